This design comes from an exercise in tuning for small area, a short achievable clock period and few clock cycles on the open sky130 flow, not from production work.
Where RTL was checked, it was by simulation tests only, not by an equivalence proof against the original.
The runs stand in the order in which they began. Some may have run side by side, so a run need not build on the results above it, and the first need not be the original design.
The series may have gaps, and a smaller design here may also do less where the tests do not look.
Only the layout flow was run in runs 2 to 4, 6 to 8, 11, 13 to 18 and 21; the RTL was not checked for function there.
Power is estimated from default activity; no workload was simulated.

<file path="flow/run.sh">
#!/bin/bash
# synth_recipe.tcl (not shown) runs the flow's synth.tcl, then flattens the netlist and writes it again
# the make line also repeats each setting of config.mk as NAME=value (left out here)
make -C /OpenROAD-flow-scripts/flow DESIGN_CONFIG=/design/flow/config.mk WORK_HOME=/design/flow/orfs CLKGATE_MAP_FILE= SYNTH_SCRIPT=/design/flow/synth_recipe.tcl finish
</file>
<file path="flow/config.mk">
export PLATFORM = sky130hd
export DESIGN_NAME = execution
export DESIGN_NICKNAME = execution
export VERILOG_FILES = /design/flow/design.v
export SDC_FILE = /design/flow/constraint.sdc
export NUM_CORES = 4
export LEC_CHECK = 0
export CAP_MARGIN = 20
export CORE_MARGIN = 2
export CORE_UTILIZATION = 40
export SLEW_MARGIN = 20
</file>
<file path="flow/constraint.sdc">
create_clock -name core_clock -period 10.0 [get_ports {CLK}]
set_input_delay 2.0000 -clock core_clock [delete_from_list [all_inputs] [get_ports {CLK}]]
set_output_delay 2.0000 -clock core_clock [all_outputs]
set_load 0.01 [all_outputs]
</file>
<file path="flow/design.v">
package isa_pkg;
	localparam int PC_WIDTH       = 8;
	localparam int DATA_WIDTH     = 32;
	localparam int REG_ADDR_WIDTH = 5;
	localparam int SHAMT_WIDTH    = 5;
	localparam int IMM_WIDTH      = 16;
	localparam int INDEX_WIDTH    = 26;
	typedef logic [REG_ADDR_WIDTH-1:0] reg_addr_t;
	localparam reg_addr_t LINK_REG = 5'd31;
	typedef enum logic [3:0] {
		ALU_ADD, ALU_SUB, ALU_AND, ALU_OR, ALU_XOR, ALU_NOR,
		ALU_SLT, ALU_SLTU, ALU_SLL, ALU_SRL, ALU_SRA, ALU_LUI,
		ALU_FADD, ALU_FSUB, ALU_FMUL
	} alu_op_e;
	typedef enum logic {OP1_REG_S, OP1_REG_T} op1_src_e;
	typedef enum logic [1:0] {OP2_REG_T, OP2_SHAMT, OP2_IMM_SIGN, OP2_IMM_ZERO} op2_src_e;
	typedef enum logic [1:0] {DEST_RD, DEST_RT, DEST_LINK} dest_src_e;
	typedef enum logic [1:0] {BR_BEQ, BR_BNE, BR_JUMP, BR_NONE} branch_e;
	typedef struct packed {
		logic                                reg_write;
		logic [1:0]                          mem_to_reg;
		logic                                mem_write;
		logic                                mem_read;
		logic                                uart_to_reg;
		branch_e                    branch;
		logic [INDEX_WIDTH-1:0]     inst_index;
		logic [PC_WIDTH-1:0]        pc1;
	} pass_ctrl_t;
	typedef struct packed {
		pass_ctrl_t                          pass;
		logic                                is_fp;
		op1_src_e                   op1_src;
		op2_src_e                   op2_src;
		dest_src_e                  dest_src;
		alu_op_e                    alu_op;
		logic [DATA_WIDTH-1:0]      rs_val;
		logic [DATA_WIDTH-1:0]      rt_val;
		reg_addr_t                  rt;
		reg_addr_t                  rd;
		logic [SHAMT_WIDTH-1:0]     shamt;
		logic [IMM_WIDTH-1:0]       imm16;
		logic [PC_WIDTH-1:0]        pc;
	} issue_t;
	typedef struct packed {
		pass_ctrl_t                          pass;
		logic                                is_fp;
		logic [DATA_WIDTH-1:0]      result;
		logic [DATA_WIDTH-1:0]      store_data;
		reg_addr_t                  dest;
		logic [PC_WIDTH-1:0]        branch_target;
	} exec_result_t;
endpackage
module operand_select (
	input  isa_pkg::issue_t                   instr,
	output logic [isa_pkg::DATA_WIDTH-1:0]     op1,
	output logic [isa_pkg::DATA_WIDTH-1:0]     op2,
	output isa_pkg::reg_addr_t                 dest,
	output logic [isa_pkg::PC_WIDTH-1:0]       branch_target
);
	always_comb begin
		unique case (instr.op1_src)
			isa_pkg::OP1_REG_T: op1 = instr.rt_val;
			default:            op1 = instr.rs_val;
		endcase
	end
	always_comb begin
		unique case (instr.op2_src)
			isa_pkg::OP2_SHAMT:
				op2 = {{(isa_pkg::DATA_WIDTH - isa_pkg::SHAMT_WIDTH){1'b0}}, instr.shamt};
			isa_pkg::OP2_IMM_SIGN:
				op2 = {{(isa_pkg::DATA_WIDTH - isa_pkg::IMM_WIDTH){instr.imm16[isa_pkg::IMM_WIDTH-1]}},
					instr.imm16};
			isa_pkg::OP2_IMM_ZERO:
				op2 = {{(isa_pkg::DATA_WIDTH - isa_pkg::IMM_WIDTH){1'b0}}, instr.imm16};
			default:
				op2 = instr.rt_val;
		endcase
	end
	always_comb begin
		unique case (instr.dest_src)
			isa_pkg::DEST_RT:   dest = instr.rt;
			isa_pkg::DEST_LINK: dest = isa_pkg::LINK_REG;
			default:            dest = instr.rd;
		endcase
	end
	assign branch_target = instr.pass.pc1 + instr.imm16[isa_pkg::PC_WIDTH-1:0];
endmodule
module alu (
	input  isa_pkg::alu_op_e                   op,
	input  logic [isa_pkg::DATA_WIDTH-1:0]     a,
	input  logic [isa_pkg::DATA_WIDTH-1:0]     b,
	output logic [isa_pkg::DATA_WIDTH-1:0]     y
);
	logic [isa_pkg::SHAMT_WIDTH-1:0] sh;
	logic                            lt_signed;
	logic                            lt_unsigned;
	assign sh          = b[isa_pkg::SHAMT_WIDTH-1:0];
	assign lt_signed   = $signed(a) < $signed(b);
	assign lt_unsigned = a < b;
	always_comb begin
		unique case (op)
			isa_pkg::ALU_ADD:  y = a + b;
			isa_pkg::ALU_SUB:  y = a - b;
			isa_pkg::ALU_AND:  y = a & b;
			isa_pkg::ALU_OR:   y = a | b;
			isa_pkg::ALU_XOR:  y = a ^ b;
			isa_pkg::ALU_NOR:  y = ~(a | b);
			isa_pkg::ALU_SLT:
				y = {{(isa_pkg::DATA_WIDTH-1){1'b0}}, lt_signed};
			isa_pkg::ALU_SLTU:
				y = {{(isa_pkg::DATA_WIDTH-1){1'b0}}, lt_unsigned};
			isa_pkg::ALU_SLL:  y = a << sh;
			isa_pkg::ALU_SRL:  y = a >> sh;
			isa_pkg::ALU_SRA:  y = $signed(a) >>> sh;
			isa_pkg::ALU_LUI:  y = b << 16;
			default:           y = '0;
		endcase
	end
endmodule
module fpu (
	input  logic                               CLK,
	input  logic                               reset,
	input  logic                               start,
	input  isa_pkg::alu_op_e                   op,
	input  logic [isa_pkg::DATA_WIDTH-1:0]     a,
	input  logic [isa_pkg::DATA_WIDTH-1:0]     b,
	output logic                               done,
	output logic [isa_pkg::DATA_WIDTH-1:0]     y
);
	typedef enum logic [2:0] {IDLE, UNPACK, ALIGN_MUL, NORMALIZE, PACK} state_e;
	state_e             state;
	logic               sign_a;
	logic               sign_b;
	logic [7:0]         exp_a;
	logic [7:0]         exp_b;
	logic [23:0]        man_a;
	logic [23:0]        man_b;
	logic               sign_r;
	logic signed [9:0]  exp_r;
	logic [24:0]        man_r;
	logic               eff_sign_b;
	logic [7:0]         shift_amt;
	logic [7:0]         big_e;
	logic [23:0]        big_m;
	logic [23:0]        small_m;
	logic               big_s;
	logic               small_s;
	logic [24:0]        add_sum;
	logic               add_sign;
	logic [47:0]        product;
	logic signed [9:0]  mul_exp;
	always_comb begin
		eff_sign_b = sign_b ^ (op == isa_pkg::ALU_FSUB);
		if (exp_a >= exp_b) begin
			shift_amt = exp_a - exp_b;
			big_e     = exp_a;
			big_m     = man_a;
			big_s     = sign_a;
			small_m   = man_b >> shift_amt;
			small_s   = eff_sign_b;
		end else begin
			shift_amt = exp_b - exp_a;
			big_e     = exp_b;
			big_m     = man_b;
			big_s     = eff_sign_b;
			small_m   = man_a >> shift_amt;
			small_s   = sign_a;
		end
		if (big_s == small_s) begin
			add_sum  = {1'b0, big_m} + {1'b0, small_m};
			add_sign = big_s;
		end else if (big_m >= small_m) begin
			add_sum  = {1'b0, big_m - small_m};
			add_sign = big_s;
		end else begin
			add_sum  = {1'b0, small_m - big_m};
			add_sign = small_s;
		end
		product = man_a * man_b;
		mul_exp = $signed({2'b00, exp_a}) + $signed({2'b00, exp_b}) - 10'sd127;
	end
	always_ff @(posedge CLK) begin
		if (reset) begin
			state <= IDLE;
			done  <= 1'b0;
		end else begin
			done <= 1'b0;
			unique case (state)
				IDLE:      if (start) state <= UNPACK;
				UNPACK:    state <= ALIGN_MUL;
				ALIGN_MUL: state <= NORMALIZE;
				NORMALIZE: if (man_r[24] || man_r[23] || man_r == '0) state <= PACK;
				default: begin
					done  <= 1'b1;
					state <= IDLE;
				end
			endcase
		end
	end
	always_ff @(posedge CLK) begin
		unique case (state)
			UNPACK: begin
				sign_a <= a[31];
				sign_b <= b[31];
				exp_a  <= a[30:23];
				exp_b  <= b[30:23];
				man_a  <= (a[30:23] == 8'd0) ? 24'd0 : {1'b1, a[22:0]};
				man_b  <= (b[30:23] == 8'd0) ? 24'd0 : {1'b1, b[22:0]};
			end
			ALIGN_MUL: begin
				if (op == isa_pkg::ALU_FMUL) begin
					sign_r <= sign_a ^ sign_b;
					exp_r  <= mul_exp;
					man_r  <= product[47:23];
				end else begin
					sign_r <= add_sign;
					exp_r  <= $signed({2'b00, big_e});
					man_r  <= add_sum;
				end
			end
			NORMALIZE: begin
				if (man_r[24]) begin
					man_r <= man_r >> 1;
					exp_r <= exp_r + 10'sd1;
				end else if (!man_r[23] && man_r != '0) begin
					man_r <= man_r << 1;
					exp_r <= exp_r - 10'sd1;
				end
			end
			PACK: begin
				if (!man_r[23] || exp_r < 10'sd1)
					y <= '0;
				else
					y <= {sign_r, exp_r[7:0], man_r[22:0]};
			end
			default: ;
		endcase
	end
endmodule
module execution (
	input  logic                     CLK,
	input  logic                     reset,
	input  logic [154:0]             issue,
	input  logic                     issue_req,
	output logic                     issue_ack,
	output logic [119:0]             result,
	output logic                     result_valid
);
	isa_pkg::issue_t                  issue_in;
	isa_pkg::exec_result_t            result_r;
	assign issue_in = issue;
	assign result   = result_r;
	typedef enum logic [1:0] {IDLE, INT_EXEC, FP_WAIT} state_e;
	state_e                            state;
	isa_pkg::issue_t                  instr;
	logic                              accept;
	logic [isa_pkg::DATA_WIDTH-1:0]    op1;
	logic [isa_pkg::DATA_WIDTH-1:0]    op2;
	logic [isa_pkg::DATA_WIDTH-1:0]    alu_y;
	logic [isa_pkg::DATA_WIDTH-1:0]    fpu_y;
	isa_pkg::reg_addr_t                dest;
	logic [isa_pkg::PC_WIDTH-1:0]      branch_target;
	logic                              fpu_start;
	logic                              fpu_done;
	isa_pkg::exec_result_t            result_next;
	assign accept = issue_req && !issue_ack && (state == IDLE);
	operand_select operand_select_inst (
		.instr         (instr),
		.op1           (op1),
		.op2           (op2),
		.dest          (dest),
		.branch_target (branch_target)
	);
	alu alu_inst (
		.op (instr.alu_op),
		.a  (op1),
		.b  (op2),
		.y  (alu_y)
	);
	fpu fpu_inst (
		.CLK   (CLK),
		.reset (reset),
		.start (fpu_start),
		.op    (instr.alu_op),
		.a     (op1),
		.b     (op2),
		.done  (fpu_done),
		.y     (fpu_y)
	);
	always_comb begin
		result_next.pass          = instr.pass;
		result_next.is_fp         = instr.is_fp;
		result_next.result        = instr.is_fp ? fpu_y : alu_y;
		result_next.store_data    = instr.rt_val;
		result_next.dest          = dest;
		result_next.branch_target = branch_target;
	end
	always_ff @(posedge CLK) begin
		if (accept)
			instr <= issue_in;
	end
	always_ff @(posedge CLK) begin
		if (reset) begin
			state              <= IDLE;
			issue_ack          <= 1'b0;
			fpu_start          <= 1'b0;
			result_valid       <= 1'b0;
			result_r             <= '0;
			result_r.pass.branch <= isa_pkg::BR_NONE;
		end else begin
			result_valid <= 1'b0;
			fpu_start    <= 1'b0;
			if (accept)
				issue_ack <= 1'b1;
			else if (issue_ack && !issue_req)
				issue_ack <= 1'b0;
			unique case (state)
				IDLE: begin
					if (accept) begin
						state     <= issue_in.is_fp ? FP_WAIT : INT_EXEC;
						fpu_start <= issue_in.is_fp;
					end
				end
				INT_EXEC: begin
					result_r     <= result_next;
					result_valid <= 1'b1;
					state        <= IDLE;
				end
				default: begin
					if (fpu_done) begin
						result_r     <= result_next;
						result_valid <= 1'b1;
						state        <= IDLE;
					end
				end
			endcase
		end
	end
endmodule
</file>
==> run notes, run 1 <==
status = finished clean
Post-Synthesis Cell Area = 50600 um^2
die area = 129000 um^2
Vias/cell = 5.82
initial DRC count = 4520
slew margin rel. = 0.275
Worst-path clk slew = 0.07 ns
aggregate global routing overflow = 0
Synth Area per Inst = 8.58 um^2
CTS tree = built
synth cell count leaders = nand2_1, inv_1, fa_1
Synth area leader = fa_1
io pins = 280
Wirelength per Cell = 24.7 um
Final Total Pwr = 16.2 mW
DRC viols = 0
CTS resizes = 0
post-route insts no fill = 7655
count leader, synth = nand2_1
sequential fraction of the synthesis area = 0.218
combinational family with the most area after synthesis = adder cells
LEAKAGE = 24.2 nW
placed cell area = 55000 um^2
maximum number of pins on one net before global-route repair = 144
initial core utilization = 0.403
Max Clk Rate = 118 MHz
Via Count = 44500
post-route cell area = 56500 um^2
Pins Over Slew Limit = 0
Synth Register Bits = 410
worst path required time = 10.31 ns
Detailed Route WL = 189 mm
antenna viol nets, final = 0
FFs w/ async S/R, synth = 0
worst slew pin tran = 1.09 ns
cts bufs inserted = 44
share of the synthesized area in the top cell type = 0.194
crit end category = flip-flop
Port-buffer cells = 271
CTS root buf = clkbuf_16
mux cell area share after synthesis = 0.0577
DP Cell Count = 7572
max-cap violations = 0
Skew-Pair Late Insertion Delay = 0.62 ns
Simple-Gate Fraction of Synth Area = 0.167
Power Dens Cells = 286 nW/um^2
layout net count = 6989
primary flip-flop cell chosen by synthesis mapping = edfxtp_1
die width = 360 um
GRT Total Usage = 0.288
Startpoint Class = flip-flop
setup TNS = 0 ns
final hold violation count = 0
worst-case clock buffer depth = 3
yosys warns = 4
Critical Path AT = 8.76 ns
filler instances = 12400
Post-Synthesis Cells = 5899
Post-synth EDFFs = 281
Final min period = 8.45 ns
Setup-failing EPs final = 0
Layout Area Growth over Synthesis = 11.8%
CP Max Fanout = 22
Worst VDD drop = 0.000593 V
Sequential Area = 11000 um^2
first-pass GRT wire length = 286 mm
Compound-Gate Fraction of Synth Area = 0.165
H-tree levels = 2
area of the multi-input gates = 35300 um^2
Final period util = 0.845
Hold WC Path Type = reg2reg
Setup Buffers After CTS = 0
row cnt = 130
CTS Hold Buffers Added = 0
clock sinks = 410
GP Congestion = 1.00
RSZ-0062 raised after global routing = no
vias in the first global route = 44600
die height = 360 um
initial antenna violation count = 12
ratio of cells with drive above 1 in the final layout = 0.0598
xor/xnor share of the synthesized area = 0.0187
adder-cell share of the synthesized area = 0.286
half-perimeter wire length after detailed placement = 148 mm
largest cells by area after synthesis = fa_1, edfxtp_1, ha_1, nand2_1, inv_1
Final Skew = 0.0404 ns
core area = 126000 um^2
router iterations before antenna repair = 6
synth unique cells = 101
critical path class = reg2reg
## final timing paths
kind	to	slack, ns	depth (start not counted)	startpoint
setup / recovery	fpu_inst.man_r[17]	1.55	27	fpu_inst.exp_b[1]
hold / removal	result_r[29]	0.45	2	result_r[29]
setup reg to reg	fpu_inst.man_r[17]	1.55	27	fpu_inst.exp_b[1]
hold reg to reg	result_r[29]	0.45	2	result_r[29]
## power by group
part	switching [mW]	total (mW)	internal (mW)
sequential	0.102	2.05	1.95
clock	0.748	1.73	0.984
combinational	7.73	12.4	4.65
total	8.58	16.2	7.59
## critical path, stage by stage (launching register included)
cell       delay (ns)
edfxtp_1         0.57
inv_1            0.15
fa_1             0.59
nor2b_1          0.15
o21ai_0          0.10
a21boi_0         0.33
o21a_1           0.16
nor2_1           0.05
xnor2_1          0.32
nand2b_1         0.43
a21oi_1          0.67
nand3_1          0.14
o21ai_0          0.14
o2bb2ai_1        0.18
ha_1             0.21
inv_1            0.06
fa_1             0.44
nand2b_1         0.12
a221o_1          0.18
a21oi_1          0.14
o2111ai_1        0.42
nand4_2          0.78
a2111oi_0        0.66
o22ai_1          0.28
a32oi_1          0.26
o21ai_1          0.09
xnor2_1          0.32
o221ai_1         0.18
## layout make-up
cell class                      instances  area share
Tap cell                             1650      0.0365
Antenna cell                            1   0.0000443
Clock inverter                         16     0.00436
Multi-Input combinational cell       4348       0.625
Sequential cell                       410       0.195
Timing Repair Buffer                  418      0.0679
Clock buffer                           66      0.0222
Inverter                              746      0.0496
## sequential cells by signal, indices dropped and copies added, names as in the netlist, 8 cells and up
signal          count
fpu_inst.man_b     24
result_r          120
instr             147
fpu_inst.man_r     25
fpu_inst.exp_r     10
fpu_inst.exp_a      8
fpu_inst.man_a     24
fpu_inst.exp_b      8
fpu_inst.y         32
## placed cells by master (no fill, tap or decap), drive strengths merged, types with 172 or more instances in the layout
cell type,instances
a21oi,454
and2,320
clkdlybuf4s50,270
edfxtp,281
fa,490
ha,373
inv,746
mux2i,172
nand2,783
nor2,336
o21ai,282
## metrics by stage
| step | setup slack (ns) | hold WS [ns] | utilization |
|---|---|---|---|
| 3_3_place_gp | 1.66 | 0.437 | 0.438 |
| 3_5_place_dp | 1.63 | 0.445 | 0.438 |
| 4_1_cts | 1.54 | 0.452 | 0.450 |
| 2_1_floorplan | 2.67 | 0.433 | - |
| 5_1_grt | 1.14 | 0.470 | 0.450 |
| 6_report | 1.55 | 0.448 | 0.450 |
## kinds of logic after synthesis
| group | Yosys count |
|---|---|
| buf+inv | 1141 |
| fa+ha+maj | 863 |
| simple gates | 1818 |
| compound gates | 1313 |
| xor+xnor | 108 |
| flops | 410 |
| mux | 246 |
## routing by layer
layer  GRT usage  vias to the layer above  wire length (um)
met4       0.128                        6              9790
li1            -                    20000                 -
met5           0                        -                37
met2       0.453                     2063             84000
met3      0.0554                      402             16600
met1       0.386                    22000             79000
Testbench counts, summed over its fixed seeds: cycles 18,989.
==> run 2, diff against run 1 <==
==> flow/design.v (replaced) <==
package isa_pkg;
	localparam int PC_WIDTH       = 8;
	localparam int DATA_WIDTH     = 32;
	localparam int REG_ADDR_WIDTH = 5;
	localparam int SHAMT_WIDTH    = 5;
	localparam int IMM_WIDTH      = 16;
	localparam int INDEX_WIDTH    = 26;
	typedef logic [REG_ADDR_WIDTH-1:0] reg_addr_t;
	localparam reg_addr_t LINK_REG = 5'd31;
	typedef enum logic [3:0] {
		ALU_ADD, ALU_SUB, ALU_AND, ALU_OR, ALU_XOR, ALU_NOR,
		ALU_SLT, ALU_SLTU, ALU_SLL, ALU_SRL, ALU_SRA, ALU_LUI,
		ALU_FADD, ALU_FSUB, ALU_FMUL
	} alu_op_e;
	typedef enum logic {OP1_REG_S, OP1_REG_T} op1_src_e;
	typedef enum logic [1:0] {OP2_REG_T, OP2_SHAMT, OP2_IMM_SIGN, OP2_IMM_ZERO} op2_src_e;
	typedef enum logic [1:0] {DEST_RD, DEST_RT, DEST_LINK} dest_src_e;
	typedef enum logic [1:0] {BR_BEQ, BR_BNE, BR_JUMP, BR_NONE} branch_e;
	typedef struct packed {
		logic                                reg_write;
		logic [1:0]                          mem_to_reg;
		logic                                mem_write;
		logic                                mem_read;
		logic                                uart_to_reg;
		branch_e                    branch;
		logic [INDEX_WIDTH-1:0]     inst_index;
		logic [PC_WIDTH-1:0]        pc1;
	} pass_ctrl_t;
	typedef struct packed {
		pass_ctrl_t                          pass;
		logic                                is_fp;
		op1_src_e                   op1_src;
		op2_src_e                   op2_src;
		dest_src_e                  dest_src;
		alu_op_e                    alu_op;
		logic [DATA_WIDTH-1:0]      rs_val;
		logic [DATA_WIDTH-1:0]      rt_val;
		reg_addr_t                  rt;
		reg_addr_t                  rd;
		logic [SHAMT_WIDTH-1:0]     shamt;
		logic [IMM_WIDTH-1:0]       imm16;
		logic [PC_WIDTH-1:0]        pc;
	} issue_t;
	typedef struct packed {
		pass_ctrl_t                          pass;
		logic                                is_fp;
		logic [DATA_WIDTH-1:0]      result;
		logic [DATA_WIDTH-1:0]      store_data;
		reg_addr_t                  dest;
		logic [PC_WIDTH-1:0]        branch_target;
	} exec_result_t;
endpackage
module operand_select (
	input  isa_pkg::issue_t                   instr,
	output logic [isa_pkg::DATA_WIDTH-1:0]     op1,
	output logic [isa_pkg::DATA_WIDTH-1:0]     op2,
	output isa_pkg::reg_addr_t                 dest
);
	always_comb begin
		unique case (instr.op1_src)
			isa_pkg::OP1_REG_T: op1 = instr.rt_val;
			default:            op1 = instr.rs_val;
		endcase
	end
	always_comb begin
		unique case (instr.op2_src)
			isa_pkg::OP2_SHAMT:
				op2 = {{(isa_pkg::DATA_WIDTH - isa_pkg::SHAMT_WIDTH){1'b0}}, instr.shamt};
			isa_pkg::OP2_IMM_SIGN:
				op2 = {{(isa_pkg::DATA_WIDTH - isa_pkg::IMM_WIDTH){instr.imm16[isa_pkg::IMM_WIDTH-1]}},
					instr.imm16};
			isa_pkg::OP2_IMM_ZERO:
				op2 = {{(isa_pkg::DATA_WIDTH - isa_pkg::IMM_WIDTH){1'b0}}, instr.imm16};
			default:
				op2 = instr.rt_val;
		endcase
	end
	always_comb begin
		unique case (instr.dest_src)
			isa_pkg::DEST_RT:   dest = instr.rt;
			isa_pkg::DEST_LINK: dest = isa_pkg::LINK_REG;
			default:            dest = instr.rd;
		endcase
	end
endmodule
module alu (
	input  logic [3:0]                         op,
	input  logic [isa_pkg::DATA_WIDTH-1:0]     a,
	input  logic [isa_pkg::DATA_WIDTH-1:0]     b,
	output logic [isa_pkg::DATA_WIDTH-1:0]     y
);
	logic        do_sub;
	logic        cout;
	logic [31:0] sum;
	logic        lt_signed;
	logic        lt_unsigned;
	logic        left;
	logic        fill;
	logic [31:0] sh_in;
	logic [31:0] sh_out;
	logic [32:0] sh_wide;
	logic [31:0] sh_res;
	assign do_sub      = op[0] | op[1];
	assign {cout, sum} = {1'b0, a} + {1'b0, b ^ {32{do_sub}}} + {32'd0, do_sub};
	assign lt_unsigned = ~cout;
	assign lt_signed   = (a[31] ^ b[31]) ? a[31] : sum[31];
	function automatic logic [31:0] rev32(input logic [31:0] x);
		for (int i = 0; i < 32; i++) rev32[i] = x[31-i];
	endfunction
	assign left   = (op == isa_pkg::ALU_SLL);
	assign fill   = (op == isa_pkg::ALU_SRA) & a[31];
	assign sh_in  = left ? rev32(a) : a;
	assign sh_wide = $signed({fill, sh_in}) >>> b[4:0];
	assign sh_out  = sh_wide[31:0];
	assign sh_res = left ? rev32(sh_out) : sh_out;
	always_comb begin
		case (op)
			isa_pkg::ALU_AND:  y = a & b;
			isa_pkg::ALU_OR:   y = a | b;
			isa_pkg::ALU_XOR:  y = a ^ b;
			isa_pkg::ALU_NOR:  y = ~(a | b);
			isa_pkg::ALU_SLT:  y = {31'd0, lt_signed};
			isa_pkg::ALU_SLTU: y = {31'd0, lt_unsigned};
			isa_pkg::ALU_SLL,
			isa_pkg::ALU_SRL,
			isa_pkg::ALU_SRA:  y = sh_res;
			isa_pkg::ALU_LUI:  y = {b[15:0], 16'd0};
			default:           y = sum;
		endcase
	end
endmodule
module fpu (
	input  logic        CLK,
	input  logic [31:0] a,
	input  logic [31:0] b,
	input  logic        is_sub,
	input  logic [3:0]  mul_it,    
	output logic [31:0] add_y,     
	output logic [31:0] mul_y      
);
	function automatic logic [4:0] lzc24(input logic [23:0] x);
		lzc24 = 5'd24;
		for (int i = 0; i < 24; i++)
			if (x[i]) lzc24 = 23 - i;
	endfunction
	logic        sa, sb, sbe, eff_sub;
	logic [7:0]  ea, eb;
	logic [23:0] ma, mb;
	assign sa      = a[31];
	assign sb      = b[31];
	assign sbe     = sb ^ is_sub;
	assign eff_sub = sa ^ sbe;
	assign ea      = a[30:23];
	assign eb      = b[30:23];
	assign ma      = (ea == 8'd0) ? 24'd0 : {1'b1, a[22:0]};
	assign mb      = (eb == 8'd0) ? 24'd0 : {1'b1, b[22:0]};
	logic [8:0]  dab, dba;
	logic        ge_e;
	logic [7:0]  d;
	logic [23:0] sm, shifted;
	logic        gt, is_near;
	logic [23:0] nx, ny0, ny, near_diff;
	logic [23:0] r1_d;
	logic        sign_d;
	assign dab     = {1'b0, ea} - {1'b0, eb};
	assign dba     = {1'b0, eb} - {1'b0, ea};
	assign ge_e    = ~dab[8];
	assign d       = ge_e ? dab[7:0] : dba[7:0];
	assign sm      = ge_e ? mb : ma;
	assign shifted = (d[7:5] != 3'd0) ? 24'd0 : (sm >> d[4:0]);
	assign is_near = eff_sub & (d[7:1] == 7'd0);
	assign gt        = a[30:0] >= b[30:0];
	assign nx        = gt ? ma : mb;
	assign ny0       = gt ? mb : ma;
	assign ny        = d[0] ? {1'b0, ny0[23:1]} : ny0;
	assign near_diff = nx - ny;
	assign r1_d      = is_near ? near_diff : shifted;
	assign sign_d    = gt ? sa : sbe;
	logic [23:0] r1;
	logic        r1_ge, r1_near, r1_sign;
	always_ff @(posedge CLK) begin
		r1      <= r1_d;
		r1_ge   <= ge_e;
		r1_near <= is_near;
		r1_sign <= sign_d;
	end
	logic [23:0]       bg;
	logic [7:0]        be;
	logic [24:0]       far_sum;
	logic [22:0]       f_frac, n_frac, frac;
	logic signed [9:0] f_exp, n_exp, r_exp;
	logic              f_zero, n_zero, a_zero;
	logic [4:0]        lz;
	logic [23:0]       n_m;
	assign bg      = r1_ge ? ma : mb;
	assign be      = r1_ge ? ea : eb;
	assign far_sum = eff_sub ? ({1'b0, bg} - {1'b0, r1}) : ({1'b0, bg} + {1'b0, r1});
	always_comb begin
		if (far_sum[24]) begin
			f_frac = far_sum[23:1];
			f_exp  = $signed({2'b00, be}) + 10'sd1;
		end else if (far_sum[23]) begin
			f_frac = far_sum[22:0];
			f_exp  = $signed({2'b00, be});
		end else begin
			f_frac = {far_sum[21:0], 1'b0};
			f_exp  = $signed({2'b00, be}) - 10'sd1;
		end
	end
	assign f_zero = (far_sum[24:22] == 3'd0);
	assign lz     = lzc24(r1);
	assign n_m    = r1 << lz;
	assign n_frac = n_m[22:0];
	assign n_exp  = $signed({2'b00, be}) - $signed({5'd0, lz});
	assign n_zero = (r1 == 24'd0);
	assign frac   = r1_near ? n_frac : f_frac;
	assign r_exp  = r1_near ? n_exp : f_exp;
	assign a_zero = (r1_near ? n_zero : f_zero) || (r_exp < 10'sd1);
	assign add_y  = a_zero ? 32'd0 : {r1_sign, r_exp[7:0], frac};
	logic [23:0] ms, mc;
	logic [5:0]  ls, lc;
	logic [5:0]  chunk;
	logic        first;
	logic [23:0] s_in, c_in;
	logic [6:0]  lo_sum;
	logic        cin;
	assign first  = mul_it[0];
	assign chunk  = ({6{mul_it[0]}} & mb[5:0])   | ({6{mul_it[1]}} & mb[11:6]) |
	                ({6{mul_it[2]}} & mb[17:12]) | ({6{mul_it[3]}} & mb[23:18]);
	assign s_in   = first ? 24'd0 : ms;
	assign c_in   = first ? 24'd0 : mc;
	assign lo_sum = {1'b0, ls} + {1'b0, lc};
	assign cin    = ~first & lo_sum[6];
	logic [5:0][29:0] pp;
	logic [29:0] t_s1, t_c1, t_s2, t_c2, t_s3, t_c3, t_s4, t_c4, t_s5, t_c5, t_s6, t_c6;
	logic [29:0] acc_s, acc_c;
	logic [29:0] t_in, t_cn, t_ci;
	always_comb begin
		for (int i = 0; i < 6; i++)
			pp[i] = {6'd0, {24{chunk[i]}} & ma} << i;
	end
	assign t_in = {6'd0, s_in};
	assign t_cn = {6'd0, c_in};
	assign t_ci = {29'd0, cin};
	assign t_s1 = pp[0] ^ pp[1] ^ pp[2];
	assign t_c1 = {pp[0][28:0] & pp[1][28:0] | pp[0][28:0] & pp[2][28:0] | pp[1][28:0] & pp[2][28:0], 1'b0};
	assign t_s2 = pp[3] ^ pp[4] ^ pp[5];
	assign t_c2 = {pp[3][28:0] & pp[4][28:0] | pp[3][28:0] & pp[5][28:0] | pp[4][28:0] & pp[5][28:0], 1'b0};
	assign t_s3 = t_in ^ t_cn ^ t_ci;
	assign t_c3 = {t_in[28:0] & t_cn[28:0] | t_in[28:0] & t_ci[28:0] | t_cn[28:0] & t_ci[28:0], 1'b0};
	assign t_s4 = t_s1 ^ t_c1 ^ t_s2;
	assign t_c4 = {t_s1[28:0] & t_c1[28:0] | t_s1[28:0] & t_s2[28:0] | t_c1[28:0] & t_s2[28:0], 1'b0};
	assign t_s5 = t_c2 ^ t_s3 ^ t_c3;
	assign t_c5 = {t_c2[28:0] & t_s3[28:0] | t_c2[28:0] & t_c3[28:0] | t_s3[28:0] & t_c3[28:0], 1'b0};
	assign t_s6 = t_s4 ^ t_c4 ^ t_s5;
	assign t_c6 = {t_s4[28:0] & t_c4[28:0] | t_s4[28:0] & t_s5[28:0] | t_c4[28:0] & t_s5[28:0], 1'b0};
	assign acc_s = t_s6 ^ t_c6 ^ t_c5;
	assign acc_c = {t_s6[28:0] & t_c6[28:0] | t_s6[28:0] & t_c5[28:0] | t_c6[28:0] & t_c5[28:0], 1'b0};
	always_ff @(posedge CLK) begin
		ms <= acc_s[29:6];
		mc <= acc_c[29:6];
		ls <= acc_s[5:0];
		lc <= acc_c[5:0];
	end
	logic [23:0]       hi;
	logic              p23;
	logic signed [9:0] m_exp;
	logic [22:0]       m_frac;
	logic              m_zero;
	assign p23    = lo_sum[5];
	assign hi     = ms + mc + {23'd0, lo_sum[6]};
	assign m_exp  = $signed({2'b00, ea}) + $signed({2'b00, eb}) - 10'sd127 + $signed({9'd0, hi[23]});
	assign m_frac = hi[23] ? hi[22:0] : {hi[21:0], p23};
	assign m_zero = ~(hi[23] | hi[22]) || (m_exp < 10'sd1);
	assign mul_y  = m_zero ? 32'd0 : {sa ^ sb, m_exp[7:0], m_frac};
endmodule
module execution (
	input  logic                     CLK,
	input  logic                     reset,
	input  logic [154:0]             issue,
	input  logic                     issue_req,
	output logic                     issue_ack,
	output logic [119:0]             result,
	output logic                     result_valid
);
	isa_pkg::issue_t                  issue_in;
	assign issue_in = issue;
	logic [31:0]        a_in;
	logic [31:0]        b_in;
	isa_pkg::reg_addr_t dest_in;
	operand_select operand_select_inst (
		.instr (issue_in),
		.op1   (a_in),
		.op2   (b_in),
		.dest  (dest_in)
	);
	logic       ack_r;
	logic       valid_r;
	logic       v_int;       
	logic       v_add1;      
	logic       v_add2;      
	logic [4:0] v_mul;       
	logic       busy;
	logic       accept;
	logic       in_fp;
	logic       in_mul;
	assign busy   = v_add1 | (|v_mul[3:0]);
	assign accept = issue_req & ~ack_r & ~busy;
	assign in_fp  = issue_in.is_fp;
	assign in_mul = issue_in.alu_op[1];
	always_ff @(posedge CLK) begin
		if (reset) begin
			ack_r   <= 1'b0;
			valid_r <= 1'b0;
			v_int   <= 1'b0;
			v_add1  <= 1'b0;
			v_add2  <= 1'b0;
			v_mul   <= '0;
		end else begin
			ack_r   <= issue_req & (ack_r | ~busy);
			v_int   <= accept & ~in_fp;
			v_add1  <= accept & in_fp & ~in_mul;
			v_add2  <= v_add1;
			v_mul   <= {v_mul[3:0], accept & in_fp & in_mul};
			valid_r <= v_int | v_add2 | v_mul[4];
		end
	end
	assign issue_ack    = ack_r;
	assign result_valid = valid_r;
	isa_pkg::pass_ctrl_t cap_pass;
	logic                cap_fp;
	logic [3:0]          cap_op;
	logic [31:0]         cap_a;
	logic [31:0]         cap_b;
	logic [31:0]         cap_rt;
	isa_pkg::reg_addr_t  cap_dest;
	logic [7:0]          cap_imm8;
	always_ff @(posedge CLK) begin
		if (!busy) begin
			cap_pass <= issue_in.pass;
			cap_fp   <= issue_in.is_fp;
			cap_op   <= issue_in.alu_op;
			cap_a    <= a_in;
			cap_b    <= b_in;
			cap_rt   <= issue_in.rt_val;
			cap_dest <= dest_in;
			cap_imm8 <= issue_in.imm16[7:0];
		end
	end
	logic [31:0] alu_y;
	logic [31:0] add_y;
	logic [31:0] mul_y;
	alu alu_inst (
		.op (cap_op),
		.a  (cap_a),
		.b  (cap_b),
		.y  (alu_y)
	);
	fpu fpu_inst (
		.CLK    (CLK),
		.a      (cap_a),
		.b      (cap_b),
		.is_sub (cap_op[0]),
		.mul_it (v_mul[3:0]),
		.add_y  (add_y),
		.mul_y  (mul_y)
	);
	isa_pkg::exec_result_t result_r;
	always_ff @(posedge CLK) begin
		result_r.pass          <= cap_pass;
		result_r.is_fp         <= cap_fp;
		result_r.result        <= v_int ? alu_y : (v_add2 ? add_y : mul_y);
		result_r.store_data    <= cap_rt;
		result_r.dest          <= cap_dest;
		result_r.branch_target <= cap_pass.pc1 + cap_imm8;
	end
	assign result = result_r;
endmodule
==> run 2 against run 1 <==
Still clean. Utilization increased by 2.0 points. Sequential power decreased by 5%. Worst hold slack got worse by 0.15 ns. Largest cell class unchanged.
==> run notes, run 2 <==
worst path required time = 10.51 ns
DP Cell Count = 5056
CTS resizes = 0
commonest cells after routing, fill and taps aside = nand2_1, inv_1, clkdlybuf4s50_1
Reg-to-Reg Start = cap_b[1]
Worst-path clk slew = 0.06 ns
final hold violation count = 0
Post-synth EDFFs = 156
worst-case clock buffer depth = 3
post-route insts no fill = 5135
antenna viol nets, final = 0
Critical Path AT = 7.90 ns
Max stage delay on crit path = 0.73 ns
row cnt = 106
initial core utilization = 0.404
CTS tree = built
CTS Hold Buffers Added = 0
Layout Area Growth over Synthesis = 16.3%
cts bufs inserted = 43
synth unique cells = 92
Setup Buffers After CTS = 0
count leader, synth = nand2_1
hold path startpoint = cap_rt[30]
primary flip-flop cell chosen by synthesis mapping = dfxtp_1
FFs w/ async S/R, synth = 0
ratio of cells with drive above 1 in the final layout = 0.0860
max-cap violations = 0
Final min period = 7.39 ns
status = finished clean
synth cell count leaders = nand2_1, inv_1, ha_1
CP startpoint = cap_b[1]
H-tree levels = 2
CP max stage cell = a41o_2
layout net count = 4537
Top reg by flops = result_r
die width = 295 um
Post-Synthesis Cell Area = 33800 um^2
core area = 83700 um^2
Power Dens Cells = 300 nW/um^2
Final period util = 0.739
worst slew pin tran = 1.18 ns
Crit path top cell by count = a21oi_1
router iterations before antenna repair = 6
half-perimeter wire length after detailed placement = 97.7 mm
Port-buffer cells = 271
yosys warns = 4
slew margin rel. = 0.194
Largest regs = result_r (120), cap_pass (42)
aggregate global routing overflow = 0
Startpoint Class = flip-flop
sequential fraction of the synthesis area = 0.265
crit end category = flip-flop
Synth area leader = edfxtp_1
Max Clk Rate = 135 MHz
Sequential Area = 8950 um^2
io pins = 280
critical path class = reg2reg
Worst VDD drop = 0.000338 V
max reg flops = 120
die height = 295 um
initial antenna violation count = 2
Vias/cell = 5.82
GP Congestion = 1.02
DRC viols = 0
Synth Area per Inst = 8.95 um^2
Setup-failing EPs final = 0
number of diodes = 0
maximum number of pins on one net before global-route repair = 159
Hold WC Path Type = reg2reg
Synth Register Bits = 369
RSZ-0062 raised after global routing = no
Final Skew = 0.0603 ns
filler instances = 8141
GRT Total Usage = 0.284
area of the multi-input gates = 22900 um^2
LEAKAGE = 16.9 nW
Detailed Route WL = 125 mm
first-pass GRT wire length = 185 mm
most common cell after layout, fill and taps aside = nand2_1
largest cells by area after synthesis = edfxtp_1, dfxtp_1, ha_1, fa_1, mux2i_1
Post-Synthesis Cells = 3779
Skew-Pair Late Insertion Delay = 0.64 ns
clock sinks = 369
initial DRC count = 3003
share of the synthesized area in the top cell type = 0.139
CTS root buf = clkbuf_16
CP Max Fanout = 43
setup TNS = 0 ns
vias in the first global route = 28600
Via Count = 29900
die area = 86900 um^2
Pins Over Slew Limit = 0
Wirelength per Cell = 24.4 um
-- run 2: changes by cell type after synthesis, moves of 106 or more --
| cell | previous run | this run |
|---|---|---|
| inv_1 | 733 | 302 |
| edfxtp_1 | 281 | 156 |
| nand2_1 | 783 | 345 |
| fa_1 | 490 | 145 |
| and2_1 | 319 | 125 |
| a21oi_1 | 452 | 243 |
| nor2_1 | 334 | 226 |
| ha_1 | 373 | 267 |
| clkbuf_1 | 308 | 167 |
-- run 2: layout make-up --
cell class                      count  area share
Sequential cell                   369       0.228
Clock inverter                     23     0.00684
Tap cell                         1134      0.0361
Inverter                          310      0.0296
Multi-Input combinational cell   2877       0.582
Timing Repair Buffer              366      0.0873
Clock buffer                       56      0.0304
-- run 2: path summary, 6_finish.rpt --
check / cells after the start / slack, ns / to
max reg2reg: 27 / 2.61 / fpu_inst.r1[22]
min: 0 / 0.30 / result_r[43]
max: 27 / 2.61 / fpu_inst.r1[22]
min reg2reg: 0 / 0.30 / result_r[43]
-- run 2: stage by stage --
stage          hold WS, ns  area, um^2  power, mW  utilization  setup WS [ns]
6_report             0.299       39300       11.8        0.470           2.61
5_1_grt              0.310       39300       12.5        0.470           2.16
4_1_cts              0.309       39300       11.7        0.470           2.80
3_5_place_dp         0.327       37900       9.96        0.452           2.82
3_3_place_gp         0.324       37900       9.96        0.452           2.85
2_1_floorplan        0.323       33800       7.46            -           1.57
-- run 2: routing by layer --
| layer | up-vias | wire [um] | GRT usage |
|---|---|---|---|
| met5 | - | 23 | 0 |
| met4 | 4 | 5860 | 0.118 |
| met3 | 267 | 12400 | 0.0670 |
| met2 | 1482 | 53500 | 0.429 |
| met1 | 14300 | 53600 | 0.388 |
| li1 | 13800 | - | - |
-- run 2: worst max-delay path: cells and delay by family, from the launching register on --
family	cells	cell delay, ns
and+or+nand+nor	1	0.12
buffers and inverters	3	1.31
AOI/OAI and AO/OA	18	3.96
DFF	1	0.36
muxes	1	0.32
adders and majority gates	3	1.10
xor gates and xnor gates	1	0.09
-- run 2: logic make-up (layout without fill, tap and decap cells) --
kind of cell / count (synthesis) / count (layout) / share of synthesized area
AOI/OAI and AO/OA: 968 / 968 / 0.188
and+or+nand+nor: 1041 / 1041 / 0.149
xor gates and xnor gates: 175 / 175 / 0.0461
buffers and inverters: 533 / 755 / 0.0609
adders and majority gates: 412 / 412 / 0.185
DFF: 369 / 369 / 0.265
muxes: 281 / 281 / 0.106
-- run 2: report_power, final --
| group | internal, mW | switching, mW |
|---|---|---|
| combinational | 2.93 | 5.27 |
| clock | 0.956 | 0.692 |
| sequential | 1.76 | 0.175 |
==> run 3, diff against run 2 <==
--- a/flow/config.mk
+++ b/flow/config.mk
@@ -7,5 +7,7 @@
 export LEC_CHECK = 0
+export ABC_CLOCK_PERIOD_IN_PS = 3000
 export CAP_MARGIN = 20
 export CORE_MARGIN = 2
-export CORE_UTILIZATION = 40
+export CORE_UTILIZATION = 55
+export SETUP_SLACK_MARGIN = 5
 export SLEW_MARGIN = 20
==> run 3 against run 2 <==
Still clean on timing, DRC and antenna. Worst setup slack gained 2.0 ns. Global-route usage grew 11 points. Clock power shrank about 10%. Cell area grew 5.9%. Synthesized area unchanged. Sequential cell count unchanged. Cell count shrank 4.0%. Die area shrank 27%. Critical path type unchanged.
==> run notes, run 3 <==
LEAKAGE = 18.0 nW
die width = 252 um
crit end category = flip-flop
worst setup path end = fpu_inst.r1[23]
vias in the first global route = 31100
GRT Total Usage = 0.398
count leader, synth = nand2_1
final core occ = 0.687
first-pass GRT wire length = 191 mm
die area = 63500 um^2
Final Total Pwr = 13.4 mW
r2r endpoint = fpu_inst.r1[23]
initial antenna violation count = 3
half-perimeter wire length after detailed placement = 95.4 mm
worst path required time = 10.47 ns
final hold violation count = 0
cells on worst reg2reg path = 23
met3 usage = 0.114
max reg flops = 120
die height = 252 um
layout net count = 4688
commonest cells after routing, fill and taps aside = nand2_1, inv_1, clkdlybuf4s50_1
cts bufs inserted = 39
Synth Register Bits = 369
Port-buffer cells = 271
H-tree levels = 2
Pins Over Slew Limit = 0
CP startpoint = cap_b[15]
CTS tree = built
yosys warns = 4
FFs w/ async S/R, synth = 0
row cnt = 90
initial DRC count = 4358
antenna viol nets, final = 0
Top reg by flops = result_r
CP Max Fanout = 7
io pins = 280
Setup-failing EPs final = 0
Reg-to-Reg Start = cap_b[15]
Layout Area Growth over Synthesis = 23.1%
Startpoint Class = flip-flop
max-cap violations = 0
initial core utilization = 0.558
Post-synth EDFFs = 156
CTS root buf = clkbuf_16
router iterations before antenna repair = 10
core area = 60600 um^2
Final min period = 5.40 ns
synth cell count leaders = nand2_1, inv_1, ha_1
Detailed Route WL = 131 mm
Hold WC Path Type = reg2reg
GRT met1 Usage = 0.518
reg-to-reg setup timing slack = 4.60 ns
Max Clk Rate = 185 MHz
area of the multi-input gates = 24200 um^2
largest cells by area after synthesis = edfxtp_1, dfxtp_1, ha_1, fa_1, mux2i_1
primary flip-flop cell chosen by synthesis mapping = dfxtp_1
DRC viols = 0
Synth Area per Inst = 8.95 um^2
status = finished clean
Power Dens Cells = 323 nW/um^2
filler instances = 4667
Largest regs = result_r (120), cap_pass (42)
Skew-Pair Late Insertion Delay = 0.59 ns
slew margin rel. = 0.142
Worst VDD drop = 0.000411 V
DP Cell Count = 4680
met2 usage = 0.603
sequential fraction of the synthesis area = 0.265
Synth area leader = edfxtp_1
GP Congestion = 1.02
aggregate global routing overflow = 0
setup TNS = 0 ns
worst slew pin tran = 1.25 ns
Final Skew = 0.0345 ns
GR peak layer = met2
Vias/cell = 6.52
Via Count = 32200
worst-case clock buffer depth = 3
critical path class = reg2reg
RSZ-0062 raised after global routing = yes
Wirelength per Cell = 26.6 um
Final period util = 0.540
clock sinks = 369
synth unique cells = 92
CTS Hold Buffers Added = 0
ratio of cells with drive above 1 in the final layout = 0.162
maximum number of pins on one net before global-route repair = 82
Worst-path clk slew = 0.06 ns
post-route insts no fill = 4932
share of the synthesized area in the top cell type = 0.139
most common cell after layout, fill and taps aside = nand2_1
Post-Synthesis Cell Area = 33800 um^2
Post-Synthesis Cells = 3779
Sequential Area = 8960 um^2
Critical Path AT = 5.87 ns
==> run 3: routing by layer <==
| layer | routed length (um) | up-vias |
|---|---|---|
| met4 | 8560 | 6 |
| met1 | 49700 | 15400 |
| met5 | 48 | - |
| met3 | 16400 | 503 |
| li1 | - | 14100 |
| met2 | 56300 | 2131 |
==> run 3: cell type report <==
type / count / share of cell area
multi-input combinational: 2883 / 0.582
sequential: 369 / 0.215
timing repair buffer: 512 / 0.118
inverter: 310 / 0.0292
clock buffer: 49 / 0.0261
tap: 782 / 0.0235
clock inverter: 21 / 0.00499
timing repair inverter: 3 / 0.000541
antenna: 3 / 0.000180
==> run 3: worst min-delay path by stage <==
stage	slack, ns	cells after the start	start	endpoint
CTS	0.30	0	cap_rt[26]	result_r[39]
global placement	0.32	0	cap_pass[35]	result_r[113]
global route	0.31	0	cap_rt[26]	result_r[39]
detailed placement	0.33	0	cap_pass[41]	result_r[119]
floorplan	0.32	0	cap_pass[22]	result_r[100]
finish	0.31	0	cap_rt[26]	result_r[39]
==> run 3: kinds of logic (layout without fill, tap and decap cells) <==
kind of cell | Yosys count | in the layout | synth area share
AO/OA/AOI/OAI | 968 | 971 | 0.188
buffers and inverters | 533 | 895 | 0.0609
other | 0 | 3 | 0
XOR/XNOR | 175 | 176 | 0.0461
AND/OR/NAND/NOR | 1041 | 1043 | 0.149
multiplexers | 281 | 281 | 0.106
adder cells (fa/ha/maj) | 412 | 412 | 0.185
flip-flops | 369 | 369 | 0.265
==> run 3: what timing repair did <==
item / 4_1_cts / 5_1_grt
pin swaps: 81 / 67
gates resized for setup: 182 / 137
setup buffers: 117 / 47
setup endpoints to repair: 107 / 66
cloned: 12 / 3
endpoints found under the hold margin: 0 / 0
==> run 3: critical path, cell delays in order, from the launching register on <==
cell and delay (ns):
edfxtp_1 0.69, inv_1 0.20, ha_1 0.35, nor4_1 0.39, a31oi_1 0.17, a21oi_2 0.16
buf_6 0.16, a41o_4 0.31, mux2i_4 0.28, nor2_2 0.06, or2_4 0.30, ha_4 0.27
nor2b_4 0.14, o21ai_2 0.08, a21boi_2 0.20, nor4_2 0.05, buf_4 0.15, o31ai_4 0.28
a21oi_2 0.12, a21oi_2 0.25, a31oi_4 0.15, a21oi_2 0.20, xnor2_2 0.10, a22o_1 0.24
==> run 3: report_power, final <==
group | leakage (nW) | switching [mW] | internal, mW
Sequential | 3.41 | 0.175 | 1.77
Clock | 0.632 | 0.623 | 0.854
Combinational | 13.9 | 6.15 | 3.87
Total | 18.0 | 6.95 | 6.49
==> run 3: through the flow <==
step	setup slack (ns)	area, um^2	hold WS, ns
after floorplan	4.98	34100	0.323
after global placement	2.52	37400	0.324
after detailed placement	2.41	37400	0.328
after CTS	4.81	40600	0.301
after global routing	4.50	41600	0.312
final	4.60	41600	0.306
==> run 4, diff against run 3 <==
--- a/flow/config.mk
+++ b/flow/config.mk
@@ -7,3 +7,3 @@
 export LEC_CHECK = 0
-export ABC_CLOCK_PERIOD_IN_PS = 3000
+export ABC_CLOCK_PERIOD_IN_PS = 5000
 export CAP_MARGIN = 20
==> run 4 against run 3 <==
Via count did not move. Largest power group unchanged. Highest routed layer unchanged. Critical path depth did not move. Die area did not move. Utilization did not move. Worst setup slack did not move. Combinational power barely moved. Synthesized cell count did not move. Maximum frequency did not move.
==> run notes, run 4 <==
Buf+Inv Stages, Crit Path = 3
Final Total Pwr = 13.4 mW
Skew-Pair Late Insertion Delay = 0.59 ns
Power Dens Cells = 323 nW/um^2
Post-Synthesis Cells = 3779
Max Clk Rate = 185 MHz
die width = 252 um
final hold violation count = 0
initial antenna violation count = 3
post-route cell area = 41600 um^2
CP max stage cell = edfxtp_1
slew margin rel. = 0.142
Hold WC Path Type = reg2reg
count leader, synth = nand2_1
Compound-Gate Fraction of Synth Area = 0.188
Via Count = 32200
Synth area leader = edfxtp_1
synth unique cells = 92
critical path class = reg2reg
CP delay by family, top = compound AO/OA/AOI/OAI gates
yosys warns = 4
sequential fraction of the synthesis area = 0.265
worst path required time = 10.47 ns
Reg-to-Reg Start = cap_b[15]
status = finished clean
Critical Path AT = 5.87 ns
placed cell area = 37400 um^2
Port-buffer cells = 271
Crit path top cell by count = a21oi_2
die area = 63500 um^2
primary flip-flop cell chosen by synthesis mapping = dfxtp_1
setup TNS = 0 ns
Layout Area Growth over Synthesis = 23.1%
Vias/cell = 6.52
CTS tree = built
initial core utilization = 0.558
row cnt = 90
FFs w/ async S/R, synth = 0
LEAKAGE = 18.0 nW
synth cell count leaders = nand2_1, inv_1, ha_1
first-pass GRT wire length = 191 mm
CP Max Fanout = 7
Worst VDD drop = 0.000411 V
filler instances = 4667
Startpoint Class = flip-flop
Pins Over Slew Limit = 0
GRT Total Usage = 0.398
worst slew pin tran = 1.25 ns
Final Worst Setup Slack = 4.60 ns
initial DRC count = 4358
H-tree levels = 2
half-perimeter wire length after detailed placement = 95.4 mm
hold path startpoint = cap_rt[26]
cts bufs inserted = 39
commonest cells after routing, fill and taps aside = nand2_1, inv_1, clkdlybuf4s50_1
Final Skew = 0.0345 ns
Top reg by flops = result_r
Worst-path clk slew = 0.06 ns
vias in the first global route = 31100
most common cell after layout, fill and taps aside = nand2_1
core area = 60600 um^2
max-cap violations = 0
DRC viols = 0
CP Cell Sequence = inv_1 -> ha_1 -> nor4_1 -> a31oi_1 -> a21oi_2 -> buf_6 -> a41o_4 -> mux2i_4 -> nor2_2 -> or2_4 -> ha_4 -> nor2b_4 -> o21ai_2 -> a21boi_2 -> nor4_2 -> buf_4 -> o31ai_4 -> a21oi_2 -> a21oi_2 -> a31oi_4 -> a21oi_2 -> xnor2_2 -> a22o_1
combinational family with the most area after synthesis = compound AO/OA/AOI/OAI gates
RSZ-0062 raised after global routing = yes
Place WS = 2.41 ns
Synth Register Bits = 369
clock sinks = 369
io pins = 280
router iterations before antenna repair = 10
adder-cell share of the synthesized area = 0.185
Synth Area per Inst = 8.95 um^2
maximum number of pins on one net before global-route repair = 82
xor/xnor share of the synthesized area = 0.0461
GP Congestion = 1.02
reg-to-reg setup timing slack = 4.60 ns
largest cells by area after synthesis = edfxtp_1, dfxtp_1, ha_1, fa_1, mux2i_1
worst-case clock buffer depth = 3
Final period util = 0.540
antenna viol nets, final = 0
Final min period = 5.40 ns
aggregate global routing overflow = 0
ratio of cells with drive above 1 in the final layout = 0.162
CP startpoint = cap_b[15]
CTS root buf = clkbuf_16
max reg flops = 120
mux cell area share after synthesis = 0.106
Wirelength per Cell = 26.6 um
Max stage delay on crit path = 0.69 ns
layout net count = 4688
crit end category = flip-flop
die height = 252 um
Setup-failing EPs final = 0
share of the synthesized area in the top cell type = 0.139
Detailed Route WL = 131 mm
Largest regs = result_r (120), cap_pass (42)
Simple-Gate Fraction of Synth Area = 0.149
Post-synth EDFFs = 156
Post-Synthesis Cell Area = 33800 um^2
-- run 4: cell counts after synthesis --
Identical to the previous run, type by type.
-- run 4: metrics by stage --
step,cells,utilization,hold WS (ns)
final,4932,0.687,0.306
after global routing,4929,0.687,0.312
after CTS,4879,0.669,0.301
after detailed placement,4680,0.617,0.328
after global placement,4680,0.617,0.324
after floorplan,3779,-,0.323
-- run 4: power breakdown --
group	internal [mW]	switching, mW
clock	0.854	0.623
sequential	1.77	0.175
combinational	3.87	6.15
-- run 4: cell families after synthesis --
logic type,after synthesis
adder cells (fa/ha/maj),412
AND/OR/NAND/NOR,1041
buffers and inverters,533
XOR/XNOR,175
flip-flops,369
AO/OA/AOI/OAI,968
multiplexers,281
-- run 4: layout make-up --
| cell class | count | area [um^2] | area share |
|---|---|---|---|
| flip-flops and latches | 369 | 8960 | 0.215 |
| inverters | 310 | 1220 | 0.0292 |
| multi-input cells | 2883 | 24200 | 0.582 |
| diodes | 3 | 7.51 | 0.000180 |
| repair buffers | 512 | 4920 | 0.118 |
| clock buffers | 49 | 1090 | 0.0261 |
| well taps | 782 | 978 | 0.0235 |
| clock inverters | 21 | 208 | 0.00499 |
| repair inverters | 3 | 22.5 | 0.000541 |
-- run 4: final timing paths --
| check | to | cells after the start |
|---|---|---|
| worst max register to register | fpu_inst.r1[23] | 23 |
| worst min register to register | result_r[39] | 0 |
| worst min-delay path | result_r[39] | 0 |
| worst max-delay path | fpu_inst.r1[23] | 23 |
-- run 4: timing repair --
action / 4_1_cts / 5_1_grt
setup endpoints to repair: 107 / 66
cloned: 12 / 3
pin swaps: 81 / 67
hold endpoints to repair: 0 / 0
hold buffers: 0 / 0
gates resized for setup: 182 / 137
setup buffers: 117 / 47
-- run 4: routing by layer --
layer  vias to the layer above  wire length [um]  part of all wire  global-route usage
li1                      14100                 -                 -                   -
met1                     15400             49700              0.38               0.518
met2                      2131             56300              0.43               0.603
met3                       503             16400              0.13               0.114
met4                         6              8560             0.065               0.210
met5                         -                48           0.00037                   0
-- run 4: worst reg2reg max path: cells and delay by family (launching register included) --
family	cells	cell delay, ns
flops	1	0.69
buf+inv	3	0.52
mux	1	0.28
compound gates	11	2.16
fa+ha+maj	2	0.62
xor+xnor	1	0.10
simple gates	5	0.95
==> run 5, diff against run 4 <==
--- a/flow/design.v
+++ b/flow/design.v
@@ -56,3 +56,5 @@
 	output logic [isa_pkg::DATA_WIDTH-1:0]     op2,
-	output isa_pkg::reg_addr_t                 dest
+	output isa_pkg::reg_addr_t                 dest,
+	output logic                               exp_ge,    
+	output logic [7:0]                         exp_diff   
 );
@@ -84,2 +86,8 @@
 	end
+	logic [8:0] dab;
+	logic [8:0] dba;
+	assign dab      = {1'b0, op1[30:23]} - {1'b0, op2[30:23]};
+	assign dba      = {1'b0, op2[30:23]} - {1'b0, op1[30:23]};
+	assign exp_ge   = ~dab[8];
+	assign exp_diff = exp_ge ? dab[7:0] : dba[7:0];
 endmodule
@@ -136,2 +144,5 @@
 	input  logic        is_sub,
+	input  logic        exp_ge,    
+	input  logic [7:0]  exp_diff,  
+	input  logic [5:0]  b_next,    
 	input  logic [3:0]  mul_it,    
@@ -156,24 +167,19 @@
 	assign mb      = (eb == 8'd0) ? 24'd0 : {1'b1, b[22:0]};
-	logic [8:0]  dab, dba;
-	logic        ge_e;
-	logic [7:0]  d;
 	logic [23:0] sm, shifted;
-	logic        gt, is_near;
-	logic [23:0] nx, ny0, ny, near_diff;
+	logic        is_near;
+	logic [23:0] ma1, mb1;
+	logic [24:0] x1, x2;
+	logic        sel_x1;
 	logic [23:0] r1_d;
 	logic        sign_d;
-	assign dab     = {1'b0, ea} - {1'b0, eb};
-	assign dba     = {1'b0, eb} - {1'b0, ea};
-	assign ge_e    = ~dab[8];
-	assign d       = ge_e ? dab[7:0] : dba[7:0];
-	assign sm      = ge_e ? mb : ma;
-	assign shifted = (d[7:5] != 3'd0) ? 24'd0 : (sm >> d[4:0]);
-	assign is_near = eff_sub & (d[7:1] == 7'd0);
-	assign gt        = a[30:0] >= b[30:0];
-	assign nx        = gt ? ma : mb;
-	assign ny0       = gt ? mb : ma;
-	assign ny        = d[0] ? {1'b0, ny0[23:1]} : ny0;
-	assign near_diff = nx - ny;
-	assign r1_d      = is_near ? near_diff : shifted;
-	assign sign_d    = gt ? sa : sbe;
+	assign sm      = exp_ge ? mb : ma;
+	assign shifted = (exp_diff[7:5] != 3'd0) ? 24'd0 : (sm >> exp_diff[4:0]);
+	assign is_near = eff_sub & (exp_diff[7:1] == 7'd0);
+	assign ma1     = exp_diff[0] ? {1'b0, ma[23:1]} : ma;
+	assign mb1     = exp_diff[0] ? {1'b0, mb[23:1]} : mb;
+	assign x1      = {1'b0, ma} - {1'b0, mb1};
+	assign x2      = {1'b0, mb} - {1'b0, ma1};
+	assign sel_x1  = exp_ge & (exp_diff[0] | ~x1[24]);
+	assign r1_d    = is_near ? (sel_x1 ? x1[23:0] : x2[23:0]) : shifted;
+	assign sign_d  = is_near ? (sel_x1 ? sa : sbe) : (exp_ge ? sa : sbe);
 	logic [23:0] r1;
@@ -182,3 +188,3 @@
 		r1      <= r1_d;
-		r1_ge   <= ge_e;
+		r1_ge   <= exp_ge;
 		r1_near <= is_near;
@@ -219,5 +225,6 @@
 	assign add_y  = a_zero ? 32'd0 : {r1_sign, r_exp[7:0], frac};
+	logic [23:0] ma_r, mb_r;
+	logic [5:0]  chunk;
 	logic [23:0] ms, mc;
 	logic [5:0]  ls, lc;
-	logic [5:0]  chunk;
 	logic        first;
@@ -226,5 +233,11 @@
 	logic        cin;
+	assign ma_r = {1'b1, a[22:0]};
+	assign mb_r = {1'b1, b[22:0]};
+	always_ff @(posedge CLK) begin
+		if (mul_it[0])      chunk <= mb_r[11:6];
+		else if (mul_it[1]) chunk <= mb_r[17:12];
+		else if (mul_it[2]) chunk <= mb_r[23:18];
+		else                chunk <= b_next;
+	end
 	assign first  = mul_it[0];
-	assign chunk  = ({6{mul_it[0]}} & mb[5:0])   | ({6{mul_it[1]}} & mb[11:6]) |
-	                ({6{mul_it[2]}} & mb[17:12]) | ({6{mul_it[3]}} & mb[23:18]);
 	assign s_in   = first ? 24'd0 : ms;
@@ -239,3 +252,3 @@
 		for (int i = 0; i < 6; i++)
-			pp[i] = {6'd0, {24{chunk[i]}} & ma} << i;
+			pp[i] = {6'd0, {24{chunk[i]}} & ma_r} << i;
 	end
@@ -273,3 +286,3 @@
 	assign m_frac = hi[23] ? hi[22:0] : {hi[21:0], p23};
-	assign m_zero = ~(hi[23] | hi[22]) || (m_exp < 10'sd1);
+	assign m_zero = (ea == 8'd0) || (eb == 8'd0) || (m_exp < 10'sd1);
 	assign mul_y  = m_zero ? 32'd0 : {sa ^ sb, m_exp[7:0], m_frac};
@@ -290,7 +303,11 @@
 	isa_pkg::reg_addr_t dest_in;
+	logic               ge_in;
+	logic [7:0]         diff_in;
 	operand_select operand_select_inst (
-		.instr (issue_in),
-		.op1   (a_in),
-		.op2   (b_in),
-		.dest  (dest_in)
+		.instr    (issue_in),
+		.op1      (a_in),
+		.op2      (b_in),
+		.dest     (dest_in),
+		.exp_ge   (ge_in),
+		.exp_diff (diff_in)
 	);
@@ -349,2 +366,8 @@
 	end
+	logic       cap_ge;
+	logic [7:0] cap_diff;
+	always_ff @(posedge CLK) begin
+		cap_ge   <= ge_in;
+		cap_diff <= diff_in;
+	end
 	logic [31:0] alu_y;
@@ -359,9 +382,12 @@
 	fpu fpu_inst (
-		.CLK    (CLK),
-		.a      (cap_a),
-		.b      (cap_b),
-		.is_sub (cap_op[0]),
-		.mul_it (v_mul[3:0]),
-		.add_y  (add_y),
-		.mul_y  (mul_y)
+		.CLK      (CLK),
+		.a        (cap_a),
+		.b        (cap_b),
+		.is_sub   (cap_op[0]),
+		.exp_ge   (cap_ge),
+		.exp_diff (cap_diff),
+		.b_next   (b_in[5:0]),
+		.mul_it   (v_mul[3:0]),
+		.add_y    (add_y),
+		.mul_y    (mul_y)
 	);
@@ -371,3 +397,4 @@
 		result_r.is_fp         <= cap_fp;
-		result_r.result        <= v_int ? alu_y : (v_add2 ? add_y : mul_y);
+		result_r.result        <= ({32{v_int}} & alu_y) | ({32{v_add2}} & add_y) |
+		                          ({32{v_mul[4]}} & mul_y);
 		result_r.store_data    <= cap_rt;
--- a/flow/config.mk
+++ b/flow/config.mk
@@ -7,3 +7,3 @@
 export LEC_CHECK = 0
-export ABC_CLOCK_PERIOD_IN_PS = 5000
+export ABC_CLOCK_PERIOD_IN_PS = 3000
 export CAP_MARGIN = 20
==> run 5 against run 4 <==
Highest routed layer unchanged. Combinational power fell by 4%. Routed wire length is 0.26% lower. Maximum frequency grew 2.5%. Sequential share of layout area grew 0.19 points. Sequential power is about 10% higher. Global-route usage decreased by 1.2 points. Critical path type unchanged.
==> run notes, run 5 <==
Final period util = 0.526
synth cell count leaders = nand2_1, inv_1, nor2_1
Top reg by flops = result_r
Sw Pwr = 6.74 mW
LEAKAGE = 18.6 nW
ratio of cells with drive above 1 in the final layout = 0.155
Final Skew = 0.0237 ns
CP Max Fanout = 12
Clk pwr share = 0.120
hold endpoint = result_r[89]
layout net count = 4859
worst path required time = 10.43 ns
primary flip-flop cell chosen by synthesis mapping = dfxtp_1
CP max stage cell = edfxtp_1
core area = 61800 um^2
router iterations before antenna repair = 8
Vias/cell = 6.25
Synth Area per Inst = 8.76 um^2
setup TNS = 0 ns
sequential fraction of the synthesis area = 0.268
slew margin rel. = 0.237
Skew-Pair Late Insertion Delay = 0.59 ns
max reg flops = 120
Wirelength per Cell = 25.3 um
aggregate global routing overflow = 0
CP delay by family, top = compound AO/OA/AOI/OAI gates
commonest cells after routing, fill and taps aside = nand2_1, inv_1, clkdlybuf4s50_1
row cnt = 91
CTS tree = built
GP Congestion = 1.05
critical path class = reg2reg
filler instances = 5050
post-route cell area = 42700 um^2
maximum number of pins on one net before global-route repair = 155
initial DRC count = 3895
FFs w/ async S/R, synth = 0
yosys warns = 4
antenna viol nets, final = 0
Buf+Inv Stages, Crit Path = 9
share of the synthesized area in the top cell type = 0.136
die area = 64700 um^2
GRT Total Usage = 0.386
initial antenna violation count = 4
Max stage delay on crit path = 0.40 ns
most common cell after layout, fill and taps aside = nand2_1
reg-to-reg setup timing slack = 4.74 ns
DRC viols = 0
Final min period = 5.26 ns
cts bufs inserted = 43
Port-buffer cells = 271
final hold violation count = 0
placed cell area = 38000 um^2
Hold WC Path Type = reg2reg
CTS root buf = clkbuf_16
die width = 254 um
max-cap violations = 0
Max Clk Rate = 190 MHz
P_int = 6.64 mW
Worst VDD drop = 0.000349 V
Post-Synthesis Cells = 3935
Via Count = 32300
hold path startpoint = cap_pass[11]
Reg power frac = 0.160
Post-Synthesis Cell Area = 34500 um^2
hold-critical path depth = 0
Largest regs = result_r (120), cap_pass (42)
Critical Path AT = 5.69 ns
Power Dens Cells = 314 nW/um^2
worst slew pin tran = 1.12 ns
r2r endpoint = result_r[65]
half-perimeter wire length after detailed placement = 94.3 mm
first-pass GRT wire length = 187 mm
Pins Over Slew Limit = 0
initial core utilization = 0.558
Setup-failing EPs final = 0
Startpoint Class = flip-flop
clock sinks = 384
cells on worst reg2reg path = 26
synth unique cells = 94
Synth Register Bits = 384
RSZ-0062 raised after global routing = yes
largest cells by area after synthesis = edfxtp_1, dfxtp_1, ha_1, fa_1, mux2i_1
status = finished clean
Layout Area Growth over Synthesis = 23.8%
count leader, synth = nand2_1
Reg-to-Reg Start = cap_a[23]
Synth area leader = edfxtp_1
io pins = 280
Worst-path clk slew = 0.06 ns
crit end category = flip-flop
Comb power frac = 0.720
die height = 254 um
switching share of power = 0.504
worst-case clock buffer depth = 3
Post-synth EDFFs = 156
vias in the first global route = 30300
Detailed Route WL = 131 mm
H-tree levels = 2
run 5: cell count changes after synthesis, sizes merged, moves of 19 or more:
cell and delta:
mux4 -25, nor2 +52, mux2i +19, nand2 +34, inv +27, a21oi +23
run 5: area by class of cell:
type                    instances  area, um^2  share of cell area
repair buffers                510        5070               0.119
diodes                          3        7.51            0.000176
clock inverters                19         215             0.00504
inverters                     338        1290              0.0302
flip-flops and latches        384        9270               0.217
multi-input cells            3010       24600               0.576
clock buffers                  60        1200              0.0281
well taps                     837        1050              0.0245
run 5: worst max-delay path by stage:
stage / depth (start not counted) / slack, ns / end / from
final: 26 / 4.74 / result_r[65] / cap_a[23]
after detailed placement: 21 / 3.18 / result_r[76] / cap_a[27]
after floorplan: 20 / 5.01 / cap_diff[6] / issue[109]
after CTS: 24 / 4.93 / result_r[66] / cap_a[28]
after global routing: 22 / 4.44 / result_r[53] / cap_a[23]
after global placement: 21 / 3.21 / result_r[76] / cap_a[27]
run 5: timing repair:
action	in CTS	in global routing
resized for setup	164	196
cloned	13	7
setup buffers	86	71
pin swaps	57	86
setup endpoints to repair	65	62
hold buffers	0	0
run 5: kinds of logic after synthesis:
| group | after synthesis | synth area share |
|---|---|---|
| buffers and inverters | 548 | 0.0609 |
| DFF | 384 | 0.268 |
| and+or+nand+nor | 1106 | 0.151 |
| xor gates and xnor gates | 181 | 0.0460 |
| AOI/OAI and AO/OA | 1009 | 0.192 |
| adders and majority gates | 414 | 0.182 |
| muxes | 293 | 0.0995 |
run 5: per-layer routing:
| layer | vias up | global-route usage | routed length [um] |
|---|---|---|---|
| li1 | 14600 | - | - |
| met5 | - | 0 | 13 |
| met4 | 2 | 0.221 | 8630 |
| met3 | 438 | 0.0886 | 14100 |
| met2 | 1841 | 0.589 | 56900 |
| met1 | 15400 | 0.506 | 51100 |
run 5: worst register-to-register path, stage by stage (launching register included):
cell        delay, ns
edfxtp_1         0.40
nor4_1           0.31
and2_4           0.22
buf_12           0.10
clkinvlp_4       0.23
buf_6            0.21
buf_12           0.14
nand2_1          0.08
inv_1            0.06
nand2_1          0.11
o21ai_4          0.11
ha_4             0.26
a21o_1           0.16
a21o_1           0.17
a21o_1           0.19
a31o_2           0.24
a21oi_4          0.18
inv_1            0.14
nor2_4           0.16
buf_6            0.18
nand4_1          0.15
a32o_2           0.36
a211o_4          0.36
o21ai_4          0.23
buf_12           0.15
buf_16           0.12
o221ai_2         0.08
run 5: metrics by stage:
step                      worst slack, ns  std cells  hold WS (ns)  total power [mW]  utilization
after CTS                            4.93       5079         0.337              12.4        0.665
after global placement               3.21       4901         0.323              9.95        0.615
final                                4.74       5161         0.334              13.4        0.690
after floorplan                      5.01       3935         0.323              7.66            -
after detailed placement             3.18       4901         0.327              10.0        0.615
after global routing                 4.44       5160         0.343              14.1        0.690
run 5: power groups by stage:
stage               clock network, mW  registers (mW)  logic (mW)
CTS                              1.63            2.12        8.68
detailed placement                  0            2.18        7.85
floorplan                           0            2.09        5.57
global placement                    0            2.17        7.77
global route                     1.69            2.16        10.3
finish                           1.60            2.14        9.64
Testbench counts for the RTL of run 5, summed over its fixed seeds: cycles 11,255.
==> run 6, diff against run 5 <==
--- a/flow/design.v
+++ b/flow/design.v
@@ -57,4 +57,5 @@
 	output isa_pkg::reg_addr_t                 dest,
-	output logic                               exp_ge,    
-	output logic [7:0]                         exp_diff   
+	output logic [8:0]                         exp_diff,  
+	output logic                               z1,        
+	output logic                               z2         
 );
@@ -86,8 +87,5 @@
 	end
-	logic [8:0] dab;
-	logic [8:0] dba;
-	assign dab      = {1'b0, op1[30:23]} - {1'b0, op2[30:23]};
-	assign dba      = {1'b0, op2[30:23]} - {1'b0, op1[30:23]};
-	assign exp_ge   = ~dab[8];
-	assign exp_diff = exp_ge ? dab[7:0] : dba[7:0];
+	assign exp_diff = {1'b0, op1[30:23]} - {1'b0, op2[30:23]};
+	assign z1       = (op1[30:23] == 8'd0);
+	assign z2       = (op2[30:23] == 8'd0);
 endmodule
@@ -144,6 +142,7 @@
 	input  logic        is_sub,
-	input  logic        exp_ge,    
-	input  logic [7:0]  exp_diff,  
-	input  logic [5:0]  b_next,    
-	input  logic [3:0]  mul_it,    
+	input  logic [8:0]  dab,       
+	input  logic        za,        
+	input  logic        zb,        
+	input  logic [7:0]  b_next,    
+	input  logic [2:0]  mul_it,    
 	output logic [31:0] add_y,     
@@ -151,6 +150,19 @@
 );
-	function automatic logic [4:0] lzc24(input logic [23:0] x);
-		lzc24 = 5'd24;
-		for (int i = 0; i < 24; i++)
-			if (x[i]) lzc24 = 23 - i;
+	function automatic logic [4:0] lzc24(input logic [23:0] v);
+		logic [31:0] x;
+		logic        z16, z8, z4, z2;
+		logic [15:0] h16;
+		logic [7:0]  h8;
+		logic [3:0]  h4;
+		logic [1:0]  h2;
+		x      = {v, 1'b1, 7'd0};
+		z16    = (x[31:16] == 16'd0);
+		h16    = z16 ? x[15:0] : x[31:16];
+		z8     = (h16[15:8] == 8'd0);
+		h8     = z8 ? h16[7:0] : h16[15:8];
+		z4     = (h8[7:4] == 4'd0);
+		h4     = z4 ? h8[3:0] : h8[7:4];
+		z2     = (h4[3:2] == 2'd0);
+		h2     = z2 ? h4[1:0] : h4[3:2];
+		lzc24  = {z16, z8, z4, z2, ~h2[1]};
 	endfunction
@@ -165,6 +177,7 @@
 	assign eb      = b[30:23];
-	assign ma      = (ea == 8'd0) ? 24'd0 : {1'b1, a[22:0]};
-	assign mb      = (eb == 8'd0) ? 24'd0 : {1'b1, b[22:0]};
-	logic [23:0] sm, shifted;
-	logic        is_near;
+	assign ma      = {~za, a[22:0] & {23{~za}}};
+	assign mb      = {~zb, b[22:0] & {23{~zb}}};
+	logic        neg_d, ge, d0, is_near, far_sub;
+	logic [7:0]  dx;
+	logic [23:0] sm, sh1, shifted;
 	logic [23:0] ma1, mb1;
@@ -174,19 +187,28 @@
 	logic        sign_d;
-	assign sm      = exp_ge ? mb : ma;
-	assign shifted = (exp_diff[7:5] != 3'd0) ? 24'd0 : (sm >> exp_diff[4:0]);
-	assign is_near = eff_sub & (exp_diff[7:1] == 7'd0);
-	assign ma1     = exp_diff[0] ? {1'b0, ma[23:1]} : ma;
-	assign mb1     = exp_diff[0] ? {1'b0, mb[23:1]} : mb;
+	assign neg_d   = dab[8];
+	assign ge      = ~neg_d;
+	assign dx      = dab[7:0] ^ {8{neg_d}};
+	assign d0      = dab[0];
+	assign is_near = eff_sub & ((dab[8:1] == 8'd0) | (dab == 9'h1ff));
+	assign far_sub = eff_sub & ~is_near;
+	assign sm      = ge ? mb : ma;
+	assign sh1     = sm >> dx[4:0];
+	assign shifted = (dx[7:5] != 3'd0) ? 24'd0 : (neg_d ? {1'b0, sh1[23:1]} : sh1);
+	assign ma1     = d0 ? {1'b0, ma[23:1]} : ma;
+	assign mb1     = d0 ? {1'b0, mb[23:1]} : mb;
 	assign x1      = {1'b0, ma} - {1'b0, mb1};
 	assign x2      = {1'b0, mb} - {1'b0, ma1};
-	assign sel_x1  = exp_ge & (exp_diff[0] | ~x1[24]);
-	assign r1_d    = is_near ? (sel_x1 ? x1[23:0] : x2[23:0]) : shifted;
-	assign sign_d  = is_near ? (sel_x1 ? sa : sbe) : (exp_ge ? sa : sbe);
+	assign sel_x1  = ge & (d0 | ~x1[24]);
+	assign r1_d    = ({24{is_near & sel_x1}} & x1[23:0]) | ({24{is_near & ~sel_x1}} & x2[23:0]) |
+	                 ({24{~is_near}} & (shifted ^ {24{far_sub}}));
+	assign sign_d  = (is_near ? sel_x1 : ge) ? sa : sbe;
 	logic [23:0] r1;
-	logic        r1_ge, r1_near, r1_sign;
+	logic        r1_ge, r1_near, r1_sub, r1_sign, r1_zero;
 	always_ff @(posedge CLK) begin
 		r1      <= r1_d;
-		r1_ge   <= exp_ge;
+		r1_ge   <= ge;
 		r1_near <= is_near;
+		r1_sub  <= far_sub;
 		r1_sign <= sign_d;
+		r1_zero <= za & zb;
 	end
@@ -195,10 +217,10 @@
 	logic [24:0]       far_sum;
-	logic [22:0]       f_frac, n_frac, frac;
-	logic signed [9:0] f_exp, n_exp, r_exp;
-	logic              f_zero, n_zero, a_zero;
+	logic [22:0]       f_frac, n_frac;
+	logic [7:0]        f_exp, n_exp;
+	logic              n_zero;
 	logic [4:0]        lz;
 	logic [23:0]       n_m;
-	assign bg      = r1_ge ? ma : mb;
+	assign bg      = r1_ge ? {1'b1, a[22:0]} : {1'b1, b[22:0]};
 	assign be      = r1_ge ? ea : eb;
-	assign far_sum = eff_sub ? ({1'b0, bg} - {1'b0, r1}) : ({1'b0, bg} + {1'b0, r1});
+	assign far_sum = {1'b0, bg} + {r1_sub, r1} + {24'd0, r1_sub};
 	always_comb begin
@@ -206,12 +228,11 @@
 			f_frac = far_sum[23:1];
-			f_exp  = $signed({2'b00, be}) + 10'sd1;
+			f_exp  = be + 8'd1;
 		end else if (far_sum[23]) begin
 			f_frac = far_sum[22:0];
-			f_exp  = $signed({2'b00, be});
+			f_exp  = be;
 		end else begin
 			f_frac = {far_sum[21:0], 1'b0};
-			f_exp  = $signed({2'b00, be}) - 10'sd1;
+			f_exp  = be - 8'd1;
 		end
 	end
-	assign f_zero = (far_sum[24:22] == 3'd0);
 	assign lz     = lzc24(r1);
@@ -219,71 +240,87 @@
 	assign n_frac = n_m[22:0];
-	assign n_exp  = $signed({2'b00, be}) - $signed({5'd0, lz});
-	assign n_zero = (r1 == 24'd0);
-	assign frac   = r1_near ? n_frac : f_frac;
-	assign r_exp  = r1_near ? n_exp : f_exp;
-	assign a_zero = (r1_near ? n_zero : f_zero) || (r_exp < 10'sd1);
-	assign add_y  = a_zero ? 32'd0 : {r1_sign, r_exp[7:0], frac};
+	assign n_exp  = be - {3'd0, lz};
+	assign n_zero = (r1 == 24'd0) || ({3'd0, lz} >= be);
+	assign add_y  = (r1_zero || (r1_near && n_zero)) ? 32'd0 :
+	                r1_near ? {r1_sign, n_exp, n_frac} : {r1_sign, f_exp, f_frac};
 	logic [23:0] ma_r, mb_r;
-	logic [5:0]  chunk;
-	logic [23:0] ms, mc;
-	logic [5:0]  ls, lc;
-	logic        first;
-	logic [23:0] s_in, c_in;
-	logic [6:0]  lo_sum;
-	logic        cin;
 	assign ma_r = {1'b1, a[22:0]};
 	assign mb_r = {1'b1, b[22:0]};
+	function automatic logic [12:0] booth8(input logic [7:0] c);
+		logic [8:0] x;
+		x = {c, 1'b0};
+		for (int i = 0; i < 4; i++) begin
+			booth8[3*i]     = x[2*i+1] ^ x[2*i];
+			booth8[3*i + 1] = (x[2*i+2] & ~x[2*i+1] & ~x[2*i]) | (~x[2*i+2] & x[2*i+1] & x[2*i]);
+			booth8[3*i + 2] = x[2*i+2];
+		end
+		booth8[12] = c[7];
+	endfunction
+	logic [12:0] dig;
 	always_ff @(posedge CLK) begin
-		if (mul_it[0])      chunk <= mb_r[11:6];
-		else if (mul_it[1]) chunk <= mb_r[17:12];
-		else if (mul_it[2]) chunk <= mb_r[23:18];
-		else                chunk <= b_next;
-	end
-	assign first  = mul_it[0];
-	assign s_in   = first ? 24'd0 : ms;
-	assign c_in   = first ? 24'd0 : mc;
-	assign lo_sum = {1'b0, ls} + {1'b0, lc};
-	assign cin    = ~first & lo_sum[6];
-	logic [5:0][29:0] pp;
-	logic [29:0] t_s1, t_c1, t_s2, t_c2, t_s3, t_c3, t_s4, t_c4, t_s5, t_c5, t_s6, t_c6;
-	logic [29:0] acc_s, acc_c;
-	logic [29:0] t_in, t_cn, t_ci;
+		if (mul_it[0])      dig <= booth8(mb_r[15:8]);
+		else if (mul_it[1]) dig <= booth8(mb_r[23:16]);
+		else                dig <= booth8(b_next);
+	end
+	logic [3:0][32:0] rw;
+	logic [32:0]      rx;
+	logic [24:0]      ms, mc;
+	logic [7:0]       ls, lc;
+	logic [32:0]      t_in, t_cn;
+	logic [32:0]      t_s1, t_c1, t_s2, t_c2, t_s3, t_c3, t_s4, t_c4;
+	logic [32:0]      acc_s, acc_c;
+	logic [24:0]      bm;
+	logic [6:0]       negs;
 	always_comb begin
-		for (int i = 0; i < 6; i++)
-			pp[i] = {6'd0, {24{chunk[i]}} & ma_r} << i;
+		negs = '0;
+		for (int i = 0; i < 4; i++) begin
+			bm = ({25{dig[3*i]}} & {1'b0, ma_r}) | ({25{dig[3*i+1]}} & {ma_r, 1'b0});
+			rw[i] = {7'd0, ~dig[3*i+2], bm ^ {25{dig[3*i+2]}}} << (2 * i);
+			negs[2*i] = dig[3*i+2];
+		end
 	end
-	assign t_in = {6'd0, s_in};
-	assign t_cn = {6'd0, c_in};
-	assign t_ci = {29'd0, cin};
-	assign t_s1 = pp[0] ^ pp[1] ^ pp[2];
-	assign t_c1 = {pp[0][28:0] & pp[1][28:0] | pp[0][28:0] & pp[2][28:0] | pp[1][28:0] & pp[2][28:0], 1'b0};
-	assign t_s2 = pp[3] ^ pp[4] ^ pp[5];
-	assign t_c2 = {pp[3][28:0] & pp[4][28:0] | pp[3][28:0] & pp[5][28:0] | pp[4][28:0] & pp[5][28:0], 1'b0};
-	assign t_s3 = t_in ^ t_cn ^ t_ci;
-	assign t_c3 = {t_in[28:0] & t_cn[28:0] | t_in[28:0] & t_ci[28:0] | t_cn[28:0] & t_ci[28:0], 1'b0};
-	assign t_s4 = t_s1 ^ t_c1 ^ t_s2;
-	assign t_c4 = {t_s1[28:0] & t_c1[28:0] | t_s1[28:0] & t_s2[28:0] | t_c1[28:0] & t_s2[28:0], 1'b0};
-	assign t_s5 = t_c2 ^ t_s3 ^ t_c3;
-	assign t_c5 = {t_c2[28:0] & t_s3[28:0] | t_c2[28:0] & t_c3[28:0] | t_s3[28:0] & t_c3[28:0], 1'b0};
-	assign t_s6 = t_s4 ^ t_c4 ^ t_s5;
-	assign t_c6 = {t_s4[28:0] & t_c4[28:0] | t_s4[28:0] & t_s5[28:0] | t_c4[28:0] & t_s5[28:0], 1'b0};
-	assign acc_s = t_s6 ^ t_c6 ^ t_c5;
-	assign acc_c = {t_s6[28:0] & t_c6[28:0] | t_s6[28:0] & t_c5[28:0] | t_c6[28:0] & t_c5[28:0], 1'b0};
+	assign rx   = {1'b0, {24{dig[12]}} & ma_r, 1'b0, negs};
+	assign t_in = mul_it[0] ? 33'd0 : {8'd0, ms};
+	assign t_cn = mul_it[0] ? 33'd0 : {8'd0, mc};
+	assign t_s1 = rw[0] ^ rw[1] ^ rw[2];
+	assign t_c1 = {rw[0][31:0] & rw[1][31:0] | rw[0][31:0] & rw[2][31:0] | rw[1][31:0] & rw[2][31:0], 1'b0};
+	assign t_s2 = rw[3] ^ rx ^ t_in;
+	assign t_c2 = {rw[3][31:0] & rx[31:0] | rw[3][31:0] & t_in[31:0] | rx[31:0] & t_in[31:0], 1'b0};
+	assign t_s3 = t_s1 ^ t_c1 ^ t_s2;
+	assign t_c3 = {t_s1[31:0] & t_c1[31:0] | t_s1[31:0] & t_s2[31:0] | t_c1[31:0] & t_s2[31:0], 1'b0};
+	assign t_s4 = t_s3 ^ t_c3 ^ t_c2;
+	assign t_c4 = {t_s3[31:0] & t_c3[31:0] | t_s3[31:0] & t_c2[31:0] | t_c3[31:0] & t_c2[31:0], 1'b0};
+	assign acc_s = t_s4 ^ t_c4 ^ t_cn;
+	assign acc_c = {t_s4[31:0] & t_c4[31:0] | t_s4[31:0] & t_cn[31:0] | t_c4[31:0] & t_cn[31:0], 1'b0};
+	always_ff @(posedge CLK) begin
+		ms <= acc_s[32:8];
+		mc <= acc_c[32:8];
+		ls <= acc_s[7:0];
+		lc <= acc_c[7:0];
+	end
+	logic [8:0] lo_sum;
+	logic       cy;
+	assign lo_sum = {1'b0, ls} + {1'b0, lc} + {8'd0, cy & mul_it[2]};
 	always_ff @(posedge CLK) begin
-		ms <= acc_s[29:6];
-		mc <= acc_c[29:6];
-		ls <= acc_s[5:0];
-		lc <= acc_c[5:0];
+		cy <= lo_sum[8];
 	end
+	localparam logic [32:0] MUL_BIAS = 33'd2863311360;
+	logic [32:0]       q;
 	logic [23:0]       hi;
 	logic              p23;
-	logic signed [9:0] m_exp;
+	logic [9:0]        e0, e1;
+	logic              z0, z1;
+	logic [7:0]        m_exp;
 	logic [22:0]       m_frac;
 	logic              m_zero;
-	assign p23    = lo_sum[5];
-	assign hi     = ms + mc + {23'd0, lo_sum[6]};
-	assign m_exp  = $signed({2'b00, ea}) + $signed({2'b00, eb}) - 10'sd127 + $signed({9'd0, hi[23]});
+	assign q      = {ms, ls} + {mc, lc} + {32'd0, cy} - MUL_BIAS;
+	assign hi     = q[31:8];
+	assign p23    = q[7];
+	assign e0     = {2'b00, ea} + {2'b00, eb} - 10'd127;
+	assign e1     = {2'b00, ea} + {2'b00, eb} - 10'd126;
+	assign z0     = e0[9] | (e0 == 10'd0);
+	assign z1     = e1[9] | (e1 == 10'd0);
+	assign m_exp  = hi[23] ? e1[7:0] : e0[7:0];
 	assign m_frac = hi[23] ? hi[22:0] : {hi[21:0], p23};
-	assign m_zero = (ea == 8'd0) || (eb == 8'd0) || (m_exp < 10'sd1);
-	assign mul_y  = m_zero ? 32'd0 : {sa ^ sb, m_exp[7:0], m_frac};
+	assign m_zero = (ea == 8'd0) || (eb == 8'd0) || (hi[23] ? z1 : z0);
+	assign mul_y  = m_zero ? 32'd0 : {sa ^ sb, m_exp, m_frac};
 endmodule
@@ -303,4 +340,5 @@
 	isa_pkg::reg_addr_t dest_in;
-	logic               ge_in;
-	logic [7:0]         diff_in;
+	logic [8:0]         diff_in;
+	logic               za_in;
+	logic               zb_in;
 	operand_select operand_select_inst (
@@ -310,4 +348,5 @@
 		.dest     (dest_in),
-		.exp_ge   (ge_in),
-		.exp_diff (diff_in)
+		.exp_diff (diff_in),
+		.z1       (za_in),
+		.z2       (zb_in)
 	);
@@ -318,3 +357,3 @@
 	logic       v_add2;      
-	logic [4:0] v_mul;       
+	logic [3:0] v_mul;       
 	logic       busy;
@@ -323,3 +362,3 @@
 	logic       in_mul;
-	assign busy   = v_add1 | (|v_mul[3:0]);
+	assign busy   = v_add1 | (|v_mul[2:0]);
 	assign accept = issue_req & ~ack_r & ~busy;
@@ -340,4 +379,4 @@
 			v_add2  <= v_add1;
-			v_mul   <= {v_mul[3:0], accept & in_fp & in_mul};
-			valid_r <= v_int | v_add2 | v_mul[4];
+			v_mul   <= {v_mul[2:0], accept & in_fp & in_mul};
+			valid_r <= v_int | v_add2 | v_mul[3];
 		end
@@ -366,7 +405,9 @@
 	end
-	logic       cap_ge;
-	logic [7:0] cap_diff;
+	logic [8:0] cap_diff;
+	logic       cap_za;
+	logic       cap_zb;
 	always_ff @(posedge CLK) begin
-		cap_ge   <= ge_in;
 		cap_diff <= diff_in;
+		cap_za   <= za_in;
+		cap_zb   <= zb_in;
 	end
@@ -386,6 +427,7 @@
 		.is_sub   (cap_op[0]),
-		.exp_ge   (cap_ge),
-		.exp_diff (cap_diff),
-		.b_next   (b_in[5:0]),
-		.mul_it   (v_mul[3:0]),
+		.dab      (cap_diff),
+		.za       (cap_za),
+		.zb       (cap_zb),
+		.b_next   (b_in[7:0]),
+		.mul_it   (v_mul[2:0]),
 		.add_y    (add_y),
@@ -398,3 +440,3 @@
 		result_r.result        <= ({32{v_int}} & alu_y) | ({32{v_add2}} & add_y) |
-		                          ({32{v_mul[4]}} & mul_y);
+		                          ({32{v_mul[3]}} & mul_y);
 		result_r.store_data    <= cap_rt;
==> run 6 against run 5 <==
Critical path depth down 5. Worst hold slack gained 0.0017 ns. Clock skew grew 0.026 ns. Register-to-register slack improved by 0.18 ns. Critical endpoint is now result_r[46]. Synthesized area increased by 4.8%. Sequential power increased by 15%. Utilization shrank 4.2 points. Cell count increased by 0.31%. Still clean on timing, DRC and antenna. Non-clock buffer count shrank 125. Global-route usage grew 0.60 points. Die area up 4.8%.
==> run notes, run 6 <==
status = finished clean
Max Clk Rate = 197 MHz
clock sinks = 403
ratio of cells with drive above 1 in the final layout = 0.0931
Hold WC Path Type = reg2reg
vias in the first global route = 31500
Layout Area Growth over Synthesis = 16.0%
sequential fraction of the synthesis area = 0.266
switching share of power = 0.493
DP Cell Count = 5059
core area = 64700 um^2
aggregate global routing overflow = 0
post-route cell area = 41900 um^2
yosys warns = 4
maximum number of pins on one net before global-route repair = 144
share of the synthesized area in the top cell type = 0.137
row cnt = 93
P_int = 6.37 mW
Largest regs = result_r (120), cap_pass (42)
Max stage delay on crit path = 0.81 ns
initial core utilization = 0.559
Final period util = 0.508
CTS tree = built
placed cell area = 39800 um^2
Post-Synthesis Cells = 4080
Synth area leader = dfxtp_1
Worst-path clk slew = 0.06 ns
Sw Pwr = 6.19 mW
commonest cells after routing, fill and taps aside = nand2_1, inv_1, ha_1
largest cells by area after synthesis = dfxtp_1, edfxtp_1, ha_1, fa_1, xnor2_1
GRT Total Usage = 0.392
die area = 67800 um^2
primary flip-flop cell chosen by synthesis mapping = dfxtp_1
cts bufs inserted = 47
Power Dens Cells = 299 nW/um^2
RSZ-0062 raised after global routing = yes
setup TNS = 0 ns
Worst VDD drop = 0.000267 V
Detailed Route WL = 135 mm
initial DRC count = 4036
max reg flops = 120
Final Worst Setup Slack = 4.92 ns
Buf+Inv Stages, Crit Path = 3
io pins = 280
slew margin rel. = 0.143
CP delay by family, top = compound AO/OA/AOI/OAI gates
antenna viol nets, final = 0
Vias/cell = 6.49
Post-Synthesis Cell Area = 36100 um^2
GP Congestion = 1.06
Skew-Pair Late Insertion Delay = 0.64 ns
router iterations before antenna repair = 6
Synth Register Bits = 403
initial antenna violation count = 4
Comb power frac = 0.662
reg-to-reg setup timing slack = 4.92 ns
Port-buffer cells = 271
die width = 260 um
worst path required time = 10.47 ns
Final Skew = 0.0494 ns
Place WS = 3.75 ns
Clk pwr share = 0.142
layout net count = 4848
Setup-failing EPs final = 0
DRC viols = 0
crit end category = flip-flop
worst slew pin tran = 1.27 ns
H-tree levels = 2
Reg power frac = 0.197
post-route insts no fill = 5177
CTS root buf = clkbuf_16
most common cell after layout, fill and taps aside = nand2_1
die height = 260 um
Wirelength per Cell = 26.1 um
Final min period = 5.08 ns
Final Total Pwr = 12.6 mW
final hold violation count = 0
CP max stage cell = a222oi_1
CP Max Fanout = 14
max-cap violations = 0
Via Count = 33600
FFs w/ async S/R, synth = 0
Synth Area per Inst = 8.86 um^2
Startpoint Class = flip-flop
Top reg by flops = result_r
critical path class = reg2reg
synth cell count leaders = nand2_1, inv_1, ha_1
LEAKAGE = 17.7 nW
count leader, synth = nand2_1
Post-synth EDFFs = 156
first-pass GRT wire length = 200 mm
Critical Path AT = 5.55 ns
half-perimeter wire length after detailed placement = 101 mm
worst-case clock buffer depth = 3
CP Cell Sequence = or4_4 -> buf_4 -> nor2_4 -> a221oi_1 -> nand2_1 -> or3_4 -> nand3_4 -> inv_12 -> ha_1 -> inv_1 -> fa_2 -> a21o_1 -> a21o_1 -> a21oi_2 -> a31oi_1 -> o22ai_2 -> nor3_1 -> nand2_1 -> nor2_1 -> a222oi_1 -> o41ai_1
synth unique cells = 98
Pins Over Slew Limit = 0
==> run 6: routing by layer <==
| layer | wire length [um] | global-route usage |
|---|---|---|
| met5 | 13 | 0 |
| met4 | 8220 | 0.208 |
| met3 | 16900 | 0.101 |
| met2 | 56600 | 0.573 |
| met1 | 53300 | 0.534 |
==> run 6: repair_timing <==
item / in CTS / in global routing
endpoints found under the setup margin: 43 / 40
endpoints found under the hold margin: 0 / 0
gates cloned: 1 / 0
resized for setup: 40 / 45
hold buffers: 0 / 0
setup buffers: 6 / 20
pin swaps: 5 / 11
==> run 6: cell families (layout without fill, tap and decap cells) <==
kind of cell,after synthesis,count (layout),synth area share
xor gates and xnor gates,283,283,0.0686
muxes,267,267,0.0957
and+or+nand+nor,1049,1049,0.138
DFF,403,403,0.266
AOI/OAI and AO/OA,1116,1116,0.205
buffers and inverters,553,793,0.0586
adders and majority gates,409,409,0.168
other,0,2,0
==> run 6: worst paths after layout <==
path	from	endpoint	cells past startpoint
setup / recovery	fpu_inst.r1[19]	result_r[46]	21
hold / removal	cap_rt[21]	result_r[34]	0
setup reg to reg	fpu_inst.r1[19]	result_r[46]	21
hold reg to reg	cap_rt[21]	result_r[34]	0
==> run 6: power groups by stage <==
stage               registers (mW)  logic, mW  clock network, mW
finish                        2.47       8.31               1.78
global route                  2.48       9.09               1.86
CTS                           2.45       8.06               1.81
detailed placement            2.48       7.97                  0
global placement              2.48       7.81                  0
floorplan                     2.31       5.61                  0
==> run 6: metrics by stage <==
step / hold slack (ns) / utilization
3_3_place_gp: 0.324 / 0.615
5_1_grt: 0.343 / 0.648
6_report: 0.336 / 0.648
4_1_cts: 0.336 / 0.643
3_5_place_dp: 0.327 / 0.615
2_1_floorplan: 0.323 / -
==> run 6: layout make-up <==
| class | count | area [um^2] |
|---|---|---|
| multi-input cells | 3124 | 24700 |
| fillers | 5600 | 22800 |
| flip-flops and latches | 403 | 9650 |
| repair buffers | 385 | 3690 |
| clock buffers | 60 | 1260 |
| inverters | 319 | 1220 |
| well taps | 855 | 1070 |
| clock inverters | 28 | 327 |
| repair inverters | 1 | 8.76 |
| diodes | 2 | 5.00 |
==> run 7, diff against run 6 <==
--- a/flow/design.v
+++ b/flow/design.v
@@ -150,3 +150,3 @@
 );
-	function automatic logic [4:0] lzc24(input logic [23:0] v);
+	function automatic logic [4:0] lzc25(input logic [24:0] v);
 		logic [31:0] x;
@@ -157,12 +157,12 @@
 		logic [1:0]  h2;
-		x      = {v, 1'b1, 7'd0};
-		z16    = (x[31:16] == 16'd0);
-		h16    = z16 ? x[15:0] : x[31:16];
-		z8     = (h16[15:8] == 8'd0);
-		h8     = z8 ? h16[7:0] : h16[15:8];
-		z4     = (h8[7:4] == 4'd0);
-		h4     = z4 ? h8[3:0] : h8[7:4];
-		z2     = (h4[3:2] == 2'd0);
-		h2     = z2 ? h4[1:0] : h4[3:2];
-		lzc24  = {z16, z8, z4, z2, ~h2[1]};
+		x     = {v, 1'b1, 6'd0};
+		z16   = (x[31:16] == 16'd0);
+		h16   = z16 ? x[15:0] : x[31:16];
+		z8    = (h16[15:8] == 8'd0);
+		h8    = z8 ? h16[7:0] : h16[15:8];
+		z4    = (h8[7:4] == 4'd0);
+		h4    = z4 ? h8[3:0] : h8[7:4];
+		z2    = (h4[3:2] == 2'd0);
+		h2    = z2 ? h4[1:0] : h4[3:2];
+		lzc25 = {z16, z8, z4, z2, ~h2[1]};
 	endfunction
@@ -179,10 +179,6 @@
 	assign mb      = {~zb, b[22:0] & {23{~zb}}};
-	logic        neg_d, ge, d0, is_near, far_sub;
+	logic        neg_d, ge, d0, is_near, mge, xa, psel;
 	logic [7:0]  dx;
-	logic [23:0] sm, sh1, shifted;
-	logic [23:0] ma1, mb1;
-	logic [24:0] x1, x2;
-	logic        sel_x1;
+	logic [23:0] sm, sh1, shifted, ny, ny1;
 	logic [23:0] r1_d;
-	logic        sign_d;
 	assign neg_d   = dab[8];
@@ -191,4 +187,3 @@
 	assign d0      = dab[0];
-	assign is_near = eff_sub & ((dab[8:1] == 8'd0) | (dab == 9'h1ff));
-	assign far_sub = eff_sub & ~is_near;
+	assign is_near = (dab[8:1] == 8'd0) | (dab == 9'h1ff);
 	assign sm      = ge ? mb : ma;
@@ -196,50 +191,39 @@
 	assign shifted = (dx[7:5] != 3'd0) ? 24'd0 : (neg_d ? {1'b0, sh1[23:1]} : sh1);
-	assign ma1     = d0 ? {1'b0, ma[23:1]} : ma;
-	assign mb1     = d0 ? {1'b0, mb[23:1]} : mb;
-	assign x1      = {1'b0, ma} - {1'b0, mb1};
-	assign x2      = {1'b0, mb} - {1'b0, ma1};
-	assign sel_x1  = ge & (d0 | ~x1[24]);
-	assign r1_d    = ({24{is_near & sel_x1}} & x1[23:0]) | ({24{is_near & ~sel_x1}} & x2[23:0]) |
-	                 ({24{~is_near}} & (shifted ^ {24{far_sub}}));
-	assign sign_d  = (is_near ? sel_x1 : ge) ? sa : sbe;
+	assign mge     = a[22:0] >= b[22:0];
+	assign xa      = d0 ? ge : mge;
+	assign ny      = xa ? mb : ma;
+	assign ny1     = d0 ? {1'b0, ny[23:1]} : ny;
+	assign psel    = is_near ? xa : ge;
+	assign r1_d    = (is_near ? ny1 : shifted) ^ {24{eff_sub}};
 	logic [23:0] r1;
-	logic        r1_ge, r1_near, r1_sub, r1_sign, r1_zero;
+	logic        r1_psel, r1_sub, r1_sign;
 	always_ff @(posedge CLK) begin
 		r1      <= r1_d;
-		r1_ge   <= ge;
-		r1_near <= is_near;
-		r1_sub  <= far_sub;
-		r1_sign <= sign_d;
-		r1_zero <= za & zb;
+		r1_psel <= psel;
+		r1_sub  <= eff_sub;
+		r1_sign <= psel ? sa : sbe;
 	end
-	logic [23:0]       bg;
-	logic [7:0]        be;
-	logic [24:0]       far_sum;
-	logic [22:0]       f_frac, n_frac;
-	logic [7:0]        f_exp, n_exp;
-	logic              n_zero;
-	logic [4:0]        lz;
-	logic [23:0]       n_m;
-	assign bg      = r1_ge ? {1'b1, a[22:0]} : {1'b1, b[22:0]};
-	assign be      = r1_ge ? ea : eb;
-	assign far_sum = {1'b0, bg} + {r1_sub, r1} + {24'd0, r1_sub};
-	always_comb begin
-		if (far_sum[24]) begin
-			f_frac = far_sum[23:1];
-			f_exp  = be + 8'd1;
-		end else if (far_sum[23]) begin
-			f_frac = far_sum[22:0];
-			f_exp  = be;
-		end else begin
-			f_frac = {far_sum[21:0], 1'b0};
-			f_exp  = be - 8'd1;
-		end
+	logic [24:0] sum_d;
+	logic [24:0] r2;
+	logic        r2_psel, r2_sign;
+	assign sum_d = {1'b0, (r1_psel ? {1'b1, a[22:0]} : {1'b1, b[22:0]})} + {r1_sub, r1} +
+	               {24'd0, r1_sub};
+	always_ff @(posedge CLK) begin
+		r2      <= sum_d;
+		r2_psel <= r1_psel;
+		r2_sign <= r1_sign;
 	end
-	assign lz     = lzc24(r1);
-	assign n_m    = r1 << lz;
-	assign n_frac = n_m[22:0];
-	assign n_exp  = be - {3'd0, lz};
-	assign n_zero = (r1 == 24'd0) || ({3'd0, lz} >= be);
-	assign add_y  = (r1_zero || (r1_near && n_zero)) ? 32'd0 :
-	                r1_near ? {r1_sign, n_exp, n_frac} : {r1_sign, f_exp, f_frac};
+	logic [7:0]  be;
+	logic [4:0]  lz;
+	logic [24:0] nm;
+	logic [7:0]  n_exp;
+	logic [24:0] low_mask;
+	logic        n_zero;
+	assign be       = r2_psel ? ea : eb;
+	assign lz       = lzc25(r2);
+	assign nm       = r2 << lz;
+	assign n_exp    = be + 8'd1 - {3'd0, lz};
+	assign low_mask = (be >= 8'd24) ? 25'd0 : (25'h1ffffff >> (be + 8'd1));
+	assign n_zero   = ((r2 & ~low_mask) == 25'd0);
+	assign add_y    = n_zero ? 32'd0 : {r2_sign, n_exp, nm[23:1]};
 	logic [23:0] ma_r, mb_r;
@@ -263,2 +247,3 @@
 	end
+	localparam logic [32:0] MUL_NBIAS = 33'd5726623232;
 	logic [3:0][32:0] rw;
@@ -268,3 +253,4 @@
 	logic [32:0]      t_in, t_cn;
-	logic [32:0]      t_s1, t_c1, t_s2, t_c2, t_s3, t_c3, t_s4, t_c4;
+	logic [32:0]      t_s1, t_c1, t_s2, t_c2, t_s3, t_c3, t_s4, t_c4, t_s5, t_c5;
+	logic [32:0]      kr;
 	logic [32:0]      acc_s, acc_c;
@@ -283,12 +269,15 @@
 	assign t_cn = mul_it[0] ? 33'd0 : {8'd0, mc};
+	assign kr   = {33{mul_it[2]}} & MUL_NBIAS;
 	assign t_s1 = rw[0] ^ rw[1] ^ rw[2];
 	assign t_c1 = {rw[0][31:0] & rw[1][31:0] | rw[0][31:0] & rw[2][31:0] | rw[1][31:0] & rw[2][31:0], 1'b0};
-	assign t_s2 = rw[3] ^ rx ^ t_in;
-	assign t_c2 = {rw[3][31:0] & rx[31:0] | rw[3][31:0] & t_in[31:0] | rx[31:0] & t_in[31:0], 1'b0};
+	assign t_s2 = rw[3] ^ rx ^ kr;
+	assign t_c2 = {rw[3][31:0] & rx[31:0] | rw[3][31:0] & kr[31:0] | rx[31:0] & kr[31:0], 1'b0};
 	assign t_s3 = t_s1 ^ t_c1 ^ t_s2;
 	assign t_c3 = {t_s1[31:0] & t_c1[31:0] | t_s1[31:0] & t_s2[31:0] | t_c1[31:0] & t_s2[31:0], 1'b0};
-	assign t_s4 = t_s3 ^ t_c3 ^ t_c2;
-	assign t_c4 = {t_s3[31:0] & t_c3[31:0] | t_s3[31:0] & t_c2[31:0] | t_c3[31:0] & t_c2[31:0], 1'b0};
-	assign acc_s = t_s4 ^ t_c4 ^ t_cn;
-	assign acc_c = {t_s4[31:0] & t_c4[31:0] | t_s4[31:0] & t_cn[31:0] | t_c4[31:0] & t_cn[31:0], 1'b0};
+	assign t_s4 = t_c2 ^ t_in ^ t_cn;
+	assign t_c4 = {t_c2[31:0] & t_in[31:0] | t_c2[31:0] & t_cn[31:0] | t_in[31:0] & t_cn[31:0], 1'b0};
+	assign t_s5 = t_s3 ^ t_c3 ^ t_s4;
+	assign t_c5 = {t_s3[31:0] & t_c3[31:0] | t_s3[31:0] & t_s4[31:0] | t_c3[31:0] & t_s4[31:0], 1'b0};
+	assign acc_s = t_s5 ^ t_c5 ^ t_c4;
+	assign acc_c = {t_s5[31:0] & t_c5[31:0] | t_s5[31:0] & t_c4[31:0] | t_c5[31:0] & t_c4[31:0], 1'b0};
 	always_ff @(posedge CLK) begin
@@ -305,3 +294,2 @@
 	end
-	localparam logic [32:0] MUL_BIAS = 33'd2863311360;
 	logic [32:0]       q;
@@ -314,3 +302,3 @@
 	logic              m_zero;
-	assign q      = {ms, ls} + {mc, lc} + {32'd0, cy} - MUL_BIAS;
+	assign q      = {ms, ls} + {mc, lc} + {32'd0, cy};
 	assign hi     = q[31:8];
@@ -354,5 +342,7 @@
 	logic       valid_r;
-	logic       v_int;       
+	logic       v_int1;      
+	logic       v_int2;      
 	logic       v_add1;      
 	logic       v_add2;      
+	logic       v_add3;      
 	logic [3:0] v_mul;       
@@ -362,3 +352,3 @@
 	logic       in_mul;
-	assign busy   = v_add1 | (|v_mul[2:0]);
+	assign busy   = v_int1 | v_add1 | v_add2 | (|v_mul[2:0]);
 	assign accept = issue_req & ~ack_r & ~busy;
@@ -370,5 +360,7 @@
 			valid_r <= 1'b0;
-			v_int   <= 1'b0;
+			v_int1  <= 1'b0;
+			v_int2  <= 1'b0;
 			v_add1  <= 1'b0;
 			v_add2  <= 1'b0;
+			v_add3  <= 1'b0;
 			v_mul   <= '0;
@@ -376,7 +368,9 @@
 			ack_r   <= issue_req & (ack_r | ~busy);
-			v_int   <= accept & ~in_fp;
+			v_int1  <= accept & ~in_fp;
+			v_int2  <= v_int1;
 			v_add1  <= accept & in_fp & ~in_mul;
 			v_add2  <= v_add1;
+			v_add3  <= v_add2;
 			v_mul   <= {v_mul[2:0], accept & in_fp & in_mul};
-			valid_r <= v_int | v_add2 | v_mul[3];
+			valid_r <= v_int2 | v_add3 | v_mul[3];
 		end
@@ -422,2 +416,6 @@
 	);
+	logic [31:0] alu_r;
+	always_ff @(posedge CLK) begin
+		alu_r <= alu_y;
+	end
 	fpu fpu_inst (
@@ -439,3 +437,3 @@
 		result_r.is_fp         <= cap_fp;
-		result_r.result        <= ({32{v_int}} & alu_y) | ({32{v_add2}} & add_y) |
+		result_r.result        <= ({32{v_int2}} & alu_r) | ({32{v_add3}} & add_y) |
 		                          ({32{v_mul[3]}} & mul_y);
==> run 7 against run 6 <==
Cell count shrank 7.7%. Via count fell by 7.6%. Register-to-register slack improved by 0.16 ns. Sequential share of layout area is 3.8 points higher. Synthesized area fell by 3.6%. Highest routed layer unchanged.
==> run notes, run 7 <==
Detailed Route WL = 123 mm
sequential fraction of the synthesis area = 0.310
crit end category = flip-flop
switching share of power = 0.471
Post-Synthesis Cell Area = 34800 um^2
reg-to-reg setup timing slack = 5.07 ns
half-perimeter wire length after detailed placement = 91.1 mm
Final Worst Setup Slack = 5.07 ns
Worst-path clk slew = 0.07 ns
Skew-Pair Late Insertion Delay = 0.63 ns
post-route cell area = 40200 um^2
r2r endpoint = alu_r[0]
initial core utilization = 0.554
combinational family with the most area after synthesis = compound AO/OA/AOI/OAI gates
Top reg by flops = result_r
Final min period = 4.93 ns
adder-cell share of the synthesized area = 0.163
DRC viols = 0
maximum number of pins on one net before global-route repair = 159
RSZ-0062 raised after global routing = yes
max reg flops = 120
Post-synth EDFFs = 156
cells on worst reg2reg path = 14
Simple-Gate Fraction of Synth Area = 0.115
Comb power frac = 0.601
cts bufs inserted = 50
ratio of cells with drive above 1 in the final layout = 0.0842
CP Max Fanout = 33
Port-buffer cells = 271
GRT Total Usage = 0.365
synth cell count leaders = dfxtp_1, inv_1, nand2_1
critical path class = reg2reg
Synth area leader = dfxtp_1
first-pass GRT wire length = 184 mm
post-route insts no fill = 4777
hold endpoint = result_r[30]
antenna viol nets, final = 0
synth unique cells = 85
io pins = 280
router iterations before antenna repair = 6
die height = 256 um
status = finished clean
H-tree levels = 2
worst-case clock buffer depth = 3
hold-critical path depth = 0
Synth Register Bits = 461
row cnt = 92
final hold violation count = 0
Power Dens Cells = 308 nW/um^2
xor/xnor share of the synthesized area = 0.0679
count leader, synth = dfxtp_1
worst slew pin tran = 1.15 ns
yosys warns = 4
slew margin rel. = 0.235
Worst VDD drop = 0.000211 V
Startpoint Class = flip-flop
largest cells by area after synthesis = dfxtp_1, edfxtp_1, ha_1, fa_1, xnor2_1
layout net count = 4417
Vias/cell = 6.50
Synth Area per Inst = 9.34 um^2
DP Cell Count = 4674
Post-Synthesis Cells = 3730
Pins Over Slew Limit = 0
die width = 256 um
Reg-to-Reg Start = cap_b[0]
hold path startpoint = cap_rt[17]
die area = 65400 um^2
CTS root buf = clkbuf_16
share of the synthesized area in the top cell type = 0.175
Final Skew = 0.0251 ns
most common cell after layout, fill and taps aside = dfxtp_1
vias in the first global route = 30100
clock sinks = 461
Place WS = 4.31 ns
Compound-Gate Fraction of Synth Area = 0.199
GP Congestion = 1.08
Largest regs = result_r (120), cap_pass (42)
Reg power frac = 0.244
mux cell area share after synthesis = 0.0884
CTS tree = built
primary flip-flop cell chosen by synthesis mapping = dfxtp_1
LEAKAGE = 16.4 nW
initial DRC count = 3567
Max Clk Rate = 203 MHz
max-cap violations = 0
Sw Pwr = 5.83 mW
core area = 62900 um^2
aggregate global routing overflow = 0
FFs w/ async S/R, synth = 0
Via Count = 31000
CTS Hold Buffers Added = 0
P_int = 6.55 mW
placed cell area = 38300 um^2
initial antenna violation count = 2
Wirelength per Cell = 25.8 um
setup TNS = 0 ns
worst path required time = 10.46 ns
commonest cells after routing, fill and taps aside = dfxtp_1, inv_1, clkdlybuf4s50_1
Critical Path AT = 5.39 ns
Hold WC Path Type = reg2reg
Final period util = 0.493
Clk pwr share = 0.155
Setup-failing EPs final = 0
Layout Area Growth over Synthesis = 15.5%
[run 7: cell count changes in the layout (fill, tap and decap cells not counted), moves of 18 or more]
cell,before,now
buf_4,96,74
nor2_1,265,195
a32oi_1,7,39
xor2_1,73,53
a21oi_1,253,228
o21ai_0,219,196
dfxtp_1,234,302
inv_1,310,271
a22oi_1,114,144
ha_1,282,235
nand2_1,357,265
nand2b_1,53,34
mux2i_1,156,138
[run 7: final cells by class]
class                           instances  area, um^2
Clock buffer                           72        1440
Clock inverter                         21         272
Tap cell                              846        1060
Sequential cell                       461       10800
Inverter                              279        1050
Antenna cell                            2        5.00
Timing Repair Buffer                  348        3330
Multi-Input combinational cell       2748       22300
Fill cell                            5138       22600
[run 7: metrics by stage]
stage / hold slack [ns] / util / power (mW)
2_1_floorplan: 0.310 / - / 7.87
3_3_place_gp: 0.318 / 0.609 / 9.95
3_5_place_dp: 0.326 / 0.609 / 10.2
4_1_cts: 0.340 / 0.637 / 12.2
5_1_grt: 0.348 / 0.640 / 13.2
6_report: 0.339 / 0.640 / 12.4
[run 7: metal layers]
metal,vias up,GRT usage,part of all wire
li1,13800,-,-
met1,14900,0.458,0.38
met2,1823,0.590,0.46
met3,461,0.0699,0.092
met4,2,0.207,0.064
met5,-,0,0.00011
[run 7: logic make-up (layout without fill, tap and decap cells)]
kind of cell    after synthesis  count (layout)
mux                         241             241
flops                       461             461
other cells                   0               2
buf+inv                     522             720
simple gates                834             834
compound gates             1031            1032
xor+xnor                    270             270
fa+ha+maj                   371             371
[run 7: power groups by stage]
stage	Sequential [mW]	Clock (mW)	Combinational [mW]
2_1_floorplan	2.73	0	5.14
3_3_place_gp	3.01	0	6.94
3_5_place_dp	3.02	0	7.21
4_1_cts	2.99	1.95	7.28
5_1_grt	3.04	2.02	8.17
6_report	3.02	1.92	7.44
[run 7: worst max path at each step]
| stage | slack, ns | end | cells after the start | start |
|---|---|---|---|---|
| 2_1_floorplan | 4.99 | v_mul[0] | 5 | v_mul[0] |
| 3_3_place_gp | 4.32 | cap_diff[7] | 13 | issue[110] |
| 3_5_place_dp | 4.31 | cap_diff[7] | 13 | issue[110] |
| 4_1_cts | 5.02 | result_r[75] | 19 | fpu_inst.r2[14] |
| 5_1_grt | 4.97 | result_r[75] | 19 | fpu_inst.r2[14] |
| 6_report | 5.07 | alu_r[0] | 14 | cap_b[0] |
[run 7: critical path, stage by stage, from the launching register on]
cell       delay [ns]
edfxtp_1         0.35
buf_4            0.29
nor3_1           0.72
or2_2            0.25
fa_1             0.20
nor2b_1          0.07
o31a_1           0.31
o21ai_0          0.37
a31o_2           0.26
a211oi_1         0.11
o41ai_2          0.72
a21oi_1          0.29
o2111ai_1        0.26
a31oi_1          0.11
o211ai_1         0.42
[run 7: repair_timing]
item | 4_1_cts | 5_1_grt
resized for setup | 7 | 20
setup buffers | 3 | 3
gates cloned | 0 | 1
endpoints found under the setup margin | 14 | 23
hold endpoints to repair | 0 | 0
pin swaps | 1 | 1
==> run 8, diff against run 7 <==
--- a/flow/config.mk
+++ b/flow/config.mk
@@ -13 +13,3 @@
 export SLEW_MARGIN = 20
+export SYNTH_HIERARCHICAL = 1
+export SYNTH_MINIMUM_KEEP_SIZE = 0
==> run 8 against run 7 <==
Still clean on timing, DRC and antenna. Die area is 0.13% lower. Clock power is 4% higher. Maximum frequency hardly changed. Non-clock buffer count is 45 higher. Largest power group unchanged. Highest routed layer is now met4.
==> run notes, run 8 <==
post-route cell area = 40700 um^2
RSZ-0062 raised after global routing = no
Final min period = 4.93 ns
Top reg by flops = result_r
synth cell count leaders = inv_1, dfxtp_1, nand2_1
die height = 255 um
filler instances = 5093
initial antenna violation count = 3
core area = 62900 um^2
Critical Path AT = 5.48 ns
Largest regs = result_r (120), cap_pass (42)
most common cell after layout, fill and taps aside = inv_1
Via Count = 31000
hold path startpoint = cap_rt[31]
worst path required time = 10.56 ns
DRC viols = 0
setup TNS = 0 ns
Hold WC Path Type = reg2reg
io pins = 280
Final period util = 0.493
ratio of cells with drive above 1 in the final layout = 0.0981
LEAKAGE = 17.2 nW
final hold violation count = 0
crit end category = flip-flop
placed cell area = 38400 um^2
sequential fraction of the synthesis area = 0.310
initial DRC count = 3734
count leader, synth = inv_1
clock sinks = 461
Synth Register Bits = 461
H-tree levels = 2
maximum number of pins on one net before global-route repair = 76
Vias/cell = 6.44
Skew-Pair Late Insertion Delay = 0.63 ns
primary flip-flop cell chosen by synthesis mapping = dfxtp_1
row cnt = 92
die width = 255 um
max-cap violations = 0
initial core utilization = 0.553
CTS Hold Buffers Added = 0
reg-to-reg setup timing slack = 5.07 ns
cts bufs inserted = 51
worst-case clock buffer depth = 3
Synth area leader = dfxtp_1
CP startpoint = fpu_inst.ls[4]
share of the synthesized area in the top cell type = 0.176
Pins Over Slew Limit = 0
layout net count = 4459
GRT Total Usage = 0.371
critical path class = reg2reg
Power Dens Cells = 312 nW/um^2
die area = 65300 um^2
slew margin rel. = 0.204
max reg flops = 120
Wirelength per Cell = 25.9 um
antenna viol nets, final = 0
Worst-path clk slew = 0.08 ns
Max Clk Rate = 203 MHz
vias in the first global route = 30700
Synth Area per Inst = 9.41 um^2
Reg-to-Reg Start = fpu_inst.ls[4]
Startpoint Class = flip-flop
Final Skew = 0.0202 ns
Post-Synthesis Cell Area = 34800 um^2
number of diodes = 0
FFs w/ async S/R, synth = 0
yosys warns = 10
worst slew pin tran = 1.19 ns
GP Congestion = 1.07
Detailed Route WL = 125 mm
CTS root buf = clkbuf_16
Post-Synthesis Cells = 3697
commonest cells after routing, fill and taps aside = inv_1, dfxtp_1, nand2_1
router iterations before antenna repair = 10
largest cells by area after synthesis = dfxtp_1, edfxtp_1, ha_1, fa_1, xnor2_1
synth unique cells = 100
Layout Area Growth over Synthesis = 16.9%
first-pass GRT wire length = 186 mm
half-perimeter wire length after detailed placement = 92.1 mm
Port-buffer cells = 271
Setup-failing EPs final = 0
status = finished clean
Post-synth EDFFs = 156
CTS tree = built
Worst VDD drop = 0.000249 V
CP Max Fanout = 23
aggregate global routing overflow = 0
[run 8: cell count changes after synthesis, sizes merged, moves of 25 or more]
cell / previous run / this run
a32oi: 39 / 6
a22oi: 144 / 118
clkbuf: 203 / 168
a22o: 13 / 38
inv: 275 / 317
o21ai: 199 / 165
a222oi: 4 / 35
[run 8: modules after synthesis, one instance, submodules excluded]
| module | flip-flops and latches | times used |
|---|---|---|
| fpu | 131 | 1 |
| execution | 330 | 1 |
| alu | 0 | 1 |
| operand_select | 0 | 1 |
[run 8: per-stage QoR]
stage	hold WS [ns]	cells	setup slack, ns	total power, mW	utilization
final	0.324	4810	5.07	12.7	0.647
after global routing	0.339	4810	5.01	13.5	0.647
after CTS	0.328	4786	4.93	12.5	0.642
after detailed placement	0.327	4685	4.14	10.3	0.611
after global placement	0.320	4684	4.30	10.0	0.611
after floorplan	0.310	3697	5.19	7.68	-
[run 8: cells by family after synthesis]
group / after synthesis / share of synthesized area
multiplexers: 229 / 0.0845
adder cells (fa/ha/maj): 379 / 0.166
flip-flops: 461 / 0.310
XOR/XNOR: 267 / 0.0674
AND/OR/NAND/NOR: 825 / 0.114
AO/OA/AOI/OAI: 995 / 0.197
buffers and inverters: 541 / 0.0612
[run 8: power breakdown]
group	internal (mW)	total (mW)	switching, mW
sequential	2.47	2.84	0.373
clock	1.18	2.00	0.820
combinational	3.04	7.85	4.81
total	6.69	12.7	6.00
[run 8: worst paths after layout]
kind                            depth (start not counted)      endpoint
worst min-delay path                                    0  result_r[44]
worst max-delay path                                   17  result_r[60]
worst max register to register                         17  result_r[60]
worst min register to register                          0  result_r[44]
[run 8: cell type report]
class	count	area, um^2	area share
timing repair buffer	393	3670	0.0903
multi-input combinational	2695	22100	0.544
inverter	319	1210	0.0297
tap	846	1060	0.0260
timing repair inverter	1	5.00	0.000123
clock buffer	66	1400	0.0343
sequential	461	10800	0.266
clock inverter	29	389	0.00957
[run 8: routing by layer]
| metal | vias up | global-route usage | routed length [um] | part of all wire |
|---|---|---|---|---|
| met4 | 0 | 0.210 | 8150 | 0.065 |
| met2 | 1858 | 0.584 | 55500 | 0.45 |
| met1 | 15000 | 0.475 | 47500 | 0.38 |
| li1 | 13700 | - | - | - |
| met3 | 391 | 0.0827 | 13400 | 0.11 |
| met5 | - | 0 | 0 | 0 |
[run 8: what timing repair did]
action	CTS	global route
pin swaps	3	9
cloned	0	1
gates resized for setup	27	36
setup buffers	6	23
endpoints found under the setup margin	25	25
[run 8: critical path: stages (launching register included)]
cell and delay, ns:
dfxtp_1 0.30, ha_1 0.31, o21a_1 0.19, o21ai_0 0.18
a31oi_1 0.10, a31oi_1 0.39, o31ai_4 0.15, a21oi_2 0.22
o211ai_1 0.22, or3_1 0.44, and3_4 0.25, buf_6 0.19
or3_1 0.39, a311o_2 0.41, buf_6 0.20, a2111oi_4 0.56
a222oi_1 0.23, inv_1 0.11
==> run 9, diff against run 8 <==
--- a/flow/design.v
+++ b/flow/design.v
@@ -150,57 +150,6 @@
 );
-	function automatic logic [4:0] lzc25(input logic [24:0] v);
-		logic [31:0] x;
-		logic        z16, z8, z4, z2;
-		logic [15:0] h16;
-		logic [7:0]  h8;
-		logic [3:0]  h4;
-		logic [1:0]  h2;
-		x     = {v, 1'b1, 6'd0};
-		z16   = (x[31:16] == 16'd0);
-		h16   = z16 ? x[15:0] : x[31:16];
-		z8    = (h16[15:8] == 8'd0);
-		h8    = z8 ? h16[7:0] : h16[15:8];
-		z4    = (h8[7:4] == 4'd0);
-		h4    = z4 ? h8[3:0] : h8[7:4];
-		z2    = (h4[3:2] == 2'd0);
-		h2    = z2 ? h4[1:0] : h4[3:2];
-		lzc25 = {z16, z8, z4, z2, ~h2[1]};
-	endfunction
-	logic        sa, sb, sbe, eff_sub;
-	logic [7:0]  ea, eb;
-	logic [23:0] ma, mb;
-	assign sa      = a[31];
-	assign sb      = b[31];
-	assign sbe     = sb ^ is_sub;
-	assign eff_sub = sa ^ sbe;
-	assign ea      = a[30:23];
-	assign eb      = b[30:23];
-	assign ma      = {~za, a[22:0] & {23{~za}}};
-	assign mb      = {~zb, b[22:0] & {23{~zb}}};
-	logic        neg_d, ge, d0, is_near, mge, xa, psel;
-	logic [7:0]  dx;
-	logic [23:0] sm, sh1, shifted, ny, ny1;
 	logic [23:0] r1_d;
-	assign neg_d   = dab[8];
-	assign ge      = ~neg_d;
-	assign dx      = dab[7:0] ^ {8{neg_d}};
-	assign d0      = dab[0];
-	assign is_near = (dab[8:1] == 8'd0) | (dab == 9'h1ff);
-	assign sm      = ge ? mb : ma;
-	assign sh1     = sm >> dx[4:0];
-	assign shifted = (dx[7:5] != 3'd0) ? 24'd0 : (neg_d ? {1'b0, sh1[23:1]} : sh1);
-	assign mge     = a[22:0] >= b[22:0];
-	assign xa      = d0 ? ge : mge;
-	assign ny      = xa ? mb : ma;
-	assign ny1     = d0 ? {1'b0, ny[23:1]} : ny;
-	assign psel    = is_near ? xa : ge;
-	assign r1_d    = (is_near ? ny1 : shifted) ^ {24{eff_sub}};
+	logic        psel_d, sub_d, sign_d;
 	logic [23:0] r1;
 	logic        r1_psel, r1_sub, r1_sign;
-	always_ff @(posedge CLK) begin
-		r1      <= r1_d;
-		r1_psel <= psel;
-		r1_sub  <= eff_sub;
-		r1_sign <= psel ? sa : sbe;
-	end
 	logic [24:0] sum_d;
@@ -208,4 +157,28 @@
 	logic        r2_psel, r2_sign;
-	assign sum_d = {1'b0, (r1_psel ? {1'b1, a[22:0]} : {1'b1, b[22:0]})} + {r1_sub, r1} +
-	               {24'd0, r1_sub};
+	fadd_align fadd_align_inst (
+		.a      (a),
+		.b      (b),
+		.is_sub (is_sub),
+		.dab    (dab),
+		.za     (za),
+		.zb     (zb),
+		.q      (r1_d),
+		.psel   (psel_d),
+		.sub    (sub_d),
+		.sign   (sign_d)
+	);
+	always_ff @(posedge CLK) begin
+		r1      <= r1_d;
+		r1_psel <= psel_d;
+		r1_sub  <= sub_d;
+		r1_sign <= sign_d;
+	end
+	fadd_add fadd_add_inst (
+		.fa   (a[22:0]),
+		.fb   (b[22:0]),
+		.q    (r1),
+		.psel (r1_psel),
+		.sub  (r1_sub),
+		.sum  (sum_d)
+	);
 	always_ff @(posedge CLK) begin
@@ -215,18 +188,8 @@
 	end
-	logic [7:0]  be;
-	logic [4:0]  lz;
-	logic [24:0] nm;
-	logic [7:0]  n_exp;
-	logic [24:0] low_mask;
-	logic        n_zero;
-	assign be       = r2_psel ? ea : eb;
-	assign lz       = lzc25(r2);
-	assign nm       = r2 << lz;
-	assign n_exp    = be + 8'd1 - {3'd0, lz};
-	assign low_mask = (be >= 8'd24) ? 25'd0 : (25'h1ffffff >> (be + 8'd1));
-	assign n_zero   = ((r2 & ~low_mask) == 25'd0);
-	assign add_y    = n_zero ? 32'd0 : {r2_sign, n_exp, nm[23:1]};
-	logic [23:0] ma_r, mb_r;
-	assign ma_r = {1'b1, a[22:0]};
-	assign mb_r = {1'b1, b[22:0]};
+	fadd_pack fadd_pack_inst (
+		.sum  (r2),
+		.be   (r2_psel ? a[30:23] : b[30:23]),
+		.sign (r2_sign),
+		.y    (add_y)
+	);
 	function automatic logic [12:0] booth8(input logic [7:0] c);
@@ -243,15 +206,136 @@
 	always_ff @(posedge CLK) begin
-		if (mul_it[0])      dig <= booth8(mb_r[15:8]);
-		else if (mul_it[1]) dig <= booth8(mb_r[23:16]);
+		if (mul_it[0])      dig <= booth8(b[15:8]);
+		else if (mul_it[1]) dig <= booth8({1'b1, b[22:16]});
 		else                dig <= booth8(b_next);
 	end
+	logic [24:0] ms, mc;
+	logic [7:0]  ls, lc;
+	logic [32:0] acc_s, acc_c;
+	fmul_step fmul_step_inst (
+		.ma    ({1'b1, a[22:0]}),
+		.dig   (dig),
+		.s_in  (mul_it[0] ? 25'd0 : ms),
+		.c_in  (mul_it[0] ? 25'd0 : mc),
+		.last  (mul_it[2]),
+		.acc_s (acc_s),
+		.acc_c (acc_c)
+	);
+	always_ff @(posedge CLK) begin
+		ms <= acc_s[32:8];
+		mc <= acc_c[32:8];
+		ls <= acc_s[7:0];
+		lc <= acc_c[7:0];
+	end
+	logic [8:0] lo_sum;
+	logic       cy;
+	assign lo_sum = {1'b0, ls} + {1'b0, lc} + {8'd0, cy & mul_it[2]};
+	always_ff @(posedge CLK) begin
+		cy <= lo_sum[8];
+	end
+	fmul_pack fmul_pack_inst (
+		.s    ({ms, ls}),
+		.c    ({mc, lc}),
+		.cy   (cy),
+		.a_se (a[31:23]),
+		.b_se (b[31:23]),
+		.y    (mul_y)
+	);
+endmodule
+module fadd_align (
+	input  logic [31:0] a,
+	input  logic [31:0] b,
+	input  logic        is_sub,
+	input  logic [8:0]  dab,
+	input  logic        za,
+	input  logic        zb,
+	output logic [23:0] q,
+	output logic        psel,      
+	output logic        sub,       
+	output logic        sign
+);
+	logic        sa, sbe;
+	logic [23:0] ma, mb;
+	logic        neg_d, ge, d0, is_near, mge, xa;
+	logic [7:0]  dx;
+	logic [23:0] sm, sh1, shifted, ny, ny1;
+	assign sa      = a[31];
+	assign sbe     = b[31] ^ is_sub;
+	assign sub     = sa ^ sbe;
+	assign ma      = {~za, a[22:0] & {23{~za}}};
+	assign mb      = {~zb, b[22:0] & {23{~zb}}};
+	assign neg_d   = dab[8];
+	assign ge      = ~neg_d;
+	assign dx      = dab[7:0] ^ {8{neg_d}};
+	assign d0      = dab[0];
+	assign is_near = (dab[8:1] == 8'd0) | (dab == 9'h1ff);
+	assign sm      = ge ? mb : ma;
+	assign sh1     = sm >> dx[4:0];
+	assign shifted = (dx[7:5] != 3'd0) ? 24'd0 : (neg_d ? {1'b0, sh1[23:1]} : sh1);
+	assign mge     = a[22:0] >= b[22:0];
+	assign xa      = d0 ? ge : mge;
+	assign ny      = xa ? mb : ma;
+	assign ny1     = d0 ? {1'b0, ny[23:1]} : ny;
+	assign psel    = is_near ? xa : ge;
+	assign q       = (is_near ? ny1 : shifted) ^ {24{sub}};
+	assign sign    = psel ? sa : sbe;
+endmodule
+module fadd_add (
+	input  logic [22:0] fa,
+	input  logic [22:0] fb,
+	input  logic [23:0] q,
+	input  logic        psel,
+	input  logic        sub,
+	output logic [24:0] sum
+);
+	assign sum = {2'b01, (psel ? fa : fb)} + {sub, q} + {24'd0, sub};
+endmodule
+module fadd_pack (
+	input  logic [24:0] sum,
+	input  logic [7:0]  be,
+	input  logic        sign,
+	output logic [31:0] y
+);
+	function automatic logic [4:0] lzc25(input logic [24:0] v);
+		logic [31:0] x;
+		logic        z16, z8, z4, z2;
+		logic [15:0] h16;
+		logic [7:0]  h8;
+		logic [3:0]  h4;
+		logic [1:0]  h2;
+		x     = {v, 1'b1, 6'd0};
+		z16   = (x[31:16] == 16'd0);
+		h16   = z16 ? x[15:0] : x[31:16];
+		z8    = (h16[15:8] == 8'd0);
+		h8    = z8 ? h16[7:0] : h16[15:8];
+		z4    = (h8[7:4] == 4'd0);
+		h4    = z4 ? h8[3:0] : h8[7:4];
+		z2    = (h4[3:2] == 2'd0);
+		h2    = z2 ? h4[1:0] : h4[3:2];
+		lzc25 = {z16, z8, z4, z2, ~h2[1]};
+	endfunction
+	logic [4:0]  lz;
+	logic [24:0] nm;
+	logic [7:0]  n_exp;
+	logic [24:0] low_mask;
+	logic        n_zero;
+	assign lz       = lzc25(sum);
+	assign nm       = sum << lz;
+	assign n_exp    = be + 8'd1 - {3'd0, lz};
+	assign low_mask = (be >= 8'd24) ? 25'd0 : (25'h1ffffff >> (be + 8'd1));
+	assign n_zero   = ((sum & ~low_mask) == 25'd0);
+	assign y        = n_zero ? 32'd0 : {sign, n_exp, nm[23:1]};
+endmodule
+module fmul_step (
+	input  logic [23:0] ma,
+	input  logic [12:0] dig,
+	input  logic [24:0] s_in,
+	input  logic [24:0] c_in,
+	input  logic        last,
+	output logic [32:0] acc_s,
+	output logic [32:0] acc_c
+);
 	localparam logic [32:0] MUL_NBIAS = 33'd5726623232;
 	logic [3:0][32:0] rw;
-	logic [32:0]      rx;
-	logic [24:0]      ms, mc;
-	logic [7:0]       ls, lc;
-	logic [32:0]      t_in, t_cn;
+	logic [32:0]      rx, kr, t_in, t_cn;
 	logic [32:0]      t_s1, t_c1, t_s2, t_c2, t_s3, t_c3, t_s4, t_c4, t_s5, t_c5;
-	logic [32:0]      kr;
-	logic [32:0]      acc_s, acc_c;
 	logic [24:0]      bm;
@@ -261,3 +345,3 @@
 		for (int i = 0; i < 4; i++) begin
-			bm = ({25{dig[3*i]}} & {1'b0, ma_r}) | ({25{dig[3*i+1]}} & {ma_r, 1'b0});
+			bm = ({25{dig[3*i]}} & {1'b0, ma}) | ({25{dig[3*i+1]}} & {ma, 1'b0});
 			rw[i] = {7'd0, ~dig[3*i+2], bm ^ {25{dig[3*i+2]}}} << (2 * i);
@@ -266,6 +350,6 @@
 	end
-	assign rx   = {1'b0, {24{dig[12]}} & ma_r, 1'b0, negs};
-	assign t_in = mul_it[0] ? 33'd0 : {8'd0, ms};
-	assign t_cn = mul_it[0] ? 33'd0 : {8'd0, mc};
-	assign kr   = {33{mul_it[2]}} & MUL_NBIAS;
+	assign rx   = {1'b0, {24{dig[12]}} & ma, 1'b0, negs};
+	assign kr   = {33{last}} & MUL_NBIAS;
+	assign t_in = {8'd0, s_in};
+	assign t_cn = {8'd0, c_in};
 	assign t_s1 = rw[0] ^ rw[1] ^ rw[2];
@@ -282,23 +366,23 @@
 	assign acc_c = {t_s5[31:0] & t_c5[31:0] | t_s5[31:0] & t_c4[31:0] | t_c5[31:0] & t_c4[31:0], 1'b0};
-	always_ff @(posedge CLK) begin
-		ms <= acc_s[32:8];
-		mc <= acc_c[32:8];
-		ls <= acc_s[7:0];
-		lc <= acc_c[7:0];
-	end
-	logic [8:0] lo_sum;
-	logic       cy;
-	assign lo_sum = {1'b0, ls} + {1'b0, lc} + {8'd0, cy & mul_it[2]};
-	always_ff @(posedge CLK) begin
-		cy <= lo_sum[8];
-	end
-	logic [32:0]       q;
-	logic [23:0]       hi;
-	logic              p23;
-	logic [9:0]        e0, e1;
-	logic              z0, z1;
-	logic [7:0]        m_exp;
-	logic [22:0]       m_frac;
-	logic              m_zero;
-	assign q      = {ms, ls} + {mc, lc} + {32'd0, cy};
+endmodule
+module fmul_pack (
+	input  logic [32:0] s,
+	input  logic [32:0] c,
+	input  logic        cy,
+	input  logic [8:0]  a_se,      
+	input  logic [8:0]  b_se,      
+	output logic [31:0] y
+);
+	logic [7:0]  ea, eb;
+	logic [32:0] q;
+	logic [23:0] hi;
+	logic        p23;
+	logic [9:0]  e0, e1;
+	logic        z0, z1;
+	logic [7:0]  m_exp;
+	logic [22:0] m_frac;
+	logic        m_zero;
+	assign ea     = a_se[7:0];
+	assign eb     = b_se[7:0];
+	assign q      = s + c + {32'd0, cy};
 	assign hi     = q[31:8];
@@ -312,3 +396,3 @@
 	assign m_zero = (ea == 8'd0) || (eb == 8'd0) || (hi[23] ? z1 : z0);
-	assign mul_y  = m_zero ? 32'd0 : {sa ^ sb, m_exp, m_frac};
+	assign y      = m_zero ? 32'd0 : {a_se[8] ^ b_se[8], m_exp, m_frac};
 endmodule
==> run 9 against run 8 <==
Power grew 1.0%. Worst setup slack gained 0.17 ns. Clock power fell by 3%. First-iteration DRC count is 8.2% higher. Largest power group unchanged. Worst hold slack better by 0.012 ns. Sequential share of layout area is 1.8 points lower. Cell count increased by 8.1%. Critical endpoint is now result_r[53]. Sequential power rose by 4%. Global-route usage down 1.2 points. Sequential cell count up 2. Routed wire length up 7.6%.
==> run notes, run 9 <==
filler instances = 6072
LEAKAGE = 17.9 nW
CP startpoint = cap_b[23]
first-pass GRT wire length = 202 mm
worst-case clock buffer depth = 3
r2r endpoint = result_r[53]
Power Dens Cells = 293 nW/um^2
Vias/cell = 6.50
Final Worst Setup Slack = 5.24 ns
clock sinks = 463
Post-Synthesis Cells = 4053
Worst-path clk slew = 0.06 ns
max reg flops = 120
worst slew pin tran = 1.13 ns
worst setup path end = result_r[53]
Critical Path AT = 5.26 ns
FFs w/ async S/R, synth = 0
Layout Area Growth over Synthesis = 12.9%
Skew-Pair Late Insertion Delay = 0.63 ns
Worst VDD drop = 0.000223 V
largest cells by area after synthesis = dfxtp_1, edfxtp_1, ha_1, fa_1, xnor2_1
aggregate global routing overflow = 0
die width = 269 um
crit end category = flip-flop
status = finished clean
Synth Area per Inst = 9.55 um^2
Place WS = 4.55 ns
primary flip-flop cell chosen by synthesis mapping = dfxtp_1
placed cell area = 41900 um^2
Final Skew = 0.0362 ns
Final Total Pwr = 12.8 mW
Detailed Route WL = 134 mm
setup TNS = 0 ns
Final period util = 0.476
CTS tree = built
final hold violation count = 0
maximum number of pins on one net before global-route repair = 145
sequential fraction of the synthesis area = 0.280
synth unique cells = 134
commonest cells after routing, fill and taps aside = inv_1, dfxtp_1, clkdlybuf4s50_1
cts bufs inserted = 53
cells on worst reg2reg path = 13
router iterations before antenna repair = 8
reg-to-reg setup timing slack = 5.24 ns
yosys warns = 12
vias in the first global route = 32500
Port-buffer cells = 271
Final min period = 4.76 ns
GP Congestion = 1.02
H-tree levels = 2
Reg-to-Reg Start = cap_b[23]
io pins = 280
layout net count = 4766
WHS = 0.335 ns
GRT Total Usage = 0.359
core area = 69900 um^2
CP Max Fanout = 21
most common cell after layout, fill and taps aside = inv_1
Synth area leader = dfxtp_1
share of the synthesized area in the top cell type = 0.159
Wirelength per Cell = 25.8 um
Setup-failing EPs final = 0
critical path class = reg2reg
CTS root buf = clkbuf_16
post-route cell area = 43700 um^2
row cnt = 97
die height = 269 um
Startpoint Class = flip-flop
Max Clk Rate = 210 MHz
Synth Register Bits = 463
Post-Synthesis Cell Area = 38700 um^2
DRC viols = 0
RSZ-0062 raised after global routing = yes
post-route insts no fill = 5200
worst path required time = 10.51 ns
count leader, synth = inv_1
max-cap violations = 0
synth cell count leaders = inv_1, dfxtp_1, ha_1
half-perimeter wire length after detailed placement = 95.6 mm
Via Count = 33800
ratio of cells with drive above 1 in the final layout = 0.113
initial antenna violation count = 6
Post-synth EDFFs = 156
hold path startpoint = cap_pass[21]
Hold WC Path Type = reg2reg
antenna viol nets, final = 0
Top reg by flops = result_r
initial DRC count = 4039
DP Cell Count = 5099
Pins Over Slew Limit = 0
CTS Hold Buffers Added = 0
final core occ = 0.625
initial core utilization = 0.554
Largest regs = result_r (120), cap_pass (42)
slew margin rel. = 0.249
die area = 72500 um^2
==> run 9: cell types whose count changed in the layout (fill, tap and decap cells not counted), moves of 23 or more <==
cell	change
a211oi_1	+36
inv_1	+34
mux2_2	+35
mux2i_1	-36
nand2_1	-23
nor2_1	-39
nor2_4	+24
o21ai_0	-26
==> run 9: timing repair <==
item	4_1_cts	5_1_grt
resized for setup	3	4
endpoints found under the setup margin	7	25
pin swaps	0	2
setup buffers	0	3
hold endpoints to repair	0	0
==> run 9: how the worst min path moves through the flow <==
stage | endpoint | depth (start not counted) | slack, ns
2_1_floorplan | fpu_inst.r2_sign | 0 | 0.31
3_3_place_gp | fpu_inst.r2_sign | 0 | 0.31
3_5_place_dp | result_r[108] | 0 | 0.33
4_1_cts | result_r[94] | 0 | 0.33
5_1_grt | result_r[33] | 0 | 0.34
6_report | result_r[99] | 0 | 0.34
==> run 9: cell type report <==
class,count,area [um^2],share of cell area
tap,940,1180,0.0269
timing repair buffer,372,3480,0.0796
multi-input combinational,2969,25100,0.575
clock inverter,29,260,0.00596
inverter,358,1340,0.0308
clock buffer,68,1460,0.0335
sequential,463,10800,0.248
antenna,1,2.50,0.0000573
==> run 9: modules after synthesis, one instance, submodules excluded <==
module	copies in the design	cells inside	area [um^2]
operand_select	1	188	1370
fadd_add	1	177	1410
fmul_pack	1	350	2780
fmul_step	1	625	5840
fadd_align	1	684	5140
execution	1	467	9100
fadd_pack	1	414	2720
fpu	1	291	3740
alu	1	857	6610
==> run 9: cell families (layout without fill, tap and decap cells) <==
group,count (synthesis),count (layout),synth area share
AOI/OAI and AO/OA,1133,1133,0.212
xor gates and xnor gates,276,276,0.0633
adders and majority gates,391,391,0.153
buffers and inverters,622,827,0.0725
DFF,463,463,0.280
muxes,253,253,0.0913
other,2,4,0.000194
and+or+nand+nor,913,913,0.129
==> run 9: critical path, cell delays in order, from the launching register on <==
cell and delay (ns):
edfxtp_1 0.60, mux2_2 0.47, ha_1 0.27, xnor2_1 0.56
inv_1 0.30, a221oi_1 0.32, o31ai_1 0.11, a221oi_1 0.32
o221a_2 0.24, and4_2 0.62, or2_2 0.33, a211oi_1 0.07
a222oi_1 0.37, inv_1 0.07
==> run 9: power breakdown <==
part	total (mW)	internal [mW]	leakage (nW)	switching (mW)
logic	7.93	3.17	12.8	4.77
clock network	1.93	1.10	0.849	0.830
registers	2.96	2.47	4.19	0.493
==> run 9: layer usage <==
layer / wire (um) / part of all wire / global-route usage
met3: 13500 / 0.10 / 0.0703
met1: 54700 / 0.41 / 0.492
met5: 27 / 0.00020 / 0
met4: 6720 / 0.050 / 0.155
met2: 59200 / 0.44 / 0.554
Testbench counts for the RTL of run 9, summed over its fixed seeds: cycles 11,756.
==> run 10, diff against run 9 <==
==> flow/flow/run.sh (new file) <==
#!/bin/bash
# The standard flow's own layout (standard.sh), with the repair steps aiming for a larger setup margin.
set -euo pipefail
sed -e 's/SETUP_SLACK_MARGIN=[-0-9.]*/SETUP_SLACK_MARGIN=7/' standard.sh > own_standard.sh
bash own_standard.sh > layout.log 2>&1
==> flow/standard.sh (new file) <==
#!/bin/bash
# synth_recipe.tcl (not shown) runs the flow's synth.tcl, then flattens the netlist and writes it again
# the make line also repeats each setting of config.mk as NAME=value (left out here)
make -C /OpenROAD-flow-scripts/flow DESIGN_CONFIG=/design/flow/config.mk WORK_HOME=/design/flow/orfs CLKGATE_MAP_FILE= SYNTH_SCRIPT=/design/flow/synth_recipe.tcl "${@:-finish}"
removed: flow/run.sh
==> run 10 against run 9 <==
Combinational power grew 31%. Largest power group unchanged. Synthesized area did not move. Cell area grew 22%. Sequential share of layout area down 4.1 points. Sequential power rose by 1%. Register-to-register slack better by 0.87 ns. Highest routed layer unchanged. Worst hold slack worse by 0.0020 ns. Critical endpoint is now result_r[62]. Clock skew down 0.0011 ns.
==> run notes, run 10 <==
half-perimeter wire length after detailed placement = 96.0 mm
Port-buffer cells = 271
Post-Synthesis Cells = 4053
H-tree levels = 2
status = finished clean
antenna viol nets, final = 0
die width = 269 um
Detailed Route WL = 161 mm
Max Clk Rate = 257 MHz
Post-Synthesis Cell Area = 38700 um^2
Hold WC Path Type = reg2reg
Skew-Pair Late Insertion Delay = 0.63 ns
share of the synthesized area in the top cell type = 0.159
Worst-path clk slew = 0.07 ns
final hold violation count = 0
Startpoint Class = flip-flop
setup TNS = 0 ns
Pins Over Slew Limit = 0
CTS Hold Buffers Added = 0
CTS tree = built
Synth Area per Inst = 9.55 um^2
sequential fraction of the synthesis area = 0.280
cells on worst reg2reg path = 15
FFs w/ async S/R, synth = 0
synth cell count leaders = inv_1, dfxtp_1, ha_1
Final Worst Setup Slack = 6.12 ns
max reg flops = 120
LEAKAGE = 21.9 nW
CTS root buf = clkbuf_16
maximum number of pins on one net before global-route repair = 77
Place WS = 4.65 ns
router iterations before antenna repair = 12
Layout Area Growth over Synthesis = 37.6%
initial antenna violation count = 20
Power Dens Cells = 287 nW/um^2
yosys warns = 12
RSZ-0062 raised after global routing = yes
placed cell area = 42500 um^2
post-route cell area = 53300 um^2
Setup-failing EPs final = 0
worst-case clock buffer depth = 3
clock sinks = 463
initial DRC count = 5412
aggregate global routing overflow = 0
Final min period = 3.88 ns
core area = 69900 um^2
max-cap violations = 0
row cnt = 97
Largest regs = result_r (120), cap_pass (42)
most common cell after layout, fill and taps aside = buf_4
Via Count = 38300
largest cells by area after synthesis = dfxtp_1, edfxtp_1, ha_1, fa_1, xnor2_1
primary flip-flop cell chosen by synthesis mapping = dfxtp_1
GP Congestion = 1.02
synth unique cells = 134
commonest cells after routing, fill and taps aside = buf_4, inv_1, nand2_1
initial core utilization = 0.554
vias in the first global route = 35500
count leader, synth = inv_1
ratio of cells with drive above 1 in the final layout = 0.374
Final period util = 0.388
io pins = 280
Critical Path AT = 4.37 ns
DRC viols = 0
worst slew pin tran = 1.25 ns
Post-synth EDFFs = 156
die area = 72500 um^2
CP Max Fanout = 9
Wirelength per Cell = 28.4 um
Worst VDD drop = 0.000280 V
hold-critical path depth = 0
Top reg by flops = result_r
cts bufs inserted = 49
Synth Register Bits = 463
Final Skew = 0.0351 ns
worst path required time = 10.49 ns
critical path class = reg2reg
first-pass GRT wire length = 225 mm
Vias/cell = 6.76
crit end category = flip-flop
layout net count = 5223
slew margin rel. = 0.163
die height = 269 um
WHS = 0.333 ns
GRT Total Usage = 0.406
Synth area leader = dfxtp_1
## run 10: path summary, 6_finish.rpt
| path | startpoint | endpoint | slack (ns) |
|---|---|---|---|
| worst max-delay path | fpu_inst.r2[9] | result_r[62] | 6.12 |
| worst min-delay path | cap_pass[8] | result_r[86] | 0.33 |
| worst max register to register | fpu_inst.r2[9] | result_r[62] | 6.12 |
| worst min register to register | cap_pass[8] | result_r[86] | 0.33 |
## run 10: repair_timing
action                                  in CTS  in global routing
resized for setup                         1178                478
setup buffers                              276                144
pin swaps                                  214                263
cloned                                      39                 12
endpoints found under the setup margin     416                379
## run 10: layer usage
| layer | up-vias | wire [um] | GRT usage |
|---|---|---|---|
| met5 | - | 91 | 0 |
| met4 | 14 | 12300 | 0.208 |
| met3 | 902 | 21200 | 0.108 |
| met2 | 3012 | 69400 | 0.629 |
| met1 | 18200 | 58100 | 0.522 |
| li1 | 16200 | - | - |
## run 10: stage by stage
step / util / power [mW] / cells
global route: 0.761 / 16.1 / 5656
detailed placement: 0.608 / 10.9 / 5092
floorplan: - / 8.74 / 4054
finish: 0.762 / 15.3 / 5667
CTS: 0.711 / 14.1 / 5498
global placement: 0.608 / 10.8 / 5092
## run 10: area by class of cell
type	count	area (um^2)
Multi-Input combinational cell	2979	29100
Fill cell	4762	16700
Sequential cell	463	11000
Timing Repair Buffer	822	8850
Clock buffer	69	1420
Inverter	358	1380
Tap cell	940	1180
Clock inverter	22	231
Antenna cell	13	32.5
Timing Repair inverter	1	5.00
## run 10: critical path: stages, from the launching register on
cell	delay (ns)
dfxtp_4	0.41
or4_4	0.57
nor4_4	0.35
inv_2	0.10
nor4b_4	0.33
or3_4	0.21
and2_4	0.15
nand2_4	0.07
inv_6	0.07
buf_4	0.11
buf_12	0.09
mux4_2	0.50
a21oi_2	0.22
o22ai_1	0.10
a222oi_1	0.40
inv_1	0.08
## run 10: power by group
| group | switching [mW] | total (mW) | leakage, nW | internal, mW |
|---|---|---|---|---|
| Clock | 0.806 | 1.88 | 0.812 | 1.08 |
| Combinational | 5.84 | 10.4 | 16.8 | 4.55 |
| Sequential | 0.498 | 3.00 | 4.21 | 2.50 |
| Total | 7.14 | 15.3 | 21.9 | 8.12 |
## run 10: kinds of logic (layout without fill, tap and decap cells)
group | Yosys count | after routing | share of synthesized area
other cells | 2 | 16 | 0.000194
flops | 463 | 463 | 0.280
simple gates | 913 | 923 | 0.129
compound gates | 1133 | 1133 | 0.212
fa+ha+maj | 391 | 391 | 0.153
buf+inv | 622 | 1272 | 0.0725
xor+xnor | 276 | 276 | 0.0633
mux | 253 | 253 | 0.0913
## run 10: modules after synthesis (local to each module, per instance), excerpt
| module | area, um^2 | cells | flops+latches | times used |
|---|---|---|---|---|
| execution | 9100 | 467 | 330 | 1 |
| alu | 6610 | 857 | 0 | 1 |
| fadd_align | 5140 | 684 | 0 | 1 |
| fmul_step | 5840 | 625 | 0 | 1 |
| fmul_pack | 2780 | 350 | 0 | 1 |
| fpu | 3740 | 291 | 133 | 1 |
| operand_select | 1370 | 188 | 0 | 1 |
| fadd_pack | 2720 | 414 | 0 | 1 |
==> run 11, diff against run 10 <==
--- a/flow/design.v
+++ b/flow/design.v
@@ -92,3 +92,3 @@
 module alu (
-	input  logic [3:0]                         op,
+	input  logic [10:0]                        ctl,
 	input  logic [isa_pkg::DATA_WIDTH-1:0]     a,
@@ -97,3 +97,3 @@
 );
-	logic        do_sub;
+	logic        do_sub, s_sum, s_and, s_or, s_xor, s_nor, s_slt, s_sltu, s_sh, left, arith;
 	logic        cout;
@@ -102,9 +102,7 @@
 	logic        lt_unsigned;
-	logic        left;
-	logic        fill;
 	logic [31:0] sh_in;
-	logic [31:0] sh_out;
 	logic [32:0] sh_wide;
+	logic [31:0] sh_out;
 	logic [31:0] sh_res;
-	assign do_sub      = op[0] | op[1];
+	assign {do_sub, s_sum, s_and, s_or, s_xor, s_nor, s_slt, s_sltu, s_sh, left, arith} = ctl;
 	assign {cout, sum} = {1'b0, a} + {1'b0, b ^ {32{do_sub}}} + {32'd0, do_sub};
@@ -115,24 +113,33 @@
 	endfunction
-	assign left   = (op == isa_pkg::ALU_SLL);
-	assign fill   = (op == isa_pkg::ALU_SRA) & a[31];
-	assign sh_in  = left ? rev32(a) : a;
-	assign sh_wide = $signed({fill, sh_in}) >>> b[4:0];
+	assign sh_in   = left ? rev32(a) : a;
+	assign sh_wide = $signed({arith & a[31], sh_in}) >>> b[4:0];
 	assign sh_out  = sh_wide[31:0];
-	assign sh_res = left ? rev32(sh_out) : sh_out;
+	assign sh_res  = left ? rev32(sh_out) : sh_out;
 	always_comb begin
-		case (op)
-			isa_pkg::ALU_AND:  y = a & b;
-			isa_pkg::ALU_OR:   y = a | b;
-			isa_pkg::ALU_XOR:  y = a ^ b;
-			isa_pkg::ALU_NOR:  y = ~(a | b);
-			isa_pkg::ALU_SLT:  y = {31'd0, lt_signed};
-			isa_pkg::ALU_SLTU: y = {31'd0, lt_unsigned};
-			isa_pkg::ALU_SLL,
-			isa_pkg::ALU_SRL,
-			isa_pkg::ALU_SRA:  y = sh_res;
-			isa_pkg::ALU_LUI:  y = {b[15:0], 16'd0};
-			default:           y = sum;
-		endcase
+		if (s_sum | s_and | s_or | s_xor | s_nor | s_slt | s_sltu | s_sh)
+			y = ({32{s_sum}} & sum) | ({32{s_and}} & (a & b)) | ({32{s_or}} & (a | b)) |
+			    ({32{s_xor}} & (a ^ b)) | ({32{s_nor}} & ~(a | b)) |
+			    {31'd0, (s_slt & lt_signed) | (s_sltu & lt_unsigned)} | ({32{s_sh}} & sh_res);
+		else
+			y = {b[15:0], 16'd0};
 	end
 endmodule
+module alu_decode (
+	input  isa_pkg::alu_op_e                   op,
+	output logic [10:0]                        ctl
+);
+	logic do_sub, s_sum, s_and, s_or, s_xor, s_nor, s_slt, s_sltu, s_sh, left, arith;
+	assign do_sub = (op == isa_pkg::ALU_SUB) | (op == isa_pkg::ALU_SLT) | (op == isa_pkg::ALU_SLTU);
+	assign s_sum  = (op == isa_pkg::ALU_ADD) | (op == isa_pkg::ALU_SUB);
+	assign s_and  = (op == isa_pkg::ALU_AND);
+	assign s_or   = (op == isa_pkg::ALU_OR);
+	assign s_xor  = (op == isa_pkg::ALU_XOR);
+	assign s_nor  = (op == isa_pkg::ALU_NOR);
+	assign s_slt  = (op == isa_pkg::ALU_SLT);
+	assign s_sltu = (op == isa_pkg::ALU_SLTU);
+	assign s_sh   = (op == isa_pkg::ALU_SLL) | (op == isa_pkg::ALU_SRL) | (op == isa_pkg::ALU_SRA);
+	assign left   = (op == isa_pkg::ALU_SLL);
+	assign arith  = (op == isa_pkg::ALU_SRA);
+	assign ctl    = {do_sub, s_sum, s_and, s_or, s_xor, s_nor, s_slt, s_sltu, s_sh, left, arith};
+endmodule
 module fpu (
@@ -156,3 +163,4 @@
 	logic [24:0] r2;
-	logic        r2_psel, r2_sign;
+	logic [8:0]  r2_be1;
+	logic        r2_sign;
 	fadd_align fadd_align_inst (
@@ -185,3 +193,3 @@
 		r2      <= sum_d;
-		r2_psel <= r1_psel;
+		r2_be1  <= {1'b0, (r1_psel ? a[30:23] : b[30:23])} + 9'd1;
 		r2_sign <= r1_sign;
@@ -190,3 +198,3 @@
 		.sum  (r2),
-		.be   (r2_psel ? a[30:23] : b[30:23]),
+		.be1  (r2_be1),
 		.sign (r2_sign),
@@ -234,2 +242,13 @@
 	end
+	logic [9:0] e0, e1;
+	logic [7:0] me0, me1;
+	logic       mz0, mz1;
+	assign e0 = {2'b00, a[30:23]} + {2'b00, b[30:23]} - 10'd127;
+	assign e1 = {2'b00, a[30:23]} + {2'b00, b[30:23]} - 10'd126;
+	always_ff @(posedge CLK) begin
+		me0 <= e0[7:0];
+		me1 <= e1[7:0];
+		mz0 <= (a[30:23] == 8'd0) | (b[30:23] == 8'd0) | e0[9] | (e0 == 10'd0);
+		mz1 <= (a[30:23] == 8'd0) | (b[30:23] == 8'd0) | e1[9] | (e1 == 10'd0);
+	end
 	fmul_pack fmul_pack_inst (
@@ -238,4 +257,7 @@
 		.cy   (cy),
-		.a_se (a[31:23]),
-		.b_se (b[31:23]),
+		.sign (a[31] ^ b[31]),
+		.me0  (me0),
+		.me1  (me1),
+		.mz0  (mz0),
+		.mz1  (mz1),
 		.y    (mul_y)
@@ -257,5 +279,5 @@
 	logic [23:0] ma, mb;
-	logic        neg_d, ge, d0, is_near, mge, xa;
+	logic        neg_d, ge, same, mge;
 	logic [7:0]  dx;
-	logic [23:0] sm, sh1, shifted, ny, ny1;
+	logic [23:0] sm, sh1, shifted;
 	assign sa      = a[31];
@@ -268,4 +290,3 @@
 	assign dx      = dab[7:0] ^ {8{neg_d}};
-	assign d0      = dab[0];
-	assign is_near = (dab[8:1] == 8'd0) | (dab == 9'h1ff);
+	assign same    = (dab == 9'd0);
 	assign sm      = ge ? mb : ma;
@@ -274,7 +295,4 @@
 	assign mge     = a[22:0] >= b[22:0];
-	assign xa      = d0 ? ge : mge;
-	assign ny      = xa ? mb : ma;
-	assign ny1     = d0 ? {1'b0, ny[23:1]} : ny;
-	assign psel    = is_near ? xa : ge;
-	assign q       = (is_near ? ny1 : shifted) ^ {24{sub}};
+	assign psel    = same ? mge : ge;
+	assign q       = (same ? (mge ? mb : ma) : shifted) ^ {24{sub}};
 	assign sign    = psel ? sa : sbe;
@@ -293,3 +311,3 @@
 	input  logic [24:0] sum,
-	input  logic [7:0]  be,
+	input  logic [8:0]  be1,       
 	input  logic        sign,
@@ -322,4 +340,4 @@
 	assign nm       = sum << lz;
-	assign n_exp    = be + 8'd1 - {3'd0, lz};
-	assign low_mask = (be >= 8'd24) ? 25'd0 : (25'h1ffffff >> (be + 8'd1));
+	assign n_exp    = be1[7:0] - {3'd0, lz};
+	assign low_mask = (be1 >= 9'd25) ? 25'd0 : (25'h1ffffff >> be1);
 	assign n_zero   = ((sum & ~low_mask) == 25'd0);
@@ -371,7 +389,9 @@
 	input  logic        cy,
-	input  logic [8:0]  a_se,      
-	input  logic [8:0]  b_se,      
+	input  logic        sign,
+	input  logic [7:0]  me0,       
+	input  logic [7:0]  me1,       
+	input  logic        mz0,       
+	input  logic        mz1,       
 	output logic [31:0] y
 );
-	logic [7:0]  ea, eb;
 	logic [32:0] q;
@@ -379,20 +399,7 @@
 	logic        p23;
-	logic [9:0]  e0, e1;
-	logic        z0, z1;
-	logic [7:0]  m_exp;
-	logic [22:0] m_frac;
-	logic        m_zero;
-	assign ea     = a_se[7:0];
-	assign eb     = b_se[7:0];
-	assign q      = s + c + {32'd0, cy};
-	assign hi     = q[31:8];
-	assign p23    = q[7];
-	assign e0     = {2'b00, ea} + {2'b00, eb} - 10'd127;
-	assign e1     = {2'b00, ea} + {2'b00, eb} - 10'd126;
-	assign z0     = e0[9] | (e0 == 10'd0);
-	assign z1     = e1[9] | (e1 == 10'd0);
-	assign m_exp  = hi[23] ? e1[7:0] : e0[7:0];
-	assign m_frac = hi[23] ? hi[22:0] : {hi[21:0], p23};
-	assign m_zero = (ea == 8'd0) || (eb == 8'd0) || (hi[23] ? z1 : z0);
-	assign y      = m_zero ? 32'd0 : {a_se[8] ^ b_se[8], m_exp, m_frac};
+	assign q   = s + c + {32'd0, cy};
+	assign hi  = q[31:8];
+	assign p23 = q[7];
+	assign y   = (hi[23] ? mz1 : mz0) ? 32'd0 :
+	             hi[23] ? {sign, me1, hi[22:0]} : {sign, me0, hi[21:0], p23};
 endmodule
@@ -483,2 +490,11 @@
 	end
+	logic [10:0] ctl_in;
+	logic [10:0] cap_ctl;
+	alu_decode alu_decode_inst (
+		.op  (issue_in.alu_op),
+		.ctl (ctl_in)
+	);
+	always_ff @(posedge CLK) begin
+		cap_ctl <= ctl_in;
+	end
 	logic [8:0] cap_diff;
@@ -495,6 +511,6 @@
 	alu alu_inst (
-		.op (cap_op),
-		.a  (cap_a),
-		.b  (cap_b),
-		.y  (alu_y)
+		.ctl (cap_ctl),
+		.a   (cap_a),
+		.b   (cap_b),
+		.y   (alu_y)
 	);
==> flow/flow/run.sh (replaced) <==
#!/bin/bash
# The standard flow's own layout (standard.sh), with the repair steps aiming for a larger setup margin.
set -euo pipefail
sed -e 's/SETUP_SLACK_MARGIN=[-0-9.]*/SETUP_SLACK_MARGIN=6/' standard.sh > own_standard.sh
bash own_standard.sh > layout.log 2>&1
==> run 11 against run 10 <==
Routed wire length fell by 17%. Cell count fell by 6.1%. Register-to-register slack got worse by 0.25 ns. Non-clock buffer count fell by 431. Sequential power rose by 6%. Via count fell by 11%. Power fell by 15%. Cell area fell by 16%. Utilization fell by 13 points. Critical endpoint is now result_r[75].
==> run notes, run 11 <==
primary flip-flop cell chosen by synthesis mapping = dfxtp_1
Buf+Inv Stages, Crit Path = 2
Largest regs = result_r (120), cap_pass (42)
Synth Register Bits = 497
Hold WC Path Type = reg2reg
vias in the first global route = 32400
Worst-path clk slew = 0.06 ns
Detailed Route WL = 134 mm
FFs w/ async S/R, synth = 0
filler instances = 5979
core area = 70300 um^2
DRC viols = 0
router iterations before antenna repair = 10
sequential fraction of the synthesis area = 0.293
switching share of power = 0.462
maximum number of pins on one net before global-route repair = 77
CP Cell Sequence = or4_1 -> a21bo_2 -> a211oi_1 -> o211ai_1 -> o211a_4 -> nor2_4 -> buf_4 -> ha_2 -> nor2b_4 -> o21ai_1 -> nand2b_1 -> a21o_1 -> a2111o_1 -> xor2_1 -> nor2_1 -> a222oi_1 -> inv_1
CP delay by family, top = compound AO/OA/AOI/OAI gates
die width = 271 um
slew margin rel. = 0.242
Reg power frac = 0.245
first-pass GRT wire length = 200 mm
Top reg by flops = result_r
WHS = 0.337 ns
Final Skew = 0.0244 ns
worst slew pin tran = 1.14 ns
Post-Synthesis Cells = 4149
antenna viol nets, final = 0
initial DRC count = 4084
GP Congestion = 1.03
Vias/cell = 6.43
Max Clk Rate = 242 MHz
Worst VDD drop = 0.000203 V
commonest cells after routing, fill and taps aside = inv_1, dfxtp_1, clkdlybuf4s50_1
io pins = 280
Clk pwr share = 0.161
initial core utilization = 0.557
Pins Over Slew Limit = 0
row cnt = 97
share of the synthesized area in the top cell type = 0.176
H-tree levels = 2
crit end category = flip-flop
layout net count = 4889
Layout Area Growth over Synthesis = 14.3%
Power Dens Cells = 289 nW/um^2
worst-case clock buffer depth = 3
ratio of cells with drive above 1 in the final layout = 0.112
Skew-Pair Late Insertion Delay = 0.64 ns
CTS Hold Buffers Added = 0
GRT Total Usage = 0.354
Wirelength per Cell = 25.2 um
Startpoint Class = flip-flop
CTS tree = built
status = finished clean
Post-Synthesis Cell Area = 39100 um^2
Setup-failing EPs final = 0
Final min period = 4.13 ns
RSZ-0062 raised after global routing = yes
Final Total Pwr = 12.9 mW
clock sinks = 497
aggregate global routing overflow = 0
largest cells by area after synthesis = dfxtp_1, edfxtp_1, ha_1, fa_1, xnor2_1
die area = 73300 um^2
cts bufs inserted = 54
Sw Pwr = 5.98 mW
LEAKAGE = 18.7 nW
setup TNS = 0 ns
CP Max Fanout = 9
CP max stage cell = or4_1
synth cell count leaders = inv_1, dfxtp_1, ha_1
initial antenna violation count = 9
worst path required time = 10.50 ns
Max stage delay on crit path = 0.57 ns
half-perimeter wire length after detailed placement = 94.5 mm
P_int = 6.96 mW
Synth area leader = dfxtp_1
CTS root buf = clkbuf_16
max reg flops = 120
Post-synth EDFFs = 153
critical path class = reg2reg
Port-buffer cells = 271
count leader, synth = inv_1
final hold violation count = 0
most common cell after layout, fill and taps aside = inv_1
Final period util = 0.413
max-cap violations = 0
synth unique cells = 129
Synth Area per Inst = 9.43 um^2
Comb power frac = 0.594
Via Count = 34200
yosys warns = 12
die height = 271 um
Critical Path AT = 4.63 ns
## run 11: cell types whose count changed in the layout (fill, tap and decap cells not counted), sizes merged, moves of 23 or more
cell           previous run  this run
a211oi                   83        58
a21oi                   241       217
a221oi                   51        26
buf                     649       121
clkdlybuf4s50           129       270
dfxtp                   307       344
mux2i                    90       158
mux4                     68        45
nor2                    189       228
xnor2                   216       185
xor2                     60        87
## run 11: final cells by class
class	instances	area, um^2	area share
flip-flops and latches	497	11500	0.257
clock inverters	27	304	0.00680
repair inverters	1	5.00	0.000112
multi-input cells	3026	25100	0.562
diodes	5	12.5	0.000280
repair buffers	391	3640	0.0813
clock buffers	73	1570	0.0350
well taps	940	1180	0.0263
inverters	362	1390	0.0310
## run 11: per-module statistics from Yosys (local to each module, per instance)
module	flops+latches	copies in the design
alu	0	1
alu_decode	0	1
execution	338	1
fadd_add	0	1
fadd_align	0	1
fadd_pack	0	1
fmul_pack	0	1
fmul_step	0	1
fpu	159	1
operand_select	0	1
## run 11: what timing repair did
item / 4_1_cts / 5_1_grt
pin swaps: 13 / 16
endpoints found under the setup margin: 39 / 39
gates resized for setup: 41 / 33
cloned: 5 / 0
setup buffers: 18 / 16
## run 11: metrics by stage
step | instance area (um^2) | setup slack, ns | std cells | util
5_1_grt | 44700 | 5.76 | 5320 | 0.636
3_5_place_dp | 42300 | 4.65 | 5178 | 0.602
2_1_floorplan | 39200 | 5.97 | 4150 | -
4_1_cts | 44500 | 5.94 | 5301 | 0.633
3_3_place_gp | 42300 | 4.67 | 5178 | 0.602
6_report | 44700 | 5.87 | 5322 | 0.636
## run 11: per-layer routing
layer | vias up | routed length (um) | share of wire | track usage
met5 | - | 24 | 0.00018 | 0
met4 | 4 | 6700 | 0.050 | 0.160
met3 | 397 | 13300 | 0.099 | 0.0627
met2 | 1957 | 59000 | 0.44 | 0.545
met1 | 16400 | 54900 | 0.41 | 0.487
li1 | 15400 | - | - | -
## run 11: final timing paths
path,slack (ns),end,startpoint,cells past startpoint
setup / recovery,5.87,result_r[75],fpu_inst.r2[6],17
setup reg to reg,5.87,result_r[75],fpu_inst.r2[6],17
hold reg to reg,0.34,result_r[10],cap_dest[2],0
hold / removal,0.34,result_r[10],cap_dest[2],0
## run 11: logic make-up (layout without fill, tap and decap cells)
logic type / Yosys count / after routing / share of synthesized area
muxes: 303 / 304 / 0.0957
buffers and inverters: 630 / 854 / 0.0713
other: 2 / 8 / 0.000192
xor gates and xnor gates: 272 / 272 / 0.0611
adders and majority gates: 398 / 398 / 0.153
AOI/OAI and AO/OA: 1093 / 1093 / 0.201
and+or+nand+nor: 954 / 956 / 0.124
DFF: 497 / 497 / 0.293
## run 11: power by group through the flow
stage               sequential (mW)  clock (mW)  combinational (mW)
finish                         3.17        2.09                7.69
global route                   3.19        2.20                8.46
CTS                            3.13        2.13                7.48
detailed placement             3.16           0                7.33
global placement               3.16           0                7.21
floorplan                      2.93           0                5.36
==> run 12, diff against run 11 <==
==> flow/design.v: back to that of run 9 <==
==> run 12 against run 11 <==
Still clean on timing, DRC and antenna. Maximum frequency is 0.97% higher. First-iteration DRC count is 2.3% higher. Sequential cell count is 34 lower. Clock skew is 0.013 ns higher. Critical path depth is 3 higher. Critical endpoint is now result_r[74].
==> run notes, run 12 <==
final hold violation count = 0
area of the multi-input gates = 25600 um^2
Worst VDD drop = 0.000233 V
Port-buffer cells = 271
Setup-failing EPs final = 0
Pins Over Slew Limit = 0
Post-synth EDFFs = 156
setup TNS = 0 ns
maximum number of pins on one net before global-route repair = 145
met3 wire length = 13.9 mm
antenna viol nets, final = 0
GRT Total Usage = 0.363
CP delay by family, top = simple AND/OR/NAND/NOR gates
cts bufs inserted = 53
Via Count = 34400
max reg flops = 120
largest cells by area after synthesis = dfxtp_1, edfxtp_1, ha_1, fa_1, xnor2_1
count leader, synth = inv_1
Layout Area Growth over Synthesis = 16.0%
commonest cells after routing, fill and taps aside = inv_1, dfxtp_1, clkdlybuf4s50_1
Skew-Pair Late Insertion Delay = 0.63 ns
Hold WC Path Type = reg2reg
worst-case clock buffer depth = 3
Wirelength per Cell = 25.9 um
Worst-path clk slew = 0.06 ns
Startpoint Class = flip-flop
H-tree levels = 2
sequential fraction of the synthesis area = 0.280
status = finished clean
met2 WL = 60.3 mm
Critical Path AT = 4.60 ns
LEAKAGE = 18.4 nW
Synth Area per Inst = 9.55 um^2
Vias/cell = 6.52
ratio of cells with drive above 1 in the final layout = 0.146
core area = 69900 um^2
die area = 72500 um^2
Max Clk Rate = 244 MHz
worst slew pin tran = 1.12 ns
initial antenna violation count = 5
first-pass GRT wire length = 204 mm
Sequential Area = 10900 um^2
synth cell count leaders = inv_1, dfxtp_1, ha_1
layout net count = 4836
die height = 269 um
Synth area leader = dfxtp_1
CTS root buf = clkbuf_16
Buf+Inv Stages, Crit Path = 4
clock sinks = 463
aggregate global routing overflow = 0
router iterations before antenna repair = 15
yosys warns = 12
die width = 269 um
Max stage delay on crit path = 0.57 ns
share of the synthesized area in the top cell type = 0.159
CP Max Fanout = 10
WHS = 0.336 ns
CTS tree = built
max-cap violations = 0
Power Dens Cells = 299 nW/um^2
CP max stage cell = or4_4
Synth Register Bits = 463
filler instances = 5972
CP Cell Sequence = or4_4 -> nor4_4 -> buf_6 -> buf_6 -> a221oi_4 -> or3_4 -> and2_4 -> nand2_4 -> inv_6 -> ha_4 -> fa_2 -> nor2b_2 -> o21ai_1 -> nand2b_1 -> nand2_1 -> nand2_2 -> xnor2_2 -> nor2_1 -> a222oi_1 -> inv_1
crit end category = flip-flop
Final Skew = 0.0378 ns
FFs w/ async S/R, synth = 0
Detailed Route WL = 136 mm
Final min period = 4.09 ns
Post-Synthesis Cell Area = 38700 um^2
GP Congestion = 1.02
io pins = 280
RSZ-0062 raised after global routing = yes
row cnt = 97
critical path class = reg2reg
Largest regs = result_r (120), cap_pass (42)
vias in the first global route = 32900
max layer used = met5
slew margin rel. = 0.250
wl on met1 = 55.0 mm
half-perimeter wire length after detailed placement = 95.6 mm
DRC viols = 0
Final period util = 0.409
primary flip-flop cell chosen by synthesis mapping = dfxtp_1
most common cell after layout, fill and taps aside = inv_1
initial DRC count = 4177
Post-Synthesis Cells = 4053
worst path required time = 10.51 ns
Crit path top cell by count = buf_6
synth unique cells = 134
Top reg by flops = result_r
initial core utilization = 0.554
[run 12: cell count changes in the layout (fill, tap and decap cells not counted), sizes merged, moves of 19 or more]
cell,delta
a211oi,+25
a21oi,+24
a221oi,+25
buf,+46
dfxtp,-37
mux2i,-68
mux4,+23
nor2,-40
o211ai,+19
xnor2,+31
xor2,-27
[run 12: per-module statistics from Yosys (local to each module, per instance), a selection]
module	times used	cell area (um^2)	cells
fmul_step	1	5840	625
fmul_pack	1	2780	350
fadd_add	1	1410	177
fpu	1	3740	291
operand_select	1	1370	188
execution	1	9100	467
fadd_align	1	5140	684
fadd_pack	1	2720	414
[run 12: path summary, 6_finish.rpt]
| path | cells past startpoint | endpoint | slack [ns] | from |
|---|---|---|---|---|
| max | 20 | result_r[74] | 5.91 | fpu_inst.r2[13] |
| min | 0 | result_r[99] | 0.34 | cap_pass[21] |
| max reg2reg | 20 | result_r[74] | 5.91 | fpu_inst.r2[13] |
| min reg2reg | 0 | result_r[99] | 0.34 | cap_pass[21] |
[run 12: through the flow]
| stage | total power, mW | utilization | setup WS (ns) | cell area, um^2 | instances |
|---|---|---|---|---|---|
| 6_report | 13.4 | 0.642 | 5.91 | 44900 | 5270 |
| 5_1_grt | 14.3 | 0.642 | 5.76 | 44900 | 5269 |
| 4_1_cts | 13.0 | 0.633 | 5.98 | 44300 | 5237 |
| 3_5_place_dp | 10.8 | 0.600 | 4.55 | 41900 | 5099 |
| 3_3_place_gp | 10.7 | 0.600 | 4.57 | 41900 | 5099 |
| 2_1_floorplan | 8.57 | - | 6.01 | 38700 | 4054 |
[run 12: cell type report]
type / count / area share
antenna: 1 / 0.0000557
clock buffer: 68 / 0.0326
clock inverter: 29 / 0.00579
inverter: 358 / 0.0303
multi-input combinational: 2972 / 0.570
sequential: 463 / 0.242
tap: 940 / 0.0262
timing repair buffer: 439 / 0.0928
[run 12: cell families (layout without fill, tap and decap cells)]
logic type,count (synthesis),count (layout),synth area share
and+or+nand+nor,913,916,0.129
xor gates and xnor gates,276,276,0.0633
DFF,463,463,0.280
buffers and inverters,622,894,0.0725
AOI/OAI and AO/OA,1133,1133,0.212
other,2,4,0.000194
adders and majority gates,391,391,0.153
muxes,253,253,0.0913
[run 12: power by group]
part	total (mW)	switching [mW]	internal, mW
Clock	1.93	0.831	1.10
Sequential	2.97	0.481	2.49
Combinational	8.51	5.00	3.51
Total	13.4	6.31	7.10
[run 12: layer usage]
layer  track usage  vias to the layer above
met5             0                        -
met3        0.0745                      426
met1         0.494                    16600
li1              -                    15300
met4         0.162                        2
met2         0.560                     1993
[run 12: worst reg2reg max path: cells and delay by family (launching register included)]
family | cells | cell delay (ns)
and+or+nand+nor | 10 | 2.06
xor gates and xnor gates | 1 | 0.12
AOI/OAI and AO/OA | 3 | 0.42
adders and majority gates | 2 | 0.55
buffers and inverters | 4 | 0.42
DFF | 1 | 0.42
[run 12: repair_timing]
action | CTS | global route
setup buffers | 38 | 31
pin swaps | 19 | 35
setup endpoints to repair | 56 | 66
gates resized for setup | 72 | 89
cloned | 3 | 1
hold buffers | 0 | 0
Testbench counts for the RTL of run 12, summed over its fixed seeds: cycles 11,756.
==> run 13, diff against run 12 <==
==> flow/design.v: back to that of run 11 <==
--- a/flow/config.mk
+++ b/flow/config.mk
@@ -10,3 +10,3 @@
 export CORE_MARGIN = 2
-export CORE_UTILIZATION = 55
+export CORE_UTILIZATION = 70
 export SETUP_SLACK_MARGIN = 5
==> run 13 against run 12 <==
Still clean. Critical path depth shrank 3. Synthesized area grew 1.1%. Die area shrank 20%.
==> run notes, run 13 <==
reg-to-reg setup timing slack = 5.98 ns
initial DRC count = 5465
Final Skew = 0.0251 ns
ratio of cells with drive above 1 in the final layout = 0.115
primary flip-flop cell chosen by synthesis mapping = dfxtp_1
GR peak layer = met2
io pins = 280
die area = 57800 um^2
sequential fraction of the synthesis area = 0.293
Post-synth EDFFs = 153
Port-buffer cells = 271
Top reg by flops = result_r
Final period util = 0.402
Synth Area per Inst = 9.43 um^2
antenna viol nets, final = 0
Worst VDD drop = 0.000239 V
area of the multi-input gates = 25200 um^2
synth cell count leaders = inv_1, dfxtp_1, ha_1
cells on worst reg2reg path = 17
GRT met1 Usage = 0.590
final core occ = 0.808
max reg flops = 120
clock sinks = 497
critical path class = reg2reg
setup TNS = 0 ns
GP Congestion = 1.05
Worst-path clk slew = 0.06 ns
core area = 55200 um^2
Detailed Route WL = 140 mm
CP Max Fanout = 7
Post-Synthesis Cells = 4149
count leader, synth = inv_1
initial core utilization = 0.709
die height = 240 um
most common cell after layout, fill and taps aside = inv_1
vias in the first global route = 35100
first-pass GRT wire length = 207 mm
router iterations before antenna repair = 12
die width = 240 um
Hold WC Path Type = reg2reg
LEAKAGE = 18.8 nW
aggregate global routing overflow = 0
yosys warns = 12
Power Dens Cells = 297 nW/um^2
largest cells by area after synthesis = dfxtp_1, edfxtp_1, ha_1, fa_1, xnor2_1
maximum number of pins on one net before global-route repair = 78
row cnt = 86
worst path required time = 10.50 ns
DRC viols = 0
Final Total Pwr = 13.2 mW
initial antenna violation count = 9
worst slew pin tran = 1.17 ns
Pins Over Slew Limit = 0
Wirelength per Cell = 27.3 um
half-perimeter wire length after detailed placement = 92.6 mm
Via Count = 36400
CP startpoint = fpu_inst.r2[14]
Setup-failing EPs final = 0
Sequential Area = 11500 um^2
Largest regs = result_r (120), cap_pass (42)
slew margin rel. = 0.222
FFs w/ async S/R, synth = 0
commonest cells after routing, fill and taps aside = inv_1, dfxtp_1, clkdlybuf4s50_1
CTS tree = built
CTS Hold Buffers Added = 0
cts bufs inserted = 54
Critical Path AT = 4.52 ns
met2 usage = 0.721
synth unique cells = 129
share of the synthesized area in the top cell type = 0.176
max-cap violations = 0
GRT Total Usage = 0.473
H-tree levels = 2
crit end category = flip-flop
RSZ-0062 raised after global routing = yes
Skew-Pair Late Insertion Delay = 0.63 ns
Post-Synthesis Cell Area = 39100 um^2
Startpoint Class = flip-flop
Final min period = 4.02 ns
Max Clk Rate = 249 MHz
Layout Area Growth over Synthesis = 14.0%
placed cell area = 42000 um^2
post-route cell area = 44600 um^2
final hold violation count = 0
layout net count = 4896
worst-case clock buffer depth = 3
CTS root buf = clkbuf_16
Vias/cell = 7.08
worst setup path end = result_r[74]
status = finished clean
Synth Register Bits = 497
met3 usage = 0.131
r2r endpoint = result_r[74]
Reg-to-Reg Start = fpu_inst.r2[14]
Synth area leader = dfxtp_1
filler instances = 3413
==> run 13: cell count changes in the layout (fill, tap and decap cells not counted), sizes merged, moves of 23 or more <==
| cell | delta |
|---|---|
| xor2 | +27 |
| a211oi | -25 |
| dfxtp | +37 |
| a21oi | -24 |
| buf | -43 |
| mux2i | +68 |
| a221oi | -25 |
| mux4 | -23 |
| xnor2 | -31 |
| nor2 | +41 |
==> run 13: worst max-delay path, cell delays in order (launching register included) <==
cell and delay [ns]:
dfxtp_4 0.38, nor4_4 0.34, nand4_1 0.22, mux2_4 0.37
and2_4 0.17, o32a_4 0.35, nor2_8 0.16, clkinv_8 0.09
buf_4 0.14, fa_2 0.41, a21o_1 0.16, a21oi_1 0.18
nor2b_1 0.09, nor3_2 0.14, xnor2_1 0.18, nor2_1 0.08
a222oi_1 0.34, inv_1 0.09
==> run 13: logic make-up (layout without fill, tap and decap cells) <==
| group | count (synthesis) | count (layout) | synth area share |
|---|---|---|---|
| mux | 303 | 304 | 0.0957 |
| other cells | 2 | 9 | 0.000192 |
| buf+inv | 630 | 862 | 0.0713 |
| xor+xnor | 272 | 272 | 0.0611 |
| compound gates | 1093 | 1093 | 0.201 |
| flops | 497 | 497 | 0.293 |
| simple gates | 954 | 957 | 0.124 |
| fa+ha+maj | 398 | 398 | 0.153 |
==> run 13: what timing repair did <==
action	in CTS	in global routing
gates resized for setup	41	55
pin swaps	12	24
setup endpoints to repair	40	40
setup buffers	15	30
gates cloned	4	3
==> run 13: layout make-up <==
| type | count | area share |
|---|---|---|
| timing repair buffer | 396 | 0.0835 |
| clock buffer | 70 | 0.0337 |
| antenna | 6 | 0.000337 |
| tap | 748 | 0.0210 |
| sequential | 497 | 0.259 |
| multi-input combinational | 3027 | 0.564 |
| clock inverter | 32 | 0.00755 |
| timing repair inverter | 2 | 0.000309 |
| inverter | 362 | 0.0309 |
==> run 13: where the power goes <==
group | total [mW] | internal, mW | switching (mW)
logic | 7.96 | 3.20 | 4.76
clock network | 2.09 | 1.18 | 0.903
registers | 3.18 | 2.65 | 0.537
total | 13.2 | 7.03 | 6.20
==> run 13: worst min path at each step <==
stage,cells past startpoint,to,slack [ns],from
CTS,0,result_r[42],0.34,cap_rt[29]
finish,0,result_r[112],0.34,cap_pass[34]
global placement,0,fpu_inst.r2_sign,0.31,fpu_inst.r1_sign
detailed placement,0,result_r[110],0.33,cap_pass[32]
floorplan,0,fpu_inst.r2_sign,0.31,fpu_inst.r1_sign
global route,0,result_r[9],0.34,cap_dest[1]
==> run 13: layer usage <==
layer  vias to the layer above  wire, um
met3                       811     19500
met5                         -        42
met4                         8     11100
met1                     17200     48400
met2                      2985     61300
li1                      15400         -
==> run 13: modules after synthesis, one instance, submodules excluded <==
module / flip-flops and latches / times used / cell area (um^2) / cells inside
fpu: 159 / 1 / 5180 / 451
fadd_add: 0 / 1 / 1410 / 177
alu: 0 / 1 / 7060 / 939
fadd_align: 0 / 1 / 4370 / 615
execution: 338 / 1 / 9230 / 475
fmul_pack: 0 / 1 / 2020 / 281
fadd_pack: 0 / 1 / 2460 / 369
fmul_step: 0 / 1 / 5840 / 625
alu_decode: 0 / 1 / 188 / 29
operand_select: 0 / 1 / 1370 / 188
==> run 13: metrics by stage <==
stage / hold WS, ns / instances / setup WS [ns]
after floorplan: 0.310 / 4150 / 5.97
after global placement: 0.310 / 4980 / 4.86
after detailed placement: 0.327 / 4980 / 4.85
after CTS: 0.336 / 5101 / 5.92
after global routing: 0.344 / 5134 / 5.79
final: 0.339 / 5140 / 5.98
==> run 14, diff against run 13 <==
==> flow/flow/run.sh (replaced) <==
#!/bin/bash
# The standard flow's own layout (standard.sh) with two changes: the repair steps aim for a
# 6 ns setup margin instead of 5, and the port buffers are buf_2 cells.
set -euo pipefail
s=$(cat standard.sh)
s=${s//SETUP_SLACK_MARGIN=5/SETUP_SLACK_MARGIN=6}
s=${s//'"${@:-finish}"'/'"BUFFER_PORTS_ARGS=-buffer_cell sky130_fd_sc_hd__buf_2" "${@:-finish}"'}
printf '%s\n' "$s" > own_standard.sh
bash own_standard.sh > layout.log 2>&1
--- a/flow/config.mk
+++ b/flow/config.mk
@@ -10,3 +10,3 @@
 export CORE_MARGIN = 2
-export CORE_UTILIZATION = 70
+export CORE_UTILIZATION = 55
 export SETUP_SLACK_MARGIN = 5
==> run 14 against run 13 <==
Via count fell by 6.6%. Routed wire length shrank 4.7%. First-iteration DRC count is 21% lower. Combinational power decreased by 2.8%. Sequential power about the same. Critical endpoint unchanged. Largest power group unchanged. Highest routed layer unchanged.
==> run notes, run 14 <==
die width = 271 um
Clk pwr share = 0.166
Final Skew = 0.0170 ns
Post-Synthesis Cell Area = 39100 um^2
Via Count = 34000
Detailed Route WL = 134 mm
Comb power frac = 0.593
Vias/cell = 6.37
CTS tree = built
initial core utilization = 0.557
most common cell after layout, fill and taps aside = inv_1
Final period util = 0.416
Worst-path clk slew = 0.06 ns
Port-buffer cells = 271
initial antenna violation count = 16
GRT Total Usage = 0.354
ratio of cells with drive above 1 in the final layout = 0.178
Max Clk Rate = 240 MHz
setup TNS = 0 ns
Top reg by flops = result_r
initial DRC count = 4325
Sw Pwr = 6.02 mW
router iterations before antenna repair = 10
Wirelength per Cell = 25.0 um
worst-case clock buffer depth = 3
max reg flops = 120
largest cells by area after synthesis = dfxtp_1, edfxtp_1, ha_1, fa_1, xnor2_1
Pins Over Slew Limit = 0
io pins = 280
LEAKAGE = 18.9 nW
Worst VDD drop = 0.000256 V
Final min period = 4.16 ns
max-cap violations = 0
clock sinks = 497
Setup-failing EPs final = 0
status = finished clean
half-perimeter wire length after detailed placement = 94.5 mm
GP Congestion = 1.04
share of the synthesized area in the top cell type = 0.176
Startpoint Class = flip-flop
Synth area leader = dfxtp_1
post-route cell area = 43600 um^2
yosys warns = 12
maximum number of pins on one net before global-route repair = 77
worst slew pin tran = 1.14 ns
CTS Hold Buffers Added = 0
Reg power frac = 0.242
H-tree levels = 2
aggregate global routing overflow = 0
Post-Synthesis Cells = 4149
cts bufs inserted = 56
primary flip-flop cell chosen by synthesis mapping = dfxtp_1
Critical Path AT = 4.67 ns
DRC viols = 0
synth unique cells = 129
CTS root buf = clkbuf_16
Synth Area per Inst = 9.43 um^2
die height = 271 um
row cnt = 97
worst path required time = 10.51 ns
count leader, synth = inv_1
antenna viol nets, final = 0
switching share of power = 0.461
GRT met1 Usage = 0.487
RSZ-0062 raised after global routing = yes
Final Total Pwr = 13.1 mW
final core occ = 0.620
placed cell area = 40900 um^2
Post-synth EDFFs = 153
critical path class = reg2reg
FFs w/ async S/R, synth = 0
met2 usage = 0.542
Synth Register Bits = 497
Hold WC Path Type = reg2reg
core area = 70300 um^2
die area = 73300 um^2
vias in the first global route = 32300
Layout Area Growth over Synthesis = 11.4%
final hold violation count = 0
GR peak layer = met2
CP Max Fanout = 8
synth cell count leaders = inv_1, dfxtp_1, ha_1
met3 usage = 0.0655
post-route insts no fill = 5335
commonest cells after routing, fill and taps aside = inv_1, dfxtp_1, buf_2
DP Cell Count = 5176
first-pass GRT wire length = 200 mm
sequential fraction of the synthesis area = 0.293
layout net count = 4896
Skew-Pair Late Insertion Delay = 0.64 ns
Largest regs = result_r (120), cap_pass (42)
slew margin rel. = 0.240
Power Dens Cells = 299 nW/um^2
P_int = 7.03 mW
crit end category = flip-flop
==> run 14: changes by cell type in the layout (fill, tap and decap cells not counted), sizes merged <==
cell           previous run  this run
buf                     124       394
bufinv                    4         6
clkbuf                   71        75
clkdlybuf4s50           270         0
clkinv                   21        18
clkinvlp                  7         8
diode                     6         8
dlymetal6s2s              1         0
inv                     364       363
nor2                    229       228
==> run 14: layout make-up <==
| class | instances | area [um^2] |
|---|---|---|
| Multi-Input combinational cell | 3026 | 25200 |
| Tap cell | 940 | 1180 |
| Fill cell | 6103 | 26700 |
| Clock buffer | 73 | 1570 |
| Inverter | 362 | 1380 |
| Antenna cell | 8 | 20.0 |
| Clock inverter | 32 | 374 |
| Sequential cell | 497 | 11500 |
| Timing Repair Buffer | 396 | 2360 |
| Timing Repair inverter | 1 | 5.00 |
==> run 14: stage by stage <==
| stage | hold slack [ns] | setup slack [ns] |
|---|---|---|
| final | 0.328 | 5.84 |
| after global routing | 0.327 | 5.74 |
| after CTS | 0.326 | 5.90 |
| after detailed placement | 0.312 | 4.70 |
| after global placement | 0.310 | 4.64 |
| after floorplan | 0.310 | 5.97 |
==> run 14: routing by layer <==
layer	vias up	wire, um
met5	-	53
met1	16300	55000
li1	15400	-
met4	8	6800
met2	1824	58700
met3	411	13100
==> run 14: final timing paths <==
path / from / endpoint / slack, ns / depth (start not counted)
worst max register to register: fpu_inst.r2[18] / result_r[74] / 5.84 / 18
worst max-delay path: fpu_inst.r2[18] / result_r[74] / 5.84 / 18
worst min-delay path: fpu_inst.r1_sign / fpu_inst.r2_sign / 0.33 / 0
worst min register to register: fpu_inst.r1_sign / fpu_inst.r2_sign / 0.33 / 0
==> run 14: worst max-delay path, cell delays in order (launching register included) <==
cell,delay (ns)
dfxtp_2,0.39
nor4_4,0.34
buf_4,0.23
a41oi_1,0.17
a21oi_1,0.49
a31oi_2,0.16
o211a_4,0.22
nor2_4,0.16
ha_1,0.16
inv_1,0.05
fa_1,0.40
a21o_1,0.18
a21oi_1,0.16
nor2b_1,0.09
nor3_2,0.20
xnor2_1,0.13
nor2_1,0.06
a222oi_1,0.39
inv_1,0.07
==> run 14: kinds of logic (layout without fill, tap and decap cells) <==
family	count (synthesis)	after routing	share of synthesized area
fa+ha+maj	398	398	0.153
buf+inv	630	864	0.0713
other cells	2	11	0.000192
flops	497	497	0.293
compound gates	1093	1093	0.201
mux	303	304	0.0957
simple gates	954	956	0.124
xor+xnor	272	272	0.0611
==> run 14: modules after synthesis (local to each module, per instance) <==
| module | cells inside | cell area, um^2 | times used |
|---|---|---|---|
| alu_decode | 29 | 188 | 1 |
| fadd_align | 615 | 4370 | 1 |
| alu | 939 | 7060 | 1 |
| fadd_pack | 369 | 2460 | 1 |
| fpu | 451 | 5180 | 1 |
| fadd_add | 177 | 1410 | 1 |
| fmul_pack | 281 | 2020 | 1 |
| execution | 475 | 9230 | 1 |
| operand_select | 188 | 1370 | 1 |
| fmul_step | 625 | 5840 | 1 |
==> run 14: what timing repair did <==
item	4_1_cts	5_1_grt
endpoints found under the setup margin	44	39
setup buffers	22	18
pin swaps	14	22
gates cloned	4	2
resized for setup	44	41
==> run 14: power by group through the flow <==
stage                     Clock [mW]  Combinational [mW]  Sequential (mW)
final                           2.16                7.74             3.15
after global routing            2.26                8.51             3.18
after CTS                       2.19                7.41             3.12
after detailed placement           0                7.26             3.14
after global placement             0                7.16             3.14
after floorplan                    0                5.36             2.93
==> run 15, diff against run 14 <==
--- a/flow/design.v
+++ b/flow/design.v
@@ -158,10 +158,8 @@
 	logic [23:0] r1_d;
-	logic        psel_d, sub_d, sign_d;
+	logic        ge_d, near_d, fsub_d, sign_d, zero_d;
+	logic [7:0]  be_d;
 	logic [23:0] r1;
-	logic        r1_psel, r1_sub, r1_sign;
-	logic [24:0] sum_d;
-	logic [24:0] r2;
-	logic [8:0]  r2_be1;
-	logic        r2_sign;
-	fadd_align fadd_align_inst (
+	logic        r1_ge, r1_near, r1_sub, r1_sign, r1_zero;
+	logic [7:0]  r1_be;
+	fadd_s1 fadd_s1_inst (
 		.a      (a),
@@ -173,5 +171,8 @@
 		.q      (r1_d),
-		.psel   (psel_d),
-		.sub    (sub_d),
-		.sign   (sign_d)
+		.ge     (ge_d),
+		.near   (near_d),
+		.fsub   (fsub_d),
+		.sign   (sign_d),
+		.zero   (zero_d),
+		.be     (be_d)
 	);
@@ -179,7 +180,10 @@
 		r1      <= r1_d;
-		r1_psel <= psel_d;
-		r1_sub  <= sub_d;
+		r1_ge   <= ge_d;
+		r1_near <= near_d;
+		r1_sub  <= fsub_d;
 		r1_sign <= sign_d;
+		r1_zero <= zero_d;
+		r1_be   <= be_d;
 	end
-	fadd_add fadd_add_inst (
+	fadd_s2 fadd_s2_inst (
 		.fa   (a[22:0]),
@@ -187,15 +191,8 @@
 		.q    (r1),
-		.psel (r1_psel),
-		.sub  (r1_sub),
-		.sum  (sum_d)
-	);
-	always_ff @(posedge CLK) begin
-		r2      <= sum_d;
-		r2_be1  <= {1'b0, (r1_psel ? a[30:23] : b[30:23])} + 9'd1;
-		r2_sign <= r1_sign;
-	end
-	fadd_pack fadd_pack_inst (
-		.sum  (r2),
-		.be1  (r2_be1),
-		.sign (r2_sign),
+		.ge   (r1_ge),
+		.near (r1_near),
+		.fsub (r1_sub),
+		.sign (r1_sign),
+		.zero (r1_zero),
+		.be   (r1_be),
 		.y    (add_y)
@@ -265,3 +262,3 @@
 endmodule
-module fadd_align (
+module fadd_s1 (
 	input  logic [31:0] a,
@@ -273,14 +270,20 @@
 	output logic [23:0] q,
-	output logic        psel,      
-	output logic        sub,       
-	output logic        sign
+	output logic        ge,        
+	output logic        near,
+	output logic        fsub,      
+	output logic        sign,
+	output logic        zero,      
+	output logic [7:0]  be         
 );
-	logic        sa, sbe;
+	logic        sa, sbe, eff_sub;
 	logic [23:0] ma, mb;
-	logic        neg_d, ge, same, mge;
+	logic        neg_d, d0;
 	logic [7:0]  dx;
 	logic [23:0] sm, sh1, shifted;
+	logic [23:0] ma1, mb1;
+	logic [24:0] x1, x2;
+	logic        sel_x1;
 	assign sa      = a[31];
 	assign sbe     = b[31] ^ is_sub;
-	assign sub     = sa ^ sbe;
+	assign eff_sub = sa ^ sbe;
 	assign ma      = {~za, a[22:0] & {23{~za}}};
@@ -290,3 +293,5 @@
 	assign dx      = dab[7:0] ^ {8{neg_d}};
-	assign same    = (dab == 9'd0);
+	assign d0      = dab[0];
+	assign near    = eff_sub & ((dab[8:1] == 8'd0) | (dab == 9'h1ff));
+	assign fsub    = eff_sub & ~near;
 	assign sm      = ge ? mb : ma;
@@ -294,8 +299,14 @@
 	assign shifted = (dx[7:5] != 3'd0) ? 24'd0 : (neg_d ? {1'b0, sh1[23:1]} : sh1);
-	assign mge     = a[22:0] >= b[22:0];
-	assign psel    = same ? mge : ge;
-	assign q       = (same ? (mge ? mb : ma) : shifted) ^ {24{sub}};
-	assign sign    = psel ? sa : sbe;
+	assign ma1     = d0 ? {1'b0, ma[23:1]} : ma;
+	assign mb1     = d0 ? {1'b0, mb[23:1]} : mb;
+	assign x1      = {1'b0, ma} - {1'b0, mb1};
+	assign x2      = {1'b0, mb} - {1'b0, ma1};
+	assign sel_x1  = ge & (d0 | ~x1[24]);
+	assign q       = ({24{near & sel_x1}} & x1[23:0]) | ({24{near & ~sel_x1}} & x2[23:0]) |
+	                 ({24{~near}} & (shifted ^ {24{fsub}}));
+	assign sign    = (near ? sel_x1 : ge) ? sa : sbe;
+	assign zero    = za & zb;
+	assign be      = ge ? a[30:23] : b[30:23];
 endmodule
-module fadd_add (
+module fadd_s2 (
 	input  logic [22:0] fa,
@@ -303,15 +314,11 @@
 	input  logic [23:0] q,
-	input  logic        psel,
-	input  logic        sub,
-	output logic [24:0] sum
-);
-	assign sum = {2'b01, (psel ? fa : fb)} + {sub, q} + {24'd0, sub};
-endmodule
-module fadd_pack (
-	input  logic [24:0] sum,
-	input  logic [8:0]  be1,       
+	input  logic        ge,
+	input  logic        near,
+	input  logic        fsub,
 	input  logic        sign,
+	input  logic        zero,
+	input  logic [7:0]  be,
 	output logic [31:0] y
 );
-	function automatic logic [4:0] lzc25(input logic [24:0] v);
+	function automatic logic [4:0] lzc24(input logic [23:0] v);
 		logic [31:0] x;
@@ -322,24 +329,41 @@
 		logic [1:0]  h2;
-		x     = {v, 1'b1, 6'd0};
-		z16   = (x[31:16] == 16'd0);
-		h16   = z16 ? x[15:0] : x[31:16];
-		z8    = (h16[15:8] == 8'd0);
-		h8    = z8 ? h16[7:0] : h16[15:8];
-		z4    = (h8[7:4] == 4'd0);
-		h4    = z4 ? h8[3:0] : h8[7:4];
-		z2    = (h4[3:2] == 2'd0);
-		h2    = z2 ? h4[1:0] : h4[3:2];
-		lzc25 = {z16, z8, z4, z2, ~h2[1]};
+		x      = {v, 1'b1, 7'd0};
+		z16    = (x[31:16] == 16'd0);
+		h16    = z16 ? x[15:0] : x[31:16];
+		z8     = (h16[15:8] == 8'd0);
+		h8     = z8 ? h16[7:0] : h16[15:8];
+		z4     = (h8[7:4] == 4'd0);
+		h4     = z4 ? h8[3:0] : h8[7:4];
+		z2     = (h4[3:2] == 2'd0);
+		h2     = z2 ? h4[1:0] : h4[3:2];
+		lzc24  = {z16, z8, z4, z2, ~h2[1]};
 	endfunction
+	logic [24:0] far_sum;
+	logic [22:0] f_frac;
+	logic [7:0]  f_exp;
 	logic [4:0]  lz;
-	logic [24:0] nm;
+	logic [23:0] n_m;
 	logic [7:0]  n_exp;
-	logic [24:0] low_mask;
+	logic [23:0] low_mask;
 	logic        n_zero;
-	assign lz       = lzc25(sum);
-	assign nm       = sum << lz;
-	assign n_exp    = be1[7:0] - {3'd0, lz};
-	assign low_mask = (be1 >= 9'd25) ? 25'd0 : (25'h1ffffff >> be1);
-	assign n_zero   = ((sum & ~low_mask) == 25'd0);
-	assign y        = n_zero ? 32'd0 : {sign, n_exp, nm[23:1]};
+	assign far_sum = {2'b01, (ge ? fa : fb)} + {fsub, q} + {24'd0, fsub};
+	always_comb begin
+		if (far_sum[24]) begin
+			f_frac = far_sum[23:1];
+			f_exp  = be + 8'd1;
+		end else if (far_sum[23]) begin
+			f_frac = far_sum[22:0];
+			f_exp  = be;
+		end else begin
+			f_frac = {far_sum[21:0], 1'b0};
+			f_exp  = be - 8'd1;
+		end
+	end
+	assign lz       = lzc24(q);
+	assign n_m      = q << lz;
+	assign n_exp    = be - {3'd0, lz};
+	assign low_mask = (be > 8'd24) ? 24'd0 : (24'hffffff >> be);
+	assign n_zero   = ((q & ~low_mask) == 24'd0);
+	assign y = (zero || (near && n_zero)) ? 32'd0 :
+	           near ? {sign, n_exp, n_m[22:0]} : {sign, f_exp, f_frac};
 endmodule
@@ -437,3 +461,2 @@
 	logic       v_add2;      
-	logic       v_add3;      
 	logic [3:0] v_mul;       
@@ -443,3 +466,3 @@
 	logic       in_mul;
-	assign busy   = v_int1 | v_add1 | v_add2 | (|v_mul[2:0]);
+	assign busy   = v_int1 | v_add1 | (|v_mul[2:0]);
 	assign accept = issue_req & ~ack_r & ~busy;
@@ -455,3 +478,2 @@
 			v_add2  <= 1'b0;
-			v_add3  <= 1'b0;
 			v_mul   <= '0;
@@ -463,5 +485,4 @@
 			v_add2  <= v_add1;
-			v_add3  <= v_add2;
 			v_mul   <= {v_mul[2:0], accept & in_fp & in_mul};
-			valid_r <= v_int2 | v_add3 | v_mul[3];
+			valid_r <= v_int2 | v_add2 | v_mul[3];
 		end
@@ -537,3 +558,3 @@
 		result_r.is_fp         <= cap_fp;
-		result_r.result        <= ({32{v_int2}} & alu_r) | ({32{v_add3}} & add_y) |
+		result_r.result        <= ({32{v_int2}} & alu_r) | ({32{v_add2}} & add_y) |
 		                          ({32{v_mul[3]}} & mul_y);
==> run 15 against run 14 <==
Combinational power is 18% higher. First-iteration DRC count increased by 5.4%. Sequential power shrank 7.6%. Cell count up 9.5%. Critical path type unchanged. Critical endpoint is now result_r[71]. Largest cell class unchanged. Highest routed layer unchanged.
==> run notes, run 15 <==
status = finished clean
setup TNS = 0 ns
CP Cell Sequence = buf_12 -> mux2_4 -> fa_2 -> inv_2 -> fa_2 -> nor2b_2 -> o31a_1 -> o21ai_2 -> a21oi_2 -> a2111o_1 -> a21oi_4 -> buf_4 -> xnor2_4 -> clkbuf_16 -> buf_4 -> nand4_1 -> a31oi_1 -> a222oi_1 -> inv_1
Final Skew = 0.0364 ns
Buf+Inv Stages, Crit Path = 6
hold endpoint = result_r[28]
aggregate global routing overflow = 0
max reg flops = 120
H-tree levels = 2
yosys warns = 12
hold path startpoint = cap_rt[15]
vias in the first global route = 35800
ratio of cells with drive above 1 in the final layout = 0.218
Final Total Pwr = 14.1 mW
initial DRC count = 4559
Final period util = 0.437
Worst VDD drop = 0.000215 V
Reg-to-Reg Start = cap_a[0]
Port-buffer cells = 271
io pins = 280
Vias/cell = 6.51
FFs w/ async S/R, synth = 0
largest cells by area after synthesis = dfxtp_1, edfxtp_1, ha_1, fa_1, xnor2_1
Power Dens Cells = 292 nW/um^2
post-route insts no fill = 5842
synth unique cells = 133
cells on worst reg2reg path = 19
die area = 77200 um^2
CTS root buf = clkbuf_16
hold-critical path depth = 0
Via Count = 38000
CP delay by family, top = compound AO/OA/AOI/OAI gates
Largest regs = result_r (120), cap_pass (42)
Max stage delay on crit path = 0.58 ns
reg-to-reg setup timing slack = 5.63 ns
half-perimeter wire length after detailed placement = 107 mm
worst slew pin tran = 1.10 ns
sequential fraction of the synthesis area = 0.266
Wirelength per Cell = 26.6 um
die height = 278 um
slew margin rel. = 0.265
Synth Area per Inst = 9.01 um^2
share of the synthesized area in the top cell type = 0.154
Setup-failing EPs final = 0
cts bufs inserted = 53
primary flip-flop cell chosen by synthesis mapping = dfxtp_1
Critical Path AT = 4.84 ns
row cnt = 100
filler instances = 6256
crit end category = flip-flop
GRT Total Usage = 0.386
CTS Hold Buffers Added = 0
Max Clk Rate = 229 MHz
die width = 278 um
Sequential Area = 11000 um^2
Hold WC Path Type = reg2reg
worst-case clock buffer depth = 3
Detailed Route WL = 155 mm
count leader, synth = inv_1
CTS tree = built
final hold violation count = 0
antenna viol nets, final = 0
commonest cells after routing, fill and taps aside = inv_1, nand2_1, dfxtp_1
clock sinks = 471
r2r endpoint = result_r[71]
critical path class = reg2reg
LEAKAGE = 20.8 nW
Synth area leader = dfxtp_1
Worst-path clk slew = 0.07 ns
maximum number of pins on one net before global-route repair = 85
DP Cell Count = 5601
Startpoint Class = flip-flop
CP Max Fanout = 13
initial antenna violation count = 13
max-cap violations = 0
worst path required time = 10.47 ns
DRC viols = 0
core area = 74300 um^2
Final min period = 4.37 ns
Post-Synthesis Cells = 4577
first-pass GRT wire length = 227 mm
router iterations before antenna repair = 6
area of the multi-input gates = 28900 um^2
Pins Over Slew Limit = 0
layout net count = 5411
Layout Area Growth over Synthesis = 16.9%
CP max stage cell = a222oi_1
Top reg by flops = result_r
RSZ-0062 raised after global routing = yes
GP Congestion = 1.01
Post-synth EDFFs = 153
synth cell count leaders = inv_1, dfxtp_1, nand2_1
initial core utilization = 0.555
Post-Synthesis Cell Area = 41200 um^2
Synth Register Bits = 471
most common cell after layout, fill and taps aside = inv_1
Skew-Pair Late Insertion Delay = 0.63 ns
==> run 15: how the worst max path moves through the flow <==
stage	from	endpoint	slack [ns]	cells after the start
after floorplan	fpu_inst.r1[21]	result_r[74]	5.78	21
after global placement	fpu_inst.r1[15]	result_r[75]	4.08	15
after detailed placement	fpu_inst.r1[11]	result_r[75]	4.22	15
after CTS	cap_a[0]	result_r[75]	5.70	18
after global routing	cap_a[0]	result_r[71]	5.52	18
final	cap_a[0]	result_r[71]	5.63	19
==> run 15: metal layers <==
metal  vias up  share of wire  GRT usage
li1      17100              -          -
met1     18200           0.39      0.509
met2      2135           0.44      0.596
met3       559           0.10     0.0777
met4         6          0.066      0.211
met5         -        0.00075          0
==> run 15: final cells by class <==
class	instances	share of cell area
clock inverter	28	0.00789
tap	969	0.0251
multi-input combinational	3443	0.600
antenna	6	0.000311
clock buffer	68	0.0304
timing repair buffer	490	0.0782
inverter	367	0.0293
sequential	471	0.229
==> run 15: worst reg2reg max path, stage by stage, from the launching register on <==
cell and delay, ns:
edfxtp_1 0.44, buf_12 0.18, mux2_4 0.27, fa_2 0.37, inv_2 0.07, fa_2 0.22
nor2b_2 0.05, o31a_1 0.27, o21ai_2 0.18, a21oi_2 0.09, a2111o_1 0.39, a21oi_4 0.20
buf_4 0.17, xnor2_4 0.10, clkbuf_16 0.21, buf_4 0.16, nand4_1 0.09, a31oi_1 0.10
a222oi_1 0.58, inv_1 0.07
==> run 15: cells by family (layout without fill, tap and decap cells) <==
kind of cell	Yosys count	after routing	share of synthesized area
DFF	471	471	0.266
other	2	9	0.000182
xor gates and xnor gates	278	278	0.0594
AOI/OAI and AO/OA	1244	1246	0.212
and+or+nand+nor	1172	1173	0.141
muxes	314	315	0.0957
buffers and inverters	668	953	0.0707
adders and majority gates	428	428	0.155
==> run 15: per-stage QoR <==
stage / hold slack (ns) / worst slack [ns] / instance area [um^2] / util
CTS: 0.335 / 5.70 / 46800 / 0.629
finish: 0.335 / 5.63 / 48200 / 0.649
floorplan: 0.323 / 5.78 / 41300 / -
detailed placement: 0.327 / 4.22 / 43000 / 0.578
global route: 0.340 / 5.52 / 48200 / 0.649
global placement: 0.323 / 4.08 / 43000 / 0.578
==> run 15: where the power goes <==
part | switching, mW | leakage (nW) | internal [mW]
Sequential | 0.450 | 4.26 | 2.46
Combinational | 5.39 | 15.6 | 3.73
Clock | 0.844 | 0.897 | 1.22
==> run 15: timing repair <==
item | 4_1_cts | 5_1_grt
gates resized for setup | 228 | 195
endpoints found under the setup margin | 63 | 62
setup buffers | 77 | 45
hold endpoints to repair | 0 | 0
pin swaps | 70 | 84
gates cloned | 12 | 5
==> run 15: modules after synthesis (local to each module, per instance) <==
module | area, um^2 | cells
fpu | 4400 | 390
fadd_s2 | 4760 | 726
operand_select | 1370 | 188
execution | 9180 | 471
alu | 7060 | 939
fmul_pack | 2020 | 281
alu_decode | 188 | 29
fadd_s1 | 6420 | 928
fmul_step | 5840 | 625
==> run 16, diff against run 15 <==
==> flow/design.v: back to that of run 11 <==
==> flow/flow/run.sh (replaced) <==
#!/bin/bash
# The standard flow's own layout (standard.sh) with two changes: the repair steps aim for a
# 5.5 ns setup margin instead of 5, and the port buffers are buf_2 cells.
set -euo pipefail
s=$(cat standard.sh)
s=${s//SETUP_SLACK_MARGIN=5/SETUP_SLACK_MARGIN=5.5}
s=${s//'"${@:-finish}"'/'"BUFFER_PORTS_ARGS=-buffer_cell sky130_fd_sc_hd__buf_2" "${@:-finish}"'}
printf '%s\n' "$s" > own_standard.sh
bash own_standard.sh > layout.log 2>&1
==> run 16 against run 15 <==
Non-clock buffer count decreased by 129. Highest routed layer is now met4. Global-route usage down 3.5 points. Die area fell by 5.0%. Maximum frequency up 0.52%.
==> run notes, run 16 <==
vias in the first global route = 31800
largest cells by area after synthesis = dfxtp_1, edfxtp_1, ha_1, fa_1, xnor2_1
DRC viols = 0
commonest cells after routing, fill and taps aside = inv_1, dfxtp_1, buf_2
die area = 73300 um^2
cts bufs inserted = 54
filler instances = 6135
Top reg by flops = result_r
CP Cell Sequence = or4_1 -> a21bo_2 -> a21o_2 -> nor2_4 -> buf_6 -> a22o_4 -> nor2_8 -> inv_4 -> ha_1 -> nor2b_1 -> o21ai_0 -> nand2b_1 -> a21o_1 -> a2111o_1 -> xor2_1 -> nor2_1 -> a222oi_1 -> inv_1
Max Clk Rate = 230 MHz
aggregate global routing overflow = 0
Synth Register Bits = 497
RSZ-0062 raised after global routing = yes
status = finished clean
primary flip-flop cell chosen by synthesis mapping = dfxtp_1
worst-case clock buffer depth = 3
Via Count = 33900
GP Congestion = 1.02
wl on met1 = 56.0 mm
layout net count = 4858
maximum number of pins on one net before global-route repair = 77
Skew-Pair Late Insertion Delay = 0.66 ns
Port-buffer cells = 271
Final min period = 4.35 ns
synth cell count leaders = inv_1, dfxtp_1, ha_1
setup TNS = 0 ns
CP max stage cell = or4_1
Place WS = 4.14 ns
CTS Hold Buffers Added = 0
initial DRC count = 3954
Critical Path AT = 4.87 ns
initial core utilization = 0.557
crit end category = flip-flop
CTS root buf = clkbuf_16
yosys warns = 12
final hold violation count = 0
router iterations before antenna repair = 10
met2 WL = 58.7 mm
Wirelength per Cell = 25.1 um
Synth area leader = dfxtp_1
Power Dens Cells = 296 nW/um^2
worst slew pin tran = 1.23 ns
critical path class = reg2reg
Startpoint Class = flip-flop
first-pass GRT wire length = 198 mm
most common cell after layout, fill and taps aside = inv_1
slew margin rel. = 0.181
CP Max Fanout = 15
CTS tree = built
count leader, synth = inv_1
die height = 271 um
Post-synth EDFFs = 153
share of the synthesized area in the top cell type = 0.176
Final period util = 0.435
half-perimeter wire length after detailed placement = 94.3 mm
max reg flops = 120
Post-Synthesis Cell Area = 39100 um^2
Post-Synthesis Cells = 4149
Final Worst Setup Slack = 5.65 ns
Synth Area per Inst = 9.43 um^2
ratio of cells with drive above 1 in the final layout = 0.163
Pins Over Slew Limit = 0
Largest regs = result_r (120), cap_pass (42)
die width = 271 um
worst path required time = 10.53 ns
antenna viol nets, final = 0
Worst VDD drop = 0.000238 V
max layer used = met4
Worst-path clk slew = 0.07 ns
sequential fraction of the synthesis area = 0.293
FFs w/ async S/R, synth = 0
max-cap violations = 0
Layout Area Growth over Synthesis = 9.78%
LEAKAGE = 18.6 nW
Setup-failing EPs final = 0
initial antenna violation count = 7
clock sinks = 497
Final Skew = 0.0504 ns
io pins = 280
core area = 70300 um^2
GRT Total Usage = 0.351
row cnt = 97
Detailed Route WL = 133 mm
met3 wire length = 12.5 mm
H-tree levels = 2
Max stage delay on crit path = 0.56 ns
synth unique cells = 129
Vias/cell = 6.41
Hold WC Path Type = reg2reg
-- run 16: changes by cell type in the layout (fill, tap and decap cells not counted), sizes merged, moves of 26 or more --
cell   delta
nor2     -73
a21oi    -44
nor2b    -29
dfxtp    +26
ha       -27
nand2    -66
buf     -118
o21ai    -35
-- run 16: kinds of logic (layout without fill, tap and decap cells) --
logic type	after synthesis	in the layout	share of synthesized area
AO/OA/AOI/OAI	1093	1093	0.201
XOR/XNOR	272	272	0.0611
adder cells (fa/ha/maj)	398	398	0.153
buffers and inverters	630	826	0.0713
flip-flops	497	497	0.293
multiplexers	303	303	0.0957
other	2	8	0.000192
AND/OR/NAND/NOR	954	956	0.124
-- run 16: critical path: cells and delay by family, from the launching register on --
kind | cells | cell delay [ns]
XOR/XNOR | 1 | 0.14
AO/OA/AOI/OAI | 7 | 1.89
flip-flops | 1 | 0.42
AND/OR/NAND/NOR | 6 | 1.06
buffers and inverters | 3 | 0.45
adder cells (fa/ha/maj) | 1 | 0.26
-- run 16: stage by stage --
step | power, mW | area [um^2] | util | cells | hold WS [ns]
global placement | 10.3 | 40900 | 0.582 | 5174 | 0.323
global route | 13.6 | 43000 | 0.611 | 5291 | 0.342
floorplan | 8.28 | 39100 | - | 4150 | 0.310
CTS | 12.6 | 42800 | 0.610 | 5281 | 0.335
detailed placement | 10.4 | 40900 | 0.582 | 5174 | 0.327
finish | 12.7 | 43000 | 0.611 | 5293 | 0.335
-- run 16: path summary, 6_finish.rpt --
check            startpoint      endpoint  slack, ns  cells after the start
max          fpu_inst.r2[6]  result_r[75]       5.65                     18
min            cap_pass[17]  result_r[95]       0.33                      0
max reg2reg  fpu_inst.r2[6]  result_r[75]       5.65                     18
min reg2reg    cap_pass[17]  result_r[95]       0.33                      0
-- run 16: modules after synthesis, one instance, submodules excluded --
| module | times used | cells inside | flops+latches | area, um^2 |
|---|---|---|---|---|
| fpu | 1 | 451 | 159 | 5180 |
| fmul_pack | 1 | 281 | 0 | 2020 |
| execution | 1 | 475 | 338 | 9230 |
| fadd_add | 1 | 177 | 0 | 1410 |
| fadd_align | 1 | 615 | 0 | 4370 |
| alu | 1 | 939 | 0 | 7060 |
| fmul_step | 1 | 625 | 0 | 5840 |
| fadd_pack | 1 | 369 | 0 | 2460 |
| alu_decode | 1 | 29 | 0 | 188 |
| operand_select | 1 | 188 | 0 | 1370 |
-- run 16: layout make-up --
class,instances,area [um^2],share of cell area
multi-input combinational,3025,25000,0.582
sequential,497,11500,0.268
timing repair buffer,361,2030,0.0473
clock buffer,75,1550,0.0361
inverter,362,1370,0.0318
tap,940,1180,0.0274
clock inverter,27,318,0.00740
antenna,5,12.5,0.000291
timing repair inverter,1,5.00,0.000116
-- run 16: per-layer routing --
layer / vias up / GRT usage
met5: - / 0
met4: 0 / 0.134
met3: 348 / 0.0584
met2: 1796 / 0.548
met1: 16400 / 0.489
li1: 15400 / -
-- run 16: timing repair --
item,4_1_cts,5_1_grt
cloned,2,2
endpoints found under the hold margin,0,0
setup endpoints to repair,30,5
resized for setup,12,23
pin swaps,4,9
setup buffers,3,5
-- run 16: power breakdown --
part           switching, mW  total [mW]  internal [mW]
registers              0.505        3.14           2.63
logic                   4.51        7.47           2.96
clock network          0.902        2.10           1.20
total                   5.92        12.7           6.79
==> run 17, diff against run 16 <==
==> flow/flow/run.sh (replaced) <==
#!/bin/bash
# The standard flow's own layout (standard.sh) with two changes: the repair steps aim for a
# 6.5 ns setup margin instead of 5, and the port buffers are buf_2 cells.
set -euo pipefail
s=$(cat standard.sh)
s=${s//SETUP_SLACK_MARGIN=5/SETUP_SLACK_MARGIN=6.5}
s=${s//'"${@:-finish}"'/'"BUFFER_PORTS_ARGS=-buffer_cell sky130_fd_sc_hd__buf_2" "${@:-finish}"'}
printf '%s\n' "$s" > own_standard.sh
bash own_standard.sh > layout.log 2>&1
==> run 17 against run 16 <==
Maximum frequency rose by 6.0%. Routed wire length is 3.6% higher. Utilization up 3.2 points. Combinational power increased by 14%. Sequential share of layout area decreased by 1.3 points. Still clean on timing, DRC and antenna. Worst setup slack gained 0.25 ns. Sequential cell count unchanged. Global-route usage up 1.1 points. Critical path depth up 1.
==> run notes, run 17 <==
final hold violation count = 0
antenna viol nets, final = 0
Worst-path clk slew = 0.06 ns
Critical Path AT = 4.60 ns
Vias/cell = 6.44
Final Skew = 0.0408 ns
layout net count = 4970
max-cap violations = 0
CTS Hold Buffers Added = 0
Top reg by flops = result_r
CP startpoint = fpu_inst.r2[18]
ratio of cells with drive above 1 in the final layout = 0.218
count leader, synth = inv_1
router iterations before antenna repair = 10
Place WS = 4.69 ns
share of the synthesized area in the top cell type = 0.176
Post-Synthesis Cell Area = 39100 um^2
max reg flops = 120
Port-buffer cells = 271
Reg-to-Reg Start = fpu_inst.r2[18]
commonest cells after routing, fill and taps aside = inv_1, dfxtp_1, buf_2
worst slew pin tran = 1.14 ns
die area = 73300 um^2
synth cell count leaders = inv_1, dfxtp_1, ha_1
Max Clk Rate = 244 MHz
CTS tree = built
CTS root buf = clkbuf_16
crit end category = flip-flop
Setup-failing EPs final = 0
die width = 271 um
Worst VDD drop = 0.000198 V
Final min period = 4.10 ns
RSZ-0062 raised after global routing = yes
primary flip-flop cell chosen by synthesis mapping = dfxtp_1
cts bufs inserted = 54
switching share of power = 0.466
critical path class = reg2reg
Via Count = 34800
initial antenna violation count = 6
Wirelength per Cell = 25.5 um
Power Dens Cells = 305 nW/um^2
Layout Area Growth over Synthesis = 15.5%
clock sinks = 497
Synth area leader = dfxtp_1
core area = 70300 um^2
Comb power frac = 0.616
Pins Over Slew Limit = 0
GP Congestion = 0.984
Synth Register Bits = 497
maximum number of pins on one net before global-route repair = 77
die height = 271 um
Synth Area per Inst = 9.43 um^2
Hold WC Path Type = reg2reg
half-perimeter wire length after detailed placement = 95.2 mm
worst-case clock buffer depth = 3
most common cell after layout, fill and taps aside = inv_1
slew margin rel. = 0.237
Detailed Route WL = 138 mm
CP Max Fanout = 8
Final Total Pwr = 13.8 mW
Skew-Pair Late Insertion Delay = 0.66 ns
io pins = 280
setup TNS = 0 ns
Startpoint Class = flip-flop
worst path required time = 10.50 ns
status = finished clean
yosys warns = 12
hold path startpoint = cap_rt[29]
DRC viols = 0
H-tree levels = 2
largest cells by area after synthesis = dfxtp_1, edfxtp_1, ha_1, fa_1, xnor2_1
FFs w/ async S/R, synth = 0
sequential fraction of the synthesis area = 0.293
GRT Total Usage = 0.363
Post-synth EDFFs = 153
initial DRC count = 4137
post-route insts no fill = 5403
DP Cell Count = 5173
filler instances = 5864
Largest regs = result_r (120), cap_pass (42)
Final period util = 0.410
Final Worst Setup Slack = 5.90 ns
P_int = 7.36 mW
LEAKAGE = 19.5 nW
row cnt = 97
Clk pwr share = 0.154
initial core utilization = 0.557
Sw Pwr = 6.41 mW
aggregate global routing overflow = 0
Reg power frac = 0.230
first-pass GRT wire length = 205 mm
vias in the first global route = 33200
synth unique cells = 129
Post-Synthesis Cells = 4149
run 17: layer usage:
metal,GRT usage,wire length (um)
met1,0.496,56600
met5,0,13
met3,0.0691,12900
met2,0.554,60800
met4,0.171,7440
run 17: path summary, 6_finish.rpt:
kind,end,slack (ns),cells after the start
worst min-delay path,result_r[42],0.34,0
worst min register to register,result_r[42],0.34,0
worst max-delay path,result_r[75],5.90,19
worst max register to register,result_r[75],5.90,19
run 17: worst max-delay path: stages, from the launching register on:
cell	delay, ns
dfxtp_4	0.40
nor4_4	0.33
buf_4	0.16
nand4_1	0.12
mux2_4	0.35
and2_4	0.19
buf_6	0.12
a22o_4	0.24
nor2_8	0.17
inv_8	0.05
ha_4	0.21
nor2b_4	0.12
o21ai_2	0.10
nand2b_1	0.10
a21o_1	0.20
a2111o_1	0.42
xor2_1	0.14
nor2_1	0.05
a222oi_1	0.38
inv_1	0.07
run 17: repair_timing:
action	CTS	global route
setup buffers	69	46
resized for setup	159	105
setup endpoints to repair	174	133
pin swaps	63	73
cloned	10	0
run 17: through the flow:
| step | area, um^2 | utilization | hold slack (ns) |
|---|---|---|---|
| floorplan | 39400 | - | 0.310 |
| global placement | 41100 | 0.584 | 0.323 |
| detailed placement | 41100 | 0.584 | 0.327 |
| CTS | 44300 | 0.631 | 0.340 |
| global route | 45200 | 0.643 | 0.344 |
| finish | 45200 | 0.643 | 0.339 |
run 17: cell type report:
| type | count | area [um^2] | share of cell area |
|---|---|---|---|
| repair inverters | 1 | 7.51 | 0.000166 |
| clock inverters | 41 | 475 | 0.0105 |
| multi-input cells | 3029 | 26100 | 0.577 |
| clock buffers | 61 | 1420 | 0.0314 |
| repair buffers | 469 | 3100 | 0.0686 |
| inverters | 362 | 1390 | 0.0307 |
| flip-flops and latches | 497 | 11500 | 0.255 |
| well taps | 940 | 1180 | 0.0260 |
| diodes | 3 | 7.51 | 0.000166 |
run 17: power groups by stage:
stage	Clock, mW	Sequential, mW	Combinational (mW)
final	2.12	3.17	8.48
after global routing	2.22	3.19	9.26
after CTS	2.15	3.13	7.94
after detailed placement	0	3.15	7.28
after global placement	0	3.14	7.19
after floorplan	0	2.93	5.38
run 17: cell families (layout without fill, tap and decap cells):
family	Yosys count	after routing	synth area share
AO/OA/AOI/OAI	1093	1094	0.201
AND/OR/NAND/NOR	954	956	0.124
buffers and inverters	630	934	0.0713
flip-flops	497	497	0.293
adder cells (fa/ha/maj)	398	398	0.153
multiplexers	303	306	0.0957
XOR/XNOR	272	272	0.0611
other	2	6	0.000192
run 17: per-module statistics from Yosys (local to each module, per instance):
module          times used  cells inside  flip-flops and latches
alu                      1           939                       0
alu_decode               1            29                       0
execution                1           475                     338
fadd_add                 1           177                       0
fadd_align               1           615                       0
fadd_pack                1           369                       0
fmul_pack                1           281                       0
fmul_step                1           625                       0
fpu                      1           451                     159
operand_select           1           188                       0
==> run 18, diff against run 17 <==
==> flow/flow/run.sh (replaced) <==
#!/bin/bash
# The standard flow's own layout (standard.sh) with two changes: the repair steps aim for a
# 6 ns setup margin instead of 5, and the port buffers are buf_2 cells.
set -euo pipefail
s=$(cat standard.sh)
s=${s//SETUP_SLACK_MARGIN=5/SETUP_SLACK_MARGIN=6}
s=${s//'"${@:-finish}"'/'"BUFFER_PORTS_ARGS=-buffer_cell sky130_fd_sc_hd__buf_2" "${@:-finish}"'}
printf '%s\n' "$s" > own_standard.sh
bash own_standard.sh > layout.log 2>&1
--- a/flow/config.mk
+++ b/flow/config.mk
@@ -10,3 +10,3 @@
 export CORE_MARGIN = 2
-export CORE_UTILIZATION = 55
+export CORE_UTILIZATION = 70
 export SETUP_SLACK_MARGIN = 5
==> run 18 against run 17 <==
Die area is 21% lower. Still clean on timing, DRC and antenna. Highest routed layer unchanged. Largest cell class unchanged. Routed wire length down 4.5%. Non-clock buffer count is 77 lower. Clock skew shrank 0.011 ns. Synthesized cell count unchanged. Worst hold slack is essentially flat. Via count is 1.5% higher. Sequential cell count unchanged.
==> run notes, run 18 <==
antenna viol nets, final = 0
CTS tree = built
synth unique cells = 129
worst slew pin tran = 1.13 ns
maximum number of pins on one net before global-route repair = 77
GRT Total Usage = 0.441
max-cap violations = 0
die height = 240 um
status = finished clean
primary flip-flop cell chosen by synthesis mapping = dfxtp_1
LEAKAGE = 18.9 nW
first-pass GRT wire length = 194 mm
Largest regs = result_r (120), cap_pass (42)
crit end category = flip-flop
largest cells by area after synthesis = dfxtp_1, edfxtp_1, ha_1, fa_1, xnor2_1
yosys warns = 12
Port-buffer cells = 271
core area = 55200 um^2
Power Dens Cells = 304 nW/um^2
Pins Over Slew Limit = 0
critical path class = reg2reg
Critical Path AT = 4.62 ns
Setup-failing EPs final = 0
layout net count = 4890
CP Cell Sequence = or4_1 -> a21bo_2 -> a21o_2 -> nor2_4 -> buf_8 -> buf_4 -> clkinvlp_4 -> ha_1 -> o21ai_2 -> nand2b_1 -> a21o_1 -> a2111o_1 -> xor2_1 -> nor2_1 -> a222oi_1 -> inv_1
adder-cell share of the synthesized area = 0.153
Startpoint Class = flip-flop
count leader, synth = inv_1
CP Max Fanout = 9
mux cell area share after synthesis = 0.0957
max reg flops = 120
CTS root buf = clkbuf_16
initial core utilization = 0.709
final hold violation count = 0
Buf+Inv Stages, Crit Path = 4
Skew-Pair Late Insertion Delay = 0.64 ns
Synth area leader = dfxtp_1
Wirelength per Cell = 25.7 um
initial DRC count = 5119
sequential fraction of the synthesis area = 0.293
die area = 57800 um^2
GP Congestion = 1.08
Detailed Route WL = 132 mm
synth cell count leaders = inv_1, dfxtp_1, ha_1
DP Cell Count = 4975
FFs w/ async S/R, synth = 0
slew margin rel. = 0.248
die width = 240 um
Sequential Area = 11500 um^2
Compound-Gate Fraction of Synth Area = 0.201
worst path required time = 10.51 ns
Post-synth EDFFs = 153
row cnt = 86
DRC viols = 0
filler instances = 3716
cts bufs inserted = 54
Final Skew = 0.0298 ns
Final min period = 4.11 ns
router iterations before antenna repair = 11
ratio of cells with drive above 1 in the final layout = 0.175
placed cell area = 40600 um^2
Max Clk Rate = 243 MHz
Final period util = 0.411
initial antenna violation count = 8
RSZ-0062 raised after global routing = yes
Via Count = 35300
Hold WC Path Type = reg2reg
io pins = 280
WHS = 0.339 ns
Vias/cell = 6.88
Max stage delay on crit path = 0.50 ns
xor/xnor share of the synthesized area = 0.0611
Layout Area Growth over Synthesis = 10.5%
Worst-path clk slew = 0.07 ns
commonest cells after routing, fill and taps aside = inv_1, dfxtp_1, buf_2
share of the synthesized area in the top cell type = 0.176
Post-Synthesis Cell Area = 39100 um^2
post-route insts no fill = 5129
CP max stage cell = or4_1
CP delay by family, top = compound AO/OA/AOI/OAI gates
area of the multi-input gates = 25200 um^2
setup TNS = 0 ns
aggregate global routing overflow = 0
Synth Register Bits = 497
Worst VDD drop = 0.000264 V
Synth Area per Inst = 9.43 um^2
Simple-Gate Fraction of Synth Area = 0.124
Top reg by flops = result_r
clock sinks = 497
combinational family with the most area after synthesis = compound AO/OA/AOI/OAI gates
vias in the first global route = 33300
half-perimeter wire length after detailed placement = 89.0 mm
worst-case clock buffer depth = 3
CTS Hold Buffers Added = 0
H-tree levels = 2
Post-Synthesis Cells = 4149
post-route cell area = 43200 um^2
most common cell after layout, fill and taps aside = inv_1
==> run 18: cell counts after synthesis <==
No cell type changed its count.
==> run 18: cell type report <==
type / instances / share of cell area
Clock inverter: 31 / 0.00859
Multi-Input combinational cell: 3026 / 0.583
Timing Repair inverter: 1 / 0.000116
Sequential cell: 497 / 0.266
Antenna cell: 3 / 0.000174
Tap cell: 748 / 0.0216
Inverter: 362 / 0.0320
Clock buffer: 69 / 0.0340
Timing Repair Buffer: 392 / 0.0537
==> run 18: layer usage <==
metal / global-route usage / vias to the layer above / share of wire / wire length [um]
li1: - / 15400 / - / -
met1: 0.575 / 16600 / 0.36 / 47900
met2: 0.665 / 2582 / 0.43 / 57000
met3: 0.110 / 657 / 0.13 / 17400
met4: 0.261 / 6 / 0.070 / 9230
met5: 0 / - / 0.00027 / 36
==> run 18: stage by stage <==
stage | utilization | total power, mW | setup WS (ns)
finish | 0.783 | 13.1 | 5.89
floorplan | - | 8.29 | 5.97
global placement | 0.735 | 10.1 | 4.73
detailed placement | 0.735 | 10.3 | 4.79
CTS | 0.774 | 12.5 | 5.85
global route | 0.783 | 13.9 | 5.75
==> run 18: path summary, 6_finish.rpt <==
kind	startpoint	endpoint	slack [ns]	cells past startpoint
setup / recovery	fpu_inst.r2[8]	result_r[75]	5.89	16
hold / removal	cap_pass[36]	result_r[114]	0.34	0
setup reg to reg	fpu_inst.r2[8]	result_r[75]	5.89	16
hold reg to reg	cap_pass[36]	result_r[114]	0.34	0
==> run 18: report_power, final <==
| part | switching, mW | total (mW) | internal, mW |
|---|---|---|---|
| sequential | 0.544 | 3.18 | 2.64 |
| clock | 0.873 | 2.08 | 1.20 |
| combinational | 4.69 | 7.88 | 3.18 |
==> run 18: logic make-up after synthesis <==
family | Yosys count
compound gates | 1093
simple gates | 954
buf+inv | 630
flops | 497
fa+ha+maj | 398
mux | 303
xor+xnor | 272
other cells | 2
==> run 18: per-module statistics from Yosys (local to each module, per instance) <==
module | copies in the design | area, um^2
alu_decode | 1 | 188
operand_select | 1 | 1370
alu | 1 | 7060
fmul_pack | 1 | 2020
fadd_align | 1 | 4370
fadd_pack | 1 | 2460
fadd_add | 1 | 1410
fpu | 1 | 5180
fmul_step | 1 | 5840
execution | 1 | 9230
==> run 18: repair_timing <==
item / 4_1_cts / 5_1_grt
resized for setup: 34 / 53
setup buffers: 15 / 30
cloned: 4 / 2
pin swaps: 13 / 24
setup endpoints to repair: 34 / 33
==> run 19, diff against run 18 <==
--- a/flow/design.v
+++ b/flow/design.v
@@ -183,2 +183,4 @@
 	end
+	logic [4:0] lz_d;
+	logic [4:0] r2_lz;
 	fadd_add fadd_add_inst (
@@ -189,3 +191,4 @@
 		.sub  (r1_sub),
-		.sum  (sum_d)
+		.sum  (sum_d),
+		.lz   (lz_d)
 	);
@@ -193,2 +196,3 @@
 		r2      <= sum_d;
+		r2_lz   <= lz_d;
 		r2_be1  <= {1'b0, (r1_psel ? a[30:23] : b[30:23])} + 9'd1;
@@ -199,2 +203,3 @@
 		.be1  (r2_be1),
+		.lz   (r2_lz),
 		.sign (r2_sign),
@@ -305,11 +310,4 @@
 	input  logic        sub,
-	output logic [24:0] sum
-);
-	assign sum = {2'b01, (psel ? fa : fb)} + {sub, q} + {24'd0, sub};
-endmodule
-module fadd_pack (
-	input  logic [24:0] sum,
-	input  logic [8:0]  be1,       
-	input  logic        sign,
-	output logic [31:0] y
+	output logic [24:0] sum,
+	output logic [4:0]  lz
 );
@@ -333,13 +331,29 @@
 	endfunction
-	logic [4:0]  lz;
+	logic [24:0] pa, qa, f;
+	assign pa  = {2'b01, (psel ? fa : fb)};
+	assign qa  = {1'b0, q ^ {24{sub}}};
+	assign sum = pa + {sub, q} + {24'd0, sub};
+	assign f   = (pa ^ qa) & {(pa[23:0] | ~qa[23:0]), 1'b1};
+	assign lz  = sub ? lzc25(f) : 5'd0;
+endmodule
+module fadd_pack (
+	input  logic [24:0] sum,
+	input  logic [8:0]  be1,       
+	input  logic [4:0]  lz,        
+	input  logic        sign,
+	output logic [31:0] y
+);
 	logic [24:0] nm;
-	logic [7:0]  n_exp;
+	logic        one_more;
+	logic [7:0]  e0, e1;
 	logic [24:0] low_mask;
 	logic        n_zero;
-	assign lz       = lzc25(sum);
 	assign nm       = sum << lz;
-	assign n_exp    = be1[7:0] - {3'd0, lz};
+	assign one_more = ~nm[24];
+	assign e0       = be1[7:0] - {3'd0, lz};
+	assign e1       = be1[7:0] - {3'd0, lz} - 8'd1;
 	assign low_mask = (be1 >= 9'd25) ? 25'd0 : (25'h1ffffff >> be1);
 	assign n_zero   = ((sum & ~low_mask) == 25'd0);
-	assign y        = n_zero ? 32'd0 : {sign, n_exp, nm[23:1]};
+	assign y        = n_zero ? 32'd0 :
+	                  one_more ? {sign, e1, nm[22:0]} : {sign, e0, nm[23:1]};
 endmodule
==> run 19 against run 18 <==
Cell count grew 2.1%. Register-to-register slack gained 0.21 ns. Routed wire length grew 3.7%. Clock skew is 0.035 ns higher. Critical endpoint is now alu_r[24]. Largest cell class unchanged. Highest routed layer unchanged.
==> run notes, run 19 <==
Post-Synthesis Cell Area = 40200 um^2
max reg flops = 120
worst-case clock buffer depth = 3
share of the synthesized area in the top cell type = 0.174
worst slew pin tran = 1.17 ns
H-tree levels = 2
initial DRC count = 5094
count leader, synth = inv_1
Reg power frac = 0.240
WHS = 0.333 ns
critical path class = reg2reg
CP max stage cell = buf_4
aggregate global routing overflow = 0
Startpoint Class = flip-flop
Clk pwr share = 0.150
Post-synth EDFFs = 153
half-perimeter wire length after detailed placement = 95.9 mm
CP Max Fanout = 44
primary flip-flop cell chosen by synthesis mapping = dfxtp_1
Critical Path AT = 4.33 ns
GRT Total Usage = 0.446
max-cap violations = 0
synth cell count leaders = inv_1, dfxtp_1, ha_1
commonest cells after routing, fill and taps aside = inv_1, dfxtp_1, ha_1
RSZ-0062 raised after global routing = yes
die width = 244 um
status = finished clean
crit end category = flip-flop
initial core utilization = 0.711
Synth Register Bits = 502
GP Congestion = 1.08
ratio of cells with drive above 1 in the final layout = 0.152
Skew-Pair Late Insertion Delay = 0.66 ns
Port-buffer cells = 271
row cnt = 87
CTS root buf = clkbuf_16
Post-Synthesis Cells = 4279
Final Worst Setup Slack = 6.10 ns
Via Count = 35600
synth unique cells = 126
Final min period = 3.90 ns
Detailed Route WL = 136 mm
Max stage delay on crit path = 0.51 ns
Power Dens Cells = 303 nW/um^2
yosys warns = 12
core area = 56600 um^2
Sw Pwr = 6.18 mW
most common cell after layout, fill and taps aside = inv_1
Layout Area Growth over Synthesis = 8.55%
Comb power frac = 0.610
cts bufs inserted = 53
worst path required time = 10.43 ns
Final period util = 0.390
slew margin rel. = 0.217
Largest regs = result_r (120), cap_pass (42)
Top reg by flops = result_r
final core occ = 0.772
LEAKAGE = 19.4 nW
FFs w/ async S/R, synth = 0
Worst VDD drop = 0.000274 V
die height = 244 um
Place WS = 5.23 ns
Final Skew = 0.0651 ns
setup TNS = 0 ns
Worst-path clk slew = 0.07 ns
maximum number of pins on one net before global-route repair = 82
first-pass GRT wire length = 204 mm
P_int = 7.05 mW
DRC viols = 0
CP Cell Sequence = buf_4 -> xor2_1 -> inv_1 -> fa_1 -> o21ai_1 -> a21oi_2 -> o311ai_2 -> a31o_2 -> a21oi_1 -> o31ai_1 -> a22oi_1
Pins Over Slew Limit = 0
Hold WC Path Type = reg2reg
vias in the first global route = 34300
io pins = 280
final hold violation count = 0
Wirelength per Cell = 26.1 um
Synth area leader = dfxtp_1
antenna viol nets, final = 0
Max Clk Rate = 256 MHz
Final Total Pwr = 13.2 mW
Setup-failing EPs final = 0
clock sinks = 502
largest cells by area after synthesis = dfxtp_1, edfxtp_1, ha_1, fa_1, mux2i_1
switching share of power = 0.467
layout net count = 5007
initial antenna violation count = 15
sequential fraction of the synthesis area = 0.288
CTS tree = built
router iterations before antenna repair = 9
die area = 59400 um^2
Vias/cell = 6.80
Synth Area per Inst = 9.41 um^2
## run 19: cell count changes in the layout (fill, tap and decap cells not counted), sizes merged, moves of 23 or more
| cell | delta |
|---|---|
| mux2i | +53 |
| nor2 | +35 |
| ha | +23 |
| xor2 | +26 |
| buf | -34 |
| inv | +33 |
## run 19: logic make-up after synthesis
family,share of synthesized area
xor+xnor,0.0653
flops,0.288
simple gates,0.127
other cells,0.000187
buf+inv,0.0718
mux,0.110
compound gates,0.181
fa+ha+maj,0.157
## run 19: timing repair
item,CTS,global route
endpoints found under the setup margin,11,27
endpoints found under the hold margin,0,0
hold buffers,0,0
setup buffers,0,4
pin swaps,0,1
gates resized for setup,5,11
gates cloned,0,1
## run 19: Yosys stat by module, one instance, submodules excluded
module          flip-flops and latches  cells
fadd_add                             0    324
fadd_pack                            0    349
operand_select                       0    188
fadd_align                           0    615
alu_decode                           0     29
fmul_step                            0    625
fpu                                164    454
execution                          338    475
alu                                  0    939
fmul_pack                            0    281
## run 19: power by group through the flow
stage | logic [mW] | registers [mW] | clock network, mW
after CTS | 7.85 | 3.14 | 1.99
after global placement | 7.44 | 3.16 | 0
after global routing | 8.86 | 3.19 | 2.07
after floorplan | 5.77 | 2.98 | 0
final | 8.07 | 3.17 | 1.99
after detailed placement | 7.72 | 3.17 | 0
## run 19: layout make-up
class | count | area (um^2)
diodes | 9 | 22.5
clock buffers | 76 | 1500
clock inverters | 23 | 263
fillers | 3905 | 12900
inverters | 398 | 1510
multi-input cells | 3115 | 25800
flip-flops and latches | 502 | 11600
well taps | 756 | 946
repair buffers | 357 | 2040
## run 19: worst max-delay path: cells and delay by family, from the launching register on
| kind | cells | cell delay [ns] |
|---|---|---|
| AO/OA/AOI/OAI | 7 | 2.00 |
| XOR/XNOR | 1 | 0.27 |
| adder cells (fa/ha/maj) | 1 | 0.44 |
| buffers and inverters | 2 | 0.60 |
| flip-flops | 1 | 0.32 |
## run 19: path summary, 6_finish.rpt
path | start | endpoint | slack (ns) | depth (start not counted)
max reg2reg | cap_b[1] | alu_r[24] | 6.10 | 11
max | cap_b[1] | alu_r[24] | 6.10 | 11
min reg2reg | cap_rt[14] | result_r[27] | 0.33 | 0
min | cap_rt[14] | result_r[27] | 0.33 | 0
## run 19: layer usage
| metal | global-route usage | part of all wire | up-vias |
|---|---|---|---|
| met2 | 0.668 | 0.43 | 2494 |
| met3 | 0.119 | 0.13 | 557 |
| met1 | 0.580 | 0.37 | 16800 |
| li1 | - | - | 15700 |
| met4 | 0.262 | 0.068 | 8 |
| met5 | 0 | 0.00041 | - |
## run 19: per-stage QoR
stage | cells | area (um^2)
after floorplan | 4280 | 40300
after global placement | 5122 | 41800
after detailed placement | 5122 | 41800
after CTS | 5221 | 43600
after global routing | 5232 | 43700
final | 5236 | 43700
Testbench counts for the RTL of run 19, summed over its fixed seeds: cycles 11,756.
==> run 20, diff against run 19 <==
--- a/flow/config.mk
+++ b/flow/config.mk
@@ -11,2 +11,3 @@
 export CORE_UTILIZATION = 70
+export CTS_BUF_LIST = sky130_fd_sc_hd__clkbuf_8
 export SETUP_SLACK_MARGIN = 5
==> run 20 against run 19 <==
Worst setup slack worse by 0.057 ns. Sequential power hardly changed. Power increased by 0.11%. Clock power up 2%. Highest routed layer unchanged.
==> run notes, run 20 <==
initial core utilization = 0.711
router iterations before antenna repair = 7
aggregate global routing overflow = 0
synth unique cells = 126
Worst VDD drop = 0.000256 V
Synth Area per Inst = 9.41 um^2
final core occ = 0.774
CP startpoint = cap_b[1]
first-pass GRT wire length = 205 mm
slew margin rel. = 0.234
status = finished clean
yosys warns = 12
Simple-Gate Fraction of Synth Area = 0.127
vias in the first global route = 34600
count leader, synth = inv_1
H-tree levels = 3
WHS = 0.337 ns
setup TNS = 0 ns
P_int = 7.01 mW
Max Clk Rate = 252 MHz
CP Max Fanout = 44
xor/xnor share of the synthesized area = 0.0653
final hold violation count = 0
Post-Synthesis Cells = 4279
DRC viols = 0
Detailed Route WL = 137 mm
CTS tree = built
layout net count = 5038
io pins = 280
Skew-Pair Late Insertion Delay = 0.77 ns
crit end category = flip-flop
Final min period = 3.96 ns
Reg-to-Reg Start = cap_b[1]
ratio of cells with drive above 1 in the final layout = 0.160
Clk pwr share = 0.153
primary flip-flop cell chosen by synthesis mapping = dfxtp_1
Port-buffer cells = 271
Layout Area Growth over Synthesis = 8.79%
Largest regs = result_r (120), cap_pass (42)
CTS root buf = clkbuf_8
Via Count = 35800
core area = 56600 um^2
Post-Synthesis Cell Area = 40200 um^2
share of the synthesized area in the top cell type = 0.174
half-perimeter wire length after detailed placement = 95.9 mm
LEAKAGE = 19.6 nW
initial DRC count = 4981
Reg power frac = 0.240
GRT Total Usage = 0.449
Startpoint Class = flip-flop
commonest cells after routing, fill and taps aside = inv_1, dfxtp_1, ha_1
Pins Over Slew Limit = 0
Setup-failing EPs final = 0
row cnt = 87
worst slew pin tran = 1.15 ns
largest cells by area after synthesis = dfxtp_1, edfxtp_1, ha_1, fa_1, mux2i_1
Top reg by flops = result_r
Post-synth EDFFs = 153
adder-cell share of the synthesized area = 0.157
Final period util = 0.396
die width = 244 um
most common cell after layout, fill and taps aside = inv_1
Synth Register Bits = 502
max reg flops = 120
Compound-Gate Fraction of Synth Area = 0.181
critical path class = reg2reg
clock sinks = 502
Hold WC Path Type = reg2reg
initial antenna violation count = 18
antenna viol nets, final = 0
Wirelength per Cell = 25.8 um
cts bufs inserted = 83
post-route cell area = 43800 um^2
sequential fraction of the synthesis area = 0.288
Final Skew = 0.0725 ns
Sw Pwr = 6.23 mW
hold path startpoint = cap_pass[9]
RSZ-0062 raised after global routing = yes
worst-case clock buffer depth = 3
max-cap violations = 0
Power Dens Cells = 302 nW/um^2
die height = 244 um
placed cell area = 41800 um^2
FFs w/ async S/R, synth = 0
Comb power frac = 0.607
die area = 59400 um^2
Vias/cell = 6.77
synth cell count leaders = inv_1, dfxtp_1, ha_1
Critical Path AT = 4.62 ns
switching share of power = 0.470
Synth area leader = dfxtp_1
combinational family with the most area after synthesis = compound AO/OA/AOI/OAI gates
GP Congestion = 1.08
Worst-path clk slew = 0.07 ns
mux cell area share after synthesis = 0.110
worst path required time = 10.66 ns
maximum number of pins on one net before global-route repair = 82
run 20: cell types whose count changed in the layout (fill, tap and decap cells not counted), sizes merged:
cell      previous run  this run
diode                9        16
inv                395       418
buf                356       357
clkbuf              77        97
clkinvlp             8         6
bufinv               2         7
clkinv              16        21
run 20: routing by layer:
metal / wire length [um] / part of all wire / vias up / global-route usage
met4: 9240 / 0.067 / 12 / 0.257
li1: - / - / 15800 / -
met3: 18600 / 0.14 / 582 / 0.128
met1: 50400 / 0.37 / 16900 / 0.580
met5: 76 / 0.00056 / - / 0
met2: 58600 / 0.43 / 2564 / 0.675
run 20: repair_timing:
item                       in CTS  in global routing
resized for setup               3                 10
setup endpoints to repair       8                 37
pin swaps                       0                  0
setup buffers                   0                  6
gates cloned                    0                  1
hold buffers                    0                  0
run 20: cells by family (layout without fill, tap and decap cells):
logic type | Yosys count | count (layout)
multiplexers | 354 | 355
adder cells (fa/ha/maj) | 423 | 423
AO/OA/AOI/OAI | 1022 | 1022
XOR/XNOR | 300 | 300
buffers and inverters | 664 | 906
other | 2 | 19
flip-flops | 502 | 502
AND/OR/NAND/NOR | 1012 | 1012
run 20: worst max-delay path: stages (launching register included):
cell       delay [ns]
edfxtp_1         0.32
buf_4            0.48
clkinv_1         0.92
mux4_2           0.55
mux2_2           0.30
o22ai_1          0.14
a21oi_1          0.11
nor3b_2          0.21
a2111oi_2        0.58
a21o_1           0.20
run 20: final timing paths:
| kind | endpoint | slack, ns | cells past startpoint |
|---|---|---|---|
| min | result_r[87] | 0.34 | 0 |
| min reg2reg | result_r[87] | 0.34 | 0 |
| max reg2reg | alu_r[27] | 6.04 | 9 |
| max | alu_r[27] | 6.04 | 9 |
run 20: per-module statistics from Yosys (local to each module, per instance):
| module | flops+latches | times used |
|---|---|---|
| execution | 338 | 1 |
| alu | 0 | 1 |
| fmul_step | 0 | 1 |
| fpu | 164 | 1 |
| fadd_align | 0 | 1 |
| fadd_pack | 0 | 1 |
| fadd_add | 0 | 1 |
| fmul_pack | 0 | 1 |
| operand_select | 0 | 1 |
| alu_decode | 0 | 1 |
run 20: through the flow:
stage | worst slack [ns] | std cells | power (mW)
floorplan | 6.14 | 4280 | 8.74
global placement | 5.31 | 5122 | 10.6
detailed placement | 5.23 | 5122 | 10.9
CTS | 5.96 | 5272 | 13.0
global route | 5.95 | 5287 | 14.1
finish | 6.04 | 5295 | 13.2
run 20: final cells by class:
type | count | area, um^2
Antenna cell | 16 | 40.0
Clock buffer | 96 | 1320
Clock inverter | 54 | 541
Fill cell | 3923 | 12800
Inverter | 398 | 1500
Multi-Input combinational cell | 3115 | 25800
Sequential cell | 502 | 11600
Tap cell | 756 | 946
Timing Repair Buffer | 358 | 2020
run 20: power groups by stage:
stage	Clock [mW]	Sequential, mW	Combinational [mW]
2_1_floorplan	0	2.98	5.77
3_3_place_gp	0	3.16	7.44
3_5_place_dp	0	3.17	7.72
4_1_cts	2.04	3.14	7.81
5_1_grt	2.13	3.19	8.81
6_report	2.03	3.17	8.04
==> run 21, diff against run 20 <==
--- a/flow/design.v
+++ b/flow/design.v
@@ -95,2 +95,3 @@
 	input  logic [isa_pkg::DATA_WIDTH-1:0]     b,
+	input  logic [31:0]                        sh_out,    
 	output logic [isa_pkg::DATA_WIDTH-1:0]     y
@@ -102,5 +103,2 @@
 	logic        lt_unsigned;
-	logic [31:0] sh_in;
-	logic [32:0] sh_wide;
-	logic [31:0] sh_out;
 	logic [31:0] sh_res;
@@ -113,6 +111,3 @@
 	endfunction
-	assign sh_in   = left ? rev32(a) : a;
-	assign sh_wide = $signed({arith & a[31], sh_in}) >>> b[4:0];
-	assign sh_out  = sh_wide[31:0];
-	assign sh_res  = left ? rev32(sh_out) : sh_out;
+	assign sh_res = left ? rev32(sh_out) : sh_out;
 	always_comb begin
@@ -126,2 +121,35 @@
 endmodule
+module shift_src (
+	input  logic [31:0] a,
+	input  logic [31:0] b,
+	input  logic        left,
+	input  logic        arith,
+	input  logic        fp,
+	input  logic [8:0]  dab,       
+	input  logic        za,        
+	input  logic        zb,        
+	output logic [31:0] val,
+	output logic [4:0]  amt,
+	output logic        fill
+);
+	function automatic logic [31:0] rev32(input logic [31:0] x);
+		for (int i = 0; i < 32; i++) rev32[i] = x[31-i];
+	endfunction
+	logic [23:0] ma, mb;
+	assign ma   = {~za, a[22:0] & {23{~za}}};
+	assign mb   = {~zb, b[22:0] & {23{~zb}}};
+	assign val  = fp ? {8'd0, (dab[8] ? ma : mb)} : (left ? rev32(a) : a);
+	assign amt  = fp ? (dab[4:0] ^ {5{dab[8]}}) : b[4:0];
+	assign fill = ~fp & arith & a[31];
+endmodule
+module rshift (
+	input  logic [31:0] val,
+	input  logic [4:0]  amt,
+	input  logic        fill,
+	output logic [31:0] out
+);
+	logic [32:0] wide;
+	assign wide = $signed({fill, val}) >>> amt;
+	assign out  = wide[31:0];
+endmodule
 module alu_decode (
@@ -152,2 +180,3 @@
 	input  logic        zb,        
+	input  logic [23:0] sh,        
 	input  logic [7:0]  b_next,    
@@ -172,2 +201,3 @@
 		.zb     (zb),
+		.sh1    (sh),
 		.q      (r1_d),
@@ -277,2 +307,3 @@
 	input  logic        zb,
+	input  logic [23:0] sh1,       
 	output logic [23:0] q,
@@ -286,3 +317,3 @@
 	logic [7:0]  dx;
-	logic [23:0] sm, sh1, shifted;
+	logic [23:0] shifted;
 	assign sa      = a[31];
@@ -296,4 +327,2 @@
 	assign same    = (dab == 9'd0);
-	assign sm      = ge ? mb : ma;
-	assign sh1     = sm >> dx[4:0];
 	assign shifted = (dx[7:5] != 3'd0) ? 24'd0 : (neg_d ? {1'b0, sh1[23:1]} : sh1);
@@ -524,7 +553,31 @@
 	logic [31:0] mul_y;
+	logic [31:0] sh_val;
+	logic [4:0]  sh_amt;
+	logic        sh_fill;
+	logic [31:0] sh_out;
+	shift_src shift_src_inst (
+		.a     (cap_a),
+		.b     (cap_b),
+		.left  (cap_ctl[1]),
+		.arith (cap_ctl[0]),
+		.fp    (cap_fp),
+		.dab   (cap_diff),
+		.za    (cap_za),
+		.zb    (cap_zb),
+		.val   (sh_val),
+		.amt   (sh_amt),
+		.fill  (sh_fill)
+	);
+	rshift rshift_inst (
+		.val  (sh_val),
+		.amt  (sh_amt),
+		.fill (sh_fill),
+		.out  (sh_out)
+	);
 	alu alu_inst (
-		.ctl (cap_ctl),
-		.a   (cap_a),
-		.b   (cap_b),
-		.y   (alu_y)
+		.ctl    (cap_ctl),
+		.a      (cap_a),
+		.b      (cap_b),
+		.sh_out (sh_out),
+		.y      (alu_y)
 	);
@@ -542,2 +595,3 @@
 		.zb       (cap_zb),
+		.sh       (sh_out[23:0]),
 		.b_next   (b_in[7:0]),
--- a/flow/config.mk
+++ b/flow/config.mk
@@ -11,3 +11,2 @@
 export CORE_UTILIZATION = 70
-export CTS_BUF_LIST = sky130_fd_sc_hd__clkbuf_8
 export SETUP_SLACK_MARGIN = 5
==> run 21 against run 20 <==
Worst hold slack worse by 0.0072 ns. Clock-buffer cell count down 27. Synthesized area fell by 0.78%. Cell area shrank 0.33%. Combinational power grew 3.1%. Sequential cell count is the same. Non-clock buffer count grew 4. Power grew 2.5%. Global-route usage is 2.4 points lower. Critical path depth is 3 higher. Cell count fell by 3.2%. Routed wire length down 6.5%. Critical path type unchanged. Largest power group unchanged.
==> run notes, run 21 <==
GP Congestion = 1.05
Synth area leader = dfxtp_1
Via Count = 34300
synth cell count leaders = inv_1, dfxtp_1, ha_1
slew margin rel. = 0.213
Power Dens Cells = 311 nW/um^2
DRC viols = 0
Post-synth EDFFs = 153
Final Skew = 0.0403 ns
initial core utilization = 0.708
Port-buffer cells = 271
Worst VDD drop = 0.000282 V
half-perimeter wire length after detailed placement = 89.6 mm
first-pass GRT wire length = 194 mm
clock sinks = 502
die height = 243 um
Worst-path clk slew = 0.07 ns
largest cells by area after synthesis = dfxtp_1, edfxtp_1, ha_1, fa_1, mux2i_1
Detailed Route WL = 128 mm
worst-case clock buffer depth = 3
worst path required time = 10.52 ns
CP max stage cell = dfxtp_4
CP Max Fanout = 86
Post-Synthesis Cells = 4171
post-route cell area = 43600 um^2
Final Total Pwr = 13.6 mW
LEAKAGE = 19.1 nW
die width = 243 um
Startpoint Class = flip-flop
Layout Area Growth over Synthesis = 9.29%
post-route insts no fill = 5124
Post-Synthesis Cell Area = 39900 um^2
Vias/cell = 6.69
Setup-failing EPs final = 0
Synth Register Bits = 502
final hold violation count = 0
max-cap violations = 0
area of the multi-input gates = 25500 um^2
count leader, synth = inv_1
yosys warns = 13
synth unique cells = 134
ratio of cells with drive above 1 in the final layout = 0.175
cts bufs inserted = 53
Synth Area per Inst = 9.57 um^2
sequential fraction of the synthesis area = 0.290
core area = 56400 um^2
primary flip-flop cell chosen by synthesis mapping = dfxtp_1
aggregate global routing overflow = 0
max reg flops = 120
CTS Hold Buffers Added = 0
antenna viol nets, final = 0
Max Clk Rate = 246 MHz
row cnt = 87
Top reg by flops = result_r
io pins = 280
Final min period = 4.07 ns
Final period util = 0.407
Skew-Pair Late Insertion Delay = 0.64 ns
RSZ-0062 raised after global routing = yes
GRT Total Usage = 0.425
Largest regs = result_r (120), cap_pass (42)
Sequential Area = 11600 um^2
crit end category = flip-flop
vias in the first global route = 32600
layout net count = 4899
FFs w/ async S/R, synth = 0
Hold WC Path Type = reg2reg
most common cell after layout, fill and taps aside = inv_1
critical path class = reg2reg
Crit path top cell by count = mux2_2
Max stage delay on crit path = 0.56 ns
maximum number of pins on one net before global-route repair = 87
placed cell area = 41400 um^2
H-tree levels = 2
commonest cells after routing, fill and taps aside = inv_1, dfxtp_1, ha_1
Buf+Inv Stages, Crit Path = 2
Place WS = 5.20 ns
CP delay by family, top = compound AO/OA/AOI/OAI gates
die area = 59000 um^2
router iterations before antenna repair = 11
CTS root buf = clkbuf_16
initial DRC count = 4196
status = finished clean
Critical Path AT = 4.59 ns
initial antenna violation count = 8
CP Cell Sequence = buf_16 -> xnor2_1 -> a21oi_2 -> buf_6 -> mux4_2 -> mux2_2 -> a222oi_1 -> o221ai_2 -> mux2_2 -> nand2_1 -> nand3_1 -> a221o_1
setup TNS = 0 ns
DP Cell Count = 5006
Final Worst Setup Slack = 5.93 ns
CTS tree = built
filler instances = 3978
Wirelength per Cell = 25.0 um
Pins Over Slew Limit = 0
worst slew pin tran = 1.18 ns
share of the synthesized area in the top cell type = 0.175
[run 21: changes by cell type after synthesis, sizes merged, moves of 16 or more]
cell and change:
nand2 -33, nand4b +21, o21ai -28, clkbuf -20, inv +22, nor2 -65, o31ai +17, buf +26
o21a +28, o221ai +16, nand3b -19, xnor2 -22
[run 21: logic make-up (layout without fill, tap and decap cells)]
logic type | after synthesis | count (layout) | synth area share
compound gates | 1021 | 1021 | 0.191
simple gates | 929 | 930 | 0.123
buf+inv | 686 | 876 | 0.0755
flops | 502 | 502 | 0.290
fa+ha+maj | 422 | 422 | 0.158
mux | 339 | 340 | 0.103
xor+xnor | 270 | 270 | 0.0598
other cells | 2 | 7 | 0.000188
[run 21: power breakdown]
| part | internal [mW] | total [mW] | switching [mW] |
|---|---|---|---|
| clock | 1.18 | 2.07 | 0.881 |
| sequential | 2.67 | 3.21 | 0.542 |
| combinational | 3.41 | 8.29 | 4.88 |
[run 21: metrics by stage]
step | hold slack (ns) | util
3_3_place_gp | 0.312 | 0.735
2_1_floorplan | 0.310 | -
3_5_place_dp | 0.317 | 0.735
6_report | 0.330 | 0.774
5_1_grt | 0.341 | 0.774
4_1_cts | 0.329 | 0.771
[run 21: final cells by class]
type | count | share of cell area
multi-input cells | 2986 | 0.585
flip-flops and latches | 502 | 0.266
repair buffers | 362 | 0.0487
inverters | 414 | 0.0356
clock buffers | 69 | 0.0327
well taps | 756 | 0.0217
clock inverters | 31 | 0.00986
diodes | 4 | 0.000229
[run 21: final timing paths]
path | depth (start not counted) | slack (ns) | from | end
max | 12 | 5.93 | cap_diff[8] | alu_r[27]
min | 0 | 0.33 | cap_rt[21] | result_r[34]
max reg2reg | 12 | 5.93 | cap_diff[8] | alu_r[27]
min reg2reg | 0 | 0.33 | cap_rt[21] | result_r[34]
[run 21: layer usage]
metal | GRT usage | vias up | share of wire
met5 | 0 | - | 0.00032
li1 | - | 15300 | -
met2 | 0.652 | 2112 | 0.44
met1 | 0.544 | 16400 | 0.37
met3 | 0.111 | 476 | 0.12
met4 | 0.247 | 8 | 0.070
[run 21: worst register-to-register path: cells and delay by family (launching register included)]
family / cells / cell delay, ns
AND/OR/NAND/NOR: 2 / 0.30
XOR/XNOR: 1 / 0.17
flip-flops: 1 / 0.56
multiplexers: 3 / 1.06
AO/OA/AOI/OAI: 4 / 1.24
buffers and inverters: 2 / 0.66
[run 21: Yosys stat by module, one instance, submodules excluded, excerpt]
module | flops+latches | times used | cell area, um^2 | cells
fadd_add | 0 | 1 | 2400 | 324
alu_decode | 0 | 1 | 188 | 29
shift_src | 0 | 1 | 1210 | 147
rshift | 0 | 1 | 2110 | 227
execution | 338 | 1 | 9230 | 475
alu | 0 | 1 | 4820 | 635
fmul_pack | 0 | 1 | 2020 | 281
fadd_pack | 0 | 1 | 2700 | 363
fpu | 164 | 1 | 5260 | 454
fadd_align | 0 | 1 | 2570 | 424
fmul_step | 0 | 1 | 6060 | 625
[run 21: repair_timing]
action | CTS | global route
cloned | 1 | 1
setup buffers | 10 | 2
setup endpoints to repair | 68 | 42
gates resized for setup | 22 | 29
endpoints found under the hold margin | 0 | 0
pin swaps | 0 | 1
==> run 22, diff against run 21 <==
==> flow/design.v: back to that of run 19 <==
==> flow/flow/run.sh (replaced) <==
#!/bin/bash
# The standard flow's own layout (standard.sh) with two changes: the repair steps aim for a
# 6.6 ns setup margin instead of 5, and the port buffers are buf_2 cells.
set -euo pipefail
s=$(cat standard.sh)
s=${s//SETUP_SLACK_MARGIN=5/SETUP_SLACK_MARGIN=6.6}
s=${s//'"${@:-finish}"'/'"BUFFER_PORTS_ARGS=-buffer_cell sky130_fd_sc_hd__buf_2" "${@:-finish}"'}
printf '%s\n' "$s" > own_standard.sh
bash own_standard.sh > layout.log 2>&1
==> run 22 against run 21 <==
Critical path depth grew 4. Non-clock buffer count grew 68. Sequential cell count is the same. Combinational power grew 14%. Sequential share of layout area shrank 1.0 points. Clock-buffer cell count is the same. Maximum frequency grew 3.5%. Utilization grew 3.0 points. Critical path type unchanged. Critical endpoint is now result_r[65]. Largest power group unchanged.
==> run notes, run 22 <==
status = finished clean
GP Congestion = 1.08
max-cap violations = 0
Pins Over Slew Limit = 0
Worst VDD drop = 0.000371 V
synth cell count leaders = inv_1, dfxtp_1, ha_1
maximum number of pins on one net before global-route repair = 82
Critical Path AT = 4.44 ns
RSZ-0062 raised after global routing = yes
P_int = 7.80 mW
Clk pwr share = 0.143
FFs w/ async S/R, synth = 0
Layout Area Growth over Synthesis = 13.1%
Detailed Route WL = 146 mm
max reg flops = 120
CP max stage cell = a222oi_1
die area = 59400 um^2
Final Total Pwr = 14.7 mW
Skew-Pair Late Insertion Delay = 0.63 ns
yosys warns = 12
Synth area leader = dfxtp_1
io pins = 280
Hold WC Path Type = reg2reg
worst-case clock buffer depth = 3
Worst-path clk slew = 0.07 ns
DRC viols = 0
Startpoint Class = flip-flop
count leader, synth = inv_1
critical path class = reg2reg
H-tree levels = 2
primary flip-flop cell chosen by synthesis mapping = dfxtp_1
DP Cell Count = 5125
vias in the first global route = 35400
cts bufs inserted = 53
die width = 244 um
final core occ = 0.804
Vias/cell = 6.98
Final period util = 0.393
CTS tree = built
initial DRC count = 6024
CP Max Fanout = 7
initial core utilization = 0.711
layout net count = 5083
Top reg by flops = result_r
share of the synthesized area in the top cell type = 0.174
Comb power frac = 0.640
aggregate global routing overflow = 0
slew margin rel. = 0.305
CP Cell Sequence = ha_1 -> nand2_1 -> o21ai_1 -> nor3_2 -> a211oi_4 -> buf_4 -> nor2_4 -> a311oi_4 -> buf_6 -> buf_6 -> buf_12 -> or2_4 -> buf_4 -> o22ai_1 -> a222oi_1 -> inv_1
cells on worst reg2reg path = 16
Post-Synthesis Cell Area = 40200 um^2
commonest cells after routing, fill and taps aside = inv_1, dfxtp_1, nand2_1, ha_1, buf_2
die height = 244 um
Synth Register Bits = 502
half-perimeter wire length after detailed placement = 94.8 mm
antenna viol nets, final = 0
Setup-failing EPs final = 0
Post-Synthesis Cells = 4279
largest cells by area after synthesis = dfxtp_1, edfxtp_1, ha_1, fa_1, mux2i_1
CTS Hold Buffers Added = 0
crit end category = flip-flop
switching share of power = 0.470
router iterations before antenna repair = 12
core area = 56600 um^2
post-route insts no fill = 5315
worst slew pin tran = 1.04 ns
ratio of cells with drive above 1 in the final layout = 0.190
Sw Pwr = 6.91 mW
LEAKAGE = 20.1 nW
GRT Total Usage = 0.461
Reg power frac = 0.217
clock sinks = 502
row cnt = 87
setup TNS = 0 ns
Via Count = 37100
Synth Area per Inst = 9.41 um^2
hold-critical path depth = 0
Post-synth EDFFs = 153
Max Clk Rate = 254 MHz
Final Skew = 0.0276 ns
sequential fraction of the synthesis area = 0.288
worst path required time = 10.50 ns
Power Dens Cells = 323 nW/um^2
Max stage delay on crit path = 0.49 ns
Largest regs = result_r (120), cap_pass (42)
CTS root buf = clkbuf_16
synth unique cells = 126
Port-buffer cells = 271
final hold violation count = 0
first-pass GRT wire length = 210 mm
Final min period = 3.93 ns
initial antenna violation count = 19
Wirelength per Cell = 27.5 um
most common cell after layout, fill and taps aside = inv_1
[run 22: per-stage QoR]
step / worst slack, ns / hold WS [ns] / instance area (um^2)
2_1_floorplan: 6.38 / 0.310 / 40500
3_3_place_gp: 5.73 / 0.323 / 42000
3_5_place_dp: 5.66 / 0.327 / 42000
4_1_cts: 6.50 / 0.330 / 44600
5_1_grt: 6.08 / 0.332 / 45500
6_report: 6.07 / 0.327 / 45500
[run 22: logic make-up (layout without fill, tap and decap cells)]
| logic type | after synthesis | in the layout | synth area share |
|---|---|---|---|
| adder cells (fa/ha/maj) | 423 | 423 | 0.157 |
| other | 2 | 15 | 0.000187 |
| AND/OR/NAND/NOR | 1012 | 1013 | 0.127 |
| XOR/XNOR | 300 | 300 | 0.0653 |
| multiplexers | 354 | 357 | 0.110 |
| flip-flops | 502 | 502 | 0.288 |
| AO/OA/AOI/OAI | 1022 | 1022 | 0.181 |
| buffers and inverters | 664 | 927 | 0.0718 |
[run 22: Yosys stat by module, one instance, submodules excluded, excerpt]
module | flip-flops and latches | copies in the design
alu | 0 | 1
alu_decode | 0 | 1
execution | 338 | 1
fadd_align | 0 | 1
fpu | 164 | 1
operand_select | 0 | 1
[run 22: what timing repair did]
action | CTS | global route
pin swaps | 23 | 31
gates resized for setup | 107 | 100
setup buffers | 23 | 45
hold endpoints to repair | 0 | 0
gates cloned | 7 | 4
setup endpoints to repair | 114 | 158
[run 22: path summary, 6_finish.rpt]
path | startpoint | to | slack, ns
worst max-delay path | fpu_inst.mc[9] | result_r[65] | 6.07
worst min-delay path | cap_rt[19] | result_r[32] | 0.33
worst max register to register | fpu_inst.mc[9] | result_r[65] | 6.07
worst min register to register | cap_rt[19] | result_r[32] | 0.33
[run 22: worst max-delay path, delay by kind of cell, from the launching register on]
| kind | cells | cell delay (ns) |
|---|---|---|
| compound gates | 5 | 1.71 |
| buf+inv | 6 | 0.78 |
| simple gates | 4 | 0.50 |
| fa+ha+maj | 1 | 0.42 |
| flops | 1 | 0.37 |
[run 22: final cells by class]
type / count / area [um^2]
multi-input cells: 3118 / 26600
flip-flops and latches: 502 / 11600
fillers: 3492 / 11100
repair buffers: 430 / 2980
inverters: 398 / 1510
clock buffers: 69 / 1450
well taps: 756 / 946
clock inverters: 30 / 405
diodes: 12 / 30.0
[run 22: metal layers]
metal / up-vias / part of all wire / track usage
li1: 15900 / - / -
met1: 17500 / 0.35 / 0.592
met2: 2985 / 0.43 / 0.700
met3: 773 / 0.14 / 0.129
met4: 10 / 0.074 / 0.262
met5: - / 0.00052 / 0
[run 22: power by group through the flow]
stage	clock [mW]	sequential [mW]	combinational, mW
floorplan	0	2.98	5.78
global placement	0	3.13	7.47
detailed placement	0	3.14	7.77
CTS	2.09	3.13	8.41
global route	2.18	3.20	10.1
finish	2.11	3.19	9.42
Testbench counts for the RTL of run 22, summed over its fixed seeds: cycles 11,756.
==> run 23, diff against run 22 <==
==> flow/flow/run.sh (replaced) <==
#!/bin/bash
# The standard flow's own layout (standard.sh) with two changes: the repair steps aim for a
# 6.3 ns setup margin instead of 5, and the port buffers are buf_2 cells.
set -euo pipefail
s=$(cat standard.sh)
s=${s//SETUP_SLACK_MARGIN=5/SETUP_SLACK_MARGIN=6.3}
s=${s//'"${@:-finish}"'/'"BUFFER_PORTS_ARGS=-buffer_cell sky130_fd_sc_hd__buf_2" "${@:-finish}"'}
printf '%s\n' "$s" > own_standard.sh
bash own_standard.sh > layout.log 2>&1
==> run 23 against run 22 <==
Still clean on timing, DRC and antenna. Critical path depth fell by 5. Synthesized area stayed put. Via count fell by 2.8%. First-iteration DRC count shrank 14%. Critical path type unchanged. Highest routed layer unchanged.
==> run notes, run 23 <==
status = finished clean
CTS Hold Buffers Added = 0
Sequential Area = 11600 um^2
Largest regs = result_r (120), cap_pass (42)
GRT Total Usage = 0.449
router iterations before antenna repair = 7
half-perimeter wire length after detailed placement = 96.3 mm
Comb power frac = 0.614
Port-buffer cells = 271
final core occ = 0.778
die width = 244 um
Worst-path clk slew = 0.07 ns
CP Max Fanout = 33
worst slew pin tran = 1.02 ns
cts bufs inserted = 53
P_int = 7.17 mW
Startpoint Class = flip-flop
worst-case clock buffer depth = 3
synth unique cells = 126
crit end category = flip-flop
Worst VDD drop = 0.000260 V
Max stage delay on crit path = 0.47 ns
max-cap violations = 0
RSZ-0062 raised after global routing = no
Clk pwr share = 0.150
setup TNS = 0 ns
share of the synthesized area in the top cell type = 0.174
aggregate global routing overflow = 0
Synth Area per Inst = 9.41 um^2
slew margin rel. = 0.317
CTS tree = built
CP delay by family, top = compound AO/OA/AOI/OAI gates
Synth area leader = dfxtp_1
Final Total Pwr = 13.5 mW
Critical Path AT = 4.16 ns
layout net count = 5019
Top reg by flops = result_r
post-route cell area = 44000 um^2
core area = 56600 um^2
synth cell count leaders = inv_1, dfxtp_1, ha_1
Sw Pwr = 6.28 mW
GP Congestion = 1.07
Via Count = 36100
sequential fraction of the synthesis area = 0.288
Skew-Pair Late Insertion Delay = 0.65 ns
Setup-failing EPs final = 0
Pins Over Slew Limit = 0
Reg-to-Reg Start = cap_b[3]
most common cell after layout, fill and taps aside = inv_1
die area = 59400 um^2
Post-Synthesis Cells = 4279
FFs w/ async S/R, synth = 0
LEAKAGE = 19.6 nW
final hold violation count = 0
Detailed Route WL = 139 mm
initial DRC count = 5179
critical path class = reg2reg
io pins = 280
CTS root buf = clkbuf_16
Layout Area Growth over Synthesis = 9.42%
hold path startpoint = cap_pass[39]
ratio of cells with drive above 1 in the final layout = 0.161
Final Skew = 0.0392 ns
CP Cell Sequence = buf_4 -> xor2_1 -> ha_1 -> a21oi_1 -> o21ai_2 -> a21oi_2 -> o21ai_0 -> a2111o_1 -> a31oi_1 -> xor2_1 -> o22ai_1
vias in the first global route = 34700
Max Clk Rate = 270 MHz
Crit path top cell by count = xor2_1
filler instances = 3793
first-pass GRT wire length = 205 mm
Power Dens Cells = 306 nW/um^2
Final min period = 3.70 ns
initial core utilization = 0.711
commonest cells after routing, fill and taps aside = inv_1, dfxtp_1, ha_1
Post-synth EDFFs = 153
CP max stage cell = buf_4
yosys warns = 12
H-tree levels = 2
CP startpoint = cap_b[3]
maximum number of pins on one net before global-route repair = 77
area of the multi-input gates = 25900 um^2
Hold WC Path Type = reg2reg
Wirelength per Cell = 26.4 um
count leader, synth = inv_1
initial antenna violation count = 19
max reg flops = 120
Final Worst Setup Slack = 6.30 ns
worst path required time = 10.45 ns
placed cell area = 41800 um^2
Final period util = 0.370
Post-Synthesis Cell Area = 40200 um^2
Place WS = 5.59 ns
row cnt = 87
Synth Register Bits = 502
clock sinks = 502
primary flip-flop cell chosen by synthesis mapping = dfxtp_1
switching share of power = 0.467
antenna viol nets, final = 0
largest cells by area after synthesis = dfxtp_1, edfxtp_1, ha_1, fa_1, mux2i_1
Reg power frac = 0.236
Buf+Inv Stages, Crit Path = 1
DRC viols = 0
Vias/cell = 6.87
die height = 244 um
[run 23: worst register-to-register path, stage by stage (launching register included)]
cell	delay, ns
edfxtp_1	0.33
buf_4	0.47
xor2_1	0.26
ha_1	0.29
a21oi_1	0.19
o21ai_2	0.11
a21oi_2	0.35
o21ai_0	0.25
a2111o_1	0.42
a31oi_1	0.22
xor2_1	0.15
o22ai_1	0.46
[run 23: path summary, 6_finish.rpt]
check,to,slack [ns],cells past startpoint
setup / recovery,alu_r[30],6.30,11
hold / removal,result_r[117],0.31,0
setup reg to reg,alu_r[30],6.30,11
hold reg to reg,result_r[117],0.31,0
[run 23: metrics by stage]
stage,std cells,hold WS (ns)
detailed placement,5121,0.327
CTS,5222,0.312
global placement,5121,0.323
floorplan,4280,0.310
finish,5251,0.311
global route,5248,0.342
[run 23: per-module statistics from Yosys (local to each module, per instance)]
module,cell area [um^2],cells inside,copies in the design,flops+latches
execution,9230,475,1,338
alu,7060,939,1,0
fmul_pack,2020,281,1,0
fmul_step,5840,625,1,0
fadd_align,4370,615,1,0
fadd_add,2400,324,1,0
operand_select,1370,188,1,0
fpu,5230,454,1,164
alu_decode,188,29,1,0
fadd_pack,2530,349,1,0
[run 23: timing repair]
| action | 4_1_cts | 5_1_grt |
|---|---|---|
| gates cloned | 1 | 1 |
| pin swaps | 0 | 6 |
| resized for setup | 20 | 33 |
| setup buffers | 0 | 17 |
| endpoints found under the setup margin | 56 | 147 |
[run 23: power groups by stage]
stage,Clock (mW),Sequential [mW],Combinational [mW]
floorplan,0,2.98,5.77
global route,2.10,3.19,9.00
CTS,2.02,3.14,7.86
global placement,0,3.16,7.43
detailed placement,0,3.18,7.74
finish,2.02,3.17,8.27
[run 23: per-layer routing]
metal / wire [um] / vias up / track usage
li1: - / 15700 / -
met1: 50900 / 17100 / 0.586
met2: 59800 / 2666 / 0.671
met3: 18500 / 591 / 0.122
met4: 9190 / 16 / 0.263
met5: 112 / - / 0
[run 23: final cells by class]
cell class | instances | area share
clock inverter | 26 | 0.00676
timing repair buffer | 369 | 0.0505
multi-input combinational | 3115 | 0.589
tap | 756 | 0.0215
clock buffer | 74 | 0.0344
inverter | 398 | 0.0342
sequential | 502 | 0.264
antenna | 11 | 0.000625
[run 23: cell families after synthesis]
| kind of cell | Yosys count | synth area share |
|---|---|---|
| flip-flops | 502 | 0.288 |
| adder cells (fa/ha/maj) | 423 | 0.157 |
| XOR/XNOR | 300 | 0.0653 |
| AND/OR/NAND/NOR | 1012 | 0.127 |
| AO/OA/AOI/OAI | 1022 | 0.181 |
| buffers and inverters | 664 | 0.0718 |
| multiplexers | 354 | 0.110 |
| other | 2 | 0.000187 |
==> run 24, diff against run 23 <==
--- a/flow/design.v
+++ b/flow/design.v
@@ -107,5 +107,5 @@
 	assign {do_sub, s_sum, s_and, s_or, s_xor, s_nor, s_slt, s_sltu, s_sh, left, arith} = ctl;
-	assign {cout, sum} = {1'b0, a} + {1'b0, b ^ {32{do_sub}}} + {32'd0, do_sub};
+	assign {cout, sum} = {1'b0, a} + {1'b0, b} + {32'd0, do_sub};
 	assign lt_unsigned = ~cout;
-	assign lt_signed   = (a[31] ^ b[31]) ? a[31] : sum[31];
+	assign lt_signed   = (a[31] ^ b[31] ^ do_sub) ? a[31] : sum[31];
 	function automatic logic [31:0] rev32(input logic [31:0] x);
@@ -484,2 +484,11 @@
 	assign result_valid = valid_r;
+	logic [10:0] ctl_in;
+	logic [10:0] cap_ctl;
+	alu_decode alu_decode_inst (
+		.op  (issue_in.alu_op),
+		.ctl (ctl_in)
+	);
+	always_ff @(posedge CLK) begin
+		cap_ctl <= ctl_in;
+	end
 	isa_pkg::pass_ctrl_t cap_pass;
@@ -498,3 +507,3 @@
 			cap_a    <= a_in;
-			cap_b    <= b_in;
+			cap_b    <= b_in ^ {32{ctl_in[10]}};
 			cap_rt   <= issue_in.rt_val;
@@ -504,11 +513,2 @@
 	end
-	logic [10:0] ctl_in;
-	logic [10:0] cap_ctl;
-	alu_decode alu_decode_inst (
-		.op  (issue_in.alu_op),
-		.ctl (ctl_in)
-	);
-	always_ff @(posedge CLK) begin
-		cap_ctl <= ctl_in;
-	end
 	logic [8:0] cap_diff;
==> run 24 against run 23 <==
Still clean. Maximum frequency is 0.64% higher. Cell count is 0.70% lower. Clock-buffer cell count is 1 higher. Critical path depth is 4 higher.
==> run notes, run 24 <==
synth unique cells = 125
row cnt = 87
clock sinks = 502
die area = 59000 um^2
first-pass GRT wire length = 200 mm
Final min period = 3.68 ns
Final Skew = 0.0600 ns
share of the synthesized area in the top cell type = 0.175
FFs w/ async S/R, synth = 0
Crit path top cell by count = buf_12
Post-Synthesis Cells = 4253
most common cell after layout, fill and taps aside = inv_1
status = finished clean
worst slew pin tran = 1.15 ns
die height = 243 um
router iterations before antenna repair = 12
yosys warns = 12
initial antenna violation count = 14
initial core utilization = 0.708
Detailed Route WL = 136 mm
Hold WC Path Type = reg2reg
Post-Synthesis Cell Area = 39900 um^2
largest cells by area after synthesis = dfxtp_1, edfxtp_1, ha_1, fa_1, mux2i_1
final hold violation count = 0
worst path required time = 10.48 ns
CP Cell Sequence = ha_4 -> nand3_4 -> nor3_4 -> o2111ai_2 -> a21o_1 -> a211oi_4 -> nor2_4 -> a311oi_4 -> buf_4 -> buf_12 -> buf_12 -> mux2i_1 -> nor2_1 -> a222oi_1 -> inv_1
critical path class = reg2reg
primary flip-flop cell chosen by synthesis mapping = dfxtp_1
antenna viol nets, final = 0
sequential fraction of the synthesis area = 0.290
Max Clk Rate = 272 MHz
final core occ = 0.778
aggregate global routing overflow = 0
initial DRC count = 4983
Final period util = 0.368
CTS root buf = clkbuf_16
commonest cells after routing, fill and taps aside = inv_1, dfxtp_1, buf_2
Synth Register Bits = 502
LEAKAGE = 19.2 nW
synth cell count leaders = inv_1, dfxtp_1, nand2_1
Top reg by flops = result_r
half-perimeter wire length after detailed placement = 93.1 mm
Layout Area Growth over Synthesis = 9.92%
slew margin rel. = 0.233
setup TNS = 0 ns
cts bufs inserted = 53
RSZ-0062 raised after global routing = yes
Synth Area per Inst = 9.39 um^2
io pins = 280
H-tree levels = 2
layout net count = 4949
maximum number of pins on one net before global-route repair = 82
Worst VDD drop = 0.000375 V
Worst-path clk slew = 0.06 ns
max reg flops = 120
die width = 243 um
Largest regs = result_r (120), cap_pass (42)
max-cap violations = 0
CP Max Fanout = 6
filler instances = 3858
CP max stage cell = a211oi_4
vias in the first global route = 34000
Max stage delay on crit path = 0.42 ns
worst-case clock buffer depth = 3
GP Congestion = 1.11
CTS tree = built
count leader, synth = inv_1
ratio of cells with drive above 1 in the final layout = 0.167
Skew-Pair Late Insertion Delay = 0.66 ns
crit end category = flip-flop
Synth area leader = dfxtp_1
DRC viols = 0
Critical Path AT = 4.16 ns
Vias/cell = 6.90
Wirelength per Cell = 26.1 um
Setup-failing EPs final = 0
Startpoint Class = flip-flop
Post-synth EDFFs = 153
Port-buffer cells = 271
GRT Total Usage = 0.438
Pins Over Slew Limit = 0
core area = 56400 um^2
Via Count = 36000
Power Dens Cells = 320 nW/um^2
-- run 24: final timing paths --
| kind | start | slack (ns) | to | depth (start not counted) |
|---|---|---|---|---|
| worst min register to register | cap_pass[34] | 0.34 | result_r[112] | 0 |
| worst max-delay path | fpu_inst.lc[5] | 6.32 | result_r[72] | 15 |
| worst max register to register | fpu_inst.lc[5] | 6.32 | result_r[72] | 15 |
| worst min-delay path | cap_pass[34] | 0.34 | result_r[112] | 0 |
-- run 24: metrics by stage --
step	instances	instance area (um^2)	hold WS (ns)	setup WS, ns	power (mW)
3_3_place_gp	5079	41400	0.323	5.67	10.9
2_1_floorplan	4254	40000	0.310	6.32	8.94
3_5_place_dp	5079	41400	0.327	5.63	11.2
6_report	5214	43900	0.338	6.32	14.1
4_1_cts	5182	43400	0.340	6.31	13.5
5_1_grt	5212	43900	0.346	6.20	14.9
-- run 24: cells by family (layout without fill, tap and decap cells) --
family                     count (synthesis)  in the layout  share of synthesized area
adders and majority gates                386            386                      0.147
DFF                                      502            502                      0.290
buffers and inverters                    673            868                     0.0737
and+or+nand+nor                         1024           1024                      0.129
xor gates and xnor gates                 280            280                     0.0614
other                                      2             10                   0.000188
AOI/OAI and AO/OA                       1047           1047                      0.187
muxes                                    339            341                      0.112
-- run 24: report_power, final --
group / switching [mW] / total (mW) / leakage (nW) / internal [mW]
clock: 0.885 / 2.12 / 0.906 / 1.23
sequential: 0.579 / 3.25 / 4.51 / 2.67
combinational: 5.07 / 8.69 / 13.8 / 3.61
-- run 24: Yosys stat by module, one instance, submodules excluded, a selection --
module,times used,flops+latches,cells
fmul_step,1,0,625
fadd_align,1,0,615
fmul_pack,1,0,281
fadd_add,1,0,324
execution,1,338,511
alu_decode,1,0,29
fadd_pack,1,0,338
-- run 24: cell type report --
type	instances	area [um^2]	share of cell area
Tap cell	756	946	0.0216
Multi-Input combinational cell	3081	25700	0.585
Timing Repair Buffer	372	2250	0.0512
Antenna cell	7	17.5	0.000399
Timing Repair inverter	1	5.00	0.000114
Inverter	396	1500	0.0342
Clock inverter	24	399	0.00910
Clock buffer	75	1480	0.0338
Sequential cell	502	11600	0.264
-- run 24: what timing repair did --
item | in CTS | in global routing
hold buffers | 0 | 0
pin swaps | 1 | 8
gates resized for setup | 30 | 45
hold endpoints to repair | 0 | 0
setup buffers | 2 | 22
gates cloned | 2 | 3
endpoints found under the setup margin | 66 | 152
-- run 24: critical path, delay by kind of cell (launching register included) --
kind / cells / cell delay [ns]
flops: 1 / 0.35
simple gates: 4 / 0.56
mux: 1 / 0.19
buf+inv: 4 / 0.51
compound gates: 5 / 1.59
fa+ha+maj: 1 / 0.31
-- run 24: layer usage --
metal,GRT usage,part of all wire,vias up,wire (um)
met5,0,0.00051,-,69
met1,0.570,0.37,17000,49900
met4,0.229,0.062,10,8420
met2,0.672,0.44,2655,59800
met3,0.118,0.13,555,18100
li1,-,-,15700,-
Testbench counts for the RTL of run 24, summed over its fixed seeds: cycles 11,756.
==> run 25, diff against run 24 <==
==> flow/flow/run.sh (replaced) <==
#!/bin/bash
# The standard flow's own layout (standard.sh) with two changes: the repair steps aim for a
# 6.7 ns setup margin instead of 5, and the port buffers are buf_2 cells.
set -euo pipefail
s=$(cat standard.sh)
s=${s//SETUP_SLACK_MARGIN=5/SETUP_SLACK_MARGIN=6.7}
s=${s//'"${@:-finish}"'/'"BUFFER_PORTS_ARGS=-buffer_cell sky130_fd_sc_hd__buf_2" "${@:-finish}"'}
printf '%s\n' "$s" > own_standard.sh
bash own_standard.sh > layout.log 2>&1
==> run 25 against run 24 <==
Still clean on timing, DRC and antenna. Synthesized area did not move. Maximum frequency is 3.4% lower. Clock power is 5% lower. Sequential power rose by 1%. Clock-buffer cell count down 6. Clock skew down 0.025 ns. Highest routed layer unchanged.
==> run notes, run 25 <==
Synth Area per Inst = 9.39 um^2
cts bufs inserted = 52
Hold WC Path Type = reg2reg
Via Count = 38500
Setup-failing EPs final = 0
antenna viol nets, final = 0
slew margin rel. = 0.194
Worst VDD drop = 0.000287 V
Layout Area Growth over Synthesis = 13.9%
clock sinks = 502
Synth area leader = dfxtp_1
Place WS = 5.63 ns
H-tree levels = 2
Buf+Inv Stages, Crit Path = 3
initial DRC count = 6911
aggregate global routing overflow = 0
row cnt = 87
CP max stage cell = a2111oi_1
Skew-Pair Late Insertion Delay = 0.64 ns
router iterations before antenna repair = 10
worst-case clock buffer depth = 3
placed cell area = 41500 um^2
Post-Synthesis Cells = 4253
initial antenna violation count = 17
FFs w/ async S/R, synth = 0
GRT Total Usage = 0.478
core area = 56400 um^2
critical path class = reg2reg
die area = 59000 um^2
GP Congestion = 1.07
Largest regs = result_r (120), cap_pass (42)
Port-buffer cells = 271
worst slew pin tran = 1.20 ns
LEAKAGE = 19.7 nW
Post-Synthesis Cell Area = 39900 um^2
Final period util = 0.381
Crit path top cell by count = buf_4
Synth Register Bits = 502
crit end category = flip-flop
initial core utilization = 0.708
max reg flops = 120
Top reg by flops = result_r
RSZ-0062 raised after global routing = yes
reg-to-reg setup timing slack = 6.19 ns
setup TNS = 0 ns
sequential fraction of the synthesis area = 0.290
Max stage delay on crit path = 0.78 ns
die width = 243 um
share of the synthesized area in the top cell type = 0.175
io pins = 280
final core occ = 0.806
vias in the first global route = 35800
first-pass GRT wire length = 216 mm
Pins Over Slew Limit = 0
CP delay by family, top = compound AO/OA/AOI/OAI gates
Power Dens Cells = 331 nW/um^2
Post-synth EDFFs = 153
filler instances = 3299
synth unique cells = 125
CP Max Fanout = 3
max-cap violations = 0
CTS Hold Buffers Added = 0
primary flip-flop cell chosen by synthesis mapping = dfxtp_1
Critical Path AT = 4.37 ns
final hold violation count = 0
Sequential Area = 11700 um^2
Wirelength per Cell = 29.4 um
half-perimeter wire length after detailed placement = 96.7 mm
Final Total Pwr = 15.1 mW
CP Cell Sequence = ha_4 -> a21oi_2 -> o22ai_4 -> o2111ai_2 -> buf_4 -> buf_4 -> o211ai_1 -> a2111oi_1 -> nor3_1 -> xor2_1 -> mux2i_1 -> nor2_1 -> a222oi_1 -> inv_1
Max Clk Rate = 263 MHz
Worst-path clk slew = 0.07 ns
Startpoint Class = flip-flop
maximum number of pins on one net before global-route repair = 78
Final Worst Setup Slack = 6.19 ns
Vias/cell = 7.26
worst path required time = 10.56 ns
die height = 243 um
status = finished clean
post-route cell area = 45500 um^2
Detailed Route WL = 156 mm
ratio of cells with drive above 1 in the final layout = 0.207
CTS tree = built
commonest cells after routing, fill and taps aside = inv_1, dfxtp_1, buf_2
count leader, synth = inv_1
Final min period = 3.81 ns
yosys warns = 12
largest cells by area after synthesis = dfxtp_1, edfxtp_1, ha_1, fa_1, mux2i_1
Final Skew = 0.0347 ns
most common cell after layout, fill and taps aside = inv_1
DRC viols = 0
area of the multi-input gates = 26400 um^2
synth cell count leaders = inv_1, dfxtp_1, nand2_1
CTS root buf = clkbuf_16
layout net count = 5020
[run 25: final timing paths]
| kind | startpoint | cells past startpoint | end |
|---|---|---|---|
| worst max-delay path | fpu_inst.lc[4] | 14 | result_r[52] |
| worst min-delay path | cap_rt[4] | 0 | result_r[17] |
| worst max register to register | fpu_inst.lc[4] | 14 | result_r[52] |
| worst min register to register | cap_rt[4] | 0 | result_r[17] |
[run 25: cells by family (layout without fill, tap and decap cells)]
| logic type | Yosys count | in the layout | share of synthesized area |
|---|---|---|---|
| AO/OA/AOI/OAI | 1047 | 1048 | 0.187 |
| AND/OR/NAND/NOR | 1024 | 1024 | 0.129 |
| buffers and inverters | 673 | 937 | 0.0737 |
| flip-flops | 502 | 502 | 0.290 |
| adder cells (fa/ha/maj) | 386 | 386 | 0.147 |
| multiplexers | 339 | 341 | 0.112 |
| XOR/XNOR | 280 | 280 | 0.0614 |
| other | 2 | 24 | 0.000188 |
[run 25: worst reg2reg max path, stage by stage, from the launching register on]
cell,delay [ns]
dfxtp_2,0.40
ha_4,0.24
a21oi_2,0.17
o22ai_4,0.10
o2111ai_2,0.28
buf_4,0.17
buf_4,0.11
o211ai_1,0.18
a2111oi_1,0.78
nor3_1,0.22
xor2_1,0.47
mux2i_1,0.20
nor2_1,0.24
a222oi_1,0.11
inv_1,0.09
[run 25: Yosys stat by module, one instance, submodules excluded]
| module | area [um^2] | flops+latches |
|---|---|---|
| fmul_step | 5840 | 0 |
| fmul_pack | 2020 | 0 |
| execution | 9530 | 338 |
| alu_decode | 188 | 0 |
| fadd_add | 2400 | 0 |
| fadd_align | 4370 | 0 |
| alu | 6400 | 0 |
| fadd_pack | 2570 | 0 |
| fpu | 5230 | 164 |
| operand_select | 1370 | 0 |
[run 25: metrics by stage]
stage,hold WS (ns),instances
after CTS,0.334,5214
after global placement,0.314,5079
after global routing,0.334,5289
after floorplan,0.310,4254
after detailed placement,0.317,5079
final,0.332,5298
[run 25: power breakdown]
group	internal, mW	switching [mW]	leakage, nW	total (mW)
clock network	1.09	0.924	0.825	2.02
registers	2.68	0.609	4.52	3.29
logic	4.06	5.69	14.4	9.74
[run 25: layer usage]
layer,track usage,vias to the layer above,routed length (um)
met5,0,-,90
met4,0.275,14,13900
met3,0.143,1032,23200
met2,0.731,3510,66200
met1,0.602,18100,52300
li1,-,15800,-
[run 25: final cells by class]
| class | instances | area share |
|---|---|---|
| Antenna cell | 21 | 0.00116 |
| Clock buffer | 69 | 0.0311 |
| Clock inverter | 28 | 0.00639 |
| Inverter | 396 | 0.0332 |
| Multi-Input combinational cell | 3082 | 0.581 |
| Sequential cell | 502 | 0.257 |
| Tap cell | 756 | 0.0208 |
| Timing Repair Buffer | 443 | 0.0696 |
| Timing Repair inverter | 1 | 0.000110 |
[run 25: what timing repair did]
| action | 4_1_cts | 5_1_grt |
|---|---|---|
| setup endpoints to repair | 219 | 183 |
| setup buffers | 32 | 59 |
| pin swaps | 37 | 46 |
| gates resized for setup | 150 | 152 |
| gates cloned | 6 | 4 |
==> run 26, diff against run 25 <==
==> flow/flow/run.sh (replaced) <==
#!/bin/bash
# The standard flow's own layout (standard.sh) with two changes: the repair steps aim for a
# 6.3 ns setup margin instead of 5, and the port buffers are buf_2 cells.
set -euo pipefail
s=$(cat standard.sh)
s=${s//SETUP_SLACK_MARGIN=5/SETUP_SLACK_MARGIN=6.3}
s=${s//'"${@:-finish}"'/'"BUFFER_PORTS_ARGS=-buffer_cell sky130_fd_sc_hd__buf_2" "${@:-finish}"'}
printf '%s\n' "$s" > own_standard.sh
bash own_standard.sh > layout.log 2>&1
--- a/flow/config.mk
+++ b/flow/config.mk
@@ -13,3 +13 @@
 export SLEW_MARGIN = 20
-export SYNTH_HIERARCHICAL = 1
-export SYNTH_MINIMUM_KEEP_SIZE = 0
==> run 26 against run 25 <==
Clock power increased by 3%. Non-clock buffer count shrank 48. Maximum frequency fell by 0.94%. Worst setup slack worse by 0.036 ns.
==> run notes, run 26 <==
status = finished clean
critical path class = reg2reg
initial core utilization = 0.711
Setup-failing EPs final = 0
hold path startpoint = fpu_inst.r1_sign
Layout Area Growth over Synthesis = 12.8%
Vias/cell = 7.31
Detailed Route WL = 144 mm
Startpoint Class = flip-flop
count leader, synth = dfxtp_1
DRC viols = 0
cts bufs inserted = 51
filler instances = 2980
share of the synthesized area in the top cell type = 0.189
Post-Synthesis Cell Area = 36700 um^2
aggregate global routing overflow = 0
reg-to-reg setup timing slack = 6.16 ns
Worst VDD drop = 0.000243 V
Final period util = 0.384
io pins = 280
worst path required time = 10.45 ns
primary flip-flop cell chosen by synthesis mapping = dfxtp_1
layout net count = 4623
CTS Hold Buffers Added = 0
CP Max Fanout = 39
CTS root buf = clkbuf_16
r2r endpoint = alu_r[19]
Final Total Pwr = 13.5 mW
initial DRC count = 6861
Critical Path AT = 4.30 ns
ratio of cells with drive above 1 in the final layout = 0.180
slew margin rel. = 0.308
placed cell area = 38400 um^2
synth cell count leaders = dfxtp_1, inv_1, nand2_1
largest cells by area after synthesis = dfxtp_1, edfxtp_1, ha_1, fa_1, xnor2_1
DP Cell Count = 4663
Final min period = 3.84 ns
Wirelength per Cell = 29.7 um
Synth area leader = dfxtp_1
GRT Total Usage = 0.492
Port-buffer cells = 271
Top reg by flops = result_r
maximum number of pins on one net before global-route repair = 89
setup TNS = 0 ns
antenna viol nets, final = 0
Reg-to-Reg Start = cap_b[2]
half-perimeter wire length after detailed placement = 91.4 mm
H-tree levels = 2
hold endpoint = fpu_inst.r2_sign
core area = 51600 um^2
Power Dens Cells = 327 nW/um^2
vias in the first global route = 33700
initial antenna violation count = 16
sequential fraction of the synthesis area = 0.314
first-pass GRT wire length = 202 mm
commonest cells after routing, fill and taps aside = dfxtp_1, inv_1, buf_2
most common cell after layout, fill and taps aside = dfxtp_1
worst slew pin tran = 1.04 ns
die width = 233 um
cells on worst reg2reg path = 12
Max Clk Rate = 260 MHz
max-cap violations = 0
max reg flops = 120
die area = 54300 um^2
final hold violation count = 0
Worst-path clk slew = 0.07 ns
CTS tree = built
GP Congestion = 1.09
Post-synth EDFFs = 153
LEAKAGE = 17.7 nW
row cnt = 83
FFs w/ async S/R, synth = 0
Sequential Area = 11600 um^2
die height = 233 um
Pins Over Slew Limit = 0
Skew-Pair Late Insertion Delay = 0.64 ns
post-route insts no fill = 4851
Synth Area per Inst = 9.36 um^2
CP startpoint = cap_b[2]
hold-critical path depth = 0
RSZ-0062 raised after global routing = yes
Largest regs = result_r (120), cap_pass (42)
Via Count = 35500
synth unique cells = 98
yosys warns = 6
Synth Register Bits = 500
clock sinks = 500
router iterations before antenna repair = 20
Final Skew = 0.0502 ns
Post-Synthesis Cells = 3923
crit end category = flip-flop
post-route cell area = 41400 um^2
Hold WC Path Type = reg2reg
area of the multi-input gates = 23400 um^2
worst-case clock buffer depth = 3
==> run 26: final cells by class <==
class | count | area share
Sequential cell | 500 | 0.279
Inverter | 305 | 0.0284
Timing Repair Buffer | 395 | 0.0617
Tap cell | 680 | 0.0205
Clock buffer | 63 | 0.0338
Antenna cell | 27 | 0.00163
Multi-Input combinational cell | 2848 | 0.565
Clock inverter | 33 | 0.00966
==> run 26: cell families (layout without fill, tap and decap cells) <==
family | Yosys count | after routing | share of synthesized area
mux | 317 | 318 | 0.108
xor+xnor | 299 | 299 | 0.0717
simple gates | 886 | 886 | 0.115
other cells | 0 | 27 | 0
flops | 500 | 500 | 0.314
compound gates | 981 | 981 | 0.178
buf+inv | 576 | 796 | 0.0612
fa+ha+maj | 364 | 364 | 0.152
==> run 26: how the worst max path moves through the flow <==
stage             endpoint  slack, ns  depth (start not counted)
6_report         alu_r[19]       6.16                         12
5_1_grt           alu_r[9]       6.21                          9
4_1_cts          alu_r[28]       6.23                         12
3_5_place_dp   cap_diff[7]       5.39                         12
3_3_place_gp   cap_diff[7]       5.53                         12
2_1_floorplan  cap_diff[8]       6.09                         15
==> run 26: timing repair <==
action | CTS | global route
endpoints found under the setup margin | 123 | 82
pin swaps | 7 | 24
gates cloned | 0 | 5
resized for setup | 54 | 94
setup buffers | 26 | 34
==> run 26: layer usage <==
| metal | wire (um) | global-route usage | vias up |
|---|---|---|---|
| met4 | 13600 | 0.313 | 10 |
| met3 | 22000 | 0.183 | 1197 |
| met2 | 61300 | 0.752 | 3500 |
| li1 | - | - | 14300 |
| met1 | 47100 | 0.585 | 16400 |
| met5 | 305 | 0 | - |
==> run 26: metrics by stage <==
stage,hold WS [ns],setup slack [ns],utilization
finish,0.328,6.16,0.803
global route,0.338,6.21,0.802
CTS,0.327,6.23,0.786
detailed placement,0.313,5.39,0.743
global placement,0.313,5.53,0.743
floorplan,0.310,6.09,-
==> run 26: power breakdown <==
group          internal [mW]  leakage, nW  switching, mW  total, mW
clock                   1.17        0.881          0.911       2.08
combinational           3.21         12.3           5.05       8.26
sequential              2.67         4.49          0.536       3.21
==> run 26: critical path, cell delays in order (launching register included) <==
cell and delay [ns]:
edfxtp_1 0.40, clkbuf_8 0.28, inv_8 0.27, ha_1 0.35, o21ai_1 0.27, o21ai_2 0.13, o41ai_2 0.42, nand3_1 0.20
and2_1 0.26, a31oi_1 0.28, a21oi_1 0.14, mux2i_1 0.14, o32a_1 0.45
==> run 27, diff against run 26 <==
==> flow/flow/run.sh (replaced) <==
#!/bin/bash
# The standard flow's own layout (standard.sh) with two changes: the repair steps aim for a
# 6.5 ns setup margin instead of 5, and the port buffers are buf_2 cells.
set -euo pipefail
s=$(cat standard.sh)
s=${s//SETUP_SLACK_MARGIN=5/SETUP_SLACK_MARGIN=6.5}
s=${s//'"${@:-finish}"'/'"BUFFER_PORTS_ARGS=-buffer_cell sky130_fd_sc_hd__buf_2" "${@:-finish}"'}
printf '%s\n' "$s" > own_standard.sh
bash own_standard.sh > layout.log 2>&1
--- a/flow/config.mk
+++ b/flow/config.mk
@@ -13 +13,3 @@
 export SLEW_MARGIN = 20
+export SYNTH_HIERARCHICAL = 1
+export SYNTH_MINIMUM_KEEP_SIZE = 0
==> run 27 against run 26 <==
Maximum frequency up 8.5%. Global-route usage shrank 3.7 points. Largest cell class unchanged. Largest power group unchanged. Cell area is 7.4% higher. Via count is 3.1% higher. First-iteration DRC count fell by 18%. Still clean on timing, DRC and antenna. Sequential cell count rose by 2. Sequential share of layout area is 1.8 points lower. Sequential power is essentially flat. Clock-buffer cell count increased by 6.
==> run notes, run 27 <==
status = finished clean
crit end category = flip-flop
largest cells by area after synthesis = dfxtp_1, edfxtp_1, ha_1, fa_1, mux2i_1
Final min period = 3.54 ns
yosys warns = 12
WHS = 0.336 ns
router iterations before antenna repair = 10
core area = 56400 um^2
Final Total Pwr = 14.4 mW
Max stage delay on crit path = 0.61 ns
Detailed Route WL = 141 mm
first-pass GRT wire length = 207 mm
commonest cells after routing, fill and taps aside = inv_1, dfxtp_1, buf_2
GRT Total Usage = 0.455
P_int = 7.64 mW
share of the synthesized area in the top cell type = 0.175
Synth Register Bits = 502
sequential fraction of the synthesis area = 0.290
Largest regs = result_r (120), cap_pass (42)
max reg flops = 120
Crit path top cell by count = o221ai_1
Post-Synthesis Cell Area = 39900 um^2
clock sinks = 502
final hold violation count = 0
vias in the first global route = 34700
Via Count = 36600
synth unique cells = 125
Final period util = 0.354
primary flip-flop cell chosen by synthesis mapping = dfxtp_1
setup TNS = 0 ns
Layout Area Growth over Synthesis = 11.4%
Post-Synthesis Cells = 4253
filler instances = 3640
CP max stage cell = mux4_2
Synth area leader = dfxtp_1
worst-case clock buffer depth = 3
reg-to-reg setup timing slack = 6.46 ns
Reg power frac = 0.225
Wirelength per Cell = 26.9 um
Hold WC Path Type = reg2reg
CP Cell Sequence = buf_8 -> mux4_2 -> mux2_2 -> o221ai_1 -> a21oi_1 -> o22ai_1 -> o221ai_1 -> or3_1
Comb power frac = 0.627
Vias/cell = 6.97
critical path class = reg2reg
CTS root buf = clkbuf_16
switching share of power = 0.469
most common cell after layout, fill and taps aside = inv_1
count leader, synth = inv_1
post-route insts no fill = 5244
CTS tree = built
initial antenna violation count = 13
slew margin rel. = 0.208
max-cap violations = 0
Skew-Pair Late Insertion Delay = 0.66 ns
CP Max Fanout = 47
aggregate global routing overflow = 0
io pins = 280
Sequential Area = 11600 um^2
Top reg by flops = result_r
die area = 59000 um^2
cts bufs inserted = 53
initial core utilization = 0.708
worst path required time = 10.48 ns
RSZ-0062 raised after global routing = yes
ratio of cells with drive above 1 in the final layout = 0.186
DRC viols = 0
Worst-path clk slew = 0.07 ns
row cnt = 87
Buf+Inv Stages, Crit Path = 1
antenna viol nets, final = 0
layout net count = 4977
Post-synth EDFFs = 153
half-perimeter wire length after detailed placement = 94.8 mm
Final Skew = 0.0485 ns
Pins Over Slew Limit = 0
area of the multi-input gates = 26000 um^2
Critical Path AT = 4.02 ns
LEAKAGE = 19.4 nW
Sw Pwr = 6.76 mW
Startpoint Class = flip-flop
Synth Area per Inst = 9.39 um^2
synth cell count leaders = inv_1, dfxtp_1, nand2_1
die width = 243 um
GP Congestion = 1.08
Clk pwr share = 0.148
FFs w/ async S/R, synth = 0
H-tree levels = 2
DP Cell Count = 5081
Setup-failing EPs final = 0
Max Clk Rate = 282 MHz
Port-buffer cells = 271
maximum number of pins on one net before global-route repair = 82
die height = 243 um
Worst VDD drop = 0.000247 V
CP delay by family, top = compound AO/OA/AOI/OAI gates
worst slew pin tran = 1.18 ns
Power Dens Cells = 324 nW/um^2
initial DRC count = 5631
run 27: layout make-up:
class,instances,share of cell area
Antenna cell,8,0.000450
Sequential cell,502,0.261
Multi-Input combinational cell,3081,0.584
Inverter,396,0.0340
Tap cell,756,0.0213
Timing Repair Buffer,400,0.0567
Clock buffer,69,0.0325
Timing Repair inverter,1,0.000113
Clock inverter,31,0.00968
run 27: Yosys stat by module (local to each module, per instance), excerpt:
module / times used / flip-flops and latches / cell area [um^2]
fadd_align: 1 / 0 / 4370
execution: 1 / 338 / 9530
operand_select: 1 / 0 / 1370
alu: 1 / 0 / 6400
fadd_add: 1 / 0 / 2400
fmul_step: 1 / 0 / 5840
fmul_pack: 1 / 0 / 2020
run 27: cells by family after synthesis:
family | count (synthesis) | share of synthesized area
XOR/XNOR | 280 | 0.0614
flip-flops | 502 | 0.290
adder cells (fa/ha/maj) | 386 | 0.147
buffers and inverters | 673 | 0.0737
AO/OA/AOI/OAI | 1047 | 0.187
other | 2 | 0.000188
AND/OR/NAND/NOR | 1024 | 0.129
multiplexers | 339 | 0.112
run 27: final timing paths:
check / startpoint / endpoint / depth (start not counted)
max: cap_b[2] / alu_r[22] / 8
max reg2reg: cap_b[2] / alu_r[22] / 8
min reg2reg: cap_rt[6] / result_r[19] / 0
min: cap_rt[6] / result_r[19] / 0
run 27: power groups by stage:
| stage | sequential, mW | combinational [mW] | clock, mW |
|---|---|---|---|
| after floorplan | 3.00 | 5.95 | 0 |
| after global placement | 3.21 | 7.69 | 0 |
| after detailed placement | 3.23 | 7.95 | 0 |
| after CTS | 3.20 | 8.31 | 2.13 |
| after global routing | 3.26 | 9.73 | 2.21 |
| final | 3.24 | 9.03 | 2.14 |
run 27: metrics by stage:
| stage | utilization | setup WS [ns] | instance area [um^2] |
|---|---|---|---|
| after global routing | 0.789 | 6.38 | 44500 |
| after floorplan | - | 6.38 | 40100 |
| after CTS | 0.776 | 6.41 | 43800 |
| after global placement | 0.736 | 5.76 | 41500 |
| final | 0.789 | 6.46 | 44500 |
| after detailed placement | 0.736 | 5.68 | 41500 |
run 27: what timing repair did:
item | CTS | global route
setup buffers | 16 | 34
setup endpoints to repair | 188 | 139
pin swaps | 5 | 20
resized for setup | 61 | 92
hold endpoints to repair | 0 | 0
gates cloned | 4 | 1
hold buffers | 0 | 0
run 27: routing by layer:
layer	vias up	GRT usage	part of all wire
met5	-	0	0.00040
met4	8	0.260	0.072
met3	708	0.129	0.13
met2	2851	0.692	0.43
met1	17200	0.584	0.36
li1	15800	-	-

[separate check: timing with driven ports]
In the flow no input, the clock included, has a driving cell. The finished layouts below were timed again as built, in two steps. Step 1, drivers: a clkbuf_16 drives CLK and a buf_2 each remaining input, both assumed. Step 2 adds t to the input delays and takes it off the output delays; t is the mean of the earliest and latest rising clock arrival at the registers after step 1. Input paths then give back, and output paths get back, about the clock's delay inside the block. a / b / c = ideal / step 1 / step 2; a / b = the first two.
run	shift t [ns]	slack for setup (ns)	hold slack, ns	latest minus earliest clock arrival (ns)	worst slew at a driven data input, ns
run 1	0.655	1.554 / 1.554 / 1.554	0.448 / 0.448 / 0.448	0.041 / 0.041	0.09
run 2	0.676	2.605 / 2.605 / 2.605	0.299 / 0.299 / 0.299	0.060 / 0.061	0.06
run 3	0.641	4.604 / 4.604 / 4.604	0.306 / 0.306 / 0.306	0.039 / 0.039	0.06
run 4	0.641	4.604 / 4.604 / 4.604	0.306 / 0.306 / 0.306	0.039 / 0.039	0.06
run 5	0.640	4.737 / 4.737 / 4.496	0.334 / 0.334 / 0.334	0.023 / 0.024	0.07
run 6	0.686	4.915 / 4.915 / 4.767	0.336 / 0.336 / 0.336	0.049 / 0.050	0.06
run 7	0.677	5.074 / 5.074 / 4.880	0.339 / 0.339 / 0.339	0.025 / 0.025	0.07
run 8	0.685	5.072 / 5.072 / 4.710	0.324 / 0.324 / 0.324	0.021 / 0.021	0.07
run 9	0.683	5.245 / 5.245 / 4.794	0.335 / 0.335 / 0.335	0.040 / 0.040	0.07
run 10	0.682	6.116 / 6.116 / 6.116	0.333 / 0.333 / 0.333	0.038 / 0.038	0.17
run 11	0.699	5.869 / 5.869 / 5.532	0.337 / 0.337 / 0.337	0.026 / 0.025	0.07
run 12	0.681	5.909 / 5.909 / 5.511	0.336 / 0.336 / 0.336	0.041 / 0.041	0.07
run 13	0.684	5.979 / 5.979 / 5.420	0.339 / 0.339 / 0.339	0.026 / 0.025	0.12
run 14	0.698	5.837 / 5.837 / 5.499	0.328 / 0.328 / 0.328	0.023 / 0.022	0.09
run 15	0.683	5.632 / 5.632 / 5.588	0.335 / 0.335 / 0.335	0.037 / 0.037	0.14
run 16	0.704	5.655 / 5.655 / 5.324	0.335 / 0.335 / 0.335	0.053 / 0.053	0.07
run 17	0.702	5.901 / 5.901 / 5.901	0.339 / 0.339 / 0.339	0.042 / 0.042	0.07
run 18	0.691	5.888 / 5.888 / 5.523	0.339 / 0.339 / 0.339	0.031 / 0.032	0.08
run 19	0.693	6.096 / 6.096 / 5.451	0.333 / 0.333 / 0.333	0.065 / 0.065	0.13
run 20	0.797	6.039 / 6.039 / 5.379	0.337 / 0.337 / 0.337	0.072 / 0.073	0.14
run 21	0.686	5.929 / 5.929 / 5.457	0.330 / 0.330 / 0.330	0.046 / 0.046	0.08
run 22	0.686	6.066 / 6.066 / 5.949	0.327 / 0.327 / 0.327	0.031 / 0.032	0.10
run 23	0.697	6.297 / 6.298 / 5.812	0.311 / 0.311 / 0.311	0.040 / 0.039	0.10
run 24	0.703	6.321 / 6.321 / 5.738	0.338 / 0.338 / 0.338	0.060 / 0.060	0.09
run 25	0.690	6.192 / 6.192 / 5.978	0.332 / 0.332 / 0.332	0.034 / 0.035	0.11
run 26	0.684	6.156 / 6.156 / 5.492	0.328 / 0.328 / 0.328	0.050 / 0.050	0.20
run 27	0.709	6.458 / 6.458 / 5.992	0.336 / 0.336 / 0.336	0.051 / 0.050	0.09
After both steps every run listed still meets setup and hold. For run 26, which loses most, drivers alone change the setup slack by 0.000 ns; drivers and shift together by -0.664 ns.
